From an optimization exercise on the open Yosys and OpenROAD flow, aimed at small area, a short achievable clock period and few clock cycles per item; shortcuts taken in it are not production practice.
Where RTL was checked, it was by simulation tests only, not by an equivalence proof against the original.
Runs are listed by start time; runs that overlapped did not see each other's results, and the first one shown may already differ from the original design.
Some runs may be left out. An edit can pass the tests and still lose a function that they never use.
No functional check of the RTL was part of runs 3 to 11, 15, 16, 21, 24 to 27 and 31.

**flow/config.mk**
```make
export PLATFORM = sky130hd
export DESIGN_NAME = execCluster
export DESIGN_NICKNAME = execCluster
export VERILOG_FILES = /design/flow/design.v
export SDC_FILE = /design/flow/constraint.sdc
export NUM_CORES = 4
export LEC_CHECK = 0
export ABC_CLOCK_PERIOD_IN_PS = 3000
export CAP_MARGIN = 20
export CORE_MARGIN = 2
export CORE_UTILIZATION = 40
export PLACE_DENSITY = 0.6
export SETUP_SLACK_MARGIN = 0.2
export SLEW_MARGIN = 20
```
**flow/design.v**
```verilog
package isaPkg;
    localparam logic [5:0] OP_RTYPE = 6'h00;
    localparam logic [5:0] OP_BLTZ  = 6'h01;
    localparam logic [5:0] OP_J     = 6'h02;
    localparam logic [5:0] OP_JAL   = 6'h03;
    localparam logic [5:0] OP_BEQ   = 6'h04;
    localparam logic [5:0] OP_BNE   = 6'h05;
    localparam logic [5:0] OP_BLEZ  = 6'h06;
    localparam logic [5:0] OP_BGTZ  = 6'h07;
    localparam logic [5:0] OP_ADDI  = 6'h08;
    localparam logic [5:0] OP_ADDIU = 6'h09;
    localparam logic [5:0] OP_SLTI  = 6'h0a;
    localparam logic [5:0] OP_SLTIU = 6'h0b;
    localparam logic [5:0] OP_ANDI  = 6'h0c;
    localparam logic [5:0] OP_LUI   = 6'h0f;
    localparam logic [5:0] OP_LW    = 6'h23;
    localparam logic [5:0] OP_SW    = 6'h2b;
    localparam logic [5:0] FN_SLL  = 6'h00;
    localparam logic [5:0] FN_SRL  = 6'h02;
    localparam logic [5:0] FN_SRA  = 6'h03;
    localparam logic [5:0] FN_JR   = 6'h08;
    localparam logic [5:0] FN_JALR = 6'h09;
    localparam logic [5:0] FN_ADD  = 6'h20;
    localparam logic [5:0] FN_ADDU = 6'h21;
    localparam logic [5:0] FN_SUB  = 6'h22;
    localparam logic [5:0] FN_SUBU = 6'h23;
    localparam logic [5:0] FN_AND  = 6'h24;
    localparam logic [5:0] FN_OR   = 6'h25;
    localparam logic [5:0] FN_XOR  = 6'h26;
    localparam logic [5:0] FN_NOR  = 6'h27;
    localparam logic [5:0] FN_SLT  = 6'h2a;
    localparam logic [5:0] FN_SLTU = 6'h2b;
    localparam logic [2:0] PC_SEQ    = 3'b000;
    localparam logic [2:0] PC_BRANCH = 3'b001;
    localparam logic [2:0] PC_JUMP   = 3'b010;
    localparam logic [2:0] PC_REG    = 3'b011;
    localparam logic [2:0] PC_IRQ    = 3'b100;
    localparam logic [2:0] PC_EXC    = 3'b101;
    localparam logic [1:0] DST_RT    = 2'b00;
    localparam logic [1:0] DST_RD    = 2'b01;
    localparam logic [1:0] DST_LINK  = 2'b10;
    localparam logic [1:0] DST_TRAP  = 2'b11;
    localparam logic [1:0] WB_ALU    = 2'b00;
    localparam logic [1:0] WB_MEM    = 2'b01;
    localparam logic [1:0] WB_LINK   = 2'b10;
    localparam logic [1:0] WB_PC     = 2'b11;
    localparam logic [31:0] IRQ_VECTOR = 32'h8000_0004;
    localparam logic [31:0] EXC_VECTOR = 32'h8000_0008;
    localparam logic [4:0]  TRAP_REG   = 5'd26;
    localparam logic [4:0]  LINK_REG   = 5'd31;
    typedef enum logic [5:0] {
        ALU_ADD = 6'b000000, ALU_SUB = 6'b000001,
        ALU_AND = 6'b011000, ALU_OR  = 6'b011110,
        ALU_XOR = 6'b010110, ALU_NOR = 6'b010001,
        ALU_SLL = 6'b100000, ALU_SRL = 6'b100001,
        ALU_SRA = 6'b100011, ALU_LT  = 6'b110101,
        ALU_EQ  = 6'b110011, ALU_NE  = 6'b110001,
        ALU_LEZ = 6'b111101, ALU_GTZ = 6'b111111,
        ALU_LTZ = 6'b111011
    } aluFun_t;
    typedef struct packed {
        logic [5:0] opcode;
        logic [4:0] rs;
        logic [4:0] rt;
        logic [4:0] rd;
        logic [4:0] shamt;
        logic [5:0] funct;
    } rInstr_t;
    typedef struct packed {
        logic [5:0]  opcode;
        logic [4:0]  rs;
        logic [4:0]  rt;
        logic [15:0] imm16;
    } iInstr_t;
    typedef union packed {
        rInstr_t r;
        iInstr_t i;
    } instr_t;  
    typedef struct packed {
        logic [2:0] pcSrc;
        logic       sign;
        logic       regWrite;
        logic [1:0] regDst;
        logic       memRead;
        logic       memWrite;
        logic [1:0] memToReg;
        logic       aluSrc1;
        logic       aluSrc2;
        logic       extOp;
        logic       luOp;
        aluFun_t    aluFun;
    } ctrl_t;
endpackage
package pipePkg;
    localparam int NUM_LANES = 4;
    localparam int LANE_W    = (NUM_LANES > 1) ? $clog2(NUM_LANES) : 1;
    typedef struct packed {
        logic [31:0]    instr;      
        logic [31:0]    pc;
        logic [31:0]    rsVal;
        logic [31:0]    rtVal;
        logic           irq;
    } issue_t;
    typedef struct packed {
        logic        regWrite;
        logic [4:0]  wbReg;
        logic [31:0] wbVal;      
        logic        memRead;
        logic        memWrite;
        logic [31:0] memAddr;
        logic [31:0] storeData;
        logic [31:0] nextPc;
        logic        trap;
    } result_t;
    localparam int ISSUE_W  = 129;     
    localparam int RESULT_W = 137;     
    function automatic logic [LANE_W-1:0] nextLane(input logic [LANE_W-1:0] idx);
        nextLane = (idx == LANE_W'(NUM_LANES - 1)) ? '0 : idx + 1'b1;
    endfunction
endpackage
`timescale 1ns/1ns
module controlDecoder
(
    input  isaPkg::instr_t instr,
    input  logic           irq,
    output isaPkg::ctrl_t  ctrl
);
    logic [5:0] op;
    logic [5:0] fn;
    logic       illegal;
    assign op = instr.r.opcode;
    assign fn = instr.r.funct;
    always_comb begin
        case (op)
            isaPkg::OP_RTYPE, isaPkg::OP_BLTZ, isaPkg::OP_J, isaPkg::OP_JAL, isaPkg::OP_BEQ, isaPkg::OP_BNE, isaPkg::OP_BLEZ, isaPkg::OP_BGTZ,
            isaPkg::OP_ADDI, isaPkg::OP_ADDIU, isaPkg::OP_SLTI, isaPkg::OP_SLTIU, isaPkg::OP_ANDI, isaPkg::OP_LUI, isaPkg::OP_LW, isaPkg::OP_SW:
                illegal = 1'b0;
            default:
                illegal = 1'b1;
        endcase
    end
    always_comb begin
        ctrl.pcSrc    = isaPkg::PC_SEQ;
        ctrl.regDst   = isaPkg::DST_RT;
        ctrl.memToReg = isaPkg::WB_ALU;
        if (irq) begin
            ctrl.pcSrc    = isaPkg::PC_IRQ;
            ctrl.regDst   = isaPkg::DST_TRAP;
            ctrl.memToReg = isaPkg::WB_PC;     
        end else if (illegal) begin
            ctrl.pcSrc    = isaPkg::PC_EXC;
            ctrl.regDst   = isaPkg::DST_TRAP;
            ctrl.memToReg = isaPkg::WB_LINK;
        end else begin
            case (op)
                isaPkg::OP_BEQ, isaPkg::OP_BNE, isaPkg::OP_BLEZ, isaPkg::OP_BGTZ, isaPkg::OP_BLTZ: ctrl.pcSrc = isaPkg::PC_BRANCH;
                isaPkg::OP_J, isaPkg::OP_JAL:                              ctrl.pcSrc = isaPkg::PC_JUMP;
                isaPkg::OP_RTYPE: begin
                    if (fn == isaPkg::FN_JR || fn == isaPkg::FN_JALR) begin
                        ctrl.pcSrc = isaPkg::PC_REG;
                    end
                end
                default: ctrl.pcSrc = isaPkg::PC_SEQ;
            endcase
            case (op)
                isaPkg::OP_JAL:   ctrl.regDst = isaPkg::DST_LINK;
                isaPkg::OP_RTYPE: ctrl.regDst = isaPkg::DST_RD;     
                default:  ctrl.regDst = isaPkg::DST_RT;
            endcase
            if (op == isaPkg::OP_LW) begin
                ctrl.memToReg = isaPkg::WB_MEM;
            end else if (op == isaPkg::OP_JAL || (op == isaPkg::OP_RTYPE && fn == isaPkg::FN_JALR)) begin
                ctrl.memToReg = isaPkg::WB_LINK;
            end
        end
        ctrl.sign = !((op == isaPkg::OP_RTYPE && fn == isaPkg::FN_SLTU) || op == isaPkg::OP_SLTIU);
        case (op)
            isaPkg::OP_SW, isaPkg::OP_BEQ, isaPkg::OP_BNE, isaPkg::OP_BLEZ, isaPkg::OP_BGTZ, isaPkg::OP_BLTZ, isaPkg::OP_J: ctrl.regWrite = 1'b0;
            isaPkg::OP_RTYPE: ctrl.regWrite = (fn != isaPkg::FN_JR);
            default:  ctrl.regWrite = 1'b1;
        endcase
        ctrl.aluSrc1 = (op == isaPkg::OP_RTYPE) && (fn == isaPkg::FN_SLL || fn == isaPkg::FN_SRL || fn == isaPkg::FN_SRA);
        ctrl.aluSrc2 = !(op == isaPkg::OP_RTYPE || op == isaPkg::OP_BEQ || op == isaPkg::OP_BNE);
        case (op)
            isaPkg::OP_RTYPE: begin
                case (fn)
                    isaPkg::FN_ADD, isaPkg::FN_ADDU: ctrl.aluFun = isaPkg::ALU_ADD;
                    isaPkg::FN_SUB, isaPkg::FN_SUBU: ctrl.aluFun = isaPkg::ALU_SUB;
                    isaPkg::FN_AND:          ctrl.aluFun = isaPkg::ALU_AND;
                    isaPkg::FN_OR:           ctrl.aluFun = isaPkg::ALU_OR;
                    isaPkg::FN_XOR:          ctrl.aluFun = isaPkg::ALU_XOR;
                    isaPkg::FN_NOR:          ctrl.aluFun = isaPkg::ALU_NOR;
                    isaPkg::FN_SLL:          ctrl.aluFun = isaPkg::ALU_SLL;
                    isaPkg::FN_SRL:          ctrl.aluFun = isaPkg::ALU_SRL;
                    isaPkg::FN_SRA:          ctrl.aluFun = isaPkg::ALU_SRA;
                    isaPkg::FN_SLT, isaPkg::FN_SLTU: ctrl.aluFun = isaPkg::ALU_LT;
                    default:         ctrl.aluFun = isaPkg::ALU_ADD;
                endcase
            end
            isaPkg::OP_ANDI:           ctrl.aluFun = isaPkg::ALU_AND;
            isaPkg::OP_SLTI, isaPkg::OP_SLTIU: ctrl.aluFun = isaPkg::ALU_LT;
            isaPkg::OP_BEQ:            ctrl.aluFun = isaPkg::ALU_EQ;
            isaPkg::OP_BNE:            ctrl.aluFun = isaPkg::ALU_NE;
            isaPkg::OP_BLEZ:           ctrl.aluFun = isaPkg::ALU_LEZ;
            isaPkg::OP_BGTZ:           ctrl.aluFun = isaPkg::ALU_GTZ;
            isaPkg::OP_BLTZ:           ctrl.aluFun = isaPkg::ALU_LTZ;
            default:           ctrl.aluFun = isaPkg::ALU_ADD;     
        endcase
        ctrl.memRead  = (op == isaPkg::OP_LW);
        ctrl.memWrite = (op == isaPkg::OP_SW);
        ctrl.extOp    = (op != isaPkg::OP_ANDI);     
        ctrl.luOp     = (op == isaPkg::OP_LUI);
    end
endmodule
`timescale 1ns/1ns
module aluCore
(
    input  isaPkg::aluFun_t fun,
    input  logic            sign,
    input  logic [31:0]     a,
    input  logic [31:0]     b,
    output logic [31:0]     y
);
    logic lessThan;
    logic aZero;
    assign lessThan = sign ? ($signed(a) < $signed(b)) : (a < b);
    assign aZero    = (a == 32'd0);
    always_comb begin
        y = 32'd0;
        case (fun)
            isaPkg::ALU_ADD: y = a + b;
            isaPkg::ALU_SUB: y = a - b;
            isaPkg::ALU_AND: y = a & b;
            isaPkg::ALU_OR:  y = a | b;
            isaPkg::ALU_XOR: y = a ^ b;
            isaPkg::ALU_NOR: y = ~(a | b);
            isaPkg::ALU_SLL: y = b << a[4:0];
            isaPkg::ALU_SRL: y = b >> a[4:0];
            isaPkg::ALU_SRA: y = $signed(b) >>> a[4:0];
            isaPkg::ALU_LT:  y[0] = lessThan;
            isaPkg::ALU_EQ:  y[0] = (a == b);
            isaPkg::ALU_NE:  y[0] = (a != b);
            isaPkg::ALU_LEZ: y[0] = a[31] | aZero;     
            isaPkg::ALU_GTZ: y[0] = !a[31] && !aZero;
            isaPkg::ALU_LTZ: y[0] = a[31];
            default: y = 32'd0;
        endcase
    end
endmodule
`timescale 1ns/1ns
module execLane
(
    input  logic             clk,
    input  logic             rst,
    input  logic             inValid,
    output logic             inReady,
    input  pipePkg::issue_t  inPkt,
    output logic             outValid,
    input  logic             outReady,
    output pipePkg::result_t outPkt
);
    isaPkg::instr_t      instrW;
    isaPkg::ctrl_t       ctrl;
    pipePkg::result_t     res;
    logic [15:0] imm;
    logic [31:0] immExt;
    logic [31:0] opA;
    logic [31:0] opB;
    logic [31:0] aluY;
    logic [31:0] pcPlus4;
    logic [31:0] branchTarget;
    assign instrW = inPkt.instr;
    controlDecoder decoder (.instr(instrW), .irq(inPkt.irq), .ctrl(ctrl));
    assign imm          = instrW.i.imm16;
    assign immExt       = ctrl.extOp ? {{16{imm[15]}}, imm} : {16'd0, imm};
    assign opA          = ctrl.aluSrc1 ? {27'd0, instrW.r.shamt} : inPkt.rsVal;
    assign opB          = !ctrl.aluSrc2 ? inPkt.rtVal : (ctrl.luOp ? {imm, 16'd0} : immExt);
    assign pcPlus4      = inPkt.pc + 32'd4;
    assign branchTarget = pcPlus4 + {{14{imm[15]}}, imm, 2'b00};
    aluCore alu (.fun(ctrl.aluFun), .sign(ctrl.sign), .a(opA), .b(opB), .y(aluY));
    always_comb begin
        res.trap      = (ctrl.pcSrc == isaPkg::PC_IRQ) || (ctrl.pcSrc == isaPkg::PC_EXC);
        res.regWrite  = ctrl.regWrite | res.trap;
        res.memRead   = ctrl.memRead;
        res.memWrite  = ctrl.memWrite;
        res.memAddr   = aluY;
        res.storeData = inPkt.rtVal;
        case (ctrl.regDst)
            isaPkg::DST_RT:   res.wbReg = instrW.i.rt;
            isaPkg::DST_RD:   res.wbReg = instrW.r.rd;
            isaPkg::DST_LINK: res.wbReg = isaPkg::LINK_REG;
            default:  res.wbReg = isaPkg::TRAP_REG;
        endcase
        case (ctrl.memToReg)
            isaPkg::WB_ALU:  res.wbVal = aluY;
            isaPkg::WB_MEM:  res.wbVal = 32'd0;
            isaPkg::WB_LINK: res.wbVal = pcPlus4;
            default: res.wbVal = inPkt.pc;
        endcase
        case (ctrl.pcSrc)
            isaPkg::PC_BRANCH: res.nextPc = aluY[0] ? branchTarget : pcPlus4;
            isaPkg::PC_JUMP:   res.nextPc = {pcPlus4[31:28], instrW[25:0], 2'b00};
            isaPkg::PC_REG:    res.nextPc = inPkt.rsVal;
            isaPkg::PC_IRQ:    res.nextPc = isaPkg::IRQ_VECTOR;
            isaPkg::PC_EXC:    res.nextPc = isaPkg::EXC_VECTOR;
            default:   res.nextPc = pcPlus4;
        endcase
    end
    assign inReady = !outValid || outReady;     
    always_ff @(posedge clk) begin
        if (rst) begin
            outValid <= 1'b0;
        end else if (inReady) begin
            outValid <= inValid;
        end
    end
    always_ff @(posedge clk) begin
        if (inValid && inReady) begin
            outPkt <= res;
        end
    end
endmodule
`timescale 1ns/1ns
module issueDispatcher
(
    input  logic                            clk,
    input  logic                            rst,
    input  logic                            inValid,
    output logic                            inReady,
    input  pipePkg::issue_t                 inPkt,
    output logic [pipePkg::NUM_LANES-1:0]   laneValid,
    input  logic [pipePkg::NUM_LANES-1:0]   laneReady,
    output pipePkg::issue_t                 lanePkt
);
    logic [pipePkg::LANE_W-1:0] ptr;
    assign lanePkt = inPkt;     
    assign inReady = laneReady[ptr];
    always_comb begin
        laneValid      = '0;
        laneValid[ptr] = inValid;
    end
    always_ff @(posedge clk) begin
        if (rst) begin
            ptr <= '0;
        end else if (inValid && inReady) begin
            ptr <= pipePkg::nextLane(ptr);
        end
    end
endmodule
`timescale 1ns/1ns
module resultCollector
(
    input  logic                            clk,
    input  logic                            rst,
    input  logic [pipePkg::NUM_LANES-1:0]   laneValid,
    output logic [pipePkg::NUM_LANES-1:0]   laneReady,
    input  logic [pipePkg::NUM_LANES*pipePkg::RESULT_W-1:0] lanePkt,     
    output logic                            outValid,
    input  logic                            outReady,
    output pipePkg::result_t                outPkt
);
    logic [pipePkg::LANE_W-1:0] ptr;
    assign outValid = laneValid[ptr];
    assign outPkt   = lanePkt[ptr*pipePkg::RESULT_W +: pipePkg::RESULT_W];
    always_comb begin
        laneReady      = '0;
        laneReady[ptr] = outReady;
    end
    always_ff @(posedge clk) begin
        if (rst) begin
            ptr <= '0;
        end else if (outValid && outReady) begin
            ptr <= pipePkg::nextLane(ptr);
        end
    end
endmodule
`timescale 1ns/1ns
module execCluster
(
    input  logic             clk,
    input  logic             rst,
    input  logic             inValid,
    output logic             inReady,
    input  logic [pipePkg::ISSUE_W-1:0]  inPkt,      
    output logic             outValid,
    input  logic             outReady,
    output logic [pipePkg::RESULT_W-1:0] outPkt      
);
    logic [pipePkg::NUM_LANES-1:0] laneInValid;
    logic [pipePkg::NUM_LANES-1:0] laneInReady;
    logic [pipePkg::NUM_LANES-1:0] laneOutValid;
    logic [pipePkg::NUM_LANES-1:0] laneOutReady;
    pipePkg::issue_t               laneInPkt;
    logic [pipePkg::NUM_LANES*pipePkg::RESULT_W-1:0] laneOutPkt;
    issueDispatcher dispatcher (
        .clk(clk), .rst(rst),
        .inValid(inValid), .inReady(inReady), .inPkt(inPkt),
        .laneValid(laneInValid), .laneReady(laneInReady), .lanePkt(laneInPkt)
    );
    for (genvar g = 0; g < pipePkg::NUM_LANES; g++) begin : genLane
        execLane lane (
            .clk(clk), .rst(rst),
            .inValid(laneInValid[g]), .inReady(laneInReady[g]), .inPkt(laneInPkt),
            .outValid(laneOutValid[g]), .outReady(laneOutReady[g]), .outPkt(laneOutPkt[g*pipePkg::RESULT_W +: pipePkg::RESULT_W])
        );
    end
    resultCollector collector (
        .clk(clk), .rst(rst),
        .laneValid(laneOutValid), .laneReady(laneOutReady), .lanePkt(laneOutPkt),
        .outValid(outValid), .outReady(outReady), .outPkt(outPkt)
    );
endmodule
```
**flow/run.sh**
```bash
#!/bin/bash
# synth_recipe.tcl (not shown) runs the flow's synth.tcl, then flattens the netlist and writes it again
# the make line also repeats each setting of config.mk as NAME=value (left out here)
make -C /OpenROAD-flow-scripts/flow DESIGN_CONFIG=/design/flow/config.mk WORK_HOME=/design/flow/orfs CLKGATE_MAP_FILE= SYNTH_SCRIPT=/design/flow/synth_recipe.tcl finish
```
**flow/constraint.sdc**
```tcl
create_clock -name core_clock -period 6.5 [get_ports {clk}]
set_input_delay 1.3000 -clock core_clock [delete_from_list [all_inputs] [get_ports {clk}]]
set_output_delay 1.3000 -clock core_clock [all_outputs]
set_load 0.01 [all_outputs]
```
==> impl_metrics.json, run 1 <==
{
  "status": "timing/DRC/antenna clean",
  "worstPathArrival_ps": 6570,
  "r2r_start": "collector.ptr[1]",
  "antenna_found_initial": 12,
  "finalHoldViolations": 0,
  "dr.pass1.iters": 6,
  "track_usage": 0.351,
  "portBuffers": 271,
  "grt_pass1_vias": 30100,
  "core_um2": 86600,
  "critical-path-slowest-cell": "or4_4",
  "vias_per_cell": 6.26,
  "finalNetCount": 4015,
  "cts_sinks": 556,
  "path_max_fanout": 17,
  "die_area_um2": 89600,
  "setup.worst_path.class": "in -> reg",
  "yosys.area.top_type": "edfxtp_1",
  "r2r_cells": 5,
  "ys_seq_area_frac": 0.476,
  "yosysWarnings": 5,
  "drive_gt1_frac": 0.251,
  "finalCritPeriodShare": 0.956,
  "drc_errors": 0,
  "syn2layout_area_growth_pct": 29.0,
  "dp_slack_ps": -877,
  "critPathLaunch": "inPkt[124]",
  "setup_viol": 0,
  "row_count": 108,
  "hp-start": "dispatcher.ptr[0]",
  "first_iter_violations": 3794,
  "fin_skew_ps": 39.5,
  "r2r_slack_ps": 3000,
  "grt_max_degree": 100,
  "die_w_um": 299,
  "synth_top_area_frac": 0.472,
  "grt_util_met3": 0.0650,
  "worstMarginPinSlew_ps": 1080,
  "synth-main-ff-cell": "edfxtp_1",
  "ioPinCount": 272,
  "start_kind": "input pin",
  "clock_latency_ps": 640,
  "synth_nets": 3297,
  "use_met2": 0.546,
  "cts_tree": "done",
  "grt_remaining_overflow": 0,
  "worst_ep_required_time_ps": 6860,
  "fin_ws_ps": 286,
  "root_buffer": "clkbuf_16",
  "netlist_area_um2": 34900,
  "min_period_ps": 6210,
  "cp.depth": 26,
  "slew_headroom": 0.276,
  "min_path_cells": 2,
  "drv_cap": 0,
  "crit_buf_inv": 11,
  "crit_top_cell": "buf_4",
  "antenna_left": 0,
  "ys_ff_latch": 556,
  "cp_top_family": "buffers and inverters",
  "routed_wirelength_um": 160000,
  "synth_edf_count": 548,
  "start_util": 0.403,
  "cts_buffers": 57,
  "rsz0062_at_grt": "no",
  "avgSynthCellArea_um2": 11.5,
  "detail_route.wl_per_cell_um": 32.3,
  "fp.dieH_um": 299,
  "synth.distinct_cells": 111,
  "grt-busiest-layer": "met2",
  "met1_usage": 0.477,
  "dpl.hpwl_um": 126000,
  "htreeDepth": 2,
  "postCtsHoldBufs": 0,
  "hold_class": "reg -> reg",
  "vias": 30900,
  "critPathCaptureType": "flop",
  "whs_endpoint": "dispatcher.ptr[0]",
  "max_stage_delay_ps": 570,
  "grt_pass1_wl_um": 224000,
  "gp_congestion": 1.04,
  "netlist_instances": 3022,
  "synth-async-reset-ratio": 0,
  "synth_area_leaders": "edfxtp_1 47%, mux4_2 9.7%, ha_1 5.0%",
  "max_freq_ghz": 0.161,
  "timing.rr.end": "genLane[0].lane.outPkt[85]",
  "path_clk_slew_ps": 60,
  "cts_buffer_depth": 3,
  "drv_slew": 0
}
[worst max-delay path by stage]
| stage | end | slack [ps] |
|---|---|---|
| after floorplan | genLane[0].lane.outPkt[17] | 10 |
| after global placement | genLane[0].lane.outPkt[128] | -820 |
| after detailed placement | genLane[3].lane.outPkt[20] | -880 |
| after CTS | genLane[3].lane.outPkt[19] | 220 |
| after global routing | genLane[2].lane.outPkt[24] | 170 |
| final | genLane[0].lane.outPkt[18] | 290 |
[metrics by stage]
step                       util  setup TNS [ps]  cells  hold slack (ps)  area [um2]
after floorplan               -               0   3022              471       35100
after global placement    0.495         -153740   4828              514       42900
after detailed placement  0.495         -160310   4828              526       42900
after CTS                 0.517               0   4937              535       44800
after global routing      0.519               0   4944              573       45000
final                     0.519               0   4946              538       45000
[cell type report]
cell class                      count  area [um2]
Fill cell                        7575       41600
Clock buffer                       77        1580
Inverter                          120         450
Timing Repair Buffer              855        7330
Tap cell                         1155        1450
Antenna cell                        4        10.0
Clock inverter                     29         251
Sequential cell                   556       16600
Multi-Input combinational cell   2150       17300
[cells by family after synthesis]
| family | after synthesis | synth area share |
|---|---|---|
| adders and majority gates | 142 | 0.0516 |
| DFF | 556 | 0.476 |
| muxes | 311 | 0.144 |
| buffers and inverters | 316 | 0.0372 |
| AOI/OAI and AO/OA | 811 | 0.163 |
| xor gates and xnor gates | 66 | 0.0166 |
| and+or+nand+nor | 820 | 0.111 |
[worst reg2reg max path: stages (launching register included)]
cell,delay [ps]
dfxtp_4,790
inv_1,130
ha_1,370
o31ai_1,410
nor2b_4,830
buf_12,430
[per-layer routing]
metal | wire, um | part of all wire | vias to the layer above
li1 | - | - | 13300
met1 | 65200 | 0.41 | 15600
met2 | 71700 | 0.45 | 1697
met3 | 14000 | 0.088 | 356
met4 | 8610 | 0.054 | 14
met5 | 92 | 0.00058 | -
[flip-flops by register name (all words and copies together), names as in the netlist]
signal and cells:
collector.ptr 2, dispatcher.ptr 2, genLane.lane.outPkt 548, genLane.lane.outValid 4
[cells in the mapped netlist (all sizes together) (26+ instances only)]
| cell type | number |
|---|---|
| nand2 | 273 |
| nand3 | 70 |
| nor2 | 220 |
| ha | 139 |
| a21oi | 182 |
| a31oi | 26 |
| mux4 | 150 |
| clkbuf | 112 |
| a21o | 33 |
| mux2i | 139 |
| nor3 | 64 |
| o211ai | 58 |
| a211oi | 43 |
| buf | 84 |
| o22ai | 32 |
| and3 | 28 |
| xnor2 | 44 |
| inv | 117 |
| a221o | 28 |
| edfxtp | 548 |
| o21ai | 145 |
[placed cells by master, fill, tap and decap left out, types with 16 or more instances in the layout]
cell type        synthesis  layout
buf_4                    6     565
edfxtp_1               548     548
nand2_1                272     272
clkdlybuf4s50_1          0     269
nor2_1                 217     217
a21oi_1                179     177
mux4_2                 150     150
mux2i_1                138     135
o21ai_0                138     133
ha_1                   139     132
inv_1                  110     107
nand3_1                 70      70
nor3_1                  63      59
o211ai_1                58      58
clkbuf_16                0      58
xnor2_1                 44      44
a211oi_1                43      42
a21o_1                  33      33
o22ai_1                 32      32
and3_1                  28      28
a221o_1                 28      28
a31oi_1                 26      26
xor2_1                  22      22
or3_1                   21      20
mux2_2                  20      20
a22o_1                  22      19
nand2b_1                19      19
o21a_1                  19      19
nor4_1                  21      18
a22oi_1                 19      18
a221oi_1                20      18
buf_12                   0      18
nor2b_1                 20      16
o221ai_1                16      16
[what timing repair did]
action,in CTS,in global routing
gates resized for setup,7,32
setup buffers,3,4
endpoints found under the setup margin,152,228
pin swaps,6,13
cloned,0,1
Testbench counts, summed over its fixed seeds: cycles 8,276, items 7,200.
Power of run 1 is not shown: the default activity estimate is doubtful for this run.
==> run 2: changes to the inputs <==
==> flow/design.v (replaced) <==
package isaPkg;
    localparam logic [5:0] OP_RTYPE = 6'h00;
    localparam logic [5:0] OP_BLTZ  = 6'h01;
    localparam logic [5:0] OP_J     = 6'h02;
    localparam logic [5:0] OP_JAL   = 6'h03;
    localparam logic [5:0] OP_BEQ   = 6'h04;
    localparam logic [5:0] OP_BNE   = 6'h05;
    localparam logic [5:0] OP_BLEZ  = 6'h06;
    localparam logic [5:0] OP_BGTZ  = 6'h07;
    localparam logic [5:0] OP_ADDI  = 6'h08;
    localparam logic [5:0] OP_ADDIU = 6'h09;
    localparam logic [5:0] OP_SLTI  = 6'h0a;
    localparam logic [5:0] OP_SLTIU = 6'h0b;
    localparam logic [5:0] OP_ANDI  = 6'h0c;
    localparam logic [5:0] OP_LUI   = 6'h0f;
    localparam logic [5:0] OP_LW    = 6'h23;
    localparam logic [5:0] OP_SW    = 6'h2b;
    localparam logic [5:0] FN_SLL  = 6'h00;
    localparam logic [5:0] FN_SRL  = 6'h02;
    localparam logic [5:0] FN_SRA  = 6'h03;
    localparam logic [5:0] FN_JR   = 6'h08;
    localparam logic [5:0] FN_JALR = 6'h09;
    localparam logic [5:0] FN_ADD  = 6'h20;
    localparam logic [5:0] FN_ADDU = 6'h21;
    localparam logic [5:0] FN_SUB  = 6'h22;
    localparam logic [5:0] FN_SUBU = 6'h23;
    localparam logic [5:0] FN_AND  = 6'h24;
    localparam logic [5:0] FN_OR   = 6'h25;
    localparam logic [5:0] FN_XOR  = 6'h26;
    localparam logic [5:0] FN_NOR  = 6'h27;
    localparam logic [5:0] FN_SLT  = 6'h2a;
    localparam logic [5:0] FN_SLTU = 6'h2b;
    localparam logic [2:0] PC_SEQ    = 3'b000;
    localparam logic [2:0] PC_BRANCH = 3'b001;
    localparam logic [2:0] PC_JUMP   = 3'b010;
    localparam logic [2:0] PC_REG    = 3'b011;
    localparam logic [2:0] PC_IRQ    = 3'b100;
    localparam logic [2:0] PC_EXC    = 3'b101;
    localparam logic [1:0] DST_RT    = 2'b00;
    localparam logic [1:0] DST_RD    = 2'b01;
    localparam logic [1:0] DST_LINK  = 2'b10;
    localparam logic [1:0] DST_TRAP  = 2'b11;
    localparam logic [1:0] WB_ALU    = 2'b00;
    localparam logic [1:0] WB_MEM    = 2'b01;
    localparam logic [1:0] WB_LINK   = 2'b10;
    localparam logic [1:0] WB_PC     = 2'b11;
    localparam logic [31:0] IRQ_VECTOR = 32'h8000_0004;
    localparam logic [31:0] EXC_VECTOR = 32'h8000_0008;
    localparam logic [4:0]  TRAP_REG   = 5'd26;
    localparam logic [4:0]  LINK_REG   = 5'd31;
    typedef enum logic [5:0] {
        ALU_ADD = 6'b000000, ALU_SUB = 6'b000001,
        ALU_AND = 6'b011000, ALU_OR  = 6'b011110,
        ALU_XOR = 6'b010110, ALU_NOR = 6'b010001,
        ALU_SLL = 6'b100000, ALU_SRL = 6'b100001,
        ALU_SRA = 6'b100011, ALU_LT  = 6'b110101,
        ALU_EQ  = 6'b110011, ALU_NE  = 6'b110001,
        ALU_LEZ = 6'b111101, ALU_GTZ = 6'b111111,
        ALU_LTZ = 6'b111011
    } aluFun_t;
    typedef struct packed {
        logic [5:0] opcode;
        logic [4:0] rs;
        logic [4:0] rt;
        logic [4:0] rd;
        logic [4:0] shamt;
        logic [5:0] funct;
    } rInstr_t;
    typedef struct packed {
        logic [5:0]  opcode;
        logic [4:0]  rs;
        logic [4:0]  rt;
        logic [15:0] imm16;
    } iInstr_t;
    typedef union packed {
        rInstr_t r;
        iInstr_t i;
    } instr_t;  
    typedef struct packed {
        logic [2:0] pcSrc;
        logic       sign;
        logic       regWrite;
        logic [1:0] regDst;
        logic       memRead;
        logic       memWrite;
        logic [1:0] memToReg;
        logic       aluSrc1;
        logic       aluSrc2;
        logic       extOp;
        logic       luOp;
        aluFun_t    aluFun;
    } ctrl_t;
endpackage
package pipePkg;
    localparam int NUM_LANES = 4;
    localparam int LANE_W    = (NUM_LANES > 1) ? $clog2(NUM_LANES) : 1;
    typedef struct packed {
        logic [31:0]    instr;      
        logic [31:0]    pc;
        logic [31:0]    rsVal;
        logic [31:0]    rtVal;
        logic           irq;
    } issue_t;
    typedef struct packed {
        logic        regWrite;
        logic [4:0]  wbReg;
        logic [31:0] wbVal;      
        logic        memRead;
        logic        memWrite;
        logic [31:0] memAddr;
        logic [31:0] storeData;
        logic [31:0] nextPc;
        logic        trap;
    } result_t;
    localparam int ISSUE_W  = 129;     
    localparam int RESULT_W = 137;     
    function automatic logic [LANE_W-1:0] nextLane(input logic [LANE_W-1:0] idx);
        nextLane = (idx == LANE_W'(NUM_LANES - 1)) ? '0 : idx + 1'b1;
    endfunction
endpackage
`timescale 1ns/1ns
module execCluster
(
    input  logic           clk,
    input  logic           rst,
    input  logic           inValid,
    output logic           inReady,
    input  logic [128:0]   inPkt,      
    output logic           outValid,
    input  logic           outReady,
    output logic [136:0]   outPkt      
);
    logic [128:0] q0, q1, q2;
    logic [2:0]   occ;       
    logic [2:0]   wsel;      
    logic [2:0]   rsel;      
    logic [128:0] h;         
    logic         hValid;
    logic         take;      
    logic         acc;
    assign inReady = ~&occ;
    assign acc     = inValid & inReady;
    assign hValid  = |(occ & rsel);
    assign take    = hValid & (~outValid | outReady);
    assign h       = ({129{rsel[0]}} & q0) | ({129{rsel[1]}} & q1) | ({129{rsel[2]}} & q2);
    always_ff @(posedge clk) begin
        if (!occ[0]) q0 <= inPkt;
        if (!occ[1]) q1 <= inPkt;
        if (!occ[2]) q2 <= inPkt;
    end
    always_ff @(posedge clk) begin
        if (rst) begin
            occ  <= 3'b000;
            wsel <= 3'b001;
            rsel <= 3'b001;
        end else begin
            occ <= (occ & ~(rsel & {3{take}})) | (wsel & {3{acc}});
            if (acc)  wsel <= {wsel[1:0], wsel[2]};
            if (take) rsel <= {rsel[1:0], rsel[2]};
        end
    end
    logic [31:0] ins, pc, rs, rt;
    logic        irq;
    logic [5:0]  op, fn;
    logic [15:0] imm;
    logic [4:0]  sh;
    assign ins = h[128:97];
    assign pc  = h[96:65];
    assign rs  = h[64:33];
    assign rt  = h[32:1];
    assign irq = h[0];
    assign op  = ins[31:26];
    assign fn  = ins[5:0];
    assign imm = ins[15:0];
    assign sh  = ins[10:6];
    logic isR, isBr, isJ, isJal, isLui, isAndi, isSlti, isSltiu, isLw, isSw;
    logic legal, trap;
    logic fnSub, fnAnd, fnOr, fnXor, fnNor, fnSll, fnSrl, fnSra, fnSlt, fnSltu, fnJr, fnJalr;
    assign isR     = (op == 6'h00);
    assign isBr    = (op == 6'h01) | (op[5:2] == 4'b0001);
    assign isJ     = (op == 6'h02);
    assign isJal   = (op == 6'h03);
    assign isLui   = (op == 6'h0f);
    assign isAndi  = (op == 6'h0c);
    assign isSlti  = (op == 6'h0a);
    assign isSltiu = (op == 6'h0b);
    assign isLw    = (op == 6'h23);
    assign isSw    = (op == 6'h2b);
    assign legal   = (op[5:4] == 2'b00 && (op[3:0] != 4'hd && op[3:0] != 4'he)) | isLw | isSw;
    assign trap    = irq | ~legal;
    assign fnSub  = (fn == 6'h22) | (fn == 6'h23);
    assign fnAnd  = (fn == 6'h24);
    assign fnOr   = (fn == 6'h25);
    assign fnXor  = (fn == 6'h26);
    assign fnNor  = (fn == 6'h27);
    assign fnSll  = (fn == 6'h00);
    assign fnSrl  = (fn == 6'h02);
    assign fnSra  = (fn == 6'h03);
    assign fnSlt  = (fn == 6'h2a);
    assign fnSltu = (fn == 6'h2b);
    assign fnJr   = (fn == 6'h08);
    assign fnJalr = (fn == 6'h09);
    logic [31:0] sImm, opB, opBx, sum;
    logic        cout, sub, ltS, ltU;
    assign sImm = {{16{imm[15]}}, imm};
    assign opB  = isR ? rt : isLui ? {imm, 16'd0} : isAndi ? {16'd0, imm} : sImm;
    assign sub  = isR ? (fnSub | fnSlt | fnSltu) : (isSlti | isSltiu);
    assign opBx = opB ^ {32{sub}};
    assign {cout, sum} = {1'b0, rs} + {1'b0, opBx} + {32'd0, sub};
    assign ltS  = (rs[31] ^ opB[31]) ? rs[31] : sum[31];
    assign ltU  = ~cout;
    logic eq, rsZero, taken;
    assign eq     = (rs == rt);
    assign rsZero = (rs == 32'd0);
    always_comb begin
        case (op[2:0])
            3'b100:  taken = eq;                  
            3'b101:  taken = ~eq;                 
            3'b110:  taken = rs[31] | rsZero;     
            3'b111:  taken = ~rs[31] & ~rsZero;   
            default: taken = rs[31];              
        endcase
    end
    logic [31:0] sll, srl, sra;
    assign sll = rt << sh;
    assign srl = rt >> sh;
    assign sra = $signed(rt) >>> sh;
    logic [31:0] alu;
    always_comb begin
        if (isR) begin
            case (1'b1)
                fnAnd:         alu = rs & rt;
                fnOr:          alu = rs | rt;
                fnXor:         alu = rs ^ rt;
                fnNor:         alu = ~(rs | rt);
                fnSll:         alu = sll;
                fnSrl:         alu = srl;
                fnSra:         alu = sra;
                fnSlt:         alu = {31'd0, ltS};
                fnSltu:        alu = {31'd0, ltU};
                default:       alu = sum;
            endcase
        end else if (isBr) begin
            alu = {31'd0, taken};
        end else if (isAndi) begin
            alu = rs & {16'd0, imm};
        end else if (isSlti) begin
            alu = {31'd0, ltS};
        end else if (isSltiu) begin
            alu = {31'd0, ltU};
        end else begin
            alu = sum;
        end
    end
    logic [29:0] pc4w, brw;
    logic [31:0] pc4, brTarget, nextPc;
    assign pc4w     = pc[31:2] + 30'd1;
    assign brw      = pc[31:2] + sImm[29:0] + 30'd1;
    assign pc4      = {pc4w, pc[1:0]};
    assign brTarget = {brw, pc[1:0]};
    always_comb begin
        if (irq)                             nextPc = 32'h8000_0004;
        else if (!legal)                     nextPc = 32'h8000_0008;
        else if (isR && (fnJr | fnJalr))     nextPc = rs;
        else if (isBr && taken)              nextPc = brTarget;
        else if (isJ | isJal)                nextPc = {pc4[31:28], ins[25:0], 2'b00};
        else                                 nextPc = pc4;
    end
    logic        regWrite;
    logic [4:0]  wbReg;
    logic [31:0] wbVal;
    always_comb begin
        regWrite = 1'b1;
        wbReg    = ins[20:16];
        wbVal    = alu;
        if (irq) begin
            wbReg = 5'd26;
            wbVal = pc;
        end else if (!legal) begin
            wbReg = 5'd26;
            wbVal = pc4;
        end else if (isR) begin
            wbReg    = ins[15:11];
            regWrite = ~fnJr;
            if (fnJalr) wbVal = pc4;
        end else if (isBr | isJ | isSw) begin
            regWrite = 1'b0;
        end else if (isJal) begin
            wbReg = 5'd31;
            wbVal = pc4;
        end else if (isLw) begin
            wbVal = 32'd0;
        end
    end
    always_ff @(posedge clk) begin
        if (rst) begin
            outValid <= 1'b0;
        end else if (~outValid | outReady) begin
            outValid <= hValid;
        end
    end
    always_ff @(posedge clk) begin
        if (take) begin
            outPkt <= {regWrite, wbReg, wbVal, isLw, isSw, alu, rt, nextPc, trap};
        end
    end
endmodule
==> run 2 against run 1 <==
  * Synthesized area down 6.9%
  * Global-route usage up 0.96 points
  * Hold slack worse by 75 ps
  * Critical path type is now reg -> reg
  * Utilization down 3.4 points
  * Clock skew about the same
  * Non-clock buffer count down 387
  * Final cell count down 7.8%
  * Die area down 6.8%
  * Clock-buffer cell count down 6
  * Critical path depth down 4
  * Largest cell class is now sequential cells
  * Critical endpoint is now outPkt[99]
  * Synthesized cell count up 4.0%
  * Wire length down 3.9%
==> impl_metrics.json, run 2 <==
{
  "status": "timing/DRC/antenna clean",
  "synth_compound_area_frac": 0.218,
  "antenna_left": 0,
  "dpl-instance-area_um2": 37200,
  "first_iter_violations": 5024,
  "dr_wl_met3_um": 17800,
  "cts_sinks": 534,
  "finalHoldViolations": 0,
  "track_usage": 0.360,
  "synth-async-reset-ratio": 0,
  "dr.pass1.iters": 10,
  "ff_latch_area_um2": 15900,
  "synth_top_area_frac": 0.484,
  "regMostFlops": "outPkt",
  "synth_xor_area_frac": 0.0294,
  "row_count": 104,
  "cts_buffer_depth": 3,
  "m1WireLength_um": 60900,
  "synth.distinct_cells": 91,
  "path_clk_slew_ps": 60,
  "finalCritPeriodShare": 0.942,
  "synth_area_leaders": "edfxtp_1 48%, ha_1 4.8%, nand2_1 3.8%",
  "grt_max_degree": 119,
  "synth_edf_count": 524,
  "largest_reg_flops": 137,
  "path_max_fanout": 20,
  "htreeDepth": 2,
  "worstMarginPinSlew_ps": 1210,
  "antenna_found_initial": 5,
  "setup-tns-final_ps": 0,
  "routed_wirelength_um": 153000,
  "fin_ws_ps": 380,
  "wl_met2_um": 65000,
  "yosys.area.top_type": "edfxtp_1",
  "grt_pass1_wl_um": 213000,
  "clock_latency_ps": 670,
  "synth_common_cells": "524 x edfxtp_1, 331 x nand2_1, 228 x nor2_1, 214 x a21oi_1, 169 x o21ai_0",
  "finalNetCount": 3707,
  "netlist_area_um2": 32500,
  "synth_simple_gate_area_share": 0.116,
  "hold_class": "reg -> reg",
  "ys_seq_area_frac": 0.491,
  "synth-main-ff-cell": "edfxtp_1",
  "fillerInstances": 7522,
  "synthMuxAreaShare": 0.0511,
  "setup_viol": 0,
  "die_area_um2": 83500,
  "worst_ep_required_time_ps": 7030,
  "postCtsHoldBufs": 0,
  "avgSynthCellArea_um2": 10.3,
  "grt_pass1_vias": 28300,
  "placed_cells": 4448,
  "max_freq_ghz": 0.163,
  "yosysMostFrequentCell": "edfxtp_1",
  "detail_route.wl_per_cell_um": 33.7,
  "design_area_um2": 39000,
  "fp.dieH_um": 289,
  "drv_slew": 0,
  "drc_errors": 0,
  "top_layer_used": "met5",
  "syn2layout_area_growth_pct": 20.1,
  "setup.worst_path.class": "reg -> reg",
  "vias": 29900,
  "cts_buffers": 56,
  "ioPinCount": 272,
  "dp_slack_ps": 332,
  "cts_tree": "done",
  "ys_ff_latch": 534,
  "vias_per_cell": 6.56,
  "drv_cap": 0,
  "core_um2": 80400,
  "slew_headroom": 0.187,
  "min_period_ps": 6120,
  "netlist_instances": 3142,
  "final_common_cell": "edfxtp_1",
  "gp_congestion": 1.11,
  "synth_comb_area_leader": "compound AO/OA/AOI/OAI gates",
  "start_util": 0.404,
  "drive_gt1_frac": 0.108,
  "portBuffers": 271,
  "multi_input_area_um2": 15200,
  "yosysWarnings": 1,
  "start_kind": "flop",
  "root_buffer": "clkbuf_16",
  "rsz0062_at_grt": "yes",
  "synth_nets": 3402,
  "fin_skew_ps": 39.2,
  "dpl.hpwl_um": 115000,
  "layout_common_cells": "524 x edfxtp_1, 329 x nand2_1, 271 x clkdlybuf4s50_1",
  "synthAdderAreaFrac": 0.0497,
  "critPathCaptureType": "flop",
  "worstPathArrival_ps": 6650,
  "final_cells": 4558,
  "grt_remaining_overflow": 0,
  "die_w_um": 289
}
## run 2: worst paths after layout
kind | startpoint | endpoint | slack, ps | depth (start not counted)
max | rsel[2] | outPkt[99] | 380 | 22
min reg2reg | wsel[1] | wsel[1] | 460 | 2
max reg2reg | rsel[2] | outPkt[99] | 380 | 22
min | wsel[1] | wsel[1] | 460 | 2
## run 2: repair_timing
action	in CTS	in global routing
endpoints found under the setup margin	0	11
setup buffers	0	1
resized for setup	0	11
## run 2: critical path: stages (launching register included)
cell and delay, ps:
dfxtp_4 450, a222oi_1 470, buf_4 250, nand3b_4 120, or4_1 540, buf_4 250
a21oi_2 220, buf_4 240, o211ai_1 100, o21ai_0 160, xnor2_1 240, ha_1 370
a21o_1 210, a21o_1 170, a21oi_1 190, o21ai_0 170, or3_1 380, o21ai_1 360
o21ai_1 210, a31oi_1 200, a211oi_1 100, nor4_2 400, a31o_1 200
## run 2: logic make-up (layout without fill, tap and decap cells)
family / count (synthesis) / after routing
xor gates and xnor gates: 109 / 109
DFF: 534 / 534
adders and majority gates: 128 / 128
and+or+nand+nor: 841 / 841
buffers and inverters: 358 / 711
other: 0 / 3
muxes: 159 / 159
AOI/OAI and AO/OA: 1013 / 1013
## run 2: stage by stage
step	hold slack, ps	util
2_1_floorplan	434	-
3_3_place_gp	449	0.462
3_5_place_dp	451	0.462
4_1_cts	461	0.485
5_1_grt	482	0.485
6_report	463	0.485
## run 2: layer usage
layer / global-route usage / up-vias
met5: 0 / -
met4: 0.196 / 2
met3: 0.0989 / 416
met2: 0.525 / 2057
met1: 0.485 / 14600
li1: - / 12800
## run 2: layout make-up
type / count / area share
well taps: 1060 / 0.0340
flip-flops and latches: 534 / 0.409
repair buffers: 468 / 0.108
multi-input cells: 2250 / 0.389
clock inverters: 35 / 0.00907
inverters: 137 / 0.0136
clock buffers: 71 / 0.0374
diodes: 3 / 0.000192
Testbench counts for the RTL of run 2, summed over its fixed seeds: cycles 8,289, items 7,200.
Power of run 2 is not shown: the default activity estimate is doubtful for this run.
==> run 3: changes to the inputs <==
--- a/flow/design.v
+++ b/flow/design.v
@@ -130,42 +130,57 @@
     input  logic           outReady,
     output logic [136:0]   outPkt      
 );
-    logic [128:0] q0, q1, q2;
-    logic [2:0]   occ;       
-    logic [2:0]   wsel;      
-    logic [2:0]   rsel;      
-    logic [128:0] h;         
-    logic         hValid;
-    logic         take;      
-    logic         acc;
-    assign inReady = ~&occ;
-    assign acc     = inValid & inReady;
-    assign hValid  = |(occ & rsel);
-    assign take    = hValid & (~outValid | outReady);
-    assign h       = ({129{rsel[0]}} & q0) | ({129{rsel[1]}} & q1) | ({129{rsel[2]}} & q2);
+    localparam int SLOT_W = 134;
+    logic [SLOT_W-1:0] hd, s1, s2, inSlot;
+    logic              vh, v1, v2;
+    logic              take, acc;
+    assign inReady = ~v2;
+    assign acc     = inValid & ~v2;
+    assign take    = vh & (~outValid | outReady);
+    logic [31:0] inIns;
+    logic [5:0]  inOp, inFn;
+    logic        inIrq, inIsR, inIsBr, inSub, inBLui, inBZ;
+    assign inIns  = inPkt[128:97];
+    assign inIrq  = inPkt[0];
+    assign inOp   = inIns[31:26];
+    assign inFn   = inIns[5:0];
+    assign inIsR  = (inOp == 6'h00);
+    assign inIsBr = (inOp == 6'h01) | (inOp[5:2] == 4'b0001);
+    assign inSub  = inIsR ? (inFn == 6'h22 || inFn == 6'h23 || inFn == 6'h2a || inFn == 6'h2b)
+                          : (inOp == 6'h0a || inOp == 6'h0b);
+    assign inBLui = (inOp == 6'h0f);
+    assign inBZ   = (inOp == 6'h0c);
+    assign inSlot = {inIsR, inIsBr, inSub, inBLui, inBZ,
+                     inIns, inIrq ? inPkt[96:65] : inPkt[96:65] + 32'd4, inPkt[64:0]};
     always_ff @(posedge clk) begin
-        if (!occ[0]) q0 <= inPkt;
-        if (!occ[1]) q1 <= inPkt;
-        if (!occ[2]) q2 <= inPkt;
+        if (take | ~vh) hd <= v1 ? s1 : inSlot;
+        if (take | ~v1) s1 <= v2 ? s2 : inSlot;
+        if (take | ~v2) s2 <= inSlot;
     end
     always_ff @(posedge clk) begin
         if (rst) begin
-            occ  <= 3'b000;
-            wsel <= 3'b001;
-            rsel <= 3'b001;
+            vh <= 1'b0;
+            v1 <= 1'b0;
+            v2 <= 1'b0;
         end else begin
-            occ <= (occ & ~(rsel & {3{take}})) | (wsel & {3{acc}});
-            if (acc)  wsel <= {wsel[1:0], wsel[2]};
-            if (take) rsel <= {rsel[1:0], rsel[2]};
+            case ({take, acc})
+                2'b10:   {vh, v1, v2} <= {v1, v2, 1'b0};
+                2'b01:   {vh, v1, v2} <= {1'b1, vh, v1};
+                default: ;
+            endcase
         end
     end
-    logic [31:0] ins, pc, rs, rt;
+    logic [31:0] ins, pp, rs, rt;
     logic        irq;
+    logic [128:0] h;
+    logic        dIsR, dIsBr, dSub, dBLui, dBZ;
+    assign h = hd[128:0];
+    assign {dIsR, dIsBr, dSub, dBLui, dBZ} = hd[133:129];
     logic [5:0]  op, fn;
     logic [15:0] imm;
     logic [4:0]  sh;
     assign ins = h[128:97];
-    assign pc  = h[96:65];
+    assign pp  = h[96:65];
     assign rs  = h[64:33];
     assign rt  = h[32:1];
     assign irq = h[0];
@@ -200,13 +215,14 @@
     assign fnSltu = (fn == 6'h2b);
     assign fnJr   = (fn == 6'h08);
     assign fnJalr = (fn == 6'h09);
-    logic [31:0] sImm, opB, opBx, sum;
+    logic [31:0] sImm, opB, opA, opBx, sum;
     logic        cout, sub, ltS, ltU;
     assign sImm = {{16{imm[15]}}, imm};
-    assign opB  = isR ? rt : isLui ? {imm, 16'd0} : isAndi ? {16'd0, imm} : sImm;
-    assign sub  = isR ? (fnSub | fnSlt | fnSltu) : (isSlti | isSltiu);
-    assign opBx = opB ^ {32{sub}};
-    assign {cout, sum} = {1'b0, rs} + {1'b0, opBx} + {32'd0, sub};
+    assign opB  = dIsR ? rt : dBLui ? {imm, 16'd0} : dBZ ? {16'd0, imm} : sImm;
+    assign sub  = dSub;
+    assign opA  = dIsBr ? pp : rs;
+    assign opBx = dIsBr ? {sImm[29:0], 2'b00} : (opB ^ {32{sub}});
+    assign {cout, sum} = {1'b0, opA} + {1'b0, opBx} + {32'd0, sub};
     assign ltS  = (rs[31] ^ opB[31]) ? rs[31] : sum[31];
     assign ltU  = ~cout;
     logic eq, rsZero, taken;
@@ -221,24 +237,28 @@
             default: taken = rs[31];              
         endcase
     end
-    logic [31:0] sll, srl, sra;
-    assign sll = rt << sh;
-    assign srl = rt >> sh;
-    assign sra = $signed(rt) >>> sh;
+    logic [31:0] shIn, shMid, shOut;
+    logic        shFill;
+    always_comb begin
+        for (int i = 0; i < 32; i++) shIn[i] = fnSll ? rt[31-i] : rt[i];
+    end
+    assign shFill = fnSra & rt[31];
+    assign shMid  = 32'($signed({shFill, shIn}) >>> sh);
+    always_comb begin
+        for (int i = 0; i < 32; i++) shOut[i] = fnSll ? shMid[31-i] : shMid[i];
+    end
     logic [31:0] alu;
     always_comb begin
         if (isR) begin
             case (1'b1)
-                fnAnd:         alu = rs & rt;
-                fnOr:          alu = rs | rt;
-                fnXor:         alu = rs ^ rt;
-                fnNor:         alu = ~(rs | rt);
-                fnSll:         alu = sll;
-                fnSrl:         alu = srl;
-                fnSra:         alu = sra;
-                fnSlt:         alu = {31'd0, ltS};
-                fnSltu:        alu = {31'd0, ltU};
-                default:       alu = sum;
+                fnAnd:                  alu = rs & rt;
+                fnOr:                   alu = rs | rt;
+                fnXor:                  alu = rs ^ rt;
+                fnNor:                  alu = ~(rs | rt);
+                fnSll | fnSrl | fnSra:  alu = shOut;
+                fnSlt:                  alu = {31'd0, ltS};
+                fnSltu:                 alu = {31'd0, ltU};
+                default:                alu = sum;
             endcase
         end else if (isBr) begin
             alu = {31'd0, taken};
@@ -252,19 +272,14 @@
             alu = sum;
         end
     end
-    logic [29:0] pc4w, brw;
-    logic [31:0] pc4, brTarget, nextPc;
-    assign pc4w     = pc[31:2] + 30'd1;
-    assign brw      = pc[31:2] + sImm[29:0] + 30'd1;
-    assign pc4      = {pc4w, pc[1:0]};
-    assign brTarget = {brw, pc[1:0]};
+    logic [31:0] nextPc;
     always_comb begin
         if (irq)                             nextPc = 32'h8000_0004;
         else if (!legal)                     nextPc = 32'h8000_0008;
         else if (isR && (fnJr | fnJalr))     nextPc = rs;
-        else if (isBr && taken)              nextPc = brTarget;
-        else if (isJ | isJal)                nextPc = {pc4[31:28], ins[25:0], 2'b00};
-        else                                 nextPc = pc4;
+        else if (isBr && taken)              nextPc = sum;
+        else if (isJ | isJal)                nextPc = {pp[31:28], ins[25:0], 2'b00};
+        else                                 nextPc = pp;
     end
     logic        regWrite;
     logic [4:0]  wbReg;
@@ -273,21 +288,18 @@
         regWrite = 1'b1;
         wbReg    = ins[20:16];
         wbVal    = alu;
-        if (irq) begin
-            wbReg = 5'd26;
-            wbVal = pc;
-        end else if (!legal) begin
+        if (trap) begin
             wbReg = 5'd26;
-            wbVal = pc4;
+            wbVal = pp;
         end else if (isR) begin
             wbReg    = ins[15:11];
             regWrite = ~fnJr;
-            if (fnJalr) wbVal = pc4;
+            if (fnJalr) wbVal = pp;
         end else if (isBr | isJ | isSw) begin
             regWrite = 1'b0;
         end else if (isJal) begin
             wbReg = 5'd31;
-            wbVal = pc4;
+            wbVal = pp;
         end else if (isLw) begin
             wbVal = 32'd0;
         end
@@ -296,7 +308,7 @@
         if (rst) begin
             outValid <= 1'b0;
         end else if (~outValid | outReady) begin
-            outValid <= hValid;
+            outValid <= vh;
         end
     end
     always_ff @(posedge clk) begin
--- a/flow/config.mk
+++ b/flow/config.mk
@@ -8,7 +8,7 @@
 export ABC_CLOCK_PERIOD_IN_PS = 3000
 export CAP_MARGIN = 20
 export CORE_MARGIN = 2
-export CORE_UTILIZATION = 40
-export PLACE_DENSITY = 0.6
+export CORE_UTILIZATION = 60
+export PLACE_DENSITY = 0.7
 export SETUP_SLACK_MARGIN = 0.2
 export SLEW_MARGIN = 20
==> run 3 against run 2 <==
  * Final area fell by 5.6%
  * Highest routed layer unchanged
  * Non-clock buffer count fell by 118
  * Register-to-register slack improved by 680 ps
  * Worst setup slack improved by 680 ps
==> impl_metrics.json, run 3 <==
{
  "cts_buffers": 54,
  "path_clk_slew_ps": 70,
  "portBuffers": 271,
  "dpl-instance-area_um2": 35100,
  "grt_util_met3": 0.157,
  "die_w_um": 233,
  "hold_class": "reg -> reg",
  "synth-async-reset-ratio": 0,
  "setup.worst_path.class": "reg -> reg",
  "use_met2": 0.670,
  "core_um2": 51600,
  "largest_reg_flops": 137,
  "max_freq_ghz": 0.184,
  "critPathCaptureType": "flop",
  "finalCritPeriodShare": 0.837,
  "grt-busiest-layer": "met2",
  "rsz0062_at_grt": "no",
  "worst_ep_required_time_ps": 6830,
  "start_kind": "flop",
  "r2r_cells": 16,
  "synth_top_area_frac": 0.514,
  "syn2layout_area_growth_pct": 17.0,
  "dpl.hpwl_um": 90200,
  "finalHoldViolations": 0,
  "clock_latency_ps": 630,
  "antenna_left": 0,
  "fillerInstances": 3364,
  "drc_errors": 0,
  "worstMarginPinSlew_ps": 1250,
  "regMostFlops": "outPkt",
  "ys_seq_area_frac": 0.516,
  "grt_pass1_wl_um": 180000,
  "row_count": 83,
  "finalNetCount": 3204,
  "start_util": 0.610,
  "setup_viol": 0,
  "cts_sinks": 543,
  "path_max_fanout": 22,
  "vias": 27100,
  "vias_per_cell": 7.32,
  "fin_ws_ps": 1060,
  "drv_cap": 0,
  "postLayoutCoreUtil": 0.714,
  "first_iter_violations": 4823,
  "synth_edf_count": 539,
  "final_common_cell": "edfxtp_1",
  "post_cts_buffers": 0,
  "gp_congestion": 1.14,
  "fin_skew_ps": 26.8,
  "postCtsHoldBufs": 0,
  "worstPathArrival_ps": 5770,
  "die_area_um2": 54300,
  "detail_route.wl_per_cell_um": 34.4,
  "min_period_ps": 5440,
  "ys_ff_latch": 543,
  "cts_buffer_depth": 3,
  "drive_gt1_frac": 0.167,
  "status": "timing/DRC/antenna clean",
  "dp_slack_ps": 1370,
  "met1_usage": 0.619,
  "netlist_area_um2": 31500,
  "layout_common_cells": "539 x edfxtp_1, 271 x clkdlybuf4s50_1, 263 x mux2_2",
  "antenna_found_initial": 4,
  "synth_area_leaders": "edfxtp_1 51%, mux2_2 9.4%, ha_1 3.9%",
  "min_path_cells": 2,
  "root_buffer": "clkbuf_16",
  "avgSynthCellArea_um2": 11.5,
  "routed_wirelength_um": 127000,
  "netlist_instances": 2743,
  "synth_common_cells": "539 x edfxtp_1, 263 x mux2_2, 253 x nand2_1, 175 x o21ai_0, 174 x a21oi_1",
  "synth_nets": 2975,
  "fp.dieH_um": 233,
  "grt_pass1_vias": 25600,
  "postCtsResizedCells": 0,
  "yosys.area.top_type": "edfxtp_1",
  "setup-tns-final_ps": 0,
  "synth-main-ff-cell": "edfxtp_1",
  "track_usage": 0.465,
  "yosysMostFrequentCell": "edfxtp_1",
  "synth.distinct_cells": 86,
  "slew_headroom": 0.161,
  "drv_slew": 0,
  "grt_max_degree": 85,
  "dr.pass1.iters": 8,
  "htreeDepth": 2,
  "grt_remaining_overflow": 0,
  "design_area_um2": 36900,
  "ioPinCount": 272,
  "cts_tree": "done",
  "yosysWarnings": 1
}
run 3: cell types whose count changed after synthesis, sizes merged, moves of 39 or more:
cell	delta
mux2	+209
a222oi	-111
nand2	-77
nor2	-67
mux2i	-64
buf	-55
mux4	+43
a21oi	-39
run 3: through the flow:
stage          hold slack (ps)  cells
2_1_floorplan              497   2743
3_3_place_gp               507   3596
3_5_place_dp               531   3596
4_1_cts                    551   3694
5_1_grt                    560   3695
6_report                   549   3698
run 3: layout make-up:
class / instances / area [um2] / area share
Sequential cell: 543 / 16300 / 0.442
Inverter: 108 / 410 / 0.0111
Multi-Input combinational cell: 1915 / 14200 / 0.386
Antenna cell: 4 / 10.0 / 0.000272
Timing Repair Buffer: 350 / 3320 / 0.0900
Clock inverter: 31 / 372 / 0.0101
Clock buffer: 67 / 1400 / 0.0380
Tap cell: 680 / 851 / 0.0231
run 3: per-layer routing:
metal	vias up	share of wire	routed length (um)
met5	-	0.00054	69
met4	6	0.070	8870
met3	527	0.15	19000
met2	2606	0.42	53500
met1	13000	0.36	45800
li1	11000	-	-
run 3: logic make-up (layout without fill, tap and decap cells):
logic type | Yosys count | in the layout | synth area share
AND/OR/NAND/NOR | 659 | 659 | 0.0965
adder cells (fa/ha/maj) | 99 | 99 | 0.0398
XOR/XNOR | 98 | 98 | 0.0272
flip-flops | 543 | 543 | 0.516
buffers and inverters | 285 | 556 | 0.0350
multiplexers | 347 | 347 | 0.138
AO/OA/AOI/OAI | 712 | 712 | 0.147
other | 0 | 4 | 0
run 3: critical path, stage by stage (launching register included):
cell and delay (ps):
edfxtp_1 380, buf_4 230, nor3_1 210, a21oi_1 80, xnor2_1 160, nand2b_1 100
fa_1 450, fa_1 470, nand2b_1 180, a21oi_1 330, o2111ai_1 420, a21oi_1 510
a221oi_1 180, a311oi_1 860, nor2_1 80, o31ai_1 370, o22ai_1 120
run 3: final timing paths:
kind	start	endpoint	slack (ps)
setup / recovery	hd[130]	outPkt[91]	1060
hold / removal	s2[130]	s1[130]	550
setup reg to reg	hd[130]	outPkt[91]	1060
hold reg to reg	s2[130]	s1[130]	550
Power of run 3 is not shown: the default activity estimate is doubtful for this run.
==> run 4: changes to the inputs <==
--- a/flow/config.mk
+++ b/flow/config.mk
@@ -5,10 +5,10 @@
 export SDC_FILE = /design/flow/constraint.sdc
 export NUM_CORES = 4
 export LEC_CHECK = 0
-export ABC_CLOCK_PERIOD_IN_PS = 3000
+export ABC_CLOCK_PERIOD_IN_PS = 2000
 export CAP_MARGIN = 20
 export CORE_MARGIN = 2
 export CORE_UTILIZATION = 60
 export PLACE_DENSITY = 0.7
-export SETUP_SLACK_MARGIN = 0.2
+export SETUP_SLACK_MARGIN = 2.5
 export SLEW_MARGIN = 20
==> run 4 against run 3 <==
  * Highest routed layer unchanged
  * Synthesized cell count unchanged
  * Critical path type unchanged
  * Critical endpoint is now outPkt[116]
  * Clock skew up 32 ps
  * Worst setup slack better by 1000 ps
  * Synthesized area unchanged
  * Largest cell class unchanged
  * Via count up 4.7%
  * Final cell count up 3.4%
  * Wire length up 6.0%
  * Sequential cell count unchanged
  * Sequential share of layout area down 3.1 points
  * Final area up 7.6%
  * Global-route usage up 1.1 points
==> impl_metrics.json, run 4 <==
{
  "die_area_um2": 54300,
  "layout_common_cells": "539 x edfxtp_1, 271 x clkdlybuf4s50_1, 263 x mux2_2",
  "r2r_start": "hd[133]",
  "routed_wirelength_um": 135000,
  "ff_latch_area_um2": 16300,
  "critPathCaptureType": "flop",
  "gp_congestion": 1.10,
  "clock_latency_ps": 650,
  "syn2layout_area_growth_pct": 25.9,
  "critPathLaunch": "hd[133]",
  "yosysMostFrequentCell": "edfxtp_1",
  "max_freq_ghz": 0.226,
  "path_clk_slew_ps": 70,
  "rsz0062_at_grt": "yes",
  "critical-path-slowest-cell": "edfxtp_1",
  "vias_per_cell": 7.41,
  "root_buffer": "clkbuf_16",
  "htreeDepth": 2,
  "synth_area_leaders": "edfxtp_1 51%, mux2_2 9.4%, ha_1 3.9%",
  "setup_viol": 0,
  "synth_top_area_frac": 0.514,
  "drv_slew": 0,
  "antenna_left": 0,
  "avgSynthCellArea_um2": 11.5,
  "cts_buffer_depth": 3,
  "netlist_area_um2": 31500,
  "largest_reg_flops": 137,
  "die_w_um": 233,
  "synth_edf_count": 539,
  "synth-async-reset-ratio": 0,
  "cts_buffers": 55,
  "core_um2": 51600,
  "path_max_fanout": 5,
  "m1WireLength_um": 46300,
  "max_stage_delay_ps": 490,
  "regMostFlops": "outPkt",
  "start_util": 0.610,
  "postLayoutCoreUtil": 0.769,
  "drv_cap": 0,
  "detail_route.wl_per_cell_um": 35.3,
  "r2r_cells": 18,
  "cp_cell_sequence": "buf_6, nor2_4, buf_6, buf_4, a22oi_1, xnor2_1, o21ai_0, ha_2, nor2_1, nor4_2, o31a_1, buf_6, o311a_4, a21o_1, xnor2_4, o22ai_2, a222oi_1, nand2_1",
  "drive_gt1_frac": 0.261,
  "grt_max_degree": 113,
  "yosysWarnings": 1,
  "synth_common_cells": "539 x edfxtp_1, 263 x mux2_2, 253 x nand2_1, 175 x o21ai_0, 174 x a21oi_1",
  "fin_skew_ps": 58.3,
  "finalCritPeriodShare": 0.680,
  "first_iter_violations": 5717,
  "worstPathArrival_ps": 4800,
  "worst_ep_required_time_ps": 6880,
  "synth_nets": 2975,
  "drc_errors": 0,
  "grt_pass1_vias": 26200,
  "r2r_slack_ps": 2080,
  "finalHoldViolations": 0,
  "final_common_cell": "edfxtp_1",
  "portBuffers": 271,
  "cts_tree": "done",
  "netlist_instances": 2743,
  "worstMarginPinSlew_ps": 1260,
  "antenna_found_initial": 6,
  "crit_top_cell": "buf_6",
  "fillerInstances": 3008,
  "ys_seq_area_frac": 0.516,
  "timing.rr.end": "outPkt[116]",
  "setup.worst_path.class": "reg -> reg",
  "wl_met2_um": 56600,
  "grt_pass1_wl_um": 185000,
  "dpl.hpwl_um": 90600,
  "finalNetCount": 3328,
  "fp.dieH_um": 233,
  "track_usage": 0.476,
  "dr_wl_met3_um": 21000,
  "top_layer_used": "met5",
  "min_period_ps": 4420,
  "vias": 28300,
  "slew_headroom": 0.155,
  "synth-main-ff-cell": "edfxtp_1",
  "ioPinCount": 272,
  "dr.pass1.iters": 12,
  "start_kind": "flop",
  "synth.distinct_cells": 86,
  "row_count": 83,
  "ys_ff_latch": 543,
  "yosys.area.top_type": "edfxtp_1",
  "crit_end": "outPkt[116]",
  "multi_input_area_um2": 15700,
  "cts_sinks": 543,
  "status": "timing/DRC/antenna clean",
  "hold_class": "reg -> reg",
  "setup-tns-final_ps": 0,
  "grt_remaining_overflow": 0
}
==> run 4: cell counts after synthesis <==
No cell type changed its count.
==> run 4: worst min path at each step <==
| stage | from | endpoint | slack (ps) | depth (start not counted) |
|---|---|---|---|---|
| floorplan | s1[129] | hd[129] | 500 | 2 |
| global placement | s2[129] | s1[129] | 510 | 2 |
| detailed placement | s1[67] | hd[67] | 530 | 2 |
| CTS | s2[2] | s1[2] | 550 | 1 |
| global route | s2[2] | s1[2] | 550 | 1 |
| finish | s2[2] | s1[2] | 540 | 1 |
==> run 4: area by class of cell <==
class	instances	area share
antenna	3	0.000189
clock buffer	60	0.0352
clock inverter	41	0.0124
inverter	108	0.0106
multi-input combinational	1919	0.395
sequential	543	0.410
tap	680	0.0214
timing repair buffer	469	0.114
==> run 4: cell families (layout without fill, tap and decap cells) <==
group,Yosys count,count (layout),synth area share
AO/OA/AOI/OAI,712,714,0.147
AND/OR/NAND/NOR,659,661,0.0965
flip-flops,543,543,0.516
multiplexers,347,347,0.138
buffers and inverters,285,678,0.0350
adder cells (fa/ha/maj),99,99,0.0398
XOR/XNOR,98,98,0.0272
other,0,3,0
==> run 4: routing by layer <==
layer,global-route usage,up-vias
met5,0,-
met4,0.268,10
met3,0.155,710
met2,0.690,2895
met1,0.631,13500
li1,-,11200
==> run 4: per-stage QoR <==
step / instance area (um2) / hold slack, ps / instances / setup slack (ps)
3_3_place_gp: 35200 / 506 / 3592 / 1600
3_5_place_dp: 35200 / 525 / 3592 / 1460
5_1_grt: 39700 / 545 / 3820 / 2020
4_1_cts: 38200 / 547 / 3764 / 2380
2_1_floorplan: 31600 / 500 / 2743 / 1580
6_report: 39700 / 538 / 3823 / 2080
==> run 4: repair_timing <==
item | CTS | global route
hold buffers | 0 | 0
pin swaps | 54 | 87
setup buffers | 67 | 52
cloned | 4 | 3
setup endpoints to repair | 92 | 87
gates resized for setup | 119 | 190
==> run 4: worst max-delay path, delay by kind of cell, from the launching register on <==
kind / cells / cell delay, ps
fa+ha+maj: 1 / 370
flops: 1 / 490
compound gates: 7 / 1570
xor+xnor: 2 / 490
buf+inv: 4 / 600
simple gates: 4 / 600
Power of run 4 is not shown: the default activity estimate is doubtful for this run.
==> run 5: changes to the inputs <==
--- a/flow/design.v
+++ b/flow/design.v
@@ -137,21 +137,17 @@
     assign inReady = ~v2;
     assign acc     = inValid & ~v2;
     assign take    = vh & (~outValid | outReady);
-    logic [31:0] inIns;
-    logic [5:0]  inOp, inFn;
-    logic        inIrq, inIsR, inIsBr, inSub, inBLui, inBZ;
-    assign inIns  = inPkt[128:97];
-    assign inIrq  = inPkt[0];
-    assign inOp   = inIns[31:26];
-    assign inFn   = inIns[5:0];
+    logic [5:0] inOp, inFn;
+    logic       inIsR, inIsBr, inSub, inLui, inZx;
+    assign inOp   = inPkt[128:123];
+    assign inFn   = inPkt[102:97];
     assign inIsR  = (inOp == 6'h00);
     assign inIsBr = (inOp == 6'h01) | (inOp[5:2] == 4'b0001);
     assign inSub  = inIsR ? (inFn == 6'h22 || inFn == 6'h23 || inFn == 6'h2a || inFn == 6'h2b)
                           : (inOp == 6'h0a || inOp == 6'h0b);
-    assign inBLui = (inOp == 6'h0f);
-    assign inBZ   = (inOp == 6'h0c);
-    assign inSlot = {inIsR, inIsBr, inSub, inBLui, inBZ,
-                     inIns, inIrq ? inPkt[96:65] : inPkt[96:65] + 32'd4, inPkt[64:0]};
+    assign inLui  = (inOp == 6'h0f);
+    assign inZx   = (inOp == 6'h0c);
+    assign inSlot = {inIsR, inIsBr, inSub, inLui, inZx, inPkt};
     always_ff @(posedge clk) begin
         if (take | ~vh) hd <= v1 ? s1 : inSlot;
         if (take | ~v1) s1 <= v2 ? s2 : inSlot;
@@ -170,40 +166,32 @@
             endcase
         end
     end
-    logic [31:0] ins, pp, rs, rt;
+    logic [31:0] ins, pc, rs, rt;
     logic        irq;
-    logic [128:0] h;
-    logic        dIsR, dIsBr, dSub, dBLui, dBZ;
-    assign h = hd[128:0];
-    assign {dIsR, dIsBr, dSub, dBLui, dBZ} = hd[133:129];
+    logic        dIsR, dIsBr, dSub, dLui, dZx;
     logic [5:0]  op, fn;
     logic [15:0] imm;
     logic [4:0]  sh;
-    assign ins = h[128:97];
-    assign pp  = h[96:65];
-    assign rs  = h[64:33];
-    assign rt  = h[32:1];
-    assign irq = h[0];
+    assign {dIsR, dIsBr, dSub, dLui, dZx} = hd[133:129];
+    assign ins = hd[128:97];
+    assign pc  = hd[96:65];
+    assign rs  = hd[64:33];
+    assign rt  = hd[32:1];
+    assign irq = hd[0];
     assign op  = ins[31:26];
     assign fn  = ins[5:0];
     assign imm = ins[15:0];
     assign sh  = ins[10:6];
-    logic isR, isBr, isJ, isJal, isLui, isAndi, isSlti, isSltiu, isLw, isSw;
-    logic legal, trap;
-    logic fnSub, fnAnd, fnOr, fnXor, fnNor, fnSll, fnSrl, fnSra, fnSlt, fnSltu, fnJr, fnJalr;
-    assign isR     = (op == 6'h00);
-    assign isBr    = (op == 6'h01) | (op[5:2] == 4'b0001);
+    logic isJ, isJal, isSlti, isSltiu, isLw, isSw, legal, trap;
+    logic fnAnd, fnOr, fnXor, fnNor, fnSll, fnSrl, fnSra, fnSlt, fnSltu, fnJr, fnJalr;
     assign isJ     = (op == 6'h02);
     assign isJal   = (op == 6'h03);
-    assign isLui   = (op == 6'h0f);
-    assign isAndi  = (op == 6'h0c);
     assign isSlti  = (op == 6'h0a);
     assign isSltiu = (op == 6'h0b);
     assign isLw    = (op == 6'h23);
     assign isSw    = (op == 6'h2b);
-    assign legal   = (op[5:4] == 2'b00 && (op[3:0] != 4'hd && op[3:0] != 4'he)) | isLw | isSw;
+    assign legal   = (op[5:4] == 2'b00 && op[3:0] != 4'hd && op[3:0] != 4'he) | isLw | isSw;
     assign trap    = irq | ~legal;
-    assign fnSub  = (fn == 6'h22) | (fn == 6'h23);
     assign fnAnd  = (fn == 6'h24);
     assign fnOr   = (fn == 6'h25);
     assign fnXor  = (fn == 6'h26);
@@ -215,16 +203,45 @@
     assign fnSltu = (fn == 6'h2b);
     assign fnJr   = (fn == 6'h08);
     assign fnJalr = (fn == 6'h09);
-    logic [31:0] sImm, opB, opA, opBx, sum;
-    logic        cout, sub, ltS, ltU;
+    logic [31:0] sImm, opB, opA, opBx;
+    logic [32:0] sum;
+    logic        cin, ltS, ltU;
     assign sImm = {{16{imm[15]}}, imm};
-    assign opB  = dIsR ? rt : dBLui ? {imm, 16'd0} : dBZ ? {16'd0, imm} : sImm;
-    assign sub  = dSub;
-    assign opA  = dIsBr ? pp : rs;
-    assign opBx = dIsBr ? {sImm[29:0], 2'b00} : (opB ^ {32{sub}});
-    assign {cout, sum} = {1'b0, opA} + {1'b0, opBx} + {32'd0, sub};
-    assign ltS  = (rs[31] ^ opB[31]) ? rs[31] : sum[31];
-    assign ltU  = ~cout;
+    assign opB  = dIsR ? rt : dLui ? {imm, 16'd0} : dZx ? {16'd0, imm} : sImm;
+    assign opA  = dIsBr ? {pc[31:2], 2'b11} : rs;
+    assign opBx = dIsBr ? {sImm[29:0], 2'b00} : (opB ^ {32{dSub}});
+    assign cin  = dSub | dIsBr;
+    logic [32:0] g0, p0, g1, p1, g2, p2, g3, p3, g4, p4, g5, p5;
+    assign g0 = {opA & opBx, cin};
+    assign p0 = {opA ^ opBx, 1'b0};
+    always_comb begin
+        for (int i = 0; i < 33; i++) begin
+            g1[i] = (i >= 1)  ? (g0[i] | (p0[i] & g0[i-1]))  : g0[i];
+            p1[i] = (i >= 1)  ? (p0[i] & p0[i-1])            : p0[i];
+        end
+        for (int i = 0; i < 33; i++) begin
+            g2[i] = (i >= 2)  ? (g1[i] | (p1[i] & g1[i-2]))  : g1[i];
+            p2[i] = (i >= 2)  ? (p1[i] & p1[i-2])            : p1[i];
+        end
+        for (int i = 0; i < 33; i++) begin
+            g3[i] = (i >= 4)  ? (g2[i] | (p2[i] & g2[i-4]))  : g2[i];
+            p3[i] = (i >= 4)  ? (p2[i] & p2[i-4])            : p2[i];
+        end
+        for (int i = 0; i < 33; i++) begin
+            g4[i] = (i >= 8)  ? (g3[i] | (p3[i] & g3[i-8]))  : g3[i];
+            p4[i] = (i >= 8)  ? (p3[i] & p3[i-8])            : p3[i];
+        end
+        for (int i = 0; i < 33; i++) begin
+            g5[i] = (i >= 16) ? (g4[i] | (p4[i] & g4[i-16])) : g4[i];
+            p5[i] = (i >= 16) ? (p4[i] & p4[i-16])           : p4[i];
+        end
+    end
+    assign sum[31:0] = p0[32:1] ^ g5[31:0];     
+    assign sum[32]   = g5[32] | (p5[32] & g5[0]);     
+    assign ltU = ~sum[32];
+    assign ltS = (rs[31] ^ opB[31]) ? rs[31] : sum[31];
+    logic [31:0] pc4;
+    assign pc4 = {pc[31:2] + 30'd1, pc[1:0]};
     logic eq, rsZero, taken;
     assign eq     = (rs == rt);
     assign rsZero = (rs == 32'd0);
@@ -247,63 +264,74 @@
     always_comb begin
         for (int i = 0; i < 32; i++) shOut[i] = fnSll ? shMid[31-i] : shMid[i];
     end
+    logic [31:0] logicY;
+    always_comb begin
+        if (!dIsR || fnAnd) logicY = rs & opB;
+        else if (fnOr)      logicY = rs | rt;
+        else if (fnXor)     logicY = rs ^ rt;
+        else                logicY = ~(rs | rt);
+    end
+    logic selSum, selLog, selSh, selLtS, selLtU, selTk;
+    always_comb begin
+        selSum = 1'b0; selLog = 1'b0; selSh = 1'b0; selLtS = 1'b0; selLtU = 1'b0; selTk = 1'b0;
+        if (dIsR) begin
+            if (fnAnd | fnOr | fnXor | fnNor)  selLog = 1'b1;
+            else if (fnSll | fnSrl | fnSra)    selSh  = 1'b1;
+            else if (fnSlt)                    selLtS = 1'b1;
+            else if (fnSltu)                   selLtU = 1'b1;
+            else                               selSum = 1'b1;
+        end else if (dIsBr)                    selTk  = 1'b1;
+        else if (dZx)                          selLog = 1'b1;
+        else if (isSlti)                       selLtS = 1'b1;
+        else if (isSltiu)                      selLtU = 1'b1;
+        else                                   selSum = 1'b1;
+    end
     logic [31:0] alu;
     always_comb begin
-        if (isR) begin
-            case (1'b1)
-                fnAnd:                  alu = rs & rt;
-                fnOr:                   alu = rs | rt;
-                fnXor:                  alu = rs ^ rt;
-                fnNor:                  alu = ~(rs | rt);
-                fnSll | fnSrl | fnSra:  alu = shOut;
-                fnSlt:                  alu = {31'd0, ltS};
-                fnSltu:                 alu = {31'd0, ltU};
-                default:                alu = sum;
-            endcase
-        end else if (isBr) begin
-            alu = {31'd0, taken};
-        end else if (isAndi) begin
-            alu = rs & {16'd0, imm};
-        end else if (isSlti) begin
-            alu = {31'd0, ltS};
-        end else if (isSltiu) begin
-            alu = {31'd0, ltU};
-        end else begin
-            alu = sum;
-        end
+        alu    = ({32{selSum}} & sum[31:0]) | ({32{selLog}} & logicY) | ({32{selSh}} & shOut);
+        alu[0] = alu[0] | (selLtS & ltS) | (selLtU & ltU) | (selTk & taken);
     end
-    logic [31:0] nextPc;
+    logic [31:0] nextPc, jumpPc, brPc;
+    assign jumpPc = {pc4[31:28], ins[25:0], 2'b00};
+    assign brPc   = {sum[31:2], pc[1:0]};
     always_comb begin
         if (irq)                             nextPc = 32'h8000_0004;
         else if (!legal)                     nextPc = 32'h8000_0008;
-        else if (isR && (fnJr | fnJalr))     nextPc = rs;
-        else if (isBr && taken)              nextPc = sum;
-        else if (isJ | isJal)                nextPc = {pp[31:28], ins[25:0], 2'b00};
-        else                                 nextPc = pp;
+        else if (dIsR && (fnJr | fnJalr))    nextPc = rs;
+        else if (dIsBr && taken)             nextPc = brPc;
+        else if (isJ | isJal)                nextPc = jumpPc;
+        else                                 nextPc = pc4;
     end
-    logic        regWrite;
+    logic        regWrite, wbAlu;
     logic [4:0]  wbReg;
-    logic [31:0] wbVal;
+    logic [31:0] wbOther, wbVal;
     always_comb begin
         regWrite = 1'b1;
         wbReg    = ins[20:16];
-        wbVal    = alu;
-        if (trap) begin
-            wbReg = 5'd26;
-            wbVal = pp;
-        end else if (isR) begin
+        wbAlu    = 1'b1;
+        wbOther  = pc4;
+        if (irq) begin
+            wbReg   = 5'd26;
+            wbAlu   = 1'b0;
+            wbOther = pc;
+        end else if (!legal) begin
+            wbReg   = 5'd26;
+            wbAlu   = 1'b0;
+        end else if (dIsR) begin
             wbReg    = ins[15:11];
             regWrite = ~fnJr;
-            if (fnJalr) wbVal = pp;
-        end else if (isBr | isJ | isSw) begin
+            wbAlu    = ~fnJalr;
+        end else if (dIsBr | isJ | isSw) begin
             regWrite = 1'b0;
         end else if (isJal) begin
             wbReg = 5'd31;
-            wbVal = pp;
+            wbAlu = 1'b0;
         end else if (isLw) begin
-            wbVal = 32'd0;
+            wbAlu   = 1'b0;
+            wbOther = 32'd0;
         end
     end
+    assign wbVal = wbAlu ? alu : wbOther;
     always_ff @(posedge clk) begin
         if (rst) begin
             outValid <= 1'b0;
==> flow/flow/run.sh (new file) <==
#!/bin/bash
# The standard ORFS layout, with the smallest buffer as the port buffer
# cell (every input and output port still gets its own buffer).
set -euo pipefail
bash standard.sh "BUFFER_PORTS_ARGS=-buffer_cell sky130_fd_sc_hd__buf_1" finish > standard_flow.log 2>&1
==> flow/standard.sh (new file) <==
#!/bin/bash
# synth_recipe.tcl (not shown) runs the flow's synth.tcl, then flattens the netlist and writes it again
# the make line also repeats each setting of config.mk as NAME=value (left out here)
make -C /OpenROAD-flow-scripts/flow DESIGN_CONFIG=/design/flow/config.mk WORK_HOME=/design/flow/orfs CLKGATE_MAP_FILE= SYNTH_SCRIPT=/design/flow/synth_recipe.tcl "${@:-finish}"
--- a/flow/config.mk
+++ b/flow/config.mk
@@ -10,5 +10,5 @@
 export CORE_MARGIN = 2
 export CORE_UTILIZATION = 60
 export PLACE_DENSITY = 0.7
-export SETUP_SLACK_MARGIN = 2.5
+export SETUP_SLACK_MARGIN = 3.0
 export SLEW_MARGIN = 20
removed: flow/run.sh
==> run 5 against run 4 <==
  * Final cell count fell by 3.2%
  * Critical endpoint is now outPkt[129]
  * Sequential share of layout area is 2.3 points higher
  * Synthesized cell count shrank 6.1%
  * Final area decreased by 5.4%
  * Utilization fell by 2.1 points
  * Global-route usage is essentially flat
  * Fmax up 8.0%
  * Critical path depth is 4 lower
  * Die area fell by 3.3%
==> impl_metrics.json, run 5 <==
{
  "status": "timing/DRC/antenna clean",
  "grt_pass1_vias": 26000,
  "cts_tree": "done",
  "yosys.area.top_type": "edfxtp_1",
  "ys_seq_area_frac": 0.534,
  "rsz0062_at_grt": "yes",
  "finalCritPeriodShare": 0.629,
  "yosysMostFrequentCell": "edfxtp_1",
  "fin_skew_ps": 42.8,
  "core_um2": 50200,
  "portBuffers": 271,
  "htreeDepth": 2,
  "synth_common_cells": "539 x edfxtp_1, 268 x mux2_2, 218 x nand2_1, 190 x o21ai_0, 149 x nor2_1",
  "synth_edf_count": 539,
  "r2r_cells": 14,
  "drc_errors": 0,
  "root_buffer": "clkbuf_16",
  "synth_area_leaders": "edfxtp_1 53%, mux2_2 9.9%, o21ai_0 3.1%",
  "fillerInstances": 3079,
  "min_path_cells": 1,
  "finalHoldViolations": 0,
  "postCtsHoldBufs": 0,
  "cts_buffers": 54,
  "synth-async-reset-ratio": 0,
  "largest_reg_flops": 137,
  "drive_gt1_frac": 0.314,
  "finalNetCount": 3186,
  "critPathCaptureType": "flop",
  "detail_route.wl_per_cell_um": 34.5,
  "row_count": 82,
  "antenna_found_initial": 4,
  "gp_congestion": 1.07,
  "setup_viol": 0,
  "grt_pass1_wl_um": 181000,
  "vias_per_cell": 7.27,
  "worstPathArrival_ps": 4460,
  "max_freq_ghz": 0.245,
  "dpl-instance-area_um2": 32200,
  "cts_sinks": 543,
  "path_max_fanout": 10,
  "syn2layout_area_growth_pct": 23.2,
  "layout_common_cells": "539 x edfxtp_1, 271 x buf_1, 267 x mux2_2",
  "netlist_instances": 2576,
  "ys_ff_latch": 543,
  "path_clk_slew_ps": 70,
  "start_util": 0.607,
  "routed_wirelength_um": 128000,
  "first_iter_violations": 4479,
  "hold_class": "reg -> reg",
  "cts_buffer_depth": 3,
  "netlist_area_um2": 30500,
  "setup-tns-final_ps": 0,
  "clock_latency_ps": 650,
  "fp.dieH_um": 229,
  "worstMarginPinSlew_ps": 1090,
  "start_kind": "flop",
  "synth.distinct_cells": 85,
  "antenna_left": 0,
  "design_area_um2": 37500,
  "vias": 26900,
  "dr.pass1.iters": 9,
  "die_w_um": 229,
  "worst_ep_required_time_ps": 6870,
  "drv_slew": 0,
  "dpl.hpwl_um": 84100,
  "slew_headroom": 0.275,
  "regMostFlops": "outPkt",
  "synth-main-ff-cell": "edfxtp_1",
  "yosysWarnings": 1,
  "track_usage": 0.476,
  "final_common_cell": "edfxtp_1",
  "die_area_um2": 52600,
  "drv_cap": 0,
  "grt_remaining_overflow": 0,
  "synth_top_area_frac": 0.531,
  "grt_max_degree": 138,
  "synth_nets": 2777,
  "ioPinCount": 272,
  "avgSynthCellArea_um2": 11.8,
  "min_period_ps": 4090,
  "setup.worst_path.class": "reg -> reg"
}
run 5: cell types whose count changed after synthesis, moves of 21 or more:
cell     before  now
nor3_1       48   22
ha_1         97   67
nand2_1     253  218
a21oi_1     174  124
xnor2_1      73   52
run 5: cells by family (layout without fill, tap and decap cells):
group | count (synthesis) | in the layout | synth area share
buffers and inverters | 274 | 720 | 0.0357
muxes | 357 | 357 | 0.146
xor gates and xnor gates | 92 | 92 | 0.0265
AOI/OAI and AO/OA | 659 | 660 | 0.140
and+or+nand+nor | 583 | 585 | 0.0891
other | 0 | 5 | 0
DFF | 543 | 543 | 0.534
adders and majority gates | 68 | 68 | 0.0282
run 5: repair_timing:
action,4_1_cts,5_1_grt
endpoints found under the setup margin,97,95
pin swaps,140,59
setup buffers,150,53
resized for setup,321,96
cloned,4,2
run 5: cell type report:
type / instances / area, um2 / share of cell area
diodes: 5 / 12.5 / 0.000333
clock buffers: 63 / 1390 / 0.0369
clock inverters: 33 / 280 / 0.00747
inverters: 94 / 378 / 0.0101
multi-input cells: 1762 / 15000 / 0.401
flip-flops and latches: 543 / 16300 / 0.434
well taps: 672 / 841 / 0.0224
repair buffers: 530 / 3320 / 0.0885
run 5: through the flow:
stage	utilization	hold WS, ps	setup WS, ps	instances
4_1_cts	0.728	547	2530	3641
5_1_grt	0.748	560	2340	3698
2_1_floorplan	-	464	2510	2576
3_3_place_gp	0.642	503	1440	3391
3_5_place_dp	0.642	520	1430	3391
6_report	0.748	546	2410	3702
run 5: critical path, cell delays in order, from the launching register on:
cell and delay (ps):
edfxtp_1 820, nor2b_1 210, o22ai_1 280, xnor2_1 150
o21ai_0 100, ha_1 480, a21o_1 220, a21o_1 190
a21oi_2 290, nor2_1 80, a21oi_1 250, o311ai_4 160
xnor2_1 280, o21ai_1 120, o21a_1 190
run 5: per-layer routing:
| metal | GRT usage | share of wire | up-vias |
|---|---|---|---|
| li1 | - | - | 10700 |
| met1 | 0.614 | 0.35 | 13000 |
| met2 | 0.719 | 0.44 | 2588 |
| met3 | 0.146 | 0.14 | 631 |
| met4 | 0.269 | 0.075 | 2 |
| met5 | 0 | 0.00010 | - |
run 5: path summary, 6_finish.rpt:
kind | startpoint | to | slack [ps]
setup / recovery | hd[104] | outPkt[129] | 2410
hold / removal | s1[126] | hd[126] | 550
setup reg to reg | hd[104] | outPkt[129] | 2410
hold reg to reg | s1[126] | hd[126] | 550
Power of run 5 is not shown: the default activity estimate is doubtful for this run.
==> run 6: changes to the inputs <==
--- a/flow/design.v
+++ b/flow/design.v
@@ -130,62 +130,77 @@
     input  logic           outReady,
     output logic [136:0]   outPkt      
 );
-    localparam int SLOT_W = 134;
-    logic [SLOT_W-1:0] hd, s1, s2, inSlot;
-    logic              vh, v1, v2;
-    logic              take, acc;
-    assign inReady = ~v2;
-    assign acc     = inValid & ~v2;
-    assign take    = vh & (~outValid | outReady);
-    logic [5:0] inOp, inFn;
-    logic       inIsR, inIsBr, inSub, inLui, inZx;
-    assign inOp   = inPkt[128:123];
-    assign inFn   = inPkt[102:97];
-    assign inIsR  = (inOp == 6'h00);
-    assign inIsBr = (inOp == 6'h01) | (inOp[5:2] == 4'b0001);
-    assign inSub  = inIsR ? (inFn == 6'h22 || inFn == 6'h23 || inFn == 6'h2a || inFn == 6'h2b)
-                          : (inOp == 6'h0a || inOp == 6'h0b);
-    assign inLui  = (inOp == 6'h0f);
-    assign inZx   = (inOp == 6'h0c);
-    assign inSlot = {inIsR, inIsBr, inSub, inLui, inZx, inPkt};
+    logic [31:0] iIns, iPc, iRs, iRt, iB, iX, iZ, iSImm;
+    logic        iIrq, iIsR, iSub;
+    logic [5:0]  iOp, iFn;
+    logic [15:0] iImm;
+    assign iIns  = inPkt[128:97];
+    assign iPc   = inPkt[96:65];
+    assign iRs   = inPkt[64:33];
+    assign iRt   = inPkt[32:1];
+    assign iIrq  = inPkt[0];
+    assign iOp   = iIns[31:26];
+    assign iFn   = iIns[5:0];
+    assign iImm  = iIns[15:0];
+    assign iSImm = {{16{iImm[15]}}, iImm};
+    assign iIsR  = (iOp == 6'h00);
+    assign iSub  = iIsR ? (iFn == 6'h22 || iFn == 6'h23 || iFn == 6'h2a || iFn == 6'h2b)
+                        : (iOp == 6'h0a || iOp == 6'h0b);
+    assign iB    = iIsR ? iRt : (iOp == 6'h0f) ? {iImm, 16'd0} : (iOp == 6'h0c) ? {16'd0, iImm} : iSImm;
+    assign iX    = iB ^ {32{iSub}};
+    assign iZ    = {iRt[31:16], iIsR ? iImm : iRt[15:0]};
+    localparam int SLOT_W = 147;
+    logic [SLOT_W-1:0] inSlot;
+    assign inSlot = {iIsR, iSub, iIns[31:16], iZ, iX, iPc, iRs, iIrq};
+    logic [SLOT_W-1:0] hd, r0, r1;
+    logic              vh;
+    logic [1:0]        occ;      
+    logic              wp, rp;   
+    logic              take, acc, hdLoad, fromRing, ringAcc;
+    logic              selR0, selR1, selIn;
+    assign inReady  = ~&occ;
+    assign acc      = inValid & inReady;
+    assign take     = vh & (~outValid | outReady);
+    assign hdLoad   = take | ~vh;                 
+    assign fromRing = |occ;                       
+    assign ringAcc  = acc & ~(hdLoad & ~fromRing);
+    assign selR0    = fromRing & ~rp;
+    assign selR1    = fromRing & rp;
+    assign selIn    = ~fromRing;
     always_ff @(posedge clk) begin
-        if (take | ~vh) hd <= v1 ? s1 : inSlot;
-        if (take | ~v1) s1 <= v2 ? s2 : inSlot;
-        if (take | ~v2) s2 <= inSlot;
+        if (hdLoad)  hd <= ({SLOT_W{selR0}} & r0) | ({SLOT_W{selR1}} & r1) | ({SLOT_W{selIn}} & inSlot);
+        if (!occ[0]) r0 <= inSlot;
+        if (!occ[1]) r1 <= inSlot;
     end
     always_ff @(posedge clk) begin
         if (rst) begin
-            vh <= 1'b0;
-            v1 <= 1'b0;
-            v2 <= 1'b0;
+            vh  <= 1'b0;
+            occ <= 2'b00;
+            wp  <= 1'b0;
+            rp  <= 1'b0;
         end else begin
-            case ({take, acc})
-                2'b10:   {vh, v1, v2} <= {v1, v2, 1'b0};
-                2'b01:   {vh, v1, v2} <= {1'b1, vh, v1};
-                default: ;
-            endcase
+            if (hdLoad) vh <= fromRing | acc;
+            occ <= (occ & ~({rp, ~rp} & {2{hdLoad & fromRing}})) | ({wp, ~wp} & {2{ringAcc}});
+            if (ringAcc)             wp <= ~wp;
+            if (hdLoad && fromRing)  rp <= ~rp;
         end
     end
-    logic [31:0] ins, pc, rs, rt;
-    logic        irq;
-    logic        dIsR, dIsBr, dSub, dLui, dZx;
+    logic        isR, sub, irq;
+    logic [15:0] insHi;
+    logic [31:0] z, x, pc, rs, rt;
     logic [5:0]  op, fn;
-    logic [15:0] imm;
     logic [4:0]  sh;
-    assign {dIsR, dIsBr, dSub, dLui, dZx} = hd[133:129];
-    assign ins = hd[128:97];
-    assign pc  = hd[96:65];
-    assign rs  = hd[64:33];
-    assign rt  = hd[32:1];
-    assign irq = hd[0];
-    assign op  = ins[31:26];
-    assign fn  = ins[5:0];
-    assign imm = ins[15:0];
-    assign sh  = ins[10:6];
-    logic isJ, isJal, isSlti, isSltiu, isLw, isSw, legal, trap;
+    assign {isR, sub, insHi, z, x, pc, rs, irq} = hd;
+    assign op = insHi[15:10];
+    assign fn = z[5:0];
+    assign sh = z[10:6];
+    assign rt = isR ? (x ^ {32{sub}}) : z;
+    logic isBr, isJ, isJal, isAndi, isSlti, isSltiu, isLw, isSw, legal, trap;
     logic fnAnd, fnOr, fnXor, fnNor, fnSll, fnSrl, fnSra, fnSlt, fnSltu, fnJr, fnJalr;
+    assign isBr    = (op == 6'h01) | (op[5:2] == 4'b0001);
     assign isJ     = (op == 6'h02);
     assign isJal   = (op == 6'h03);
+    assign isAndi  = (op == 6'h0c);
     assign isSlti  = (op == 6'h0a);
     assign isSltiu = (op == 6'h0b);
     assign isLw    = (op == 6'h23);
@@ -203,17 +218,11 @@
     assign fnSltu = (fn == 6'h2b);
     assign fnJr   = (fn == 6'h08);
     assign fnJalr = (fn == 6'h09);
-    logic [31:0] sImm, opB, opA, opBx;
-    logic [32:0] sum;
-    logic        cin, ltS, ltU;
-    assign sImm = {{16{imm[15]}}, imm};
-    assign opB  = dIsR ? rt : dLui ? {imm, 16'd0} : dZx ? {16'd0, imm} : sImm;
-    assign opA  = dIsBr ? {pc[31:2], 2'b11} : rs;
-    assign opBx = dIsBr ? {sImm[29:0], 2'b00} : (opB ^ {32{dSub}});
-    assign cin  = dSub | dIsBr;
     logic [32:0] g0, p0, g1, p1, g2, p2, g3, p3, g4, p4, g5, p5;
-    assign g0 = {opA & opBx, cin};
-    assign p0 = {opA ^ opBx, 1'b0};
+    logic [32:0] sum;
+    logic        ltS, ltU;
+    assign g0 = {rs & x, sub};
+    assign p0 = {rs ^ x, 1'b0};
     always_comb begin
         for (int i = 0; i < 33; i++) begin
             g1[i] = (i >= 1)  ? (g0[i] | (p0[i] & g0[i-1]))  : g0[i];
@@ -236,14 +245,15 @@
             p5[i] = (i >= 16) ? (p4[i] & p4[i-16])           : p4[i];
         end
     end
-    assign sum[31:0] = p0[32:1] ^ g5[31:0];     
-    assign sum[32]   = g5[32] | (p5[32] & g5[0]);     
+    assign sum[31:0] = p0[32:1] ^ g5[31:0];            
+    assign sum[32]   = g5[32] | (p5[32] & g5[0]);      
     assign ltU = ~sum[32];
-    assign ltS = (rs[31] ^ opB[31]) ? rs[31] : sum[31];
-    logic [31:0] pc4;
-    assign pc4 = {pc[31:2] + 30'd1, pc[1:0]};
+    assign ltS = (rs[31] ^ x[31] ^ sub) ? rs[31] : sum[31];
+    logic [31:0] pc4, brPc;
+    assign pc4  = {pc[31:2] + 30'd1, pc[1:0]};
+    assign brPc = {pc[31:2] + x[29:0] + 30'd1, pc[1:0]};
     logic eq, rsZero, taken;
-    assign eq     = (rs == rt);
+    assign eq     = (rs == z);
     assign rsZero = (rs == 32'd0);
     always_comb begin
         case (op[2:0])
@@ -257,57 +267,43 @@
     logic [31:0] shIn, shMid, shOut;
     logic        shFill;
     always_comb begin
-        for (int i = 0; i < 32; i++) shIn[i] = fnSll ? rt[31-i] : rt[i];
+        for (int i = 0; i < 32; i++) shIn[i] = fn[1] ? x[i] : x[31-i];
     end
-    assign shFill = fnSra & rt[31];
+    assign shFill = fn[0] & x[31];
     assign shMid  = 32'($signed({shFill, shIn}) >>> sh);
     always_comb begin
-        for (int i = 0; i < 32; i++) shOut[i] = fnSll ? shMid[31-i] : shMid[i];
+        for (int i = 0; i < 32; i++) shOut[i] = fn[1] ? shMid[i] : shMid[31-i];
     end
     logic [31:0] logicY;
     always_comb begin
-        if (!dIsR || fnAnd) logicY = rs & opB;
-        else if (fnOr)      logicY = rs | rt;
-        else if (fnXor)     logicY = rs ^ rt;
-        else                logicY = ~(rs | rt);
+        case ({isR, fn[1:0]})
+            3'b101:  logicY = rs | x;
+            3'b110:  logicY = rs ^ x;
+            3'b111:  logicY = ~(rs | x);
+            default: logicY = rs & x;
+        endcase
     end
     logic selSum, selLog, selSh, selLtS, selLtU, selTk;
     always_comb begin
         selSum = 1'b0; selLog = 1'b0; selSh = 1'b0; selLtS = 1'b0; selLtU = 1'b0; selTk = 1'b0;
-        if (dIsR) begin
+        if (isR) begin
             if (fnAnd | fnOr | fnXor | fnNor)  selLog = 1'b1;
             else if (fnSll | fnSrl | fnSra)    selSh  = 1'b1;
             else if (fnSlt)                    selLtS = 1'b1;
             else if (fnSltu)                   selLtU = 1'b1;
             else                               selSum = 1'b1;
-        end else if (dIsBr)                    selTk  = 1'b1;
-        else if (dZx)                          selLog = 1'b1;
+        end else if (isBr)                     selTk  = 1'b1;
+        else if (isAndi)                       selLog = 1'b1;
         else if (isSlti)                       selLtS = 1'b1;
         else if (isSltiu)                      selLtU = 1'b1;
         else                                   selSum = 1'b1;
     end
-    logic [31:0] alu;
-    always_comb begin
-        alu    = ({32{selSum}} & sum[31:0]) | ({32{selLog}} & logicY) | ({32{selSh}} & shOut);
-        alu[0] = alu[0] | (selLtS & ltS) | (selLtU & ltU) | (selTk & taken);
-    end
-    logic [31:0] nextPc, jumpPc, brPc;
-    assign jumpPc = {pc4[31:28], ins[25:0], 2'b00};
-    assign brPc   = {sum[31:2], pc[1:0]};
-    always_comb begin
-        if (irq)                             nextPc = 32'h8000_0004;
-        else if (!legal)                     nextPc = 32'h8000_0008;
-        else if (dIsR && (fnJr | fnJalr))    nextPc = rs;
-        else if (dIsBr && taken)             nextPc = brPc;
-        else if (isJ | isJal)                nextPc = jumpPc;
-        else                                 nextPc = pc4;
-    end
     logic        regWrite, wbAlu;
     logic [4:0]  wbReg;
-    logic [31:0] wbOther, wbVal;
+    logic [31:0] wbOther;
     always_comb begin
         regWrite = 1'b1;
-        wbReg    = ins[20:16];
+        wbReg    = insHi[4:0];
         wbAlu    = 1'b1;
         wbOther  = pc4;
         if (irq) begin
@@ -317,11 +313,11 @@
         end else if (!legal) begin
             wbReg   = 5'd26;
             wbAlu   = 1'b0;
-        end else if (dIsR) begin
-            wbReg    = ins[15:11];
+        end else if (isR) begin
+            wbReg    = z[15:11];
             regWrite = ~fnJr;
             wbAlu    = ~fnJalr;
-        end else if (dIsBr | isJ | isSw) begin
+        end else if (isBr | isJ | isSw) begin
             regWrite = 1'b0;
         end else if (isJal) begin
             wbReg = 5'd31;
@@ -331,7 +327,23 @@
             wbOther = 32'd0;
         end
     end
-    assign wbVal = wbAlu ? alu : wbOther;
+    logic [31:0] alu, wbVal;
+    always_comb begin
+        alu      = ({32{selSum}} & sum[31:0]) | ({32{selLog}} & logicY) | ({32{selSh}} & shOut);
+        alu[0]   = alu[0] | (selLtS & ltS) | (selLtU & ltU) | (selTk & taken);
+        wbVal    = ({32{wbAlu & selSum}} & sum[31:0]) | ({32{wbAlu & selLog}} & logicY)
+                 | ({32{wbAlu & selSh}} & shOut) | ({32{~wbAlu}} & wbOther);
+        wbVal[0] = wbVal[0] | (wbAlu & ((selLtS & ltS) | (selLtU & ltU) | (selTk & taken)));
+    end
+    logic [31:0] nextPc;
+    always_comb begin
+        if (irq)                            nextPc = 32'h8000_0004;
+        else if (!legal)                    nextPc = 32'h8000_0008;
+        else if (isR && (fnJr | fnJalr))    nextPc = rs;
+        else if (isBr && taken)             nextPc = brPc;
+        else if (isJ | isJal)               nextPc = {pc4[31:28], insHi[9:0], x[15:0], 2'b00};
+        else                                nextPc = pc4;
+    end
     always_ff @(posedge clk) begin
         if (rst) begin
             outValid <= 1'b0;
--- a/flow/config.mk
+++ b/flow/config.mk
@@ -10,5 +10,5 @@
 export CORE_MARGIN = 2
 export CORE_UTILIZATION = 60
 export PLACE_DENSITY = 0.7
-export SETUP_SLACK_MARGIN = 3.0
+export SETUP_SLACK_MARGIN = 3.3
 export SLEW_MARGIN = 20
==> run 6 against run 5 <==
  * Still clean on timing, DRC and antenna
  * Wire length up 2.9%
  * First-iteration DRC count up 12%
  * Utilization grew 0.76 points
  * Die area rose by 9.4%
  * Final area up 11%
  * Synthesized cell count grew 15%
  * Hold slack worse by 17 ps
  * Register-to-register slack improved by 470 ps
==> impl_metrics.json, run 6 <==
{
  "antenna_found_initial": 16,
  "hold_class": "reg -> reg",
  "grt_pass1_vias": 27000,
  "ys_ff_latch": 584,
  "setup.worst_path.class": "reg -> reg",
  "fillerInstances": 3518,
  "dr.pass1.iters": 11,
  "routed_wirelength_um": 131000,
  "timing.rr.end": "outPkt[119]",
  "ioPinCount": 272,
  "finalHoldViolations": 0,
  "ys_seq_area_frac": 0.524,
  "row_count": 86,
  "vias_per_cell": 6.95,
  "rsz0062_at_grt": "yes",
  "setup_viol": 0,
  "cts_tree": "done",
  "path_clk_slew_ps": 60,
  "die_area_um2": 57500,
  "grt_max_degree": 202,
  "yosysWarnings": 1,
  "min_period_ps": 3620,
  "synth-main-ff-cell": "edfxtp_1",
  "worstMarginPinSlew_ps": 1160,
  "start_util": 0.606,
  "synth_edf_count": 578,
  "antenna_left": 0,
  "synth.distinct_cells": 78,
  "drv_slew": 0,
  "synth_area_leaders": "edfxtp_1 52%, mux2i_1 5.7%, mux4_2 4.6%",
  "worst_ep_required_time_ps": 6860,
  "yosys.area.top_type": "edfxtp_1",
  "worstPathArrival_ps": 3990,
  "path_max_fanout": 7,
  "htreeDepth": 2,
  "r2r_slack_ps": 2880,
  "vias": 29000,
  "synth_common_cells": "578 x edfxtp_1, 384 x nand2_1, 291 x o21ai_0, 191 x mux2i_1, 159 x a21oi_1",
  "hp-start": "wp",
  "syn2layout_area_growth_pct": 24.7,
  "critPathCaptureType": "flop",
  "min_path_cells": 2,
  "fin_skew_ps": 42.5,
  "netlist_area_um2": 33400,
  "track_usage": 0.439,
  "status": "timing/DRC/antenna clean",
  "synth_nets": 3195,
  "grt_pass1_wl_um": 182000,
  "netlist_instances": 2966,
  "drive_gt1_frac": 0.222,
  "die_w_um": 240,
  "final_common_cell": "edfxtp_1",
  "dpl.hpwl_um": 84200,
  "finalNetCount": 3595,
  "synth_top_area_frac": 0.520,
  "slew_headroom": 0.220,
  "whs_endpoint": "occ[1]",
  "detail_route.wl_per_cell_um": 31.5,
  "avgSynthCellArea_um2": 11.3,
  "root_buffer": "clkbuf_16",
  "drc_errors": 0,
  "core_um2": 55100,
  "synth-async-reset-ratio": 0,
  "layout_common_cells": "578 x edfxtp_1, 369 x nand2_1, 271 x buf_1",
  "finalCritPeriodShare": 0.557,
  "grt_remaining_overflow": 0,
  "cts_buffers": 59,
  "yosysMostFrequentCell": "edfxtp_1",
  "r2r_start": "hd[103]",
  "postCtsHoldBufs": 0,
  "setup-tns-final_ps": 0,
  "first_iter_violations": 5021,
  "cts_sinks": 584,
  "r2r_cells": 12,
  "max_freq_ghz": 0.276,
  "clock_latency_ps": 660,
  "start_kind": "flop",
  "gp_congestion": 1.11,
  "fp.dieH_um": 240,
  "cts_buffer_depth": 3,
  "portBuffers": 271,
  "drv_cap": 0
}
-- run 6: worst max-delay path, stage by stage, from the launching register on --
cell	delay (ps)
edfxtp_1	450
buf_6	140
buf_12	140
mux4_2	620
buf_12	180
mux2_4	270
mux2_4	270
mux4_2	530
mux2_4	310
nand2_4	100
o311ai_4	130
nor2_1	110
nor2_1	80
-- run 6: area by class of cell --
cell class                      instances  area [um2]  share of cell area
Sequential cell                       584       17500               0.420
Multi-Input combinational cell       2074       16800               0.404
Timing Repair Buffer                  551        3920              0.0941
Clock buffer                           69        1510              0.0364
Tap cell                              748         936              0.0225
Clock inverter                         38         541              0.0130
Inverter                               95         379             0.00911
Antenna cell                            9        22.5            0.000541
Timing Repair inverter                  1        7.51            0.000180
-- run 6: repair_timing --
item                                    CTS  global route
gates cloned                             10             5
endpoints found under the setup margin  129           100
setup buffers                           120            84
pin swaps                                60           103
resized for setup                       256           246
-- run 6: worst max-delay path by stage --
stage	start	end	depth (start not counted)	slack, ps
floorplan	outReady	outPkt[0]	2	2700
global placement	hd[105]	outPkt[100]	11	1940
detailed placement	hd[98]	outPkt[99]	11	2020
CTS	hd[65]	outPkt[31]	15	2980
global route	hd[35]	outPkt[31]	15	2840
finish	hd[103]	outPkt[119]	12	2880
-- run 6: logic make-up after synthesis --
kind of cell	synth area share
mux	0.113
flops	0.524
buf+inv	0.0373
compound gates	0.143
fa+ha+maj	0.0364
xor+xnor	0.0554
simple gates	0.0917
-- run 6: per-layer routing --
metal / track usage / vias to the layer above / wire length (um)
met5: 0 / - / 248
li1: - / 11900 / -
met4: 0.257 / 12 / 11200
met2: 0.651 / 2482 / 56000
met1: 0.568 / 13800 / 46200
met3: 0.141 / 775 / 17700
-- run 6: through the flow --
stage          area, um2  setup slack (ps)  utilization  cells  hold slack, ps
2_1_floorplan      33400              2700            -   2966             479
6_report           41600              2880        0.756   4169             529
5_1_grt            41600              2840        0.755   4164             560
3_3_place_gp       35100              1940        0.636   3831             509
4_1_cts            39500              2980        0.718   4070             533
3_5_place_dp       35100              2020        0.637   3833             518
Power of run 6 is not shown: the default activity estimate is doubtful for this run.
==> run 7: changes to the inputs <==
--- a/flow/design.v
+++ b/flow/design.v
@@ -158,7 +158,9 @@
     logic              wp, rp;   
     logic              take, acc, hdLoad, fromRing, ringAcc;
     logic              selR0, selR1, selIn;
-    assign inReady  = ~&occ;
+    logic [1:0]        occNext;
+    logic              rdy;      
+    assign inReady  = rdy;
     assign acc      = inValid & inReady;
     assign take     = vh & (~outValid | outReady);
     assign hdLoad   = take | ~vh;                 
@@ -167,6 +169,7 @@
     assign selR0    = fromRing & ~rp;
     assign selR1    = fromRing & rp;
     assign selIn    = ~fromRing;
+    assign occNext = (occ & ~({rp, ~rp} & {2{hdLoad & fromRing}})) | ({wp, ~wp} & {2{ringAcc}});
     always_ff @(posedge clk) begin
         if (hdLoad)  hd <= ({SLOT_W{selR0}} & r0) | ({SLOT_W{selR1}} & r1) | ({SLOT_W{selIn}} & inSlot);
         if (!occ[0]) r0 <= inSlot;
@@ -176,11 +179,13 @@
         if (rst) begin
             vh  <= 1'b0;
             occ <= 2'b00;
+            rdy <= 1'b1;
             wp  <= 1'b0;
             rp  <= 1'b0;
         end else begin
             if (hdLoad) vh <= fromRing | acc;
-            occ <= (occ & ~({rp, ~rp} & {2{hdLoad & fromRing}})) | ({wp, ~wp} & {2{ringAcc}});
+            occ <= occNext;
+            rdy <= ~&occNext;
             if (ringAcc)             wp <= ~wp;
             if (hdLoad && fromRing)  rp <= ~rp;
         end
--- a/flow/config.mk
+++ b/flow/config.mk
@@ -9,6 +9,7 @@
 export CAP_MARGIN = 20
 export CORE_MARGIN = 2
 export CORE_UTILIZATION = 60
+export CTS_BUF_LIST = sky130_fd_sc_hd__clkbuf_4 sky130_fd_sc_hd__clkbuf_8
 export PLACE_DENSITY = 0.7
 export SETUP_SLACK_MARGIN = 3.3
 export SLEW_MARGIN = 20
==> run 7 against run 6 <==
  * Register-to-register slack better by 180 ps
  * Die area rose by 1.6%
  * Hold slack got worse by 24 ps
  * Largest cell class unchanged
==> impl_metrics.json, run 7 <==
{
  "layout_common_cells": "578 x edfxtp_1, 345 x nand2_1, 272 x o21ai_0",
  "die_w_um": 242,
  "path_max_fanout": 4,
  "dr.pass1.iters": 11,
  "dpl-instance-area_um2": 35500,
  "yosysMostFrequentCell": "edfxtp_1",
  "crit_top_cell": "buf_4",
  "synth_nets": 3325,
  "synth_area_leaders": "edfxtp_1 51%, mux2i_1 5.5%, o21ai_0 4.5%",
  "cts_sinks": 585,
  "antenna_left": 0,
  "final_common_cell": "edfxtp_1",
  "slew_headroom": 0.276,
  "core_um2": 56200,
  "r2r_cells": 13,
  "synth-main-ff-cell": "edfxtp_1",
  "fp.dieH_um": 242,
  "synth_edf_count": 578,
  "critical-path-slowest-cell": "edfxtp_1",
  "r2r_slack_ps": 3060,
  "gp_congestion": 1.08,
  "finalCritPeriodShare": 0.529,
  "netlist_instances": 3096,
  "timing.rr.end": "outPkt[32]",
  "grt_pass1_wl_um": 192000,
  "vias": 30600,
  "cts_buffers": 91,
  "first_iter_violations": 5221,
  "fin_skew_ps": 52.5,
  "max_stage_delay_ps": 540,
  "antenna_found_initial": 14,
  "wl_met2_um": 59100,
  "routed_wirelength_um": 139000,
  "max_freq_ghz": 0.291,
  "htreeDepth": 3,
  "design_area_um2": 41400,
  "setup-tns-final_ps": 0,
  "placed_cells": 3948,
  "postLayoutCoreUtil": 0.738,
  "drv_slew": 0,
  "worstMarginPinSlew_ps": 1090,
  "start_kind": "flop",
  "ys_seq_area_frac": 0.516,
  "hold_class": "reg -> reg",
  "drive_gt1_frac": 0.225,
  "critPathLaunch": "hd[9]",
  "cts_buffer_depth": 3,
  "rsz0062_at_grt": "yes",
  "worstPathArrival_ps": 3890,
  "min_period_ps": 3440,
  "critPathCaptureType": "flop",
  "drc_errors": 0,
  "synth_common_cells": "578 x edfxtp_1, 350 x nand2_1, 306 x o21ai_0, 216 x a21oi_1, 187 x clkbuf_1",
  "status": "timing/DRC/antenna clean",
  "netlist_area_um2": 33900,
  "final_cells": 4378,
  "finalNetCount": 3771,
  "worst_ep_required_time_ps": 6960,
  "vias_per_cell": 6.98,
  "start_util": 0.604,
  "synth_top_area_frac": 0.512,
  "top_layer_used": "met5",
  "portBuffers": 271,
  "yosysWarnings": 1,
  "setup_viol": 0,
  "detail_route.wl_per_cell_um": 31.7,
  "grt_pass1_vias": 28300,
  "drv_cap": 0,
  "synth-async-reset-ratio": 0,
  "hp-start": "rdy",
  "yosys.area.top_type": "edfxtp_1",
  "clock_latency_ps": 740,
  "m1WireLength_um": 47900,
  "avgSynthCellArea_um2": 11.0,
  "crit_end": "outPkt[32]",
  "cp_cell_sequence": "buf_4, xnor2_1, nand4_1, nor4_2, a21oi_1, a41oi_2, a31oi_4, buf_12, buf_4, buf_4, nand3_1, mux2i_1, o31ai_2",
  "die_area_um2": 58500,
  "grt_max_degree": 138,
  "r2r_start": "hd[9]",
  "track_usage": 0.450,
  "synth.distinct_cells": 81,
  "root_buffer": "clkbuf_8",
  "dr_wl_met3_um": 19600,
  "ys_ff_latch": 585,
  "syn2layout_area_growth_pct": 22.1,
  "path_clk_slew_ps": 60,
  "dpl.hpwl_um": 89200,
  "setup.worst_path.class": "reg -> reg",
  "cts_tree": "done",
  "ioPinCount": 272,
  "finalHoldViolations": 0,
  "grt_remaining_overflow": 0,
  "row_count": 87
}
==> run 7: worst min path at each step <==
stage	endpoint	depth (start not counted)
6_report	vh	2
5_1_grt	vh	2
4_1_cts	vh	2
3_5_place_dp	vh	2
3_3_place_gp	vh	2
2_1_floorplan	wp	2
==> run 7: cell families (layout without fill, tap and decap cells) <==
logic type	count (synthesis)	in the layout	share of synthesized area
XOR/XNOR	200	200	0.0516
buffers and inverters	334	850	0.0391
adder cells (fa/ha/maj)	96	96	0.0358
AND/OR/NAND/NOR	771	771	0.102
other	0	9	0
AO/OA/AOI/OAI	848	849	0.153
flip-flops	585	585	0.516
multiplexers	262	262	0.103
==> run 7: final cells by class <==
cell class	instances	area [um2]
clock buffers	128	1550
fillers	3686	14700
clock inverters	36	285
flip-flops and latches	585	17500
inverters	98	409
diodes	9	22.5
repair buffers	585	3980
well taps	756	946
multi-input cells	2178	16700
repair inverters	3	20.0
==> run 7: repair_timing <==
action,4_1_cts,5_1_grt
pin swaps,57,72
hold endpoints to repair,0,0
setup endpoints to repair,106,119
setup buffers,170,75
cloned,8,4
hold buffers,0,0
resized for setup,215,210
==> run 7: metrics by stage <==
stage                     setup slack, ps  hold slack [ps]
after floorplan                      2710              501
after global placement               2160              500
after detailed placement             2090              502
after CTS                            3240              510
after global routing                 3120              534
final                                3060              505
==> run 7: critical path, delay by kind of cell (launching register included) <==
family	cells	cell delay [ps]
and+or+nand+nor	3	660
AOI/OAI and AO/OA	4	1060
buffers and inverters	4	650
xor gates and xnor gates	1	200
DFF	1	540
muxes	1	90
==> run 7: layer usage <==
layer,up-vias,track usage
met3,749,0.124
met4,10,0.275
met5,-,0
met2,2715,0.663
li1,12500,-
met1,14600,0.594
Power of run 7 is not shown: the default activity estimate is doubtful for this run.
==> run 8: changes to the inputs <==
--- a/flow/design.v
+++ b/flow/design.v
@@ -130,29 +130,46 @@
     input  logic           outReady,
     output logic [136:0]   outPkt      
 );
-    logic [31:0] iIns, iPc, iRs, iRt, iB, iX, iZ, iSImm;
-    logic        iIrq, iIsR, iSub;
+    logic [128:0] nx;     
+    logic [31:0] iIns, iPc, iRs, iRt, iB, iX, iA, iSImm;
+    logic        iIrq, iIsR, iIsBr, iSub, iCi, iEq, iRsZero, iTk;
     logic [5:0]  iOp, iFn;
-    logic [15:0] iImm;
-    assign iIns  = inPkt[128:97];
-    assign iPc   = inPkt[96:65];
-    assign iRs   = inPkt[64:33];
-    assign iRt   = inPkt[32:1];
-    assign iIrq  = inPkt[0];
+    logic [15:0] iImm, iF;
+    assign iIns  = nx[128:97];
+    assign iPc   = nx[96:65];
+    assign iRs   = nx[64:33];
+    assign iRt   = nx[32:1];
+    assign iIrq  = nx[0];
     assign iOp   = iIns[31:26];
     assign iFn   = iIns[5:0];
     assign iImm  = iIns[15:0];
     assign iSImm = {{16{iImm[15]}}, iImm};
     assign iIsR  = (iOp == 6'h00);
+    assign iIsBr = (iOp == 6'h01) | (iOp[5:2] == 4'b0001);
     assign iSub  = iIsR ? (iFn == 6'h22 || iFn == 6'h23 || iFn == 6'h2a || iFn == 6'h2b)
                         : (iOp == 6'h0a || iOp == 6'h0b);
-    assign iB    = iIsR ? iRt : (iOp == 6'h0f) ? {iImm, 16'd0} : (iOp == 6'h0c) ? {16'd0, iImm} : iSImm;
+    assign iB    = iIsR ? iRt : iIsBr ? {iSImm[29:0], 2'b00} : (iOp == 6'h0f) ? {iImm, 16'd0}
+                 : (iOp == 6'h0c) ? {16'd0, iImm} : iSImm;
     assign iX    = iB ^ {32{iSub}};
-    assign iZ    = {iRt[31:16], iIsR ? iImm : iRt[15:0]};
-    localparam int SLOT_W = 147;
-    logic [SLOT_W-1:0] inSlot;
-    assign inSlot = {iIsR, iSub, iIns[31:16], iZ, iX, iPc, iRs, iIrq};
-    logic [SLOT_W-1:0] hd, r0, r1;
+    assign iCi   = iSub | iIsBr;
+    assign iA    = iIsBr ? {iPc[31:2], 2'b11} : iRs;
+    assign iF    = iIsR ? iIns[15:0] : iIns[31:16];
+    assign iEq     = (iRs == iRt);
+    assign iRsZero = (iRs == 32'd0);
+    always_comb begin
+        case (iOp[2:0])
+            3'b100:  iTk = iEq;                    
+            3'b101:  iTk = ~iEq;                   
+            3'b110:  iTk = iRs[31] | iRsZero;      
+            3'b111:  iTk = ~iRs[31] & ~iRsZero;    
+            default: iTk = iRs[31];                
+        endcase
+    end
+    localparam int HD_W = 148;
+    logic [HD_W-1:0] hdNext;
+    assign hdNext = {iIsR, iCi, iTk, iF, iRt, iX, iPc, iA, iIrq};
+    logic [HD_W-1:0]   hd;
+    logic [128:0]      r0, r1;
     logic              vh;
     logic [1:0]        occ;      
     logic              wp, rp;   
@@ -169,11 +186,12 @@
     assign selR0    = fromRing & ~rp;
     assign selR1    = fromRing & rp;
     assign selIn    = ~fromRing;
+    assign nx = ({129{selR0}} & r0) | ({129{selR1}} & r1) | ({129{selIn}} & inPkt);
     assign occNext = (occ & ~({rp, ~rp} & {2{hdLoad & fromRing}})) | ({wp, ~wp} & {2{ringAcc}});
     always_ff @(posedge clk) begin
-        if (hdLoad)  hd <= ({SLOT_W{selR0}} & r0) | ({SLOT_W{selR1}} & r1) | ({SLOT_W{selIn}} & inSlot);
-        if (!occ[0]) r0 <= inSlot;
-        if (!occ[1]) r1 <= inSlot;
+        if (hdLoad)  hd <= hdNext;
+        if (!occ[0]) r0 <= inPkt;
+        if (!occ[1]) r1 <= inPkt;
     end
     always_ff @(posedge clk) begin
         if (rst) begin
@@ -190,16 +208,15 @@
             if (hdLoad && fromRing)  rp <= ~rp;
         end
     end
-    logic        isR, sub, irq;
-    logic [15:0] insHi;
-    logic [31:0] z, x, pc, rs, rt;
+    logic        isR, ci, tk, irq;
+    logic [15:0] f;
+    logic [31:0] rt, x, pc, rs;
     logic [5:0]  op, fn;
     logic [4:0]  sh;
-    assign {isR, sub, insHi, z, x, pc, rs, irq} = hd;
-    assign op = insHi[15:10];
-    assign fn = z[5:0];
-    assign sh = z[10:6];
-    assign rt = isR ? (x ^ {32{sub}}) : z;
+    assign {isR, ci, tk, f, rt, x, pc, rs, irq} = hd;     
+    assign op = isR ? 6'h00 : f[15:10];
+    assign fn = f[5:0];
+    assign sh = f[10:6];
     logic isBr, isJ, isJal, isAndi, isSlti, isSltiu, isLw, isSw, legal, trap;
     logic fnAnd, fnOr, fnXor, fnNor, fnSll, fnSrl, fnSra, fnSlt, fnSltu, fnJr, fnJalr;
     assign isBr    = (op == 6'h01) | (op[5:2] == 4'b0001);
@@ -226,7 +243,7 @@
     logic [32:0] g0, p0, g1, p1, g2, p2, g3, p3, g4, p4, g5, p5;
     logic [32:0] sum;
     logic        ltS, ltU;
-    assign g0 = {rs & x, sub};
+    assign g0 = {rs & x, ci};
     assign p0 = {rs ^ x, 1'b0};
     always_comb begin
         for (int i = 0; i < 33; i++) begin
@@ -253,22 +270,10 @@
     assign sum[31:0] = p0[32:1] ^ g5[31:0];            
     assign sum[32]   = g5[32] | (p5[32] & g5[0]);      
     assign ltU = ~sum[32];
-    assign ltS = (rs[31] ^ x[31] ^ sub) ? rs[31] : sum[31];
+    assign ltS = (rs[31] ^ x[31] ^ ci) ? rs[31] : sum[31];
     logic [31:0] pc4, brPc;
     assign pc4  = {pc[31:2] + 30'd1, pc[1:0]};
-    assign brPc = {pc[31:2] + x[29:0] + 30'd1, pc[1:0]};
-    logic eq, rsZero, taken;
-    assign eq     = (rs == z);
-    assign rsZero = (rs == 32'd0);
-    always_comb begin
-        case (op[2:0])
-            3'b100:  taken = eq;                  
-            3'b101:  taken = ~eq;                 
-            3'b110:  taken = rs[31] | rsZero;     
-            3'b111:  taken = ~rs[31] & ~rsZero;   
-            default: taken = rs[31];              
-        endcase
-    end
+    assign brPc = {sum[31:2], pc[1:0]};
     logic [31:0] shIn, shMid, shOut;
     logic        shFill;
     always_comb begin
@@ -308,7 +313,7 @@
     logic [31:0] wbOther;
     always_comb begin
         regWrite = 1'b1;
-        wbReg    = insHi[4:0];
+        wbReg    = f[4:0];
         wbAlu    = 1'b1;
         wbOther  = pc4;
         if (irq) begin
@@ -319,7 +324,7 @@
             wbReg   = 5'd26;
             wbAlu   = 1'b0;
         end else if (isR) begin
-            wbReg    = z[15:11];
+            wbReg    = f[15:11];
             regWrite = ~fnJr;
             wbAlu    = ~fnJalr;
         end else if (isBr | isJ | isSw) begin
@@ -335,18 +340,18 @@
     logic [31:0] alu, wbVal;
     always_comb begin
         alu      = ({32{selSum}} & sum[31:0]) | ({32{selLog}} & logicY) | ({32{selSh}} & shOut);
-        alu[0]   = alu[0] | (selLtS & ltS) | (selLtU & ltU) | (selTk & taken);
+        alu[0]   = alu[0] | (selLtS & ltS) | (selLtU & ltU) | (selTk & tk);
         wbVal    = ({32{wbAlu & selSum}} & sum[31:0]) | ({32{wbAlu & selLog}} & logicY)
                  | ({32{wbAlu & selSh}} & shOut) | ({32{~wbAlu}} & wbOther);
-        wbVal[0] = wbVal[0] | (wbAlu & ((selLtS & ltS) | (selLtU & ltU) | (selTk & taken)));
+        wbVal[0] = wbVal[0] | (wbAlu & ((selLtS & ltS) | (selLtU & ltU) | (selTk & tk)));
     end
     logic [31:0] nextPc;
     always_comb begin
         if (irq)                            nextPc = 32'h8000_0004;
         else if (!legal)                    nextPc = 32'h8000_0008;
         else if (isR && (fnJr | fnJalr))    nextPc = rs;
-        else if (isBr && taken)             nextPc = brPc;
-        else if (isJ | isJal)               nextPc = {pc4[31:28], insHi[9:0], x[15:0], 2'b00};
+        else if (isBr && tk)                nextPc = brPc;
+        else if (isJ | isJal)               nextPc = {pc4[31:28], f[9:0], x[15:0], 2'b00};
         else                                nextPc = pc4;
     end
     always_ff @(posedge clk) begin
==> run 8 against run 7 <==
  * Still clean
  * Via count down 9.9%
  * Sequential cell count shrank 35
  * Final cell count is 12% lower
  * Sequential share of layout area rose by 2.1 points
  * Clock skew rose by 5.3 ps
  * Wire length decreased by 9.3%
  * Worst setup slack gained 65 ps
  * Synthesized cell count decreased by 11%
  * Critical path depth decreased by 1
  * Final area decreased by 10%
  * Global-route usage up 0.32 points
==> impl_metrics.json, run 8 <==
{
  "first_iter_violations": 4403,
  "synth_nets": 2953,
  "cts_buffers": 87,
  "start_kind": "flop",
  "final_common_cell": "edfxtp_1",
  "regMostFlops": "hd",
  "cts_buffer_depth": 3,
  "start_util": 0.610,
  "htreeDepth": 3,
  "dpl.hpwl_um": 83200,
  "syn2layout_area_growth_pct": 17.9,
  "synth-main-ff-cell": "edfxtp_1",
  "cts_tree": "done",
  "core_um2": 51600,
  "clock_latency_ps": 710,
  "rsz0062_at_grt": "yes",
  "grt_remaining_overflow": 0,
  "layout_common_cells": "543 x edfxtp_1, 271 x buf_1, 234 x nand2_1",
  "avgSynthCellArea_um2": 11.4,
  "synth_top_area_frac": 0.518,
  "netlist_instances": 2754,
  "root_buffer": "clkbuf_8",
  "synth_edf_count": 543,
  "die_w_um": 233,
  "drc_errors": 0,
  "yosysMostFrequentCell": "edfxtp_1",
  "setup-tns-final_ps": 0,
  "gp_congestion": 1.03,
  "finalCritPeriodShare": 0.519,
  "setup.worst_path.class": "reg -> reg",
  "finalHoldViolations": 0,
  "setup_viol": 0,
  "netlist_area_um2": 31500,
  "synth_area_leaders": "edfxtp_1 52%, mux2i_1 5.9%, o21ai_0 3.4%",
  "slew_headroom": 0.269,
  "ys_seq_area_frac": 0.522,
  "worst_ep_required_time_ps": 7020,
  "grt_max_degree": 80,
  "fin_skew_ps": 57.8,
  "dr.pass1.iters": 12,
  "finalNetCount": 3303,
  "critPathCaptureType": "flop",
  "grt_pass1_vias": 25700,
  "status": "timing/DRC/antenna clean",
  "vias": 27500,
  "path_clk_slew_ps": 70,
  "yosysWarnings": 1,
  "synth_common_cells": "543 x edfxtp_1, 238 x nand2_1, 213 x o21ai_0, 187 x mux2i_1, 165 x nor2_1",
  "min_period_ps": 3370,
  "grt_pass1_wl_um": 176000,
  "row_count": 83,
  "postCtsHoldBufs": 0,
  "worstPathArrival_ps": 3900,
  "cts_sinks": 550,
  "ys_ff_latch": 550,
  "yosys.area.top_type": "edfxtp_1",
  "antenna_found_initial": 6,
  "vias_per_cell": 7.14,
  "antenna_left": 0,
  "worstMarginPinSlew_ps": 1100,
  "drive_gt1_frac": 0.207,
  "largest_reg_flops": 148,
  "track_usage": 0.453,
  "drv_slew": 0,
  "die_area_um2": 54300,
  "synth-async-reset-ratio": 0,
  "drv_cap": 0,
  "ioPinCount": 272,
  "routed_wirelength_um": 126000,
  "max_freq_ghz": 0.296,
  "synth.distinct_cells": 92,
  "path_max_fanout": 31,
  "fp.dieH_um": 233,
  "hold_class": "reg -> reg",
  "detail_route.wl_per_cell_um": 32.6,
  "portBuffers": 271
}
-- run 8: cells by family (layout without fill, tap and decap cells) --
group           count (synthesis)  after routing  share of synthesized area
compound gates                747            747                      0.157
xor+xnor                      124            124                     0.0345
fa+ha+maj                      66             66                     0.0265
buf+inv                       325            737                     0.0442
flops                         550            550                      0.522
mux                           313            313                      0.125
other cells                     0              3                          0
simple gates                  629            634                     0.0905
-- run 8: layer usage --
metal  track usage  part of all wire  routed length [um]  up-vias
met5             0           0.00036                  45        -
met4         0.298             0.084               10600        4
met3         0.112              0.13               16200      618
met2         0.686              0.44               55500     2554
met1         0.580              0.35               43500    13100
li1              -                 -                   -    11200
-- run 8: cell type report --
cell class / count / area (um2)
antenna: 3 / 7.51
timing repair buffer: 452 / 2830
sequential: 550 / 16500
multi-input combinational: 1884 / 14700
inverter: 129 / 513
clock inverter: 37 / 339
fill: 3396 / 14500
tap: 680 / 851
clock buffer: 119 / 1460
-- run 8: critical path, cell delays in order, from the launching register on --
cell and delay [ps]:
edfxtp_1 470, buf_4 190, buf_6 180, nor2b_4 170, buf_4 150, nor3_1 40, a31oi_1 190, o22a_1 250
o21a_1 150, buf_4 480, nand2_1 340, nand3_1 370, o21a_1 170
-- run 8: per-stage QoR --
stage	setup slack, ps	std cells	area [um2]	utilization	hold slack [ps]
final	3130	3854	37100	0.719	414
after global routing	3140	3851	37100	0.719	425
after CTS	3210	3805	36200	0.702	416
after detailed placement	2010	3559	33000	0.639	406
after global placement	2100	3559	33000	0.639	401
after floorplan	2700	2754	31600	-	400
-- run 8: final timing paths --
kind,start,end,slack (ps),depth (start not counted)
min reg2reg,hd[124],outPkt[60],410,0
max,hd[130],outPkt[105],3130,12
max reg2reg,hd[130],outPkt[105],3130,12
min,hd[124],outPkt[60],410,0
-- run 8: what timing repair did --
item,CTS,global route
cloned,12,3
endpoints found under the setup margin,160,108
pin swaps,18,30
gates resized for setup,157,111
hold endpoints to repair,0,0
setup buffers,78,42
Power of run 8 is not shown: the default activity estimate is doubtful for this run.
==> run 9: changes to the inputs <==
--- a/flow/config.mk
+++ b/flow/config.mk
@@ -9,7 +9,6 @@
 export CAP_MARGIN = 20
 export CORE_MARGIN = 2
 export CORE_UTILIZATION = 60
-export CTS_BUF_LIST = sky130_fd_sc_hd__clkbuf_4 sky130_fd_sc_hd__clkbuf_8
 export PLACE_DENSITY = 0.7
 export SETUP_SLACK_MARGIN = 3.3
 export SLEW_MARGIN = 20
==> run 9 against run 8 <==
  * Non-clock buffer count shrank 8
  * Die area is the same
  * Still clean on timing, DRC and antenna
  * Via count shrank 0.37%
  * Final cell count shrank 1.8%
  * Sequential share of layout area grew 0.19 points
==> impl_metrics.json, run 9 <==
{
  "status": "timing/DRC/antenna clean",
  "clock_latency_ps": 640,
  "netlist_area_um2": 31500,
  "setup.worst_path.class": "reg -> reg",
  "r2r_start": "hd[135]",
  "layout_common_cells": "543 x edfxtp_1, 271 x buf_1, 233 x nand2_1",
  "die_area_um2": 54300,
  "detail_route.wl_per_cell_um": 33.3,
  "regMostFlops": "hd",
  "postCtsHoldBufs": 0,
  "grt_remaining_overflow": 0,
  "root_buffer": "clkbuf_16",
  "rsz0062_at_grt": "yes",
  "drive_gt1_frac": 0.187,
  "track_usage": 0.445,
  "worstPathArrival_ps": 3720,
  "slew_headroom": 0.218,
  "vias": 27400,
  "core_um2": 51600,
  "finalCritPeriodShare": 0.515,
  "gp_congestion": 1.03,
  "ys_ff_latch": 550,
  "synth-async-reset-ratio": 0,
  "min_path_cells": 0,
  "synth_common_cells": "543 x edfxtp_1, 238 x nand2_1, 213 x o21ai_0, 187 x mux2i_1, 165 x nor2_1",
  "placed_cells": 3559,
  "synth-main-ff-cell": "edfxtp_1",
  "synth_edf_count": 543,
  "row_count": 83,
  "critPathCaptureType": "flop",
  "dr.pass1.iters": 9,
  "whs_endpoint": "outPkt[49]",
  "cp_cell_sequence": "buf_6, buf_6, buf_16, buf_4, mux4_2, mux4_2, nor2_1, a21o_1, a21o_1, mux2i_2, a221o_1, o21a_1",
  "yosysWarnings": 1,
  "synth.distinct_cells": 92,
  "hold_class": "reg -> reg",
  "first_iter_violations": 4687,
  "r2r_cells": 12,
  "setup_viol": 0,
  "finalNetCount": 3261,
  "start_util": 0.610,
  "final_common_cell": "edfxtp_1",
  "netlist_instances": 2754,
  "top_layer_used": "met5",
  "setup-tns-final_ps": 0,
  "ioPinCount": 272,
  "largest_reg_flops": 148,
  "hp-start": "hd[113]",
  "synth_nets": 2953,
  "ys_seq_area_frac": 0.522,
  "max_stage_delay_ps": 550,
  "start_kind": "flop",
  "path_clk_slew_ps": 70,
  "die_w_um": 233,
  "cts_buffers": 53,
  "critical-path-slowest-cell": "mux4_2",
  "syn2layout_area_growth_pct": 17.4,
  "final_cells": 3786,
  "yosysMostFrequentCell": "edfxtp_1",
  "drc_errors": 0,
  "drv_cap": 0,
  "synth_top_area_frac": 0.518,
  "yosys.area.top_type": "edfxtp_1",
  "cts_buffer_depth": 3,
  "drv_slew": 0,
  "path_max_fanout": 9,
  "fillerInstances": 3396,
  "grt_max_degree": 80,
  "cts_sinks": 550,
  "dpl.hpwl_um": 83200,
  "antenna_found_initial": 4,
  "dr_wl_met3_um": 16700,
  "grt_pass1_vias": 25300,
  "timing.rr.end": "outPkt[128]",
  "min_period_ps": 3350,
  "cts_tree": "done",
  "htreeDepth": 2,
  "wl_met2_um": 55000,
  "routed_wirelength_um": 126000,
  "finalHoldViolations": 0,
  "antenna_left": 0,
  "fp.dieH_um": 233,
  "portBuffers": 271,
  "worstMarginPinSlew_ps": 1170,
  "worst_ep_required_time_ps": 6880,
  "grt_pass1_wl_um": 173000,
  "synth_area_leaders": "edfxtp_1 52%, mux2i_1 5.9%, o21ai_0 3.4%",
  "max_freq_ghz": 0.299,
  "avgSynthCellArea_um2": 11.4,
  "vias_per_cell": 7.25,
  "m1WireLength_um": 43000,
  "r2r_slack_ps": 3150,
  "fin_skew_ps": 24.3
}
run 9: cell counts after synthesis:
No cell type changed its count.
run 9: final cells by class:
class	instances	area, um2	area share
flip-flops and latches	550	16500	0.445
multi-input cells	1884	14700	0.398
repair buffers	444	2710	0.0732
clock buffers	69	1430	0.0386
well taps	680	851	0.0230
inverters	129	509	0.0138
clock inverters	29	288	0.00778
diodes	1	2.50	0.0000677
run 9: how the worst max path moves through the flow:
stage / from / to / slack (ps) / cells past startpoint
6_report: hd[135] / outPkt[128] / 3150 / 12
2_1_floorplan: outReady / outPkt[0] / 2700 / 2
3_3_place_gp: inPkt[126] / hd[90] / 2100 / 10
5_1_grt: hd[77] / outPkt[65] / 3120 / 10
4_1_cts: hd[130] / outPkt[127] / 3220 / 9
3_5_place_dp: inPkt[126] / hd[90] / 2010 / 10
run 9: logic make-up after synthesis:
kind of cell | count (synthesis) | synth area share
muxes | 313 | 0.125
AOI/OAI and AO/OA | 747 | 0.157
xor gates and xnor gates | 124 | 0.0345
DFF | 550 | 0.522
adders and majority gates | 66 | 0.0265
and+or+nand+nor | 629 | 0.0905
buffers and inverters | 325 | 0.0442
run 9: what timing repair did:
| item | in CTS | in global routing |
|---|---|---|
| setup buffers | 70 | 47 |
| pin swaps | 15 | 28 |
| gates cloned | 9 | 2 |
| gates resized for setup | 138 | 149 |
| endpoints found under the setup margin | 159 | 105 |
run 9: critical path: cells and delay by family (launching register included):
kind                   cells  cell delay (ps)
muxes                      3             1000
buffers and inverters      4              560
and+or+nand+nor            1              120
AOI/OAI and AO/OA          4             1000
DFF                        1              400
run 9: metrics by stage:
step | util | area, um2 | setup slack [ps] | hold slack [ps]
final | 0.716 | 37000 | 3150 | 411
after global routing | 0.716 | 37000 | 3120 | 423
after CTS | 0.697 | 36000 | 3220 | 421
after detailed placement | 0.639 | 33000 | 2010 | 406
after global placement | 0.639 | 33000 | 2100 | 401
after floorplan | - | 31600 | 2700 | 400
run 9: layer usage:
layer	GRT usage	up-vias
met1	0.576	13100
li1	-	11100
met4	0.284	4
met3	0.110	666
met2	0.674	2556
met5	0	-
Power of run 9 is not shown: the default activity estimate is doubtful for this run.
==> run 10: changes to the inputs <==
--- a/flow/design.v
+++ b/flow/design.v
@@ -131,7 +131,7 @@
     output logic [136:0]   outPkt      
 );
     logic [128:0] nx;     
-    logic [31:0] iIns, iPc, iRs, iRt, iB, iX, iA, iSImm;
+    logic [31:0] iIns, iPc, iRs, iRt, iRtRev, iB, iX, iA, iSImm;
     logic        iIrq, iIsR, iIsBr, iSub, iCi, iEq, iRsZero, iTk;
     logic [5:0]  iOp, iFn;
     logic [15:0] iImm, iF;
@@ -148,7 +148,10 @@
     assign iIsBr = (iOp == 6'h01) | (iOp[5:2] == 4'b0001);
     assign iSub  = iIsR ? (iFn == 6'h22 || iFn == 6'h23 || iFn == 6'h2a || iFn == 6'h2b)
                         : (iOp == 6'h0a || iOp == 6'h0b);
-    assign iB    = iIsR ? iRt : iIsBr ? {iSImm[29:0], 2'b00} : (iOp == 6'h0f) ? {iImm, 16'd0}
+    always_comb begin
+        for (int i = 0; i < 32; i++) iRtRev[i] = iRt[31-i];
+    end
+    assign iB    = iIsR ? ((iFn == 6'h00) ? iRtRev : iRt) : iIsBr ? {iSImm[29:0], 2'b00} : (iOp == 6'h0f) ? {iImm, 16'd0}
                  : (iOp == 6'h0c) ? {16'd0, iImm} : iSImm;
     assign iX    = iB ^ {32{iSub}};
     assign iCi   = iSub | iIsBr;
@@ -240,48 +243,60 @@
     assign fnSltu = (fn == 6'h2b);
     assign fnJr   = (fn == 6'h08);
     assign fnJalr = (fn == 6'h09);
-    logic [32:0] g0, p0, g1, p1, g2, p2, g3, p3, g4, p4, g5, p5;
+    logic [31:0] ap, ag, s0, s1;
+    logic [7:0]  bg, bp;
+    logic [8:0]  G0, P0, G1, P1, G2, P2, G3, P3, G4;
     logic [32:0] sum;
     logic        ltS, ltU;
-    assign g0 = {rs & x, ci};
-    assign p0 = {rs ^ x, 1'b0};
+    assign ap = rs ^ x;
+    assign ag = rs & x;
     always_comb begin
-        for (int i = 0; i < 33; i++) begin
-            g1[i] = (i >= 1)  ? (g0[i] | (p0[i] & g0[i-1]))  : g0[i];
-            p1[i] = (i >= 1)  ? (p0[i] & p0[i-1])            : p0[i];
-        end
-        for (int i = 0; i < 33; i++) begin
-            g2[i] = (i >= 2)  ? (g1[i] | (p1[i] & g1[i-2]))  : g1[i];
-            p2[i] = (i >= 2)  ? (p1[i] & p1[i-2])            : p1[i];
-        end
-        for (int i = 0; i < 33; i++) begin
-            g3[i] = (i >= 4)  ? (g2[i] | (p2[i] & g2[i-4]))  : g2[i];
-            p3[i] = (i >= 4)  ? (p2[i] & p2[i-4])            : p2[i];
+        for (int k = 0; k < 8; k++) begin
+            logic [3:0] pp, gg, c0, c1;
+            pp = ap[4*k +: 4];
+            gg = ag[4*k +: 4];
+            bg[k] = gg[3] | (pp[3] & gg[2]) | (pp[3] & pp[2] & gg[1]) | (pp[3] & pp[2] & pp[1] & gg[0]);
+            bp[k] = &pp;
+            c0 = {gg[2] | (pp[2] & gg[1]) | (pp[2] & pp[1] & gg[0]), gg[1] | (pp[1] & gg[0]), gg[0], 1'b0};
+            c1 = {gg[2] | (pp[2] & gg[1]) | (pp[2] & pp[1] & gg[0]) | (pp[2] & pp[1] & pp[0]),
+                  gg[1] | (pp[1] & gg[0]) | (pp[1] & pp[0]), gg[0] | pp[0], 1'b1};
+            s0[4*k +: 4] = pp ^ c0;
+            s1[4*k +: 4] = pp ^ c1;
         end
-        for (int i = 0; i < 33; i++) begin
-            g4[i] = (i >= 8)  ? (g3[i] | (p3[i] & g3[i-8]))  : g3[i];
-            p4[i] = (i >= 8)  ? (p3[i] & p3[i-8])            : p3[i];
+    end
+    assign G0 = {bg, ci};     
+    assign P0 = {bp, 1'b0};
+    always_comb begin
+        for (int i = 0; i < 9; i++) begin
+            G1[i] = (i >= 1) ? (G0[i] | (P0[i] & G0[i-1])) : G0[i];
+            P1[i] = (i >= 1) ? (P0[i] & P0[i-1])           : P0[i];
+        end
+        for (int i = 0; i < 9; i++) begin
+            G2[i] = (i >= 2) ? (G1[i] | (P1[i] & G1[i-2])) : G1[i];
+            P2[i] = (i >= 2) ? (P1[i] & P1[i-2])           : P1[i];
+        end
+        for (int i = 0; i < 9; i++) begin
+            G3[i] = (i >= 4) ? (G2[i] | (P2[i] & G2[i-4])) : G2[i];
+            P3[i] = (i >= 4) ? (P2[i] & P2[i-4])           : P2[i];
         end
-        for (int i = 0; i < 33; i++) begin
-            g5[i] = (i >= 16) ? (g4[i] | (p4[i] & g4[i-16])) : g4[i];
-            p5[i] = (i >= 16) ? (p4[i] & p4[i-16])           : p4[i];
+        for (int i = 0; i < 9; i++) begin
+            G4[i] = (i >= 8) ? (G3[i] | (P3[i] & G3[i-8])) : G3[i];
         end
+        for (int k = 0; k < 8; k++) sum[4*k +: 4] = G4[k] ? s1[4*k +: 4] : s0[4*k +: 4];     
+        sum[32] = G4[8];     
     end
-    assign sum[31:0] = p0[32:1] ^ g5[31:0];            
-    assign sum[32]   = g5[32] | (p5[32] & g5[0]);      
     assign ltU = ~sum[32];
     assign ltS = (rs[31] ^ x[31] ^ ci) ? rs[31] : sum[31];
     logic [31:0] pc4, brPc;
     assign pc4  = {pc[31:2] + 30'd1, pc[1:0]};
     assign brPc = {sum[31:2], pc[1:0]};
-    logic [31:0] shIn, shMid, shOut;
+    logic [31:0] shMid, shOut;
     logic        shFill;
-    always_comb begin
-        for (int i = 0; i < 32; i++) shIn[i] = fn[1] ? x[i] : x[31-i];
-    end
     assign shFill = fn[0] & x[31];
-    assign shMid  = 32'($signed({shFill, shIn}) >>> sh);
     always_comb begin
+        shMid = x;
+        for (int k = 0; k < 5; k++)
+            if (sh[k]) shMid = (shMid >> (1 << k)) | ({32{shFill}} << (32 - (1 << k)));
         for (int i = 0; i < 32; i++) shOut[i] = fn[1] ? shMid[i] : shMid[31-i];
     end
     logic [31:0] logicY;
==> run 10 against run 9 <==
  * Final cell count shrank 2.2%
  * First-iteration DRC count shrank 8.4%
  * Via count shrank 7.0%
  * Wire length shrank 10%
  * Clock skew grew 28 ps
  * Sequential share of layout area grew 0.82 points
  * Fmax shrank 2.3%
  * Die area shrank 4.2%
  * Global-route usage shrank 3.5 points
  * Synthesized cell count shrank 4.0%
  * Highest routed layer unchanged
==> impl_metrics.json, run 10 <==
{
  "synth_nets": 2842,
  "grt_remaining_overflow": 0,
  "start_kind": "flop",
  "ff_latch_area_um2": 16500,
  "largest_reg_flops": 148,
  "drive_gt1_frac": 0.188,
  "cts_buffer_depth": 3,
  "dr.pass1.iters": 9,
  "fin_skew_ps": 52.3,
  "worst_ep_required_time_ps": 6880,
  "portBuffers": 271,
  "setup-tns-final_ps": 0,
  "netlist_instances": 2643,
  "dpl.hpwl_um": 75400,
  "track_usage": 0.411,
  "avgSynthCellArea_um2": 11.4,
  "cts_sinks": 550,
  "rsz0062_at_grt": "yes",
  "synth-main-ff-cell": "edfxtp_1",
  "max_stage_delay_ps": 570,
  "setup_viol": 0,
  "critical-path-slowest-cell": "edfxtp_1",
  "yosys.area.top_type": "edfxtp_1",
  "detail_route.wl_per_cell_um": 30.5,
  "fillerInstances": 3541,
  "worstPathArrival_ps": 3800,
  "root_buffer": "clkbuf_16",
  "antenna_found_initial": 5,
  "yosysWarnings": 1,
  "synth_common_cells": "543 x edfxtp_1, 299 x nand2_1, 187 x o21ai_0, 172 x mux2i_1, 153 x nor2_1",
  "cp_cell_sequence": "buf_6, buf_6, mux4_2, mux2_4, mux4_2, mux2_4, a221o_1, nand2_1, o21ai_1",
  "syn2layout_area_growth_pct": 20.4,
  "finalHoldViolations": 0,
  "fp.dieH_um": 228,
  "grt_max_degree": 121,
  "synth.distinct_cells": 79,
  "finalCritPeriodShare": 0.527,
  "dpl-instance-area_um2": 31800,
  "path_clk_slew_ps": 70,
  "hold_class": "reg -> reg",
  "min_path_cells": 0,
  "layout_common_cells": "543 x edfxtp_1, 295 x nand2_1, 271 x buf_1",
  "cts_tree": "done",
  "synth_edf_count": 543,
  "antenna_left": 0,
  "min_period_ps": 3430,
  "finalNetCount": 3178,
  "drc_errors": 0,
  "drv_slew": 0,
  "ys_seq_area_frac": 0.546,
  "worstMarginPinSlew_ps": 1090,
  "r2r_cells": 9,
  "status": "timing/DRC/antenna clean",
  "design_area_um2": 36300,
  "start_util": 0.605,
  "first_iter_violations": 4292,
  "row_count": 82,
  "grt_pass1_wl_um": 157000,
  "die_w_um": 228,
  "setup.worst_path.class": "reg -> reg",
  "die_area_um2": 52000,
  "grt_pass1_vias": 23400,
  "slew_headroom": 0.264,
  "max_freq_ghz": 0.292,
  "routed_wirelength_um": 113000,
  "postLayoutCoreUtil": 0.728,
  "final_common_cell": "edfxtp_1",
  "regMostFlops": "hd",
  "path_max_fanout": 3,
  "ys_ff_latch": 550,
  "crit_buf_inv": 2,
  "core_um2": 49900,
  "fin_ws_ps": 3070,
  "vias": 25500,
  "vias_per_cell": 6.89,
  "multi_input_area_um2": 13800,
  "drv_cap": 0,
  "synth-async-reset-ratio": 0,
  "cp_top_family": "multiplexers",
  "dp_slack_ps": 2000,
  "gp_congestion": 1.06,
  "yosysMostFrequentCell": "edfxtp_1",
  "cts_buffers": 55,
  "clock_latency_ps": 650,
  "ioPinCount": 272,
  "synth_area_leaders": "edfxtp_1 54%, mux2i_1 5.7%, nand2_1 3.7%",
  "cp.depth": 9,
  "synth_top_area_frac": 0.541,
  "htreeDepth": 2,
  "netlist_area_um2": 30100,
  "critPathCaptureType": "flop"
}
## run 10: cell types whose count changed in the layout (fill, tap and decap cells not counted), sizes merged, moves of 18 or more
cell	delta
a22o	-20
inv	-26
nand2	+60
xnor2	-20
a211oi	+20
a32oi	+18
o22ai	+30
mux2	-22
o221ai	-32
a221oi	-25
xor2	+23
o21ai	-18
## run 10: layout make-up
type                            count  area share
Timing Repair inverter              1    0.000138
Tap cell                          672      0.0232
Sequential cell                   550       0.453
Clock buffer                       62      0.0386
Clock inverter                     42      0.0130
Multi-Input combinational cell   1817       0.380
Antenna cell                        4    0.000276
Inverter                          101      0.0110
Timing Repair Buffer              453      0.0805
## run 10: cells by family (layout without fill, tap and decap cells)
| logic type | count (synthesis) | after routing | synth area share |
|---|---|---|---|
| compound gates | 691 | 692 | 0.146 |
| simple gates | 657 | 663 | 0.0966 |
| flops | 550 | 550 | 0.546 |
| buf+inv | 283 | 659 | 0.0386 |
| mux | 269 | 269 | 0.108 |
| xor+xnor | 127 | 127 | 0.0369 |
| fa+ha+maj | 66 | 66 | 0.0274 |
| other cells | 0 | 4 | 0 |
## run 10: path summary, 6_finish.rpt
| kind | start | to | slack, ps |
|---|---|---|---|
| max | hd[78] | outPkt[104] | 3070 |
| min | hd[116] | outPkt[52] | 410 |
| max reg2reg | hd[78] | outPkt[104] | 3070 |
| min reg2reg | hd[116] | outPkt[52] | 410 |
## run 10: per-layer routing
layer / vias to the layer above / global-route usage / wire length, um
li1: 10700 / - / -
met1: 12200 / 0.566 / 41800
met2: 2108 / 0.600 / 48500
met3: 450 / 0.0891 / 14200
met4: 6 / 0.251 / 8540
met5: - / 0 / 46
## run 10: metrics by stage
step | hold WS (ps) | instances
after floorplan | 400 | 2643
after global placement | 402 | 3462
after detailed placement | 406 | 3462
after CTS | 416 | 3629
after global routing | 423 | 3699
final | 413 | 3702
## run 10: timing repair
item / in CTS / in global routing
hold buffers: 0 / 0
setup endpoints to repair: 157 / 94
pin swaps: 18 / 43
cloned: 5 / 14
setup buffers: 58 / 55
resized for setup: 165 / 126
Power of run 10 is not shown: the default activity estimate is doubtful for this run.
==> run 11: changes to the inputs <==
--- a/flow/design.v
+++ b/flow/design.v
@@ -352,13 +352,10 @@
             wbOther = 32'd0;
         end
     end
-    logic [31:0] alu, wbVal;
+    logic [31:0] alu;
     always_comb begin
-        alu      = ({32{selSum}} & sum[31:0]) | ({32{selLog}} & logicY) | ({32{selSh}} & shOut);
-        alu[0]   = alu[0] | (selLtS & ltS) | (selLtU & ltU) | (selTk & tk);
-        wbVal    = ({32{wbAlu & selSum}} & sum[31:0]) | ({32{wbAlu & selLog}} & logicY)
-                 | ({32{wbAlu & selSh}} & shOut) | ({32{~wbAlu}} & wbOther);
-        wbVal[0] = wbVal[0] | (wbAlu & ((selLtS & ltS) | (selLtU & ltU) | (selTk & tk)));
+        alu    = ({32{selSum}} & sum[31:0]) | ({32{selLog}} & logicY) | ({32{selSh}} & shOut);
+        alu[0] = alu[0] | (selLtS & ltS) | (selLtU & ltU) | (selTk & tk);
     end
     logic [31:0] nextPc;
     always_comb begin
@@ -369,6 +366,11 @@
         else if (isJ | isJal)               nextPc = {pc4[31:28], f[9:0], x[15:0], 2'b00};
         else                                nextPc = pc4;
     end
+    logic        oWbAlu;
+    logic [31:0] oWbOther, oAlu;
+    logic        oRegWrite, oMemRead, oMemWrite, oTrap;
+    logic [4:0]  oWbReg;
+    logic [31:0] oRt, oNextPc;
     always_ff @(posedge clk) begin
         if (rst) begin
             outValid <= 1'b0;
@@ -378,7 +380,9 @@
     end
     always_ff @(posedge clk) begin
         if (take) begin
-            outPkt <= {regWrite, wbReg, wbVal, isLw, isSw, alu, rt, nextPc, trap};
+            {oRegWrite, oWbReg, oWbAlu, oWbOther, oMemRead, oMemWrite, oAlu, oRt, oNextPc, oTrap}
+                <= {regWrite, wbReg, wbAlu, wbOther, isLw, isSw, alu, rt, nextPc, trap};
         end
     end
+    assign outPkt = {oRegWrite, oWbReg, oWbAlu ? oAlu : oWbOther, oMemRead, oMemWrite, oAlu, oRt, oNextPc, oTrap};
 endmodule
==> run 11 against run 10 <==
  * Still clean on timing, DRC and antenna
  * Fmax up 4.1%
  * Critical path depth up 2
  * Die area down 0.41%
  * Critical endpoint is now oNextPc[29]
  * Largest cell class unchanged
  * Sequential cell count up 1
  * Register-to-register slack better by 140 ps
==> impl_metrics.json, run 11 <==
{
  "die_w_um": 228,
  "cts_sinks": 551,
  "setup.worst_path.class": "reg -> reg",
  "r2r_cells": 11,
  "core_um2": 49200,
  "fin_skew_ps": 46.0,
  "synth-async-reset-ratio": 0,
  "vias_per_cell": 6.71,
  "yosysMostFrequentCell": "edfxtp_1",
  "regMostFlops": "hd",
  "yosysWarnings": 1,
  "placed_cells": 3323,
  "grt_pass1_wl_um": 146000,
  "synth_top_area_frac": 0.544,
  "dpl-instance-area_um2": 31500,
  "setup_viol": 0,
  "die_area_um2": 51800,
  "cts_tree": "done",
  "cts_buffer_depth": 3,
  "drive_gt1_frac": 0.177,
  "start_kind": "flop",
  "synth.distinct_cells": 80,
  "final_cells": 3516,
  "status": "timing/DRC/antenna clean",
  "synth_common_cells": "544 x edfxtp_1, 231 x nand2_1, 215 x o21ai_0, 201 x mux2i_1, 129 x a21oi_1",
  "grt_pass1_vias": 22000,
  "synth_edf_count": 544,
  "ioPinCount": 272,
  "routed_wirelength_um": 104000,
  "fp.dieH_um": 228,
  "clock_latency_ps": 640,
  "syn2layout_area_growth_pct": 16.2,
  "synth_nets": 2714,
  "critPathCaptureType": "flop",
  "portBuffers": 271,
  "path_clk_slew_ps": 60,
  "drc_errors": 0,
  "dr.pass1.iters": 6,
  "use_met2": 0.603,
  "worstMarginPinSlew_ps": 1070,
  "row_count": 81,
  "final_common_cell": "edfxtp_1",
  "design_area_um2": 34900,
  "first_iter_violations": 3453,
  "min_period_ps": 3290,
  "max_freq_ghz": 0.304,
  "netlist_instances": 2515,
  "antenna_left": 0,
  "finalNetCount": 3003,
  "finalHoldViolations": 0,
  "worstPathArrival_ps": 3630,
  "dpl.hpwl_um": 72100,
  "min_path_cells": 0,
  "setup-tns-final_ps": 0,
  "ys_seq_area_frac": 0.549,
  "drv_cap": 0,
  "avgSynthCellArea_um2": 11.9,
  "synth_area_leaders": "edfxtp_1 54%, mux2i_1 6.7%, mux2_2 4.0%",
  "hold_class": "reg -> reg",
  "root_buffer": "clkbuf_16",
  "largest_reg_flops": 148,
  "path_max_fanout": 5,
  "postCtsHoldBufs": 0,
  "grt-busiest-layer": "met2",
  "grt_max_degree": 88,
  "start_util": 0.611,
  "worst_ep_required_time_ps": 6840,
  "drv_slew": 0,
  "cts_buffers": 55,
  "layout_common_cells": "544 x edfxtp_1, 271 x buf_1, 230 x nand2_1",
  "htreeDepth": 2,
  "netlist_area_um2": 30000,
  "vias": 23600,
  "antenna_found_initial": 4,
  "detail_route.wl_per_cell_um": 29.7,
  "met1_usage": 0.516,
  "grt_remaining_overflow": 0,
  "finalCritPeriodShare": 0.506,
  "slew_headroom": 0.278,
  "ys_ff_latch": 551,
  "synth-main-ff-cell": "edfxtp_1",
  "grt_util_met3": 0.0806,
  "track_usage": 0.394,
  "rsz0062_at_grt": "yes",
  "gp_congestion": 1.02,
  "yosys.area.top_type": "edfxtp_1"
}
[run 11: cells by family after synthesis]
logic type                 after synthesis  share of synthesized area
AOI/OAI and AO/OA                      645                      0.138
xor gates and xnor gates               122                     0.0356
adders and majority gates               66                     0.0275
buffers and inverters                  272                     0.0405
DFF                                    551                      0.549
muxes                                  340                      0.131
and+or+nand+nor                        519                     0.0787
[run 11: what timing repair did]
action	CTS	global route
pin swaps	7	11
setup buffers	43	36
setup endpoints to repair	146	89
gates resized for setup	84	66
gates cloned	4	3
[run 11: layer usage]
metal  wire, um  up-vias
li1           -    10100
met1      38300    11500
met2      47400     1590
met3      10900      347
met4       7890        6
met5         40        -
[run 11: critical path, stage by stage (launching register included)]
cell and delay (ps):
edfxtp_1 630, inv_1 150, ha_4 320, nand2_1 110
nor2_4 170, nand2_1 110, nor3_2 270, a21oi_4 110
buf_4 160, or4b_2 630, nand3_1 150, o21ai_0 160
[run 11: final timing paths]
path	to	start	slack (ps)
max	oNextPc[29]	hd[23]	3210
min	oRt[15]	hd[112]	420
max reg2reg	oNextPc[29]	hd[23]	3210
min reg2reg	oRt[15]	hd[112]	420
[run 11: area by class of cell]
type | count | area (um2)
clock buffer | 67 | 1460
antenna | 3 | 7.51
fill | 3424 | 14300
inverter | 103 | 413
clock inverter | 35 | 400
timing repair buffer | 397 | 2270
multi-input combinational | 1696 | 13000
tap | 664 | 831
sequential | 551 | 16500
[run 11: metrics by stage]
step	util	hold WS (ps)	setup WS (ps)
2_1_floorplan	-	400	2690
3_3_place_gp	0.640	402	2140
3_5_place_dp	0.640	405	2000
4_1_cts	0.693	420	3230
5_1_grt	0.710	423	3240
6_report	0.710	418	3210
Power of run 11 is not shown: the default activity estimate is doubtful for this run.
==> run 12: changes to the inputs <==
--- a/flow/design.v
+++ b/flow/design.v
@@ -176,21 +176,16 @@
     logic              vh;
     logic [1:0]        occ;      
     logic              wp, rp;   
-    logic              take, acc, hdLoad, fromRing, ringAcc;
-    logic              selR0, selR1, selIn;
+    logic              take, acc, hdLoad, fromRing;
     logic [1:0]        occNext;
     logic              rdy;      
     assign inReady  = rdy;
     assign acc      = inValid & inReady;
     assign take     = vh & (~outValid | outReady);
     assign hdLoad   = take | ~vh;                 
-    assign fromRing = |occ;                       
-    assign ringAcc  = acc & ~(hdLoad & ~fromRing);
-    assign selR0    = fromRing & ~rp;
-    assign selR1    = fromRing & rp;
-    assign selIn    = ~fromRing;
-    assign nx = ({129{selR0}} & r0) | ({129{selR1}} & r1) | ({129{selIn}} & inPkt);
-    assign occNext = (occ & ~({rp, ~rp} & {2{hdLoad & fromRing}})) | ({wp, ~wp} & {2{ringAcc}});
+    assign fromRing = |occ;
+    assign nx = rp ? r1 : r0;
+    assign occNext = (occ & ~({rp, ~rp} & {2{hdLoad & fromRing}})) | ({wp, ~wp} & {2{acc}});
     always_ff @(posedge clk) begin
         if (hdLoad)  hd <= hdNext;
         if (!occ[0]) r0 <= inPkt;
@@ -204,10 +199,10 @@
             wp  <= 1'b0;
             rp  <= 1'b0;
         end else begin
-            if (hdLoad) vh <= fromRing | acc;
+            if (hdLoad) vh <= fromRing;
             occ <= occNext;
             rdy <= ~&occNext;
-            if (ringAcc)             wp <= ~wp;
+            if (acc)                 wp <= ~wp;
             if (hdLoad && fromRing)  rp <= ~rp;
         end
     end
--- a/flow/config.mk
+++ b/flow/config.mk
@@ -10,5 +10,5 @@
 export CORE_MARGIN = 2
 export CORE_UTILIZATION = 60
 export PLACE_DENSITY = 0.7
-export SETUP_SLACK_MARGIN = 3.3
+export SETUP_SLACK_MARGIN = 3.7
 export SLEW_MARGIN = 20
==> run 12 against run 11 <==
  * Register-to-register slack improved by 30 ps
  * Via count decreased by 1.8%
  * Global-route usage increased by 0.66 points
  * Fmax increased by 0.91%
  * Utilization grew 4.2 points
  * Clock-buffer cell count down 4
  * Hold slack improved by 4.2 ps
  * Clock skew fell by 2.8 ps
  * Sequential cell count stayed put
  * Still clean on timing, DRC and antenna
  * Largest cell class unchanged
==> impl_metrics.json, run 12 <==
{
  "synth-main-ff-cell": "edfxtp_1",
  "setup_viol": 0,
  "finalHoldViolations": 0,
  "first_iter_violations": 3159,
  "grt_pass1_wl_um": 144000,
  "synth_edf_count": 544,
  "rsz0062_at_grt": "yes",
  "die_area_um2": 49500,
  "vias_per_cell": 6.79,
  "max_stage_delay_ps": 570,
  "routed_wirelength_um": 106000,
  "ioPinCount": 272,
  "yosysMostFrequentCell": "edfxtp_1",
  "avgSynthCellArea_um2": 12.3,
  "max_freq_ghz": 0.307,
  "cts_sinks": 551,
  "crit_top_cell": "buf_6",
  "antenna_found_initial": 7,
  "die_w_um": 223,
  "synth_compound_area_frac": 0.130,
  "drv_slew": 0,
  "status": "timing/DRC/antenna clean",
  "synth_comb_area_leader": "compound AO/OA/AOI/OAI gates",
  "finalCritPeriodShare": 0.502,
  "synthAdderAreaFrac": 0.0288,
  "postLayoutCoreUtil": 0.752,
  "cp_cell_sequence": "buf_6, nor2b_1, o31a_1, o21ai_0, a22oi_2, buf_6, a21oi_1, o211ai_1, or4_4",
  "synth_nets": 2538,
  "start_util": 0.604,
  "grt_max_degree": 79,
  "fillerInstances": 2924,
  "netlist_area_um2": 28700,
  "grt_remaining_overflow": 0,
  "met1_usage": 0.518,
  "drive_gt1_frac": 0.249,
  "ys_ff_latch": 551,
  "path_clk_slew_ps": 70,
  "start_kind": "flop",
  "synth_simple_gate_area_share": 0.0770,
  "root_buffer": "clkbuf_16",
  "dpl-instance-area_um2": 30200,
  "regMostFlops": "hd",
  "largest_reg_flops": 148,
  "min_period_ps": 3260,
  "portBuffers": 271,
  "synth_xor_area_frac": 0.0376,
  "path_max_fanout": 70,
  "track_usage": 0.401,
  "gp_congestion": 1.01,
  "critical-path-slowest-cell": "or4_4",
  "worstPathArrival_ps": 3610,
  "fp.dieH_um": 223,
  "cts_buffer_depth": 3,
  "synth-async-reset-ratio": 0,
  "grt_pass1_vias": 21600,
  "core_um2": 47400,
  "grt-busiest-layer": "met2",
  "ys_seq_area_frac": 0.575,
  "design_area_um2": 35700,
  "critPathCaptureType": "flop",
  "grt_util_met3": 0.0837,
  "cp_top_family": "compound AO/OA/AOI/OAI gates",
  "hold_class": "reg -> reg",
  "worst_ep_required_time_ps": 6850,
  "synthMuxAreaShare": 0.113,
  "setup.worst_path.class": "reg -> reg",
  "fin_skew_ps": 43.3,
  "cts_buffers": 52,
  "synth.distinct_cells": 75,
  "cts_tree": "done",
  "synth_common_cells": "544 x edfxtp_1, 201 x nand2_1, 179 x mux2i_1, 135 x nor2_1, 121 x o21ai_0",
  "layout_common_cells": "544 x edfxtp_1, 240 x buf_1, 197 x nand2_1",
  "yosysWarnings": 1,
  "syn2layout_area_growth_pct": 24.4,
  "clock_latency_ps": 640,
  "use_met2": 0.635,
  "drc_errors": 0,
  "detail_route.wl_per_cell_um": 31.0,
  "drv_cap": 0,
  "finalNetCount": 2946,
  "yosys.area.top_type": "edfxtp_1",
  "dr.pass1.iters": 6,
  "worstMarginPinSlew_ps": 1240,
  "dpl.hpwl_um": 66400,
  "vias": 23100,
  "slew_headroom": 0.170,
  "netlist_instances": 2339,
  "final_common_cell": "edfxtp_1",
  "setup-tns-final_ps": 0,
  "row_count": 80,
  "crit_buf_inv": 2,
  "postCtsHoldBufs": 0,
  "htreeDepth": 2,
  "antenna_left": 0,
  "synth_area_leaders": "edfxtp_1 57%, mux2i_1 6.2%, mux2_2 3.2%",
  "synth_top_area_frac": 0.570
}
-- run 12: changes by cell type in the layout (fill, tap and decap cells not counted), sizes merged, moves of 22 or more --
cell | previous run | this run
mux2 | 107 | 82
a211oi | 15 | 37
mux2i | 206 | 181
nand2 | 233 | 201
buf | 394 | 472
o21a | 7 | 38
a21oi | 146 | 112
o21ai | 245 | 125
o22ai | 9 | 50
nor2 | 112 | 137
nor3 | 43 | 16
-- run 12: logic make-up after synthesis --
family | count (synthesis)
AOI/OAI and AO/OA | 559
xor gates and xnor gates | 123
adders and majority gates | 66
buffers and inverters | 265
DFF | 551
muxes | 285
and+or+nand+nor | 490
-- run 12: worst reg2reg max path: stages, from the launching register on --
cell      delay [ps]
edfxtp_1         330
buf_6            470
nor2b_1          160
o31a_1           270
o21ai_0          340
a22oi_2          310
buf_6            270
a21oi_1          160
o211ai_1         120
or4_4            570
-- run 12: final timing paths --
kind | start | to | slack [ps] | depth (start not counted)
setup / recovery | hd[130] | oAlu[0] | 3240 | 9
setup reg to reg | hd[130] | oAlu[0] | 3240 | 9
hold reg to reg | hd[97] | oRt[0] | 420 | 0
hold / removal | hd[97] | oRt[0] | 420 | 0
-- run 12: stage by stage --
stage,setup WS [ps],hold slack [ps],std cells
finish,3240,422,3407
global route,3170,436,3406
CTS,3230,420,3326
detailed placement,2360,405,3117
global placement,2480,402,3116
floorplan,2690,400,2339
-- run 12: timing repair --
action                     CTS  global route
gates resized for setup    272           190
cloned                       9             7
pin swaps                   56            60
setup buffers              103            72
setup endpoints to repair  193           228
-- run 12: area by class of cell --
class / count / area, um2 / share of cell area
flip-flops and latches: 551 / 16500 / 0.462
multi-input cells: 1527 / 12800 / 0.359
repair buffers: 498 / 3470 / 0.0973
clock buffers: 63 / 1340 / 0.0377
well taps: 615 / 769 / 0.0216
inverters: 115 / 452 / 0.0127
clock inverters: 34 / 338 / 0.00947
repair inverters: 2 / 12.5 / 0.000351
diodes: 2 / 5.00 / 0.000140
-- run 12: layer usage --
metal	part of all wire	vias to the layer above
met5	0.00038	-
met4	0.074	6
met3	0.11	465
met2	0.46	1842
met1	0.35	11200
li1	-	9681
Testbench counts for the RTL of run 12, summed over its fixed seeds: cycles 8,299, items 7,200.
Power of run 12 is not shown: the default activity estimate is doubtful for this run.
==> run 13: changes to the inputs <==
--- a/flow/config.mk
+++ b/flow/config.mk
@@ -10,5 +10,5 @@
 export CORE_MARGIN = 2
 export CORE_UTILIZATION = 60
 export PLACE_DENSITY = 0.7
-export SETUP_SLACK_MARGIN = 3.7
+export SETUP_SLACK_MARGIN = 3.3
 export SLEW_MARGIN = 20
==> run 13 against run 12 <==
  * Global-route usage down 1.8 points
  * Synthesized area unchanged
  * Fmax down 0.86%
  * Sequential share of layout area up 3.1 points
  * Clock-buffer cell count up 3
  * Clock skew down 24 ps
  * Critical path type unchanged
  * Highest routed layer is now met4
==> impl_metrics.json, run 13 <==
{
  "synth-main-ff-cell": "edfxtp_1",
  "finalNetCount": 2833,
  "grt_pass1_vias": 20500,
  "fin_skew_ps": 19.3,
  "dpl-instance-area_um2": 30200,
  "crit_buf_inv": 2,
  "grt_pass1_wl_um": 138000,
  "dp_slack_ps": 2400,
  "dpl.hpwl_um": 67600,
  "synthMuxAreaShare": 0.113,
  "synth_comb_area_leader": "compound AO/OA/AOI/OAI gates",
  "ys_ff_latch": 551,
  "ioPinCount": 272,
  "final_common_cell": "edfxtp_1",
  "path_clk_slew_ps": 70,
  "core_um2": 47400,
  "netlist_instances": 2339,
  "path_max_fanout": 4,
  "gp_congestion": 1.01,
  "worst_ep_required_time_ps": 6860,
  "fp.dieH_um": 223,
  "antenna_left": 0,
  "yosysMostFrequentCell": "edfxtp_1",
  "synth_simple_gate_area_share": 0.0770,
  "layout_common_cells": "544 x edfxtp_1, 271 x buf_1, 199 x nand2_1",
  "ys_seq_area_frac": 0.575,
  "regMostFlops": "hd",
  "drv_cap": 0,
  "setup_viol": 0,
  "clock_latency_ps": 630,
  "netlist_area_um2": 28700,
  "synth.distinct_cells": 75,
  "synth_top_area_frac": 0.570,
  "fin_ws_ps": 3210,
  "cp_cell_sequence": "inv_2, ha_4, and3_4, and3_4, a22o_1, a21o_4, a31o_4, o41ai_4, buf_4, o21ba_4, nor4b_2, or4_1",
  "min_period_ps": 3290,
  "grt-busiest-layer": "met2",
  "critical-path-slowest-cell": "edfxtp_1",
  "cts_sinks": 551,
  "synth_xor_area_frac": 0.0376,
  "status": "timing/DRC/antenna clean",
  "synthAdderAreaFrac": 0.0288,
  "grt_max_degree": 107,
  "avgSynthCellArea_um2": 12.3,
  "vias": 21900,
  "design_area_um2": 33400,
  "slew_headroom": 0.264,
  "start_kind": "flop",
  "cts_buffers": 53,
  "setup.worst_path.class": "reg -> reg",
  "multi_input_area_um2": 11800,
  "drc_errors": 0,
  "routed_wirelength_um": 96900,
  "synth-async-reset-ratio": 0,
  "syn2layout_area_growth_pct": 16.5,
  "placed_cells": 3122,
  "die_area_um2": 49500,
  "first_iter_violations": 3131,
  "synth_area_leaders": "edfxtp_1 57%, mux2i_1 6.2%, mux2_2 3.2%",
  "met1_usage": 0.507,
  "portBuffers": 271,
  "synth_common_cells": "544 x edfxtp_1, 201 x nand2_1, 179 x mux2i_1, 135 x nor2_1, 121 x o21ai_0",
  "largest_reg_flops": 148,
  "finalCritPeriodShare": 0.506,
  "rsz0062_at_grt": "yes",
  "cts_buffer_depth": 3,
  "dr.pass1.iters": 6,
  "worstPathArrival_ps": 3650,
  "fillerInstances": 3416,
  "cp_top_family": "compound AO/OA/AOI/OAI gates",
  "critPathCaptureType": "flop",
  "drive_gt1_frac": 0.161,
  "max_freq_ghz": 0.304,
  "cts_tree": "done",
  "grt_remaining_overflow": 0,
  "die_w_um": 223,
  "final_cells": 3289,
  "yosysWarnings": 1,
  "antenna_found_initial": 1,
  "ff_latch_area_um2": 16500,
  "drv_slew": 0,
  "r2r_slack_ps": 3210,
  "max_stage_delay_ps": 550,
  "yosys.area.top_type": "edfxtp_1",
  "vias_per_cell": 6.65,
  "grt_util_met3": 0.0747,
  "crit_top_cell": "and3_4",
  "worstMarginPinSlew_ps": 1100,
  "synth_nets": 2538,
  "finalHoldViolations": 0,
  "detail_route.wl_per_cell_um": 29.5,
  "start_util": 0.604,
  "track_usage": 0.383,
  "root_buffer": "clkbuf_16",
  "synth_compound_area_frac": 0.130,
  "use_met2": 0.594,
  "synth_edf_count": 544,
  "setup-tns-final_ps": 0,
  "row_count": 80,
  "hold_class": "reg -> reg",
  "htreeDepth": 2
}
==> run 13: cell type report <==
type	instances	area share
clock buffers	66	0.0412
inverters	115	0.0137
flip-flops and latches	551	0.493
repair buffers	387	0.0622
well taps	615	0.0230
diodes	1	0.0000749
clock inverters	28	0.0123
multi-input cells	1524	0.354
repair inverters	2	0.000375
==> run 13: logic make-up after synthesis <==
logic type / Yosys count
AO/OA/AOI/OAI: 559
XOR/XNOR: 123
adder cells (fa/ha/maj): 66
buffers and inverters: 265
flip-flops: 551
multiplexers: 285
AND/OR/NAND/NOR: 490
==> run 13: worst reg2reg max path, cell delays in order (launching register included) <==
cell and delay [ps]:
edfxtp_1 550, inv_2 150, ha_4 220, and3_4 180, and3_4 170, a22o_1 180, a21o_4 210, a31o_4 270
o41ai_4 190, buf_4 210, o21ba_4 170, nor4b_2 40, or4_1 470
==> run 13: metal layers <==
metal	wire length [um]	vias to the layer above
met5	0	-
met4	6850	0
met3	9600	314
met2	44100	1510
met1	36400	10600
li1	-	9421
==> run 13: timing repair <==
action,in CTS,in global routing
pin swaps,10,25
setup endpoints to repair,149,81
setup buffers,55,13
gates cloned,3,1
hold buffers,0,0
resized for setup,81,92
==> run 13: stage by stage <==
| stage | util | hold slack [ps] |
|---|---|---|
| after floorplan | - | 400 |
| after global placement | 0.637 | 400 |
| after detailed placement | 0.638 | 405 |
| after CTS | 0.692 | 419 |
| after global routing | 0.704 | 420 |
| final | 0.704 | 415 |
==> run 13: path summary, 6_finish.rpt <==
check | start | endpoint | cells past startpoint
worst min register to register | hd[117] | oRt[20] | 0
worst min-delay path | hd[117] | oRt[20] | 0
worst max register to register | hd[80] | oAlu[0] | 12
worst max-delay path | hd[80] | oAlu[0] | 12
Power of run 13 is not shown: the default activity estimate is doubtful for this run.
==> run 14: changes to the inputs <==
--- a/flow/design.v
+++ b/flow/design.v
@@ -281,7 +281,7 @@
         sum[32] = G4[8];     
     end
     assign ltU = ~sum[32];
-    assign ltS = (rs[31] ^ x[31] ^ ci) ? rs[31] : sum[31];
+    assign ltS = (rs[31] ^ x[31] ^ ci) ? rs[31] : ltU;
     logic [31:0] pc4, brPc;
     assign pc4  = {pc[31:2] + 30'd1, pc[1:0]};
     assign brPc = {sum[31:2], pc[1:0]};
@@ -347,20 +347,24 @@
             wbOther = 32'd0;
         end
     end
-    logic [31:0] alu;
+    logic [31:0] alu, aluOther;
     always_comb begin
-        alu    = ({32{selSum}} & sum[31:0]) | ({32{selLog}} & logicY) | ({32{selSh}} & shOut);
-        alu[0] = alu[0] | (selLtS & ltS) | (selLtU & ltU) | (selTk & tk);
-    end
-    logic [31:0] nextPc;
-    always_comb begin
-        if (irq)                            nextPc = 32'h8000_0004;
-        else if (!legal)                    nextPc = 32'h8000_0008;
-        else if (isR && (fnJr | fnJalr))    nextPc = rs;
-        else if (isBr && tk)                nextPc = brPc;
-        else if (isJ | isJal)               nextPc = {pc4[31:28], f[9:0], x[15:0], 2'b00};
-        else                                nextPc = pc4;
+        aluOther    = ({32{selLog}} & logicY) | ({32{selSh}} & shOut);
+        aluOther[0] = aluOther[0] | (selTk & tk);
+        alu         = selSum ? sum[31:0] : aluOther;
+        alu[0]      = alu[0] | (selLtS & ltS) | (selLtU & ltU);
+    end
+    logic [31:0] nextPc, nextPcOther;
+    logic        brSel;
+    assign brSel = isBr & tk & ~irq;
+    always_comb begin
+        if (irq)                            nextPcOther = 32'h8000_0004;
+        else if (!legal)                    nextPcOther = 32'h8000_0008;
+        else if (isR && (fnJr | fnJalr))    nextPcOther = rs;
+        else if (isJ | isJal)               nextPcOther = {pc4[31:28], f[9:0], x[15:0], 2'b00};
+        else                                nextPcOther = pc4;
     end
+    assign nextPc = brSel ? brPc : nextPcOther;
     logic        oWbAlu;
     logic [31:0] oWbOther, oAlu;
     logic        oRegWrite, oMemRead, oMemWrite, oTrap;
==> run 14 against run 13 <==
  * Utilization down 0.67 points
  * Die area is 0.17% higher
  * Clock skew grew 5.8 ps
  * Clock-buffer cell count down 9
  * Critical path depth shrank 3
  * Synthesized cell count rose by 0.86%
  * Global-route usage grew 1.3 points
  * Non-clock buffer count decreased by 23
  * Final area down 0.95%
  * Hold slack better by 1.6 ps
==> impl_metrics.json, run 14 <==
{
  "portBuffers": 271,
  "core_um2": 47400,
  "ff_latch_area_um2": 16500,
  "first_iter_violations": 2987,
  "finalCritPeriodShare": 0.510,
  "use_met2": 0.625,
  "path_max_fanout": 33,
  "antenna_cells": 0,
  "yosysMostFrequentCell": "edfxtp_1",
  "worstMarginPinSlew_ps": 1100,
  "grt_remaining_overflow": 0,
  "hold_class": "reg -> reg",
  "cts_tree": "done",
  "critPathCaptureType": "flop",
  "start_kind": "flop",
  "multi_input_area_um2": 11500,
  "final_common_cell": "edfxtp_1",
  "cts_buffers": 54,
  "slew_headroom": 0.267,
  "ioPinCount": 272,
  "drv_cap": 0,
  "path_clk_slew_ps": 60,
  "worst_ep_required_time_ps": 6960,
  "cp_cell_sequence": "buf_4, inv_1, buf_4, nor2_1, buf_6, o21ai_0, a21oi_1, a2111oi_2, a21oi_1",
  "synth-async-reset-ratio": 0,
  "grt_pass1_wl_um": 142000,
  "avgSynthCellArea_um2": 12.2,
  "clock_latency_ps": 640,
  "root_buffer": "clkbuf_16",
  "gp_congestion": 1.05,
  "worstPathArrival_ps": 3770,
  "vias": 22000,
  "critical-path-slowest-cell": "a21oi_1",
  "synth_comb_area_leader": "compound AO/OA/AOI/OAI gates",
  "finalNetCount": 2829,
  "fp.dieH_um": 223,
  "layout_common_cells": "544 x edfxtp_1, 271 x buf_1, 177 x nand2_1",
  "ys_ff_latch": 551,
  "start_util": 0.605,
  "antenna_left": 0,
  "synth_simple_gate_area_share": 0.0758,
  "grt_pass1_vias": 20900,
  "grt_util_met3": 0.0629,
  "ys_seq_area_frac": 0.574,
  "min_path_cells": 0,
  "dpl.hpwl_um": 70800,
  "drv_slew": 0,
  "synth_area_leaders": "edfxtp_1 57%, mux2i_1 6.0%, mux2_2 3.1%",
  "drc_errors": 0,
  "synthAdderAreaFrac": 0.0283,
  "setup-tns-final_ps": 0,
  "whs_endpoint": "oRt[15]",
  "netlist_instances": 2359,
  "regMostFlops": "hd",
  "syn2layout_area_growth_pct": 15.2,
  "synthMuxAreaShare": 0.115,
  "synth_common_cells": "544 x edfxtp_1, 178 x nand2_1, 171 x mux2i_1, 156 x a21oi_1, 150 x o21ai_0",
  "drive_gt1_frac": 0.137,
  "finalHoldViolations": 0,
  "yosysWarnings": 1,
  "die_area_um2": 49600,
  "synth_compound_area_frac": 0.130,
  "antenna_found_initial": 1,
  "grt-busiest-layer": "met2",
  "min_period_ps": 3310,
  "synth-main-ff-cell": "edfxtp_1",
  "htreeDepth": 2,
  "status": "timing/DRC/antenna clean",
  "fin_skew_ps": 25.0,
  "synth.distinct_cells": 69,
  "fillerInstances": 3320,
  "cts_sinks": 551,
  "r2r_start": "hd[147]",
  "cts_buffer_depth": 3,
  "synth_top_area_frac": 0.569,
  "max_stage_delay_ps": 670,
  "detail_route.wl_per_cell_um": 30.3,
  "track_usage": 0.396,
  "r2r_slack_ps": 3190,
  "row_count": 80,
  "synth_xor_area_frac": 0.0378,
  "setup_viol": 0,
  "timing.rr.end": "oAlu[5]",
  "largest_reg_flops": 148,
  "grt_max_degree": 80,
  "max_freq_ghz": 0.302,
  "synth_nets": 2557,
  "dr.pass1.iters": 6,
  "vias_per_cell": 6.69,
  "hp-start": "hd[112]",
  "setup.worst_path.class": "reg -> reg",
  "met1_usage": 0.515,
  "yosys.area.top_type": "edfxtp_1",
  "synth_edf_count": 544,
  "postCtsHoldBufs": 0,
  "routed_wirelength_um": 99600,
  "netlist_area_um2": 28700,
  "r2r_cells": 9,
  "die_w_um": 223,
  "rsz0062_at_grt": "yes"
}
==> run 14: cell types whose count changed in the layout (fill, tap and decap cells not counted), sizes merged, moves of 12 or more <==
cell / previous run / this run
o221ai: 24 / 11
a22oi: 29 / 7
inv: 108 / 125
nand2: 201 / 178
a21oi: 112 / 156
or3: 5 / 18
nor2: 137 / 122
buf: 385 / 362
a221oi: 24 / 12
a22o: 11 / 25
o21ai: 124 / 165
==> run 14: worst max path at each step <==
stage,cells past startpoint,slack [ps],endpoint,start
after global placement,7,2210,oAlu[5],hd[137]
after floorplan,2,2690,oAlu[0],outReady
after detailed placement,8,2160,hd[82],rp
after CTS,6,3250,oAlu[9],hd[135]
final,9,3190,oAlu[5],hd[147]
after global routing,13,3220,oAlu[0],hd[71]
==> run 14: what timing repair did <==
item	in CTS	in global routing
setup endpoints to repair	104	72
gates resized for setup	54	38
pin swaps	5	7
gates cloned	3	1
setup buffers	23	21
==> run 14: final cells by class <==
class,instances,area share
Inverter,125,0.0146
Timing Repair Buffer,364,0.0585
Timing Repair inverter,1,0.000227
Tap cell,615,0.0233
Sequential cell,551,0.498
Clock buffer,57,0.0412
Multi-Input combinational cell,1534,0.347
Clock inverter,45,0.0174
==> run 14: routing by layer <==
layer,part of all wire,wire length (um),up-vias
met1,0.37,36900,10700
li1,-,-,9409
met4,0.074,7420,0
met5,0,0,-
met2,0.46,46100,1555
met3,0.092,9110,337
==> run 14: worst max-delay path, delay by kind of cell (launching register included) <==
family	cells	cell delay, ps
compound gates	4	1220
buf+inv	4	1140
flops	1	320
simple gates	1	410
==> run 14: logic make-up (layout without fill, tap and decap cells) <==
| family | count (synthesis) | count (layout) |
|---|---|---|
| compound gates | 595 | 595 |
| xor+xnor | 124 | 124 |
| fa+ha+maj | 65 | 65 |
| buf+inv | 275 | 592 |
| flops | 551 | 551 |
| mux | 282 | 282 |
| simple gates | 467 | 468 |
==> run 14: metrics by stage <==
stage                     setup WS, ps  std cells  area, um2  hold slack, ps  utilization
after floorplan                   2690       2359      28700             400            -
after global placement            2210       3142      30300             405        0.638
after detailed placement          2160       3142      30300             405        0.638
after CTS                         3250       3270      32700             418        0.690
after global routing              3220       3292      33100             427        0.697
final                             3190       3292      33100             417        0.697
Testbench counts for the RTL of run 14, summed over its fixed seeds: cycles 8,299, items 7,200.
Power of run 14 is not shown: the default activity estimate is doubtful for this run.
==> run 15: changes to the inputs <==
--- a/flow/design.v
+++ b/flow/design.v
@@ -131,8 +131,8 @@
     output logic [136:0]   outPkt      
 );
     logic [128:0] nx;     
-    logic [31:0] iIns, iPc, iRs, iRt, iRtRev, iB, iX, iA, iSImm;
-    logic        iIrq, iIsR, iIsBr, iSub, iCi, iEq, iRsZero, iTk;
+    logic [31:0] iIns, iPc, iRs, iRt, iRtRev, iB, iX, iA, iSImm, iP, iLb, iLog;
+    logic        iIrq, iIsR, iIsBr, iIsLog, iSub, iCi, iEq, iRsZero, iTk;
     logic [5:0]  iOp, iFn;
     logic [15:0] iImm, iF;
     assign iIns  = nx[128:97];
@@ -153,9 +153,20 @@
     end
     assign iB    = iIsR ? ((iFn == 6'h00) ? iRtRev : iRt) : iIsBr ? {iSImm[29:0], 2'b00} : (iOp == 6'h0f) ? {iImm, 16'd0}
                  : (iOp == 6'h0c) ? {16'd0, iImm} : iSImm;
-    assign iX    = iB ^ {32{iSub}};
+    assign iIsLog = iIsR ? (iFn[5:2] == 4'b1001) : (iOp == 6'h0c);     
+    assign iLb   = iIsR ? iRt : {16'd0, iImm};
+    always_comb begin
+        case ({iIsR, iFn[1:0]})
+            3'b101:  iLog = iRs | iLb;
+            3'b110:  iLog = iRs ^ iLb;
+            3'b111:  iLog = ~(iRs | iLb);
+            default: iLog = iRs & iLb;
+        endcase
+    end
+    assign iX    = iIsLog ? 32'd0 : (iB ^ {32{iSub}});
     assign iCi   = iSub | iIsBr;
-    assign iA    = iIsBr ? {iPc[31:2], 2'b11} : iRs;
+    assign iA    = iIsBr ? {iPc[31:2], 2'b11} : iIsLog ? iLog : iRs;
+    assign iP    = iIrq ? iPc : {iPc[31:2] + 30'd1, iPc[1:0]};
     assign iF    = iIsR ? iIns[15:0] : iIns[31:16];
     assign iEq     = (iRs == iRt);
     assign iRsZero = (iRs == 32'd0);
@@ -170,7 +181,7 @@
     end
     localparam int HD_W = 148;
     logic [HD_W-1:0] hdNext;
-    assign hdNext = {iIsR, iCi, iTk, iF, iRt, iX, iPc, iA, iIrq};
+    assign hdNext = {iIsR, iCi, iTk, iF, iRt, iX, iP, iA, iIrq};
     logic [HD_W-1:0]   hd;
     logic [128:0]      r0, r1;
     logic              vh;
@@ -208,10 +219,10 @@
     end
     logic        isR, ci, tk, irq;
     logic [15:0] f;
-    logic [31:0] rt, x, pc, rs;
+    logic [31:0] rt, x, p, rs;
     logic [5:0]  op, fn;
     logic [4:0]  sh;
-    assign {isR, ci, tk, f, rt, x, pc, rs, irq} = hd;     
+    assign {isR, ci, tk, f, rt, x, p, rs, irq} = hd;     
     assign op = isR ? 6'h00 : f[15:10];
     assign fn = f[5:0];
     assign sh = f[10:6];
@@ -282,9 +293,8 @@
     end
     assign ltU = ~sum[32];
     assign ltS = (rs[31] ^ x[31] ^ ci) ? rs[31] : ltU;
-    logic [31:0] pc4, brPc;
-    assign pc4  = {pc[31:2] + 30'd1, pc[1:0]};
-    assign brPc = {sum[31:2], pc[1:0]};
+    logic [31:0] brPc;
+    assign brPc = {sum[31:2], p[1:0]};
     logic [31:0] shMid, shOut;
     logic        shFill;
     assign shFill = fn[0] & x[31];
@@ -294,26 +304,15 @@
             if (sh[k]) shMid = (shMid >> (1 << k)) | ({32{shFill}} << (32 - (1 << k)));
         for (int i = 0; i < 32; i++) shOut[i] = fn[1] ? shMid[i] : shMid[31-i];
     end
-    logic [31:0] logicY;
-    always_comb begin
-        case ({isR, fn[1:0]})
-            3'b101:  logicY = rs | x;
-            3'b110:  logicY = rs ^ x;
-            3'b111:  logicY = ~(rs | x);
-            default: logicY = rs & x;
-        endcase
-    end
-    logic selSum, selLog, selSh, selLtS, selLtU, selTk;
+    logic selSum, selSh, selLtS, selLtU, selTk;
     always_comb begin
-        selSum = 1'b0; selLog = 1'b0; selSh = 1'b0; selLtS = 1'b0; selLtU = 1'b0; selTk = 1'b0;
+        selSum = 1'b0; selSh = 1'b0; selLtS = 1'b0; selLtU = 1'b0; selTk = 1'b0;
         if (isR) begin
-            if (fnAnd | fnOr | fnXor | fnNor)  selLog = 1'b1;
-            else if (fnSll | fnSrl | fnSra)    selSh  = 1'b1;
+            if (fnSll | fnSrl | fnSra)         selSh  = 1'b1;
             else if (fnSlt)                    selLtS = 1'b1;
             else if (fnSltu)                   selLtU = 1'b1;
             else                               selSum = 1'b1;
         end else if (isBr)                     selTk  = 1'b1;
-        else if (isAndi)                       selLog = 1'b1;
         else if (isSlti)                       selLtS = 1'b1;
         else if (isSltiu)                      selLtU = 1'b1;
         else                                   selSum = 1'b1;
@@ -325,11 +324,10 @@
         regWrite = 1'b1;
         wbReg    = f[4:0];
         wbAlu    = 1'b1;
-        wbOther  = pc4;
+        wbOther  = p;     
         if (irq) begin
             wbReg   = 5'd26;
             wbAlu   = 1'b0;
-            wbOther = pc;
         end else if (!legal) begin
             wbReg   = 5'd26;
             wbAlu   = 1'b0;
@@ -349,7 +347,7 @@
     end
     logic [31:0] alu, aluOther;
     always_comb begin
-        aluOther    = ({32{selLog}} & logicY) | ({32{selSh}} & shOut);
+        aluOther    = {32{selSh}} & shOut;
         aluOther[0] = aluOther[0] | (selTk & tk);
         alu         = selSum ? sum[31:0] : aluOther;
         alu[0]      = alu[0] | (selLtS & ltS) | (selLtU & ltU);
@@ -361,8 +359,8 @@
         if (irq)                            nextPcOther = 32'h8000_0004;
         else if (!legal)                    nextPcOther = 32'h8000_0008;
         else if (isR && (fnJr | fnJalr))    nextPcOther = rs;
-        else if (isJ | isJal)               nextPcOther = {pc4[31:28], f[9:0], x[15:0], 2'b00};
-        else                                nextPcOther = pc4;
+        else if (isJ | isJal)               nextPcOther = {p[31:28], f[9:0], x[15:0], 2'b00};
+        else                                nextPcOther = p;
     end
     assign nextPc = brSel ? brPc : nextPcOther;
     logic        oWbAlu;
==> run 15 against run 14 <==
  * Sequential share of layout area is 1.7 points lower
  * First-iteration DRC count is 8.7% lower
  * Wire length shrank 11%
  * Via count is 1.4% lower
  * Utilization grew 2.0 points
==> impl_metrics.json, run 15 <==
{
  "antenna_left": 0,
  "setup.worst_path.class": "reg -> reg",
  "grt_remaining_overflow": 0,
  "hold_class": "reg -> reg",
  "layout_common_cells": "544 x edfxtp_1, 271 x buf_1, 246 x nor2_1",
  "avgSynthCellArea_um2": 11.7,
  "dp_slack_ps": 2350,
  "core_um2": 47700,
  "first_iter_violations": 2726,
  "worstPathArrival_ps": 3750,
  "synth_area_leaders": "edfxtp_1 56%, mux2i_1 5.5%, ha_1 4.5%",
  "netlist_instances": 2478,
  "die_area_um2": 50100,
  "yosys.area.top_type": "edfxtp_1",
  "status": "timing/DRC/antenna clean",
  "syn2layout_area_growth_pct": 18.1,
  "finalNetCount": 3016,
  "grt_pass1_vias": 20600,
  "critPathCaptureType": "flop",
  "finalHoldViolations": 0,
  "path_max_fanout": 5,
  "start_kind": "flop",
  "netlist_area_um2": 29000,
  "gp_congestion": 0.938,
  "grt_pass1_wl_um": 126000,
  "drv_cap": 0,
  "synth_top_area_frac": 0.563,
  "path_clk_slew_ps": 60,
  "ys_seq_area_frac": 0.568,
  "postCtsHoldBufs": 0,
  "synth_common_cells": "544 x edfxtp_1, 255 x nor2_1, 214 x a21oi_1, 159 x mux2i_1, 159 x nand2_1",
  "fin_ws_ps": 3090,
  "regMostFlops": "hd",
  "use_met2": 0.528,
  "cts_buffer_depth": 3,
  "postLayoutCoreUtil": 0.717,
  "row_count": 80,
  "largest_reg_flops": 148,
  "cts_tree": "done",
  "ys_ff_latch": 551,
  "grt_max_degree": 132,
  "cp_cell_sequence": "inv_1, ha_4, nand4_1, nor2_1, a221oi_4, o211ai_4, a311o_1, a221o_2, a21bo_4, a41oi_4, xor2_1, a21oi_1",
  "routed_wirelength_um": 88400,
  "start_util": 0.607,
  "synth-async-reset-ratio": 0,
  "cts_sinks": 551,
  "vias": 21700,
  "fin_skew_ps": 31.0,
  "track_usage": 0.340,
  "worstMarginPinSlew_ps": 993,
  "setup-tns-final_ps": 0,
  "ioPinCount": 272,
  "yosysMostFrequentCell": "edfxtp_1",
  "grt_util_met3": 0.0529,
  "worst_ep_required_time_ps": 6840,
  "synth_nets": 2716,
  "drv_slew": 0,
  "antenna_found_initial": 0,
  "yosysWarnings": 1,
  "cts_buffers": 54,
  "max_stage_delay_ps": 520,
  "fp.dieH_um": 224,
  "dpl.hpwl_um": 59800,
  "clock_latency_ps": 630,
  "slew_headroom": 0.335,
  "root_buffer": "clkbuf_16",
  "die_w_um": 224,
  "final_common_cell": "edfxtp_1",
  "synth_edf_count": 544,
  "dr.pass1.iters": 6,
  "finalCritPeriodShare": 0.524,
  "detail_route.wl_per_cell_um": 25.8,
  "drive_gt1_frac": 0.155,
  "rsz0062_at_grt": "yes",
  "setup_viol": 0,
  "fin_hold_ws_ps": 421,
  "synth-main-ff-cell": "edfxtp_1",
  "portBuffers": 271,
  "grt-busiest-layer": "met2",
  "met1_usage": 0.464,
  "drc_errors": 0,
  "htreeDepth": 2,
  "critical-path-slowest-cell": "edfxtp_1",
  "synth.distinct_cells": 70,
  "min_period_ps": 3410,
  "max_freq_ghz": 0.293,
  "vias_per_cell": 6.33
}
run 15: routing by layer:
| layer | vias up | share of wire |
|---|---|---|
| met4 | 0 | 0.062 |
| li1 | 9683 | - |
| met2 | 1183 | 0.46 |
| met3 | 278 | 0.086 |
| met1 | 10600 | 0.39 |
| met5 | - | 0 |
run 15: through the flow:
step	cells	cell area, um2
final	3431	34300
after global routing	3430	34200
after CTS	3383	33300
after detailed placement	3254	30600
after global placement	3254	30600
after floorplan	2478	29100
run 15: final cells by class:
cell class                      count  area (um2)
Sequential cell                   551       16500
Fill cell                        3313       13500
Multi-Input combinational cell   1654       12500
Timing Repair Buffer              393        2370
Clock buffer                       67        1440
Tap cell                          615         769
Inverter                          123         475
Clock inverter                     26         220
Timing Repair inverter              1        7.51
Antenna cell                        1        2.50
run 15: what timing repair did:
item | 4_1_cts | 5_1_grt
resized for setup | 118 | 119
pin swaps | 23 | 51
setup buffers | 28 | 40
cloned | 8 | 7
endpoints found under the setup margin | 104 | 86
run 15: path summary, 6_finish.rpt:
| kind | to | slack (ps) | depth (start not counted) | start |
|---|---|---|---|---|
| worst min-delay path | oRt[7] | 420 | 0 | hd[104] |
| worst max register to register | oNextPc[31] | 3090 | 12 | hd[13] |
| worst min register to register | oRt[7] | 420 | 0 | hd[104] |
| worst max-delay path | oNextPc[31] | 3090 | 12 | hd[13] |
run 15: worst max-delay path, delay by kind of cell, from the launching register on:
| kind | cells | cell delay (ps) |
|---|---|---|
| AO/OA/AOI/OAI | 7 | 1780 |
| flip-flops | 1 | 520 |
| adder cells (fa/ha/maj) | 1 | 230 |
| XOR/XNOR | 1 | 220 |
| AND/OR/NAND/NOR | 2 | 190 |
| buffers and inverters | 1 | 170 |
run 15: cell families after synthesis:
family	Yosys count	share of synthesized area
flip-flops	551	0.568
AO/OA/AOI/OAI	574	0.120
multiplexers	238	0.0922
XOR/XNOR	160	0.0483
AND/OR/NAND/NOR	575	0.0881
adder cells (fa/ha/maj)	105	0.0453
buffers and inverters	275	0.0381
Power of run 15 is not shown: the default activity estimate is doubtful for this run.
==> run 16: changes to the inputs <==
==> flow/design.v (replaced) <==
package isaPkg;
    localparam logic [5:0] OP_RTYPE = 6'h00;
    localparam logic [5:0] OP_BLTZ  = 6'h01;
    localparam logic [5:0] OP_J     = 6'h02;
    localparam logic [5:0] OP_JAL   = 6'h03;
    localparam logic [5:0] OP_BEQ   = 6'h04;
    localparam logic [5:0] OP_BNE   = 6'h05;
    localparam logic [5:0] OP_BLEZ  = 6'h06;
    localparam logic [5:0] OP_BGTZ  = 6'h07;
    localparam logic [5:0] OP_ADDI  = 6'h08;
    localparam logic [5:0] OP_ADDIU = 6'h09;
    localparam logic [5:0] OP_SLTI  = 6'h0a;
    localparam logic [5:0] OP_SLTIU = 6'h0b;
    localparam logic [5:0] OP_ANDI  = 6'h0c;
    localparam logic [5:0] OP_LUI   = 6'h0f;
    localparam logic [5:0] OP_LW    = 6'h23;
    localparam logic [5:0] OP_SW    = 6'h2b;
    localparam logic [5:0] FN_SLL  = 6'h00;
    localparam logic [5:0] FN_SRL  = 6'h02;
    localparam logic [5:0] FN_SRA  = 6'h03;
    localparam logic [5:0] FN_JR   = 6'h08;
    localparam logic [5:0] FN_JALR = 6'h09;
    localparam logic [5:0] FN_ADD  = 6'h20;
    localparam logic [5:0] FN_ADDU = 6'h21;
    localparam logic [5:0] FN_SUB  = 6'h22;
    localparam logic [5:0] FN_SUBU = 6'h23;
    localparam logic [5:0] FN_AND  = 6'h24;
    localparam logic [5:0] FN_OR   = 6'h25;
    localparam logic [5:0] FN_XOR  = 6'h26;
    localparam logic [5:0] FN_NOR  = 6'h27;
    localparam logic [5:0] FN_SLT  = 6'h2a;
    localparam logic [5:0] FN_SLTU = 6'h2b;
    localparam logic [2:0] PC_SEQ    = 3'b000;
    localparam logic [2:0] PC_BRANCH = 3'b001;
    localparam logic [2:0] PC_JUMP   = 3'b010;
    localparam logic [2:0] PC_REG    = 3'b011;
    localparam logic [2:0] PC_IRQ    = 3'b100;
    localparam logic [2:0] PC_EXC    = 3'b101;
    localparam logic [1:0] DST_RT    = 2'b00;
    localparam logic [1:0] DST_RD    = 2'b01;
    localparam logic [1:0] DST_LINK  = 2'b10;
    localparam logic [1:0] DST_TRAP  = 2'b11;
    localparam logic [1:0] WB_ALU    = 2'b00;
    localparam logic [1:0] WB_MEM    = 2'b01;
    localparam logic [1:0] WB_LINK   = 2'b10;
    localparam logic [1:0] WB_PC     = 2'b11;
    localparam logic [31:0] IRQ_VECTOR = 32'h8000_0004;
    localparam logic [31:0] EXC_VECTOR = 32'h8000_0008;
    localparam logic [4:0]  TRAP_REG   = 5'd26;
    localparam logic [4:0]  LINK_REG   = 5'd31;
    typedef enum logic [5:0] {
        ALU_ADD = 6'b000000, ALU_SUB = 6'b000001,
        ALU_AND = 6'b011000, ALU_OR  = 6'b011110,
        ALU_XOR = 6'b010110, ALU_NOR = 6'b010001,
        ALU_SLL = 6'b100000, ALU_SRL = 6'b100001,
        ALU_SRA = 6'b100011, ALU_LT  = 6'b110101,
        ALU_EQ  = 6'b110011, ALU_NE  = 6'b110001,
        ALU_LEZ = 6'b111101, ALU_GTZ = 6'b111111,
        ALU_LTZ = 6'b111011
    } aluFun_t;
    typedef struct packed {
        logic [5:0] opcode;
        logic [4:0] rs;
        logic [4:0] rt;
        logic [4:0] rd;
        logic [4:0] shamt;
        logic [5:0] funct;
    } rInstr_t;
    typedef struct packed {
        logic [5:0]  opcode;
        logic [4:0]  rs;
        logic [4:0]  rt;
        logic [15:0] imm16;
    } iInstr_t;
    typedef union packed {
        rInstr_t r;
        iInstr_t i;
    } instr_t;  
    typedef struct packed {
        logic [2:0] pcSrc;
        logic       sign;
        logic       regWrite;
        logic [1:0] regDst;
        logic       memRead;
        logic       memWrite;
        logic [1:0] memToReg;
        logic       aluSrc1;
        logic       aluSrc2;
        logic       extOp;
        logic       luOp;
        aluFun_t    aluFun;
    } ctrl_t;
endpackage
package pipePkg;
    localparam int NUM_LANES = 4;
    localparam int LANE_W    = (NUM_LANES > 1) ? $clog2(NUM_LANES) : 1;
    typedef struct packed {
        logic [31:0]    instr;      
        logic [31:0]    pc;
        logic [31:0]    rsVal;
        logic [31:0]    rtVal;
        logic           irq;
    } issue_t;
    typedef struct packed {
        logic        regWrite;
        logic [4:0]  wbReg;
        logic [31:0] wbVal;      
        logic        memRead;
        logic        memWrite;
        logic [31:0] memAddr;
        logic [31:0] storeData;
        logic [31:0] nextPc;
        logic        trap;
    } result_t;
    localparam int ISSUE_W  = 129;     
    localparam int RESULT_W = 137;     
    function automatic logic [LANE_W-1:0] nextLane(input logic [LANE_W-1:0] idx);
        nextLane = (idx == LANE_W'(NUM_LANES - 1)) ? '0 : idx + 1'b1;
    endfunction
endpackage
`timescale 1ns/1ns
module execCluster
(
    input  logic           clk,
    input  logic           rst,
    input  logic           inValid,
    output logic           inReady,
    input  logic [128:0]   inPkt,      
    output logic           outValid,
    input  logic           outReady,
    output logic [136:0]   outPkt      
);
    logic [128:0] r0, r1, nx;     
    logic         vh;
    logic [1:0]   occ;            
    logic         wp, rp;         
    logic         take, acc, hdLoad, fromRing;
    logic [1:0]   occNext;
    logic         rdy;            
    assign inReady  = rdy;
    assign acc      = inValid & inReady;
    assign take     = vh & (~outValid | outReady);
    assign hdLoad   = take | ~vh;                 
    assign fromRing = |occ;
    assign nx       = rp ? r1 : r0;
    assign occNext  = (occ & ~({rp, ~rp} & {2{hdLoad & fromRing}})) | ({wp, ~wp} & {2{acc}});
    always_ff @(posedge clk) begin
        if (!occ[0]) r0 <= inPkt;
        if (!occ[1]) r1 <= inPkt;
    end
    always_ff @(posedge clk) begin
        if (rst) begin
            vh  <= 1'b0;
            occ <= 2'b00;
            rdy <= 1'b1;
            wp  <= 1'b0;
            rp  <= 1'b0;
        end else begin
            if (hdLoad) vh <= fromRing;
            occ <= occNext;
            rdy <= ~&occNext;
            if (acc)                 wp <= ~wp;
            if (hdLoad && fromRing)  rp <= ~rp;
        end
    end
    logic [31:0] dIns, dPc, dRs, dRt, dRtRev, dB, dSImm;
    logic        dIrq;
    logic [5:0]  op, fn;
    logic [15:0] imm;
    assign dIns  = nx[128:97];
    assign dPc   = nx[96:65];
    assign dRs   = nx[64:33];
    assign dRt   = nx[32:1];
    assign dIrq  = nx[0];
    assign op    = dIns[31:26];
    assign fn    = dIns[5:0];
    assign imm   = dIns[15:0];
    assign dSImm = {{16{imm[15]}}, imm};
    logic isR, isBr, isJ, isJal, isAndi, isSlti, isSltiu, isLui, isLw, isSw, legal;
    assign isR     = (op == 6'h00);
    assign isBr    = (op == 6'h01) | (op[5:2] == 4'b0001);
    assign isJ     = (op == 6'h02);
    assign isJal   = (op == 6'h03);
    assign isSlti  = (op == 6'h0a);
    assign isSltiu = (op == 6'h0b);
    assign isAndi  = (op == 6'h0c);
    assign isLui   = (op == 6'h0f);
    assign isLw    = (op == 6'h23);
    assign isSw    = (op == 6'h2b);
    assign legal   = (op[5:4] == 2'b00 && op[3:0] != 4'hd && op[3:0] != 4'he) | isLw | isSw;
    logic fnSub, fnLog, fnSh, fnSlt, fnSltu, fnJr, fnJalr;
    assign fnSub  = (fn == 6'h22) | (fn == 6'h23) | (fn == 6'h2a) | (fn == 6'h2b);
    assign fnLog  = (fn[5:2] == 4'b1001);                   
    assign fnSh   = (fn == 6'h00) | (fn == 6'h02) | (fn == 6'h03);
    assign fnSlt  = (fn == 6'h2a);
    assign fnSltu = (fn == 6'h2b);
    assign fnJr   = (fn == 6'h08);
    assign fnJalr = (fn == 6'h09);
    logic        sub;
    logic [31:0] dA, dX;
    always_comb begin
        for (int i = 0; i < 32; i++) dRtRev[i] = dRt[31-i];
    end
    assign sub = isR ? fnSub : (isSlti | isSltiu);
    assign dB  = isR ? ((fn == 6'h00) ? dRtRev : dRt) : isBr ? {dSImm[29:0], 2'b00} : isLui ? {imm, 16'd0}
               : isAndi ? {16'd0, imm} : dSImm;
    assign dX  = dB ^ {32{sub}};
    assign dA  = isBr ? {dPc[31:2], 2'b11} : dRs;
    logic eq, rsZero, tk;
    assign eq     = (dRs == dRt);
    assign rsZero = (dRs == 32'd0);
    always_comb begin
        case (op[2:0])
            3'b100:  tk = eq;                     
            3'b101:  tk = ~eq;                    
            3'b110:  tk = dRs[31] | rsZero;       
            3'b111:  tk = ~dRs[31] & ~rsZero;     
            default: tk = dRs[31];                
        endcase
    end
    typedef struct packed {
        logic       ci;
        logic       selSum, selLog, selSh, selLtS, selLtU;
        logic       aluB0;       
        logic [1:0] lf;          
        logic       brSel;       
        logic       nRs;         
        logic       nJump;       
        logic       irq, trap;
        logic       regWrite;
        logic [4:0] wbReg;
        logic       wbAlu;       
        logic       wbZero;      
        logic       memRead, memWrite;
        logic [9:0] f;
    } ctl_t;
    ctl_t dc;
    always_comb begin
        dc = '0;
        dc.ci     = sub | isBr;
        dc.lf     = isR ? fn[1:0] : 2'b00;
        dc.f      = isR ? {3'b000, fn[1:0], dIns[10:6]} : dIns[25:16];
        dc.irq    = dIrq;
        dc.trap   = dIrq | ~legal;
        dc.memRead  = isLw;
        dc.memWrite = isSw;
        if (isR) begin
            if (fnLog)       dc.selLog = 1'b1;
            else if (fnSh)   dc.selSh  = 1'b1;
            else if (fnSlt)  dc.selLtS = 1'b1;
            else if (fnSltu) dc.selLtU = 1'b1;
            else             dc.selSum = 1'b1;
        end else if (isBr)   dc.aluB0  = tk;
        else if (isAndi)     dc.selLog = 1'b1;
        else if (isSlti)     dc.selLtS = 1'b1;
        else if (isSltiu)    dc.selLtU = 1'b1;
        else                 dc.selSum = 1'b1;
        dc.brSel = isBr & tk & ~dIrq;
        dc.nRs   = legal & ~dIrq & isR & (fnJr | fnJalr);
        dc.nJump = ~dIrq & (isJ | isJal);
        dc.regWrite = 1'b1;
        dc.wbReg    = dIns[20:16];
        dc.wbAlu    = 1'b1;
        if (dIrq | ~legal) begin
            dc.wbReg = 5'd26;
            dc.wbAlu = 1'b0;
        end else if (isR) begin
            dc.wbReg    = dIns[15:11];
            dc.regWrite = ~fnJr;
            dc.wbAlu    = ~fnJalr;
        end else if (isBr | isJ | isSw) begin
            dc.regWrite = 1'b0;
        end else if (isJal) begin
            dc.wbReg = 5'd31;
            dc.wbAlu = 1'b0;
        end else if (isLw) begin
            dc.wbAlu  = 1'b0;
            dc.wbZero = 1'b1;
        end
    end
    ctl_t        c;
    logic [31:0] a, x, rt, pc;
    always_ff @(posedge clk) begin
        if (hdLoad) {c, a, x, rt, pc} <= {dc, dA, dX, dRt, dPc};
    end
    logic [31:0] ap, ag, s0, s1;
    logic [7:0]  bg, bp;
    logic [8:0]  G0, P0, G1, P1, G2, P2, G3, P3, G4;
    logic [32:0] sum;
    logic        ltS, ltU;
    assign ap = a ^ x;
    assign ag = a & x;
    always_comb begin
        for (int k = 0; k < 8; k++) begin
            logic [3:0] pp, gg, c0, c1;
            pp = ap[4*k +: 4];
            gg = ag[4*k +: 4];
            bg[k] = gg[3] | (pp[3] & gg[2]) | (pp[3] & pp[2] & gg[1]) | (pp[3] & pp[2] & pp[1] & gg[0]);
            bp[k] = &pp;
            c0 = {gg[2] | (pp[2] & gg[1]) | (pp[2] & pp[1] & gg[0]), gg[1] | (pp[1] & gg[0]), gg[0], 1'b0};
            c1 = {gg[2] | (pp[2] & gg[1]) | (pp[2] & pp[1] & gg[0]) | (pp[2] & pp[1] & pp[0]),
                  gg[1] | (pp[1] & gg[0]) | (pp[1] & pp[0]), gg[0] | pp[0], 1'b1};
            s0[4*k +: 4] = pp ^ c0;
            s1[4*k +: 4] = pp ^ c1;
        end
    end
    assign G0 = {bg, c.ci};     
    assign P0 = {bp, 1'b0};
    always_comb begin
        for (int i = 0; i < 9; i++) begin
            G1[i] = (i >= 1) ? (G0[i] | (P0[i] & G0[i-1])) : G0[i];
            P1[i] = (i >= 1) ? (P0[i] & P0[i-1])           : P0[i];
        end
        for (int i = 0; i < 9; i++) begin
            G2[i] = (i >= 2) ? (G1[i] | (P1[i] & G1[i-2])) : G1[i];
            P2[i] = (i >= 2) ? (P1[i] & P1[i-2])           : P1[i];
        end
        for (int i = 0; i < 9; i++) begin
            G3[i] = (i >= 4) ? (G2[i] | (P2[i] & G2[i-4])) : G2[i];
            P3[i] = (i >= 4) ? (P2[i] & P2[i-4])           : P2[i];
        end
        for (int i = 0; i < 9; i++) begin
            G4[i] = (i >= 8) ? (G3[i] | (P3[i] & G3[i-8])) : G3[i];
        end
        for (int k = 0; k < 8; k++) sum[4*k +: 4] = G4[k] ? s1[4*k +: 4] : s0[4*k +: 4];     
        sum[32] = G4[8];     
    end
    assign ltU = ~sum[32];
    assign ltS = (a[31] ^ x[31] ^ c.ci) ? a[31] : ltU;
    logic [31:0] shMid, shOut;
    logic        shFill;
    assign shFill = c.f[5] & x[31];
    always_comb begin
        shMid = x;
        for (int k = 0; k < 5; k++)
            if (c.f[k]) shMid = (shMid >> (1 << k)) | ({32{shFill}} << (32 - (1 << k)));
        for (int i = 0; i < 32; i++) shOut[i] = c.f[6] ? shMid[i] : shMid[31-i];
    end
    logic [31:0] logicY;
    always_comb begin
        case (c.lf)
            2'b01:   logicY = a | x;
            2'b10:   logicY = a ^ x;
            2'b11:   logicY = ~(a | x);
            default: logicY = a & x;
        endcase
    end
    logic [31:0] alu, aluOther;
    always_comb begin
        aluOther    = ({32{c.selLog}} & logicY) | ({32{c.selSh}} & shOut);
        aluOther[0] = aluOther[0] | c.aluB0;
        alu         = c.selSum ? sum[31:0] : aluOther;
        alu[0]      = alu[0] | (c.selLtS & ltS) | (c.selLtU & ltU);
    end
    logic [31:0] pc4, wbOther, nextPc, nextPcOther;
    assign pc4     = {pc[31:2] + 30'd1, pc[1:0]};
    assign wbOther = c.irq ? pc : c.wbZero ? 32'd0 : pc4;
    always_comb begin
        if (c.irq)        nextPcOther = 32'h8000_0004;
        else if (c.trap)  nextPcOther = 32'h8000_0008;
        else if (c.nRs)   nextPcOther = a;
        else if (c.nJump) nextPcOther = {pc4[31:28], c.f, x[15:0], 2'b00};
        else              nextPcOther = pc4;
    end
    assign nextPc = c.brSel ? {sum[31:2], pc[1:0]} : nextPcOther;
    logic        oWbAlu;
    logic [31:0] oWbOther, oAlu;
    logic        oRegWrite, oMemRead, oMemWrite, oTrap;
    logic [4:0]  oWbReg;
    logic [31:0] oRt, oNextPc;
    always_ff @(posedge clk) begin
        if (rst) begin
            outValid <= 1'b0;
        end else if (~outValid | outReady) begin
            outValid <= vh;
        end
    end
    always_ff @(posedge clk) begin
        if (take) begin
            {oRegWrite, oWbReg, oWbAlu, oWbOther, oMemRead, oMemWrite, oAlu, oRt, oNextPc, oTrap}
                <= {c.regWrite, c.wbReg, c.wbAlu, wbOther, c.memRead, c.memWrite, alu, rt, nextPc, c.trap};
        end
    end
    assign outPkt = {oRegWrite, oWbReg, oWbAlu ? oAlu : oWbOther, oMemRead, oMemWrite, oAlu, oRt, oNextPc, oTrap};
endmodule
==> run 16 against run 15 <==
  * Still clean on timing, DRC and antenna
  * Sequential cell count grew 14
  * Critical path depth up 1
  * Final area rose by 0.25%
  * Fmax increased by 1.7%
  * First-iteration DRC count fell by 6.1%
  * Synthesized area grew 2.1%
==> impl_metrics.json, run 16 <==
{
  "status": "timing/DRC/antenna clean",
  "layout_common_cells": "558 x edfxtp_1, 271 x buf_1, 233 x nand2_1",
  "dr.pass1.iters": 6,
  "cts_buffer_depth": 3,
  "r2r_cells": 13,
  "finalNetCount": 2943,
  "setup.worst_path.class": "reg -> reg",
  "dp_slack_ps": 2190,
  "yosysWarnings": 1,
  "synth-main-ff-cell": "edfxtp_1",
  "die_w_um": 226,
  "path_clk_slew_ps": 70,
  "htreeDepth": 2,
  "core_um2": 48800,
  "cp_cell_sequence": "inv_1, ha_4, nand4_1, or2_1, o2bb2ai_2, nor3_2, o41a_1, buf_4, or2_4, buf_4, o21ai_2, xor2_1, o21a_2",
  "grt_remaining_overflow": 0,
  "setup_viol": 0,
  "clock_latency_ps": 630,
  "max_freq_ghz": 0.299,
  "antenna_left": 0,
  "r2r_start": "x[14]",
  "timing.rr.end": "oAlu[27]",
  "cts_sinks": 565,
  "final_common_cell": "edfxtp_1",
  "first_iter_violations": 2561,
  "critPathLaunch": "x[14]",
  "critical-path-slowest-cell": "edfxtp_1",
  "ys_seq_area_frac": 0.571,
  "row_count": 81,
  "vias": 22300,
  "syn2layout_area_growth_pct": 16.0,
  "ioPinCount": 272,
  "rsz0062_at_grt": "yes",
  "ys_ff_latch": 565,
  "synth_top_area_frac": 0.566,
  "synth_area_leaders": "edfxtp_1 57%, mux2i_1 4.6%, mux2_2 3.8%",
  "setup-tns-final_ps": 0,
  "antenna_found_initial": 5,
  "finalHoldViolations": 0,
  "yosys.area.top_type": "edfxtp_1",
  "synth_common_cells": "558 x edfxtp_1, 235 x nand2_1, 173 x o21ai_0, 171 x nor2_1, 136 x mux2i_1",
  "drive_gt1_frac": 0.163,
  "fp.dieH_um": 226,
  "yosysMostFrequentCell": "edfxtp_1",
  "drv_slew": 0,
  "portBuffers": 271,
  "hold_class": "reg -> reg",
  "netlist_area_um2": 29600,
  "cts_buffers": 56,
  "routed_wirelength_um": 97300,
  "crit_top_cell": "buf_4",
  "fin_ws_ps": 3150,
  "die_area_um2": 51100,
  "crit_end": "oAlu[27]",
  "min_path_cells": 0,
  "drv_cap": 0,
  "path_max_fanout": 5,
  "slew_headroom": 0.322,
  "worstMarginPinSlew_ps": 1020,
  "max_stage_delay_ps": 520,
  "grt_pass1_wl_um": 137000,
  "track_usage": 0.375,
  "crit_buf_inv": 3,
  "cp.depth": 13,
  "start_kind": "flop",
  "detail_route.wl_per_cell_um": 28.2,
  "worstPathArrival_ps": 3690,
  "grt_max_degree": 108,
  "r2r_slack_ps": 3150,
  "synth-async-reset-ratio": 0,
  "synth_nets": 2638,
  "cts_tree": "done",
  "grt_pass1_vias": 20900,
  "critPathCaptureType": "flop",
  "root_buffer": "clkbuf_16",
  "drc_errors": 0,
  "synth.distinct_cells": 78,
  "min_period_ps": 3350,
  "avgSynthCellArea_um2": 12.1,
  "worst_ep_required_time_ps": 6840,
  "synth_edf_count": 558,
  "finalCritPeriodShare": 0.515,
  "cp_top_family": "simple AND/OR/NAND/NOR gates",
  "vias_per_cell": 6.46,
  "dpl.hpwl_um": 67700,
  "netlist_instances": 2440,
  "fin_skew_ps": 31.0,
  "gp_congestion": 0.978,
  "postCtsHoldBufs": 0,
  "start_util": 0.606
}
[run 16: worst min-delay path by stage]
stage / end / slack (ps) / startpoint
finish: oRt[27] / 420 / rt[27]
global route: oRt[6] / 420 / rt[6]
CTS: oRt[6] / 420 / rt[6]
detailed placement: oRt[2] / 400 / rt[2]
global placement: oWbReg[4] / 400 / c[18]
floorplan: oMemRead / 400 / c[11]
[run 16: logic make-up (layout without fill, tap and decap cells)]
kind of cell | count (synthesis) | count (layout) | share of synthesized area
other | 0 | 1 | 0
buffers and inverters | 256 | 604 | 0.0380
AOI/OAI and AO/OA | 552 | 553 | 0.115
and+or+nand+nor | 560 | 561 | 0.0847
DFF | 565 | 565 | 0.571
adders and majority gates | 65 | 65 | 0.0275
xor gates and xnor gates | 161 | 161 | 0.0476
muxes | 281 | 281 | 0.116
[run 16: area by class of cell]
cell class	instances	area [um2]
Sequential cell	565	16900
Multi-Input combinational cell	1621	12200
Clock buffer	62	1450
Timing Repair Buffer	388	2060
Antenna cell	1	2.50
Fill cell	3492	14500
Inverter	112	435
Timing Repair inverter	1	7.51
Clock inverter	41	469
Tap cell	664	831
[run 16: routing by layer]
| metal | track usage | wire length, um |
|---|---|---|
| met5 | 0 | 26 |
| met4 | 0.205 | 6310 |
| met3 | 0.0726 | 9520 |
| met2 | 0.602 | 45100 |
| met1 | 0.485 | 36300 |
[run 16: per-stage QoR]
step           cells  utilization  hold slack, ps  cell area [um2]
2_1_floorplan   2440            -             400            29600
4_1_cts         3416        0.690             420            33700
3_3_place_gp    3263        0.636             403            31100
3_5_place_dp    3264        0.636             405            31100
5_1_grt         3454        0.703             422            34300
6_report        3455        0.703             419            34300
[run 16: what timing repair did]
| item | 4_1_cts | 5_1_grt |
|---|---|---|
| cloned | 2 | 1 |
| pin swaps | 14 | 30 |
| setup endpoints to repair | 202 | 66 |
| setup buffers | 47 | 37 |
| gates resized for setup | 55 | 62 |
Power of run 16 is not shown: the default activity estimate is doubtful for this run.
==> run 17: changes to the inputs <==
==> flow/design.v: back to that of run 14 <==
--- a/flow/config.mk
+++ b/flow/config.mk
@@ -10,5 +10,5 @@
 export CORE_MARGIN = 2
 export CORE_UTILIZATION = 60
 export PLACE_DENSITY = 0.7
-export SETUP_SLACK_MARGIN = 3.3
+export SETUP_SLACK_MARGIN = 2.9
 export SLEW_MARGIN = 20
==> run 17 against run 16 <==
  * Sequential cell count shrank 14
  * Global-route usage grew 0.18 points
  * Sequential share of layout area grew 1.9 points
  * Synthesized area shrank 3.0%
  * Clock-buffer cell count grew 4
  * Via count shrank 3.9%
  * Synthesized cell count shrank 3.3%
  * Worst setup slack lost 180 ps
  * Final cell count shrank 6.1%
  * Non-clock buffer count shrank 73
  * First-iteration DRC count grew 4.1%
  * Final area shrank 6.2%
  * Critical endpoint is now oAlu[11]
==> impl_metrics.json, run 17 <==
{
  "synth_nets": 2557,
  "regMostFlops": "hd",
  "crit_end": "oAlu[11]",
  "finalNetCount": 2781,
  "start_kind": "flop",
  "drv_cap": 0,
  "max_freq_ghz": 0.283,
  "drive_gt1_frac": 0.107,
  "cp.depth": 8,
  "r2r_start": "hd[129]",
  "antenna_left": 0,
  "path_clk_slew_ps": 60,
  "ys_ff_latch": 551,
  "dpl.hpwl_um": 68000,
  "synth_top_area_frac": 0.569,
  "status": "timing/DRC/antenna clean",
  "root_buffer": "clkbuf_16",
  "dr.pass1.iters": 6,
  "critPathLaunch": "hd[129]",
  "cts_buffer_depth": 3,
  "synth.distinct_cells": 69,
  "clock_latency_ps": 650,
  "ys_seq_area_frac": 0.574,
  "yosysWarnings": 1,
  "vias_per_cell": 6.61,
  "final_cells": 3245,
  "synth-main-ff-cell": "edfxtp_1",
  "final_common_cell": "edfxtp_1",
  "placed_cells": 3130,
  "setup.worst_path.class": "reg -> reg",
  "netlist_instances": 2359,
  "core_um2": 47400,
  "netlist_area_um2": 28700,
  "grt_remaining_overflow": 0,
  "start_util": 0.605,
  "finalCritPeriodShare": 0.543,
  "synth-async-reset-ratio": 0,
  "max_stage_delay_ps": 750,
  "htreeDepth": 2,
  "ioPinCount": 272,
  "antenna_found_initial": 3,
  "largest_reg_flops": 148,
  "worstPathArrival_ps": 4020,
  "r2r_slack_ps": 2970,
  "postLayoutCoreUtil": 0.679,
  "layout_common_cells": "544 x edfxtp_1, 271 x buf_1, 177 x nand2_1",
  "syn2layout_area_growth_pct": 12.2,
  "rsz0062_at_grt": "no",
  "crit_top_cell": "a21oi_1",
  "postCtsHoldBufs": 0,
  "timing.rr.end": "oAlu[11]",
  "vias": 21500,
  "routed_wirelength_um": 95300,
  "finalHoldViolations": 0,
  "die_area_um2": 49600,
  "setup-tns-final_ps": 0,
  "die_w_um": 223,
  "synth_edf_count": 544,
  "avgSynthCellArea_um2": 12.2,
  "portBuffers": 271,
  "hold_class": "reg -> reg",
  "cts_tree": "done",
  "r2r_cells": 8,
  "setup_viol": 0,
  "worst_ep_required_time_ps": 6990,
  "cp_top_family": "compound AO/OA/AOI/OAI gates",
  "min_path_cells": 0,
  "fp.dieH_um": 223,
  "crit_buf_inv": 1,
  "synth_common_cells": "544 x edfxtp_1, 178 x nand2_1, 171 x mux2i_1, 156 x a21oi_1, 150 x o21ai_0",
  "slew_headroom": 0.275,
  "row_count": 80,
  "detail_route.wl_per_cell_um": 29.4,
  "cts_sinks": 551,
  "fin_hold_ws_ps": 417,
  "synth_area_leaders": "edfxtp_1 57%, mux2i_1 6.0%, mux2_2 3.1%",
  "worstMarginPinSlew_ps": 1080,
  "yosysMostFrequentCell": "edfxtp_1",
  "cp_cell_sequence": "buf_4, and2_1, a21oi_1, mux2_2, o21ai_0, nor2_1, a21oi_1, a221o_1",
  "grt_pass1_wl_um": 136000,
  "yosys.area.top_type": "edfxtp_1",
  "first_iter_violations": 2666,
  "fillerInstances": 3471,
  "track_usage": 0.377,
  "grt_pass1_vias": 20300,
  "fin_skew_ps": 58.7,
  "cts_buffers": 55,
  "drc_errors": 0,
  "path_max_fanout": 46,
  "gp_congestion": 1.10,
  "drv_slew": 0,
  "critical-path-slowest-cell": "buf_4",
  "grt_max_degree": 92,
  "min_period_ps": 3530,
  "critPathCaptureType": "flop"
}
run 17: cell types whose count changed after synthesis, moves of 30 or more:
cell     change
o21ai_1     -35
a21oi_1     +32
mux2i_1     +35
nand2_1     -57
o22ai_1     +30
nor2_1      -51
run 17: worst min-delay path by stage:
stage	from	endpoint	slack (ps)
global route	hd[122]	oRt[25]	420
finish	hd[122]	oRt[25]	420
floorplan	hd[97]	oRt[0]	400
global placement	hd[112]	oRt[15]	400
CTS	hd[122]	oRt[25]	420
detailed placement	hd[126]	oRt[29]	410
run 17: cell families (layout without fill, tap and decap cells):
kind of cell,Yosys count,count (layout),synth area share
AO/OA/AOI/OAI,595,595,0.130
AND/OR/NAND/NOR,467,468,0.0758
flip-flops,551,551,0.574
multiplexers,282,282,0.115
buffers and inverters,275,544,0.0395
XOR/XNOR,124,124,0.0378
other,0,1,0
adder cells (fa/ha/maj),65,65,0.0283
run 17: area by class of cell:
type	count	area, um2	area share
clock buffer	66	1420	0.0440
multi-input combinational	1534	11300	0.350
timing repair buffer	315	1420	0.0441
clock inverter	37	372	0.0115
timing repair inverter	1	5.00	0.000155
antenna	1	2.50	0.0000777
sequential	551	16500	0.511
tap	615	769	0.0239
inverter	125	478	0.0148
run 17: repair_timing:
action / in CTS / in global routing
setup buffers: 6 / 2
resized for setup: 16 / 11
cloned: 1 / 2
pin swaps: 1 / 0
endpoints found under the setup margin: 55 / 29
run 17: per-stage QoR:
stage	area, um2	setup slack (ps)
CTS	32100	2900
floorplan	28700	2690
detailed placement	30200	2340
global placement	30200	2380
global route	32200	2910
finish	32200	2970
run 17: per-layer routing:
metal / vias to the layer above / wire length (um) / global-route usage
met5: - / 28 / 0
met4: 4 / 6800 / 0.228
li1: 9322 / - / -
met3: 331 / 9410 / 0.0725
met1: 10400 / 35800 / 0.498
met2: 1399 / 43200 / 0.584
Testbench counts for the RTL of run 17, summed over its fixed seeds: cycles 8,299, items 7,200.
Power of run 17 is not shown: the default activity estimate is doubtful for this run.
==> run 18: changes to the inputs <==
--- a/flow/config.mk
+++ b/flow/config.mk
@@ -8,7 +8,7 @@
 export ABC_CLOCK_PERIOD_IN_PS = 2000
 export CAP_MARGIN = 20
 export CORE_MARGIN = 2
-export CORE_UTILIZATION = 60
-export PLACE_DENSITY = 0.7
-export SETUP_SLACK_MARGIN = 2.9
+export CORE_UTILIZATION = 70
+export PLACE_DENSITY = 0.8
+export SETUP_SLACK_MARGIN = 3.3
 export SLEW_MARGIN = 20
==> run 18 against run 17 <==
  * Still clean on timing, DRC and antenna
  * First-iteration DRC count is 60% higher
  * Worst setup slack worse by 100 ps
  * Utilization is 13 points higher
  * Via count is 13% higher
  * Final area is 2.1% higher
  * Sequential share of layout area is 1.1 points lower
  * Non-clock buffer count is 52 higher
  * Synthesized area stayed put
  * Critical endpoint is now hd[145]
==> impl_metrics.json, run 18 <==
{
  "status": "timing/DRC/antenna clean",
  "die_w_um": 207,
  "start_kind": "flop",
  "finalCritPeriodShare": 0.559,
  "vias": 24200,
  "setup.worst_path.class": "reg -> reg",
  "antenna_left": 0,
  "dr.pass1.iters": 10,
  "syn2layout_area_growth_pct": 14.5,
  "cts_buffers": 54,
  "cts_sinks": 551,
  "synth_xor_area_frac": 0.0378,
  "synth_common_cells": "544 x edfxtp_1, 178 x nand2_1, 171 x mux2i_1, 156 x a21oi_1, 150 x o21ai_0",
  "ys_ff_latch": 551,
  "max_stage_delay_ps": 970,
  "fin_skew_ps": 53.9,
  "drv_cap": 0,
  "routed_wirelength_um": 113000,
  "regMostFlops": "hd",
  "worstMarginPinSlew_ps": 1260,
  "netlist_instances": 2359,
  "antenna_found_initial": 7,
  "grt_pass1_wl_um": 151000,
  "vias_per_cell": 7.52,
  "synth_compound_area_frac": 0.130,
  "htreeDepth": 2,
  "rsz0062_at_grt": "yes",
  "fillerInstances": 2101,
  "yosys.area.top_type": "edfxtp_1",
  "synth.distinct_cells": 69,
  "r2r_cells": 9,
  "drv_slew": 0,
  "dpl.hpwl_um": 69500,
  "finalNetCount": 2831,
  "synth-main-ff-cell": "edfxtp_1",
  "grt_pass1_vias": 22100,
  "setup_viol": 0,
  "hold_class": "reg -> reg",
  "track_usage": 0.499,
  "grt_remaining_overflow": 0,
  "finalHoldViolations": 0,
  "detail_route.wl_per_cell_um": 35.0,
  "yosysMostFrequentCell": "edfxtp_1",
  "cp_cell_sequence": "buf_16, mux2i_1, xor2_1, nor4_1, nand4_1, or3_1, o21ai_0, a21oi_1, o221ai_1",
  "avgSynthCellArea_um2": 12.2,
  "drive_gt1_frac": 0.139,
  "fin_ws_ps": 2870,
  "largest_reg_flops": 148,
  "path_max_fanout": 32,
  "ys_seq_area_frac": 0.574,
  "root_buffer": "clkbuf_16",
  "synthMuxAreaShare": 0.115,
  "row_count": 74,
  "die_area_um2": 42700,
  "core_um2": 40600,
  "min_path_cells": 0,
  "cts_buffer_depth": 3,
  "fp.dieH_um": 207,
  "synth_comb_area_leader": "compound AO/OA/AOI/OAI gates",
  "worstPathArrival_ps": 4090,
  "max_freq_ghz": 0.275,
  "first_iter_violations": 4272,
  "synth_edf_count": 544,
  "clock_latency_ps": 660,
  "layout_common_cells": "544 x edfxtp_1, 271 x buf_1, 174 x nand2_1",
  "gp_congestion": 1.07,
  "synth_top_area_frac": 0.569,
  "synth_nets": 2557,
  "portBuffers": 271,
  "slew_headroom": 0.153,
  "start_util": 0.707,
  "netlist_area_um2": 28700,
  "cts_tree": "done",
  "path_clk_slew_ps": 70,
  "min_period_ps": 3630,
  "setup-tns-final_ps": 0,
  "worst_ep_required_time_ps": 6960,
  "yosysWarnings": 1,
  "drc_errors": 0,
  "postCtsHoldBufs": 0,
  "synthAdderAreaFrac": 0.0283,
  "ioPinCount": 272,
  "dp_slack_ps": 2270,
  "synth-async-reset-ratio": 0,
  "synth_simple_gate_area_share": 0.0758,
  "grt_max_degree": 103,
  "synth_area_leaders": "edfxtp_1 57%, mux2i_1 6.0%, mux2_2 3.1%",
  "critical-path-slowest-cell": "mux2i_1",
  "final_common_cell": "edfxtp_1",
  "critPathCaptureType": "flop"
}
==> run 18: cell counts after synthesis <==
No cell type changed its count.
==> run 18: per-stage QoR <==
| stage | utilization | std cells | hold WS (ps) | area, um2 |
|---|---|---|---|---|
| 2_1_floorplan | - | 2359 | 400 | 28700 |
| 3_3_place_gp | 0.742 | 3059 | 400 | 30200 |
| 3_5_place_dp | 0.743 | 3062 | 405 | 30200 |
| 4_1_cts | 0.797 | 3178 | 425 | 32400 |
| 5_1_grt | 0.809 | 3212 | 440 | 32900 |
| 6_report | 0.809 | 3215 | 429 | 32900 |
==> run 18: layer usage <==
metal	vias up	GRT usage	routed length, um
li1	9417	-	-
met1	11200	0.606	34200
met2	2753	0.769	48500
met3	777	0.146	17500
met4	6	0.361	12400
met5	-	0	37
==> run 18: area by class of cell <==
type                            instances  area, um2  area share
Clock buffer                           57       1360      0.0414
Inverter                              125        483      0.0147
Clock inverter                         44        494      0.0150
Timing Repair inverter                  1       7.51    0.000228
Tap cell                              532        666      0.0202
Timing Repair Buffer                  367       1940      0.0590
Multi-Input combinational cell       1533      11400       0.348
Antenna cell                            5       12.5    0.000380
Sequential cell                       551      16500       0.501
==> run 18: path summary, 6_finish.rpt <==
check	from	to	slack (ps)
worst max-delay path	rp	hd[145]	2870
worst min-delay path	hd[112]	oRt[15]	430
worst max register to register	rp	hd[145]	2870
worst min register to register	hd[112]	oRt[15]	430
==> run 18: cells by family after synthesis <==
| family | count (synthesis) |
|---|---|
| AO/OA/AOI/OAI | 595 |
| XOR/XNOR | 124 |
| adder cells (fa/ha/maj) | 65 |
| buffers and inverters | 275 |
| flip-flops | 551 |
| multiplexers | 282 |
| AND/OR/NAND/NOR | 467 |
==> run 18: critical path, delay by kind of cell, from the launching register on <==
kind	cells	cell delay, ps
AO/OA/AOI/OAI	3	560
XOR/XNOR	1	160
buffers and inverters	1	300
flip-flops	1	520
multiplexers	1	970
AND/OR/NAND/NOR	3	940
==> run 18: repair_timing <==
| action | 4_1_cts | 5_1_grt |
|---|---|---|
| gates cloned | 1 | 3 |
| pin swaps | 1 | 6 |
| setup endpoints to repair | 142 | 84 |
| endpoints found under the hold margin | 0 | 0 |
| setup buffers | 14 | 28 |
| gates resized for setup | 41 | 58 |
Power of run 18 is not shown: the default activity estimate is doubtful for this run.
==> run 19: changes to the inputs <==
--- a/flow/config.mk
+++ b/flow/config.mk
@@ -8,7 +8,9 @@
 export ABC_CLOCK_PERIOD_IN_PS = 2000
 export CAP_MARGIN = 20
 export CORE_MARGIN = 2
-export CORE_UTILIZATION = 70
-export PLACE_DENSITY = 0.8
+export CORE_UTILIZATION = 60
+export CTS_CLUSTER_DIAMETER = 100
+export CTS_CLUSTER_SIZE = 30
+export PLACE_DENSITY = 0.7
 export SETUP_SLACK_MARGIN = 3.3
 export SLEW_MARGIN = 20
==> run 19 against run 18 <==
  * Fmax increased by 12%
  * Critical endpoint is now oAlu[7]
  * Final area decreased by 3.3%
  * First-iteration DRC count decreased by 32%
  * Synthesized area unchanged
  * Utilization decreased by 14 points
  * Critical path depth unchanged
  * Synthesized cell count unchanged
  * Hold slack got worse by 11 ps
  * Clock-buffer cell count decreased by 24
==> impl_metrics.json, run 19 <==
{
  "die_area_um2": 49600,
  "drc_errors": 0,
  "r2r_cells": 9,
  "drive_gt1_frac": 0.115,
  "routed_wirelength_um": 96800,
  "max_freq_ghz": 0.308,
  "rsz0062_at_grt": "yes",
  "worst_ep_required_time_ps": 6870,
  "antenna_left": 0,
  "gp_congestion": 1.05,
  "core_um2": 47400,
  "fin_skew_ps": 35.9,
  "avgSynthCellArea_um2": 12.2,
  "synth_edf_count": 544,
  "start_util": 0.605,
  "finalHoldViolations": 0,
  "worstPathArrival_ps": 3620,
  "hold_class": "reg -> reg",
  "finalCritPeriodShare": 0.500,
  "synth.distinct_cells": 69,
  "detail_route.wl_per_cell_um": 30.0,
  "antenna_found_initial": 3,
  "min_path_cells": 0,
  "grt_pass1_vias": 20300,
  "die_w_um": 223,
  "drv_slew": 0,
  "cts_sinks": 551,
  "placed_cells": 3142,
  "cp_cell_sequence": "buf_4, inv_1, buf_4, nor2_1, buf_6, o21ai_1, a21oi_1, a221oi_1, mux2i_1",
  "synth_nets": 2557,
  "drv_cap": 0,
  "cts_buffers": 24,
  "yosys.area.top_type": "edfxtp_1",
  "regMostFlops": "hd",
  "portBuffers": 271,
  "crit_top_cell": "buf_4",
  "grt_pass1_wl_um": 138000,
  "ys_seq_area_frac": 0.574,
  "postLayoutCoreUtil": 0.671,
  "ys_ff_latch": 551,
  "largest_reg_flops": 148,
  "synth-async-reset-ratio": 0,
  "clock_latency_ps": 590,
  "synth_common_cells": "544 x edfxtp_1, 178 x nand2_1, 171 x mux2i_1, 156 x a21oi_1, 150 x o21ai_0",
  "slew_headroom": 0.285,
  "yosysWarnings": 1,
  "synth-main-ff-cell": "edfxtp_1",
  "vias": 21500,
  "final_cells": 3223,
  "max_stage_delay_ps": 470,
  "row_count": 80,
  "ioPinCount": 272,
  "postCtsHoldBufs": 0,
  "yosysMostFrequentCell": "edfxtp_1",
  "track_usage": 0.385,
  "netlist_instances": 2359,
  "dpl.hpwl_um": 70800,
  "dr.pass1.iters": 6,
  "grt_remaining_overflow": 0,
  "layout_common_cells": "544 x edfxtp_1, 271 x buf_1, 177 x nand2_1",
  "cts_tree": "done",
  "fp.dieH_um": 223,
  "synth_area_leaders": "edfxtp_1 57%, mux2i_1 6.0%, mux2_2 3.1%",
  "grt_max_degree": 80,
  "htreeDepth": 1,
  "syn2layout_area_growth_pct": 10.8,
  "root_buffer": "clkbuf_16",
  "vias_per_cell": 6.68,
  "netlist_area_um2": 28700,
  "setup-tns-final_ps": 0,
  "status": "timing/DRC/antenna clean",
  "fin_hold_ws_ps": 418,
  "setup.worst_path.class": "reg -> reg",
  "path_max_fanout": 33,
  "final_common_cell": "edfxtp_1",
  "critPathCaptureType": "flop",
  "critical-path-slowest-cell": "buf_4",
  "cts_buffer_depth": 3,
  "first_iter_violations": 2904,
  "worstMarginPinSlew_ps": 1070,
  "start_kind": "flop",
  "finalNetCount": 2792,
  "path_clk_slew_ps": 110,
  "synth_top_area_frac": 0.569,
  "min_period_ps": 3250,
  "setup_viol": 0
}
run 19: metrics by stage:
step                setup slack, ps  area (um2)
finish                         3250       31800
global route                   3250       31800
CTS                            3260       31600
detailed placement             2160       30300
global placement               2210       30300
floorplan                      2690       28700
run 19: cell type report:
class                   instances  area (um2)
fillers                      3525       15600
flip-flops and latches        551       16500
repair buffers                356        1850
well taps                     615         769
repair inverters                2        12.5
clock inverters                 6         120
clock buffers                  33         656
inverters                     125         483
diodes                          1        2.50
multi-input cells            1534       11500
run 19: kinds of logic after synthesis:
kind of cell / Yosys count / synth area share
AO/OA/AOI/OAI: 595 / 0.130
XOR/XNOR: 124 / 0.0378
adder cells (fa/ha/maj): 65 / 0.0283
buffers and inverters: 275 / 0.0395
flip-flops: 551 / 0.574
multiplexers: 282 / 0.115
AND/OR/NAND/NOR: 467 / 0.0758
run 19: timing repair:
action / in CTS / in global routing
setup buffers: 27 / 9
resized for setup: 51 / 33
pin swaps: 4 / 3
gates cloned: 3 / 2
setup endpoints to repair: 103 / 76
run 19: worst paths after layout:
kind | startpoint | to | slack (ps)
max | hd[147] | oAlu[7] | 3250
min | hd[112] | oRt[15] | 420
max reg2reg | hd[147] | oAlu[7] | 3250
min reg2reg | hd[112] | oRt[15] | 420
run 19: metal layers:
| metal | vias to the layer above | wire [um] | track usage |
|---|---|---|---|
| li1 | 9291 | - | - |
| met1 | 10500 | 36100 | 0.504 |
| met2 | 1417 | 44900 | 0.615 |
| met3 | 288 | 8850 | 0.0573 |
| met4 | 2 | 7010 | 0.227 |
| met5 | - | 14 | 0 |
run 19: worst max-delay path, delay by kind of cell (launching register included):
| family | cells | cell delay (ps) |
|---|---|---|
| buffers and inverters | 4 | 1150 |
| flip-flops | 1 | 330 |
| AND/OR/NAND/NOR | 1 | 410 |
| AO/OA/AOI/OAI | 3 | 690 |
| multiplexers | 1 | 390 |
Power of run 19 is not shown: the default activity estimate is doubtful for this run.
==> run 20: changes to the inputs <==
--- a/flow/design.v
+++ b/flow/design.v
@@ -132,7 +132,7 @@
 );
     logic [128:0] nx;     
     logic [31:0] iIns, iPc, iRs, iRt, iRtRev, iB, iX, iA, iSImm;
-    logic        iIrq, iIsR, iIsBr, iSub, iCi, iEq, iRsZero, iTk;
+    logic        iIrq, iIsR, iIsBr, iSub, iCi, iEq, iRsZero, iTk, iSelLog, iSelSh;
     logic [5:0]  iOp, iFn;
     logic [15:0] iImm, iF;
     assign iIns  = nx[128:97];
@@ -157,6 +157,8 @@
     assign iCi   = iSub | iIsBr;
     assign iA    = iIsBr ? {iPc[31:2], 2'b11} : iRs;
     assign iF    = iIsR ? iIns[15:0] : iIns[31:16];
+    assign iSelLog = iIsR ? (iFn[5:2] == 4'b1001) : (iOp == 6'h0c);        
+    assign iSelSh  = iIsR & (iFn == 6'h00 || iFn == 6'h02 || iFn == 6'h03);  
     assign iEq     = (iRs == iRt);
     assign iRsZero = (iRs == 32'd0);
     always_comb begin
@@ -168,9 +170,9 @@
             default: iTk = iRs[31];                
         endcase
     end
-    localparam int HD_W = 148;
+    localparam int HD_W = 150;
     logic [HD_W-1:0] hdNext;
-    assign hdNext = {iIsR, iCi, iTk, iF, iRt, iX, iPc, iA, iIrq};
+    assign hdNext = {iSelLog, iSelSh, iIsR, iCi, iTk, iF, iRt, iX, iPc, iA, iIrq};
     logic [HD_W-1:0]   hd;
     logic [128:0]      r0, r1;
     logic              vh;
@@ -206,12 +208,12 @@
             if (hdLoad && fromRing)  rp <= ~rp;
         end
     end
-    logic        isR, ci, tk, irq;
+    logic        isR, ci, tk, irq, hSelLog, hSelSh;
     logic [15:0] f;
     logic [31:0] rt, x, pc, rs;
     logic [5:0]  op, fn;
     logic [4:0]  sh;
-    assign {isR, ci, tk, f, rt, x, pc, rs, irq} = hd;     
+    assign {hSelLog, hSelSh, isR, ci, tk, f, rt, x, pc, rs, irq} = hd;     
     assign op = isR ? 6'h00 : f[15:10];
     assign fn = f[5:0];
     assign sh = f[10:6];
@@ -349,7 +351,7 @@
     end
     logic [31:0] alu, aluOther;
     always_comb begin
-        aluOther    = ({32{selLog}} & logicY) | ({32{selSh}} & shOut);
+        aluOther    = ({32{hSelLog}} & logicY) | ({32{hSelSh}} & shOut);
         aluOther[0] = aluOther[0] | (selTk & tk);
         alu         = selSum ? sum[31:0] : aluOther;
         alu[0]      = alu[0] | (selLtS & ltS) | (selLtU & ltU);
--- a/flow/config.mk
+++ b/flow/config.mk
@@ -8,9 +8,9 @@
 export ABC_CLOCK_PERIOD_IN_PS = 2000
 export CAP_MARGIN = 20
 export CORE_MARGIN = 2
-export CORE_UTILIZATION = 60
+export CORE_UTILIZATION = 50
 export CTS_CLUSTER_DIAMETER = 100
 export CTS_CLUSTER_SIZE = 30
-export PLACE_DENSITY = 0.7
+export PLACE_DENSITY = 0.65
 export SETUP_SLACK_MARGIN = 3.3
 export SLEW_MARGIN = 20
==> run 20 against run 19 <==
  * Sequential share of layout area down 1.2 points
  * Clock skew about the same
  * Fmax up 0.99%
  * Clock-buffer cell count up 3
  * Final area up 2.7%
  * Synthesized area up 0.71%
  * Largest cell class unchanged
  * Highest routed layer unchanged
==> impl_metrics.json, run 20 <==
{
  "status": "timing/DRC/antenna clean",
  "vias": 21300,
  "final_common_cell": "edfxtp_1",
  "drive_gt1_frac": 0.136,
  "ioPinCount": 272,
  "min_path_cells": 0,
  "fin_ws_ps": 3280,
  "first_iter_violations": 2459,
  "r2r_slack_ps": 3280,
  "m1WireLength_um": 38800,
  "dpl.hpwl_um": 70400,
  "max_stage_delay_ps": 490,
  "regMostFlops": "hd",
  "die_area_um2": 59800,
  "cts_buffer_depth": 3,
  "start_util": 0.503,
  "layout_common_cells": "546 x edfxtp_1, 271 x buf_1, 198 x a21oi_1",
  "largest_reg_flops": 150,
  "detail_route.wl_per_cell_um": 29.0,
  "worstMarginPinSlew_ps": 1020,
  "fp.dieH_um": 245,
  "grt_pass1_wl_um": 140000,
  "placed_cells": 3274,
  "htreeDepth": 1,
  "top_layer_used": "met5",
  "finalCritPeriodShare": 0.495,
  "yosysWarnings": 1,
  "vias_per_cell": 6.26,
  "synth_simple_gate_area_share": 0.0708,
  "syn2layout_area_growth_pct": 13.0,
  "fillerInstances": 4808,
  "gp_congestion": 1.02,
  "ys_ff_latch": 553,
  "synthMuxAreaShare": 0.128,
  "clock_latency_ps": 650,
  "drv_cap": 0,
  "cts_sinks": 553,
  "portBuffers": 271,
  "hold_class": "reg -> reg",
  "antenna_found_initial": 2,
  "worstPathArrival_ps": 3590,
  "r2r_cells": 10,
  "synthAdderAreaFrac": 0.0281,
  "critical-path-slowest-cell": "edfxtp_1",
  "antenna_left": 0,
  "min_period_ps": 3220,
  "timing.rr.end": "oAlu[0]",
  "core_um2": 57500,
  "synth_common_cells": "546 x edfxtp_1, 201 x a21oi_1, 180 x mux2i_1, 153 x nor2_1, 132 x inv_1",
  "critPathCaptureType": "flop",
  "synth_compound_area_frac": 0.125,
  "setup.worst_path.class": "reg -> reg",
  "grt_pass1_vias": 20200,
  "cts_buffers": 25,
  "avgSynthCellArea_um2": 12.3,
  "critPathLaunch": "hd[75]",
  "start_kind": "flop",
  "finalNetCount": 2820,
  "grt_remaining_overflow": 0,
  "finalHoldViolations": 0,
  "max_freq_ghz": 0.311,
  "postCtsHoldBufs": 0,
  "cp_cell_sequence": "inv_1, ha_4, nand4_1, nor4_2, a22oi_2, a211oi_4, o211ai_1, a31oi_2, a21oi_1, or4_1",
  "routed_wirelength_um": 98700,
  "synth_nets": 2545,
  "drv_slew": 0,
  "rsz0062_at_grt": "yes",
  "final_cells": 3405,
  "cts_tree": "done",
  "worst_ep_required_time_ps": 6870,
  "dr_wl_met3_um": 8680,
  "fin_skew_ps": 35.7,
  "root_buffer": "clkbuf_16",
  "track_usage": 0.324,
  "synth-async-reset-ratio": 0,
  "slew_headroom": 0.323,
  "die_w_um": 245,
  "path_clk_slew_ps": 110,
  "path_max_fanout": 6,
  "whs_endpoint": "oRt[25]",
  "yosys.area.top_type": "edfxtp_1",
  "grt_max_degree": 139,
  "wl_met2_um": 44700,
  "synth_area_leaders": "edfxtp_1 57%, mux2i_1 6.2%, a21oi_1 3.5%",
  "ys_seq_area_frac": 0.572,
  "synth_edf_count": 546,
  "yosysMostFrequentCell": "edfxtp_1",
  "netlist_area_um2": 28900,
  "synth-main-ff-cell": "edfxtp_1",
  "setup-tns-final_ps": 0,
  "dp_slack_ps": 2450,
  "netlist_instances": 2347,
  "drc_errors": 0,
  "hp-start": "hd[122]",
  "synth.distinct_cells": 78,
  "r2r_start": "hd[75]",
  "synth_top_area_frac": 0.567,
  "dr.pass1.iters": 8,
  "synth_comb_area_leader": "multiplexers",
  "setup_viol": 0,
  "synth_xor_area_frac": 0.0357,
  "row_count": 88
}
## run 20: changes by cell type in the layout (fill, tap and decap cells not counted), sizes merged, moves of 14 or more
| cell | previous run | this run |
|---|---|---|
| a211oi | 39 | 56 |
| a21oi | 156 | 201 |
| xnor2 | 79 | 62 |
| o21a | 29 | 9 |
| o211ai | 21 | 7 |
| nor2 | 122 | 153 |
| buf | 354 | 391 |
| nor3 | 15 | 30 |
| nand2 | 178 | 104 |
| o21ai | 165 | 124 |
## run 20: cell families (layout without fill, tap and decap cells)
| family | count (synthesis) | after routing |
|---|---|---|
| AO/OA/AOI/OAI | 585 | 585 |
| multiplexers | 307 | 307 |
| flip-flops | 553 | 553 |
| adder cells (fa/ha/maj) | 65 | 65 |
| other | 0 | 1 |
| buffers and inverters | 282 | 573 |
| XOR/XNOR | 118 | 118 |
| AND/OR/NAND/NOR | 437 | 438 |
## run 20: cell type report
type                       count  area [um2]  share of cell area
clock inverter                 8         175             0.00536
timing repair buffer         393        2120              0.0650
inverter                     135         524              0.0160
multi-input combinational   1513       11700               0.357
timing repair inverter         1        7.51            0.000230
tap                          765         957              0.0293
antenna                        1        2.50           0.0000766
sequential                   553       16500               0.506
clock buffer                  36         667              0.0204
## run 20: worst max path at each step
| stage | endpoint | slack (ps) | cells past startpoint |
|---|---|---|---|
| 5_1_grt | oNextPc[30] | 3240 | 10 |
| 6_report | oAlu[0] | 3280 | 10 |
| 3_3_place_gp | hd[91] | 2520 | 8 |
| 3_5_place_dp | hd[91] | 2450 | 8 |
| 4_1_cts | oNextPc[30] | 3270 | 10 |
| 2_1_floorplan | oAlu[0] | 2690 | 2 |
## run 20: layer usage
metal  vias up  track usage
li1       9388            -
met1     10500        0.426
met2      1202        0.507
met3       242       0.0651
met4         4        0.177
met5         -            0
## run 20: timing repair
item | 4_1_cts | 5_1_grt
gates cloned | 4 | 0
setup buffers | 49 | 33
resized for setup | 43 | 40
pin swaps | 5 | 13
setup endpoints to repair | 131 | 58
## run 20: worst max-delay path, delay by kind of cell, from the launching register on
kind | cells | cell delay [ps]
adders and majority gates | 1 | 310
buffers and inverters | 1 | 120
AOI/OAI and AO/OA | 5 | 1090
DFF | 1 | 490
and+or+nand+nor | 3 | 930
## run 20: per-stage QoR
| step | hold WS [ps] | utilization | instance area (um2) |
|---|---|---|---|
| 2_1_floorplan | 400 | - | 29000 |
| 3_3_place_gp | 404 | 0.533 | 30600 |
| 3_5_place_dp | 406 | 0.533 | 30600 |
| 4_1_cts | 414 | 0.560 | 32200 |
| 5_1_grt | 425 | 0.568 | 32700 |
| 6_report | 417 | 0.568 | 32700 |
Testbench counts for the RTL of run 20, summed over its fixed seeds: cycles 8,299, items 7,200.
Power of run 20 is not shown: the default activity estimate is doubtful for this run.
==> run 21: changes to the inputs <==
--- a/flow/design.v
+++ b/flow/design.v
@@ -356,6 +356,12 @@
         alu         = selSum ? sum[31:0] : aluOther;
         alu[0]      = alu[0] | (selLtS & ltS) | (selLtU & ltU);
     end
+    logic [31:0] wbVal, wbRest;
+    always_comb begin
+        wbRest   = wbAlu ? aluOther : wbOther;
+        wbVal    = (wbAlu & selSum) ? sum[31:0] : wbRest;
+        wbVal[0] = wbVal[0] | (wbAlu & ((selLtS & ltS) | (selLtU & ltU)));
+    end
     logic [31:0] nextPc, nextPcOther;
     logic        brSel;
     assign brSel = isBr & tk & ~irq;
@@ -367,11 +373,6 @@
         else                                nextPcOther = pc4;
     end
     assign nextPc = brSel ? brPc : nextPcOther;
-    logic        oWbAlu;
-    logic [31:0] oWbOther, oAlu;
-    logic        oRegWrite, oMemRead, oMemWrite, oTrap;
-    logic [4:0]  oWbReg;
-    logic [31:0] oRt, oNextPc;
     always_ff @(posedge clk) begin
         if (rst) begin
             outValid <= 1'b0;
@@ -381,9 +382,7 @@
     end
     always_ff @(posedge clk) begin
         if (take) begin
-            {oRegWrite, oWbReg, oWbAlu, oWbOther, oMemRead, oMemWrite, oAlu, oRt, oNextPc, oTrap}
-                <= {regWrite, wbReg, wbAlu, wbOther, isLw, isSw, alu, rt, nextPc, trap};
+            outPkt <= {regWrite, wbReg, wbVal, isLw, isSw, alu, rt, nextPc, trap};
         end
     end
-    assign outPkt = {oRegWrite, oWbReg, oWbAlu ? oAlu : oWbOther, oMemRead, oMemWrite, oAlu, oRt, oNextPc, oTrap};
 endmodule
==> run 21 against run 20 <==
  * Still clean on timing, DRC and antenna
  * Utilization rose by 0.20 points
  * Clock skew is essentially flat
  * Sequential share of layout area fell by 0.36 points
  * Clock-buffer cell count shrank 13
  * Non-clock buffer count is 7 lower
  * Final area grew 0.54%
  * Fmax is 1.6% lower
  * Synthesized area is 0.68% higher
  * Largest cell class unchanged
==> impl_metrics.json, run 21 <==
{
  "synth-async-reset-ratio": 0,
  "yosys.area.top_type": "edfxtp_1",
  "use_met2": 0.525,
  "postCtsHoldBufs": 0,
  "htreeDepth": 1,
  "path_max_fanout": 20,
  "netlist_instances": 2412,
  "cts_tree": "done",
  "antenna_found_initial": 0,
  "critPathCaptureType": "flop",
  "ys_seq_area_frac": 0.567,
  "yosysMostFrequentCell": "edfxtp_1",
  "grt_util_met3": 0.0401,
  "gp_congestion": 0.971,
  "vias": 22100,
  "portBuffers": 271,
  "fin_skew_ps": 36.1,
  "routed_wirelength_um": 103000,
  "synth_area_leaders": "edfxtp_1 56%, mux2i_1 4.2%, a21oi_1 3.6%",
  "regMostFlops": "hd",
  "r2r_cells": 10,
  "largest_reg_flops": 150,
  "cts_sinks": 552,
  "worst_ep_required_time_ps": 6960,
  "final_common_cell": "edfxtp_1",
  "min_period_ps": 3270,
  "grt_pass1_vias": 20600,
  "dpl.hpwl_um": 73500,
  "start_util": 0.506,
  "yosysWarnings": 1,
  "synth_top_area_frac": 0.562,
  "core_um2": 57600,
  "hp-start": "hd[110]",
  "netlist_area_um2": 29100,
  "worstMarginPinSlew_ps": 1120,
  "die_area_um2": 60200,
  "syn2layout_area_growth_pct": 12.8,
  "ys_ff_latch": 552,
  "status": "timing/DRC/antenna clean",
  "detail_route.wl_per_cell_um": 29.8,
  "worstPathArrival_ps": 3740,
  "antenna_cells": 0,
  "synth-main-ff-cell": "edfxtp_1",
  "avgSynthCellArea_um2": 12.1,
  "cts_buffers": 23,
  "drv_slew": 0,
  "grt_pass1_wl_um": 146000,
  "cts_buffer_depth": 3,
  "slew_headroom": 0.257,
  "cp_cell_sequence": "buf_4, bufbuf_16, o21bai_1, a31oi_1, o221ai_1, nor2_1, a311oi_1, o31a_1, nand2_1, o21ai_1",
  "met1_usage": 0.474,
  "clock_latency_ps": 610,
  "layout_common_cells": "545 x edfxtp_1, 271 x buf_1, 203 x a21oi_1",
  "r2r_slack_ps": 3230,
  "whs_endpoint": "outPkt[46]",
  "row_count": 88,
  "synth_edf_count": 545,
  "start_kind": "flop",
  "finalCritPeriodShare": 0.503,
  "drive_gt1_frac": 0.139,
  "max_stage_delay_ps": 790,
  "hold_class": "reg -> reg",
  "drv_cap": 0,
  "setup_viol": 0,
  "path_clk_slew_ps": 110,
  "drc_errors": 0,
  "first_iter_violations": 3032,
  "synth_common_cells": "545 x edfxtp_1, 210 x a21oi_1, 189 x nor2_1, 123 x mux2i_1, 122 x nand2_1",
  "die_w_um": 245,
  "grt_remaining_overflow": 0,
  "timing.rr.end": "outPkt[107]",
  "finalHoldViolations": 0,
  "root_buffer": "clkbuf_16",
  "r2r_start": "hd[135]",
  "synth.distinct_cells": 83,
  "max_freq_ghz": 0.306,
  "rsz0062_at_grt": "yes",
  "grt-busiest-layer": "met2",
  "critical-path-slowest-cell": "a311oi_1",
  "fillerInstances": 4766,
  "fp.dieH_um": 245,
  "grt_max_degree": 138,
  "dr.pass1.iters": 6,
  "setup.worst_path.class": "reg -> reg",
  "antenna_left": 0,
  "vias_per_cell": 6.42,
  "ioPinCount": 272,
  "min_path_cells": 0,
  "track_usage": 0.336,
  "synth_nets": 2610,
  "finalNetCount": 2874,
  "setup-tns-final_ps": 0
}
==> run 21: cell types whose count changed in the layout (fill, tap and decap cells not counted), sizes merged, moves of 13 or more <==
cell	delta
inv	-20
nor2	+36
o21ai	-13
mux2i	-57
o31ai	-13
nand2	+18
==> run 21: critical path: cells and delay by family, from the launching register on <==
family / cells / cell delay (ps)
buffers and inverters: 2 / 480
DFF: 1 / 380
and+or+nand+nor: 2 / 160
AOI/OAI and AO/OA: 6 / 2120
==> run 21: metal layers <==
metal	vias to the layer above	share of wire
met5	-	0
li1	9695	-
met3	209	0.085
met1	11000	0.41
met4	0	0.053
met2	1233	0.45
==> run 21: cells by family after synthesis <==
| family | synth area share |
|---|---|
| AO/OA/AOI/OAI | 0.143 |
| XOR/XNOR | 0.0364 |
| adder cells (fa/ha/maj) | 0.0279 |
| buffers and inverters | 0.0369 |
| flip-flops | 0.567 |
| multiplexers | 0.109 |
| AND/OR/NAND/NOR | 0.0800 |
==> run 21: cell type report <==
type                            instances  area, um2  area share
Clock buffer                           23        576      0.0175
Clock inverter                          9        121     0.00369
Inverter                              115        452      0.0138
Multi-Input combinational cell       1597      12100       0.368
Sequential cell                       552      16500       0.503
Tap cell                              765        957      0.0291
Timing Repair Buffer                  386       2130      0.0650
Timing Repair inverter                  1       7.51    0.000229
==> run 21: timing repair <==
action / 4_1_cts / 5_1_grt
pin swaps: 4 / 5
gates cloned: 3 / 2
resized for setup: 63 / 67
setup buffers: 62 / 16
setup endpoints to repair: 169 / 81
==> run 21: through the flow <==
| step | std cells | area (um2) | setup slack [ps] | hold slack (ps) | util |
|---|---|---|---|---|---|
| after global placement | 3333 | 30800 | 2300 | 403 | 0.535 |
| after floorplan | 2412 | 29200 | 2700 | 400 | - |
| after detailed placement | 3333 | 30800 | 2180 | 406 | 0.535 |
| after CTS | 3430 | 32300 | 3230 | 430 | 0.562 |
| after global routing | 3448 | 32800 | 3220 | 437 | 0.570 |
| final | 3448 | 32800 | 3230 | 426 | 0.570 |
==> run 21: worst max path at each step <==
stage	start	to	slack, ps	depth (start not counted)
detailed placement	rp	hd[94]	2180	8
global route	hd[35]	outPkt[19]	3220	9
finish	hd[135]	outPkt[107]	3230	10
CTS	hd[78]	outPkt[117]	3230	10
floorplan	outReady	outPkt[0]	2700	2
global placement	rp	hd[94]	2300	8
Power of run 21 is not shown: the default activity estimate is doubtful for this run.
==> run 22: changes to the inputs <==
==> flow/design.v: back to that of run 14 <==
==> run 22 against run 21 <==
  * Sequential share of layout area increased by 1.1 points
  * Synthesized cell count shrank 2.2%
  * Die area fell by 1.4%
  * Fmax is 2.8% higher
  * Final area shrank 2.4%
  * Critical endpoint is now outPkt[106]
==> impl_metrics.json, run 22 <==
{
  "layout_common_cells": "544 x edfxtp_1, 271 x buf_1, 174 x nand2_1",
  "root_buffer": "clkbuf_16",
  "vias_per_cell": 6.28,
  "timing.rr.end": "oAlu[18]",
  "fp.dieH_um": 244,
  "synth_top_area_frac": 0.569,
  "antenna_cells": 0,
  "vias": 21100,
  "synth_area_leaders": "edfxtp_1 57%, mux2i_1 6.0%, mux2_2 3.1%",
  "final_common_cell": "edfxtp_1",
  "cts_buffer_depth": 3,
  "fin_skew_ps": 36.7,
  "largest_reg_flops": 148,
  "fin_hold_ws_ps": 426,
  "yosysMostFrequentCell": "edfxtp_1",
  "drv_slew": 0,
  "routed_wirelength_um": 94400,
  "r2r_cells": 8,
  "whs_endpoint": "oRt[27]",
  "track_usage": 0.306,
  "dr_wl_met3_um": 8360,
  "cts_buffers": 25,
  "gp_congestion": 1.02,
  "rsz0062_at_grt": "yes",
  "dr.pass1.iters": 8,
  "antenna_left": 0,
  "setup_viol": 0,
  "netlist_area_um2": 28700,
  "ioPinCount": 272,
  "setup.worst_path.class": "reg -> out",
  "ys_seq_area_frac": 0.574,
  "drv_cap": 0,
  "detail_route.wl_per_cell_um": 28.0,
  "htreeDepth": 1,
  "synth-async-reset-ratio": 0,
  "worstPathArrival_ps": 1880,
  "max_freq_ghz": 0.314,
  "r2r_start": "hd[135]",
  "path_max_fanout": 32,
  "synth_nets": 2557,
  "die_area_um2": 59400,
  "finalNetCount": 2787,
  "grt_remaining_overflow": 0,
  "worst_ep_required_time_ps": 5200,
  "regMostFlops": "hd",
  "finalHoldViolations": 0,
  "drc_errors": 0,
  "setup-tns-final_ps": 0,
  "avgSynthCellArea_um2": 12.2,
  "syn2layout_area_growth_pct": 11.6,
  "start_kind": "flop",
  "synth.distinct_cells": 69,
  "hp-start": "hd[124]",
  "fillerInstances": 4731,
  "grt_pass1_vias": 19500,
  "yosys.area.top_type": "edfxtp_1",
  "cts_tree": "done",
  "finalCritPeriodShare": 0.490,
  "path_clk_slew_ps": 120,
  "r2r_slack_ps": 3320,
  "min_path_cells": 0,
  "synth_edf_count": 544,
  "row_count": 87,
  "die_w_um": 244,
  "ys_ff_latch": 551,
  "status": "timing/DRC/antenna clean",
  "yosysWarnings": 1,
  "portBuffers": 271,
  "first_iter_violations": 2772,
  "slew_headroom": 0.257,
  "worstMarginPinSlew_ps": 1080,
  "synth-main-ff-cell": "edfxtp_1",
  "synth_common_cells": "544 x edfxtp_1, 178 x nand2_1, 171 x mux2i_1, 156 x a21oi_1, 150 x o21ai_0",
  "antenna_found_initial": 2,
  "min_period_ps": 3180,
  "netlist_instances": 2359,
  "drive_gt1_frac": 0.120,
  "grt_max_degree": 139,
  "wl_met2_um": 43400,
  "m1WireLength_um": 38100,
  "top_layer_used": "met5",
  "grt_pass1_wl_um": 133000,
  "hold_class": "reg -> reg",
  "cts_sinks": 551,
  "start_util": 0.507,
  "clock_latency_ps": 620,
  "postCtsHoldBufs": 0,
  "core_um2": 56600,
  "critPathCaptureType": "output pin",
  "dpl.hpwl_um": 68000
}
[run 22: how the worst max path moves through the flow]
| stage | from | endpoint | slack, ps | depth (start not counted) |
|---|---|---|---|---|
| finish | oWbAlu | outPkt[106] | 3320 | 3 |
| global route | hd[8] | oAlu[29] | 3280 | 11 |
| CTS | rp | hd[65] | 3310 | 8 |
| detailed placement | rp | hd[84] | 2530 | 6 |
| global placement | rp | hd[90] | 2610 | 6 |
| floorplan | outReady | oAlu[0] | 2690 | 2 |
[run 22: through the flow]
| stage | utilization | worst slack [ps] | cell area [um2] | std cells |
|---|---|---|---|---|
| 2_1_floorplan | - | 2690 | 28700 | 2359 |
| 3_3_place_gp | 0.537 | 2610 | 30400 | 3273 |
| 3_5_place_dp | 0.537 | 2530 | 30400 | 3273 |
| 4_1_cts | 0.558 | 3310 | 31600 | 3336 |
| 5_1_grt | 0.566 | 3280 | 32100 | 3364 |
| 6_report | 0.566 | 3320 | 32100 | 3364 |
[run 22: layout make-up]
| cell class | instances | area, um2 | area share |
|---|---|---|---|
| Sequential cell | 551 | 16500 | 0.514 |
| Multi-Input combinational cell | 1534 | 11600 | 0.361 |
| Timing Repair Buffer | 350 | 1740 | 0.0544 |
| Tap cell | 756 | 946 | 0.0295 |
| Clock buffer | 38 | 674 | 0.0210 |
| Inverter | 125 | 484 | 0.0151 |
| Clock inverter | 8 | 143 | 0.00445 |
| Timing Repair inverter | 2 | 12.5 | 0.000390 |
[run 22: worst max-delay path, stage by stage (launching register included)]
cell	delay, ps
edfxtp_1	360
buf_6	310
mux2_2	420
buf_1	140
[run 22: repair_timing]
action / CTS / global route
pin swaps: 2 / 10
endpoints found under the setup margin: 155 / 99
gates cloned: 3 / 0
hold endpoints to repair: 0 / 0
resized for setup: 52 / 53
setup buffers: 14 / 28
[run 22: routing by layer]
layer | global-route usage | vias to the layer above
li1 | - | 9286
met1 | 0.429 | 10400
met2 | 0.483 | 1228
met3 | 0.0411 | 194
met4 | 0.125 | 2
met5 | 0 | -
[run 22: kinds of logic (layout without fill, tap and decap cells)]
| group | Yosys count | in the layout | synth area share |
|---|---|---|---|
| buffers and inverters | 275 | 523 | 0.0395 |
| XOR/XNOR | 124 | 124 | 0.0378 |
| AO/OA/AOI/OAI | 595 | 595 | 0.130 |
| multiplexers | 282 | 282 | 0.115 |
| adder cells (fa/ha/maj) | 65 | 65 | 0.0283 |
| flip-flops | 551 | 551 | 0.574 |
| AND/OR/NAND/NOR | 467 | 468 | 0.0758 |
Testbench counts for the RTL of run 22, summed over its fixed seeds: cycles 8,299, items 7,200.
Power of run 22 is not shown: the default activity estimate is doubtful for this run.
==> run 23: changes to the inputs <==
--- a/flow/design.v
+++ b/flow/design.v
@@ -132,7 +132,7 @@
 );
     logic [128:0] nx;     
     logic [31:0] iIns, iPc, iRs, iRt, iRtRev, iB, iX, iA, iSImm;
-    logic        iIrq, iIsR, iIsBr, iSub, iCi, iEq, iRsZero, iTk;
+    logic        iIrq, iIsR, iIsBr, iSub, iCi, iEq, iRsZero, iTk, iSelLog, iSelSh;
     logic [5:0]  iOp, iFn;
     logic [15:0] iImm, iF;
     assign iIns  = nx[128:97];
@@ -157,6 +157,8 @@
     assign iCi   = iSub | iIsBr;
     assign iA    = iIsBr ? {iPc[31:2], 2'b11} : iRs;
     assign iF    = iIsR ? iIns[15:0] : iIns[31:16];
+    assign iSelLog = iIsR ? (iFn[5:2] == 4'b1001) : (iOp == 6'h0c);        
+    assign iSelSh  = iIsR & (iFn == 6'h00 || iFn == 6'h02 || iFn == 6'h03);  
     assign iEq     = (iRs == iRt);
     assign iRsZero = (iRs == 32'd0);
     always_comb begin
@@ -168,9 +170,9 @@
             default: iTk = iRs[31];                
         endcase
     end
-    localparam int HD_W = 148;
+    localparam int HD_W = 150;
     logic [HD_W-1:0] hdNext;
-    assign hdNext = {iIsR, iCi, iTk, iF, iRt, iX, iPc, iA, iIrq};
+    assign hdNext = {iSelLog, iSelSh, iIsR, iCi, iTk, iF, iRt, iX, iPc, iA, iIrq};
     logic [HD_W-1:0]   hd;
     logic [128:0]      r0, r1;
     logic              vh;
@@ -206,12 +208,12 @@
             if (hdLoad && fromRing)  rp <= ~rp;
         end
     end
-    logic        isR, ci, tk, irq;
+    logic        isR, ci, tk, irq, hSelLog, hSelSh;
     logic [15:0] f;
     logic [31:0] rt, x, pc, rs;
     logic [5:0]  op, fn;
     logic [4:0]  sh;
-    assign {isR, ci, tk, f, rt, x, pc, rs, irq} = hd;     
+    assign {hSelLog, hSelSh, isR, ci, tk, f, rt, x, pc, rs, irq} = hd;     
     assign op = isR ? 6'h00 : f[15:10];
     assign fn = f[5:0];
     assign sh = f[10:6];
@@ -349,7 +351,7 @@
     end
     logic [31:0] alu, aluOther;
     always_comb begin
-        aluOther    = ({32{selLog}} & logicY) | ({32{selSh}} & shOut);
+        aluOther    = ({32{hSelLog}} & logicY) | ({32{hSelSh}} & shOut);
         aluOther[0] = aluOther[0] | (selTk & tk);
         alu         = selSum ? sum[31:0] : aluOther;
         alu[0]      = alu[0] | (selLtS & ltS) | (selLtU & ltU);
--- a/flow/config.mk
+++ b/flow/config.mk
@@ -8,9 +8,9 @@
 export ABC_CLOCK_PERIOD_IN_PS = 2000
 export CAP_MARGIN = 20
 export CORE_MARGIN = 2
-export CORE_UTILIZATION = 50
+export CORE_UTILIZATION = 60
 export CTS_CLUSTER_DIAMETER = 100
 export CTS_CLUSTER_SIZE = 30
-export PLACE_DENSITY = 0.65
+export PLACE_DENSITY = 0.7
 export SETUP_SLACK_MARGIN = 3.3
 export SLEW_MARGIN = 20
==> run 23 against run 22 <==
  * Critical path depth grew 4
  * Fmax shrank 2.2%
  * Clock-buffer cell count unchanged
  * Final cell count fell by 4.2%
  * Hold slack lost 4.4 ps
  * Register-to-register slack got worse by 70 ps
  * Synthesized area increased by 0.71%
  * Utilization grew 11 points
  * Wire length is 1.3% lower
  * Critical path type is now reg -> reg
==> impl_metrics.json, run 23 <==
{
  "status": "timing/DRC/antenna clean",
  "layout_common_cells": "546 x edfxtp_1, 271 x buf_1, 195 x a21oi_1",
  "vias": 21200,
  "clock_latency_ps": 610,
  "hp-start": "hd[105]",
  "hold_class": "reg -> reg",
  "die_w_um": 224,
  "cp_cell_sequence": "buf_4, mux4_2, mux2_2, mux2i_1, o21ai_0, a2111oi_0, a21oi_1",
  "worst_ep_required_time_ps": 6830,
  "antenna_left": 0,
  "synth_common_cells": "546 x edfxtp_1, 201 x a21oi_1, 180 x mux2i_1, 153 x nor2_1, 132 x inv_1",
  "min_period_ps": 3250,
  "drive_gt1_frac": 0.125,
  "yosysMostFrequentCell": "edfxtp_1",
  "core_um2": 47600,
  "ys_ff_latch": 553,
  "max_freq_ghz": 0.307,
  "worstPathArrival_ps": 3580,
  "critPathLaunch": "hd[96]",
  "dpl.hpwl_um": 66900,
  "path_clk_slew_ps": 120,
  "dp_slack_ps": 2330,
  "first_iter_violations": 2910,
  "grt_pass1_vias": 19700,
  "drv_slew": 0,
  "gp_congestion": 1.02,
  "dr.pass1.iters": 8,
  "critPathCaptureType": "flop",
  "slew_headroom": 0.242,
  "regMostFlops": "hd",
  "ioPinCount": 272,
  "finalCritPeriodShare": 0.501,
  "worstMarginPinSlew_ps": 1130,
  "htreeDepth": 1,
  "setup.worst_path.class": "reg -> reg",
  "netlist_instances": 2347,
  "grt_remaining_overflow": 0,
  "row_count": 80,
  "yosys.area.top_type": "edfxtp_1",
  "grt_pass1_wl_um": 132000,
  "fin_ws_ps": 3250,
  "fp.dieH_um": 224,
  "synth_area_leaders": "edfxtp_1 57%, mux2i_1 6.2%, a21oi_1 3.5%",
  "path_max_fanout": 5,
  "rsz0062_at_grt": "yes",
  "synth_top_area_frac": 0.567,
  "routed_wirelength_um": 93200,
  "finalHoldViolations": 0,
  "drv_cap": 0,
  "cts_sinks": 553,
  "cts_buffer_depth": 3,
  "drc_errors": 0,
  "final_common_cell": "edfxtp_1",
  "setup-tns-final_ps": 0,
  "cts_tree": "done",
  "fin_skew_ps": 28.8,
  "synth-async-reset-ratio": 0,
  "r2r_cells": 7,
  "r2r_start": "hd[96]",
  "root_buffer": "clkbuf_16",
  "largest_reg_flops": 150,
  "track_usage": 0.364,
  "avgSynthCellArea_um2": 12.3,
  "ys_seq_area_frac": 0.572,
  "portBuffers": 271,
  "grt_max_degree": 85,
  "start_util": 0.607,
  "synth.distinct_cells": 78,
  "r2r_slack_ps": 3250,
  "max_stage_delay_ps": 940,
  "synth_nets": 2545,
  "synth_edf_count": 546,
  "netlist_area_um2": 28900,
  "synth-main-ff-cell": "edfxtp_1",
  "yosysWarnings": 1,
  "setup_viol": 0,
  "start_kind": "flop",
  "min_path_cells": 0,
  "finalNetCount": 2788,
  "syn2layout_area_growth_pct": 10.8,
  "cts_buffers": 23,
  "antenna_found_initial": 1,
  "critical-path-slowest-cell": "a2111oi_0",
  "die_area_um2": 50000,
  "detail_route.wl_per_cell_um": 28.9,
  "vias_per_cell": 6.58
}
[run 23: cell count changes after synthesis, sizes merged, moves of 12 or more]
cell / delta
o21ai: -41
nand4: +12
nand2: -74
o21a: -20
nor2: +32
a211oi: +17
nor2b: -12
nor3: +15
xnor2: -17
a21oi: +45
o211ai: -14
[run 23: stage by stage]
stage	hold WS (ps)	cell area (um2)	utilization	std cells
after floorplan	400	29000	-	2347
after global routing	437	32000	0.673	3222
final	421	32000	0.673	3224
after CTS	428	31500	0.660	3188
after detailed placement	406	30400	0.638	3121
after global placement	403	30400	0.638	3121
[run 23: timing repair]
action,4_1_cts,5_1_grt
hold buffers,0,0
pin swaps,3,11
endpoints found under the setup margin,129,102
gates cloned,2,3
setup buffers,23,31
resized for setup,28,68
[run 23: kinds of logic after synthesis]
logic type	Yosys count	share of synthesized area
AO/OA/AOI/OAI	585	0.125
flip-flops	553	0.572
AND/OR/NAND/NOR	437	0.0708
multiplexers	307	0.128
adder cells (fa/ha/maj)	65	0.0281
buffers and inverters	282	0.0400
XOR/XNOR	118	0.0357
[run 23: worst paths after layout]
path | endpoint
max | oAlu[15]
min | oRt[8]
max reg2reg | oAlu[15]
min reg2reg | oRt[8]
[run 23: critical path, delay by kind of cell (launching register included)]
family,cells,cell delay [ps]
flops,1,540
compound gates,3,1240
mux,3,1000
buf+inv,1,210
[run 23: area by class of cell]
type | count | area [um2]
diodes | 2 | 5.00
clock buffers | 38 | 632
clock inverters | 4 | 57.6
fillers | 3520 | 15600
inverters | 135 | 527
multi-input cells | 1513 | 11600
flip-flops and latches | 553 | 16500
well taps | 615 | 769
repair buffers | 363 | 1880
repair inverters | 1 | 7.51
[run 23: routing by layer]
layer	share of wire	global-route usage	routed length, um	vias up
li1	-	-	-	9330
met1	0.38	0.481	35100	10200
met2	0.45	0.571	42400	1355
met3	0.099	0.0678	9260	289
met4	0.069	0.204	6420	0
met5	0	0	0	-
Testbench counts for the RTL of run 23, summed over its fixed seeds: cycles 8,299, items 7,200.
Power of run 23 is not shown: the default activity estimate is doubtful for this run.
==> run 24: changes to the inputs <==
--- a/flow/design.v
+++ b/flow/design.v
@@ -131,7 +131,7 @@
     output logic [136:0]   outPkt      
 );
     logic [128:0] nx;     
-    logic [31:0] iIns, iPc, iRs, iRt, iRtRev, iB, iX, iA, iSImm;
+    logic [31:0] iIns, iPc, iRs, iRt, iRtRev, iB, iX, iA, iSImm, iShPre;
     logic        iIrq, iIsR, iIsBr, iSub, iCi, iEq, iRsZero, iTk, iSelLog, iSelSh;
     logic [5:0]  iOp, iFn;
     logic [15:0] iImm, iF;
@@ -151,7 +151,16 @@
     always_comb begin
         for (int i = 0; i < 32; i++) iRtRev[i] = iRt[31-i];
     end
-    assign iB    = iIsR ? ((iFn == 6'h00) ? iRtRev : iRt) : iIsBr ? {iSImm[29:0], 2'b00} : (iOp == 6'h0f) ? {iImm, 16'd0}
+    always_comb begin
+        logic [31:0] t;
+        logic        fill;
+        t    = (iFn == 6'h00) ? iRtRev : iRt;
+        fill = iFn[0] & iRt[31];
+        for (int k = 0; k < 2; k++)
+            if (iIns[6+k]) t = (t >> (1 << k)) | ({32{fill}} << (32 - (1 << k)));
+        iShPre = t;
+    end
+    assign iB    = iIsR ? ((iFn == 6'h00 || iFn == 6'h02 || iFn == 6'h03) ? iShPre : iRt) : iIsBr ? {iSImm[29:0], 2'b00} : (iOp == 6'h0f) ? {iImm, 16'd0}
                  : (iOp == 6'h0c) ? {16'd0, iImm} : iSImm;
     assign iX    = iB ^ {32{iSub}};
     assign iCi   = iSub | iIsBr;
@@ -292,7 +301,7 @@
     assign shFill = fn[0] & x[31];
     always_comb begin
         shMid = x;
-        for (int k = 0; k < 5; k++)
+        for (int k = 2; k < 5; k++)
             if (sh[k]) shMid = (shMid >> (1 << k)) | ({32{shFill}} << (32 - (1 << k)));
         for (int i = 0; i < 32; i++) shOut[i] = fn[1] ? shMid[i] : shMid[31-i];
     end
@@ -356,6 +365,12 @@
         alu         = selSum ? sum[31:0] : aluOther;
         alu[0]      = alu[0] | (selLtS & ltS) | (selLtU & ltU);
     end
+    logic [31:0] wbVal, wbRest;
+    always_comb begin
+        wbRest   = wbAlu ? aluOther : wbOther;
+        wbVal    = (wbAlu & selSum) ? sum[31:0] : wbRest;
+        wbVal[0] = wbVal[0] | (wbAlu & ((selLtS & ltS) | (selLtU & ltU)));
+    end
     logic [31:0] nextPc, nextPcOther;
     logic        brSel;
     assign brSel = isBr & tk & ~irq;
@@ -367,11 +382,6 @@
         else                                nextPcOther = pc4;
     end
     assign nextPc = brSel ? brPc : nextPcOther;
-    logic        oWbAlu;
-    logic [31:0] oWbOther, oAlu;
-    logic        oRegWrite, oMemRead, oMemWrite, oTrap;
-    logic [4:0]  oWbReg;
-    logic [31:0] oRt, oNextPc;
     always_ff @(posedge clk) begin
         if (rst) begin
             outValid <= 1'b0;
@@ -381,9 +391,7 @@
     end
     always_ff @(posedge clk) begin
         if (take) begin
-            {oRegWrite, oWbReg, oWbAlu, oWbOther, oMemRead, oMemWrite, oAlu, oRt, oNextPc, oTrap}
-                <= {regWrite, wbReg, wbAlu, wbOther, isLw, isSw, alu, rt, nextPc, trap};
+            outPkt <= {regWrite, wbReg, wbVal, isLw, isSw, alu, rt, nextPc, trap};
         end
     end
-    assign outPkt = {oRegWrite, oWbReg, oWbAlu ? oAlu : oWbOther, oMemRead, oMemWrite, oAlu, oRt, oNextPc, oTrap};
 endmodule
--- a/flow/config.mk
+++ b/flow/config.mk
@@ -8,9 +8,9 @@
 export ABC_CLOCK_PERIOD_IN_PS = 2000
 export CAP_MARGIN = 20
 export CORE_MARGIN = 2
-export CORE_UTILIZATION = 60
+export CORE_UTILIZATION = 50
 export CTS_CLUSTER_DIAMETER = 100
 export CTS_CLUSTER_SIZE = 30
-export PLACE_DENSITY = 0.7
+export PLACE_DENSITY = 0.65
 export SETUP_SLACK_MARGIN = 3.3
 export SLEW_MARGIN = 20
==> run 24 against run 23 <==
  * Still clean
  * Hold slack better by 9.9 ps
  * Wire length rose by 4.7%
  * Final cell count up 7.0%
  * Largest cell class unchanged
==> impl_metrics.json, run 24 <==
{
  "ys_seq_area_frac": 0.575,
  "min_path_cells": 0,
  "grt_pass1_wl_um": 138000,
  "antenna_left": 0,
  "grt_pass1_vias": 20700,
  "ioPinCount": 272,
  "avgSynthCellArea_um2": 12.1,
  "max_stage_delay_ps": 590,
  "synth-main-ff-cell": "edfxtp_1",
  "syn2layout_area_growth_pct": 16.5,
  "start_kind": "flop",
  "dpl.hpwl_um": 68100,
  "ys_ff_latch": 552,
  "synth-async-reset-ratio": 0,
  "cts_buffer_depth": 3,
  "row_count": 87,
  "setup_viol": 0,
  "die_area_um2": 59400,
  "worstMarginPinSlew_ps": 1170,
  "yosysMostFrequentCell": "edfxtp_1",
  "fin_skew_ps": 42.5,
  "path_clk_slew_ps": 110,
  "antenna_cells": 0,
  "gp_congestion": 0.995,
  "fp.dieH_um": 244,
  "dr.pass1.iters": 6,
  "min_period_ps": 3500,
  "crit_buf_inv": 2,
  "start_util": 0.507,
  "grt_remaining_overflow": 0,
  "slew_headroom": 0.201,
  "finalNetCount": 2878,
  "cts_sinks": 552,
  "finalCritPeriodShare": 0.539,
  "routed_wirelength_um": 97600,
  "netlist_area_um2": 28700,
  "drc_errors": 0,
  "vias_per_cell": 6.36,
  "synth_top_area_frac": 0.570,
  "detail_route.wl_per_cell_um": 28.3,
  "rsz0062_at_grt": "yes",
  "drv_slew": 0,
  "r2r_cells": 12,
  "cp_top_family": "simple AND/OR/NAND/NOR gates",
  "critical-path-slowest-cell": "edfxtp_1",
  "core_um2": 56600,
  "layout_common_cells": "545 x edfxtp_1, 271 x buf_1, 175 x nand2_1",
  "first_iter_violations": 2520,
  "hp-start": "hd[114]",
  "timing.rr.end": "outPkt[128]",
  "htreeDepth": 1,
  "setup.worst_path.class": "reg -> reg",
  "worstPathArrival_ps": 3890,
  "cp_cell_sequence": "inv_2, ha_4, nand4_1, or3_1, a211o_4, a311oi_4, buf_6, a21bo_4, nand2_4, nor4b_4, nor4b_2, o21a_1",
  "yosysWarnings": 1,
  "track_usage": 0.315,
  "setup-tns-final_ps": 0,
  "max_freq_ghz": 0.285,
  "largest_reg_flops": 150,
  "portBuffers": 271,
  "status": "timing/DRC/antenna clean",
  "cts_tree": "done",
  "vias": 22000,
  "die_w_um": 244,
  "synth_nets": 2577,
  "synth_area_leaders": "edfxtp_1 57%, mux2i_1 5.8%, mux2_2 3.6%",
  "drv_cap": 0,
  "grt_max_degree": 138,
  "worst_ep_required_time_ps": 6890,
  "hold_class": "reg -> reg",
  "synth.distinct_cells": 78,
  "whs_endpoint": "outPkt[50]",
  "antenna_found_initial": 0,
  "cts_buffers": 24,
  "r2r_start": "hd[79]",
  "yosys.area.top_type": "edfxtp_1",
  "root_buffer": "clkbuf_16",
  "path_max_fanout": 5,
  "clock_latency_ps": 640,
  "critPathCaptureType": "flop",
  "finalHoldViolations": 0,
  "regMostFlops": "hd",
  "synth_edf_count": 545,
  "fillerInstances": 4682,
  "r2r_slack_ps": 3000,
  "synth_common_cells": "545 x edfxtp_1, 181 x a21oi_1, 180 x nand2_1, 167 x mux2i_1, 150 x o21ai_0",
  "netlist_instances": 2379,
  "final_common_cell": "edfxtp_1",
  "drive_gt1_frac": 0.172
}
==> run 24: worst max-delay path by stage <==
stage / from / end / cells after the start / slack (ps)
3_3_place_gp: rp / hd[145] / 11 / 1860
3_5_place_dp: rp / hd[145] / 11 / 1940
2_1_floorplan: outReady / outPkt[0] / 2 / 2700
4_1_cts: hd[77] / outPkt[128] / 12 / 3180
5_1_grt: hd[77] / outPkt[128] / 12 / 3010
6_report: hd[79] / outPkt[128] / 12 / 3000
==> run 24: through the flow <==
step           hold slack [ps]  area, um2  utilization  worst slack [ps]  std cells
3_3_place_gp               402      30400        0.538              1860       3292
6_report                   431      33500        0.591              3000       3450
3_5_place_dp               406      30400        0.538              1940       3292
5_1_grt                    440      33500        0.591              3010       3450
2_1_floorplan              400      28700            -              2700       2379
4_1_cts                    433      32400        0.572              3180       3398
==> run 24: kinds of logic (layout without fill, tap and decap cells) <==
| kind of cell | count (synthesis) | in the layout | synth area share |
|---|---|---|---|
| AOI/OAI and AO/OA | 647 | 648 | 0.142 |
| DFF | 552 | 552 | 0.575 |
| muxes | 277 | 278 | 0.107 |
| xor gates and xnor gates | 127 | 127 | 0.0387 |
| and+or+nand+nor | 467 | 469 | 0.0751 |
| buffers and inverters | 244 | 555 | 0.0340 |
| adders and majority gates | 65 | 65 | 0.0283 |
==> run 24: worst register-to-register path, delay by kind of cell, from the launching register on <==
kind / cells / cell delay, ps
AOI/OAI and AO/OA: 4 / 930
adders and majority gates: 1 / 300
buffers and inverters: 2 / 300
DFF: 1 / 590
and+or+nand+nor: 5 / 1130
==> run 24: area by class of cell <==
class	instances	area, um2	area share
Clock buffer	34	648	0.0194
Clock inverter	6	123	0.00366
Inverter	93	368	0.0110
Multi-Input combinational cell	1587	12500	0.372
Sequential cell	552	16500	0.493
Tap cell	756	946	0.0283
Timing Repair Buffer	421	2410	0.0721
Timing Repair inverter	1	5.00	0.000150
==> run 24: repair_timing <==
item,in CTS,in global routing
hold buffers,0,0
setup buffers,63,47
cloned,3,5
pin swaps,31,43
setup endpoints to repair,162,106
endpoints found under the hold margin,0,0
gates resized for setup,117,123
==> run 24: per-layer routing <==
| layer | vias to the layer above | routed length [um] | share of wire | GRT usage |
|---|---|---|---|---|
| li1 | 9622 | - | - | - |
| met1 | 10800 | 38100 | 0.39 | 0.420 |
| met2 | 1251 | 46100 | 0.47 | 0.517 |
| met3 | 246 | 8230 | 0.084 | 0.0484 |
| met4 | 0 | 5140 | 0.053 | 0.126 |
| met5 | - | 0 | 0 | 0 |
Power of run 24 is not shown: the default activity estimate is doubtful for this run.
==> run 25: changes to the inputs <==
--- a/flow/config.mk
+++ b/flow/config.mk
@@ -8,9 +8,9 @@
 export ABC_CLOCK_PERIOD_IN_PS = 2000
 export CAP_MARGIN = 20
 export CORE_MARGIN = 2
-export CORE_UTILIZATION = 50
+export CORE_UTILIZATION = 60
 export CTS_CLUSTER_DIAMETER = 100
 export CTS_CLUSTER_SIZE = 30
-export PLACE_DENSITY = 0.65
+export PLACE_DENSITY = 0.7
 export SETUP_SLACK_MARGIN = 3.3
 export SLEW_MARGIN = 20
==> run 25 against run 24 <==
  * First-iteration DRC count grew 26%
  * Final area shrank 1.8%
  * Final cell count shrank 4.3%
  * Non-clock buffer count shrank 7
  * Clock-buffer cell count is the same
  * Synthesized area is the same
  * Fmax grew 2.0%
  * Via count grew 0.49%
  * Critical endpoint is now outPkt[12]
  * Largest cell class unchanged
==> impl_metrics.json, run 25 <==
{
  "ys_seq_area_frac": 0.575,
  "die_area_um2": 49600,
  "row_count": 80,
  "drv_slew": 0,
  "track_usage": 0.376,
  "finalHoldViolations": 0,
  "hp-start": "hd[110]",
  "synth-main-ff-cell": "edfxtp_1",
  "syn2layout_area_growth_pct": 14.4,
  "synth_area_leaders": "edfxtp_1 57%, mux2i_1 5.8%, mux2_2 3.6%",
  "min_period_ps": 3430,
  "detail_route.wl_per_cell_um": 29.0,
  "fin_skew_ps": 45.0,
  "netlist_area_um2": 28700,
  "die_w_um": 223,
  "portBuffers": 271,
  "setup-tns-final_ps": 0,
  "cts_sinks": 552,
  "timing.rr.end": "outPkt[12]",
  "cts_buffers": 24,
  "vias_per_cell": 6.69,
  "antenna_left": 0,
  "antenna_found_initial": 2,
  "final_common_cell": "edfxtp_1",
  "synth_edf_count": 545,
  "fp.dieH_um": 223,
  "drive_gt1_frac": 0.155,
  "hold_class": "reg -> reg",
  "synth.distinct_cells": 78,
  "routed_wirelength_um": 95800,
  "grt_max_degree": 138,
  "grt_pass1_vias": 21100,
  "first_iter_violations": 3184,
  "max_freq_ghz": 0.291,
  "r2r_slack_ps": 3070,
  "critPathCaptureType": "flop",
  "netlist_instances": 2379,
  "avgSynthCellArea_um2": 12.1,
  "synth-async-reset-ratio": 0,
  "drc_errors": 0,
  "dpl.hpwl_um": 66600,
  "grt_remaining_overflow": 0,
  "r2r_start": "hd[139]",
  "synth_common_cells": "545 x edfxtp_1, 181 x a21oi_1, 180 x nand2_1, 167 x mux2i_1, 150 x o21ai_0",
  "synth_top_area_frac": 0.570,
  "gp_congestion": 0.970,
  "htreeDepth": 1,
  "synthMuxAreaShare": 0.107,
  "finalNetCount": 2869,
  "ys_ff_latch": 552,
  "synth_simple_gate_area_share": 0.0751,
  "setup.worst_path.class": "reg -> reg",
  "worstPathArrival_ps": 3760,
  "start_util": 0.605,
  "dr.pass1.iters": 8,
  "synth_nets": 2577,
  "drv_cap": 0,
  "status": "timing/DRC/antenna clean",
  "clock_latency_ps": 630,
  "vias": 22100,
  "cts_tree": "done",
  "path_clk_slew_ps": 110,
  "cts_buffer_depth": 3,
  "yosysWarnings": 1,
  "rsz0062_at_grt": "yes",
  "root_buffer": "clkbuf_16",
  "finalCritPeriodShare": 0.528,
  "yosys.area.top_type": "edfxtp_1",
  "yosysMostFrequentCell": "edfxtp_1",
  "core_um2": 47400,
  "largest_reg_flops": 150,
  "setup_viol": 0,
  "worstMarginPinSlew_ps": 1050,
  "start_kind": "flop",
  "ioPinCount": 272,
  "path_max_fanout": 27,
  "regMostFlops": "hd",
  "antenna_cells": 0,
  "grt_pass1_wl_um": 137000,
  "whs_endpoint": "outPkt[46]",
  "slew_headroom": 0.297,
  "layout_common_cells": "545 x edfxtp_1, 271 x buf_1, 175 x nand2_1",
  "synthAdderAreaFrac": 0.0283,
  "r2r_cells": 6,
  "min_path_cells": 0,
  "worst_ep_required_time_ps": 6820,
  "synth_xor_area_frac": 0.0387,
  "synth_compound_area_frac": 0.142,
  "synth_comb_area_leader": "compound AO/OA/AOI/OAI gates"
}
-- run 25: metrics by stage --
stage / setup slack, ps / hold slack [ps] / instance area [um2] / std cells / utilization
2_1_floorplan: 2700 / 400 / 28700 / 2379 / -
3_3_place_gp: 1910 / 404 / 30300 / 3151 / 0.638
3_5_place_dp: 2030 / 405 / 30300 / 3151 / 0.638
4_1_cts: 3200 / 410 / 32200 / 3264 / 0.679
5_1_grt: 3000 / 427 / 32900 / 3300 / 0.692
6_report: 3070 / 404 / 32900 / 3300 / 0.692
-- run 25: timing repair --
action,CTS,global route
pin swaps,34,34
hold buffers,0,0
setup buffers,70,31
gates resized for setup,117,58
endpoints found under the setup margin,163,92
gates cloned,3,4
-- run 25: area by class of cell --
cell class	instances	area (um2)
well taps	615	769
clock inverters	6	116
inverters	93	359
repair buffers	414	2410
fillers	3416	14600
clock buffers	34	638
flip-flops and latches	552	16500
multi-input cells	1586	12100
-- run 25: how the worst max path moves through the flow --
| stage | startpoint | end | slack [ps] | depth (start not counted) |
|---|---|---|---|---|
| 2_1_floorplan | outReady | outPkt[0] | 2700 | 2 |
| 3_3_place_gp | rp | hd[145] | 1910 | 10 |
| 3_5_place_dp | rp | hd[145] | 2030 | 10 |
| 4_1_cts | hd[78] | outPkt[127] | 3200 | 11 |
| 5_1_grt | hd[75] | outPkt[130] | 3000 | 11 |
| 6_report | hd[139] | outPkt[12] | 3070 | 6 |
-- run 25: worst max-delay path, stage by stage, from the launching register on --
cell,delay [ps]
edfxtp_1,350
buf_4,300
inv_1,450
o21bai_1,270
nand4_1,620
nand2_2,810
o22ai_1,290
-- run 25: cells by family after synthesis --
kind of cell    count (synthesis)
xor+xnor                      127
mux                           277
simple gates                  467
fa+ha+maj                      65
flops                         552
buf+inv                       244
compound gates                647
-- run 25: per-layer routing --
layer	track usage	up-vias	share of wire
li1	-	9600	-
met1	0.505	10800	0.39
met3	0.0585	299	0.088
met4	0.195	2	0.064
met2	0.596	1378	0.46
met5	0	-	0.00014
Power of run 25 is not shown: the default activity estimate is doubtful for this run.
==> run 26: changes to the inputs <==
--- a/flow/design.v
+++ b/flow/design.v
@@ -133,6 +133,7 @@
     logic [128:0] nx;     
     logic [31:0] iIns, iPc, iRs, iRt, iRtRev, iB, iX, iA, iSImm, iShPre;
     logic        iIrq, iIsR, iIsBr, iSub, iCi, iEq, iRsZero, iTk, iSelLog, iSelSh;
+    logic        iLegal, iSelSum, iNRs, iNJump, iTrap, iWbAlu, iBrSel;
     logic [5:0]  iOp, iFn;
     logic [15:0] iImm, iF;
     assign iIns  = nx[128:97];
@@ -179,9 +180,17 @@
             default: iTk = iRs[31];                
         endcase
     end
-    localparam int HD_W = 150;
+    assign iLegal  = (iOp[5:4] == 2'b00 && iOp[3:0] != 4'hd && iOp[3:0] != 4'he) | (iOp == 6'h23) | (iOp == 6'h2b);
+    assign iTrap   = iIrq | ~iLegal;
+    assign iSelSum = iIsR ? ~(iSelLog | iSelSh | iFn == 6'h2a || iFn == 6'h2b)
+                          : ~(iIsBr | iOp == 6'h0c || iOp == 6'h0a || iOp == 6'h0b);
+    assign iNRs    = ~iTrap & iIsR & (iFn == 6'h08 || iFn == 6'h09);          
+    assign iNJump  = ~iIrq & (iOp == 6'h02 || iOp == 6'h03);                  
+    assign iWbAlu  = ~iTrap & ~(iIsR & iFn == 6'h09) & (iOp != 6'h03) & (iOp != 6'h23);
+    assign iBrSel  = iIsBr & iTk & ~iIrq;
+    localparam int HD_W = 156;
     logic [HD_W-1:0] hdNext;
-    assign hdNext = {iSelLog, iSelSh, iIsR, iCi, iTk, iF, iRt, iX, iPc, iA, iIrq};
+    assign hdNext = {iSelSum, iNRs, iNJump, iTrap, iWbAlu, iBrSel, iSelLog, iSelSh, iIsR, iCi, iTk, iF, iRt, iX, iPc, iA, iIrq};
     logic [HD_W-1:0]   hd;
     logic [128:0]      r0, r1;
     logic              vh;
@@ -217,12 +226,12 @@
             if (hdLoad && fromRing)  rp <= ~rp;
         end
     end
-    logic        isR, ci, tk, irq, hSelLog, hSelSh;
+    logic        isR, ci, tk, irq, hSelLog, hSelSh, hSelSum, hNRs, hNJump, hTrap, hWbAlu, hBrSel;
     logic [15:0] f;
     logic [31:0] rt, x, pc, rs;
     logic [5:0]  op, fn;
     logic [4:0]  sh;
-    assign {hSelLog, hSelSh, isR, ci, tk, f, rt, x, pc, rs, irq} = hd;     
+    assign {hSelSum, hNRs, hNJump, hTrap, hWbAlu, hBrSel, hSelLog, hSelSh, isR, ci, tk, f, rt, x, pc, rs, irq} = hd;     
     assign op = isR ? 6'h00 : f[15:10];
     assign fn = f[5:0];
     assign sh = f[10:6];
@@ -362,23 +371,23 @@
     always_comb begin
         aluOther    = ({32{hSelLog}} & logicY) | ({32{hSelSh}} & shOut);
         aluOther[0] = aluOther[0] | (selTk & tk);
-        alu         = selSum ? sum[31:0] : aluOther;
+        alu         = hSelSum ? sum[31:0] : aluOther;
         alu[0]      = alu[0] | (selLtS & ltS) | (selLtU & ltU);
     end
     logic [31:0] wbVal, wbRest;
     always_comb begin
-        wbRest   = wbAlu ? aluOther : wbOther;
-        wbVal    = (wbAlu & selSum) ? sum[31:0] : wbRest;
-        wbVal[0] = wbVal[0] | (wbAlu & ((selLtS & ltS) | (selLtU & ltU)));
+        wbRest   = hWbAlu ? aluOther : wbOther;
+        wbVal    = (hWbAlu & hSelSum) ? sum[31:0] : wbRest;
+        wbVal[0] = wbVal[0] | (hWbAlu & ((selLtS & ltS) | (selLtU & ltU)));
     end
     logic [31:0] nextPc, nextPcOther;
     logic        brSel;
-    assign brSel = isBr & tk & ~irq;
+    assign brSel = hBrSel;
     always_comb begin
         if (irq)                            nextPcOther = 32'h8000_0004;
-        else if (!legal)                    nextPcOther = 32'h8000_0008;
-        else if (isR && (fnJr | fnJalr))    nextPcOther = rs;
-        else if (isJ | isJal)               nextPcOther = {pc4[31:28], f[9:0], x[15:0], 2'b00};
+        else if (hTrap)                     nextPcOther = 32'h8000_0008;
+        else if (hNRs)                      nextPcOther = rs;
+        else if (hNJump)                    nextPcOther = {pc4[31:28], f[9:0], x[15:0], 2'b00};
         else                                nextPcOther = pc4;
     end
     assign nextPc = brSel ? brPc : nextPcOther;
==> run 26 against run 25 <==
  * Largest cell class unchanged
  * Final area grew 0.55%
  * Via count grew 3.0%
  * Fmax grew 4.0%
  * Final cell count grew 2.3%
  * Non-clock buffer count shrank 15
  * Utilization shrank 0.20 points
  * First-iteration DRC count grew 5.0%
  * Critical path depth grew 7
==> impl_metrics.json, run 26 <==
{
  "status": "timing/DRC/antenna clean",
  "core_um2": 47800,
  "die_area_um2": 50400,
  "cts_buffer_depth": 3,
  "setup.worst_path.class": "reg -> reg",
  "track_usage": 0.389,
  "grt_max_degree": 138,
  "avgSynthCellArea_um2": 11.9,
  "grt_remaining_overflow": 0,
  "drc_errors": 0,
  "synth_top_area_frac": 0.567,
  "synth-async-reset-ratio": 0,
  "routed_wirelength_um": 101000,
  "r2r_slack_ps": 3200,
  "path_clk_slew_ps": 120,
  "ys_seq_area_frac": 0.572,
  "setup-tns-final_ps": 0,
  "yosysMostFrequentCell": "edfxtp_1",
  "layout_common_cells": "551 x edfxtp_1, 271 x buf_1, 189 x nand2_1",
  "min_path_cells": 0,
  "r2r_cells": 13,
  "synth_common_cells": "551 x edfxtp_1, 198 x a21oi_1, 192 x nand2_1, 172 x o21ai_0, 169 x nor2_1",
  "postCtsHoldBufs": 0,
  "finalCritPeriodShare": 0.508,
  "yosysWarnings": 1,
  "final_common_cell": "edfxtp_1",
  "grt_pass1_wl_um": 143000,
  "slew_headroom": 0.177,
  "fp.dieH_um": 225,
  "hp-start": "hd[109]",
  "dr.pass1.iters": 14,
  "worstMarginPinSlew_ps": 1230,
  "rsz0062_at_grt": "yes",
  "gp_congestion": 1.05,
  "setup_viol": 0,
  "postLayoutCoreUtil": 0.690,
  "min_period_ps": 3300,
  "synth.distinct_cells": 81,
  "drv_cap": 0,
  "vias_per_cell": 6.73,
  "path_max_fanout": 3,
  "htreeDepth": 1,
  "hold_class": "reg -> reg",
  "fin_skew_ps": 23.3,
  "die_w_um": 225,
  "worst_ep_required_time_ps": 6870,
  "grt_pass1_vias": 21400,
  "clock_latency_ps": 620,
  "ioPinCount": 272,
  "largest_reg_flops": 156,
  "detail_route.wl_per_cell_um": 29.8,
  "r2r_start": "hd[80]",
  "timing.rr.end": "outPkt[128]",
  "portBuffers": 271,
  "max_freq_ghz": 0.303,
  "critPathCaptureType": "flop",
  "netlist_area_um2": 29200,
  "cts_tree": "done",
  "antenna_found_initial": 1,
  "row_count": 80,
  "drv_slew": 0,
  "syn2layout_area_growth_pct": 13.1,
  "worstPathArrival_ps": 3670,
  "synth_area_leaders": "edfxtp_1 57%, mux2i_1 5.8%, a21oi_1 3.4%",
  "start_kind": "flop",
  "finalHoldViolations": 0,
  "first_iter_violations": 3344,
  "yosys.area.top_type": "edfxtp_1",
  "antenna_left": 0,
  "synth-main-ff-cell": "edfxtp_1",
  "synth_nets": 2655,
  "cts_sinks": 558,
  "finalNetCount": 2944,
  "regMostFlops": "hd",
  "whs_endpoint": "outPkt[45]",
  "ys_ff_latch": 558,
  "drive_gt1_frac": 0.142,
  "cts_buffers": 24,
  "synth_edf_count": 551,
  "dpl.hpwl_um": 68900,
  "root_buffer": "clkbuf_16",
  "netlist_instances": 2457,
  "start_util": 0.610,
  "vias": 22700
}
## run 26: cell count changes in the layout (fill, tap and decap cells not counted), moves of 14 or more
| cell | change |
|---|---|
| nand2_1 | +14 |
| o21ai_0 | +22 |
| a211oi_1 | -25 |
| xor2_1 | +24 |
| a31oi_1 | -22 |
| nor2_1 | +49 |
## run 26: timing repair
action | in CTS | in global routing
hold endpoints to repair | 0 | 0
resized for setup | 79 | 79
setup buffers | 48 | 45
gates cloned | 4 | 5
pin swaps | 15 | 23
endpoints found under the setup margin | 123 | 88
## run 26: area by class of cell
class                      count  area [um2]
multi-input combinational   1657       12200
fill                        3510       14800
clock buffer                  34         648
antenna                        1        2.50
timing repair inverter         2        13.8
clock inverter                 6        92.6
sequential                   558       16700
timing repair buffer         399        2170
tap                          615         769
inverter                     104         429
## run 26: logic make-up after synthesis
| kind of cell | Yosys count | synth area share |
|---|---|---|
| XOR/XNOR | 139 | 0.0417 |
| AND/OR/NAND/NOR | 521 | 0.0798 |
| AO/OA/AOI/OAI | 652 | 0.139 |
| buffers and inverters | 247 | 0.0345 |
| flip-flops | 558 | 0.572 |
| multiplexers | 275 | 0.105 |
| adder cells (fa/ha/maj) | 65 | 0.0279 |
## run 26: through the flow
| stage | instance area [um2] | hold WS (ps) | worst slack [ps] | std cells |
|---|---|---|---|---|
| 2_1_floorplan | 29200 | 400 | 2700 | 2457 |
| 3_3_place_gp | 30700 | 403 | 2160 | 3233 |
| 3_5_place_dp | 30700 | 408 | 2150 | 3233 |
| 4_1_cts | 32400 | 423 | 3170 | 3325 |
| 5_1_grt | 33000 | 440 | 3160 | 3375 |
| 6_report | 33000 | 425 | 3200 | 3376 |
## run 26: worst max-delay path by stage
| stage | from | endpoint | slack, ps |
|---|---|---|---|
| after floorplan | outReady | outPkt[0] | 2700 |
| after global placement | rp | hd[81] | 2160 |
| after detailed placement | rp | hd[78] | 2150 |
| after CTS | rp | hd[81] | 3170 |
| after global routing | hd[83] | outPkt[128] | 3160 |
| final | hd[80] | outPkt[128] | 3200 |
## run 26: layer usage
layer / track usage / share of wire / up-vias
met5: 0 / 0 / -
met4: 0.222 / 0.072 / 0
met3: 0.0526 / 0.096 / 309
met2: 0.610 / 0.45 / 1615
met1: 0.527 / 0.38 / 11000
li1: - / - / 9790
## run 26: critical path: stages (launching register included)
cell      delay, ps
edfxtp_1        510
inv_2            80
ha_4            280
nand4_1         120
nand2b_4        190
buf_4           140
o22ai_4         210
o41ai_4         140
buf_4           180
o311ai_4        280
mux2i_2         310
xnor2_2         180
a21oi_2         130
mux2_4          300
Power of run 26 is not shown: the default activity estimate is doubtful for this run.
==> run 27: changes to the inputs <==
--- a/flow/config.mk
+++ b/flow/config.mk
@@ -8,9 +8,9 @@
 export ABC_CLOCK_PERIOD_IN_PS = 2000
 export CAP_MARGIN = 20
 export CORE_MARGIN = 2
-export CORE_UTILIZATION = 60
+export CORE_UTILIZATION = 50
 export CTS_CLUSTER_DIAMETER = 100
 export CTS_CLUSTER_SIZE = 30
-export PLACE_DENSITY = 0.7
+export PLACE_DENSITY = 0.65
 export SETUP_SLACK_MARGIN = 3.3
 export SLEW_MARGIN = 20
==> run 27 against run 26 <==
  * Final area is 0.62% higher
  * Fmax is 1.8% higher
  * Clock skew rose by 8.4 ps
  * Non-clock buffer count decreased by 9
  * Sequential share of layout area decreased by 0.31 points
  * Register-to-register slack improved by 60 ps
  * Die area rose by 20%
  * Critical path type unchanged
  * Critical endpoint is now outPkt[102]
  * Highest routed layer unchanged
==> impl_metrics.json, run 27 <==
{
  "track_usage": 0.325,
  "max_stage_delay_ps": 590,
  "worst_ep_required_time_ps": 6990,
  "fin_skew_ps": 31.8,
  "layout_common_cells": "551 x edfxtp_1, 271 x buf_1, 190 x nand2_1",
  "postCtsHoldBufs": 0,
  "ys_ff_latch": 558,
  "start_kind": "flop",
  "portBuffers": 271,
  "drive_gt1_frac": 0.139,
  "dpl.hpwl_um": 71100,
  "r2r_cells": 9,
  "synth-async-reset-ratio": 0,
  "max_freq_ghz": 0.308,
  "cts_buffer_depth": 3,
  "drv_slew": 0,
  "htreeDepth": 1,
  "cts_buffers": 25,
  "yosysWarnings": 1,
  "clock_latency_ps": 630,
  "synth-main-ff-cell": "edfxtp_1",
  "finalNetCount": 2931,
  "antenna_left": 0,
  "die_w_um": 246,
  "status": "timing/DRC/antenna clean",
  "fin_hold_ws_ps": 432,
  "cts_tree": "done",
  "detail_route.wl_per_cell_um": 28.5,
  "ff_latch_area_um2": 16700,
  "finalHoldViolations": 0,
  "hp-start": "hd[98]",
  "fillerInstances": 4859,
  "yosysMostFrequentCell": "edfxtp_1",
  "worstMarginPinSlew_ps": 1070,
  "fp.dieH_um": 246,
  "grt_remaining_overflow": 0,
  "critPathCaptureType": "flop",
  "setup-tns-final_ps": 0,
  "synth.distinct_cells": 81,
  "r2r_start": "hd[147]",
  "vias": 22000,
  "cts_sinks": 558,
  "grt_pass1_wl_um": 143000,
  "grt_pass1_vias": 20900,
  "final_common_cell": "edfxtp_1",
  "min_period_ps": 3250,
  "met1_usage": 0.446,
  "grt_max_degree": 124,
  "whs_endpoint": "outPkt[34]",
  "synth_edf_count": 551,
  "timing.rr.end": "outPkt[102]",
  "netlist_area_um2": 29200,
  "avgSynthCellArea_um2": 11.9,
  "gp_congestion": 1.01,
  "first_iter_violations": 2548,
  "ioPinCount": 272,
  "synth_top_area_frac": 0.567,
  "hold_class": "reg -> reg",
  "synth_common_cells": "551 x edfxtp_1, 198 x a21oi_1, 192 x nand2_1, 172 x o21ai_0, 169 x nor2_1",
  "path_clk_slew_ps": 110,
  "critical-path-slowest-cell": "a21oi_1",
  "rsz0062_at_grt": "yes",
  "finalCritPeriodShare": 0.499,
  "design_area_um2": 33200,
  "synth_nets": 2655,
  "largest_reg_flops": 156,
  "path_max_fanout": 36,
  "slew_headroom": 0.285,
  "use_met2": 0.518,
  "core_um2": 57700,
  "setup_viol": 0,
  "regMostFlops": "hd",
  "cp_cell_sequence": "buf_4, inv_1, nor2_2, buf_4, o21ai_0, a21oi_1, a211oi_1, a21oi_1, mux2_2",
  "drc_errors": 0,
  "syn2layout_area_growth_pct": 13.8,
  "min_path_cells": 0,
  "routed_wirelength_um": 100000,
  "grt_util_met3": 0.0455,
  "worstPathArrival_ps": 3730,
  "multi_input_area_um2": 12200,
  "root_buffer": "clkbuf_16",
  "yosys.area.top_type": "edfxtp_1",
  "vias_per_cell": 6.26,
  "die_area_um2": 60300,
  "drv_cap": 0,
  "grt-busiest-layer": "met2",
  "synth_area_leaders": "edfxtp_1 57%, mux2i_1 5.8%, a21oi_1 3.4%",
  "netlist_instances": 2457,
  "r2r_slack_ps": 3250,
  "dr.pass1.iters": 6,
  "row_count": 88,
  "setup.worst_path.class": "reg -> reg",
  "antenna_found_initial": 1,
  "ys_seq_area_frac": 0.572,
  "start_util": 0.506,
  "dpl-instance-area_um2": 30900
}
-- run 27: cell types whose count changed in the layout (fill, tap and decap cells not counted), moves of 4 or more --
cell,previous run,this run
a21oi_1,182,187
a21oi_2,16,11
buf_4,111,101
ha_1,46,40
ha_4,12,20
mux2i_1,155,151
-- run 27: final cells by class --
cell class / count / area share
Clock inverter: 8 / 0.00414
Inverter: 104 / 0.0130
Timing Repair Buffer: 390 / 0.0633
Sequential cell: 558 / 0.502
Antenna cell: 1 / 0.0000753
Tap cell: 765 / 0.0288
Multi-Input combinational cell: 1654 / 0.368
Clock buffer: 35 / 0.0209
-- run 27: worst max-delay path by stage --
stage	from	end	cells past startpoint
2_1_floorplan	outReady	outPkt[0]	2
3_3_place_gp	rp	hd[86]	9
3_5_place_dp	rp	hd[86]	9
4_1_cts	hd[16]	outPkt[128]	13
5_1_grt	hd[41]	outPkt[130]	8
6_report	hd[147]	outPkt[102]	9
-- run 27: worst max-delay path, delay by kind of cell, from the launching register on --
kind	cells	cell delay (ps)
AO/OA/AOI/OAI	4	950
buffers and inverters	3	1300
flip-flops	1	330
multiplexers	1	280
AND/OR/NAND/NOR	1	200
-- run 27: repair_timing --
action | in CTS | in global routing
hold endpoints to repair | 0 | 0
cloned | 3 | 0
pin swaps | 11 | 20
endpoints found under the setup margin | 131 | 76
resized for setup | 77 | 74
setup buffers | 47 | 34
-- run 27: kinds of logic (layout without fill, tap and decap cells) --
logic type,count (synthesis),in the layout,share of synthesized area
buffers and inverters,247,537,0.0345
XOR/XNOR,139,139,0.0417
other,0,1,0
AND/OR/NAND/NOR,521,523,0.0798
adder cells (fa/ha/maj),65,65,0.0279
AO/OA/AOI/OAI,652,652,0.139
flip-flops,558,558,0.572
multiplexers,275,275,0.105
-- run 27: per-layer routing --
layer | vias to the layer above | share of wire
li1 | 9754 | -
met1 | 10800 | 0.40
met2 | 1226 | 0.47
met3 | 211 | 0.085
met4 | 0 | 0.052
met5 | - | 0
-- run 27: per-stage QoR --
step,util,setup WS (ps),std cells
after floorplan,-,2700,2457
after global placement,0.536,2150,3387
after detailed placement,0.536,2220,3387
after CTS,0.565,3180,3480
after global routing,0.576,3200,3514
final,0.576,3250,3515
Power of run 27 is not shown: the default activity estimate is doubtful for this run.
==> run 28: changes to the inputs <==
==> flow/design.v: back to that of run 14 <==
--- a/flow/config.mk
+++ b/flow/config.mk
@@ -11,6 +11,7 @@
 export CORE_UTILIZATION = 50
 export CTS_CLUSTER_DIAMETER = 100
 export CTS_CLUSTER_SIZE = 30
+export GPL_ROUTABILITY_DRIVEN = 0
 export PLACE_DENSITY = 0.65
 export SETUP_SLACK_MARGIN = 3.3
 export SLEW_MARGIN = 20
==> run 28 against run 27 <==
  * Fmax rose by 0.91%
  * Critical endpoint is now oNextPc[29]
  * Die area fell by 1.6%
  * Non-clock buffer count fell by 45
  * Sequential cell count fell by 7
  * Final area fell by 3.8%
  * Utilization fell by 1.1 points
  * Synthesized area fell by 1.6%
  * Synthesized cell count fell by 4.0%
  * Highest routed layer unchanged
  * Global-route usage fell by 2.8 points
  * Still clean
  * Via count fell by 3.8%
  * Hold slack got worse by 6.2 ps
==> impl_metrics.json, run 28 <==
{
  "status": "timing/DRC/antenna clean",
  "multi_input_area_um2": 11400,
  "ys_seq_area_frac": 0.574,
  "drc_errors": 0,
  "synth-main-ff-cell": "edfxtp_1",
  "start_kind": "flop",
  "synth_area_leaders": "edfxtp_1 57%, mux2i_1 6.0%, mux2_2 3.1%",
  "netlist_area_um2": 28700,
  "vias_per_cell": 6.30,
  "synth_nets": 2557,
  "fp.dieH_um": 244,
  "finalNetCount": 2781,
  "ff_latch_area_um2": 16500,
  "hp-start": "hd[118]",
  "row_count": 87,
  "min_path_cells": 0,
  "drv_cap": 0,
  "grt_pass1_vias": 19500,
  "antenna_found_initial": 1,
  "track_usage": 0.298,
  "yosys.area.top_type": "edfxtp_1",
  "synthMuxAreaShare": 0.115,
  "grt_max_degree": 104,
  "portBuffers": 271,
  "grt_remaining_overflow": 0,
  "grt_pass1_wl_um": 131000,
  "layout_common_cells": "544 x edfxtp_1, 271 x buf_1, 175 x nand2_1",
  "worstMarginPinSlew_ps": 1120,
  "synth-async-reset-ratio": 0,
  "cp_cell_sequence": "inv_1, ha_4, nand4_1, nor2_2, o311ai_4, a211oi_2, o21ai_1, buf_4, a31oi_2, mux2i_2, xnor2_2, o32ai_1",
  "path_clk_slew_ps": 110,
  "synth_xor_area_frac": 0.0378,
  "synth_simple_gate_area_share": 0.0758,
  "r2r_cells": 12,
  "avgSynthCellArea_um2": 12.2,
  "root_buffer": "clkbuf_16",
  "detail_route.wl_per_cell_um": 27.2,
  "placed_cells": 3273,
  "postCtsHoldBufs": 0,
  "start_util": 0.507,
  "regMostFlops": "hd",
  "worstPathArrival_ps": 3540,
  "slew_headroom": 0.235,
  "synth_compound_area_frac": 0.130,
  "cts_sinks": 551,
  "setup_viol": 0,
  "max_freq_ghz": 0.311,
  "vias": 21200,
  "final_common_cell": "edfxtp_1",
  "synth_common_cells": "544 x edfxtp_1, 178 x nand2_1, 171 x mux2i_1, 156 x a21oi_1, 150 x o21ai_0",
  "worst_ep_required_time_ps": 6820,
  "hold_class": "reg -> reg",
  "rsz0062_at_grt": "yes",
  "netlist_instances": 2359,
  "routed_wirelength_um": 91400,
  "synth.distinct_cells": 69,
  "fillerInstances": 4741,
  "antenna_left": 0,
  "die_w_um": 244,
  "path_max_fanout": 7,
  "final_cells": 3356,
  "synth_edf_count": 544,
  "clock_latency_ps": 630,
  "critPathCaptureType": "flop",
  "finalCritPeriodShare": 0.495,
  "timing.rr.end": "oNextPc[29]",
  "min_period_ps": 3220,
  "die_area_um2": 59400,
  "setup.worst_path.class": "reg -> reg",
  "dpl.hpwl_um": 66000,
  "fin_skew_ps": 32.9,
  "drv_slew": 0,
  "max_stage_delay_ps": 510,
  "ioPinCount": 272,
  "largest_reg_flops": 148,
  "synthAdderAreaFrac": 0.0283,
  "core_um2": 56600,
  "first_iter_violations": 3278,
  "finalHoldViolations": 0,
  "drive_gt1_frac": 0.111,
  "htreeDepth": 1,
  "cts_buffer_depth": 3,
  "r2r_slack_ps": 3280,
  "yosysWarnings": 1,
  "yosysMostFrequentCell": "edfxtp_1",
  "r2r_start": "hd[75]",
  "dr.pass1.iters": 6,
  "synth_comb_area_leader": "compound AO/OA/AOI/OAI gates",
  "syn2layout_area_growth_pct": 11.4,
  "cts_tree": "done",
  "synth_top_area_frac": 0.569,
  "cts_buffers": 25,
  "critical-path-slowest-cell": "edfxtp_1",
  "ys_ff_latch": 551,
  "whs_endpoint": "oRt[21]",
  "setup-tns-final_ps": 0
}
-- run 28: worst max path at each step --
stage                     startpoint           to  depth (start not counted)
after global routing          hd[35]  oNextPc[26]                         10
after CTS                         rp       hd[96]                          7
after global placement            rp      hd[145]                         10
after detailed placement          rp       hd[85]                          6
final                         hd[75]  oNextPc[29]                         12
after floorplan             outReady      oAlu[0]                          2
-- run 28: cells by family after synthesis --
| kind of cell | after synthesis |
|---|---|
| buffers and inverters | 275 |
| and+or+nand+nor | 467 |
| AOI/OAI and AO/OA | 595 |
| DFF | 551 |
| muxes | 282 |
| xor gates and xnor gates | 124 |
| adders and majority gates | 65 |
-- run 28: area by class of cell --
type,instances,area share
Antenna cell,1,0.0000783
Clock buffer,33,0.0205
Clock inverter,10,0.00548
Inverter,125,0.0152
Multi-Input combinational cell,1533,0.358
Sequential cell,551,0.515
Tap cell,756,0.0296
Timing Repair Buffer,345,0.0558
Timing Repair inverter,2,0.000391
-- run 28: worst max-delay path: cells and delay by family (launching register included) --
family	cells	cell delay [ps]
compound gates	5	930
flops	1	510
simple gates	2	380
fa+ha+maj	1	330
mux	1	300
buf+inv	2	290
xor+xnor	1	170
-- run 28: metal layers --
metal | part of all wire | routed length [um] | global-route usage
met5 | 0 | 0 | 0
met4 | 0.063 | 5770 | 0.151
met3 | 0.093 | 8490 | 0.0436
met2 | 0.45 | 41100 | 0.456
met1 | 0.39 | 36100 | 0.415
-- run 28: stage by stage --
step	util	setup slack, ps	instance area (um2)	hold WS [ps]
global route	0.565	3210	32000	439
floorplan	-	2690	28700	400
CTS	0.557	3310	31500	430
global placement	0.536	2480	30400	404
detailed placement	0.537	2450	30400	405
finish	0.565	3280	32000	426
-- run 28: repair_timing --
item / CTS / global route
cloned: 2 / 0
pin swaps: 3 / 8
setup endpoints to repair: 124 / 104
setup buffers: 13 / 24
resized for setup: 27 / 54
Testbench counts for the RTL of run 28, summed over its fixed seeds: cycles 8,299, items 7,200.
Power of run 28 is not shown: the default activity estimate is doubtful for this run.
==> run 29: changes to the inputs <==
--- a/flow/config.mk
+++ b/flow/config.mk
@@ -11,7 +11,6 @@
 export CORE_UTILIZATION = 50
 export CTS_CLUSTER_DIAMETER = 100
 export CTS_CLUSTER_SIZE = 30
-export GPL_ROUTABILITY_DRIVEN = 0
 export PLACE_DENSITY = 0.65
-export SETUP_SLACK_MARGIN = 3.3
+export SETUP_SLACK_MARGIN = 3.8
 export SLEW_MARGIN = 20
==> run 29 against run 28 <==
  * Still clean
  * Fmax grew 5.0%
  * Die area is the same
  * Critical path depth shrank 8
  * Critical endpoint is now outPkt[100]
  * Largest cell class unchanged
==> impl_metrics.json, run 29 <==
{
  "met1_usage": 0.460,
  "syn2layout_area_growth_pct": 31.1,
  "cts_buffers": 24,
  "synth_edf_count": 544,
  "critPathCaptureType": "output pin",
  "max_stage_delay_ps": 350,
  "largest_reg_flops": 148,
  "synth_nets": 2557,
  "die_w_um": 244,
  "hold_class": "reg -> reg",
  "grt_remaining_overflow": 0,
  "antenna_left": 0,
  "die_area_um2": 59400,
  "clock_latency_ps": 620,
  "yosys.area.top_type": "edfxtp_1",
  "htreeDepth": 1,
  "synth_area_leaders": "edfxtp_1 57%, mux2i_1 6.0%, mux2_2 3.1%",
  "yosysMostFrequentCell": "edfxtp_1",
  "routed_wirelength_um": 110000,
  "antenna_cells": 0,
  "drv_cap": 0,
  "layout_common_cells": "544 x edfxtp_1, 247 x buf_1, 213 x buf_4",
  "ioPinCount": 272,
  "synth_top_area_frac": 0.569,
  "start_util": 0.507,
  "fillerInstances": 4240,
  "setup_viol": 0,
  "postLayoutCoreUtil": 0.665,
  "grt-busiest-layer": "met2",
  "track_usage": 0.347,
  "vias_per_cell": 6.40,
  "slew_headroom": 0.238,
  "drc_errors": 0,
  "cts_tree": "done",
  "grt_max_degree": 98,
  "use_met2": 0.556,
  "core_um2": 56600,
  "fin_ws_ps": 3440,
  "dp_slack_ps": 2380,
  "synth-async-reset-ratio": 0,
  "min_period_ps": 3060,
  "antenna_found_initial": 2,
  "row_count": 87,
  "cp_cell_sequence": "buf_6, clkbuf_16, mux2_2, clkbuf_2",
  "synth.distinct_cells": 69,
  "fin_skew_ps": 40.6,
  "setup-tns-final_ps": 0,
  "dr.pass1.iters": 6,
  "netlist_area_um2": 28700,
  "yosysWarnings": 1,
  "setup.worst_path.class": "reg -> out",
  "path_max_fanout": 8,
  "max_freq_ghz": 0.326,
  "cts_sinks": 551,
  "final_common_cell": "edfxtp_1",
  "gp_congestion": 1.02,
  "fp.dieH_um": 244,
  "dpl.hpwl_um": 72300,
  "grt_pass1_wl_um": 149000,
  "status": "timing/DRC/antenna clean",
  "finalNetCount": 3054,
  "ys_seq_area_frac": 0.574,
  "drive_gt1_frac": 0.321,
  "regMostFlops": "hd",
  "grt_pass1_vias": 21400,
  "avgSynthCellArea_um2": 12.2,
  "ff_latch_area_um2": 16500,
  "drv_slew": 0,
  "vias": 23200,
  "detail_route.wl_per_cell_um": 30.2,
  "worstPathArrival_ps": 1760,
  "critical-path-slowest-cell": "edfxtp_1",
  "root_buffer": "clkbuf_16",
  "cts_buffer_depth": 3,
  "cp_top_family": "buffers and inverters",
  "finalCritPeriodShare": 0.471,
  "synth-main-ff-cell": "edfxtp_1",
  "rsz0062_at_grt": "yes",
  "first_iter_violations": 3025,
  "worst_ep_required_time_ps": 5200,
  "start_kind": "flop",
  "netlist_instances": 2359,
  "crit_buf_inv": 3,
  "worstMarginPinSlew_ps": 1110,
  "grt_util_met3": 0.0511,
  "multi_input_area_um2": 14000,
  "ys_ff_latch": 551,
  "synth_common_cells": "544 x edfxtp_1, 178 x nand2_1, 171 x mux2i_1, 156 x a21oi_1, 150 x o21ai_0",
  "path_clk_slew_ps": 110,
  "portBuffers": 271,
  "finalHoldViolations": 0
}
-- run 29: cell count changes in the layout (fill, tap and decap cells not counted), sizes merged, moves of 2 or more --
cell and delta:
inv -4, clkbuf +17, buf +242, bufbuf +8, and3 +2
-- run 29: final cells by class --
| cell class | count | share of cell area |
|---|---|---|
| tap | 756 | 0.0251 |
| clock buffer | 32 | 0.0173 |
| timing repair buffer | 613 | 0.131 |
| sequential | 551 | 0.438 |
| multi-input combinational | 1538 | 0.372 |
| inverter | 125 | 0.0131 |
| clock inverter | 6 | 0.00309 |
| timing repair inverter | 3 | 0.000598 |
-- run 29: worst register-to-register path, stage by stage (launching register included) --
cell      delay [ps]
edfxtp_1         530
inv_2             90
ha_4             290
nand4_1          180
nor2_4           210
o311ai_4         160
a211oi_4         320
buf_4            170
nor2_4            30
buf_12           130
o21ai_4          140
a21oi_2           90
xnor2_2          310
a21o_1           240
-- run 29: timing repair --
item	4_1_cts	5_1_grt
hold buffers	0	0
setup buffers	162	111
endpoints found under the setup margin	213	271
resized for setup	420	349
cloned	19	13
pin swaps	104	136
-- run 29: stage by stage --
| stage | instances | instance area [um2] | hold WS, ps |
|---|---|---|---|
| detailed placement | 3281 | 30500 | 405 |
| floorplan | 2359 | 28800 | 400 |
| CTS | 3500 | 35000 | 430 |
| finish | 3624 | 37700 | 427 |
| global placement | 3280 | 30400 | 403 |
| global route | 3624 | 37700 | 435 |
-- run 29: cell families (layout without fill, tap and decap cells) --
logic type	Yosys count	count (layout)	share of synthesized area
compound gates	595	596	0.130
xor+xnor	124	124	0.0378
fa+ha+maj	65	65	0.0283
buf+inv	275	779	0.0395
flops	551	551	0.574
mux	282	282	0.115
simple gates	467	471	0.0758
-- run 29: routing by layer --
| metal | share of wire | vias up | wire, um |
|---|---|---|---|
| met5 | 0 | - | 0 |
| met2 | 0.47 | 1476 | 51000 |
| met3 | 0.089 | 331 | 9760 |
| met4 | 0.068 | 0 | 7480 |
| met1 | 0.38 | 11500 | 41300 |
| li1 | - | 9856 | - |
-- run 29: worst paths after layout --
| kind | endpoint | slack, ps | start | cells past startpoint |
|---|---|---|---|---|
| worst min register to register | oRt[12] | 430 | hd[109] | 0 |
| worst min-delay path | oRt[12] | 430 | hd[109] | 0 |
| worst max register to register | oAlu[22] | 3440 | hd[73] | 13 |
| worst max-delay path | outPkt[100] | 3440 | oWbAlu | 4 |
Power of run 29 is not shown: the default activity estimate is doubtful for this run.
==> run 30: changes to the inputs <==
--- a/flow/config.mk
+++ b/flow/config.mk
@@ -11,6 +11,7 @@
 export CORE_UTILIZATION = 50
 export CTS_CLUSTER_DIAMETER = 100
 export CTS_CLUSTER_SIZE = 30
+export GPL_ROUTABILITY_DRIVEN = 0
 export PLACE_DENSITY = 0.65
-export SETUP_SLACK_MARGIN = 3.8
+export SETUP_SLACK_MARGIN = 3.5
 export SLEW_MARGIN = 20
==> run 30 against run 29 <==
  * Fmax fell by 1.5%
  * Sequential cell count stayed put
  * Final cell count shrank 6.3%
  * Still clean
  * First-iteration DRC count rose by 16%
  * Critical path depth unchanged
  * Non-clock buffer count decreased by 228
  * Die area is the same
  * Global-route usage decreased by 4.1 points
==> impl_metrics.json, run 30 <==
{
  "vias": 21600,
  "finalHoldViolations": 0,
  "grt_remaining_overflow": 0,
  "synth.distinct_cells": 69,
  "finalCritPeriodShare": 0.479,
  "grt_pass1_wl_um": 134000,
  "ys_ff_latch": 551,
  "hold_class": "reg -> reg",
  "die_w_um": 244,
  "ioPinCount": 272,
  "critical-path-slowest-cell": "edfxtp_1",
  "avgSynthCellArea_um2": 12.2,
  "rsz0062_at_grt": "yes",
  "worstPathArrival_ps": 1810,
  "die_area_um2": 59400,
  "drc_errors": 0,
  "max_stage_delay_ps": 360,
  "track_usage": 0.306,
  "status": "timing/DRC/antenna clean",
  "critPathCaptureType": "output pin",
  "synth_common_cells": "544 x edfxtp_1, 178 x nand2_1, 171 x mux2i_1, 156 x a21oi_1, 150 x o21ai_0",
  "yosysMostFrequentCell": "edfxtp_1",
  "final_common_cell": "edfxtp_1",
  "min_period_ps": 3110,
  "antenna_left": 0,
  "drv_slew": 0,
  "worst_ep_required_time_ps": 5200,
  "yosys.area.top_type": "edfxtp_1",
  "drv_cap": 0,
  "netlist_instances": 2359,
  "detail_route.wl_per_cell_um": 28.0,
  "fin_hold_ws_ps": 427,
  "cts_buffers": 25,
  "layout_common_cells": "544 x edfxtp_1, 247 x buf_1, 175 x nand2_1",
  "synth_top_area_frac": 0.569,
  "synth-async-reset-ratio": 0,
  "crit_buf_inv": 3,
  "dpl.hpwl_um": 66000,
  "synth_edf_count": 544,
  "synth-main-ff-cell": "edfxtp_1",
  "setup_viol": 0,
  "clock_latency_ps": 630,
  "start_kind": "flop",
  "finalNetCount": 2821,
  "syn2layout_area_growth_pct": 15.2,
  "vias_per_cell": 6.36,
  "cts_tree": "done",
  "max_freq_ghz": 0.321,
  "path_max_fanout": 8,
  "root_buffer": "clkbuf_16",
  "postCtsHoldBufs": 0,
  "antenna_found_initial": 1,
  "cp_top_family": "buffers and inverters",
  "fp.dieH_um": 244,
  "setup.worst_path.class": "reg -> out",
  "worstMarginPinSlew_ps": 1090,
  "synth_area_leaders": "edfxtp_1 57%, mux2i_1 6.0%, mux2_2 3.1%",
  "cts_buffer_depth": 3,
  "row_count": 87,
  "fillerInstances": 4619,
  "synth_nets": 2557,
  "routed_wirelength_um": 95000,
  "grt_pass1_vias": 19900,
  "regMostFlops": "hd",
  "first_iter_violations": 3516,
  "core_um2": 56600,
  "start_util": 0.507,
  "fin_skew_ps": 37.5,
  "grt_max_degree": 104,
  "ys_seq_area_frac": 0.574,
  "path_clk_slew_ps": 100,
  "largest_reg_flops": 148,
  "netlist_area_um2": 28700,
  "drive_gt1_frac": 0.150,
  "htreeDepth": 1,
  "setup-tns-final_ps": 0,
  "slew_headroom": 0.251,
  "portBuffers": 271,
  "cts_sinks": 551,
  "yosysWarnings": 1,
  "cp_cell_sequence": "buf_6, clkbuf_16, mux2_2, clkbuf_2",
  "dr.pass1.iters": 8
}
## run 30: cell counts after synthesis
Identical to the previous run, type by type.
## run 30: layer usage
layer  part of all wire  up-vias  global-route usage
li1                   -     9363                   -
met1               0.39    10500               0.426
met2               0.45     1470               0.466
met3              0.095      319              0.0429
met4              0.071        0               0.170
met5                  0        -                   0
## run 30: worst paths after layout
kind | start | to | slack [ps] | cells past startpoint
worst max-delay path | oWbAlu | outPkt[130] | 3390 | 4
worst min-delay path | hd[108] | oRt[11] | 430 | 0
worst max register to register | hd[7] | oNextPc[30] | 3400 | 11
worst min register to register | hd[108] | oRt[11] | 430 | 0
## run 30: worst reg2reg max path, cell delays in order (launching register included)
cell      delay, ps
edfxtp_1        470
inv_1            80
ha_1            360
nand2_1         160
o21ai_2         310
a32oi_2         160
a211oi_2        360
o21ai_4         130
o21ai_4         200
nor2_1          100
a221oi_2        370
o22ai_1         140
## run 30: cells by family after synthesis
kind of cell | synth area share
AND/OR/NAND/NOR | 0.0758
XOR/XNOR | 0.0378
flip-flops | 0.574
AO/OA/AOI/OAI | 0.130
buffers and inverters | 0.0395
multiplexers | 0.115
adder cells (fa/ha/maj) | 0.0283
## run 30: through the flow
step / std cells / util / cell area [um2] / setup WS (ps)
after floorplan: 2359 / - / 28700 / 2690
after global placement: 3271 / 0.536 / 30400 / 2480
after detailed placement: 3273 / 0.537 / 30400 / 2450
after CTS: 3368 / 0.567 / 32100 / 3390
after global routing: 3395 / 0.584 / 33100 / 3330
final: 3397 / 0.584 / 33100 / 3390
## run 30: cell type report
type	count	area [um2]	area share
Clock buffer	33	656	0.0198
Clock inverter	10	175	0.00530
Sequential cell	551	16500	0.498
Timing Repair Buffer	385	2480	0.0751
Tap cell	756	946	0.0286
Inverter	125	493	0.0149
Timing Repair inverter	2	15.0	0.000454
Antenna cell	2	5.00	0.000151
Multi-Input combinational cell	1533	11800	0.358
## run 30: what timing repair did
item | 4_1_cts | 5_1_grt
pin swaps | 6 | 25
resized for setup | 79 | 193
setup buffers | 45 | 21
gates cloned | 7 | 6
endpoints found under the setup margin | 179 | 152
Power of run 30 is not shown: the default activity estimate is doubtful for this run.
==> run 31: changes to the inputs <==
==> flow/design.v: back to that of run 21 <==
--- a/flow/config.mk
+++ b/flow/config.mk
@@ -11,7 +11,6 @@
 export CORE_UTILIZATION = 50
 export CTS_CLUSTER_DIAMETER = 100
 export CTS_CLUSTER_SIZE = 30
-export GPL_ROUTABILITY_DRIVEN = 0
 export PLACE_DENSITY = 0.65
-export SETUP_SLACK_MARGIN = 3.5
+export SETUP_SLACK_MARGIN = 3.6
 export SLEW_MARGIN = 20
==> run 31 against run 30 <==
  * First-iteration DRC count is 27% lower
  * Wire length increased by 7.8%
  * Clock-buffer cell count grew 2
  * Critical path depth rose by 4
  * Clock skew fell by 10 ps
  * Sequential cell count rose by 1
  * Sequential share of layout area is 3.0 points lower
  * Fmax is 0.91% lower
  * Synthesized area is 1.4% higher
  * Hold slack improved by 5.1 ps
  * Non-clock buffer count is 105 higher
==> impl_metrics.json, run 31 <==
{
  "final_common_cell": "edfxtp_1",
  "cts_tree": "done",
  "critPathCaptureType": "flop",
  "path_clk_slew_ps": 110,
  "clock_latency_ps": 640,
  "cp_cell_sequence": "mux4_2, mux4_2, nand2_1, o21ai_1, mux2_4, a211oi_2, a21oi_2, mux2_2",
  "hold_class": "reg -> reg",
  "synth-async-reset-ratio": 0,
  "avgSynthCellArea_um2": 12.1,
  "setup-tns-final_ps": 0,
  "row_count": 88,
  "drc_errors": 0,
  "synth-main-ff-cell": "edfxtp_1",
  "start_util": 0.506,
  "crit_buf_inv": 0,
  "status": "timing/DRC/antenna clean",
  "synth_top_area_frac": 0.562,
  "netlist_instances": 2412,
  "slew_headroom": 0.318,
  "cp_top_family": "multiplexers",
  "detail_route.wl_per_cell_um": 28.7,
  "netlist_area_um2": 29100,
  "cts_buffers": 24,
  "routed_wirelength_um": 102000,
  "dpl.hpwl_um": 70400,
  "min_period_ps": 3140,
  "htreeDepth": 1,
  "antenna_left": 0,
  "vias": 22800,
  "synth_nets": 2610,
  "drive_gt1_frac": 0.226,
  "crit_top_cell": "mux4_2",
  "r2r_slack_ps": 3360,
  "die_w_um": 245,
  "fin_skew_ps": 27.3,
  "ioPinCount": 272,
  "dr.pass1.iters": 8,
  "max_stage_delay_ps": 640,
  "rsz0062_at_grt": "yes",
  "worstMarginPinSlew_ps": 1020,
  "yosysMostFrequentCell": "edfxtp_1",
  "path_max_fanout": 8,
  "synth_edf_count": 545,
  "regMostFlops": "hd",
  "root_buffer": "clkbuf_16",
  "first_iter_violations": 2562,
  "grt_remaining_overflow": 0,
  "grt_pass1_wl_um": 145000,
  "worst_ep_required_time_ps": 6900,
  "critical-path-slowest-cell": "edfxtp_1",
  "setup_viol": 0,
  "drv_slew": 0,
  "track_usage": 0.329,
  "synth_area_leaders": "edfxtp_1 56%, mux2i_1 4.2%, a21oi_1 3.6%",
  "synth.distinct_cells": 83,
  "synth_common_cells": "545 x edfxtp_1, 210 x a21oi_1, 189 x nor2_1, 123 x mux2i_1, 122 x nand2_1",
  "setup.worst_path.class": "reg -> reg",
  "grt_pass1_vias": 21300,
  "cts_buffer_depth": 3,
  "core_um2": 57600,
  "gp_congestion": 1.01,
  "ys_seq_area_frac": 0.567,
  "worstPathArrival_ps": 3540,
  "finalCritPeriodShare": 0.483,
  "largest_reg_flops": 150,
  "portBuffers": 271,
  "grt_max_degree": 132,
  "vias_per_cell": 6.39,
  "syn2layout_area_growth_pct": 21.2,
  "ys_ff_latch": 552,
  "yosys.area.top_type": "edfxtp_1",
  "antenna_found_initial": 5,
  "max_freq_ghz": 0.319,
  "start_kind": "flop",
  "yosysWarnings": 1,
  "fp.dieH_um": 245,
  "drv_cap": 0,
  "die_area_um2": 60200,
  "finalNetCount": 2980,
  "layout_common_cells": "545 x edfxtp_1, 271 x buf_1, 186 x a21oi_1",
  "finalHoldViolations": 0,
  "cts_sinks": 552
}
[run 31: layout make-up]
class | instances | area (um2)
fill | 4651 | 22300
sequential | 552 | 16500
multi-input combinational | 1599 | 13500
timing repair buffer | 490 | 3150
tap | 765 | 957
clock buffer | 35 | 642
inverter | 115 | 455
clock inverter | 7 | 120
antenna | 1 | 2.50
[run 31: final timing paths]
path / startpoint / cells past startpoint / endpoint
worst max register to register: hd[91] / 8 / outPkt[105]
worst max-delay path: hd[91] / 8 / outPkt[105]
worst min register to register: hd[98] / 0 / outPkt[34]
worst min-delay path: hd[98] / 0 / outPkt[34]
[run 31: layer usage]
metal  up-vias  routed length, um  global-route usage
li1       9908                  -                   -
met1     11100              39800               0.446
met2      1403              46300               0.508
met3       305               9860              0.0619
met4         2               6440               0.168
met5         -                 13                   0
[run 31: per-stage QoR]
stage          cell area, um2  std cells  hold WS (ps)   util  setup slack (ps)
6_report                35300       3564           432  0.613              3360
3_5_place_dp            30800       3339           405  0.536              2690
4_1_cts                 33800       3503           434  0.587              3390
5_1_grt                 35300       3563           439  0.613              3330
3_3_place_gp            30800       3339           404  0.536              2680
2_1_floorplan           29200       2412           400      -              2700
[run 31: logic make-up (layout without fill, tap and decap cells)]
family | Yosys count | in the layout | share of synthesized area
buf+inv | 263 | 647 | 0.0369
xor+xnor | 121 | 121 | 0.0364
flops | 552 | 552 | 0.567
other cells | 0 | 1 | 0
simple gates | 505 | 506 | 0.0800
compound gates | 652 | 653 | 0.143
fa+ha+maj | 65 | 65 | 0.0279
mux | 254 | 254 | 0.109
[run 31: repair_timing]
item                       in CTS  in global routing
hold buffers                    0                  0
cloned                          7                  5
setup buffers                 115                 55
pin swaps                      49                 72
gates resized for setup       248                172
setup endpoints to repair     138                118
hold endpoints to repair        0                  0
Power of run 31 is not shown: the default activity estimate is doubtful for this run.
==> run 32: changes to the inputs <==
==> flow/design.v: back to that of run 14 <==
--- a/flow/config.mk
+++ b/flow/config.mk
@@ -12,5 +12,5 @@
 export CTS_CLUSTER_DIAMETER = 100
 export CTS_CLUSTER_SIZE = 30
 export PLACE_DENSITY = 0.65
-export SETUP_SLACK_MARGIN = 3.6
+export SETUP_SLACK_MARGIN = 3.5
 export SLEW_MARGIN = 20
==> run 32 against run 31 <==
  * Still clean
  * Die area down 1.4%
  * Hold slack worse by 2.9 ps
  * Sequential cell count down 1
  * Via count down 6.1%
  * Wire length down 6.0%
  * Final area down 6.8%
  * Non-clock buffer count down 103
  * Critical path depth down 5
  * First-iteration DRC count up 15%
  * Highest routed layer is now met4
==> impl_metrics.json, run 32 <==
{
  "antenna_left": 0,
  "slew_headroom": 0.274,
  "postLayoutCoreUtil": 0.581,
  "worstPathArrival_ps": 1800,
  "path_max_fanout": 32,
  "antenna_found_initial": 1,
  "largest_reg_flops": 148,
  "cts_tree": "done",
  "synth_common_cells": "544 x edfxtp_1, 178 x nand2_1, 171 x mux2i_1, 156 x a21oi_1, 150 x o21ai_0",
  "vias": 21400,
  "synth_nets": 2557,
  "setup_viol": 0,
  "portBuffers": 271,
  "netlist_instances": 2359,
  "path_clk_slew_ps": 120,
  "grt_pass1_wl_um": 135000,
  "cts_buffers": 25,
  "vias_per_cell": 6.28,
  "finalHoldViolations": 0,
  "regMostFlops": "hd",
  "track_usage": 0.310,
  "ys_seq_area_frac": 0.574,
  "dr.pass1.iters": 8,
  "multi_input_area_um2": 11900,
  "grt_pass1_vias": 19700,
  "routed_wirelength_um": 96300,
  "critPathCaptureType": "output pin",
  "fillerInstances": 4645,
  "ff_latch_area_um2": 16500,
  "cts_buffer_depth": 3,
  "finalNetCount": 2825,
  "min_period_ps": 3100,
  "fin_skew_ps": 35.5,
  "gp_congestion": 1.02,
  "cts_sinks": 551,
  "yosysMostFrequentCell": "edfxtp_1",
  "synth_edf_count": 544,
  "drive_gt1_frac": 0.155,
  "synth.distinct_cells": 69,
  "synth_area_leaders": "edfxtp_1 57%, mux2i_1 6.0%, mux2_2 3.1%",
  "antenna_cells": 0,
  "worstMarginPinSlew_ps": 1060,
  "status": "timing/DRC/antenna clean",
  "row_count": 87,
  "rsz0062_at_grt": "yes",
  "detail_route.wl_per_cell_um": 28.3,
  "yosysWarnings": 1,
  "drc_errors": 0,
  "hold_class": "reg -> reg",
  "clock_latency_ps": 620,
  "syn2layout_area_growth_pct": 14.5,
  "dpl.hpwl_um": 68000,
  "worst_ep_required_time_ps": 5200,
  "netlist_area_um2": 28700,
  "grt_remaining_overflow": 0,
  "layout_common_cells": "544 x edfxtp_1, 271 x buf_1, 173 x nand2_1",
  "fp.dieH_um": 244,
  "drv_slew": 0,
  "die_area_um2": 59400,
  "htreeDepth": 1,
  "synth-main-ff-cell": "edfxtp_1",
  "die_w_um": 244,
  "root_buffer": "clkbuf_16",
  "first_iter_violations": 2947,
  "grt_max_degree": 139,
  "setup.worst_path.class": "reg -> out",
  "avgSynthCellArea_um2": 12.2,
  "finalCritPeriodShare": 0.478,
  "synth-async-reset-ratio": 0,
  "ioPinCount": 272,
  "final_common_cell": "edfxtp_1",
  "postCtsHoldBufs": 0,
  "drv_cap": 0,
  "start_util": 0.507,
  "yosys.area.top_type": "edfxtp_1",
  "core_um2": 56600,
  "start_kind": "flop",
  "ys_ff_latch": 551,
  "synth_top_area_frac": 0.569,
  "max_freq_ghz": 0.322,
  "setup-tns-final_ps": 0
}
## run 32: cell count changes after synthesis, moves of 14 or more
cell / delta
a21oi_1: -54
nor2_1: -69
xnor2_1: +14
a211oi_1: -19
nand2_1: +56
mux2i_1: +48
o21ai_0: +56
buf_2: -18
## run 32: final cells by class
class,instances,share of cell area
sequential,551,0.501
multi-input combinational,1535,0.363
timing repair buffer,387,0.0673
tap,756,0.0288
clock buffer,38,0.0205
inverter,125,0.0149
clock inverter,8,0.00434
timing repair inverter,2,0.000457
## run 32: logic make-up (layout without fill, tap and decap cells)
group	count (synthesis)	count (layout)	share of synthesized area
adders and majority gates	65	65	0.0283
and+or+nand+nor	467	469	0.0758
AOI/OAI and AO/OA	595	595	0.130
buffers and inverters	275	560	0.0395
DFF	551	551	0.574
xor gates and xnor gates	124	124	0.0378
muxes	282	282	0.115
## run 32: timing repair
action,CTS,global route
setup buffers,36,39
setup endpoints to repair,169,138
cloned,5,3
resized for setup,103,117
pin swaps,11,28
## run 32: worst max-delay path, stage by stage (launching register included)
cell      delay (ps)
edfxtp_1         390
buf_12           210
mux2_2           400
buf_1            140
## run 32: worst paths after layout
path | start | end | slack [ps] | cells past startpoint
min | hd[124] | oRt[27] | 430 | 0
max reg2reg | hd[74] | oAlu[29] | 3440 | 12
min reg2reg | hd[124] | oRt[27] | 430 | 0
max | oWbAlu | outPkt[106] | 3400 | 3
## run 32: per-layer routing
| metal | global-route usage | vias to the layer above | wire (um) |
|---|---|---|---|
| met2 | 0.488 | 1272 | 44000 |
| met3 | 0.0434 | 234 | 8000 |
| li1 | - | 9365 | - |
| met5 | 0 | - | 0 |
| met4 | 0.131 | 0 | 5340 |
| met1 | 0.433 | 10500 | 38900 |
## run 32: metrics by stage
step                      hold WS [ps]  setup WS, ps  std cells  instance area (um2)
final                              429          3400       3402                32900
after global placement             404          2610       3273                30400
after global routing               438          3370       3402                32900
after CTS                          427          3380       3360                32100
after floorplan                    400          2690       2359                28700
after detailed placement           405          2530       3273                30400
Testbench counts for the RTL of run 32, summed over its fixed seeds: cycles 8,299, items 7,200.
Power of run 32 is not shown: the default activity estimate is doubtful for this run.
==> run 33: changes to the inputs <==
--- a/flow/design.v
+++ b/flow/design.v
@@ -132,7 +132,7 @@
 );
     logic [128:0] nx;     
     logic [31:0] iIns, iPc, iRs, iRt, iRtRev, iB, iX, iA, iSImm;
-    logic        iIrq, iIsR, iIsBr, iSub, iCi, iEq, iRsZero, iTk;
+    logic        iIrq, iIsR, iIsBr, iSub, iCi, iEq, iRsZero, iTk, iSelLog, iSelSh;
     logic [5:0]  iOp, iFn;
     logic [15:0] iImm, iF;
     assign iIns  = nx[128:97];
@@ -157,6 +157,8 @@
     assign iCi   = iSub | iIsBr;
     assign iA    = iIsBr ? {iPc[31:2], 2'b11} : iRs;
     assign iF    = iIsR ? iIns[15:0] : iIns[31:16];
+    assign iSelLog = iIsR ? (iFn[5:2] == 4'b1001) : (iOp == 6'h0c);        
+    assign iSelSh  = iIsR & (iFn == 6'h00 || iFn == 6'h02 || iFn == 6'h03);  
     assign iEq     = (iRs == iRt);
     assign iRsZero = (iRs == 32'd0);
     always_comb begin
@@ -168,9 +170,9 @@
             default: iTk = iRs[31];                
         endcase
     end
-    localparam int HD_W = 148;
+    localparam int HD_W = 150;
     logic [HD_W-1:0] hdNext;
-    assign hdNext = {iIsR, iCi, iTk, iF, iRt, iX, iPc, iA, iIrq};
+    assign hdNext = {iSelLog, iSelSh, iIsR, iCi, iTk, iF, iRt, iX, iPc, iA, iIrq};
     logic [HD_W-1:0]   hd;
     logic [128:0]      r0, r1;
     logic              vh;
@@ -206,12 +208,12 @@
             if (hdLoad && fromRing)  rp <= ~rp;
         end
     end
-    logic        isR, ci, tk, irq;
+    logic        isR, ci, tk, irq, hSelLog, hSelSh;
     logic [15:0] f;
     logic [31:0] rt, x, pc, rs;
     logic [5:0]  op, fn;
     logic [4:0]  sh;
-    assign {isR, ci, tk, f, rt, x, pc, rs, irq} = hd;     
+    assign {hSelLog, hSelSh, isR, ci, tk, f, rt, x, pc, rs, irq} = hd;     
     assign op = isR ? 6'h00 : f[15:10];
     assign fn = f[5:0];
     assign sh = f[10:6];
@@ -349,7 +351,7 @@
     end
     logic [31:0] alu, aluOther;
     always_comb begin
-        aluOther    = ({32{selLog}} & logicY) | ({32{selSh}} & shOut);
+        aluOther    = ({32{hSelLog}} & logicY) | ({32{hSelSh}} & shOut);
         aluOther[0] = aluOther[0] | (selTk & tk);
         alu         = selSum ? sum[31:0] : aluOther;
         alu[0]      = alu[0] | (selLtS & ltS) | (selLtU & ltU);
==> run 33 against run 32 <==
  * Fmax down 1.7%
  * Clock-buffer cell count down 2
  * Final cell count up 0.82%
  * Still clean
==> impl_metrics.json, run 33 <==
{
  "cts_buffers": 25,
  "timing.rr.end": "oNextPc[31]",
  "postLayoutCoreUtil": 0.579,
  "rsz0062_at_grt": "yes",
  "root_buffer": "clkbuf_16",
  "min_period_ps": 3160,
  "crit_buf_inv": 3,
  "max_stage_delay_ps": 530,
  "gp_congestion": 1.02,
  "r2r_start": "hd[15]",
  "vias": 21600,
  "drive_gt1_frac": 0.167,
  "synth_top_area_frac": 0.567,
  "r2r_cells": 12,
  "first_iter_violations": 2512,
  "synth.distinct_cells": 78,
  "start_kind": "flop",
  "slew_headroom": 0.339,
  "setup.worst_path.class": "reg -> reg",
  "portBuffers": 271,
  "avgSynthCellArea_um2": 12.3,
  "die_w_um": 245,
  "netlist_area_um2": 28900,
  "setup_viol": 0,
  "synth_common_cells": "546 x edfxtp_1, 201 x a21oi_1, 180 x mux2i_1, 153 x nor2_1, 132 x inv_1",
  "crit_top_cell": "buf_4",
  "worstMarginPinSlew_ps": 991,
  "syn2layout_area_growth_pct": 15.0,
  "grt_pass1_vias": 20500,
  "yosysWarnings": 1,
  "min_path_cells": 0,
  "antenna_found_initial": 1,
  "synth-main-ff-cell": "edfxtp_1",
  "path_clk_slew_ps": 110,
  "cts_buffer_depth": 3,
  "ys_ff_latch": 553,
  "ys_seq_area_frac": 0.572,
  "fin_hold_ws_ps": 415,
  "synth_nets": 2545,
  "worst_ep_required_time_ps": 6830,
  "htreeDepth": 1,
  "start_util": 0.503,
  "fp.dieH_um": 245,
  "cts_tree": "done",
  "detail_route.wl_per_cell_um": 29.3,
  "cp_top_family": "compound AO/OA/AOI/OAI gates",
  "netlist_instances": 2347,
  "cts_sinks": 553,
  "synth_edf_count": 546,
  "core_um2": 57500,
  "final_common_cell": "edfxtp_1",
  "hp-start": "hd[122]",
  "status": "timing/DRC/antenna clean",
  "finalNetCount": 2845,
  "drv_slew": 0,
  "fin_skew_ps": 29.7,
  "drv_cap": 0,
  "layout_common_cells": "546 x edfxtp_1, 259 x buf_1, 193 x a21oi_1",
  "whs_endpoint": "oRt[25]",
  "grt_max_degree": 139,
  "ioPinCount": 272,
  "antenna_left": 0,
  "fin_ws_ps": 3340,
  "hold_class": "reg -> reg",
  "dr.pass1.iters": 7,
  "grt_remaining_overflow": 0,
  "yosys.area.top_type": "edfxtp_1",
  "routed_wirelength_um": 100000,
  "drc_errors": 0,
  "dpl.hpwl_um": 70400,
  "die_area_um2": 59800,
  "finalCritPeriodShare": 0.486,
  "max_freq_ghz": 0.317,
  "r2r_slack_ps": 3340,
  "row_count": 88,
  "setup-tns-final_ps": 0,
  "yosysMostFrequentCell": "edfxtp_1",
  "critical-path-slowest-cell": "edfxtp_1",
  "dp_slack_ps": 2450,
  "fillerInstances": 4747,
  "track_usage": 0.327,
  "cp_cell_sequence": "inv_2, ha_4, and2_4, a221o_1, a221oi_4, o22ai_2, o211ai_1, a31oi_2, buf_4, buf_4, xnor2_2, a2bb2oi_2",
  "worstPathArrival_ps": 3490,
  "path_max_fanout": 4,
  "largest_reg_flops": 150,
  "synth-async-reset-ratio": 0,
  "critPathCaptureType": "flop",
  "regMostFlops": "hd",
  "clock_latency_ps": 640,
  "finalHoldViolations": 0,
  "synth_area_leaders": "edfxtp_1 57%, mux2i_1 6.2%, a21oi_1 3.5%",
  "grt_pass1_wl_um": 141000,
  "vias_per_cell": 6.28
}
==> run 33: logic make-up after synthesis <==
family / after synthesis / synth area share
AND/OR/NAND/NOR: 437 / 0.0708
flip-flops: 553 / 0.572
adder cells (fa/ha/maj): 65 / 0.0281
buffers and inverters: 282 / 0.0400
AO/OA/AOI/OAI: 585 / 0.125
multiplexers: 307 / 0.128
XOR/XNOR: 118 / 0.0357
==> run 33: worst max path at each step <==
stage / from / end / slack (ps) / cells after the start
2_1_floorplan: outReady / oAlu[0] / 2690 / 2
3_3_place_gp: rp / hd[91] / 2520 / 8
3_5_place_dp: rp / hd[91] / 2450 / 8
4_1_cts: hd[14] / oNextPc[30] / 3360 / 10
5_1_grt: hd[86] / oAlu[0] / 3280 / 10
6_report: hd[15] / oNextPc[31] / 3340 / 12
==> run 33: area by class of cell <==
| class | instances | area (um2) | share of cell area |
|---|---|---|---|
| diodes | 1 | 2.50 | 0.0000753 |
| clock buffers | 36 | 667 | 0.0201 |
| flip-flops and latches | 553 | 16500 | 0.497 |
| clock inverters | 8 | 175 | 0.00527 |
| inverters | 135 | 527 | 0.0158 |
| repair inverters | 2 | 15.0 | 0.000452 |
| multi-input cells | 1514 | 12000 | 0.360 |
| repair buffers | 416 | 2390 | 0.0719 |
| well taps | 765 | 957 | 0.0288 |
==> run 33: layer usage <==
metal	global-route usage	up-vias	share of wire
met5	0	-	0.00013
met2	0.511	1238	0.45
met3	0.0658	274	0.093
met4	0.182	2	0.069
met1	0.430	10600	0.38
li1	-	9451	-
==> run 33: per-stage QoR <==
step                cell area (um2)  instances
CTS                           32600       3395
floorplan                     29000       2347
detailed placement            30600       3274
finish                        33200       3430
global route                  33200       3429
global placement              30600       3274
==> run 33: what timing repair did <==
item,in CTS,in global routing
pin swaps,27,33
resized for setup,99,79
gates cloned,4,4
endpoints found under the setup margin,167,126
setup buffers,73,30
hold buffers,0,0
Testbench counts for the RTL of run 33, summed over its fixed seeds: cycles 8,299, items 7,200.
Power of run 33 is not shown: the default activity estimate is doubtful for this run.
==> run 34: changes to the inputs <==
--- a/flow/design.v
+++ b/flow/design.v
@@ -132,7 +132,7 @@
 );
     logic [128:0] nx;     
     logic [31:0] iIns, iPc, iRs, iRt, iRtRev, iB, iX, iA, iSImm;
-    logic        iIrq, iIsR, iIsBr, iSub, iCi, iEq, iRsZero, iTk, iSelLog, iSelSh;
+    logic        iIrq, iIsR, iIsBr, iSub, iCi, iEq, iRsZero, iTk;
     logic [5:0]  iOp, iFn;
     logic [15:0] iImm, iF;
     assign iIns  = nx[128:97];
@@ -157,8 +157,6 @@
     assign iCi   = iSub | iIsBr;
     assign iA    = iIsBr ? {iPc[31:2], 2'b11} : iRs;
     assign iF    = iIsR ? iIns[15:0] : iIns[31:16];
-    assign iSelLog = iIsR ? (iFn[5:2] == 4'b1001) : (iOp == 6'h0c);        
-    assign iSelSh  = iIsR & (iFn == 6'h00 || iFn == 6'h02 || iFn == 6'h03);  
     assign iEq     = (iRs == iRt);
     assign iRsZero = (iRs == 32'd0);
     always_comb begin
@@ -170,9 +168,9 @@
             default: iTk = iRs[31];                
         endcase
     end
-    localparam int HD_W = 150;
+    localparam int HD_W = 148;
     logic [HD_W-1:0] hdNext;
-    assign hdNext = {iSelLog, iSelSh, iIsR, iCi, iTk, iF, iRt, iX, iPc, iA, iIrq};
+    assign hdNext = {iIsR, iCi, iTk, iF, iRt, iX, iPc, iA, iIrq};
     logic [HD_W-1:0]   hd;
     logic [128:0]      r0, r1;
     logic              vh;
@@ -208,12 +206,12 @@
             if (hdLoad && fromRing)  rp <= ~rp;
         end
     end
-    logic        isR, ci, tk, irq, hSelLog, hSelSh;
+    logic        isR, ci, tk, irq;
     logic [15:0] f;
     logic [31:0] rt, x, pc, rs;
     logic [5:0]  op, fn;
     logic [4:0]  sh;
-    assign {hSelLog, hSelSh, isR, ci, tk, f, rt, x, pc, rs, irq} = hd;     
+    assign {isR, ci, tk, f, rt, x, pc, rs, irq} = hd;     
     assign op = isR ? 6'h00 : f[15:10];
     assign fn = f[5:0];
     assign sh = f[10:6];
@@ -351,7 +349,7 @@
     end
     logic [31:0] alu, aluOther;
     always_comb begin
-        aluOther    = ({32{hSelLog}} & logicY) | ({32{hSelSh}} & shOut);
+        aluOther    = ({32{selLog}} & logicY) | ({32{selSh}} & shOut);
         aluOther[0] = aluOther[0] | (selTk & tk);
         alu         = selSum ? sum[31:0] : aluOther;
         alu[0]      = alu[0] | (selLtS & ltS) | (selLtU & ltU);
--- a/flow/config.mk
+++ b/flow/config.mk
@@ -12,5 +12,5 @@
 export CTS_CLUSTER_DIAMETER = 100
 export CTS_CLUSTER_SIZE = 30
 export PLACE_DENSITY = 0.65
-export SETUP_SLACK_MARGIN = 3.5
+export SETUP_SLACK_MARGIN = 3.4
 export SLEW_MARGIN = 20
==> run 34 against run 33 <==
  * Still clean on timing, DRC and antenna
  * Hold slack improved by 13 ps
  * Fmax rose by 0.37%
  * Die area fell by 0.70%
  * Wire length fell by 4.8%
  * Clock skew rose by 6.5 ps
  * Critical path depth fell by 6
  * First-iteration DRC count rose by 21%
  * Critical path type unchanged
==> impl_metrics.json, run 34 <==
{
  "synth_edf_count": 544,
  "start_kind": "flop",
  "dr_wl_met3_um": 7990,
  "regMostFlops": "hd",
  "dr.pass1.iters": 6,
  "max_freq_ghz": 0.318,
  "setup_viol": 0,
  "cts_buffer_depth": 3,
  "clock_latency_ps": 620,
  "netlist_instances": 2359,
  "core_um2": 56600,
  "yosysMostFrequentCell": "edfxtp_1",
  "r2r_cells": 6,
  "fin_skew_ps": 36.2,
  "synth_nets": 2557,
  "yosysWarnings": 1,
  "slew_headroom": 0.267,
  "synth_compound_area_frac": 0.130,
  "root_buffer": "clkbuf_16",
  "portBuffers": 271,
  "vias": 21200,
  "crit_buf_inv": 1,
  "dpl.hpwl_um": 68000,
  "synthMuxAreaShare": 0.115,
  "grt_max_degree": 139,
  "setup.worst_path.class": "reg -> reg",
  "gp_congestion": 1.02,
  "hp-start": "hd[124]",
  "synth_common_cells": "544 x edfxtp_1, 178 x nand2_1, 171 x mux2i_1, 156 x a21oi_1, 150 x o21ai_0",
  "track_usage": 0.307,
  "finalHoldViolations": 0,
  "synth_comb_area_leader": "compound AO/OA/AOI/OAI gates",
  "min_path_cells": 0,
  "grt_pass1_wl_um": 134000,
  "worstMarginPinSlew_ps": 1070,
  "grt_pass1_vias": 19500,
  "syn2layout_area_growth_pct": 12.8,
  "synth_simple_gate_area_share": 0.0758,
  "rsz0062_at_grt": "yes",
  "finalNetCount": 2798,
  "row_count": 87,
  "setup-tns-final_ps": 0,
  "yosys.area.top_type": "edfxtp_1",
  "die_area_um2": 59400,
  "synth-main-ff-cell": "edfxtp_1",
  "start_util": 0.507,
  "synth-async-reset-ratio": 0,
  "ys_seq_area_frac": 0.574,
  "drv_cap": 0,
  "timing.rr.end": "oNextPc[28]",
  "path_clk_slew_ps": 120,
  "first_iter_violations": 3038,
  "antenna_left": 0,
  "critPathCaptureType": "flop",
  "finalCritPeriodShare": 0.484,
  "ioPinCount": 272,
  "largest_reg_flops": 148,
  "wl_met2_um": 43800,
  "htreeDepth": 1,
  "synth.distinct_cells": 69,
  "die_w_um": 244,
  "drv_slew": 0,
  "synth_area_leaders": "edfxtp_1 57%, mux2i_1 6.0%, mux2_2 3.1%",
  "ys_ff_latch": 551,
  "fillerInstances": 4681,
  "hold_class": "reg -> reg",
  "drive_gt1_frac": 0.129,
  "cts_buffers": 25,
  "worst_ep_required_time_ps": 6870,
  "cp_top_family": "simple AND/OR/NAND/NOR gates",
  "top_layer_used": "met4",
  "whs_endpoint": "oRt[27]",
  "cts_tree": "done",
  "antenna_cells": 0,
  "fp.dieH_um": 244,
  "m1WireLength_um": 38600,
  "detail_route.wl_per_cell_um": 28.3,
  "routed_wirelength_um": 95600,
  "drc_errors": 0,
  "critPathLaunch": "hd[147]",
  "worstPathArrival_ps": 3520,
  "critical-path-slowest-cell": "or2_4",
  "netlist_area_um2": 28700,
  "min_period_ps": 3150,
  "synthAdderAreaFrac": 0.0283,
  "antenna_found_initial": 1,
  "synth_top_area_frac": 0.569,
  "grt_remaining_overflow": 0,
  "cp_cell_sequence": "buf_4, or3_1, nor2_1, o211ai_1, or2_4, o22ai_1",
  "r2r_slack_ps": 3350,
  "max_stage_delay_ps": 540,
  "r2r_start": "hd[147]",
  "path_max_fanout": 33,
  "cts_sinks": 551,
  "status": "timing/DRC/antenna clean",
  "vias_per_cell": 6.29,
  "final_common_cell": "edfxtp_1",
  "layout_common_cells": "544 x edfxtp_1, 271 x buf_1, 174 x nand2_1",
  "avgSynthCellArea_um2": 12.2,
  "synth_xor_area_frac": 0.0378
}
==> run 34: cell types whose count changed after synthesis, moves of 11 or more <==
cell / delta
nand2_1: +74
o21ai_0: +50
a21oi_1: -45
nor2_1: -33
o21a_1: +20
xnor2_1: +17
a211oi_1: -16
nor3_1: -15
o211ai_1: +14
nand4_1: -12
nor2b_1: +12
mux4_2: -11
o221ai_1: +11
xor2_1: -11
==> run 34: worst max path at each step <==
stage	to	slack [ps]	depth (start not counted)
after CTS	oAlu[25]	3350	11
after detailed placement	hd[84]	2530	6
after global placement	hd[90]	2610	6
final	oNextPc[28]	3350	6
after floorplan	oAlu[0]	2690	2
after global routing	oAlu[29]	3310	11
==> run 34: area by class of cell <==
| cell class | count | area (um2) | share of cell area |
|---|---|---|---|
| sequential | 551 | 16500 | 0.509 |
| multi-input combinational | 1535 | 11700 | 0.362 |
| timing repair buffer | 360 | 1950 | 0.0600 |
| tap | 756 | 946 | 0.0292 |
| clock buffer | 38 | 674 | 0.0208 |
| inverter | 125 | 484 | 0.0149 |
| clock inverter | 8 | 143 | 0.00440 |
| timing repair inverter | 2 | 15.0 | 0.000463 |
==> run 34: logic make-up after synthesis <==
logic type,Yosys count
AND/OR/NAND/NOR,467
AO/OA/AOI/OAI,595
buffers and inverters,275
flip-flops,551
multiplexers,282
adder cells (fa/ha/maj),65
XOR/XNOR,124
==> run 34: per-stage QoR <==
step                       util  setup WS (ps)  std cells  cell area (um2)  hold slack [ps]
after floorplan               -           2690       2359            28700              400
after global placement    0.537           2610       3273            30400              404
after detailed placement  0.537           2530       3273            30400              405
after CTS                 0.560           3350       3344            31700              427
after global routing      0.572           3310       3375            32400              438
final                     0.572           3350       3375            32400              428
==> run 34: worst reg2reg max path: cells and delay by family, from the launching register on <==
family,cells,cell delay [ps]
buf+inv,1,300
simple gates,3,1340
flops,1,370
compound gates,2,890
==> run 34: what timing repair did <==
action,CTS,global route
pin swaps,4,17
setup buffers,22,26
hold buffers,0,0
resized for setup,66,77
cloned,3,5
setup endpoints to repair,167,110
==> run 34: metal layers <==
metal,up-vias,GRT usage
met5,-,0
li1,9304,-
met1,10500,0.428
met4,0,0.143
met3,212,0.0442
met2,1200,0.477
Testbench counts for the RTL of run 34, summed over its fixed seeds: cycles 8,299, items 7,200.
Power of run 34 is not shown: the default activity estimate is doubtful for this run.
==> run 35: changes to the inputs <==
--- a/flow/config.mk
+++ b/flow/config.mk
@@ -8,9 +8,9 @@
 export ABC_CLOCK_PERIOD_IN_PS = 2000
 export CAP_MARGIN = 20
 export CORE_MARGIN = 2
-export CORE_UTILIZATION = 50
+export CORE_UTILIZATION = 55
 export CTS_CLUSTER_DIAMETER = 100
 export CTS_CLUSTER_SIZE = 30
-export PLACE_DENSITY = 0.65
-export SETUP_SLACK_MARGIN = 3.4
+export PLACE_DENSITY = 0.7
+export SETUP_SLACK_MARGIN = 3.5
 export SLEW_MARGIN = 20
==> run 35 against run 34 <==
  * Fmax is 1.6% higher
  * Clock-buffer cell count shrank 4
  * Global-route usage rose by 5.0 points
  * Still clean
  * Synthesized cell count did not move
  * First-iteration DRC count down 11%
  * Hold slack got worse by 9.7 ps
  * Clock skew shrank 0.79 ps
  * Largest cell class unchanged
  * Non-clock buffer count is 50 higher
  * Final area is 1.9% higher
  * Die area decreased by 8.9%
==> impl_metrics.json, run 35 <==
{
  "hp-start": "hd[99]",
  "r2r_start": "hd[135]",
  "cts_sinks": 551,
  "setup-tns-final_ps": 0,
  "drv_cap": 0,
  "fillerInstances": 4070,
  "synth_edf_count": 544,
  "yosys.area.top_type": "edfxtp_1",
  "core_um2": 51500,
  "start_util": 0.558,
  "status": "timing/DRC/antenna clean",
  "synth-main-ff-cell": "edfxtp_1",
  "final_common_cell": "edfxtp_1",
  "min_path_cells": 0,
  "ioPinCount": 272,
  "min_period_ps": 3100,
  "cp_cell_sequence": "buf_4, buf_12, mux2_2, buf_1",
  "ys_ff_latch": 551,
  "drc_errors": 0,
  "netlist_area_um2": 28700,
  "critPathLaunch": "oWbAlu",
  "worstPathArrival_ps": 1800,
  "netlist_instances": 2359,
  "clock_latency_ps": 630,
  "rsz0062_at_grt": "yes",
  "grt_max_degree": 90,
  "start_kind": "flop",
  "fp.dieH_um": 233,
  "vias_per_cell": 6.47,
  "htreeDepth": 1,
  "portBuffers": 271,
  "gp_congestion": 1.04,
  "cts_buffer_depth": 3,
  "r2r_slack_ps": 3450,
  "path_clk_slew_ps": 110,
  "yosysWarnings": 1,
  "synth_nets": 2557,
  "antenna_found_initial": 3,
  "die_w_um": 233,
  "die_area_um2": 54100,
  "setup.worst_path.class": "reg -> out",
  "grt_pass1_wl_um": 138000,
  "critical-path-slowest-cell": "mux2_2",
  "drv_slew": 0,
  "finalNetCount": 2845,
  "row_count": 83,
  "regMostFlops": "hd",
  "syn2layout_area_growth_pct": 15.0,
  "finalHoldViolations": 0,
  "dr.pass1.iters": 6,
  "timing.rr.end": "oAlu[13]",
  "r2r_cells": 8,
  "slew_headroom": 0.262,
  "first_iter_violations": 2719,
  "ff_latch_area_um2": 16500,
  "synth_area_leaders": "edfxtp_1 57%, mux2i_1 6.0%, mux2_2 3.1%",
  "track_usage": 0.357,
  "drive_gt1_frac": 0.160,
  "max_stage_delay_ps": 380,
  "finalCritPeriodShare": 0.477,
  "ys_seq_area_frac": 0.574,
  "routed_wirelength_um": 99800,
  "multi_input_area_um2": 11900,
  "dpl.hpwl_um": 71700,
  "postLayoutCoreUtil": 0.641,
  "antenna_left": 0,
  "detail_route.wl_per_cell_um": 29.8,
  "cts_tree": "done",
  "root_buffer": "clkbuf_16",
  "fin_hold_ws_ps": 418,
  "worstMarginPinSlew_ps": 1080,
  "layout_common_cells": "544 x edfxtp_1, 270 x buf_1, 176 x nand2_1",
  "largest_reg_flops": 148,
  "avgSynthCellArea_um2": 12.2,
  "yosysMostFrequentCell": "edfxtp_1",
  "synth_common_cells": "544 x edfxtp_1, 178 x nand2_1, 171 x mux2i_1, 156 x a21oi_1, 150 x o21ai_0",
  "fin_skew_ps": 35.4,
  "critPathCaptureType": "output pin",
  "grt_remaining_overflow": 0,
  "cts_buffers": 24,
  "whs_endpoint": "oRt[2]",
  "path_max_fanout": 16,
  "worst_ep_required_time_ps": 5200,
  "vias": 21600,
  "synth_top_area_frac": 0.569,
  "synth-async-reset-ratio": 0,
  "setup_viol": 0,
  "hold_class": "reg -> reg",
  "grt_pass1_vias": 19900,
  "synth.distinct_cells": 69,
  "max_freq_ghz": 0.323
}
run 35: cell types whose count changed in the layout (fill, tap and decap cells not counted), moves of 5 or more:
cell and delta:
ha_2 +7, a21oi_2 +7, o21ai_1 +5, ha_4 +5, buf_4 +42, a21oi_1 -9, o21ai_0 -9, ha_1 -12
run 35: kinds of logic after synthesis:
family / after synthesis / share of synthesized area
mux: 282 / 0.115
fa+ha+maj: 65 / 0.0283
flops: 551 / 0.574
buf+inv: 275 / 0.0395
xor+xnor: 124 / 0.0378
compound gates: 595 / 0.130
simple gates: 467 / 0.0758
run 35: worst max-delay path: cells and delay by family (launching register included):
kind                   cells  cell delay, ps
buffers and inverters      3             420
multiplexers               1             380
flip-flops                 1             370
run 35: worst max-delay path by stage:
stage          cells after the start  slack [ps]           to
2_1_floorplan                      2        2690      oAlu[0]
3_3_place_gp                       7        2350       hd[93]
3_5_place_dp                       7        2290       hd[89]
4_1_cts                            3        3400  outPkt[130]
5_1_grt                            4        3370  outPkt[106]
6_report                           4        3400  outPkt[106]
run 35: repair_timing:
action	CTS	global route
endpoints found under the hold margin	0	0
hold buffers	0	0
resized for setup	115	101
setup endpoints to repair	206	123
gates cloned	5	8
setup buffers	32	49
pin swaps	10	19
run 35: routing by layer:
metal  part of all wire  track usage  vias up
met5                  0            0        -
met4              0.058        0.154        0
met3              0.082       0.0422      280
met2               0.47        0.586     1250
met1               0.39        0.482    10700
li1                   -            -     9430
run 35: metrics by stage:
| stage | cell area (um2) | cells | setup WS [ps] |
|---|---|---|---|
| 3_3_place_gp | 30300 | 3206 | 2350 |
| 3_5_place_dp | 30400 | 3207 | 2290 |
| 6_report | 33000 | 3344 | 3400 |
| 2_1_floorplan | 28700 | 2359 | 2690 |
| 4_1_cts | 32000 | 3286 | 3400 |
| 5_1_grt | 33000 | 3343 | 3370 |
run 35: layout make-up:
cell class / instances / share of cell area
sequential: 551 / 0.499
clock buffer: 34 / 0.0193
inverter: 125 / 0.0148
tap: 680 / 0.0258
antenna: 1 / 0.0000758
timing repair buffer: 410 / 0.0750
multi-input combinational: 1533 / 0.362
clock inverter: 8 / 0.00383
timing repair inverter: 2 / 0.000303
Power of run 35 is not shown: the default activity estimate is doubtful for this run.
==> run 36: changes to the inputs <==
--- a/flow/config.mk
+++ b/flow/config.mk
@@ -12,5 +12,5 @@
 export CTS_CLUSTER_DIAMETER = 100
 export CTS_CLUSTER_SIZE = 30
 export PLACE_DENSITY = 0.7
-export SETUP_SLACK_MARGIN = 3.5
+export SETUP_SLACK_MARGIN = 3.6
 export SLEW_MARGIN = 20
==> run 36 against run 35 <==
  * Still clean on timing, DRC and antenna
  * Register-to-register slack gained 40 ps
  * Fmax is essentially flat
  * Worst setup slack worse by 1.3 ps
  * Final area grew 2.5%
  * Final cell count rose by 0.84%
  * Clock-buffer cell count unchanged
  * Non-clock buffer count rose by 26
  * Critical path type unchanged
  * Highest routed layer unchanged
==> impl_metrics.json, run 36 <==
{
  "synth-async-reset-ratio": 0,
  "drv_cap": 0,
  "critPathCaptureType": "output pin",
  "root_buffer": "clkbuf_16",
  "setup_viol": 0,
  "critical-path-slowest-cell": "mux2_2",
  "start_util": 0.558,
  "die_area_um2": 54100,
  "synth_common_cells": "544 x edfxtp_1, 178 x nand2_1, 171 x mux2i_1, 156 x a21oi_1, 150 x o21ai_0",
  "yosysMostFrequentCell": "edfxtp_1",
  "finalCritPeriodShare": 0.477,
  "cts_sinks": 551,
  "cts_tree": "done",
  "min_period_ps": 3100,
  "synth_edf_count": 544,
  "antenna_left": 0,
  "hold_class": "reg -> reg",
  "worst_ep_required_time_ps": 5200,
  "r2r_slack_ps": 3490,
  "dr_wl_met3_um": 8680,
  "routed_wirelength_um": 102000,
  "htreeDepth": 1,
  "postCtsHoldBufs": 0,
  "worstPathArrival_ps": 1800,
  "final_common_cell": "edfxtp_1",
  "max_stage_delay_ps": 380,
  "ioPinCount": 272,
  "avgSynthCellArea_um2": 12.2,
  "core_um2": 51500,
  "grt_max_degree": 90,
  "netlist_area_um2": 28700,
  "synth-main-ff-cell": "edfxtp_1",
  "layout_common_cells": "544 x edfxtp_1, 270 x buf_1, 172 x nand2_1",
  "fin_skew_ps": 43.3,
  "grt_remaining_overflow": 0,
  "setup-tns-final_ps": 0,
  "ys_ff_latch": 551,
  "setup.worst_path.class": "reg -> out",
  "synth_area_leaders": "edfxtp_1 57%, mux2i_1 6.0%, mux2_2 3.1%",
  "slew_headroom": 0.261,
  "yosysWarnings": 1,
  "drc_errors": 0,
  "grt_pass1_wl_um": 140000,
  "gp_congestion": 1.04,
  "yosys.area.top_type": "edfxtp_1",
  "synth_nets": 2557,
  "die_w_um": 233,
  "dpl.hpwl_um": 71700,
  "fp.dieH_um": 233,
  "antenna_found_initial": 0,
  "drv_slew": 0,
  "synth.distinct_cells": 69,
  "regMostFlops": "hd",
  "drive_gt1_frac": 0.193,
  "grt_pass1_vias": 20200,
  "clock_latency_ps": 640,
  "m1WireLength_um": 38800,
  "finalNetCount": 2873,
  "vias": 21900,
  "cts_buffers": 24,
  "path_clk_slew_ps": 110,
  "ys_seq_area_frac": 0.574,
  "path_max_fanout": 16,
  "cp_cell_sequence": "buf_4, buf_12, mux2_2, clkbuf_2",
  "max_freq_ghz": 0.323,
  "status": "timing/DRC/antenna clean",
  "worstMarginPinSlew_ps": 1080,
  "rsz0062_at_grt": "yes",
  "portBuffers": 271,
  "track_usage": 0.362,
  "synth_top_area_frac": 0.569,
  "netlist_instances": 2359,
  "wl_met2_um": 47400,
  "finalHoldViolations": 0,
  "largest_reg_flops": 148,
  "dr.pass1.iters": 5,
  "detail_route.wl_per_cell_um": 30.2,
  "cts_buffer_depth": 3,
  "first_iter_violations": 2757,
  "row_count": 83,
  "vias_per_cell": 6.49,
  "start_kind": "flop",
  "fillerInstances": 3979,
  "syn2layout_area_growth_pct": 17.9,
  "top_layer_used": "met4"
}
## run 36: worst max-delay path: cells and delay by family (launching register included)
family / cells / cell delay [ps]
flip-flops: 1 / 370
buffers and inverters: 3 / 420
multiplexers: 1 / 380
## run 36: what timing repair did
item	CTS	global route
gates cloned	9	5
hold endpoints to repair	0	0
resized for setup	178	158
setup buffers	56	52
pin swaps	23	55
setup endpoints to repair	208	145
## run 36: final cells by class
| type | instances | area, um2 | share of cell area |
|---|---|---|---|
| flip-flops and latches | 551 | 16500 | 0.487 |
| multi-input cells | 1535 | 12500 | 0.369 |
| repair buffers | 436 | 2770 | 0.0817 |
| well taps | 680 | 851 | 0.0251 |
| clock buffers | 34 | 638 | 0.0189 |
| inverters | 125 | 487 | 0.0144 |
| clock inverters | 8 | 126 | 0.00373 |
| repair inverters | 2 | 12.5 | 0.000370 |
| diodes | 1 | 2.50 | 0.0000739 |
## run 36: final timing paths
check / start / end / cells after the start
max: oWbAlu / outPkt[130] / 4
max reg2reg: hd[135] / oAlu[22] / 8
min: hd[99] / oRt[2] / 0
min reg2reg: hd[99] / oRt[2] / 0
## run 36: routing by layer
metal,track usage,vias up
met3,0.0501,305
met1,0.483,10800
met4,0.188,0
li1,-,9476
met5,0,-
met2,0.580,1261
## run 36: per-stage QoR
stage / instances / hold slack (ps) / worst slack [ps] / area, um2 / util
floorplan: 2359 / 400 / 2690 / 28700 / -
global placement: 3206 / 402 / 2350 / 30300 / 0.589
detailed placement: 3207 / 405 / 2290 / 30400 / 0.590
CTS: 3314 / 423 / 3400 / 32600 / 0.633
global route: 3371 / 438 / 3380 / 33800 / 0.657
finish: 3372 / 417 / 3400 / 33800 / 0.657
## run 36: logic make-up (layout without fill, tap and decap cells)
logic type               after synthesis  count (layout)  synth area share
AND/OR/NAND/NOR                      467             468            0.0758
adder cells (fa/ha/maj)               65              65            0.0283
buffers and inverters                275             605            0.0395
other                                  0               1                 0
flip-flops                           551             551             0.574
XOR/XNOR                             124             124            0.0378
AO/OA/AOI/OAI                        595             596             0.130
multiplexers                         282             282             0.115
Power of run 36 is not shown: the default activity estimate is doubtful for this run.

-- static timing again, ports no longer ideal --
The flow's constraints put no driver on any port. The routed layouts listed below were extracted and timed again, unchanged, in two steps. Step 1 (the two cells are an assumption about what drives the block):
set clk [get_ports {clk}]
set_driving_cell -lib_cell sky130_fd_sc_hd__clkbuf_16 $clk
set_driving_cell -lib_cell sky130_fd_sc_hd__buf_2 [delete_from_list [all_inputs] $clk]
Step 2 times the ports against the registers' clock, not the clock port: input delays grow and output delays shrink by t, the midpoint of the rising clock arrivals with the driver on. Three values: ideal, step 1, step 2; two values: the first two.
| run | t (ns) | slack for setup (ns) | worst register clock-pin slew, ns | worst data-port slew with drivers (ns) |
|---|---|---|---|---|
| run 1 | 0.687 | 0.286 / 0.312 / -0.375 | 0.06 / 0.06 | 0.13 |
| run 2 | 0.725 | 0.380 / 0.380 / 0.380 | 0.08 / 0.08 | 0.08 |
| run 3 | 0.685 | 1.062 / 1.062 / 1.062 | 0.08 / 0.08 | 0.07 |
| run 4 | 0.685 | 2.083 / 2.083 / 2.030 | 0.08 / 0.08 | 0.08 |
| run 5 | 0.695 | 2.411 / 2.411 / 2.411 | 0.07 / 0.07 | 0.08 |
| run 6 | 0.699 | 2.877 / 2.877 / 2.768 | 0.08 / 0.08 | 0.12 |
| run 7 | 0.772 | 3.061 / 3.061 / 2.570 | 0.08 / 0.08 | 0.12 |
| run 8 | 0.742 | 3.126 / 3.126 / 2.620 | 0.09 / 0.09 | 0.10 |
| run 9 | 0.691 | 3.153 / 3.153 / 2.614 | 0.08 / 0.08 | 0.09 |
| run 10 | 0.685 | 3.075 / 3.075 / 2.825 | 0.07 / 0.07 | 0.09 |
| run 11 | 0.680 | 3.210 / 3.210 / 2.800 | 0.07 / 0.07 | 0.07 |
| run 12 | 0.677 | 3.240 / 3.237 / 3.182 | 0.08 / 0.08 | 0.08 |
| run 13 | 0.677 | 3.212 / 3.212 / 3.108 | 0.07 / 0.07 | 0.06 |
| run 14 | 0.682 | 3.188 / 3.188 / 3.053 | 0.07 / 0.07 | 0.07 |
| run 15 | 0.669 | 3.092 / 3.092 / 3.077 | 0.07 / 0.07 | 0.07 |
| run 16 | 0.679 | 3.150 / 3.150 / 3.083 | 0.08 / 0.08 | 0.06 |
| run 17 | 0.678 | 2.971 / 2.971 / 2.971 | 0.07 / 0.07 | 0.10 |
| run 18 | 0.697 | 2.866 / 2.866 / 2.866 | 0.09 / 0.09 | 0.10 |
| run 19 | 0.638 | 3.250 / 3.250 / 3.119 | 0.12 / 0.12 | 0.07 |
| run 20 | 0.697 | 3.282 / 3.282 / 3.253 | 0.12 / 0.12 | 0.08 |
| run 21 | 0.656 | 3.228 / 3.228 / 3.066 | 0.12 / 0.12 | 0.07 |
| run 22 | 0.669 | 3.318 / 3.260 / 3.215 | 0.12 / 0.12 | 0.07 |
| run 23 | 0.650 | 3.245 / 3.245 / 3.142 | 0.12 / 0.12 | 0.07 |
| run 24 | 0.679 | 2.996 / 2.996 / 2.996 | 0.11 / 0.11 | 0.06 |
| run 25 | 0.676 | 3.066 / 3.066 / 3.066 | 0.12 / 0.12 | 0.07 |
| run 26 | 0.669 | 3.197 / 3.197 / 3.014 | 0.12 / 0.12 | 0.06 |
| run 27 | 0.676 | 3.254 / 3.254 / 3.147 | 0.12 / 0.12 | 0.07 |
| run 28 | 0.679 | 3.283 / 3.283 / 3.158 | 0.12 / 0.12 | 0.07 |
| run 29 | 0.668 | 3.437 / 3.372 / 3.380 | 0.12 / 0.12 | 0.08 |
| run 30 | 0.681 | 3.390 / 3.324 / 3.156 | 0.12 / 0.12 | 0.07 |
| run 31 | 0.685 | 3.361 / 3.361 / 3.097 | 0.12 / 0.12 | 0.08 |
| run 32 | 0.667 | 3.395 / 3.337 / 3.211 | 0.12 / 0.12 | 0.07 |
| run 33 | 0.689 | 3.343 / 3.306 / 3.243 | 0.12 / 0.12 | 0.08 |
| run 34 | 0.666 | 3.354 / 3.339 / 3.208 | 0.12 / 0.12 | 0.07 |
| run 35 | 0.674 | 3.402 / 3.341 / 3.107 | 0.12 / 0.12 | 0.07 |
| run 36 | 0.676 | 3.401 / 3.338 / 3.106 | 0.11 / 0.11 | 0.07 |
Met with ideal ports but missed after step 2: setup timing in run 1. For run 1, which loses most, drivers alone change the setup slack by +0.026 ns; drivers and shift together by -0.661 ns.
